From an optimization exercise on the open Yosys and OpenROAD flow, aimed at small area, a short achievable clock period and few clock cycles per item; shortcuts taken in it are not production practice. Function was checked by simulation only, so behaviour that the tests miss may differ from the original. The runs stand in the order in which they began. Some may have run side by side, so a run need not build on the results above it, and the first need not be the original design. Not every run is shown, and edits may drop behaviour that the tests do not exercise. Power and IR drop assume default switching activity.

**run.sh**
```bash
#!/bin/bash
# synth_recipe.tcl (not shown) runs the flow's synth.tcl, then flattens the netlist and writes it again
# the make line also repeats each setting of config.mk as NAME=value (left out here)
make -C /OpenROAD-flow-scripts/flow DESIGN_CONFIG=/design/flow/config.mk WORK_HOME=/design/flow/orfs CLKGATE_MAP_FILE= SYNTH_SCRIPT=/design/flow/synth_recipe.tcl finish
```
**config.mk**
```make
export PLATFORM = sky130hd
export DESIGN_NAME = poly1305_reduce
export DESIGN_NICKNAME = poly1305_reduce
export VERILOG_FILES = /design/flow/design.v
export SDC_FILE = /design/flow/constraint.sdc
export NUM_CORES = 4
export LEC_CHECK = 0
export CAP_MARGIN = 20
export CORE_MARGIN = 2
export CORE_UTILIZATION = 40
export SLEW_MARGIN = 20
```
**constraint.sdc**
```tcl
create_clock -name core_clock -period 6.0 [get_ports {clk}]
set_input_delay 1.2000 -clock core_clock [delete_from_list [all_inputs] [get_ports {clk}]]
set_output_delay 1.2000 -clock core_clock [all_outputs]
set_load 0.01 [all_outputs]
```
**design.v**
```verilog
package poly1305_pkg;
  localparam int P_W = 259;
  localparam int H_W = 130;
endpackage
module poly1305_fold5
(
  input  logic [129:0] lo,
  input  logic [128:0] hi,
  output logic [131:0] sum
);
  assign sum = {2'b00, lo} + {3'b000, hi} + {1'b0, hi, 2'b00};
endmodule
import poly1305_pkg::*;
module poly1305_reduce
(
  input  logic           clk,
  input  logic           rst,
  input  logic           start,
  input  logic [P_W-1:0] P,
  output logic [H_W-1:0] H,
  output logic           ready,
  output logic           busy
);
  logic [131:0] fold_sum;
  logic [131:0] x;
  logic [1:0]   q;
  logic [4:0]   k1;
  logic [5:0]   low_sum;
  logic         c;
  logic [4:0]   k;
  poly1305_fold5 u_fold (
    .lo  (P[129:0]),
    .hi  (P[258:130]),
    .sum (fold_sum)
  );
  always_ff @(posedge clk) begin
    x <= fold_sum;
  end
  always_ff @(posedge clk or posedge rst) begin
    if (rst) ready <= 1'b0;
    else     ready <= start;
  end
  assign busy = 1'b0;
  assign q       = x[131:130];
  assign k1      = 5'(q) * 5'd5 + 5'd5;
  assign low_sum = {1'b0, x[4:0]} + {1'b0, k1};
  assign c       = (&x[129:5]) & low_sum[5];
  assign k       = c ? k1 : 5'(q) * 5'd5;
  assign H       = x[129:0] + 130'(k);
endmodule
```
==> flow_summary.yaml, run 1 <==
critical_path:
  cp.required_ns: 4.80
  crit_chain: "nand3_1 -> nor4_1 -> buf_4 -> and4_1 -> nand3_1 -> nand4b_1 -> buf_6 -> xnor2_2 -> ha_2 -> fa_2 -> a21o_1 -> a21oi_2 -> nor2b_1 -> o21a_2 -> and4_4 -> and4_4 -> nand2_8 -> nor3_4 -> buf_4 -> and3_4 -> nand3_1 -> xnor2_1 -> buf_2"
  endpoint_kind: "output pin"
  cpMostUsedCell: "nand3_1"
  critPathKind: "reg -> out"
  start_kind: "register"
  crit_slowest_cell: "xnor2_1"
  cp_top_family: "simple AND/OR/NAND/NOR gates"
  cp_max_fo: 4
  slowest_delay_ns: 0.79
  crit_buf_inv: 4
  worstPathArrival_ns: 6.26
power:
  powerDensity_nw_per_um2: 313
  ir_drop_uv: 281
  p_leak_uw: 0.0212
  total_power_uw: 14100
synth:
  synth_most_common_cell: "a21oi_1"
  ys_types: 88
  synth.area.top_cells: "ha_1 15%, dfxtp_1 11%, a21oi_1 8.9%"
  synth_flop_cell: "dfxtp_1"
  synth_area_um2: 23200
  async_reset_ff_share_pct: 0.752
  ys_seq_area_share_pct: 11.5
  syn_nets: 3892
  synth_top_area_share_pct: 14.6
  synth_edf_count: 0
  synth_largest_area_cell: "ha_1"
  syn_area_per_cell_um2: 6.91
  ys_seq_elements: 133
  synthTopCellsByCount: "414 x a21oi_1, 380 x nand2_1, 278 x nor2_1, 271 x ha_1"
  yosys_warnings: 1
  netlist_instances: 3356
sta:
  rsz0062_at_grt: "true"
  setup_ws_ns: -1.46
  period_minus_slack_ns: 7.46
  finalSetupViolCount: 169
  maxSlewHeadroom_pct: 7.24
  max_freq_ghz: 0.134
  hold_viol: 0
  worst-slew-pin-transition_ns: 1.38
  drv_slew: 0
  period_share_pct: 124
min_path:
  min_path_type: "in -> async"
global_route:
  antenna_found_initial: 7
  grt_max_degree: 17
  grt_pass1_wl_mm: 188
  grt_remaining_overflow: 0
  grt.total_usage_pct: 40.0
  grt_pass1_vias: 33216
floorplanning:
  initial_core_util_pct: 40.3
  dieArea_um2: 59900
  die_w_um: 245
  rows: 88
  die_y_um: 245
  ios: 394
  fp.coreArea_um2: 57500
clock_tree:
  cts_root_buf: "clkbuf_16"
  path_clk_slew_ns: 0.07
  hold_buffers: 0
  cts_tree: "built"
  htree_levels: 4
  clock_path_buffers: 2
  numCtsBuffers: 17
  cts.sink_count: 133
detailed_routing:
  wire_per_inst_um: 22.9
  firstDrtPassIters: 6
  routed_wl_mm: 139
  remaining_drc_errors: 0
  antenna_left: 0
  num_vias: 35838
  routed_via_density: 5.89
  drt-initial-drc-count: 3876
finish:
  fin_nets: 5841
  drive_above_1_share_pct: 46.0
  final_util_pct: 78.3
  area_delta_synth_final_pct: 94.1
placed_design:
  gp_congestion: 1.07
  hpwl_mm: 105
  portBuffers: 392
run_status:
  outcome: "finished with violations"
  so_faults: "negative setup slack"
flow_run:
  cap_violations: 0
==> layer usage <==
layer	up-vias	wire [um]	global-route usage [%]	share of wire (%)
li1	16220	-	-	-
met1	16772	54400	52.2	39
met2	2219	61600	65.6	44
met3	619	14600	5.99	10
met4	8	8770	17.0	6.3
met5	-	51	0	0.037
==> cell type report <==
| class | count | area [um2] |
|---|---|---|
| multi-input cells | 2993 | 23700 |
| inverters | 106 | 398 |
| fillers | 4019 | 12500 |
| well taps | 765 | 957 |
| clock inverters | 14 | 163 |
| diodes | 5 | 12.5 |
| clock buffers | 18 | 429 |
| flip-flops and latches | 133 | 2680 |
| repair buffers | 2054 | 16600 |
==> kinds of logic after synthesis <==
family,after synthesis,share of synthesized area (%)
compound gates,1122,30.4
buf+inv,230,3.81
simple gates,1216,25.1
flops,133,11.5
other cells,1,0.0162
fa+ha+maj,274,14.9
xor+xnor,380,14.4
==> flip-flops by register name, indices dropped and copies added (netlist names) <==
register and cells:
ready 1, x 132
==> stage by stage <==
step                      TNS, ns  area [um2]  hold slack [ns]  cells  worst slack [ns]
after global routing      -102.15       45000            0.914   6085             -1.64
after global placement    -100.04       38700             1.34   5863             -1.35
final                      -56.39       45000            0.897   6088             -1.46
after floorplan           -0.0414       23200            0.929   3356           -0.0414
after CTS                  -14.97       41400            0.878   5993            -0.409
after detailed placement  -108.13       38700             1.34   5863             -1.41
==> where the power goes <==
group | internal (uW) | switching [uW] | total, uW
Combinational | 5440 | 5800 | 11200
Clock | 623 | 470 | 1090
Sequential | 1370 | 369 | 1740
Total | 7430 | 6640 | 14100
==> what timing repair did <==
| item | 4_1_cts | 5_1_grt |
|---|---|---|
| gates resized for setup | 721 | 826 |
| setup buffers | 102 | 109 |
| setup endpoints to repair | 201 | 197 |
| gates cloned | 0 | 0 |
| pin swaps | 185 | 354 |
==> path summary, 6_finish.rpt <==
check / from / to / slack, ns / cells after the start
setup / recovery: x[7]$_DFF_P_ / H[128] / -1.46 / 23
hold / removal: rst / ready$_DFF_PP0_ / 0.90 / 2
max in group asynchronous: rst / ready$_DFF_PP0_ / 5.01 / 2
min in group core_clock: P[0] / x[0]$_DFF_P_ / 1.07 / 2
==> cells in the final DEF, fill, tap and decap left out, types with 58 or more instances in the layout <==
cell and count:
buf_6 149, nand4_1 147, o21ai_0 153, a21oi_1 320
a21o_1 138, nor3_1 58, dfxtp_1 128, ha_1 213
xnor2_1 178, clkdlybuf4s50_1 179, a21oi_2 78, o21bai_1 72
nand2_1 325, xor2_1 142, nand3_1 86, inv_1 100
nor2_1 212, buf_4 1576
Testbench counts, summed over its fixed seeds: cycles 1,600, items 1,600.
--- run 2: outline of the changes from run 1 ---
design.v: 50 -> 3212 lines; modules unchanged: 0
  poly1305_fold5: edited, 8 -> 25 lines
  poly1305_reduce: edited, 37 -> 3182 lines, shown in part
==> module poly1305_fold5 as of run 2 <==
module poly1305_fold5
(
  input  logic [129:0] lo,
  input  logic [128:0] hi,
  output logic [130:0] u,
  output logic [130:0] v
);
  logic [129:0] s;    
  logic [130:0] c;    
  assign u[1:0] = lo[1:0];
  assign v[1:0] = hi[1:0];
  assign s[1:0] = 2'b00;
  assign c[2:0] = 3'b000;
  for (genvar i = 2; i <= 128; i++) begin : g_fa
    assign s[i]   = lo[i] ^ hi[i] ^ hi[i-2];
    assign c[i+1] = (lo[i] & hi[i]) | (lo[i] & hi[i-2]) | (hi[i] & hi[i-2]);
  end
  assign s[129] = lo[129] ^ hi[127];
  assign c[130] = lo[129] & hi[127];
  assign u[129:2] = s[129:2];
  assign v[2]     = 1'b0;
  assign v[129:3] = c[129:3];
  assign u[130] = hi[128];
  assign v[130] = c[130];
endmodule
==> module poly1305_reduce, changes in run 2, first 78 of 3192 lines <==
@@ -8,30 +8,3175 @@
   output logic           ready,
   output logic           busy
 );
-  logic [131:0] fold_sum;
-  logic [131:0] x;
-  logic [1:0]   q;
-  logic [4:0]   k1;
-  logic [5:0]   low_sum;
+  logic [130:0] u;
+  logic [130:0] v;
+  logic [129:0] s0_next;
+  logic [8-1:0] kb_next;
+  logic         c_last;
+  logic [1:0]   qp_next;
+  logic [129:0] s0;
+  logic [8-1:0] kb;
+  logic [1:0]   qp;
+  logic [5:0]   l;
+  logic [4:0]   l5;
+  logic         cpre;
+  logic         e1;
+  logic         g_root;
+  logic         p_root;
+  logic         zc;
+  logic         cin5;
   logic         c;
-  logic [4:0]   k;
   poly1305_fold5 u_fold (
-    .lo  (P[129:0]),
-    .hi  (P[258:130]),
-    .sum (fold_sum)
+    .lo (P[129:0]),
+    .hi (P[258:130]),
+    .u  (u),
+    .v  (v)
   );
+  logic b0_g0;
+  assign b0_g0 = u[0] & v[0];
+  logic b0_g1;
+  assign b0_g1 = u[1] & v[1];
+  logic b0_g2;
+  assign b0_g2 = u[2] & v[2];
+  logic b0_g3;
+  assign b0_g3 = u[3] & v[3];
+  logic b0_g4;
+  assign b0_g4 = u[4] & v[4];
+  logic b0_g5;
+  assign b0_g5 = u[5] & v[5];
+  logic b0_g6;
+  assign b0_g6 = u[6] & v[6];
+  logic b0_g7;
+  assign b0_g7 = u[7] & v[7];
+  logic b0_g8;
+  assign b0_g8 = u[8] & v[8];
+  logic b0_g9;
+  assign b0_g9 = u[9] & v[9];
+  logic b0_g10;
+  assign b0_g10 = u[10] & v[10];
+  logic b0_g11;
+  assign b0_g11 = u[11] & v[11];
+  logic b0_g12;
+  assign b0_g12 = u[12] & v[12];
+  logic b0_g13;
+  assign b0_g13 = u[13] & v[13];
+  logic b0_g14;
+  assign b0_g14 = u[14] & v[14];
+  logic b0_g15;
+  assign b0_g15 = u[15] & v[15];
+  logic b0_p0;
+  assign b0_p0 = u[0] ^ v[0];
+  logic b0_p1;
+  assign b0_p1 = u[1] ^ v[1];
+  logic b0_p2;
+  assign b0_p2 = u[2] ^ v[2];
+  logic b0_p3;
+  assign b0_p3 = u[3] ^ v[3];
+  logic b0_p4;
==> flow_summary.yaml, run 2 <==
finish:
  final_cell_mix: "392 x clkdlybuf4s50_1, 161 x fa_1, 140 x dfxtp_1"
  regMostFlops: "s0"
  area_delta_synth_final_pct: 37.8
  final_util_pct: 55.7
  diodes: 0
  layout_commonest_cell: "clkdlybuf4s50_1"
  largest_register_ff_count: 130
  drive_above_1_share_pct: 3.86
  reg_top3: "s0: 130 flops, kb: 8 flops, qp: 2 flops"
  fin_nets: 2358
synth:
  synth_xor_area_share_pct: 8.51
  synth_top_area_share_pct: 23.9
  synth_flop_cell: "dfxtp_1"
  synth_most_common_cell: "fa_1"
  synth_compound_area_share_pct: 12.7
  synth_area_um2: 13500
  ys_types: 59
  yosys_warnings: 1
  ys_seq_elements: 141
  synth_largest_area_cell: "fa_1"
  syn_nets: 1963
  synth.area.top_cells: "fa_1 24%, dfxtp_1 21%, ha_1 13%"
  yosys.area_share.simple_pct: 17.1
  synthTopCellsByCount: "161 x fa_1, 140 x dfxtp_1, 136 x ha_1, 107 x nor2_1"
  synth_edf_count: 0
  ys_seq_area_share_pct: 21.0
  netlist_instances: 1404
  async_reset_ff_share_pct: 0.709
  syn_area_per_cell_um2: 9.60
  synth_comb_area_leader: "adder cells"
  synth_fa_ha_area_share_pct: 36.5
  synth.mux.area_fraction_pct: 1.11
detailed_routing:
  routed_wl_mm: 38.6
  routed_via_density: 5.15
  wire_per_inst_um: 17.1
  num_vias: 11636
  remaining_drc_errors: 0
  antenna_left: 0
  firstDrtPassIters: 5
  drt-initial-drc-count: 501
floorplanning:
  ios: 394
  die_w_um: 188
  rows: 67
  die_y_um: 188
  initial_core_util_pct: 40.4
  fp.coreArea_um2: 33400
  dieArea_um2: 35200
power:
  powerDensity_nw_per_um2: 351
  ir_drop_uv: 196
  p_comb_share_pct: 55.8
  p_leak_uw: 0.00764
  seq_power_share_pct: 27.3
  internal-power_uw: 3870
  p_clk_share_pct: 17.0
  p_sw_uw: 2650
  switching_share_pct: 40.7
global_route:
  grt_pass1_vias: 11934
  grt_pass1_wl_mm: 62.5
  grt_remaining_overflow: 0
  grt.total_usage_pct: 22.4
  antenna_found_initial: 0
  grt_max_degree: 47
critical_path:
  cp.required_ns: 4.80
  start_kind: "register"
  endpoint_kind: "output pin"
  crit_end: "H[104]"
  cp-startpoint: "s0[16]$_DFF_P_"
  worstPathArrival_ns: 4.48
  cp_max_fo: 7
  critPathKind: "reg -> out"
clock_tree:
  htree_levels: 4
  path_clk_slew_ns: 0.07
  clock_path_buffers: 2
  cts_root_buf: "clkbuf_16"
  cts_tree: "built"
  cts.sink_count: 141
  hold_buffers: 0
  numCtsBuffers: 17
sta:
  rsz0062_at_grt: "false"
  setup_ws_ns: 0.319
  period_share_pct: 94.7
  period_minus_slack_ns: 5.68
  tns_ns: 0
  hold_viol: 0
  drv_slew: 0
  finalSetupViolCount: 0
  hold-worst-slack_ns: 0.906
  worst-slew-pin-transition_ns: 0.817
  maxSlewHeadroom_pct: 45.1
  max_freq_ghz: 0.176
placed_design:
  hpwl_mm: 33.0
  portBuffers: 392
  place_ws_ns: 0.525
  gp_congestion: 0.867
run_status:
  outcome: "no timing/DRC/antenna violations"
min_path:
  min_path_type: "in -> async"
flow_run:
  cap_violations: 0
## run 2: area by class of cell
type,count,area [um2]
clock buffers,20,467
clock inverters,12,148
fillers,3029,14800
inverters,83,312
multi-input cells,1156,10300
flip-flops and latches,141,2830
well taps,448,561
repair buffers,400,4000
## run 2: worst min-delay path by stage
| stage | slack [ns] | from | endpoint | depth (start not counted) |
|---|---|---|---|---|
| final | 0.91 | rst | ready$_DFF_PP0_ | 2 |
| after global routing | 0.88 | rst | ready$_DFF_PP0_ | 2 |
| after CTS | 0.89 | rst | ready$_DFF_PP0_ | 2 |
| after detailed placement | 1.35 | rst | ready$_DFF_PP0_ | 2 |
| after global placement | 1.34 | rst | ready$_DFF_PP0_ | 2 |
| after floorplan | 0.93 | rst | ready$_DFF_PP0_ | 1 |
## run 2: kinds of logic (layout without fill, tap and decap cells)
kind of cell / count (synthesis) / in the layout
xor gates and xnor gates: 131 / 131
muxes: 15 / 15
other: 1 / 1
adders and majority gates: 297 / 297
buffers and inverters: 107 / 515
DFF: 141 / 141
AOI/OAI and AO/OA: 256 / 256
and+or+nand+nor: 456 / 456
## run 2: repair_timing
action / 4_1_cts / 5_1_grt
gates resized for setup: 0 / 3
setup endpoints to repair: 0 / 10
setup buffers: 0 / 0
## run 2: critical path: stages, from the launching register on
cell	delay [ns]
dfxtp_1	0.31
ha_1	0.31
inv_1	0.05
or4_1	0.54
or3_1	0.47
o22ai_1	0.24
o21ai_1	0.29
o31a_1	0.44
or4b_1	0.56
xor2_1	0.16
nor2_1	0.12
clkdlybuf4s50_1	0.56
## run 2: routing by layer
layer / up-vias / routed length (um) / global-route usage (%)
met5: - / 0 / 0
met4: 0 / 924 / 6.30
met3: 38 / 2080 / 5.07
met2: 311 / 18200 / 37.0
met1: 5527 / 17400 / 29.5
li1: 5760 / - / -
## run 2: stage by stage
| stage | instances | power [uW] | instance area [um2] |
|---|---|---|---|
| 3_3_place_gp | 2228 | 5390 | 18000 |
| 3_5_place_dp | 2228 | 5420 | 18000 |
| 5_1_grt | 2260 | 7050 | 18600 |
| 6_report | 2260 | 6520 | 18600 |
| 2_1_floorplan | 1404 | 3630 | 13500 |
| 4_1_cts | 2260 | 6580 | 18600 |
## run 2: power by group through the flow
stage	sequential (uW)	combinational (uW)	clock (uW)
after global routing	1840	4020	1180
after floorplan	1670	1950	0
after global placement	1770	3630	0
final	1780	3640	1110
after detailed placement	1780	3640	0
after CTS	1770	3680	1140
Testbench counts for the RTL of run 2, summed over its fixed seeds: cycles 1,600, items 1,600.
==> run 3, diff against run 2 <==
--- a/config.mk
+++ b/config.mk
@@ -7,5 +7,5 @@
 export LEC_CHECK = 0
 export CAP_MARGIN = 20
 export CORE_MARGIN = 2
-export CORE_UTILIZATION = 40
+export CORE_UTILIZATION = 65
 export SLEW_MARGIN = 20
==> flow_summary.yaml, run 3 <==
clock_tree:
  cts.sink_count: 141
  cts_tree: "built"
  htree_levels: 4
  numCtsBuffers: 17
  cts_setup_buffers: 0
  clock_path_buffers: 2
  cts_root_buf: "clkbuf_16"
  path_clk_slew_ns: 0.06
  hold_buffers: 0
synth:
  ys_seq_area_share_pct: 21.0
  synthTopCellsByCount: "161 x fa_1, 140 x dfxtp_1, 136 x ha_1, 107 x nor2_1"
  ys_seq_elements: 141
  synth_area_um2: 13500
  yosys_warnings: 1
  synth_flop_cell: "dfxtp_1"
  synth_edf_count: 0
  async_reset_ff_share_pct: 0.709
  synth.area.top_cells: "fa_1 24%, dfxtp_1 21%, ha_1 13%"
  synth_largest_area_cell: "fa_1"
  syn_nets: 1963
  syn_area_per_cell_um2: 9.60
  ys_types: 59
  netlist_instances: 1404
  synth_top_area_share_pct: 23.9
  synth_most_common_cell: "fa_1"
floorplanning:
  initial_core_util_pct: 66.4
  die_y_um: 148
  ios: 394
  die_w_um: 148
  fp.coreArea_um2: 20300
  dieArea_um2: 21900
  rows: 52
flow_run:
  cap_violations: 0
detailed_routing:
  remaining_drc_errors: 0
  routed_via_density: 6.41
  routed_wl_mm: 47.1
  num_vias: 13361
  antenna_left: 0
  drt-initial-drc-count: 1224
  firstDrtPassIters: 8
  wire_per_inst_um: 22.6
sta:
  tns_ns: -0.0519
  max_freq_ghz: 0.165
  hold-worst-slack_ns: 0.902
  finalSetupViolCount: 1
  period_share_pct: 101
  setup_ws_ns: -0.0519
  maxSlewHeadroom_pct: 46.0
  period_minus_slack_ns: 6.05
  hold_viol: 0
  drv_slew: 0
  worst-slew-pin-transition_ns: 0.802
finish:
  area_delta_synth_final_pct: 36.3
  largest_register_ff_count: 130
  final_util_pct: 90.5
  seqCellArea_um2: 2830
  fin_nets: 2356
  layout_commonest_cell: "clkdlybuf4s50_1"
  fillers: 930
  final_cell_mix: "392 x clkdlybuf4s50_1, 161 x fa_1, 140 x dfxtp_1"
  design_area_um2: 18400
  drive_above_1_share_pct: 3.76
  multi_input_area_um2: 10300
  regMostFlops: "s0"
  reg_top3: "s0: 130 flops, kb: 8 flops, qp: 2 flops"
power:
  powerDensity_nw_per_um2: 372
  ir_drop_uv: 204
  total_power_uw: 6840
  p_leak_uw: 0.00762
global_route:
  grt_pass1_vias: 14141
  antenna_found_initial: 4
  grt_pass1_wl_mm: 74.1
  grt_remaining_overflow: 0
  grt_max_degree: 63
  grt.total_usage_pct: 43.5
critical_path:
  cp-startpoint: "s0[96]$_DFF_P_"
  critPathKind: "reg -> out"
  cpMostUsedCell: "a21oi_1"
  cp.required_ns: 4.80
  crit_buf_inv: 2
  crit_slowest_cell: "nor4_1"
  crit_chain: "ha_1 -> nand3_1 -> nor4_1 -> a21oi_1 -> o31ai_4 -> a21oi_1 -> and2_1 -> buf_4 -> or4b_1 -> o21ai_0 -> clkdlybuf4s50_1"
  cp_num_cells: 11
  crit_end: "H[11]"
  slowest_delay_ns: 0.63
  cp_max_fo: 13
  start_kind: "register"
  cp_top_family: "simple AND/OR/NAND/NOR gates"
  endpoint_kind: "output pin"
  worstPathArrival_ns: 4.85
min_path:
  min_path_type: "in -> async"
placed_design:
  placed_cell_area_um2: 17700
  portBuffers: 392
  gp_congestion: 0.895
  hpwl_mm: 34.6
run_status:
  so_faults: "negative setup slack"
  outcome: "finished with violations"
-- run 3: kinds of logic after synthesis --
| kind of cell | synth area share (%) |
|---|---|
| fa+ha+maj | 36.5 |
| flops | 21.0 |
| compound gates | 12.7 |
| other cells | 0.0278 |
| xor+xnor | 8.51 |
| simple gates | 17.1 |
| buf+inv | 3.03 |
| mux | 1.11 |
-- run 3: cell type report --
class | count | share of cell area, %
multi-input combinational | 1156 | 55.9
timing repair buffer | 398 | 21.7
sequential | 141 | 15.4
clock buffer | 19 | 2.41
tap | 270 | 1.84
inverter | 83 | 1.70
clock inverter | 13 | 1.03
antenna | 3 | 0.0409
-- run 3: worst min-delay path by stage --
stage	endpoint	cells after the start	slack (ns)	startpoint
finish	ready$_DFF_PP0_	2	0.90	rst
detailed placement	ready$_DFF_PP0_	2	1.35	rst
floorplan	ready$_DFF_PP0_	1	0.93	rst
global placement	ready$_DFF_PP0_	2	1.34	rst
global route	ready$_DFF_PP0_	2	0.91	rst
CTS	ready$_DFF_PP0_	2	0.90	rst
-- run 3: stage by stage --
stage / setup slack (ns) / cells
global placement: 0.783 / 2048
floorplan: 1.69 / 1404
finish: -0.0519 / 2083
CTS: 0.0970 / 2080
global route: -0.0707 / 2082
detailed placement: 0.608 / 2048
-- run 3: layer usage --
| layer | global-route usage [%] | share of wire [%] | vias to the layer above |
|---|---|---|---|
| met1 | 45.8 | 33 | 6314 |
| met3 | 15.8 | 11 | 302 |
| met4 | 25.1 | 6.9 | 2 |
| met2 | 74.9 | 49 | 983 |
| met5 | 0 | 0.019 | - |
| li1 | - | - | 5760 |
-- run 3: timing repair --
| item | CTS | global route |
|---|---|---|
| resized for setup | 0 | 4 |
| endpoints found under the setup margin | 0 | 9 |
| endpoints found under the hold margin | 0 | 0 |
-- run 3: where the power goes --
| part | switching (uW) | internal [uW] |
|---|---|---|
| Clock | 453 | 709 |
| Combinational | 1980 | 1880 |
| Sequential | 459 | 1360 |
==> run 4, diff against run 3 <==
--- a/design.v
+++ b/design.v
@@ -40,17 +40,22 @@
 );
   logic [130:0] u;
   logic [130:0] v;
+  logic [129:0] sum1;
+  logic [1:0]   qt;
+  logic [5:0]   l_next;
   logic [129:0] s0_next;
   logic [8-1:0] kb_next;
-  logic         c_last;
-  logic [1:0]   qp_next;
+  logic         kl_next;
+  logic         cpre_next;
   logic [129:0] s0;
   logic [8-1:0] kb;
-  logic [1:0]   qp;
-  logic [5:0]   l;
-  logic [4:0]   l5;
+  logic         kl;
   logic         cpre;
+  logic [4:0]   l5;
+  logic [4:0]   l10;
   logic         e1;
+  logic         e2;
+  logic         k;
   logic         g_root;
   logic         p_root;
   logic         zc;
@@ -254,22 +259,22 @@
   assign b0_g3_15 = b0_g2_15 | (b0_p2_15 & b0_g2_7);
   logic b0_p3_15;
   assign b0_p3_15 = b0_p2_15 & b0_p2_7;
-  assign s0_next[0] = b0_p0;
-  assign s0_next[1] = b0_p1 ^ b0_g0;
-  assign s0_next[2] = b0_p2 ^ b0_g0_1;
-  assign s0_next[3] = b0_p3 ^ b0_g1_2;
-  assign s0_next[4] = b0_p4 ^ b0_g1_3;
-  assign s0_next[5] = b0_p5 ^ b0_g2_4;
-  assign s0_next[6] = b0_p6 ^ b0_g2_5;
-  assign s0_next[7] = b0_p7 ^ b0_g2_6;
-  assign s0_next[8] = b0_p8 ^ b0_g2_7;
-  assign s0_next[9] = b0_p9 ^ b0_g3_8;
-  assign s0_next[10] = b0_p10 ^ b0_g3_9;
-  assign s0_next[11] = b0_p11 ^ b0_g3_10;
-  assign s0_next[12] = b0_p12 ^ b0_g3_11;
-  assign s0_next[13] = b0_p13 ^ b0_g3_12;
-  assign s0_next[14] = b0_p14 ^ b0_g3_13;
-  assign s0_next[15] = b0_p15 ^ b0_g3_14;
+  assign sum1[0] = b0_p0;
+  assign sum1[1] = b0_p1 ^ b0_g0;
+  assign sum1[2] = b0_p2 ^ b0_g0_1;
+  assign sum1[3] = b0_p3 ^ b0_g1_2;
+  assign sum1[4] = b0_p4 ^ b0_g1_3;
+  assign sum1[5] = b0_p5 ^ b0_g2_4;
+  assign sum1[6] = b0_p6 ^ b0_g2_5;
+  assign sum1[7] = b0_p7 ^ b0_g2_6;
+  assign sum1[8] = b0_p8 ^ b0_g2_7;
+  assign sum1[9] = b0_p9 ^ b0_g3_8;
+  assign sum1[10] = b0_p10 ^ b0_g3_9;
+  assign sum1[11] = b0_p11 ^ b0_g3_10;
+  assign sum1[12] = b0_p12 ^ b0_g3_11;
+  assign sum1[13] = b0_p13 ^ b0_g3_12;
+  assign sum1[14] = b0_p14 ^ b0_g3_13;
+  assign sum1[15] = b0_p15 ^ b0_g3_14;
   assign kb_next[0] = b0_g3_15;
   logic b1_g0;
   assign b1_g0 = u[16] & v[16];
@@ -463,22 +468,22 @@
   assign b1_g3_15 = b1_g2_15 | (b1_p2_15 & b1_g2_7);
   logic b1_p3_15;
   assign b1_p3_15 = b1_p2_15 & b1_p2_7;
-  assign s0_next[16] = b1_p0;
-  assign s0_next[17] = b1_p1 ^ b1_g0;
-  assign s0_next[18] = b1_p2 ^ b1_g0_1;
-  assign s0_next[19] = b1_p3 ^ b1_g1_2;
-  assign s0_next[20] = b1_p4 ^ b1_g1_3;
-  assign s0_next[21] = b1_p5 ^ b1_g2_4;
-  assign s0_next[22] = b1_p6 ^ b1_g2_5;
-  assign s0_next[23] = b1_p7 ^ b1_g2_6;
-  assign s0_next[24] = b1_p8 ^ b1_g2_7;
-  assign s0_next[25] = b1_p9 ^ b1_g3_8;
-  assign s0_next[26] = b1_p10 ^ b1_g3_9;
-  assign s0_next[27] = b1_p11 ^ b1_g3_10;
-  assign s0_next[28] = b1_p12 ^ b1_g3_11;
-  assign s0_next[29] = b1_p13 ^ b1_g3_12;
-  assign s0_next[30] = b1_p14 ^ b1_g3_13;
-  assign s0_next[31] = b1_p15 ^ b1_g3_14;
+  assign sum1[16] = b1_p0;
+  assign sum1[17] = b1_p1 ^ b1_g0;
+  assign sum1[18] = b1_p2 ^ b1_g0_1;
+  assign sum1[19] = b1_p3 ^ b1_g1_2;
+  assign sum1[20] = b1_p4 ^ b1_g1_3;
+  assign sum1[21] = b1_p5 ^ b1_g2_4;
+  assign sum1[22] = b1_p6 ^ b1_g2_5;
+  assign sum1[23] = b1_p7 ^ b1_g2_6;
+  assign sum1[24] = b1_p8 ^ b1_g2_7;
+  assign sum1[25] = b1_p9 ^ b1_g3_8;
+  assign sum1[26] = b1_p10 ^ b1_g3_9;
+  assign sum1[27] = b1_p11 ^ b1_g3_10;
+  assign sum1[28] = b1_p12 ^ b1_g3_11;
+  assign sum1[29] = b1_p13 ^ b1_g3_12;
+  assign sum1[30] = b1_p14 ^ b1_g3_13;
+  assign sum1[31] = b1_p15 ^ b1_g3_14;
   assign kb_next[1] = b1_g3_15;
   logic b2_g0;
   assign b2_g0 = u[32] & v[32];
@@ -672,22 +677,22 @@
   assign b2_g3_15 = b2_g2_15 | (b2_p2_15 & b2_g2_7);
   logic b2_p3_15;
   assign b2_p3_15 = b2_p2_15 & b2_p2_7;
-  assign s0_next[32] = b2_p0;
-  assign s0_next[33] = b2_p1 ^ b2_g0;
-  assign s0_next[34] = b2_p2 ^ b2_g0_1;
-  assign s0_next[35] = b2_p3 ^ b2_g1_2;
-  assign s0_next[36] = b2_p4 ^ b2_g1_3;
-  assign s0_next[37] = b2_p5 ^ b2_g2_4;
-  assign s0_next[38] = b2_p6 ^ b2_g2_5;
-  assign s0_next[39] = b2_p7 ^ b2_g2_6;
-  assign s0_next[40] = b2_p8 ^ b2_g2_7;
-  assign s0_next[41] = b2_p9 ^ b2_g3_8;
-  assign s0_next[42] = b2_p10 ^ b2_g3_9;
-  assign s0_next[43] = b2_p11 ^ b2_g3_10;
-  assign s0_next[44] = b2_p12 ^ b2_g3_11;
-  assign s0_next[45] = b2_p13 ^ b2_g3_12;
-  assign s0_next[46] = b2_p14 ^ b2_g3_13;
-  assign s0_next[47] = b2_p15 ^ b2_g3_14;
+  assign sum1[32] = b2_p0;
+  assign sum1[33] = b2_p1 ^ b2_g0;
+  assign sum1[34] = b2_p2 ^ b2_g0_1;
+  assign sum1[35] = b2_p3 ^ b2_g1_2;
+  assign sum1[36] = b2_p4 ^ b2_g1_3;
+  assign sum1[37] = b2_p5 ^ b2_g2_4;
+  assign sum1[38] = b2_p6 ^ b2_g2_5;
+  assign sum1[39] = b2_p7 ^ b2_g2_6;
+  assign sum1[40] = b2_p8 ^ b2_g2_7;
+  assign sum1[41] = b2_p9 ^ b2_g3_8;
+  assign sum1[42] = b2_p10 ^ b2_g3_9;
+  assign sum1[43] = b2_p11 ^ b2_g3_10;
+  assign sum1[44] = b2_p12 ^ b2_g3_11;
+  assign sum1[45] = b2_p13 ^ b2_g3_12;
+  assign sum1[46] = b2_p14 ^ b2_g3_13;
+  assign sum1[47] = b2_p15 ^ b2_g3_14;
   assign kb_next[2] = b2_g3_15;
   logic b3_g0;
   assign b3_g0 = u[48] & v[48];
@@ -881,22 +886,22 @@
   assign b3_g3_15 = b3_g2_15 | (b3_p2_15 & b3_g2_7);
   logic b3_p3_15;
   assign b3_p3_15 = b3_p2_15 & b3_p2_7;
-  assign s0_next[48] = b3_p0;
-  assign s0_next[49] = b3_p1 ^ b3_g0;
-  assign s0_next[50] = b3_p2 ^ b3_g0_1;
-  assign s0_next[51] = b3_p3 ^ b3_g1_2;
-  assign s0_next[52] = b3_p4 ^ b3_g1_3;
-  assign s0_next[53] = b3_p5 ^ b3_g2_4;
-  assign s0_next[54] = b3_p6 ^ b3_g2_5;
-  assign s0_next[55] = b3_p7 ^ b3_g2_6;
-  assign s0_next[56] = b3_p8 ^ b3_g2_7;
-  assign s0_next[57] = b3_p9 ^ b3_g3_8;
-  assign s0_next[58] = b3_p10 ^ b3_g3_9;
-  assign s0_next[59] = b3_p11 ^ b3_g3_10;
-  assign s0_next[60] = b3_p12 ^ b3_g3_11;
-  assign s0_next[61] = b3_p13 ^ b3_g3_12;
-  assign s0_next[62] = b3_p14 ^ b3_g3_13;
-  assign s0_next[63] = b3_p15 ^ b3_g3_14;
+  assign sum1[48] = b3_p0;
+  assign sum1[49] = b3_p1 ^ b3_g0;
+  assign sum1[50] = b3_p2 ^ b3_g0_1;
+  assign sum1[51] = b3_p3 ^ b3_g1_2;
+  assign sum1[52] = b3_p4 ^ b3_g1_3;
+  assign sum1[53] = b3_p5 ^ b3_g2_4;
+  assign sum1[54] = b3_p6 ^ b3_g2_5;
+  assign sum1[55] = b3_p7 ^ b3_g2_6;
+  assign sum1[56] = b3_p8 ^ b3_g2_7;
+  assign sum1[57] = b3_p9 ^ b3_g3_8;
+  assign sum1[58] = b3_p10 ^ b3_g3_9;
+  assign sum1[59] = b3_p11 ^ b3_g3_10;
+  assign sum1[60] = b3_p12 ^ b3_g3_11;
+  assign sum1[61] = b3_p13 ^ b3_g3_12;
+  assign sum1[62] = b3_p14 ^ b3_g3_13;
+  assign sum1[63] = b3_p15 ^ b3_g3_14;
   assign kb_next[3] = b3_g3_15;
   logic b4_g0;
   assign b4_g0 = u[64] & v[64];
@@ -1090,22 +1095,22 @@
   assign b4_g3_15 = b4_g2_15 | (b4_p2_15 & b4_g2_7);
   logic b4_p3_15;
   assign b4_p3_15 = b4_p2_15 & b4_p2_7;
-  assign s0_next[64] = b4_p0;
-  assign s0_next[65] = b4_p1 ^ b4_g0;
-  assign s0_next[66] = b4_p2 ^ b4_g0_1;
-  assign s0_next[67] = b4_p3 ^ b4_g1_2;
-  assign s0_next[68] = b4_p4 ^ b4_g1_3;
-  assign s0_next[69] = b4_p5 ^ b4_g2_4;
-  assign s0_next[70] = b4_p6 ^ b4_g2_5;
-  assign s0_next[71] = b4_p7 ^ b4_g2_6;
-  assign s0_next[72] = b4_p8 ^ b4_g2_7;
-  assign s0_next[73] = b4_p9 ^ b4_g3_8;
-  assign s0_next[74] = b4_p10 ^ b4_g3_9;
-  assign s0_next[75] = b4_p11 ^ b4_g3_10;
-  assign s0_next[76] = b4_p12 ^ b4_g3_11;
-  assign s0_next[77] = b4_p13 ^ b4_g3_12;
-  assign s0_next[78] = b4_p14 ^ b4_g3_13;
-  assign s0_next[79] = b4_p15 ^ b4_g3_14;
+  assign sum1[64] = b4_p0;
+  assign sum1[65] = b4_p1 ^ b4_g0;
+  assign sum1[66] = b4_p2 ^ b4_g0_1;
+  assign sum1[67] = b4_p3 ^ b4_g1_2;
+  assign sum1[68] = b4_p4 ^ b4_g1_3;
+  assign sum1[69] = b4_p5 ^ b4_g2_4;
+  assign sum1[70] = b4_p6 ^ b4_g2_5;
+  assign sum1[71] = b4_p7 ^ b4_g2_6;
+  assign sum1[72] = b4_p8 ^ b4_g2_7;
+  assign sum1[73] = b4_p9 ^ b4_g3_8;
+  assign sum1[74] = b4_p10 ^ b4_g3_9;
+  assign sum1[75] = b4_p11 ^ b4_g3_10;
+  assign sum1[76] = b4_p12 ^ b4_g3_11;
+  assign sum1[77] = b4_p13 ^ b4_g3_12;
+  assign sum1[78] = b4_p14 ^ b4_g3_13;
+  assign sum1[79] = b4_p15 ^ b4_g3_14;
   assign kb_next[4] = b4_g3_15;
   logic b5_g0;
   assign b5_g0 = u[80] & v[80];
@@ -1299,22 +1304,22 @@
   assign b5_g3_15 = b5_g2_15 | (b5_p2_15 & b5_g2_7);
   logic b5_p3_15;
   assign b5_p3_15 = b5_p2_15 & b5_p2_7;
-  assign s0_next[80] = b5_p0;
-  assign s0_next[81] = b5_p1 ^ b5_g0;
-  assign s0_next[82] = b5_p2 ^ b5_g0_1;
-  assign s0_next[83] = b5_p3 ^ b5_g1_2;
-  assign s0_next[84] = b5_p4 ^ b5_g1_3;
-  assign s0_next[85] = b5_p5 ^ b5_g2_4;
-  assign s0_next[86] = b5_p6 ^ b5_g2_5;
-  assign s0_next[87] = b5_p7 ^ b5_g2_6;
-  assign s0_next[88] = b5_p8 ^ b5_g2_7;
-  assign s0_next[89] = b5_p9 ^ b5_g3_8;
-  assign s0_next[90] = b5_p10 ^ b5_g3_9;
-  assign s0_next[91] = b5_p11 ^ b5_g3_10;
-  assign s0_next[92] = b5_p12 ^ b5_g3_11;
-  assign s0_next[93] = b5_p13 ^ b5_g3_12;
-  assign s0_next[94] = b5_p14 ^ b5_g3_13;
-  assign s0_next[95] = b5_p15 ^ b5_g3_14;
+  assign sum1[80] = b5_p0;
+  assign sum1[81] = b5_p1 ^ b5_g0;
+  assign sum1[82] = b5_p2 ^ b5_g0_1;
+  assign sum1[83] = b5_p3 ^ b5_g1_2;
+  assign sum1[84] = b5_p4 ^ b5_g1_3;
+  assign sum1[85] = b5_p5 ^ b5_g2_4;
+  assign sum1[86] = b5_p6 ^ b5_g2_5;
+  assign sum1[87] = b5_p7 ^ b5_g2_6;
+  assign sum1[88] = b5_p8 ^ b5_g2_7;
+  assign sum1[89] = b5_p9 ^ b5_g3_8;
+  assign sum1[90] = b5_p10 ^ b5_g3_9;
+  assign sum1[91] = b5_p11 ^ b5_g3_10;
+  assign sum1[92] = b5_p12 ^ b5_g3_11;
+  assign sum1[93] = b5_p13 ^ b5_g3_12;
+  assign sum1[94] = b5_p14 ^ b5_g3_13;
+  assign sum1[95] = b5_p15 ^ b5_g3_14;
   assign kb_next[5] = b5_g3_15;
   logic b6_g0;
   assign b6_g0 = u[96] & v[96];
@@ -1508,22 +1513,22 @@
   assign b6_g3_15 = b6_g2_15 | (b6_p2_15 & b6_g2_7);
   logic b6_p3_15;
   assign b6_p3_15 = b6_p2_15 & b6_p2_7;
-  assign s0_next[96] = b6_p0;
-  assign s0_next[97] = b6_p1 ^ b6_g0;
-  assign s0_next[98] = b6_p2 ^ b6_g0_1;
-  assign s0_next[99] = b6_p3 ^ b6_g1_2;
-  assign s0_next[100] = b6_p4 ^ b6_g1_3;
-  assign s0_next[101] = b6_p5 ^ b6_g2_4;
-  assign s0_next[102] = b6_p6 ^ b6_g2_5;
-  assign s0_next[103] = b6_p7 ^ b6_g2_6;
-  assign s0_next[104] = b6_p8 ^ b6_g2_7;
-  assign s0_next[105] = b6_p9 ^ b6_g3_8;
-  assign s0_next[106] = b6_p10 ^ b6_g3_9;
-  assign s0_next[107] = b6_p11 ^ b6_g3_10;
-  assign s0_next[108] = b6_p12 ^ b6_g3_11;
-  assign s0_next[109] = b6_p13 ^ b6_g3_12;
-  assign s0_next[110] = b6_p14 ^ b6_g3_13;
-  assign s0_next[111] = b6_p15 ^ b6_g3_14;
+  assign sum1[96] = b6_p0;
+  assign sum1[97] = b6_p1 ^ b6_g0;
+  assign sum1[98] = b6_p2 ^ b6_g0_1;
+  assign sum1[99] = b6_p3 ^ b6_g1_2;
+  assign sum1[100] = b6_p4 ^ b6_g1_3;
+  assign sum1[101] = b6_p5 ^ b6_g2_4;
+  assign sum1[102] = b6_p6 ^ b6_g2_5;
+  assign sum1[103] = b6_p7 ^ b6_g2_6;
+  assign sum1[104] = b6_p8 ^ b6_g2_7;
+  assign sum1[105] = b6_p9 ^ b6_g3_8;
+  assign sum1[106] = b6_p10 ^ b6_g3_9;
+  assign sum1[107] = b6_p11 ^ b6_g3_10;
+  assign sum1[108] = b6_p12 ^ b6_g3_11;
+  assign sum1[109] = b6_p13 ^ b6_g3_12;
+  assign sum1[110] = b6_p14 ^ b6_g3_13;
+  assign sum1[111] = b6_p15 ^ b6_g3_14;
   assign kb_next[6] = b6_g3_15;
   logic b7_g0;
   assign b7_g0 = u[112] & v[112];
@@ -1717,22 +1722,22 @@
   assign b7_g3_15 = b7_g2_15 | (b7_p2_15 & b7_g2_7);
   logic b7_p3_15;
   assign b7_p3_15 = b7_p2_15 & b7_p2_7;
-  assign s0_next[112] = b7_p0;
-  assign s0_next[113] = b7_p1 ^ b7_g0;
-  assign s0_next[114] = b7_p2 ^ b7_g0_1;
-  assign s0_next[115] = b7_p3 ^ b7_g1_2;
-  assign s0_next[116] = b7_p4 ^ b7_g1_3;
-  assign s0_next[117] = b7_p5 ^ b7_g2_4;
-  assign s0_next[118] = b7_p6 ^ b7_g2_5;
-  assign s0_next[119] = b7_p7 ^ b7_g2_6;
-  assign s0_next[120] = b7_p8 ^ b7_g2_7;
-  assign s0_next[121] = b7_p9 ^ b7_g3_8;
-  assign s0_next[122] = b7_p10 ^ b7_g3_9;
-  assign s0_next[123] = b7_p11 ^ b7_g3_10;
-  assign s0_next[124] = b7_p12 ^ b7_g3_11;
-  assign s0_next[125] = b7_p13 ^ b7_g3_12;
-  assign s0_next[126] = b7_p14 ^ b7_g3_13;
-  assign s0_next[127] = b7_p15 ^ b7_g3_14;
+  assign sum1[112] = b7_p0;
+  assign sum1[113] = b7_p1 ^ b7_g0;
+  assign sum1[114] = b7_p2 ^ b7_g0_1;
+  assign sum1[115] = b7_p3 ^ b7_g1_2;
+  assign sum1[116] = b7_p4 ^ b7_g1_3;
+  assign sum1[117] = b7_p5 ^ b7_g2_4;
+  assign sum1[118] = b7_p6 ^ b7_g2_5;
+  assign sum1[119] = b7_p7 ^ b7_g2_6;
+  assign sum1[120] = b7_p8 ^ b7_g2_7;
+  assign sum1[121] = b7_p9 ^ b7_g3_8;
+  assign sum1[122] = b7_p10 ^ b7_g3_9;
+  assign sum1[123] = b7_p11 ^ b7_g3_10;
+  assign sum1[124] = b7_p12 ^ b7_g3_11;
+  assign sum1[125] = b7_p13 ^ b7_g3_12;
+  assign sum1[126] = b7_p14 ^ b7_g3_13;
+  assign sum1[127] = b7_p15 ^ b7_g3_14;
   assign kb_next[7] = b7_g3_15;
   logic b8_g0;
   assign b8_g0 = u[128] & v[128];
@@ -1746,28 +1751,33 @@
   assign b8_g0_1 = b8_g1 | (b8_p1 & b8_g0);
   logic b8_p0_1;
   assign b8_p0_1 = b8_p1 & b8_p0;
-  assign s0_next[128] = b8_p0;
-  assign s0_next[129] = b8_p1 ^ b8_g0;
-  assign c_last = b8_g0_1;
-  assign qp_next = {1'b0, u[130]} + {1'b0, v[130]} + {1'b0, c_last};
+  assign sum1[128] = b8_p0;
+  assign sum1[129] = b8_p1 ^ b8_g0;
+  assign kl_next = b8_g0_1;
+  assign qt        = {1'b0, u[130]} + {1'b0, v[130]};
+  assign l_next    = {1'b0, sum1[4:0]} + {2'b00, qt, 2'b00} + {4'b0000, qt};
+  assign cpre_next = l_next[5];
+  assign s0_next   = {sum1[129:5], l_next[4:0]};
   always_ff @(posedge clk) begin
     s0 <= s0_next;
     kb <= kb_next;
-    qp <= qp_next;
+    kl <= kl_next;
+    cpre <= cpre_next;
   end
   always_ff @(posedge clk or posedge rst) begin
     if (rst) ready <= 1'b0;
     else     ready <= start;
   end
   assign busy = 1'b0;
-  assign l    = {1'b0, s0[4:0]} + {2'b00, qp, 2'b00} + {4'b0000, qp};
-  assign cpre = l[5];
-  assign l5   = l[4:0] + 5'd5;
-  assign e1   = (l[4:0] >= 5'd27);
+  assign l5  = s0[4:0] + 5'd5;
+  assign l10 = s0[4:0] + 5'd10;
+  assign e1  = (s0[4:0] >= 5'd27);
+  assign e2  = (s0[4:0] >= 5'd22);
   assign zc   = g_root | (p_root & cpre);
-  assign cin5 = cpre | (zc & e1);
-  assign c    = p_root & ~cpre & e1;
-  assign H[4:0] = (c | zc) ? l5 : l[4:0];
+  assign k    = zc | kl;
+  assign cin5 = cpre | (k & e1);
+  assign c    = p_root & ~cpre & (kl ? e2 : e1);
+  assign H[4:0] = (c & kl) ? l10 : (c | k) ? l5 : s0[4:0];
   logic t_g16;
   assign t_g16 = s0[16] & kb[0];
   logic t_p16;
--- a/config.mk
+++ b/config.mk
@@ -7,5 +7,6 @@
 export LEC_CHECK = 0
 export CAP_MARGIN = 20
 export CORE_MARGIN = 2
-export CORE_UTILIZATION = 65
+export CORE_UTILIZATION = 40
+export SETUP_SLACK_MARGIN = 2
 export SLEW_MARGIN = 20
==> flow_summary.yaml, run 4 <==
run_status:
  outcome: "no timing/DRC/antenna violations"
synth:
  synth_area_um2: 14500
  ys_seq_elements: 141
  yosys_warnings: 1
  synth_top_area_share_pct: 22.1
  syn_area_per_cell_um2: 9.51
  ys_types: 83
  synth_edf_count: 0
  synth_flop_cell: "dfxtp_1"
  synth_most_common_cell: "fa_1"
  netlist_instances: 1521
  async_reset_ff_share_pct: 0.709
  synthTopCellsByCount: "160 x fa_1, 140 x dfxtp_1, 140 x ha_1, 129 x nand2_1, 92 x nor2_1"
  syn_nets: 2083
  synth_largest_area_cell: "fa_1"
  synth.area.top_cells: "fa_1 22%, dfxtp_1 19%, ha_1 12%"
  ys_seq_area_share_pct: 19.6
detailed_routing:
  wl_met2_mm: 24.7
  wl_met1_mm: 19.8
  routed_wl_mm: 49.2
  wl_met3_mm: 3.55
  remaining_drc_errors: 0
  firstDrtPassIters: 5
  antenna_left: 0
  drt-initial-drc-count: 669
  routed_via_density: 5.35
  wire_per_inst_um: 19.3
  num_vias: 13644
  top_layer: "met5"
finish:
  design_area_um2: 22000
  seqCellArea_um2: 2890
  layout_commonest_cell: "clkdlybuf4s50_1"
  fillers: 3004
  largest_register_ff_count: 130
  drive_above_1_share_pct: 28.6
  fin_nets: 2640
  regMostFlops: "s0"
  area_delta_synth_final_pct: 52.1
  final_util_pct: 61.9
  multi_input_area_um2: 12500
  diodes: 0
  reg_top3: "s0: 130 flops, kb: 8 flops"
  final_cell_mix: "257 x clkdlybuf4s50_1, 159 x fa_1, 133 x ha_1"
clock_tree:
  path_clk_slew_ns: 0.07
  cts_tree: "built"
  numCtsBuffers: 17
  htree_levels: 4
  hold_buffers: 0
  clock_path_buffers: 2
  cts_root_buf: "clkbuf_16"
  cts.sink_count: 141
placed_design:
  portBuffers: 392
  hpwl_mm: 36.8
  gp_congestion: 0.851
  placed_cell_area_um2: 18900
sta:
  drv_slew: 0
  period_share_pct: 77.6
  maxSlewHeadroom_pct: 30.1
  tns_ns: 0
  period_minus_slack_ns: 4.66
  worst-slew-pin-transition_ns: 1.04
  finalSetupViolCount: 0
  rsz0062_at_grt: "true"
  hold_viol: 0
  max_freq_ghz: 0.215
critical_path:
  endpoint_kind: "output pin"
  critPathKind: "reg -> out"
  worstPathArrival_ns: 3.46
  cp.required_ns: 4.80
  start_kind: "register"
  cp_max_fo: 6
power:
  powerDensity_nw_per_um2: 318
  ir_drop_uv: 217
  p_leak_uw: 0.00954
global_route:
  grt.total_usage_pct: 25.4
  grt_remaining_overflow: 0
  grt_pass1_vias: 14164
  antenna_found_initial: 4
  grt_max_degree: 39
  grt_pass1_wl_mm: 75.7
min_path:
  min_path_type: "in -> async"
floorplanning:
  rows: 69
  initial_core_util_pct: 40.7
  die_y_um: 194
  fp.coreArea_um2: 35600
  dieArea_um2: 37700
  die_w_um: 194
  ios: 394
flow_run:
  cap_violations: 0
==> run 4: layer usage <==
metal	up-vias	GRT usage [%]
met1	6594	30.0
met2	404	45.1
met3	63	7.18
met4	8	6.31
li1	6575	-
met5	-	0
==> run 4: cell type report <==
type	count	area share, %
flip-flops and latches	141	13.1
well taps	461	2.62
inverters	81	1.38
clock buffers	20	2.03
multi-input cells	1276	57.0
repair buffers	561	23.3
clock inverters	12	0.518
==> run 4: worst max path at each step <==
stage	slack, ns	to	cells past startpoint	start
6_report	1.34	H[51]	16	s0[128]$_DFF_P_
5_1_grt	1.21	H[26]	15	s0[128]$_DFF_P_
4_1_cts	1.40	H[118]	13	s0[128]$_DFF_P_
3_5_place_dp	0.89	H[116]	10	s0[115]$_DFF_P_
3_3_place_gp	0.94	H[40]	9	s0[82]$_DFF_P_
2_1_floorplan	2.07	s0[79]$_DFF_P_	12	P[64]
==> run 4: per-stage QoR <==
step                      cells  power (uW)  hold slack [ns]  worst slack, ns
final                      2552        7010            0.897             1.34
after global routing       2552        7510            0.909             1.21
after CTS                  2511        6730            0.882             1.40
after detailed placement   2353        5570             1.34            0.890
after global placement     2353        5540             1.34            0.939
after floorplan            1521        3730            0.929             2.07
==> run 4: cell families (layout without fill, tap and decap cells) <==
logic type	after synthesis	in the layout	share of synthesized area, %
multiplexers	70	70	4.85
buffers and inverters	109	674	3.01
adder cells (fa/ha/maj)	300	300	34.3
AND/OR/NAND/NOR	510	514	18.5
AO/OA/AOI/OAI	296	297	14.1
flip-flops	141	141	19.6
other	1	1	0.0259
XOR/XNOR	94	94	5.69
==> run 4: worst max-delay path, cell delays in order (launching register included) <==
cell and delay (ns):
dfxtp_2 0.33, ha_4 0.26, nand4_1 0.13, nor4_4 0.35
buf_4 0.19, nand2_4 0.05, a2111oi_4 0.22, buf_4 0.20
buf_12 0.11, nor2_4 0.05, buf_8 0.16, and3_4 0.17
buf_12 0.14, buf_6 0.11, nor3b_4 0.19, mux2i_1 0.20
buf_2 0.16
==> run 4: what timing repair did <==
action | in CTS | in global routing
endpoints found under the setup margin | 142 | 150
setup buffers | 117 | 41
gates resized for setup | 810 | 190
pin swaps | 106 | 96
gates cloned | 9 | 0
==> run 4: power by group <==
part | total [uW] | leakage [uW] | switching (uW) | internal (uW)
registers | 1930 | 0.00119 | 536 | 1400
logic | 4050 | 0.00808 | 2130 | 1920
clock network | 1020 | 0.000263 | 437 | 584
Testbench counts for the RTL of run 4, summed over its fixed seeds: cycles 1,600, items 1,600.
==> run 5, diff against run 4 <==
==> flow/run.sh (new file) <==
#!/bin/bash
# Layout flow: the standard layout (standard.sh: ORFS with the standard flow's synthesis, config and
# constraints), except that the port buffers buffer_ports inserts are buf_1 cells instead of
# the cell it picks by default (clkdlybuf4s50_1, a slow delay cell). Every port still gets
# its buffer. The full output of the run is kept in standard_flow.log in this folder; ORFS
# keeps each step's own log under orfs/logs/.
set -euo pipefail
bash standard.sh "BUFFER_PORTS_ARGS=-buffer_cell sky130_fd_sc_hd__buf_1" finish > standard_flow.log 2>&1
==> standard.sh (new file) <==
#!/bin/bash
# synth_recipe.tcl (not shown) runs the flow's synth.tcl, then flattens the netlist and writes it again
# the make line also repeats each setting of config.mk as NAME=value (left out here)
make -C /OpenROAD-flow-scripts/flow DESIGN_CONFIG=/design/flow/config.mk WORK_HOME=/design/flow/orfs CLKGATE_MAP_FILE= SYNTH_SCRIPT=/design/flow/synth_recipe.tcl "${@:-finish}"
removed: run.sh
==> flow_summary.yaml, run 5 <==
run_status:
  outcome: "no timing/DRC/antenna violations"
synth:
  netlist_instances: 1521
  ys_seq_elements: 141
  synth_top_area_share_pct: 22.1
  synth_area_um2: 14500
  async_reset_ff_share_pct: 0.709
  synth_edf_count: 0
  synth_flop_cell: "dfxtp_1"
  yosys_warnings: 1
  syn_area_per_cell_um2: 9.51
  syn_nets: 2083
  synth_most_common_cell: "fa_1"
  ys_seq_area_share_pct: 19.6
  synth.area.top_cells: "fa_1 22%, dfxtp_1 19%, ha_1 12%"
  synthTopCellsByCount: "160 x fa_1, 140 x dfxtp_1, 140 x ha_1, 129 x nand2_1, 92 x nor2_1"
  ys_types: 83
  synth_largest_area_cell: "fa_1"
power:
  powerDensity_nw_per_um2: 336
  p_sw_uw: 3060
  p_comb_share_pct: 55.6
  total_power_uw: 6830
  switching_share_pct: 44.8
  internal-power_uw: 3770
  seq_power_share_pct: 28.1
  ir_drop_uv: 205
  p_leak_uw: 0.00869
  p_clk_share_pct: 16.2
detailed_routing:
  wire_per_inst_um: 19.9
  firstDrtPassIters: 5
  remaining_drc_errors: 0
  drt-initial-drc-count: 613
  antenna_left: 0
  routed_wl_mm: 50.4
  num_vias: 13824
  routed_via_density: 5.46
min_path:
  min_path_type: "in -> async"
global_route:
  grt_max_degree: 21
  grt_remaining_overflow: 0
  grt.total_usage_pct: 24.2
  antenna_found_initial: 1
  grt_pass1_wl_mm: 72.3
  grt_pass1_vias: 13663
finish:
  fin_nets: 2617
  largest_register_ff_count: 130
  area_delta_synth_final_pct: 40.9
  reg_top3: "s0: 130 flops, kb: 8 flops"
  layout_commonest_cell: "buf_1"
  drive_above_1_share_pct: 28.1
  fillers: 3120
  regMostFlops: "s0"
  final_cell_mix: "265 x buf_1, 160 x fa_1, 132 x ha_1"
critical_path:
  cp_max_fo: 6
  critPathKind: "reg -> out"
  start_kind: "register"
  cp.required_ns: 4.80
  endpoint_kind: "output pin"
  worstPathArrival_ns: 3.47
  cp-startpoint: "s0[101]$_DFF_P_"
flow_run:
  cap_violations: 0
sta:
  finalSetupViolCount: 0
  drv_slew: 0
  tns_ns: 0
  rsz0062_at_grt: "true"
  worst-slew-pin-transition_ns: 0.863
  period_share_pct: 77.9
  max_freq_ghz: 0.214
  period_minus_slack_ns: 4.67
  hold-worst-slack_ns: 0.582
  setup_ws_ns: 1.33
  maxSlewHeadroom_pct: 42.0
  hold_viol: 0
placed_design:
  portBuffers: 392
  hpwl_mm: 35.1
  gp_congestion: 0.877
  place_ws_ns: 1.05
clock_tree:
  cts_root_buf: "clkbuf_16"
  cts.sink_count: 141
  clock_path_buffers: 2
  numCtsBuffers: 17
  path_clk_slew_ns: 0.06
  cts_tree: "built"
  htree_levels: 4
floorplanning:
  initial_core_util_pct: 40.7
  fp.coreArea_um2: 35600
  die_y_um: 194
  dieArea_um2: 37700
  ios: 394
  die_w_um: 194
  rows: 69
run 5: cell counts after synthesis:
Identical to the previous run, type by type.
run 5: area by class of cell:
class | count | area (um2) | area share (%)
Antenna cell | 1 | 2.50 | 0.0123
Timing Repair Buffer | 525 | 3140 | 15.4
Sequential cell | 141 | 2870 | 14.1
Tap cell | 461 | 577 | 2.83
Multi-Input combinational cell | 1289 | 12900 | 63.2
Clock inverter | 11 | 158 | 0.774
Clock buffer | 21 | 450 | 2.21
Inverter | 81 | 304 | 1.49
run 5: worst max path at each step:
| stage | end | slack (ns) |
|---|---|---|
| 6_report | H[2] | 1.33 |
| 5_1_grt | H[2] | 1.24 |
| 4_1_cts | H[126] | 1.50 |
| 3_5_place_dp | H[40] | 1.05 |
| 3_3_place_gp | H[117] | 1.16 |
| 2_1_floorplan | s0[79]$_DFF_P_ | 2.07 |
run 5: kinds of logic (layout without fill, tap and decap cells):
| family | count (synthesis) | in the layout | share of synthesized area, % |
|---|---|---|---|
| simple gates | 510 | 528 | 18.5 |
| xor+xnor | 94 | 94 | 5.69 |
| compound gates | 296 | 296 | 14.1 |
| flops | 141 | 141 | 19.6 |
| other cells | 1 | 2 | 0.0259 |
| fa+ha+maj | 300 | 300 | 34.3 |
| buf+inv | 109 | 638 | 3.01 |
| mux | 70 | 70 | 4.85 |
run 5: routing by layer:
layer  track usage (%)  vias up  routed length, um
li1                  -     6551                  -
met5                 0        -                  0
met3              6.38      113               3990
met1              29.0     6663              19600
met4              5.81        0               1710
met2              43.1      497              25100
run 5: per-stage QoR:
stage	cells	utilization, %	cell area, um2
after CTS	2469	53.7	19100
after detailed placement	2350	46.2	16400
after global placement	2350	46.2	16400
final	2530	57.3	20400
after floorplan	1521	-	14500
after global routing	2529	57.3	20400
run 5: repair_timing:
| item | in CTS | in global routing |
|---|---|---|
| setup buffers | 78 | 48 |
| hold buffers | 0 | 0 |
| pin swaps | 89 | 92 |
| resized for setup | 403 | 170 |
| setup endpoints to repair | 132 | 137 |
| cloned | 9 | 12 |
run 5: power groups by stage:
stage          clock (uW)  combinational (uW)  sequential (uW)
2_1_floorplan           0                2030             1710
3_3_place_gp            0                3040             1790
3_5_place_dp            0                3060             1820
4_1_cts              1130                3540             1870
5_1_grt              1180                4170             1980
6_report             1110                3800             1920
run 5: critical path, stage by stage, from the launching register on:
cell and delay, ns:
dfxtp_2 0.44, nand3_2 0.13, nor2_1 0.47, nand4_1 0.31
or4_1 0.57, nor4b_2 0.42, and2_4 0.23, mux2i_1 0.22
buf_1 0.26
==> run 6, diff against run 5 <==
--- a/config.mk
+++ b/config.mk
@@ -8,5 +8,5 @@
 export CAP_MARGIN = 20
 export CORE_MARGIN = 2
 export CORE_UTILIZATION = 40
-export SETUP_SLACK_MARGIN = 2
+export SETUP_SLACK_MARGIN = 2.5
 export SLEW_MARGIN = 20
==> flow_summary.yaml, run 6 <==
run_status:
  outcome: "no timing/DRC/antenna violations"
placed_design:
  gp_congestion: 0.841
  hpwl_mm: 33.2
  placed_cell_area_um2: 16800
  portBuffers: 392
finish:
  final_cell_mix: "250 x buf_1, 153 x fa_1, 127 x ha_1"
  reg_top3: "s0: 130 flops, kb: 8 flops"
  drive_above_1_share_pct: 33.7
  design_area_um2: 20600
  fillers: 3160
  fin_nets: 2616
  regMostFlops: "s0"
  largest_register_ff_count: 130
  area_delta_synth_final_pct: 42.6
  layout_commonest_cell: "buf_1"
detailed_routing:
  firstDrtPassIters: 4
  routed_via_density: 5.33
  antenna_left: 0
  drt-initial-drc-count: 555
  remaining_drc_errors: 0
  num_vias: 13487
  routed_wl_mm: 46.2
  wire_per_inst_um: 18.3
sta:
  rsz0062_at_grt: "true"
  period_minus_slack_ns: 4.57
  drv_slew: 0
  max_freq_ghz: 0.219
  finalSetupViolCount: 0
  period_share_pct: 76.2
  maxSlewHeadroom_pct: 30.3
  worst-slew-pin-transition_ns: 1.04
  tns_ns: 0
  hold_viol: 0
flow_run:
  cap_violations: 0
power:
  p_leak_uw: 0.00866
  powerDensity_nw_per_um2: 335
  ir_drop_uv: 207
floorplanning:
  initial_core_util_pct: 40.7
  fp.coreArea_um2: 35600
  die_y_um: 194
  ios: 394
  dieArea_um2: 37700
  rows: 69
  die_w_um: 194
global_route:
  grt_pass1_wl_mm: 70.3
  antenna_found_initial: 3
  grt_remaining_overflow: 0
  grt.total_usage_pct: 23.5
  grt_pass1_vias: 13233
  grt_max_degree: 17
critical_path:
  cpMostUsedCell: "buf_4"
  cp_max_fo: 6
  cp_top_family: "simple AND/OR/NAND/NOR gates"
  start_kind: "register"
  critPathKind: "reg -> out"
  crit_chain: "nand4_1 -> nor4_4 -> buf_4 -> nand4_1 -> buf_4 -> buf_4 -> o221ai_2 -> a32o_2 -> nor2_2 -> or4b_4 -> mux2i_2 -> buf_4"
  worstPathArrival_ns: 3.37
  slowest_delay_ns: 0.49
  crit_slowest_cell: "or4b_4"
  crit_buf_inv: 4
  endpoint_kind: "output pin"
  cp.required_ns: 4.80
clock_tree:
  cts_root_buf: "clkbuf_16"
  path_clk_slew_ns: 0.07
  clock_path_buffers: 2
  cts.sink_count: 141
  htree_levels: 4
  cts_tree: "built"
  numCtsBuffers: 17
synth:
  synth_largest_area_cell: "fa_1"
  ys_types: 83
  yosys_warnings: 1
  synth_flop_cell: "dfxtp_1"
  ys_seq_elements: 141
  synth_area_um2: 14500
  netlist_instances: 1521
  synth_most_common_cell: "fa_1"
  synth_edf_count: 0
  syn_nets: 2083
  async_reset_ff_share_pct: 0.709
  synth.area.top_cells: "fa_1 22%, dfxtp_1 19%, ha_1 12%"
  synth_top_area_share_pct: 22.1
  ys_seq_area_share_pct: 19.6
  synthTopCellsByCount: "160 x fa_1, 140 x dfxtp_1, 140 x ha_1, 129 x nand2_1, 92 x nor2_1"
  syn_area_per_cell_um2: 9.51
min_path:
  min_path_type: "in -> async"
==> run 6: cell counts after synthesis <==
Identical to the previous run, type by type.
==> run 6: timing repair <==
action                                  CTS  global route
pin swaps                                97           143
hold buffers                              0             0
gates resized for setup                 306           295
setup buffers                            64            61
endpoints found under the setup margin  132           150
gates cloned                             18             3
==> run 6: layout make-up <==
type,count,area (um2),share of cell area (%)
Multi-Input combinational cell,1288,13100,63.3
Timing Repair Buffer,525,3190,15.5
Sequential cell,141,2910,14.1
Tap cell,461,577,2.80
Clock buffer,19,443,2.15
Inverter,81,304,1.47
Clock inverter,13,129,0.625
Antenna cell,3,7.51,0.0364
==> run 6: final timing paths <==
kind                       cells past startpoint               to             from  slack [ns]
min                                            2  ready$_DFF_PP0_              rst        0.57
max                                           12            H[43]  s0[117]$_DFF_P_        1.43
max in group asynchronous                      2  ready$_DFF_PP0_              rst        5.34
min in group core_clock                        1  ready$_DFF_PP0_            start        0.87
==> run 6: cell families after synthesis <==
| group | count (synthesis) | synth area share (%) |
|---|---|---|
| buffers and inverters | 109 | 3.01 |
| flip-flops | 141 | 19.6 |
| XOR/XNOR | 94 | 5.69 |
| multiplexers | 70 | 4.85 |
| AO/OA/AOI/OAI | 296 | 14.1 |
| AND/OR/NAND/NOR | 510 | 18.5 |
| adder cells (fa/ha/maj) | 300 | 34.3 |
| other | 1 | 0.0259 |
==> run 6: metrics by stage <==
stage	worst slack [ns]	cells	power [uW]	hold slack [ns]	utilization, %
finish	1.43	2531	6900	0.569	58.0
global route	1.31	2531	7410	0.557	58.0
CTS	1.35	2464	6470	0.553	53.9
detailed placement	0.893	2350	4940	1.02	47.2
global placement	0.947	2350	4900	1.01	47.2
floorplan	2.21	1521	3870	0.929	-
==> run 6: layer usage <==
layer | global-route usage (%) | routed length, um | up-vias | part of all wire, %
met5 | 0 | 0 | - | 0
li1 | - | - | 6559 | -
met2 | 38.7 | 22200 | 365 | 48
met1 | 30.8 | 20300 | 6520 | 44
met3 | 5.10 | 2650 | 43 | 5.7
met4 | 7.38 | 992 | 0 | 2.1
==> run 6: power by group <==
group | internal (uW) | switching, uW | total [uW]
clock | 591 | 463 | 1050
sequential | 1410 | 540 | 1950
combinational | 1850 | 2040 | 3900
## Run 7: large edit since run 6, in outline
design.v: 3222 -> 2812 lines; modules unchanged: 1
  poly1305_reduce: edited, 3192 -> 2782 lines, shown in part
==> module poly1305_reduce, changes in run 7, first 74 of 2645 lines <==
@@ -8,29 +8,38 @@
   output logic           ready,
   output logic           busy
 );
-  logic [130:0] u;
-  logic [130:0] v;
-  logic [129:0] sum1;
-  logic [1:0]   qt;
-  logic [5:0]   l_next;
-  logic [129:0] s0_next;
-  logic [8-1:0] kb_next;
-  logic         kl_next;
-  logic         cpre_next;
-  logic [129:0] s0;
-  logic [8-1:0] kb;
-  logic         kl;
-  logic         cpre;
-  logic [4:0]   l5;
-  logic [4:0]   l10;
-  logic         e1;
-  logic         e2;
-  logic         k;
-  logic         g_root;
-  logic         p_root;
-  logic         zc;
-  logic         cin5;
-  logic         c;
+  localparam int NB = 9;
+  logic [130:0]  u;
+  logic [130:0]  v;
+  logic [129:0]  sum1;
+  logic [NB-1:0] kb;
+  logic [NB-1:0] ap;
+  logic [1:0]    qt;
+  logic [5:0]    l_next;
+  logic [129:5]  s0;
+  logic [NB-1:0] kbr;
+  logic [NB-1:0] bg;
+  logic [NB-1:0] bp;
+  logic [NB-1:0] bgr;
+  logic [NB-1:0] bpr;
+  logic [NB-1:0] kb2;
+  logic          cprer;
+  logic [4:0]    lr;
+  logic [NB-1:0] tpre;
+  logic [NB-1:0] ppre;
+  logic          kk;
+  logic          proot;
+  logic          kl;
+  logic          e1;
+  logic          e2;
+  logic          late;
+  logic          c;
+  logic [4:0]    hl;
+  logic [NB-1:0] tpre2;
+  logic [NB-1:0] ppre2;
+  logic          late2;
+  logic          c2;
+  logic [NB-1:0] t;
   poly1305_fold5 u_fold (
     .lo (P[129:0]),
     .hi (P[258:130]),
@@ -245,7 +254,7 @@
   assign sum1[13] = b0_p13 ^ b0_g3_12;
   assign sum1[14] = b0_p14 ^ b0_g3_13;
   assign sum1[15] = b0_p15 ^ b0_g3_14;
-  assign kb_next[0] = b0_g3_15;
+  assign kb[0] = b0_g3_15;
   logic b1_g0;
   assign b1_g0 = u[16] & v[16];
   logic b1_g1;
@@ -454,7 +463,8 @@
   assign sum1[29] = b1_p13 ^ b1_g3_12;
   assign sum1[30] = b1_p14 ^ b1_g3_13;
==> flow_summary.yaml, run 7 <==
floorplanning:
  rows: 69
  die_y_um: 195
  fp.coreArea_um2: 35700
  ios: 394
  die_w_um: 195
  dieArea_um2: 38000
  initial_core_util_pct: 40.8
critical_path:
  start_kind: "register"
  critPathKind: "reg -> out"
  worstPathArrival_ns: 3.76
  cp_max_fo: 4
  endpoint_kind: "output pin"
  cp.required_ns: 4.80
sta:
  worst-slew-pin-transition_ns: 0.625
  hold_viol: 0
  maxSlewHeadroom_pct: 58.0
  rsz0062_at_grt: "true"
  finalSetupViolCount: 0
  period_minus_slack_ns: 4.96
  hold-worst-slack_ns: 0.593
  drv_slew: 0
  period_share_pct: 82.7
  tns_ns: 0
  max_freq_ghz: 0.202
detailed_routing:
  routed_via_density: 4.95
  firstDrtPassIters: 4
  drt-initial-drc-count: 323
  wire_per_inst_um: 17.0
  antenna_left: 0
  num_vias: 12661
  routed_wl_mm: 43.4
  remaining_drc_errors: 0
finish:
  regMostFlops: "s0"
  largest_register_ff_count: 125
  layout_commonest_cell: "buf_1"
  fillers: 3148
  seqCellArea_um2: 3190
  multi_input_area_um2: 12200
  fin_nets: 2663
  final_cell_mix: "237 x buf_1, 158 x inv_1, 148 x fa_1"
  reg_top3: "s0: 125 flops, bpr: 9 flops, kbr: 9 flops"
  drive_above_1_share_pct: 31.0
  area_delta_synth_final_pct: 43.5
global_route:
  grt_pass1_wl_mm: 64.7
  grt_max_degree: 38
  grt.total_usage_pct: 21.4
  grt_remaining_overflow: 0
  antenna_found_initial: 4
  grt_pass1_vias: 13088
clock_tree:
  htree_levels: 4
  cts_tree: "built"
  cts.sink_count: 158
  numCtsBuffers: 17
  hold_buffers: 0
  path_clk_slew_ns: 0.07
  clock_path_buffers: 2
  cts_root_buf: "clkbuf_16"
flow_run:
  cap_violations: 0
synth:
  synth.area.top_cells: "fa_1 23%, dfxtp_1 22%, ha_1 13%"
  async_reset_ff_share_pct: 0.633
  synth_top_area_share_pct: 23.2
  synth_area_um2: 14600
  synth_flop_cell: "dfxtp_1"
  synth_edf_count: 0
  netlist_instances: 1533
  synthTopCellsByCount: "180 x inv_1, 169 x fa_1, 165 x nor2_1, 157 x dfxtp_1, 147 x ha_1"
  syn_area_per_cell_um2: 9.50
  ys_seq_area_share_pct: 21.7
  yosys_warnings: 1
  synth_most_common_cell: "inv_1"
  syn_nets: 2111
  ys_types: 71
  synth_largest_area_cell: "fa_1"
  ys_seq_elements: 158
placed_design:
  portBuffers: 392
  hpwl_mm: 33.3
  gp_congestion: 0.878
power:
  powerDensity_nw_per_um2: 333
  ir_drop_uv: 220
  p_leak_uw: 0.00921
run_status:
  outcome: "no timing/DRC/antenna violations"
min_path:
  min_path_type: "in -> async"
-- run 7: cell types whose count changed in the layout (fill, tap and decap cells not counted), sizes merged, moves of 40 or more --
cell   delta
nor2     +73
xor2     +46
inv     +101
nor3     -40
nand2    -77
mux2i    -67
xnor2    +47
-- run 7: stage by stage --
step | cell area, um2 | setup slack [ns] | total power (uW) | utilization [%] | std cells
global route | 20900 | 0.861 | 7450 | 58.5 | 2559
global placement | 17100 | 1.17 | 5030 | 47.7 | 2371
CTS | 19200 | 0.999 | 6450 | 53.8 | 2497
detailed placement | 17100 | 1.07 | 5060 | 47.7 | 2371
floorplan | 15100 | 1.47 | 3920 | - | 1533
finish | 20900 | 1.04 | 6960 | 58.5 | 2560
-- run 7: kinds of logic after synthesis --
group / share of synthesized area (%)
buffers and inverters: 5.14
other: 0.0257
AO/OA/AOI/OAI: 9.15
AND/OR/NAND/NOR: 16.6
multiplexers: 0.215
adder cells (fa/ha/maj): 35.8
XOR/XNOR: 11.2
flip-flops: 21.7
-- run 7: how the worst max path moves through the flow --
stage,endpoint,start,depth (start not counted),slack (ns)
6_report,H[95],lr[0]$_DFF_P_,17,1.04
5_1_grt,H[111],lr[1]$_DFF_P_,17,0.86
4_1_cts,H[63],bgr[1]$_DFF_P_,18,1.0
3_5_place_dp,bpr[1]$_DFF_P_,P[146],17,1.07
3_3_place_gp,bpr[1]$_DFF_P_,P[148],17,1.17
2_1_floorplan,bpr[1]$_DFF_P_,P[16],16,1.47
-- run 7: critical path: stages, from the launching register on --
cell and delay, ns:
dfxtp_2 0.34, a21oi_2 0.06, nor2b_2 0.12, a21oi_1 0.07, or2_4 0.29, o31ai_4 0.28
buf_6 0.16, a21oi_4 0.05, fa_2 0.39, nand3b_1 0.20, nor2_2 0.15, and3_4 0.21
and4_4 0.23, and4_4 0.24, nand4_1 0.10, xor2_1 0.16, nor2_1 0.14, buf_2 0.15
-- run 7: layer usage --
layer  track usage [%]  routed length, um  vias to the layer above
li1                  -                  -                     6245
met1              25.4              17500                     6053
met2              39.6              22800                      306
met3              4.42               2280                       51
met4              4.50                837                        6
met5                 0                 38                        -
-- run 7: cell type report --
class	count	share of cell area, %
clock inverters	14	0.604
inverters	181	3.30
flip-flops and latches	158	15.3
multi-input cells	1177	58.4
well taps	461	2.76
clock buffers	18	2.05
diodes	1	0.0120
repair buffers	550	17.6
-- run 7: where the power goes --
group | internal [uW] | switching, uW | total (uW) | leakage (uW)
Combinational | 1960 | 2120 | 4080 | 0.00761
Sequential | 1480 | 376 | 1860 | 0.00134
Clock | 544 | 477 | 1020 | 0.000261
-- run 7: repair_timing --
| item | CTS | global route |
|---|---|---|
| gates resized for setup | 278 | 272 |
| cloned | 7 | 9 |
| endpoints found under the setup margin | 144 | 166 |
| pin swaps | 96 | 119 |
| setup buffers | 87 | 53 |
Testbench counts for the RTL of run 7, summed over its fixed seeds: cycles 1,600, items 1,600.
==> run 8, diff against run 7 <==
--- a/design.v
+++ b/design.v
@@ -1792,20 +1792,20 @@
   assign bp[8] = kb[7] ? (sum1[129] & ~sum1[128]) : ap[8];
   assign qt     = {1'b0, u[130]} + {1'b0, v[130]};
   assign l_next = {1'b0, sum1[4:0]} + {2'b00, qt, 2'b00} + {4'b0000, qt};
+  assign kbr   = kb;
+  assign bgr   = bg;
+  assign bpr   = bp;
+  assign cprer = l_next[5];
+  assign lr    = l_next[4:0];
   always_ff @(posedge clk) begin
-    s0    <= sum1[129:5];
-    lr    <= l_next[4:0];
-    cprer <= l_next[5];
-    kbr   <= kb;
-    bgr   <= bg;
-    bpr   <= bp;
+    s0     <= sum1[129:5];
+    tpre2  <= tpre;
+    ppre2  <= ppre;
+    late2  <= late;
+    c2     <= c;
+    H[4:0] <= hl;
+    kb2    <= kb;
   end
-  assign kb2    = kbr;
-  assign tpre2  = tpre;
-  assign ppre2  = ppre;
-  assign late2  = late;
-  assign c2     = c;
-  assign H[4:0] = hl;
   always_ff @(posedge clk or posedge rst) begin
     if (rst) ready <= 1'b0;
     else     ready <= start;
==> flow_summary.yaml, run 8 <==
synth:
  synth_most_common_cell: "nor2_1"
  yosys_warnings: 126
  ys_types: 89
  ys_seq_elements: 158
  synth_top_area_share_pct: 22.3
  ys_seq_area_share_pct: 20.9
  syn_nets: 2198
  syn_area_per_cell_um2: 9.35
  synth_area_um2: 15100
  synthTopCellsByCount: "182 x nor2_1, 178 x inv_1, 169 x fa_1, 157 x dfxtp_1, 147 x ha_1"
  netlist_instances: 1620
  synth_flop_cell: "dfxtp_1"
  async_reset_ff_share_pct: 0.633
  synth.area.top_cells: "fa_1 22%, dfxtp_1 21%, ha_1 12%"
  synth_largest_area_cell: "fa_1"
  synth_edf_count: 0
finish:
  final_cell_mix: "274 x buf_1, 184 x buf_4, 174 x inv_1"
  area_delta_synth_final_pct: 47.0
  layout.cells.non_filler: 2838
  largest_register_ff_count: 125
  design_area_um2: 22200
  fin_nets: 2887
  regMostFlops: "s0"
  reg_top3: "s0: 125 flops, tpre2: 9 flops"
  layout_commonest_cell: "buf_1"
  drive_above_1_share_pct: 31.4
sta:
  drv_slew: 0
  maxSlewHeadroom_pct: 55.4
  finalSetupViolCount: 0
  period_minus_slack_ns: 5.90
  hold_viol: 0
  rsz0062_at_grt: "true"
  setup_ws_ns: 0.0985
  period_share_pct: 98.4
  worst-slew-pin-transition_ns: 0.659
  max_freq_ghz: 0.169
min_path:
  min_path_type: "in -> async"
clock_tree:
  path_clk_slew_ns: 0.07
  hold_buffers: 0
  numCtsBuffers: 17
  cts_tree: "built"
  htree_levels: 4
  cts_root_buf: "clkbuf_16"
  cts.sink_count: 158
  clock_path_buffers: 2
critical_path:
  worstPathArrival_ns: 6.25
  endpoint_kind: "register"
  critPathKind: "in -> reg"
  cp_max_fo: 4
  start_kind: "input port"
  cp.required_ns: 6.35
detailed_routing:
  num_vias: 13691
  routed_via_density: 4.82
  remaining_drc_errors: 0
  antenna_left: 0
  drt-initial-drc-count: 378
  wire_per_inst_um: 15.2
  routed_wl_mm: 43.0
  firstDrtPassIters: 6
placed_design:
  gp_congestion: 0.863
  placed_cell_area_um2: 18300
  hpwl_mm: 34.3
  dp_cells: 2630
  portBuffers: 392
  place_ws_ns: -0.470
global_route:
  grt_pass1_vias: 13961
  antenna_found_initial: 5
  grt_pass1_wl_mm: 66.4
  grt.total_usage_pct: 21.0
  grt_max_degree: 77
  grt_remaining_overflow: 0
power:
  powerDensity_nw_per_um2: 322
  ir_drop_uv: 189
  p_leak_uw: 0.00993
floorplanning:
  ios: 394
  die_w_um: 199
  initial_core_util_pct: 40.4
  die_y_um: 199
  fp.coreArea_um2: 37500
  dieArea_um2: 39400
  rows: 71
run_status:
  outcome: "no timing/DRC/antenna violations"
flow_run:
  cap_violations: 0
[run 8: stage by stage]
stage,TNS [ns],utilization (%),hold slack [ns],power [uW]
floorplan,-0.0961,-,0.929,3970
global placement,-0.697,48.8,1.01,5190
detailed placement,-1.28,48.8,1.01,5230
CTS,0,55.3,0.539,6770
global route,-0.0646,59.3,0.531,7730
finish,0,59.3,0.561,7170
[run 8: path summary, 6_finish.rpt]
check,slack [ns],from,end,cells past startpoint
worst max-delay path,0.1,P[64],H[4]$_DFF_P_,27
worst min-delay path,0.56,rst,ready$_DFF_PP0_,2
max in group asynchronous,5.35,rst,ready$_DFF_PP0_,2
min in group core_clock,0.87,start,ready$_DFF_PP0_,1
[run 8: worst max-delay path, stage by stage]
cell,delay (ns)
buf_6,0.09
fa_1,0.47
ha_2,0.19
inv_2,0.05
fa_2,0.19
nor2b_1,0.05
o21a_1,0.19
o21a_4,0.21
buf_4,0.13
buf_6,0.10
buf_6,0.11
o311a_4,0.31
or4_4,0.48
and3_4,0.17
a31o_4,0.25
o21ai_4,0.08
a211oi_2,0.06
buf_4,0.15
a221o_1,0.31
nor2b_4,0.14
nor3b_2,0.20
nor2_2,0.06
ha_2,0.20
fa_2,0.35
a21o_1,0.17
a21oi_2,0.14
xor2_1,0.18
[run 8: where the power goes]
group          internal (uW)  leakage, uW  switching, uW  total (uW)
clock                    570     0.000282            488        1060
sequential              1480      0.00133            413        1890
combinational           2050      0.00832           2170        4220
[run 8: cells by family (layout without fill, tap and decap cells)]
logic type	count (synthesis)	in the layout	share of synthesized area [%]
AOI/OAI and AO/OA	231	231	10.8
xor gates and xnor gates	198	198	11.5
adders and majority gates	316	316	34.5
buffers and inverters	199	901	4.96
DFF	158	158	20.9
muxes	7	7	0.488
other	1	6	0.0248
and+or+nand+nor	510	510	16.8
[run 8: metal layers]
layer | wire [um] | vias up | GRT usage [%]
li1 | - | 6842 | -
met1 | 18700 | 6509 | 26.4
met2 | 21800 | 289 | 37.5
met3 | 1730 | 51 | 3.20
met4 | 782 | 0 | 5.53
met5 | 0 | - | 0
[run 8: repair_timing]
action / 4_1_cts / 5_1_grt
setup buffers: 109 / 62
gates resized for setup: 287 / 265
endpoints found under the hold margin: 0 / 0
pin swaps: 111 / 108
endpoints found under the setup margin: 112 / 143
[run 8: layout make-up]
cell class                 count  area (um2)
tap                          511         639
timing repair buffer         689        4330
inverter                     180         676
clock buffer                  19         453
antenna                        5        12.5
multi-input combinational   1263       12800
sequential                   158        3180
fill                        3308       15200
clock inverter                13         120
Testbench counts for the RTL of run 8, summed over its fixed seeds: cycles 1,600, items 1,600.
==> run 9, diff against run 8 <==
==> design.v: back to that of run 4 <==
--- a/config.mk
+++ b/config.mk
@@ -7,6 +7,6 @@
 export LEC_CHECK = 0
 export CAP_MARGIN = 20
 export CORE_MARGIN = 2
-export CORE_UTILIZATION = 40
+export CORE_UTILIZATION = 55
 export SETUP_SLACK_MARGIN = 2.5
 export SLEW_MARGIN = 20
==> flow_summary.yaml, run 9 <==
detailed_routing:
  wire_per_inst_um: 20.0
  antenna_left: 0
  num_vias: 14206
  drt-initial-drc-count: 1035
  remaining_drc_errors: 0
  routed_via_density: 5.90
  firstDrtPassIters: 8
  routed_wl_mm: 48.2
placed_design:
  dp_cells: 2223
  portBuffers: 392
  gp_congestion: 0.875
  hpwl_mm: 31.4
critical_path:
  cp_top_family: "simple AND/OR/NAND/NOR gates"
  worstPathArrival_ns: 3.55
  crit_chain: "and4_1 -> nand4_1 -> nor4_4 -> o2bb2ai_2 -> buf_6 -> buf_12 -> a32o_2 -> nor2_2 -> or4b_4 -> mux2i_2 -> buf_4"
  endpoint_kind: "output pin"
  slowest_delay_ns: 0.52
  start_kind: "register"
  cp.required_ns: 4.80
  cp_num_cells: 11
  crit_buf_inv: 3
  critPathKind: "reg -> out"
  crit_slowest_cell: "or4b_4"
  cp_max_fo: 8
global_route:
  grt_remaining_overflow: 0
  grt_pass1_wl_mm: 65.9
  grt_max_degree: 20
  grt.total_usage_pct: 29.6
  grt_pass1_vias: 13029
  antenna_found_initial: 2
clock_tree:
  numCtsBuffers: 17
  cts.sink_count: 141
  clock_path_buffers: 2
  cts_root_buf: "clkbuf_16"
  cts_tree: "built"
  htree_levels: 4
  path_clk_slew_ns: 0.06
synth:
  synth_flop_cell: "dfxtp_1"
  synthTopCellsByCount: "160 x fa_1, 140 x dfxtp_1, 140 x ha_1, 129 x nand2_1, 92 x nor2_1"
  synth_area_um2: 14500
  synth_edf_count: 0
  netlist_instances: 1521
  synth_top_area_share_pct: 22.1
  ys_types: 83
  synth_most_common_cell: "fa_1"
  synth.area.top_cells: "fa_1 22%, dfxtp_1 19%, ha_1 12%"
  yosys_warnings: 1
  synth_largest_area_cell: "fa_1"
  syn_nets: 2083
  ys_seq_area_share_pct: 19.6
  ys_seq_elements: 141
  async_reset_ff_share_pct: 0.709
  syn_area_per_cell_um2: 9.51
finish:
  largest_register_ff_count: 130
  area_delta_synth_final_pct: 41.3
  drive_above_1_share_pct: 32.1
  layout.cells.non_filler: 2409
  final_cell_mix: "255 x buf_1, 154 x fa_1, 130 x ha_1"
  fillers: 1757
  regMostFlops: "s0"
  reg_top3: "s0: 130 flops, kb: 8 flops"
  fin_nets: 2621
  layout_commonest_cell: "buf_1"
power:
  powerDensity_nw_per_um2: 341
  ir_drop_uv: 245
  p_leak_uw: 0.00862
floorplanning:
  die_y_um: 166
  initial_core_util_pct: 55.8
  rows: 59
  fp.coreArea_um2: 25900
  dieArea_um2: 27600
  ios: 394
  die_w_um: 166
sta:
  drv_slew: 0
  tns_ns: 0
  max_freq_ghz: 0.210
  period_minus_slack_ns: 4.75
  maxSlewHeadroom_pct: 25.4
  finalSetupViolCount: 0
  rsz0062_at_grt: "true"
  worst-slew-pin-transition_ns: 1.11
  hold_viol: 0
  period_share_pct: 79.2
run_status:
  outcome: "no timing/DRC/antenna violations"
min_path:
  min_path_type: "in -> async"
flow_run:
  cap_violations: 0
run 9: cells by family after synthesis:
| group | count (synthesis) | share of synthesized area (%) |
|---|---|---|
| muxes | 70 | 4.85 |
| DFF | 141 | 19.6 |
| buffers and inverters | 109 | 3.01 |
| xor gates and xnor gates | 94 | 5.69 |
| AOI/OAI and AO/OA | 296 | 14.1 |
| other | 1 | 0.0259 |
| and+or+nand+nor | 510 | 18.5 |
| adders and majority gates | 300 | 34.3 |
run 9: area by class of cell:
type	instances	area [um2]	area share [%]
multi-input cells	1289	13000	63.8
repair buffers	529	3260	15.9
flip-flops and latches	141	2890	14.1
clock buffers	20	437	2.14
well taps	335	419	2.05
inverters	81	304	1.49
clock inverters	12	91.3	0.447
diodes	2	5.00	0.0245
run 9: timing repair:
| item | in CTS | in global routing |
|---|---|---|
| pin swaps | 69 | 140 |
| hold buffers | 0 | 0 |
| resized for setup | 238 | 377 |
| endpoints found under the hold margin | 0 | 0 |
| gates cloned | 9 | 12 |
| setup buffers | 51 | 80 |
| setup endpoints to repair | 132 | 146 |
run 9: worst max path at each step:
stage,start,end,slack [ns]
floorplan,s0[99]$_DFF_P_,H[118],2.21
global placement,s0[83]$_DFF_P_,H[54],1.37
detailed placement,s0[83]$_DFF_P_,H[54],1.29
CTS,kb[7]$_DFF_P_,H[118],1.40
global route,s0[40]$_DFF_P_,H[43],1.23
finish,s0[37]$_DFF_P_,H[43],1.25
run 9: through the flow:
stage	hold slack, ns	setup slack (ns)	area (um2)	power (uW)	util [%]
2_1_floorplan	0.929	2.21	14800	3870	-
3_3_place_gp	1.01	1.37	16600	4870	64.1
3_5_place_dp	1.01	1.29	16600	4910	64.1
4_1_cts	0.555	1.40	18400	6190	70.9
5_1_grt	0.558	1.23	20400	7400	78.9
6_report	0.553	1.25	20400	6960	78.9
run 9: where the power goes:
part | switching (uW) | internal, uW | leakage [uW]
Combinational | 2160 | 1890 | 0.00718
Clock | 440 | 530 | 0.000251
Sequential | 546 | 1400 | 0.00119
Total | 3150 | 3810 | 0.00862
run 9: per-layer routing:
layer / global-route usage, % / part of all wire, %
met1: 39.7 / 40
met2: 48.9 / 47
met3: 6.10 / 8.3
met4: 7.64 / 4.2
met5: 0 / 0
Testbench counts for the RTL of run 9, summed over its fixed seeds: cycles 1,600, items 1,600.
==> run 10, diff against run 9 <==
--- a/config.mk
+++ b/config.mk
@@ -5,8 +5,9 @@
 export SDC_FILE = /design/flow/constraint.sdc
 export NUM_CORES = 4
 export LEC_CHECK = 0
+export ABC_AREA = 1
 export CAP_MARGIN = 20
 export CORE_MARGIN = 2
-export CORE_UTILIZATION = 55
+export CORE_UTILIZATION = 40
 export SETUP_SLACK_MARGIN = 2.5
 export SLEW_MARGIN = 20
==> flow_summary.yaml, run 10 <==
run_status:
  outcome: "no timing/DRC/antenna violations"
synth:
  netlist_instances: 2353
  ys_seq_area_share_pct: 17.1
  synth_area_um2: 16600
  yosys_warnings: 1
  syn_nets: 2915
  synth_largest_area_cell: "fa_1"
  synth_top_area_share_pct: 19.3
  synth_most_common_cell: "nand2_1"
  ys_seq_elements: 141
  ys_types: 44
  synth_edf_count: 0
  synth.area.top_cells: "fa_1 19%, dfxtp_1 17%, nand2_1 13%"
  synthTopCellsByCount: "567 x nand2_1, 368 x nor2_1, 272 x inv_1, 202 x nand3_1, 160 x fa_1"
  syn_area_per_cell_um2: 7.04
  async_reset_ff_share_pct: 0.709
  synth_flop_cell: "dfxtp_1"
finish:
  drive_above_1_share_pct: 23.5
  area_delta_synth_final_pct: 37.3
  final_cell_mix: "434 x nand2_1, 282 x nor2_1, 278 x buf_1"
  reg_top3: "s0: 130 flops, kb: 8 flops"
  diodes: 0
  largest_register_ff_count: 130
  regMostFlops: "s0"
  layout_commonest_cell: "nand2_1"
  final_util_pct: 55.7
  fin_nets: 3408
floorplanning:
  rows: 74
  fp.coreArea_um2: 40800
  dieArea_um2: 43100
  ios: 394
  die_y_um: 208
  die_w_um: 208
  initial_core_util_pct: 40.6
sta:
  finalSetupViolCount: 0
  worst-slew-pin-transition_ns: 0.669
  period_share_pct: 70.8
  rsz0062_at_grt: "true"
  hold_viol: 0
  max_freq_ghz: 0.235
  maxSlewHeadroom_pct: 55.3
  setup_ws_ns: 1.75
  period_minus_slack_ns: 4.25
  tns_ns: 0
  drv_slew: 0
flow_run:
  cap_violations: 0
clock_tree:
  numCtsBuffers: 17
  hold_buffers: 0
  path_clk_slew_ns: 0.06
  cts_root_buf: "clkbuf_16"
  cts_tree: "built"
  htree_levels: 4
  cts.sink_count: 141
  clock_path_buffers: 2
global_route:
  grt_remaining_overflow: 0
  grt_max_degree: 36
  grt.total_usage_pct: 25.8
  grt_pass1_vias: 17191
  grt_pass1_wl_mm: 88.8
  antenna_found_initial: 2
min_path:
  min_path_type: "in -> async"
placed_design:
  place_ws_ns: 1.21
  hpwl_mm: 41.5
  gp_congestion: 0.906
  portBuffers: 392
critical_path:
  crit_chain: "ha_4 -> nand2_1 -> nor2_4 -> nand3_1 -> nor2_2 -> nand2_2 -> nor2_4 -> nand2_4 -> nand2_4 -> nand2_8 -> nand2_8 -> buf_12 -> buf_12 -> nand2_2 -> o21ai_2 -> nor2_1 -> nor2_1 -> buf_2"
  crit_slowest_cell: "dfxtp_1"
  cp.required_ns: 4.80
  endpoint_kind: "output pin"
  start_kind: "register"
  slowest_delay_ns: 0.33
  worstPathArrival_ns: 3.05
  critPathKind: "reg -> out"
  cp_max_fo: 7
detailed_routing:
  routed_wl_mm: 57.5
  remaining_drc_errors: 0
  firstDrtPassIters: 7
  antenna_left: 0
  routed_via_density: 5.17
  wire_per_inst_um: 17.0
  drt-initial-drc-count: 1231
  num_vias: 17537
power:
  p_leak_uw: 0.0111
  powerDensity_nw_per_um2: 325
  total_power_uw: 7380
  ir_drop_uv: 232
run 10: changes by cell type in the layout (fill, tap and decap cells not counted), moves of 36 or more:
| cell | delta |
|---|---|
| a21oi_1 | +80 |
| buf_6 | -37 |
| inv_1 | +181 |
| mux2i_1 | -57 |
| nand2_1 | +335 |
| nand2_2 | +64 |
| nand2_4 | +44 |
| nand3_1 | +133 |
| nor2_1 | +214 |
| nor2_2 | +62 |
| xnor2_1 | -36 |
run 10: kinds of logic (layout without fill, tap and decap cells):
group | count (synthesis) | after routing | share of synthesized area, %
other cells | 1 | 1 | 0.0226
buf+inv | 334 | 833 | 8.22
simple gates | 1290 | 1297 | 33.7
compound gates | 215 | 215 | 7.24
flops | 141 | 141 | 17.1
fa+ha+maj | 300 | 300 | 29.9
xor+xnor | 72 | 72 | 3.81
run 10: metal layers:
layer  part of all wire (%)  routed length [um]  vias up  global-route usage [%]
met5                  0.057                  33        -                       0
met4                    2.4                1410        4                    8.08
met3                    6.1                3500      101                    5.01
met2                     48               27300      594                    43.0
met1                     44               25300     8267                    33.8
li1                       -                   -     8571                       -
run 10: cell type report:
class | count | area (um2)
clock inverter | 14 | 159
fill | 3881 | 18100
clock buffer | 18 | 439
inverter | 283 | 1150
sequential | 141 | 2840
timing repair buffer | 517 | 3330
multi-input combinational | 1885 | 14100
tap | 532 | 666
timing repair inverter | 1 | 8.76
run 10: where the power goes:
group | internal (uW) | switching [uW]
clock | 629 | 473
sequential | 1370 | 392
combinational | 1900 | 2620
total | 3900 | 3490
run 10: repair_timing:
item	in CTS	in global routing
hold endpoints to repair	0	0
endpoints found under the setup margin	130	148
pin swaps	77	112
setup buffers	68	27
resized for setup	371	297
gates cloned	19	4
run 10: worst max-delay path: cells and delay by family, from the launching register on:
family / cells / cell delay (ns)
compound gates: 1 / 0.08
fa+ha+maj: 1 / 0.28
flops: 1 / 0.33
buf+inv: 3 / 0.48
simple gates: 13 / 1.40
run 10: how the worst max path moves through the flow:
stage	from	endpoint	slack, ns
2_1_floorplan	s0[32]$_DFF_P_	H[6]	2.52
3_3_place_gp	s0[64]$_DFF_P_	H[80]	1.24
3_5_place_dp	s0[64]$_DFF_P_	H[80]	1.21
4_1_cts	kb[1]$_DFF_P_	H[42]	1.76
5_1_grt	s0[64]$_DFF_P_	H[110]	1.61
6_report	s0[96]$_DFF_P_	H[18]	1.75
run 10: through the flow:
stage               instances  hold slack [ns]  cell area [um2]
floorplan                2353            0.929            16600
detailed placement       3241             1.01            18500
finish                   3391            0.534            22700
global route             3391            0.531            22700
global placement         3241             1.01            18500
CTS                      3360            0.515            21300
## Run 11: large edit since run 10, in outline
design.v: 3222 -> 3304 lines; modules unchanged: 1
  poly1305_reduce: edited, 3192 -> 3274 lines, shown in part
==> module poly1305_reduce, changes in run 11, first 72 of 3393 lines <==
@@ -14,11 +14,11 @@
   logic [1:0]   qt;
   logic [5:0]   l_next;
   logic [129:0] s0_next;
-  logic [8-1:0] kb_next;
+  logic [4-1:0] kb_next;
   logic         kl_next;
   logic         cpre_next;
   logic [129:0] s0;
-  logic [8-1:0] kb;
+  logic [4-1:0] kb;
   logic         kl;
   logic         cpre;
   logic [4:0]   l5;
@@ -69,6 +69,38 @@
   assign b0_g14 = u[14] & v[14];
   logic b0_g15;
   assign b0_g15 = u[15] & v[15];
+  logic b0_g16;
+  assign b0_g16 = u[16] & v[16];
+  logic b0_g17;
+  assign b0_g17 = u[17] & v[17];
+  logic b0_g18;
+  assign b0_g18 = u[18] & v[18];
+  logic b0_g19;
+  assign b0_g19 = u[19] & v[19];
+  logic b0_g20;
+  assign b0_g20 = u[20] & v[20];
+  logic b0_g21;
+  assign b0_g21 = u[21] & v[21];
+  logic b0_g22;
+  assign b0_g22 = u[22] & v[22];
+  logic b0_g23;
+  assign b0_g23 = u[23] & v[23];
+  logic b0_g24;
+  assign b0_g24 = u[24] & v[24];
+  logic b0_g25;
+  assign b0_g25 = u[25] & v[25];
+  logic b0_g26;
+  assign b0_g26 = u[26] & v[26];
+  logic b0_g27;
+  assign b0_g27 = u[27] & v[27];
+  logic b0_g28;
+  assign b0_g28 = u[28] & v[28];
+  logic b0_g29;
+  assign b0_g29 = u[29] & v[29];
+  logic b0_g30;
+  assign b0_g30 = u[30] & v[30];
+  logic b0_g31;
+  assign b0_g31 = u[31] & v[31];
   logic b0_p0;
   assign b0_p0 = u[0] ^ v[0];
   logic b0_p1;
@@ -101,6 +133,38 @@
   assign b0_p14 = u[14] ^ v[14];
   logic b0_p15;
   assign b0_p15 = u[15] ^ v[15];
+  logic b0_p16;
+  assign b0_p16 = u[16] ^ v[16];
+  logic b0_p17;
+  assign b0_p17 = u[17] ^ v[17];
+  logic b0_p18;
+  assign b0_p18 = u[18] ^ v[18];
+  logic b0_p19;
+  assign b0_p19 = u[19] ^ v[19];
+  logic b0_p20;
+  assign b0_p20 = u[20] ^ v[20];
+  logic b0_p21;
+  assign b0_p21 = u[21] ^ v[21];
+  logic b0_p22;
+  assign b0_p22 = u[22] ^ v[22];
+  logic b0_p23;
==> flow_summary.yaml, run 11 <==
critical_path:
  crit_buf_inv: 3
  cp_top_family: "simple AND/OR/NAND/NOR gates"
  cp.required_ns: 4.80
  worstPathArrival_ns: 2.81
  endpoint_kind: "output pin"
  crit_slowest_cell: "dfxtp_1"
  slowest_delay_ns: 0.40
  start_kind: "register"
  cp_max_fo: 10
  critPathKind: "reg -> out"
  crit_chain: "nand2_1 -> nor2_4 -> nand2_2 -> nor2_4 -> nand2_2 -> nor2_4 -> nand2_4 -> nand2_8 -> buf_12 -> nand2_8 -> buf_12 -> nand2_8 -> a21oi_1 -> nand2_1 -> nor2_1 -> buf_1"
finish:
  design_area_um2: 23400
  seqCellArea_um2: 2780
  fin_nets: 3568
  fillers: 4076
  area_delta_synth_final_pct: 36.2
  regMostFlops: "s0"
  diodes: 0
  layout.cells.non_filler: 3570
  layout_commonest_cell: "nand2_1"
  multi_input_area_um2: 15000
  largest_register_ff_count: 130
  drive_above_1_share_pct: 21.9
  final_cell_mix: "483 x nand2_1, 315 x nor2_1, 306 x inv_1"
  reg_top3: "s0: 130 flops, kb: 4 flops"
global_route:
  grt.total_usage_pct: 25.5
  grt_pass1_vias: 17424
  grt_pass1_wl_mm: 89.9
  antenna_found_initial: 0
  grt_max_degree: 39
  grt_remaining_overflow: 0
sta:
  hold_viol: 0
  period_share_pct: 66.8
  tns_ns: 0
  period_minus_slack_ns: 4.01
  hold-worst-slack_ns: 0.557
  drv_slew: 0
  max_freq_ghz: 0.250
  finalSetupViolCount: 0
  maxSlewHeadroom_pct: 34.2
  rsz0062_at_grt: "true"
  worst-slew-pin-transition_ns: 0.987
clock_tree:
  path_clk_slew_ns: 0.07
  numCtsBuffers: 17
  clock_path_buffers: 2
  htree_levels: 4
  hold_buffers: 0
  cts_root_buf: "clkbuf_16"
  cts.sink_count: 137
  cts_tree: "built"
placed_design:
  gp_congestion: 0.850
  portBuffers: 392
  hpwl_mm: 38.9
  dp_cells: 3393
  placed_cell_area_um2: 19100
power:
  ir_drop_uv: 188
  internal-power_uw: 3720
  switching_share_pct: 50.3
  p_leak_uw: 0.0113
  p_comb_share_pct: 63.2
  p_sw_uw: 3760
  powerDensity_nw_per_um2: 320
  p_clk_share_pct: 13.7
  seq_power_share_pct: 23.1
floorplanning:
  die_y_um: 211
  initial_core_util_pct: 40.7
  dieArea_um2: 44600
  fp.coreArea_um2: 42100
  rows: 75
  die_w_um: 211
  ios: 394
detailed_routing:
  drt-initial-drc-count: 979
  remaining_drc_errors: 0
  wire_per_inst_um: 17.2
  antenna_left: 0
  firstDrtPassIters: 5
  routed_wl_mm: 61.5
  routed_via_density: 5.19
  num_vias: 18522
run_status:
  outcome: "no timing/DRC/antenna violations"
synth:
  synthTopCellsByCount: "585 x nand2_1, 382 x nor2_1, 321 x inv_1, 218 x nand3_1, 161 x a21oi_1"
  synth.area.top_cells: "fa_1 17%, dfxtp_1 16%, nand2_1 13%"
  ys_seq_area_share_pct: 16.0
  ys_types: 47
  synth_largest_area_cell: "fa_1"
  synth_edf_count: 0
  ys_seq_elements: 137
  synth_top_area_share_pct: 17.3
  synth_flop_cell: "dfxtp_1"
  async_reset_ff_share_pct: 0.730
  synth_area_um2: 17200
  syn_area_per_cell_um2: 6.82
  yosys_warnings: 1
  syn_nets: 3067
  synth_most_common_cell: "nand2_1"
  netlist_instances: 2517
flow_run:
  cap_violations: 0
min_path:
  min_path_type: "in -> async"
==> run 11: layer usage <==
layer  routed length, um  GRT usage (%)
met2               29600           43.5
met5                   0              0
met4                1930           8.57
met1               26500           32.9
met3                3450           3.91
==> run 11: final cells by class <==
cell class | instances | area share, %
well taps | 539 | 2.89
flip-flops and latches | 137 | 11.9
repair inverters | 1 | 0.0214
multi-input cells | 2027 | 64.2
clock inverters | 13 | 0.520
repair buffers | 507 | 13.2
inverters | 327 | 5.43
clock buffers | 19 | 1.85
==> run 11: worst paths after layout <==
| check | end | cells past startpoint | slack [ns] | start |
|---|---|---|---|---|
| min | ready$_DFF_PP0_ | 2 | 0.56 | rst |
| max in group asynchronous | ready$_DFF_PP0_ | 2 | 5.36 | rst |
| min in group core_clock | ready$_DFF_PP0_ | 1 | 0.86 | start |
| max | H[63] | 16 | 1.99 | s0[117]$_DFF_P_ |
==> run 11: metrics by stage <==
| step | setup WS (ns) | util [%] | total power (uW) |
|---|---|---|---|
| after floorplan | 2.50 | - | 4090 |
| after global placement | 1.37 | 45.3 | 5180 |
| after detailed placement | 1.25 | 45.3 | 5200 |
| after CTS | 1.99 | 50.9 | 6880 |
| after global routing | 1.87 | 55.4 | 8050 |
| final | 1.99 | 55.4 | 7480 |
==> run 11: power by group through the flow <==
stage          registers, uW  clock network, uW  logic, uW
3_5_place_dp            1670                  0       3530
3_3_place_gp            1660                  0       3520
2_1_floorplan           1570                  0       2520
4_1_cts                 1670               1050       4160
6_report                1730               1030       4730
5_1_grt                 1770               1080       5190
==> run 11: what timing repair did <==
action / 4_1_cts / 5_1_grt
pin swaps: 63 / 123
cloned: 32 / 15
gates resized for setup: 267 / 386
endpoints found under the setup margin: 132 / 145
setup buffers: 51 / 47
==> run 11: cell families after synthesis <==
| logic type | count (synthesis) | synth area share, % |
|---|---|---|
| xor gates and xnor gates | 83 | 4.24 |
| buffers and inverters | 387 | 9.24 |
| and+or+nand+nor | 1363 | 34.6 |
| adders and majority gates | 288 | 27.5 |
| DFF | 137 | 16.0 |
| AOI/OAI and AO/OA | 258 | 8.42 |
| other | 1 | 0.0219 |
Testbench counts for the RTL of run 11, summed over its fixed seeds: cycles 1,600, items 1,600.
==> run 12: too many edits to list; what changed since run 11 <==
design.v: 3304 -> 2830 lines; modules unchanged: 1
  poly1305_reduce: edited, 3274 -> 2800 lines, shown in part
==> module poly1305_reduce, changes in run 12, first 78 of 4883 lines <==
@@ -8,29 +8,48 @@
   output logic           ready,
   output logic           busy
 );
-  logic [130:0] u;
-  logic [130:0] v;
-  logic [129:0] sum1;
-  logic [1:0]   qt;
-  logic [5:0]   l_next;
-  logic [129:0] s0_next;
-  logic [4-1:0] kb_next;
-  logic         kl_next;
-  logic         cpre_next;
-  logic [129:0] s0;
-  logic [4-1:0] kb;
-  logic         kl;
-  logic         cpre;
-  logic [4:0]   l5;
-  logic [4:0]   l10;
-  logic         e1;
-  logic         e2;
-  logic         k;
-  logic         g_root;
-  logic         p_root;
-  logic         zc;
-  logic         cin5;
-  logic         c;
+  localparam int NB = 9;
+  logic [130:0]  u;
+  logic [130:0]  v;
+  logic [129:0]  sum1;
+  logic [NB-1:0] kb;
+  logic [NB-1:0] ap;
+  logic [1:0]    qt;
+  logic [5:0]    l_next;
+  logic [129:5]  s0;
+  logic [NB-1:0] kbr;
+  logic [NB-1:0] bg;
+  logic [NB-1:0] bp;
+  logic [NB-1:0] bgr;
+  logic [NB-1:0] bpr;
+  logic [NB-1:0] kb2;
+  logic          cprer;
+  logic [4:0]    lr;
+  logic [4:0]    lr1;
+  logic          kk2;
+  logic          e1s;
+  logic          e1n;
+  logic          e2n;
+  logic          e1r;
+  logic          e2r;
+  logic [4:0]    l5;
+  logic [4:0]    l10;
+  logic [4:0]    hl2;
+  logic [NB-1:0] tpre;
+  logic [NB-1:0] ppre;
+  logic          kk;
+  logic          proot;
+  logic          kl;
+  logic          e1;
+  logic          e2;
+  logic          late;
+  logic          c;
+  logic [4:0]    hl;
+  logic [NB-1:0] tpre2;
+  logic [NB-1:0] ppre2;
+  logic          late2;
+  logic          c2;
+  logic [NB-1:0] t;
   poly1305_fold5 u_fold (
     .lo (P[129:0]),
     .hi (P[258:130]),
@@ -69,38 +88,6 @@
   assign b0_g14 = u[14] & v[14];
   logic b0_g15;
   assign b0_g15 = u[15] & v[15];
-  logic b0_g16;
-  assign b0_g16 = u[16] & v[16];
==> flow_summary.yaml, run 12 <==
global_route:
  grt_max_degree: 46
  grt.total_usage_pct: 21.2
  grt_pass1_vias: 15393
  antenna_found_initial: 0
  grt_remaining_overflow: 0
  grt_pass1_wl_mm: 72.6
synth:
  synth_flop_cell: "dfxtp_1"
  ys_types: 52
  async_reset_ff_share_pct: 0.625
  syn_area_per_cell_um2: 7.53
  netlist_instances: 2169
  syn_nets: 2745
  synthTopCellsByCount: "472 x nand2_1, 423 x inv_1, 200 x nor2_1, 168 x fa_1, 159 x dfxtp_1"
  ys_seq_elements: 160
  synth_top_area_share_pct: 20.6
  synth_most_common_cell: "nand2_1"
  ys_seq_area_share_pct: 19.6
  synth.area.top_cells: "fa_1 21%, dfxtp_1 19%, ha_1 11%"
  yosys_warnings: 1
  synth_largest_area_cell: "fa_1"
  synth_area_um2: 16300
  synth_edf_count: 0
detailed_routing:
  drt-initial-drc-count: 602
  top_layer: "met4"
  wl_met2_mm: 23.0
  wl_met3_mm: 2.02
  antenna_left: 0
  remaining_drc_errors: 0
  num_vias: 15458
  routed_via_density: 4.77
  wl_met1_mm: 20.4
  firstDrtPassIters: 5
  wire_per_inst_um: 14.4
  routed_wl_mm: 46.5
sta:
  hold_viol: 0
  maxSlewHeadroom_pct: 50.9
  worst-slew-pin-transition_ns: 0.737
  period_minus_slack_ns: 4.57
  period_share_pct: 76.2
  drv_slew: 0
  finalSetupViolCount: 0
  setup_ws_ns: 1.43
  rsz0062_at_grt: "true"
  max_freq_ghz: 0.219
  tns_ns: 0
floorplanning:
  rows: 74
  initial_core_util_pct: 40.3
  die_y_um: 206
  dieArea_um2: 42500
  ios: 394
  fp.coreArea_um2: 40600
  die_w_um: 206
clock_tree:
  cts_root_buf: "clkbuf_16"
  numCtsBuffers: 17
  path_clk_slew_ns: 0.08
  clock_path_buffers: 2
  htree_levels: 4
  cts.sink_count: 160
  cts_tree: "built"
  hold_buffers: 0
critical_path:
  endpoint_kind: "output pin"
  worstPathArrival_ns: 3.37
  cp.required_ns: 4.80
  cp_max_fo: 5
  critPathKind: "reg -> out"
  start_kind: "register"
finish:
  final_cell_mix: "429 x nand2_1, 387 x inv_1, 251 x buf_1"
  drive_above_1_share_pct: 23.9
  layout.cells.non_filler: 3238
  reg_top3: "s0: 125 flops, bpr: 9 flops, kbr: 9 flops"
  layout_commonest_cell: "nand2_1"
  diodes: 0
  area_delta_synth_final_pct: 32.2
  fin_nets: 3269
  final_util_pct: 53.3
  regMostFlops: "s0"
  largest_register_ff_count: 125
  fillers: 3886
power:
  switching_share_pct: 46.8
  powerDensity_nw_per_um2: 315
  seq_power_share_pct: 27.7
  p_sw_uw: 3180
  internal-power_uw: 3620
  p_comb_share_pct: 57.3
  p_clk_share_pct: 15.0
  p_leak_uw: 0.0108
  ir_drop_uv: 142
placed_design:
  gp_congestion: 0.849
  hpwl_mm: 37.3
  portBuffers: 392
  dp_cells: 3082
  place_ws_ns: 1.35
min_path:
  min_path_type: "in -> async"
flow_run:
  cap_violations: 0
run_status:
  outcome: "no timing/DRC/antenna violations"
[run 12: stage by stage]
step / cell area, um2 / hold WS, ns / total power [uW]
finish: 21600 / 0.569 / 6800
global route: 21600 / 0.562 / 7420
CTS: 20700 / 0.547 / 6600
detailed placement: 18600 / 1.01 / 5200
global placement: 18600 / 1.01 / 5150
floorplan: 16600 / 0.929 / 4070
[run 12: area by class of cell]
cell class	count	area, um2	area share (%)
multi-input combinational	1567	12700	59.0
sequential	160	3220	14.9
timing repair buffer	518	2790	12.9
inverter	429	1630	7.55
tap	532	666	3.08
clock buffer	20	447	2.07
clock inverter	12	103	0.475
[run 12: power groups by stage]
| stage | logic (uW) | clock network (uW) | registers (uW) |
|---|---|---|---|
| floorplan | 2330 | 0 | 1740 |
| global placement | 3330 | 0 | 1820 |
| detailed placement | 3370 | 0 | 1830 |
| CTS | 3710 | 1050 | 1840 |
| global route | 4380 | 1100 | 1930 |
| finish | 3900 | 1020 | 1880 |
[run 12: how the worst max path moves through the flow]
| stage | startpoint | endpoint | slack (ns) | cells past startpoint |
|---|---|---|---|---|
| 6_report | bpr[3]$_DFF_P_ | H[29] | 1.43 | 22 |
| 5_1_grt | bpr[0]$_DFF_P_ | H[29] | 1.17 | 24 |
| 4_1_cts | bpr[0]$_DFF_P_ | H[77] | 1.39 | 24 |
| 3_5_place_dp | bpr[2]$_DFF_P_ | H[77] | 1.35 | 22 |
| 3_3_place_gp | bpr[0]$_DFF_P_ | H[77] | 1.44 | 24 |
| 2_1_floorplan | bpr[0]$_DFF_P_ | H[77] | 2.03 | 23 |
[run 12: critical path: stages (launching register included)]
cell and delay (ns):
dfxtp_4 0.37, inv_2 0.08, nor3_4 0.19, nand3_1 0.11, nand2_1 0.10, inv_2 0.05, nand2_4 0.08, nand2_8 0.07
nand2_8 0.10, buf_4 0.11, buf_6 0.09, nand2_4 0.05, fa_2 0.37, nor2_4 0.13, nand3_4 0.09, nor2_4 0.14
nand4_4 0.11, nor2_4 0.14, and3_4 0.22, nand3_1 0.07, nand2_1 0.06, nor2_1 0.06, buf_2 0.14
[run 12: per-layer routing]
metal | GRT usage [%] | up-vias
met5 | 0 | -
met4 | 5.54 | 0
met3 | 2.60 | 48
met2 | 37.7 | 334
met1 | 27.1 | 7238
li1 | - | 7838
[run 12: what timing repair did]
item | 4_1_cts | 5_1_grt
cloned | 1 | 0
pin swaps | 139 | 123
endpoints found under the setup margin | 138 | 138
hold endpoints to repair | 0 | 0
resized for setup | 282 | 174
setup buffers | 82 | 41
[run 12: logic make-up after synthesis]
group	synth area share [%]
xor gates and xnor gates	3.69
other	0.0229
AOI/OAI and AO/OA	6.71
adders and majority gates	31.8
buffers and inverters	10.5
and+or+nand+nor	27.7
DFF	19.6
Testbench counts for the RTL of run 12, summed over its fixed seeds: cycles 1,600, items 1,600.
## Run 13: large edit since run 12, in outline
design.v: 2830 -> 3192 lines; modules unchanged: 1
  poly1305_reduce: edited, 2800 -> 3162 lines, shown in part
==> module poly1305_reduce, changes in run 13, first 78 of 5147 lines <==
@@ -8,48 +8,29 @@
   output logic           ready,
   output logic           busy
 );
-  localparam int NB = 9;
-  logic [130:0]  u;
-  logic [130:0]  v;
-  logic [129:0]  sum1;
-  logic [NB-1:0] kb;
-  logic [NB-1:0] ap;
-  logic [1:0]    qt;
-  logic [5:0]    l_next;
-  logic [129:5]  s0;
-  logic [NB-1:0] kbr;
-  logic [NB-1:0] bg;
-  logic [NB-1:0] bp;
-  logic [NB-1:0] bgr;
-  logic [NB-1:0] bpr;
-  logic [NB-1:0] kb2;
-  logic          cprer;
-  logic [4:0]    lr;
-  logic [4:0]    lr1;
-  logic          kk2;
-  logic          e1s;
-  logic          e1n;
-  logic          e2n;
-  logic          e1r;
-  logic          e2r;
-  logic [4:0]    l5;
-  logic [4:0]    l10;
-  logic [4:0]    hl2;
-  logic [NB-1:0] tpre;
-  logic [NB-1:0] ppre;
-  logic          kk;
-  logic          proot;
-  logic          kl;
-  logic          e1;
-  logic          e2;
-  logic          late;
-  logic          c;
-  logic [4:0]    hl;
-  logic [NB-1:0] tpre2;
-  logic [NB-1:0] ppre2;
-  logic          late2;
-  logic          c2;
-  logic [NB-1:0] t;
+  logic [130:0] u;
+  logic [130:0] v;
+  logic [129:0] sum1;
+  logic [1:0]   qt;
+  logic [5:0]   l_next;
+  logic [129:0] s0_next;
+  logic [16-1:0] kb_next;
+  logic         kl_next;
+  logic         cpre_next;
+  logic [129:0] s0;
+  logic [16-1:0] kb;
+  logic         kl;
+  logic         cpre;
+  logic [4:0]   l5;
+  logic [4:0]   l10;
+  logic         e1;
+  logic         e2;
+  logic         k;
+  logic         g_root;
+  logic         p_root;
+  logic         zc;
+  logic         cin5;
+  logic         c;
   poly1305_fold5 u_fold (
     .lo (P[129:0]),
     .hi (P[258:130]),
@@ -72,22 +53,6 @@
   assign b0_g6 = u[6] & v[6];
   logic b0_g7;
   assign b0_g7 = u[7] & v[7];
-  logic b0_g8;
-  assign b0_g8 = u[8] & v[8];
==> flow_summary.yaml, run 13 <==
placed_design:
  dp_cells: 2962
  hpwl_mm: 36.4
  portBuffers: 392
  gp_congestion: 0.855
finish:
  drive_above_1_share_pct: 27.5
  final_util_pct: 57.1
  final_cell_mix: "317 x nand2_1, 272 x inv_1, 272 x buf_1"
  reg_top3: "s0: 130 flops, kb: 16 flops"
  layout.cells.non_filler: 3124
  area_delta_synth_final_pct: 40.7
  largest_register_ff_count: 130
  layout_commonest_cell: "nand2_1"
  regMostFlops: "s0"
  fin_nets: 3170
synth:
  ys_seq_elements: 149
  netlist_instances: 2078
  synth_area_um2: 15700
  yosys_warnings: 1
  syn_area_per_cell_um2: 7.57
  syn_nets: 2656
  synth_xor_area_share_pct: 4.01
  ys_types: 48
  synth_largest_area_cell: "fa_1"
  yosys.area_share.simple_pct: 29.0
  synth.mux.area_fraction_pct: 0
  synth_compound_area_share_pct: 6.07
  synth_flop_cell: "dfxtp_1"
  synthTopCellsByCount: "453 x nand2_1, 285 x inv_1, 281 x nor2_1, 196 x nand3_1, 176 x fa_1"
  async_reset_ff_share_pct: 0.671
  synth_edf_count: 0
  ys_seq_area_share_pct: 19.0
  synth_top_area_share_pct: 22.4
  synth_comb_area_leader: "adder cells"
  synth_most_common_cell: "nand2_1"
  synth.area.top_cells: "fa_1 22%, dfxtp_1 19%, ha_1 11%"
  synth_fa_ha_area_share_pct: 33.6
critical_path:
  endpoint_kind: "output pin"
  crit_chain: "ha_1 -> nand2_2 -> nor2_4 -> nand2_4 -> nor2_4 -> nand2_2 -> nand2_4 -> nand2_4 -> nand2_8 -> nand2_2 -> nand3_2 -> nand2_4 -> nand2_8 -> buf_6 -> buf_12 -> clkbuf_16 -> buf_12 -> a21oi_4 -> nand2_2 -> nor2_2 -> buf_2"
  cp.required_ns: 4.80
  cp_top_family: "simple AND/OR/NAND/NOR gates"
  start_kind: "register"
  slowest_delay_ns: 0.31
  crit_buf_inv: 5
  crit_slowest_cell: "dfxtp_1"
  worstPathArrival_ns: 3.17
  critPathKind: "reg -> out"
  cp_max_fo: 6
clock_tree:
  numCtsBuffers: 17
  path_clk_slew_ns: 0.06
  cts.sink_count: 149
  cts_tree: "built"
  clock_path_buffers: 2
  htree_levels: 4
  cts_root_buf: "clkbuf_16"
detailed_routing:
  routed_via_density: 5.01
  num_vias: 15663
  wire_per_inst_um: 16.3
  antenna_left: 0
  firstDrtPassIters: 5
  drt-initial-drc-count: 710
  remaining_drc_errors: 0
  routed_wl_mm: 50.9
global_route:
  grt.total_usage_pct: 24.3
  grt_pass1_wl_mm: 79.3
  grt_remaining_overflow: 0
  antenna_found_initial: 2
  grt_max_degree: 36
  grt_pass1_vias: 15630
floorplanning:
  die_y_um: 202
  ios: 394
  fp.coreArea_um2: 38700
  initial_core_util_pct: 40.6
  dieArea_um2: 40900
  die_w_um: 202
  rows: 72
sta:
  rsz0062_at_grt: "true"
  worst-slew-pin-transition_ns: 0.748
  period_share_pct: 72.8
  finalSetupViolCount: 0
  max_freq_ghz: 0.229
  hold_viol: 0
  maxSlewHeadroom_pct: 50.1
  tns_ns: 0
  period_minus_slack_ns: 4.37
  drv_slew: 0
run_status:
  outcome: "no timing/DRC/antenna violations"
power:
  p_leak_uw: 0.0113
  ir_drop_uv: 218
  powerDensity_nw_per_um2: 345
min_path:
  min_path_type: "in -> async"
flow_run:
  cap_violations: 0
==> run 13: changes by cell type after synthesis, moves of 12 or more <==
cell,delta
o21bai_1,+14
nand2_1,-19
nand3_1,+66
nor3_1,-13
a21oi_1,-12
nand3b_1,-14
xor2_1,+29
inv_1,-138
nor2_2,+12
nor2_1,+81
xnor2_1,-24
nand4_1,-19
==> run 13: kinds of logic (layout without fill, tap and decap cells) <==
kind of cell	after synthesis	after routing
other cells	1	2
buf+inv	319	841
flops	149	149
compound gates	171	171
simple gates	1050	1055
fa+ha+maj	316	316
xor+xnor	72	72
==> run 13: final timing paths <==
| kind | slack, ns | cells after the start | end | start |
|---|---|---|---|---|
| min in group core_clock | 0.86 | 1 | ready$_DFF_PP0_ | start |
| max | 1.63 | 21 | H[18] | kb[2]$_DFF_P_ |
| max in group asynchronous | 5.36 | 2 | ready$_DFF_PP0_ | rst |
| min | 0.56 | 2 | ready$_DFF_PP0_ | rst |
==> run 13: timing repair <==
action / in CTS / in global routing
cloned: 13 / 3
hold buffers: 0 / 0
setup buffers: 70 / 43
resized for setup: 435 / 263
setup endpoints to repair: 130 / 130
pin swaps: 88 / 137
==> run 13: where the power goes <==
part / total (uW) / internal [uW] / switching (uW)
clock network: 1280 / 816 / 467
registers: 1820 / 1420 / 404
logic: 4510 / 1880 / 2640
==> run 13: final cells by class <==
class,count,area [um2]
Antenna cell,1,2.50
Inverter,289,1090
Clock buffer,21,470
Clock inverter,11,219
Timing Repair Buffer,520,3150
Tap cell,518,648
Sequential cell,149,3000
Fill cell,3582,16600
Multi-Input combinational cell,1615,13500
==> run 13: routing by layer <==
layer  track usage [%]  wire (um)  part of all wire, %
met1              31.5      21800                   43
met2              41.3      25100                   49
met3              3.63       2500                  4.9
met4              8.79       1580                  3.1
met5                 0          9                0.018
==> run 13: stage by stage <==
stage | total power [uW] | cell area [um2] | hold slack, ns | setup WS, ns
2_1_floorplan | 3930 | 15800 | 0.929 | 2.47
3_3_place_gp | 4980 | 17700 | 1.02 | 1.27
3_5_place_dp | 5010 | 17700 | 1.02 | 1.26
4_1_cts | 7180 | 20700 | 0.536 | 1.66
5_1_grt | 8210 | 22100 | 0.544 | 1.51
6_report | 7620 | 22100 | 0.556 | 1.63
Testbench counts for the RTL of run 13, summed over its fixed seeds: cycles 1,600, items 1,600.
--- run 14: outline of the changes from run 13 ---
design.v: 3192 -> 3533 lines; modules unchanged: 1
  poly1305_reduce: edited, 3162 -> 3503 lines, shown in part
==> module poly1305_reduce, changes in run 14, first 72 of 5438 lines <==
@@ -14,11 +14,11 @@
   logic [1:0]   qt;
   logic [5:0]   l_next;
   logic [129:0] s0_next;
-  logic [16-1:0] kb_next;
+  logic [1-1:0] kb_next;
   logic         kl_next;
   logic         cpre_next;
   logic [129:0] s0;
-  logic [16-1:0] kb;
+  logic [1-1:0] kb;
   logic         kl;
   logic         cpre;
   logic [4:0]   l5;
@@ -53,6 +53,246 @@
   assign b0_g6 = u[6] & v[6];
   logic b0_g7;
   assign b0_g7 = u[7] & v[7];
+  logic b0_g8;
+  assign b0_g8 = u[8] & v[8];
+  logic b0_g9;
+  assign b0_g9 = u[9] & v[9];
+  logic b0_g10;
+  assign b0_g10 = u[10] & v[10];
+  logic b0_g11;
+  assign b0_g11 = u[11] & v[11];
+  logic b0_g12;
+  assign b0_g12 = u[12] & v[12];
+  logic b0_g13;
+  assign b0_g13 = u[13] & v[13];
+  logic b0_g14;
+  assign b0_g14 = u[14] & v[14];
+  logic b0_g15;
+  assign b0_g15 = u[15] & v[15];
+  logic b0_g16;
+  assign b0_g16 = u[16] & v[16];
+  logic b0_g17;
+  assign b0_g17 = u[17] & v[17];
+  logic b0_g18;
+  assign b0_g18 = u[18] & v[18];
+  logic b0_g19;
+  assign b0_g19 = u[19] & v[19];
+  logic b0_g20;
+  assign b0_g20 = u[20] & v[20];
+  logic b0_g21;
+  assign b0_g21 = u[21] & v[21];
+  logic b0_g22;
+  assign b0_g22 = u[22] & v[22];
+  logic b0_g23;
+  assign b0_g23 = u[23] & v[23];
+  logic b0_g24;
+  assign b0_g24 = u[24] & v[24];
+  logic b0_g25;
+  assign b0_g25 = u[25] & v[25];
+  logic b0_g26;
+  assign b0_g26 = u[26] & v[26];
+  logic b0_g27;
+  assign b0_g27 = u[27] & v[27];
+  logic b0_g28;
+  assign b0_g28 = u[28] & v[28];
+  logic b0_g29;
+  assign b0_g29 = u[29] & v[29];
+  logic b0_g30;
+  assign b0_g30 = u[30] & v[30];
+  logic b0_g31;
+  assign b0_g31 = u[31] & v[31];
+  logic b0_g32;
+  assign b0_g32 = u[32] & v[32];
+  logic b0_g33;
+  assign b0_g33 = u[33] & v[33];
+  logic b0_g34;
+  assign b0_g34 = u[34] & v[34];
==> flow_summary.yaml, run 14 <==
run_status:
  outcome: "no timing/DRC/antenna violations"
synth:
  synthTopCellsByCount: "772 x nand2_1, 437 x inv_1, 296 x nor2_1, 197 x nand3_1, 158 x a21oi_1"
  synth_area_um2: 17500
  yosys_warnings: 1
  syn_area_per_cell_um2: 6.50
  synth_top_area_share_pct: 16.6
  synth.area.top_cells: "nand2_1 17%, fa_1 15%, dfxtp_1 15%"
  ys_seq_elements: 134
  netlist_instances: 2691
  synth_most_common_cell: "nand2_1"
  ys_types: 52
  synth_largest_area_cell: "nand2_1"
  syn_nets: 3228
  synth_flop_cell: "dfxtp_1"
  ys_seq_area_share_pct: 15.4
  async_reset_ff_share_pct: 0.746
  synth_edf_count: 0
clock_tree:
  htree_levels: 4
  hold_buffers: 0
  numCtsBuffers: 17
  path_clk_slew_ns: 0.07
  cts.sink_count: 134
  cts_tree: "built"
  cts_root_buf: "clkbuf_16"
  clock_path_buffers: 2
critical_path:
  critPathKind: "reg -> out"
  crit_buf_inv: 3
  cp-startpoint: "s0[25]$_DFF_P_"
  crit_chain: "nand2_2 -> nor2_2 -> nand2_2 -> nor2_4 -> nand2_8 -> buf_12 -> nor2_4 -> buf_6 -> nand4_1 -> nand2_1 -> nand2_2 -> nor2_2 -> buf_2"
  worstPathArrival_ns: 2.55
  cp_max_fo: 6
  slowest_delay_ns: 0.35
  cp.required_ns: 4.80
  crit_slowest_cell: "dfxtp_2"
  start_kind: "register"
  cpMostUsedCell: "nand2_2"
  endpoint_kind: "output pin"
  cp_top_family: "simple AND/OR/NAND/NOR gates"
floorplanning:
  fp.coreArea_um2: 43100
  initial_core_util_pct: 40.6
  dieArea_um2: 45400
  die_w_um: 213
  ios: 394
  rows: 76
  die_y_um: 213
power:
  powerDensity_nw_per_um2: 330
  p_leak_uw: 0.0131
  ir_drop_uv: 184
finish:
  final_cell_mix: "659 x nand2_1, 410 x inv_1, 234 x buf_1"
  regMostFlops: "s0"
  final_util_pct: 62.8
  fin_nets: 3844
  largest_register_ff_count: 130
  layout.cells.non_filler: 3905
  area_delta_synth_final_pct: 54.7
  drive_above_1_share_pct: 32.1
  layout_commonest_cell: "nand2_1"
placed_design:
  hpwl_mm: 44.0
  dp_cells: 3628
  portBuffers: 392
  gp_congestion: 0.886
detailed_routing:
  wire_per_inst_um: 16.7
  routed_via_density: 5.14
  antenna_left: 0
  num_vias: 20065
  drt-initial-drc-count: 1147
  routed_wl_mm: 65.3
  remaining_drc_errors: 0
  firstDrtPassIters: 8
sta:
  max_freq_ghz: 0.267
  finalSetupViolCount: 0
  period_minus_slack_ns: 3.75
  drv_slew: 0
  hold-worst-slack_ns: 0.559
  tns_ns: 0
  hold_viol: 0
  period_share_pct: 62.4
  rsz0062_at_grt: "true"
  maxSlewHeadroom_pct: 66.3
  worst-slew-pin-transition_ns: 0.505
global_route:
  grt_max_degree: 24
  grt_pass1_wl_mm: 93.3
  grt_pass1_vias: 18593
  antenna_found_initial: 1
  grt_remaining_overflow: 0
  grt.total_usage_pct: 25.7
min_path:
  min_path_type: "in -> async"
flow_run:
  cap_violations: 0
-- run 14: changes by cell type in the layout (fill, tap and decap cells not counted), moves of 38 or more --
cell / before / now
buf_1: 272 / 234
buf_4: 99 / 150
buf_6: 26 / 99
dfxtp_1: 136 / 70
dfxtp_2: 12 / 52
fa_1: 176 / 133
ha_1: 131 / 85
ha_4: 9 / 49
inv_1: 272 / 410
nand2_1: 317 / 659
nand2_4: 69 / 28
nor2_1: 198 / 157
nor2_4: 51 / 106
-- run 14: kinds of logic after synthesis --
logic type	count (synthesis)	share of synthesized area [%]
simple gates	1447	35.2
flops	134	15.4
compound gates	249	8.15
xor+xnor	89	4.46
buf+inv	496	11.3
fa+ha+maj	275	25.5
other cells	1	0.0214
-- run 14: final cells by class --
type	count	area (um2)
well taps	585	732
repair inverters	8	136
diodes	1	2.50
multi-input cells	2070	16200
clock inverters	12	226
repair buffers	626	4740
fillers	3690	16000
flip-flops and latches	134	2790
inverters	450	1730
clock buffers	19	443
-- run 14: path summary, 6_finish.rpt --
kind	to	slack (ns)	depth (start not counted)
worst max-delay path	H[99]	2.25	13
worst min-delay path	ready$_DFF_PP0_	0.56	2
max in group asynchronous	ready$_DFF_PP0_	5.35	2
min in group core_clock	ready$_DFF_PP0_	0.87	1
-- run 14: through the flow --
stage / area, um2 / power, uW / setup slack (ns)
floorplan: 17600 / 4140 / 2.29
global placement: 19600 / 5320 / 1.23
detailed placement: 19600 / 5360 / 1.12
CTS: 23800 / 7710 / 2.26
global route: 27100 / 9490 / 2.11
finish: 27100 / 8920 / 2.25
-- run 14: metal layers --
| layer | global-route usage (%) | up-vias | share of wire (%) |
|---|---|---|---|
| li1 | - | 9737 | - |
| met1 | 33.8 | 9512 | 42 |
| met2 | 45.2 | 695 | 50 |
| met3 | 2.41 | 121 | 5.6 |
| met4 | 6.63 | 0 | 2.9 |
| met5 | 0 | - | 0 |
-- run 14: report_power, final --
group	internal, uW	total, uW	switching [uW]	leakage, uW
combinational	2640	5920	3280	0.0116
clock	792	1250	453	0.000320
sequential	1360	1750	397	0.00114
-- run 14: timing repair --
item / CTS / global route
setup buffers: 129 / 79
endpoints found under the setup margin: 200 / 213
gates resized for setup: 585 / 542
pin swaps: 139 / 196
gates cloned: 24 / 13
Testbench counts for the RTL of run 14, summed over its fixed seeds: cycles 1,600, items 1,600.
==> run 15, diff against run 14 <==
==> design.v: back to that of run 11 <==
--- a/config.mk
+++ b/config.mk
@@ -9,5 +9,5 @@
 export CAP_MARGIN = 20
 export CORE_MARGIN = 2
 export CORE_UTILIZATION = 40
-export SETUP_SLACK_MARGIN = 2.5
+export SETUP_SLACK_MARGIN = 2
 export SLEW_MARGIN = 20
==> flow_summary.yaml, run 15 <==
critical_path:
  slowest_delay_ns: 0.38
  crit_slowest_cell: "dfxtp_1"
  worstPathArrival_ns: 2.77
  cp.required_ns: 4.80
  cp_max_fo: 9
  critPathKind: "reg -> out"
  endpoint_kind: "output pin"
  cp-startpoint: "s0[38]$_DFF_P_"
  start_kind: "register"
  crit_chain: "nand2_1 -> nor2_4 -> nand2_4 -> nor2_8 -> nand3_4 -> nand2_8 -> nand2_2 -> nand2_4 -> nand2_8 -> buf_16 -> nand2_8 -> nand2_1 -> nand3_1 -> nand2_1 -> nor2_1 -> buf_2"
  crit_buf_inv: 2
  cp_top_family: "simple AND/OR/NAND/NOR gates"
synth:
  synth_largest_area_cell: "fa_1"
  synth_flop_cell: "dfxtp_1"
  synth_area_um2: 17200
  synth.area.top_cells: "fa_1 17%, dfxtp_1 16%, nand2_1 13%"
  syn_area_per_cell_um2: 6.82
  netlist_instances: 2517
  ys_types: 47
  ys_seq_area_share_pct: 16.0
  async_reset_ff_share_pct: 0.730
  synth_most_common_cell: "nand2_1"
  yosys_warnings: 1
  synthTopCellsByCount: "585 x nand2_1, 382 x nor2_1, 321 x inv_1, 218 x nand3_1, 161 x a21oi_1"
  synth_top_area_share_pct: 17.3
  ys_seq_elements: 137
  syn_nets: 3067
  synth_edf_count: 0
placed_design:
  hpwl_mm: 38.8
  portBuffers: 392
  place_ws_ns: 1.27
  gp_congestion: 0.863
  placed_cell_area_um2: 19000
detailed_routing:
  routed_via_density: 5.14
  num_vias: 18169
  antenna_left: 0
  wire_per_inst_um: 16.8
  drt-initial-drc-count: 1034
  firstDrtPassIters: 5
  remaining_drc_errors: 0
  routed_wl_mm: 59.5
finish:
  largest_register_ff_count: 130
  area_delta_synth_final_pct: 29.4
  drive_above_1_share_pct: 17.0
  final_util_pct: 52.7
  fin_nets: 3534
  seqCellArea_um2: 2780
  fillers: 4170
  reg_top3: "s0: 130 flops, kb: 4 flops"
  layout_commonest_cell: "nand2_1"
  multi_input_area_um2: 14300
  final_cell_mix: "525 x nand2_1, 339 x nor2_1, 316 x inv_1"
  regMostFlops: "s0"
  design_area_um2: 22200
floorplanning:
  fp.coreArea_um2: 42100
  die_y_um: 211
  ios: 394
  rows: 75
  initial_core_util_pct: 40.7
  dieArea_um2: 44600
  die_w_um: 211
clock_tree:
  path_clk_slew_ns: 0.07
  cts_tree: "built"
  htree_levels: 4
  numCtsBuffers: 17
  cts_root_buf: "clkbuf_16"
  clock_path_buffers: 2
  hold_buffers: 0
  cts.sink_count: 137
sta:
  hold-worst-slack_ns: 0.551
  finalSetupViolCount: 0
  rsz0062_at_grt: "true"
  setup_ws_ns: 2.03
  maxSlewHeadroom_pct: 42.5
  max_freq_ghz: 0.252
  period_minus_slack_ns: 3.97
  hold_viol: 0
  tns_ns: 0
  worst-slew-pin-transition_ns: 0.863
  drv_slew: 0
  period_share_pct: 66.2
global_route:
  grt_pass1_wl_mm: 88.2
  grt_max_degree: 43
  grt.total_usage_pct: 25.0
  grt_remaining_overflow: 0
  grt_pass1_vias: 17270
  antenna_found_initial: 1
power:
  powerDensity_nw_per_um2: 322
  ir_drop_uv: 214
  p_leak_uw: 0.0107
flow_run:
  cap_violations: 0
run_status:
  outcome: "no timing/DRC/antenna violations"
min_path:
  min_path_type: "in -> async"
-- run 15: worst paths after layout --
| path | slack [ns] | cells after the start | end |
|---|---|---|---|
| setup / recovery | 2.03 | 16 | H[123] |
| hold / removal | 0.55 | 2 | ready$_DFF_PP0_ |
| max in group asynchronous | 5.36 | 2 | ready$_DFF_PP0_ |
| min in group core_clock | 0.85 | 1 | ready$_DFF_PP0_ |
-- run 15: cells by family after synthesis --
| kind of cell | after synthesis | synth area share [%] |
|---|---|---|
| buffers and inverters | 387 | 9.24 |
| adders and majority gates | 288 | 27.5 |
| xor gates and xnor gates | 83 | 4.24 |
| AOI/OAI and AO/OA | 258 | 8.42 |
| other | 1 | 0.0219 |
| DFF | 137 | 16.0 |
| and+or+nand+nor | 1363 | 34.6 |
-- run 15: final cells by class --
cell class | count | area share [%]
multi-input combinational | 2021 | 64.5
sequential | 137 | 12.5
timing repair buffer | 479 | 11.7
inverter | 327 | 5.66
tap | 539 | 3.04
clock buffer | 19 | 1.95
clock inverter | 13 | 0.558
timing repair inverter | 1 | 0.0338
antenna | 1 | 0.0113
-- run 15: per-stage QoR --
stage | total power, uW | std cells
after global placement | 5160 | 3394
after detailed placement | 5190 | 3394
after CTS | 6770 | 3491
after global routing | 7710 | 3536
after floorplan | 4060 | 2517
final | 7140 | 3537
-- run 15: report_power, final --
part / switching (uW) / internal [uW] / total [uW] / leakage [uW]
combinational: 2790 / 1610 / 4400 / 0.00932
sequential: 357 / 1360 / 1720 / 0.00116
clock: 452 / 573 / 1030 / 0.000264
-- run 15: what timing repair did --
item / in CTS / in global routing
gates cloned: 25 / 12
resized for setup: 162 / 292
pin swaps: 38 / 72
setup endpoints to repair: 130 / 130
setup buffers: 40 / 33
-- run 15: per-layer routing --
layer	wire length, um	GRT usage (%)	vias up
li1	-	-	9040
met1	26200	32.7	8552
met2	28600	42.9	509
met3	3440	3.48	68
met4	1220	7.07	0
met5	0	0	-
Testbench counts for the RTL of run 15, summed over its fixed seeds: cycles 1,600, items 1,600.
==> run 16, diff against run 15 <==
--- a/config.mk
+++ b/config.mk
@@ -9,5 +9,5 @@
 export CAP_MARGIN = 20
 export CORE_MARGIN = 2
 export CORE_UTILIZATION = 40
-export SETUP_SLACK_MARGIN = 2
+export SETUP_SLACK_MARGIN = 3
 export SLEW_MARGIN = 20
==> flow_summary.yaml, run 16 <==
floorplanning:
  dieArea_um2: 44600
  initial_core_util_pct: 40.7
  fp.coreArea_um2: 42100
  ios: 394
  rows: 75
  die_w_um: 211
  die_y_um: 211
clock_tree:
  hold_buffers: 0
  htree_levels: 4
  clock_path_buffers: 2
  cts.sink_count: 137
  path_clk_slew_ns: 0.06
  cts_tree: "built"
  cts_root_buf: "clkbuf_16"
  numCtsBuffers: 17
finish:
  fin_nets: 3615
  design_area_um2: 25400
  regMostFlops: "s0"
  layout_commonest_cell: "nand2_1"
  area_delta_synth_final_pct: 48.2
  drive_above_1_share_pct: 34.5
  fillers: 3772
  reg_top3: "s0: 130 flops, kb: 4 flops"
  largest_register_ff_count: 130
  final_cell_mix: "424 x nand2_1, 297 x inv_1, 242 x buf_1"
power:
  total_power_uw: 8250
  ir_drop_uv: 228
  p_leak_uw: 0.0119
  powerDensity_nw_per_um2: 324
run_status:
  outcome: "no timing/DRC/antenna violations"
synth:
  synth_largest_area_cell: "fa_1"
  synth_top_area_share_pct: 17.3
  synth_flop_cell: "dfxtp_1"
  syn_area_per_cell_um2: 6.82
  ys_types: 47
  synth.mux.area_fraction_pct: 0
  ys_seq_area_share_pct: 16.0
  synth_edf_count: 0
  synth_xor_area_share_pct: 4.24
  ys_seq_elements: 137
  synth_area_um2: 17200
  synth_compound_area_share_pct: 8.42
  async_reset_ff_share_pct: 0.730
  syn_nets: 3067
  synth.area.top_cells: "fa_1 17%, dfxtp_1 16%, nand2_1 13%"
  synth_comb_area_leader: "simple AND/OR/NAND/NOR gates"
  yosys_warnings: 1
  synth_most_common_cell: "nand2_1"
  synthTopCellsByCount: "585 x nand2_1, 382 x nor2_1, 321 x inv_1, 218 x nand3_1, 161 x a21oi_1"
  yosys.area_share.simple_pct: 34.6
  netlist_instances: 2517
  synth_fa_ha_area_share_pct: 27.5
detailed_routing:
  routed_wl_mm: 60.4
  wl_met2_mm: 29.5
  wire_per_inst_um: 16.7
  firstDrtPassIters: 5
  routed_via_density: 5.15
  drt-initial-drc-count: 935
  top_layer: "met4"
  wl_met1_mm: 26.3
  antenna_left: 0
  num_vias: 18633
  wl_met3_mm: 3.04
  remaining_drc_errors: 0
sta:
  period_minus_slack_ns: 4.03
  finalSetupViolCount: 0
  max_freq_ghz: 0.248
  hold_viol: 0
  tns_ns: 0
  drv_slew: 0
  maxSlewHeadroom_pct: 60.1
  period_share_pct: 67.1
  rsz0062_at_grt: "true"
  worst-slew-pin-transition_ns: 0.595
critical_path:
  cp_max_fo: 5
  cp_top_family: "simple AND/OR/NAND/NOR gates"
  slowest_delay_ns: 0.31
  cp.required_ns: 4.80
  endpoint_kind: "output pin"
  crit_slowest_cell: "ha_1"
  worstPathArrival_ns: 2.83
  cpMostUsedCell: "nand2_8"
  start_kind: "register"
  critPathKind: "reg -> out"
  crit_buf_inv: 3
  cp_num_cells: 16
  crit_chain: "ha_1 -> nand2_2 -> nor2_4 -> nand2_2 -> nor2_4 -> nand3_4 -> nand2_8 -> nand2_4 -> nand2_4 -> nand2_8 -> nand2_8 -> buf_12 -> buf_12 -> nand4_1 -> a21oi_2 -> buf_2"
global_route:
  grt_pass1_wl_mm: 91.1
  antenna_found_initial: 2
  grt_pass1_vias: 18132
  grt_remaining_overflow: 0
  grt.total_usage_pct: 25.7
  grt_max_degree: 39
placed_design:
  gp_congestion: 0.895
  portBuffers: 392
  hpwl_mm: 40.6
  placed_cell_area_um2: 20200
min_path:
  min_path_type: "in -> async"
flow_run:
  cap_violations: 0
[run 16: final timing paths]
kind / start / endpoint
max: s0[64]$_DFF_P_ / H[20]
min: rst / ready$_DFF_PP0_
max in group asynchronous: rst / ready$_DFF_PP0_
min in group core_clock: start / ready$_DFF_PP0_
[run 16: kinds of logic after synthesis]
logic type / after synthesis
AOI/OAI and AO/OA: 258
adders and majority gates: 288
other: 1
xor gates and xnor gates: 83
DFF: 137
and+or+nand+nor: 1363
buffers and inverters: 387
[run 16: final cells by class]
type                       instances  area, um2  area share [%]
tap                              539        674            2.65
timing repair inverter             2       10.0          0.0394
antenna                            2       5.00          0.0197
clock inverter                    11        148           0.581
inverter                         327       1280            5.04
clock buffer                      20        457            1.80
timing repair buffer             575       4020            15.8
multi-input combinational       2005      16100            63.1
sequential                       137       2780            10.9
[run 16: metrics by stage]
stage,hold WS [ns],setup WS [ns],instances,utilization [%]
6_report,0.541,1.97,3618,60.3
3_3_place_gp,1.01,1.37,3397,48.0
2_1_floorplan,0.929,2.51,2517,-
5_1_grt,0.522,1.85,3618,60.3
3_5_place_dp,1.01,1.29,3397,48.0
4_1_cts,0.525,1.96,3544,55.2
[run 16: timing repair]
| action | 4_1_cts | 5_1_grt |
|---|---|---|
| setup buffers | 92 | 64 |
| resized for setup | 359 | 402 |
| pin swaps | 96 | 180 |
| cloned | 24 | 8 |
| setup endpoints to repair | 209 | 219 |
| hold endpoints to repair | 0 | 0 |
[run 16: power by group]
group | internal [uW] | leakage [uW] | switching (uW)
clock network | 672 | 0.000284 | 442
logic | 2310 | 0.0104 | 3110
registers | 1360 | 0.00116 | 355
total | 4340 | 0.0119 | 3900
[run 16: layer usage]
layer,up-vias,track usage (%)
met5,-,0
met4,0,6.82
met3,87,4.43
met2,556,44.3
met1,8808,33.0
li1,9182,-
## Run 17: large edit since run 16, in outline
design.v: 3304 -> 2724 lines; modules unchanged: 1
  poly1305_reduce: edited, 3274 -> 2694 lines, shown in part
==> module poly1305_reduce, changes in run 17, first 72 of 4703 lines <==
@@ -14,11 +14,15 @@
   logic [1:0]   qt;
   logic [5:0]   l_next;
   logic [129:0] s0_next;
-  logic [4-1:0] kb_next;
+  logic [8-1:0] kb_next;
   logic         kl_next;
   logic         cpre_next;
+  logic [32-1:0] gp_next;
+  logic [8-1:0] gg_next;
+  logic [32-1:0] gp;
+  logic [8-1:0] gg;
   logic [129:0] s0;
-  logic [4-1:0] kb;
+  logic [8-1:0] kb;
   logic         kl;
   logic         cpre;
   logic [4:0]   l5;
@@ -69,38 +73,6 @@
   assign b0_g14 = u[14] & v[14];
   logic b0_g15;
   assign b0_g15 = u[15] & v[15];
-  logic b0_g16;
-  assign b0_g16 = u[16] & v[16];
-  logic b0_g17;
-  assign b0_g17 = u[17] & v[17];
-  logic b0_g18;
-  assign b0_g18 = u[18] & v[18];
-  logic b0_g19;
-  assign b0_g19 = u[19] & v[19];
-  logic b0_g20;
-  assign b0_g20 = u[20] & v[20];
-  logic b0_g21;
-  assign b0_g21 = u[21] & v[21];
-  logic b0_g22;
-  assign b0_g22 = u[22] & v[22];
-  logic b0_g23;
-  assign b0_g23 = u[23] & v[23];
-  logic b0_g24;
-  assign b0_g24 = u[24] & v[24];
-  logic b0_g25;
-  assign b0_g25 = u[25] & v[25];
-  logic b0_g26;
-  assign b0_g26 = u[26] & v[26];
-  logic b0_g27;
-  assign b0_g27 = u[27] & v[27];
-  logic b0_g28;
-  assign b0_g28 = u[28] & v[28];
-  logic b0_g29;
-  assign b0_g29 = u[29] & v[29];
-  logic b0_g30;
-  assign b0_g30 = u[30] & v[30];
-  logic b0_g31;
-  assign b0_g31 = u[31] & v[31];
   logic b0_p0;
   assign b0_p0 = u[0] ^ v[0];
   logic b0_p1;
@@ -133,38 +105,6 @@
   assign b0_p14 = u[14] ^ v[14];
   logic b0_p15;
   assign b0_p15 = u[15] ^ v[15];
-  logic b0_p16;
-  assign b0_p16 = u[16] ^ v[16];
-  logic b0_p17;
-  assign b0_p17 = u[17] ^ v[17];
-  logic b0_p18;
-  assign b0_p18 = u[18] ^ v[18];
-  logic b0_p19;
-  assign b0_p19 = u[19] ^ v[19];
-  logic b0_p20;
-  assign b0_p20 = u[20] ^ v[20];
-  logic b0_p21;
--- a/config.mk
+++ b/config.mk
@@ -9,5 +9,5 @@
 export CAP_MARGIN = 20
 export CORE_MARGIN = 2
 export CORE_UTILIZATION = 40
-export SETUP_SLACK_MARGIN = 3
+export SETUP_SLACK_MARGIN = 2.5
 export SLEW_MARGIN = 20
==> flow_summary.yaml, run 17 <==
critical_path:
  cp_max_fo: 7
  crit_buf_inv: 2
  cp_top_family: "simple AND/OR/NAND/NOR gates"
  crit_slowest_cell: "dfxtp_2"
  cp.required_ns: 4.80
  cpMostUsedCell: "nand2_4"
  worstPathArrival_ns: 2.64
  critPathKind: "reg -> out"
  slowest_delay_ns: 0.34
  crit_chain: "nand4_1 -> nor2_2 -> nand2_2 -> nand2_4 -> nand2_4 -> nand2_4 -> nand2_8 -> buf_12 -> nand2_8 -> nand2_4 -> a21oi_2 -> nor2_1 -> nor2_4 -> buf_6"
  start_kind: "register"
  endpoint_kind: "output pin"
global_route:
  grt_pass1_vias: 14920
  grt_remaining_overflow: 0
  antenna_found_initial: 8
  grt.total_usage_pct: 22.5
  grt_max_degree: 20
  grt_pass1_wl_mm: 73.7
finish:
  fillers: 3541
  seqCellArea_um2: 3650
  largest_register_ff_count: 129
  area_delta_synth_final_pct: 45.9
  fin_nets: 3159
  drive_above_1_share_pct: 31.2
  regMostFlops: "s0"
  layout_commonest_cell: "inv_1"
  layout.cells.non_filler: 3134
  multi_input_area_um2: 13700
  reg_top3: "s0: 129 flops, gp: 32 flops"
  final_cell_mix: "318 x inv_1, 286 x nand2_1, 254 x buf_1"
synth:
  ys_seq_elements: 180
  ys_types: 41
  async_reset_ff_share_pct: 0.556
  synthTopCellsByCount: "460 x nand2_1, 343 x inv_1, 268 x nor2_1, 179 x dfxtp_1, 160 x fa_1"
  ys_seq_area_share_pct: 22.7
  synth_area_um2: 15900
  yosys_warnings: 1
  syn_area_per_cell_um2: 7.68
  synth_largest_area_cell: "dfxtp_1"
  netlist_instances: 2071
  synth_flop_cell: "dfxtp_1"
  synth_top_area_share_pct: 22.5
  synth_edf_count: 0
  synth_most_common_cell: "nand2_1"
  syn_nets: 2641
  synth.area.top_cells: "dfxtp_1 23%, fa_1 20%, ha_1 12%"
power:
  powerDensity_nw_per_um2: 334
  ir_drop_uv: 175
  p_leak_uw: 0.0116
clock_tree:
  hold_buffers: 0
  cts_tree: "built"
  htree_levels: 4
  cts.sink_count: 180
  path_clk_slew_ns: 0.08
  clock_path_buffers: 2
  cts_root_buf: "clkbuf_16"
  numCtsBuffers: 17
placed_design:
  dp_cells: 2973
  gp_congestion: 0.900
  hpwl_mm: 35.4
  portBuffers: 392
  place_ws_ns: 1.62
sta:
  setup_ws_ns: 2.16
  tns_ns: 0
  drv_slew: 0
  hold_viol: 0
  worst-slew-pin-transition_ns: 0.636
  period_share_pct: 64.0
  finalSetupViolCount: 0
  rsz0062_at_grt: "true"
  max_freq_ghz: 0.260
  maxSlewHeadroom_pct: 57.3
  period_minus_slack_ns: 3.84
floorplanning:
  die_w_um: 203
  die_y_um: 203
  ios: 394
  rows: 73
  fp.coreArea_um2: 39500
  dieArea_um2: 41400
  initial_core_util_pct: 40.3
detailed_routing:
  wire_per_inst_um: 15.6
  remaining_drc_errors: 0
  routed_via_density: 4.82
  firstDrtPassIters: 5
  drt-initial-drc-count: 567
  num_vias: 15120
  antenna_left: 0
  routed_wl_mm: 48.8
flow_run:
  cap_violations: 0
run_status:
  outcome: "no timing/DRC/antenna violations"
min_path:
  min_path_type: "in -> async"
## run 17: kinds of logic after synthesis
group	after synthesis	synth area share, %
xor gates and xnor gates	100	5.51
other	1	0.0236
and+or+nand+nor	892	22.8
adders and majority gates	308	31.8
DFF	180	22.7
buffers and inverters	364	8.94
AOI/OAI and AO/OA	226	8.25
## run 17: power by group
part           internal (uW)  switching, uW  total (uW)
registers               1710            363        2070
clock network            558            542        1100
logic                   2000           2590        4590
## run 17: final timing paths
check	start	end	slack [ns]	depth (start not counted)
max	gp[8]$_DFF_P_	H[38]	2.16	14
min	rst	ready$_DFF_PP0_	0.57	2
max in group asynchronous	rst	ready$_DFF_PP0_	5.34	2
min in group core_clock	start	ready$_DFF_PP0_	0.88	1
## run 17: area by class of cell
type,instances,area share [%]
inverters,344,5.67
clock inverters,13,0.485
repair buffers,512,14.2
multi-input cells,1532,59.0
clock buffers,19,1.91
flip-flops and latches,180,15.7
diodes,7,0.0755
repair inverters,2,0.0755
well taps,525,2.83
## run 17: timing repair
action / CTS / global route
resized for setup: 472 / 447
pin swaps: 119 / 200
setup buffers: 55 / 51
cloned: 14 / 2
setup endpoints to repair: 134 / 152
## run 17: layer usage
layer	part of all wire, %	GRT usage, %	vias up
met5	0.027	0	-
met4	3.0	7.46	2
met3	4.0	2.65	76
met2	49	38.9	345
met1	44	29.3	7178
li1	-	-	7519
## run 17: per-stage QoR
stage                     power [uW]  util [%]  cell area, um2  hold slack [ns]
after floorplan                 4240         -           16000            0.929
after global placement          5290      45.8           18100             1.01
after detailed placement        5350      45.9           18100             1.02
after CTS                       7060      53.0           20900            0.548
after global routing            8360      58.8           23200            0.540
final                           7760      58.8           23200            0.565
Testbench counts for the RTL of run 17, summed over its fixed seeds: cycles 1,600, items 1,600.
==> run 18, diff against run 17 <==
--- a/config.mk
+++ b/config.mk
@@ -9,5 +9,5 @@
 export CAP_MARGIN = 20
 export CORE_MARGIN = 2
 export CORE_UTILIZATION = 40
-export SETUP_SLACK_MARGIN = 2.5
+export SETUP_SLACK_MARGIN = 2.25
 export SLEW_MARGIN = 20
==> flow_summary.yaml, run 18 <==
sta:
  max_freq_ghz: 0.264
  period_minus_slack_ns: 3.78
  worst-slew-pin-transition_ns: 0.512
  finalSetupViolCount: 0
  rsz0062_at_grt: "true"
  period_share_pct: 63.1
  hold_viol: 0
  tns_ns: 0
  maxSlewHeadroom_pct: 65.6
  drv_slew: 0
placed_design:
  gp_congestion: 0.853
  portBuffers: 392
  hpwl_mm: 35.4
detailed_routing:
  remaining_drc_errors: 0
  routed_wl_mm: 46.9
  firstDrtPassIters: 7
  wire_per_inst_um: 15.3
  antenna_left: 0
  num_vias: 14768
  routed_via_density: 4.81
  drt-initial-drc-count: 542
global_route:
  grt_pass1_vias: 14516
  antenna_found_initial: 0
  grt_max_degree: 21
  grt.total_usage_pct: 21.5
  grt_pass1_wl_mm: 70.6
  grt_remaining_overflow: 0
finish:
  multi_input_area_um2: 12500
  fin_nets: 3103
  largest_register_ff_count: 129
  area_delta_synth_final_pct: 33.7
  final_util_pct: 53.9
  seqCellArea_um2: 3650
  drive_above_1_share_pct: 20.9
  fillers: 3788
  layout_commonest_cell: "nand2_1"
  regMostFlops: "s0"
  final_cell_mix: "338 x nand2_1, 331 x inv_1, 273 x buf_1"
  reg_top3: "s0: 129 flops, gp: 32 flops"
floorplanning:
  fp.coreArea_um2: 39500
  ios: 394
  die_y_um: 203
  die_w_um: 203
  rows: 73
  dieArea_um2: 41400
  initial_core_util_pct: 40.3
synth:
  synth_largest_area_cell: "dfxtp_1"
  async_reset_ff_share_pct: 0.556
  synth_flop_cell: "dfxtp_1"
  netlist_instances: 2071
  synth_most_common_cell: "nand2_1"
  yosys_warnings: 1
  ys_seq_elements: 180
  synthTopCellsByCount: "460 x nand2_1, 343 x inv_1, 268 x nor2_1, 179 x dfxtp_1, 160 x fa_1"
  synth_area_um2: 15900
  ys_seq_area_share_pct: 22.7
  syn_nets: 2641
  synth_edf_count: 0
  syn_area_per_cell_um2: 7.68
  synth_top_area_share_pct: 22.5
  synth.area.top_cells: "dfxtp_1 23%, fa_1 20%, ha_1 12%"
  ys_types: 41
flow_run:
  cap_violations: 0
power:
  ir_drop_uv: 175
  powerDensity_nw_per_um2: 341
  p_leak_uw: 0.0108
critical_path:
  cp_max_fo: 7
  cp.required_ns: 4.80
  start_kind: "register"
  cp-startpoint: "gp[10]$_DFF_P_"
  worstPathArrival_ns: 2.58
  crit_end: "H[46]"
  critPathKind: "reg -> out"
  endpoint_kind: "output pin"
clock_tree:
  htree_levels: 4
  hold_buffers: 0
  cts_tree: "built"
  cts.sink_count: 180
  path_clk_slew_ns: 0.07
  clock_path_buffers: 2
  cts_root_buf: "clkbuf_16"
  numCtsBuffers: 17
min_path:
  min_path_type: "in -> async"
run_status:
  outcome: "no timing/DRC/antenna violations"
==> run 18: per-stage QoR <==
step	setup slack, ns	instance area, um2	hold WS, ns	cells	total power (uW)
detailed placement	1.56	17900	1.01	2973	5310
CTS	2.22	19500	0.539	3041	6730
finish	2.22	21300	0.563	3070	7260
floorplan	2.26	15900	0.929	2071	4200
global placement	1.63	17900	1.01	2973	5260
global route	2.12	21300	0.568	3069	7870
==> run 18: worst max-delay path, cell delays in order, from the launching register on <==
cell	delay [ns]
dfxtp_2	0.35
nand4_1	0.20
nor2_2	0.19
nand2_2	0.08
nand2_4	0.10
nand2_4	0.06
nand2_4	0.10
nand2_8	0.17
nand2_8	0.23
nand2_4	0.07
nand2_4	0.08
ha_4	0.13
xnor2_1	0.06
nor2_1	0.16
buf_2	0.16
==> run 18: worst min-delay path by stage <==
stage,slack [ns],endpoint,from
global placement,1.01,ready$_DFF_PP0_,rst
floorplan,0.93,ready$_DFF_PP0_,rst
finish,0.56,ready$_DFF_PP0_,rst
detailed placement,1.01,ready$_DFF_PP0_,rst
CTS,0.54,ready$_DFF_PP0_,rst
global route,0.57,ready$_DFF_PP0_,rst
==> run 18: cell type report <==
class	count	share of cell area, %
diodes	1	0.0118
clock buffers	22	2.23
clock inverters	8	0.594
inverters	344	6.24
multi-input cells	1532	58.8
flip-flops and latches	180	17.2
well taps	525	3.09
repair buffers	455	11.7
repair inverters	3	0.182
==> run 18: per-layer routing <==
layer | vias to the layer above | share of wire (%) | GRT usage (%)
li1 | 7390 | - | -
met1 | 6973 | 44 | 27.8
met2 | 352 | 49 | 37.0
met3 | 53 | 4.2 | 3.18
met4 | 0 | 2.1 | 6.65
met5 | - | 0 | 0
==> run 18: logic make-up (layout without fill, tap and decap cells) <==
| group | Yosys count | count (layout) | share of synthesized area (%) |
|---|---|---|---|
| xor gates and xnor gates | 100 | 100 | 5.51 |
| buffers and inverters | 364 | 832 | 8.94 |
| and+or+nand+nor | 892 | 897 | 22.8 |
| other | 1 | 2 | 0.0236 |
| DFF | 180 | 180 | 22.7 |
| AOI/OAI and AO/OA | 226 | 226 | 8.25 |
| adders and majority gates | 308 | 308 | 31.8 |
==> run 18: what timing repair did <==
item	CTS	global route
gates cloned	7	5
pin swaps	44	131
endpoints found under the setup margin	134	152
setup buffers	31	23
gates resized for setup	184	502
==> run 18: power by group <==
group          leakage (uW)  switching, uW  total [uW]  internal (uW)
Sequential          0.00152            316        2020           1710
Clock              0.000284            474        1160            685
Combinational       0.00901           2380        4080           1700
## Run 19: large edit since run 18, in outline
design.v: 2724 -> 2790 lines; modules unchanged: 1
  poly1305_reduce: edited, 2694 -> 2760 lines, shown in part
==> module poly1305_reduce, changes in run 19, first 73 of 4405 lines <==
@@ -14,15 +14,15 @@
   logic [1:0]   qt;
   logic [5:0]   l_next;
   logic [129:0] s0_next;
-  logic [8-1:0] kb_next;
+  logic [16-1:0] kb_next;
   logic         kl_next;
   logic         cpre_next;
-  logic [32-1:0] gp_next;
-  logic [8-1:0] gg_next;
-  logic [32-1:0] gp;
-  logic [8-1:0] gg;
+  logic [16-1:0] gp_next;
+  logic [16-1:0] gg_next;
+  logic [16-1:0] gp;
+  logic [16-1:0] gg;
   logic [129:0] s0;
-  logic [8-1:0] kb;
+  logic [16-1:0] kb;
   logic         kl;
   logic         cpre;
   logic [4:0]   l5;
@@ -57,22 +57,6 @@
   assign b0_g6 = u[6] & v[6];
   logic b0_g7;
   assign b0_g7 = u[7] & v[7];
-  logic b0_g8;
-  assign b0_g8 = u[8] & v[8];
-  logic b0_g9;
-  assign b0_g9 = u[9] & v[9];
-  logic b0_g10;
-  assign b0_g10 = u[10] & v[10];
-  logic b0_g11;
-  assign b0_g11 = u[11] & v[11];
-  logic b0_g12;
-  assign b0_g12 = u[12] & v[12];
-  logic b0_g13;
-  assign b0_g13 = u[13] & v[13];
-  logic b0_g14;
-  assign b0_g14 = u[14] & v[14];
-  logic b0_g15;
-  assign b0_g15 = u[15] & v[15];
   logic b0_p0;
   assign b0_p0 = u[0] ^ v[0];
   logic b0_p1;
@@ -89,22 +73,6 @@
   assign b0_p6 = u[6] ^ v[6];
   logic b0_p7;
   assign b0_p7 = u[7] ^ v[7];
-  logic b0_p8;
-  assign b0_p8 = u[8] ^ v[8];
-  logic b0_p9;
-  assign b0_p9 = u[9] ^ v[9];
-  logic b0_p10;
-  assign b0_p10 = u[10] ^ v[10];
-  logic b0_p11;
-  assign b0_p11 = u[11] ^ v[11];
-  logic b0_p12;
-  assign b0_p12 = u[12] ^ v[12];
-  logic b0_p13;
-  assign b0_p13 = u[13] ^ v[13];
-  logic b0_p14;
-  assign b0_p14 = u[14] ^ v[14];
-  logic b0_p15;
-  assign b0_p15 = u[15] ^ v[15];
   logic b0_g0_1;
   assign b0_g0_1 = b0_g1 | (b0_p1 & b0_g0);
   logic b0_p0_1;
@@ -121,22 +89,6 @@
   assign b0_g0_7 = b0_g7 | (b0_p7 & b0_g6);
   logic b0_p0_7;
   assign b0_p0_7 = b0_p7 & b0_p6;
-  logic b0_g0_9;
==> flow_summary.yaml, run 19 <==
global_route:
  grt_max_degree: 27
  grt_remaining_overflow: 0
  grt_pass1_vias: 13255
  grt.total_usage_pct: 21.2
  grt_pass1_wl_mm: 65.3
  antenna_found_initial: 6
power:
  powerDensity_nw_per_um2: 332
  p_sw_uw: 3020
  total_power_uw: 6750
  p_clk_share_pct: 16.8
  seq_power_share_pct: 29.0
  internal-power_uw: 3730
  p_leak_uw: 0.0107
  switching_share_pct: 44.8
  p_comb_share_pct: 54.2
  ir_drop_uv: 159
critical_path:
  crit_chain: "nand2_4 -> buf_12 -> nor2_4 -> nand2_4 -> nor2_4 -> nand3_2 -> nand3_4 -> nand2_8 -> nand2_8 -> nand3_4 -> nand2_8 -> ha_4 -> xnor2_2 -> nor2_1 -> buf_2"
  cp_top_family: "simple AND/OR/NAND/NOR gates"
  slowest_delay_ns: 0.37
  critPathKind: "reg -> out"
  cp_max_fo: 7
  crit_buf_inv: 2
  cpMostUsedCell: "nand2_8"
  crit_slowest_cell: "dfxtp_4"
  start_kind: "register"
  cp.required_ns: 4.80
  endpoint_kind: "output pin"
  worstPathArrival_ns: 2.62
sta:
  worst-slew-pin-transition_ns: 0.686
  setup_ws_ns: 2.18
  hold_viol: 0
  max_freq_ghz: 0.262
  period_minus_slack_ns: 3.82
  maxSlewHeadroom_pct: 53.9
  drv_slew: 0
  period_share_pct: 63.6
  finalSetupViolCount: 0
  rsz0062_at_grt: "true"
  tns_ns: 0
finish:
  regMostFlops: "s0"
  fin_nets: 2879
  largest_register_ff_count: 130
  layout_commonest_cell: "inv_1"
  layout.cells.non_filler: 2797
  fillers: 3486
  area_delta_synth_final_pct: 33.8
  final_cell_mix: "312 x inv_1, 262 x buf_1, 222 x nand2_1"
  drive_above_1_share_pct: 22.0
  design_area_um2: 20300
synth:
  synthTopCellsByCount: "325 x inv_1, 318 x nand2_1, 187 x nor2_1, 180 x dfxtp_1, 176 x fa_1"
  synth_largest_area_cell: "dfxtp_1"
  synth_most_common_cell: "inv_1"
  synth.area.top_cells: "dfxtp_1 24%, fa_1 23%, ha_1 14%"
  synth_edf_count: 0
  ys_seq_area_share_pct: 23.9
  async_reset_ff_share_pct: 0.552
  netlist_instances: 1819
  ys_seq_elements: 181
  ys_types: 33
  syn_area_per_cell_um2: 8.35
  yosys_warnings: 1
  synth_area_um2: 15200
  synth_flop_cell: "dfxtp_1"
  synth_top_area_share_pct: 23.7
  syn_nets: 2428
detailed_routing:
  routed_wl_mm: 43.2
  wire_per_inst_um: 15.4
  antenna_left: 0
  drt-initial-drc-count: 490
  routed_via_density: 4.78
  num_vias: 13361
  remaining_drc_errors: 0
  firstDrtPassIters: 5
placed_design:
  hpwl_mm: 32.9
  gp_congestion: 0.870
  portBuffers: 392
  place_ws_ns: 2.00
  placed_cell_area_um2: 17300
  dp_cells: 2711
clock_tree:
  numCtsBuffers: 17
  clock_path_buffers: 2
  cts.sink_count: 181
  path_clk_slew_ns: 0.08
  htree_levels: 4
  cts_root_buf: "clkbuf_16"
  cts_tree: "built"
floorplanning:
  die_w_um: 199
  rows: 71
  die_y_um: 199
  dieArea_um2: 39600
  fp.coreArea_um2: 37600
  initial_core_util_pct: 40.4
  ios: 394
run_status:
  outcome: "no timing/DRC/antenna violations"
min_path:
  min_path_type: "in -> async"
flow_run:
  cap_violations: 0
-- run 19: final timing paths --
path	start	end	slack (ns)	cells after the start
max in group asynchronous	rst	ready$_DFF_PP0_	5.36	2
hold / removal	rst	ready$_DFF_PP0_	0.55	2
setup / recovery	gp[3]$_DFF_P_	H[94]	2.18	15
min in group core_clock	start	ready$_DFF_PP0_	0.87	1
-- run 19: area by class of cell --
| class | count | area (um2) | share of cell area (%) |
|---|---|---|---|
| Multi-Input combinational cell | 1300 | 12000 | 58.8 |
| Sequential cell | 181 | 3650 | 18.0 |
| Timing Repair Buffer | 444 | 2260 | 11.1 |
| Inverter | 326 | 1230 | 6.06 |
| Tap cell | 511 | 639 | 3.14 |
| Clock buffer | 17 | 425 | 2.09 |
| Clock inverter | 15 | 160 | 0.788 |
| Antenna cell | 3 | 7.51 | 0.0369 |
-- run 19: timing repair --
action                     4_1_cts  5_1_grt
setup endpoints to repair      130      130
pin swaps                       96      104
cloned                           6        1
setup buffers                   31       13
resized for setup              298      283
hold buffers                     0        0
-- run 19: layer usage --
metal	track usage, %	part of all wire (%)	routed length, um	up-vias
met5	0	0.12	51	-
met4	5.83	1.8	770	6
met1	26.1	43	18400	6334
li1	-	-	-	6631
met2	37.0	50	21400	341
met3	4.70	5.9	2530	49
-- run 19: per-stage QoR --
| step | hold WS [ns] | util [%] |
|---|---|---|
| 2_1_floorplan | 0.929 | - |
| 3_3_place_gp | 1.01 | 46.0 |
| 3_5_place_dp | 1.01 | 46.0 |
| 4_1_cts | 0.526 | 51.1 |
| 5_1_grt | 0.539 | 54.1 |
| 6_report | 0.551 | 54.1 |
-- run 19: kinds of logic (layout without fill, tap and decap cells) --
family / count (synthesis) / after routing / share of synthesized area, %
xor gates and xnor gates: 82 / 82 / 4.73
and+or+nand+nor: 708 / 711 / 19.7
DFF: 181 / 181 / 23.9
buffers and inverters: 341 / 802 / 8.55
AOI/OAI and AO/OA: 159 / 159 / 5.85
adders and majority gates: 347 / 347 / 37.3
other: 1 / 4 / 0.0247
-- run 19: power by group through the flow --
| stage | clock network, uW | logic [uW] | registers (uW) |
|---|---|---|---|
| detailed placement | 0 | 3060 | 1910 |
| finish | 1130 | 3660 | 1950 |
| global route | 1210 | 4110 | 2010 |
| CTS | 1170 | 3390 | 1920 |
| floorplan | 0 | 2060 | 1850 |
| global placement | 0 | 3030 | 1910 |
Testbench counts for the RTL of run 19, summed over its fixed seeds: cycles 1,600, items 1,600.
==> run 20, diff against run 19 <==
--- a/config.mk
+++ b/config.mk
@@ -9,5 +9,5 @@
 export CAP_MARGIN = 20
 export CORE_MARGIN = 2
 export CORE_UTILIZATION = 40
-export SETUP_SLACK_MARGIN = 2.25
+export SETUP_SLACK_MARGIN = 2
 export SLEW_MARGIN = 20
==> flow_summary.yaml, run 20 <==
sta:
  rsz0062_at_grt: "true"
  hold_viol: 0
  maxSlewHeadroom_pct: 55.8
  setup_ws_ns: 2.12
  tns_ns: 0
  finalSetupViolCount: 0
  worst-slew-pin-transition_ns: 0.662
  drv_slew: 0
  period_share_pct: 64.7
  hold-worst-slack_ns: 0.551
  period_minus_slack_ns: 3.88
  max_freq_ghz: 0.258
synth:
  async_reset_ff_share_pct: 0.552
  netlist_instances: 1819
  ys_seq_elements: 181
  ys_seq_area_share_pct: 23.9
  synth.mux.area_fraction_pct: 0
  synth_flop_cell: "dfxtp_1"
  synth_edf_count: 0
  synth_xor_area_share_pct: 4.73
  yosys.area_share.simple_pct: 19.7
  yosys_warnings: 1
  syn_area_per_cell_um2: 8.35
  synth_compound_area_share_pct: 5.85
  synth_fa_ha_area_share_pct: 37.3
  ys_types: 33
  synth_area_um2: 15200
  synth_top_area_share_pct: 23.7
  synth_comb_area_leader: "adder cells"
  synth_largest_area_cell: "dfxtp_1"
  syn_nets: 2428
  synthTopCellsByCount: "325 x inv_1, 318 x nand2_1, 187 x nor2_1, 180 x dfxtp_1, 176 x fa_1"
  synth_most_common_cell: "inv_1"
  synth.area.top_cells: "dfxtp_1 24%, fa_1 23%, ha_1 14%"
flow_run:
  cap_violations: 0
min_path:
  min_path_type: "in -> async"
critical_path:
  cp_top_family: "simple AND/OR/NAND/NOR gates"
  crit_buf_inv: 3
  crit_chain: "nand2_1 -> nor2_4 -> nand2_4 -> nor2_4 -> inv_1 -> nor2_1 -> nand4_1 -> clkbuf_16 -> o31ai_1 -> o21bai_1 -> clkbuf_2"
  start_kind: "register"
  cp.required_ns: 4.80
  cp_max_fo: 13
  worstPathArrival_ns: 2.68
  crit_slowest_cell: "dfxtp_2"
  critPathKind: "reg -> out"
  slowest_delay_ns: 0.35
  endpoint_kind: "output pin"
  cpMostUsedCell: "nor2_4"
global_route:
  grt_max_degree: 53
  antenna_found_initial: 6
  grt_remaining_overflow: 0
  grt.total_usage_pct: 20.0
  grt_pass1_wl_mm: 62.2
  grt_pass1_vias: 12819
clock_tree:
  numCtsBuffers: 17
  path_clk_slew_ns: 0.08
  cts_root_buf: "clkbuf_16"
  cts_tree: "built"
  htree_levels: 4
  clock_path_buffers: 2
  hold_buffers: 0
  cts.sink_count: 181
detailed_routing:
  remaining_drc_errors: 0
  routed_via_density: 4.68
  num_vias: 12949
  drt-initial-drc-count: 492
  antenna_left: 0
  routed_wl_mm: 40.6
  wire_per_inst_um: 14.7
  firstDrtPassIters: 5
floorplanning:
  die_w_um: 199
  ios: 394
  initial_core_util_pct: 40.4
  die_y_um: 199
  fp.coreArea_um2: 37600
  rows: 71
  dieArea_um2: 39600
power:
  powerDensity_nw_per_um2: 337
  total_power_uw: 6190
  p_leak_uw: 0.00946
  ir_drop_uv: 159
finish:
  final_util_pct: 48.9
  drive_above_1_share_pct: 6.84
  largest_register_ff_count: 130
  final_cell_mix: "364 x buf_1, 324 x inv_1, 304 x nand2_1"
  layout_commonest_cell: "buf_1"
  area_delta_synth_final_pct: 20.9
  fin_nets: 2847
  regMostFlops: "s0"
placed_design:
  portBuffers: 392
  hpwl_mm: 32.9
  place_ws_ns: 2.00
  gp_congestion: 0.870
run_status:
  outcome: "no timing/DRC/antenna violations"
run 20: logic make-up (layout without fill, tap and decap cells):
group | Yosys count | in the layout
AND/OR/NAND/NOR | 708 | 712
adder cells (fa/ha/maj) | 347 | 347
buffers and inverters | 341 | 769
flip-flops | 181 | 181
AO/OA/AOI/OAI | 159 | 159
XOR/XNOR | 82 | 82
other | 1 | 5
run 20: worst max-delay path by stage:
stage | from | endpoint | cells past startpoint
2_1_floorplan | P[120] | gp[15]$_DFF_P_ | 12
3_3_place_gp | gp[2]$_DFF_P_ | H[54] | 16
3_5_place_dp | gp[2]$_DFF_P_ | H[62] | 16
4_1_cts | gp[2]$_DFF_P_ | H[110] | 14
5_1_grt | gp[6]$_DFF_P_ | H[1] | 11
6_report | gp[6]$_DFF_P_ | H[1] | 11
run 20: repair_timing:
| item | CTS | global route |
|---|---|---|
| endpoints found under the setup margin | 129 | 121 |
| pin swaps | 8 | 15 |
| setup buffers | 6 | 6 |
| resized for setup | 37 | 65 |
| gates cloned | 4 | 3 |
run 20: final cells by class:
cell class	instances	area [um2]
Antenna cell	4	10.0
Clock buffer	17	425
Sequential cell	181	3640
Timing Repair Buffer	411	1710
Inverter	326	1230
Multi-Input combinational cell	1301	10600
Clock inverter	15	160
Tap cell	511	639
Fill cell	3682	19200
run 20: where the power goes:
group / leakage (uW) / switching, uW / internal, uW
clock: 0.000288 / 539 / 592
combinational: 0.00765 / 1960 / 1200
sequential: 0.00152 / 269 / 1630
total: 0.00946 / 2760 / 3420
run 20: routing by layer:
metal / GRT usage [%] / vias to the layer above / routed length, um
met3: 4.76 / 46 / 2360
li1: - / 6562 / -
met4: 5.56 / 4 / 731
met2: 34.4 / 309 / 19400
met5: 0 / - / 37
met1: 25.0 / 6028 / 18100
run 20: per-stage QoR:
stage / cell area [um2] / instances
5_1_grt: 18400 / 2762
6_report: 18400 / 2766
3_3_place_gp: 17300 / 2711
4_1_cts: 18100 / 2753
2_1_floorplan: 15200 / 1819
3_5_place_dp: 17300 / 2711
==> run 21, diff against run 20 <==
--- a/config.mk
+++ b/config.mk
@@ -9,5 +9,5 @@
 export CAP_MARGIN = 20
 export CORE_MARGIN = 2
 export CORE_UTILIZATION = 40
-export SETUP_SLACK_MARGIN = 2
+export SETUP_SLACK_MARGIN = 1.75
 export SLEW_MARGIN = 20
==> flow_summary.yaml, run 21 <==
floorplanning:
  initial_core_util_pct: 40.4
  die_w_um: 199
  die_y_um: 199
  rows: 71
  fp.coreArea_um2: 37600
  dieArea_um2: 39600
  ios: 394
critical_path:
  crit_chain: "inv_1 -> ha_1 -> nand2_1 -> nand2_1 -> o21bai_1 -> nand2_1 -> nand4_1 -> buf_12 -> clkinvlp_4 -> a21oi_4 -> inv_2 -> o21bai_1 -> xor2_1 -> buf_1"
  crit_buf_inv: 5
  cp.required_ns: 4.80
  critPathKind: "reg -> out"
  worstPathArrival_ns: 2.81
  slowest_delay_ns: 0.38
  start_kind: "register"
  cp_max_fo: 20
  cp_top_family: "buffers and inverters"
  cpMostUsedCell: "nand2_1"
  endpoint_kind: "output pin"
  crit_slowest_cell: "dfxtp_2"
detailed_routing:
  antenna_left: 0
  routed_wl_mm: 38.7
  drt-initial-drc-count: 456
  wire_per_inst_um: 14.1
  num_vias: 12764
  remaining_drc_errors: 0
  firstDrtPassIters: 5
  routed_via_density: 4.64
synth:
  async_reset_ff_share_pct: 0.552
  synth.area.top_cells: "dfxtp_1 24%, fa_1 23%, ha_1 14%"
  synth_area_um2: 15200
  syn_nets: 2428
  netlist_instances: 1819
  ys_seq_area_share_pct: 23.9
  ys_types: 33
  synth_largest_area_cell: "dfxtp_1"
  synth_edf_count: 0
  syn_area_per_cell_um2: 8.35
  synth_flop_cell: "dfxtp_1"
  synth_top_area_share_pct: 23.7
  ys_seq_elements: 181
  synth_most_common_cell: "inv_1"
  synthTopCellsByCount: "325 x inv_1, 318 x nand2_1, 187 x nor2_1, 180 x dfxtp_1, 176 x fa_1"
  yosys_warnings: 1
flow_run:
  cap_violations: 0
sta:
  worst-slew-pin-transition_ns: 0.586
  hold-worst-slack_ns: 0.555
  period_minus_slack_ns: 4.01
  drv_slew: 0
  hold_viol: 0
  maxSlewHeadroom_pct: 60.9
  max_freq_ghz: 0.249
  period_share_pct: 66.9
  finalSetupViolCount: 0
  setup_ws_ns: 1.99
  tns_ns: 0
  rsz0062_at_grt: "false"
global_route:
  grt_remaining_overflow: 0
  grt_max_degree: 53
  grt.total_usage_pct: 19.5
  grt_pass1_vias: 12700
  grt_pass1_wl_mm: 60.9
  antenna_found_initial: 6
placed_design:
  portBuffers: 392
  dp_cells: 2711
  hpwl_mm: 32.9
  gp_congestion: 0.870
  place_ws_ns: 2.00
finish:
  final_cell_mix: "380 x buf_1, 324 x inv_1, 312 x nand2_1"
  largest_register_ff_count: 130
  layout_commonest_cell: "buf_1"
  fin_nets: 2833
  area_delta_synth_final_pct: 18.7
  regMostFlops: "s0"
  drive_above_1_share_pct: 4.38
  layout.cells.non_filler: 2751
clock_tree:
  clock_path_buffers: 2
  cts_tree: "built"
  cts_root_buf: "clkbuf_16"
  hold_buffers: 0
  htree_levels: 4
  numCtsBuffers: 17
  cts.sink_count: 181
  path_clk_slew_ns: 0.07
min_path:
  min_path_type: "in -> async"
power:
  ir_drop_uv: 159
  p_leak_uw: 0.00925
  powerDensity_nw_per_um2: 339
run_status:
  outcome: "no timing/DRC/antenna violations"
## run 21: cell counts after synthesis
Identical to the previous run, type by type.
## run 21: worst paths after layout
path,from,endpoint,slack [ns],cells past startpoint
max,s0[2]$_DFF_P_,H[4],1.99,14
max in group asynchronous,rst,ready$_DFF_PP0_,5.36,2
min,rst,ready$_DFF_PP0_,0.56,2
min in group core_clock,start,ready$_DFF_PP0_,0.86,1
## run 21: timing repair
action / 4_1_cts / 5_1_grt
pin swaps: 1 / 6
setup buffers: 2 / 1
endpoints found under the setup margin: 123 / 110
cloned: 1 / 1
resized for setup: 6 / 34
## run 21: layout make-up
type	count	area [um2]
fill	3705	19500
sequential	181	3630
antenna	3	7.51
inverter	326	1230
clock inverter	15	160
timing repair buffer	399	1560
tap	511	639
multi-input combinational	1299	10400
clock buffer	17	425
## run 21: power breakdown
part	total [uW]	switching [uW]	leakage (uW)	internal [uW]
clock network	1130	537	0.000288	593
registers	1900	268	0.00152	1630
logic	3090	1920	0.00744	1170
## run 21: kinds of logic after synthesis
| family | Yosys count | share of synthesized area, % |
|---|---|---|
| flip-flops | 181 | 23.9 |
| AO/OA/AOI/OAI | 159 | 5.85 |
| AND/OR/NAND/NOR | 708 | 19.7 |
| XOR/XNOR | 82 | 4.73 |
| adder cells (fa/ha/maj) | 347 | 37.3 |
| buffers and inverters | 341 | 8.55 |
| other | 1 | 0.0247 |
## run 21: layer usage
layer | part of all wire, % | wire length, um | up-vias | track usage, %
met5 | 0.13 | 51 | - | 0
met4 | 1.4 | 553 | 6 | 5.22
met3 | 6.1 | 2380 | 34 | 4.63
met2 | 48 | 18600 | 292 | 33.7
met1 | 44 | 17100 | 5901 | 24.4
li1 | - | - | 6531 | -
## run 21: stage by stage
| step | power (uW) | utilization, % | instance area, um2 |
|---|---|---|---|
| finish | 6120 | 48.0 | 18000 |
| global route | 6720 | 48.0 | 18000 |
| CTS | 6160 | 47.6 | 17900 |
| detailed placement | 4980 | 46.0 | 17300 |
| global placement | 4940 | 46.0 | 17300 |
| floorplan | 3910 | - | 15200 |
==> run 22, diff against run 21 <==
--- a/config.mk
+++ b/config.mk
@@ -9,5 +9,5 @@
 export CAP_MARGIN = 20
 export CORE_MARGIN = 2
 export CORE_UTILIZATION = 40
-export SETUP_SLACK_MARGIN = 1.75
+export SETUP_SLACK_MARGIN = 1.5
 export SLEW_MARGIN = 20
==> flow_summary.yaml, run 22 <==
detailed_routing:
  antenna_left: 0
  num_vias: 12730
  wire_per_inst_um: 14.0
  routed_via_density: 4.63
  firstDrtPassIters: 6
  remaining_drc_errors: 0
  drt-initial-drc-count: 460
  routed_wl_mm: 38.4
floorplanning:
  dieArea_um2: 39600
  rows: 71
  initial_core_util_pct: 40.4
  fp.coreArea_um2: 37600
  die_y_um: 199
  die_w_um: 199
  ios: 394
min_path:
  min_path_type: "in -> async"
critical_path:
  crit_end: "H[4]"
  start_kind: "register"
  cp_num_cells: 14
  cp_top_family: "buffers and inverters"
  cp-startpoint: "s0[2]$_DFF_P_"
  crit_slowest_cell: "dfxtp_1"
  cp.required_ns: 4.80
  critPathKind: "reg -> out"
  crit_buf_inv: 5
  endpoint_kind: "output pin"
  cpMostUsedCell: "nand2_1"
  crit_chain: "inv_1 -> ha_1 -> nand2_1 -> nand2_1 -> o21bai_1 -> nand2_1 -> nand4_1 -> buf_6 -> inv_1 -> a21oi_2 -> inv_2 -> o21bai_1 -> xor2_1 -> buf_1"
  slowest_delay_ns: 0.43
  worstPathArrival_ns: 3.02
  cp_max_fo: 20
synth:
  synth_flop_cell: "dfxtp_1"
  ys_types: 33
  netlist_instances: 1819
  synth_area_um2: 15200
  synth_top_area_share_pct: 23.7
  synth_largest_area_cell: "dfxtp_1"
  synth_most_common_cell: "inv_1"
  async_reset_ff_share_pct: 0.552
  synthTopCellsByCount: "325 x inv_1, 318 x nand2_1, 187 x nor2_1, 180 x dfxtp_1, 176 x fa_1"
  syn_nets: 2428
  synth.area.top_cells: "dfxtp_1 24%, fa_1 23%, ha_1 14%"
  yosys_warnings: 1
  ys_seq_elements: 181
  syn_area_per_cell_um2: 8.35
  synth_edf_count: 0
  ys_seq_area_share_pct: 23.9
clock_tree:
  numCtsBuffers: 17
  cts.sink_count: 181
  path_clk_slew_ns: 0.07
  cts_root_buf: "clkbuf_16"
  clock_path_buffers: 2
  cts_tree: "built"
  htree_levels: 4
sta:
  worst-slew-pin-transition_ns: 0.727
  period_share_pct: 70.3
  period_minus_slack_ns: 4.22
  tns_ns: 0
  max_freq_ghz: 0.237
  hold_viol: 0
  maxSlewHeadroom_pct: 51.5
  rsz0062_at_grt: "true"
  hold-worst-slack_ns: 0.555
  finalSetupViolCount: 0
  drv_slew: 0
  setup_ws_ns: 1.78
flow_run:
  cap_violations: 0
placed_design:
  portBuffers: 392
  place_ws_ns: 2.00
  gp_congestion: 0.870
  placed_cell_area_um2: 17300
  hpwl_mm: 32.9
power:
  p_leak_uw: 0.00916
  powerDensity_nw_per_um2: 339
  total_power_uw: 6070
  ir_drop_uv: 153
global_route:
  grt_pass1_vias: 12676
  grt_remaining_overflow: 0
  grt_max_degree: 53
  grt.total_usage_pct: 19.4
  grt_pass1_wl_mm: 60.5
  antenna_found_initial: 6
finish:
  design_area_um2: 17900
  drive_above_1_share_pct: 3.04
  layout_commonest_cell: "buf_1"
  final_cell_mix: "392 x buf_1, 325 x inv_1, 318 x nand2_1"
  fin_nets: 2831
  area_delta_synth_final_pct: 17.8
  regMostFlops: "s0"
  largest_register_ff_count: 130
run_status:
  outcome: "no timing/DRC/antenna violations"
[run 22: through the flow]
stage	instances	utilization, %
after floorplan	1819	-
after global placement	2711	46.0
after detailed placement	2711	46.0
after CTS	2743	47.5
after global routing	2746	47.6
final	2749	47.6
[run 22: repair_timing]
action / in CTS / in global routing
hold endpoints to repair: 0 / 0
setup endpoints to repair: 0 / 111
gates resized for setup: 0 / 3
hold buffers: 0 / 0
setup buffers: 0 / 2
[run 22: worst min-delay path by stage]
stage,startpoint,to,slack (ns),depth (start not counted)
after global routing,rst,ready$_DFF_PP0_,0.54,2
after global placement,rst,ready$_DFF_PP0_,1.01,2
after CTS,rst,ready$_DFF_PP0_,0.53,2
final,rst,ready$_DFF_PP0_,0.55,2
after floorplan,rst,ready$_DFF_PP0_,0.93,1
after detailed placement,rst,ready$_DFF_PP0_,1.01,2
[run 22: final cells by class]
type	count	area, um2
Inverter	326	1220
Sequential cell	181	3630
Multi-Input combinational cell	1298	10300
Clock inverter	15	160
Timing Repair Buffer	398	1520
Fill cell	3714	19700
Tap cell	511	639
Clock buffer	17	425
Antenna cell	3	7.51
[run 22: logic make-up after synthesis]
group / count (synthesis) / synth area share (%)
fa+ha+maj: 347 / 37.3
compound gates: 159 / 5.85
xor+xnor: 82 / 4.73
other cells: 1 / 0.0247
buf+inv: 341 / 8.55
simple gates: 708 / 19.7
flops: 181 / 23.9
[run 22: metal layers]
metal  vias to the layer above  GRT usage (%)  share of wire [%]  wire length, um
li1                       6524              -                  -                -
met1                      5880           24.3                 45            17100
met2                       283           33.3                 47            18200
met3                        37           4.65                6.2             2380
met4                         6           5.20                1.6              606
met5                         -              0               0.13               51
[run 22: where the power goes]
part | switching (uW) | total [uW] | internal [uW]
registers | 266 | 1890 | 1630
clock network | 537 | 1130 | 592
logic | 1900 | 3050 | 1150
==> run 23, diff against run 22 <==
--- a/config.mk
+++ b/config.mk
@@ -9,5 +9,6 @@
 export CAP_MARGIN = 20
 export CORE_MARGIN = 2
 export CORE_UTILIZATION = 40
-export SETUP_SLACK_MARGIN = 1.5
+export GPL_TIMING_DRIVEN = 1
+export SETUP_SLACK_MARGIN = 2
 export SLEW_MARGIN = 20
==> flow_summary.yaml, run 23 <==
run_status:
  outcome: "no timing/DRC/antenna violations"
clock_tree:
  cts.sink_count: 181
  clock_path_buffers: 2
  path_clk_slew_ns: 0.08
  numCtsBuffers: 17
  htree_levels: 4
  cts_tree: "built"
  hold_buffers: 0
  cts_root_buf: "clkbuf_16"
synth:
  ys_types: 33
  synth_xor_area_share_pct: 4.73
  yosys.area_share.simple_pct: 19.7
  synth_top_area_share_pct: 23.7
  synth_comb_area_leader: "adder cells"
  syn_nets: 2428
  ys_seq_area_share_pct: 23.9
  yosys_warnings: 1
  netlist_instances: 1819
  ys_seq_elements: 181
  async_reset_ff_share_pct: 0.552
  synth_area_um2: 15200
  synth_edf_count: 0
  synth_flop_cell: "dfxtp_1"
  synth.mux.area_fraction_pct: 0
  synth_largest_area_cell: "dfxtp_1"
  syn_area_per_cell_um2: 8.35
  synthTopCellsByCount: "325 x inv_1, 318 x nand2_1, 187 x nor2_1, 180 x dfxtp_1, 176 x fa_1"
  synth_most_common_cell: "inv_1"
  synth.area.top_cells: "dfxtp_1 24%, fa_1 23%, ha_1 14%"
  synth_compound_area_share_pct: 5.85
  synth_fa_ha_area_share_pct: 37.3
finish:
  fillers: 3682
  drive_above_1_share_pct: 6.84
  layout.cells.non_filler: 2766
  area_delta_synth_final_pct: 20.9
  final_cell_mix: "364 x buf_1, 324 x inv_1, 304 x nand2_1"
  seqCellArea_um2: 3640
  largest_register_ff_count: 130
  layout_commonest_cell: "buf_1"
  regMostFlops: "s0"
  multi_input_area_um2: 10600
  fin_nets: 2847
flow_run:
  cap_violations: 0
floorplanning:
  die_y_um: 199
  initial_core_util_pct: 40.4
  ios: 394
  rows: 71
  die_w_um: 199
  dieArea_um2: 39600
  fp.coreArea_um2: 37600
placed_design:
  gp_congestion: 0.870
  dp_cells: 2711
  portBuffers: 392
  hpwl_mm: 32.9
critical_path:
  endpoint_kind: "output pin"
  crit_slowest_cell: "dfxtp_2"
  start_kind: "register"
  cp_max_fo: 13
  cp.required_ns: 4.80
  slowest_delay_ns: 0.35
  crit_chain: "nand2_1 -> nor2_4 -> nand2_4 -> nor2_4 -> inv_1 -> nor2_1 -> nand4_1 -> clkbuf_16 -> o31ai_1 -> o21bai_1 -> clkbuf_2"
  critPathKind: "reg -> out"
  cpMostUsedCell: "nor2_4"
  worstPathArrival_ns: 2.68
detailed_routing:
  remaining_drc_errors: 0
  num_vias: 12949
  antenna_left: 0
  wire_per_inst_um: 14.7
  routed_wl_mm: 40.6
  drt-initial-drc-count: 492
  wl_met1_mm: 18.1
  wl_met2_mm: 19.4
  wl_met3_mm: 2.36
  top_layer: "met5"
  firstDrtPassIters: 5
  routed_via_density: 4.68
sta:
  max_freq_ghz: 0.258
  hold_viol: 0
  period_share_pct: 64.7
  maxSlewHeadroom_pct: 55.8
  drv_slew: 0
  tns_ns: 0
  worst-slew-pin-transition_ns: 0.662
  finalSetupViolCount: 0
  rsz0062_at_grt: "true"
  period_minus_slack_ns: 3.88
global_route:
  grt_pass1_wl_mm: 62.2
  antenna_found_initial: 6
  grt_pass1_vias: 12819
  grt.total_usage_pct: 20.0
  grt_remaining_overflow: 0
  grt_max_degree: 53
min_path:
  min_path_type: "in -> async"
power:
  powerDensity_nw_per_um2: 337
  ir_drop_uv: 159
  p_leak_uw: 0.00946
==> run 23: cell counts after synthesis <==
No cell type changed its count.
==> run 23: logic make-up after synthesis <==
family                     Yosys count
AOI/OAI and AO/OA                  159
other                                1
buffers and inverters              341
xor gates and xnor gates            82
adders and majority gates          347
and+or+nand+nor                    708
DFF                                181
==> run 23: area by class of cell <==
cell class,count,share of cell area [%]
repair buffers,411,9.32
clock buffers,17,2.32
inverters,326,6.68
multi-input cells,1301,57.5
well taps,511,3.48
diodes,4,0.0545
clock inverters,15,0.872
flip-flops and latches,181,19.8
==> run 23: path summary, 6_finish.rpt <==
path                                from              end  slack, ns  cells past startpoint
max                        gp[6]$_DFF_P_             H[1]       2.12                     11
min                                  rst  ready$_DFF_PP0_       0.55                      2
max in group asynchronous            rst  ready$_DFF_PP0_       5.36                      2
min in group core_clock            start  ready$_DFF_PP0_       0.87                      1
==> run 23: critical path: cells and delay by family (launching register included) <==
family,cells,cell delay (ns)
AO/OA/AOI/OAI,2,0.38
buffers and inverters,3,0.56
flip-flops,1,0.35
AND/OR/NAND/NOR,6,0.94
==> run 23: metrics by stage <==
stage	util (%)	instance area, um2	setup slack [ns]	hold WS (ns)	total power, uW
final	48.9	18400	2.12	0.551	6190
after floorplan	-	15200	2.57	0.929	3910
after global placement	46.0	17300	2.05	1.01	4940
after CTS	48.1	18100	2.00	0.526	6210
after global routing	48.9	18400	1.90	0.540	6780
after detailed placement	46.0	17300	2.00	1.01	4980
==> run 23: what timing repair did <==
item / in CTS / in global routing
endpoints found under the setup margin: 129 / 121
pin swaps: 8 / 15
setup buffers: 6 / 6
resized for setup: 37 / 65
cloned: 4 / 3
==> run 23: power breakdown <==
| group | total [uW] | internal [uW] | leakage (uW) | switching, uW |
|---|---|---|---|---|
| clock | 1130 | 592 | 0.000288 | 539 |
| combinational | 3150 | 1200 | 0.00765 | 1960 |
| sequential | 1900 | 1630 | 0.00152 | 269 |
==> run 23: layer usage <==
| layer | vias to the layer above | track usage (%) |
|---|---|---|
| li1 | 6562 | - |
| met1 | 6028 | 25.0 |
| met2 | 309 | 34.4 |
| met3 | 46 | 4.76 |
| met4 | 4 | 5.56 |
| met5 | - | 0 |
==> run 24, diff against run 23 <==
--- a/config.mk
+++ b/config.mk
@@ -8,7 +8,6 @@
 export ABC_AREA = 1
 export CAP_MARGIN = 20
 export CORE_MARGIN = 2
-export CORE_UTILIZATION = 40
-export GPL_TIMING_DRIVEN = 1
+export CORE_UTILIZATION = 45
 export SETUP_SLACK_MARGIN = 2
 export SLEW_MARGIN = 20
==> flow_summary.yaml, run 24 <==
synth:
  synth_edf_count: 0
  synth.area.top_cells: "dfxtp_1 24%, fa_1 23%, ha_1 14%"
  netlist_instances: 1819
  synth_largest_area_cell: "dfxtp_1"
  ys_seq_area_share_pct: 23.9
  ys_seq_elements: 181
  synth_most_common_cell: "inv_1"
  async_reset_ff_share_pct: 0.552
  yosys_warnings: 1
  ys_types: 33
  syn_nets: 2428
  synth_top_area_share_pct: 23.7
  synthTopCellsByCount: "325 x inv_1, 318 x nand2_1, 187 x nor2_1, 180 x dfxtp_1, 176 x fa_1"
  synth_area_um2: 15200
  synth_flop_cell: "dfxtp_1"
  syn_area_per_cell_um2: 8.35
sta:
  rsz0062_at_grt: "true"
  hold_viol: 0
  period_minus_slack_ns: 3.96
  drv_slew: 0
  max_freq_ghz: 0.252
  tns_ns: 0
  finalSetupViolCount: 0
  hold-worst-slack_ns: 0.566
  period_share_pct: 66.0
global_route:
  grt_max_degree: 38
  grt_pass1_wl_mm: 60.4
  grt_pass1_vias: 12788
  antenna_found_initial: 4
  grt_remaining_overflow: 0
  grt.total_usage_pct: 21.0
floorplanning:
  ios: 394
  fp.coreArea_um2: 33400
  initial_core_util_pct: 45.5
  die_y_um: 188
  die_w_um: 188
  dieArea_um2: 35300
  rows: 67
critical_path:
  crit_chain: "nand2_2 -> inv_1 -> nand2_1 -> nand2_2 -> nand2_2 -> nand2_4 -> nand2_1 -> nand3_2 -> nand2_4 -> nand2_8 -> nand3_2 -> nand2_2 -> ha_1 -> xnor2_1 -> nor2_1 -> buf_2"
  cpMostUsedCell: "nand2_2"
  endpoint_kind: "output pin"
  crit_slowest_cell: "dfxtp_1"
  start_kind: "register"
  cp_max_fo: 10
  critPathKind: "reg -> out"
  slowest_delay_ns: 0.34
  worstPathArrival_ns: 2.76
  cp.required_ns: 4.80
flow_run:
  cap_violations: 0
clock_tree:
  htree_levels: 4
  path_clk_slew_ns: 0.08
  hold_buffers: 0
  cts.sink_count: 181
  clock_path_buffers: 2
  cts_tree: "built"
  numCtsBuffers: 17
  cts_root_buf: "clkbuf_16"
finish:
  final_util_pct: 54.3
  largest_register_ff_count: 130
  fin_nets: 2844
  drive_above_1_share_pct: 5.74
  final_cell_mix: "370 x buf_1, 324 x inv_1, 306 x nand2_1"
  regMostFlops: "s0"
  layout_commonest_cell: "buf_1"
  area_delta_synth_final_pct: 19.2
  layout.cells.non_filler: 2699
power:
  p_leak_uw: 0.00933
  powerDensity_nw_per_um2: 336
  total_power_uw: 6080
  ir_drop_uv: 196
detailed_routing:
  num_vias: 12774
  antenna_left: 0
  routed_via_density: 4.73
  drt-initial-drc-count: 428
  remaining_drc_errors: 0
  routed_wl_mm: 36.9
  firstDrtPassIters: 5
  wire_per_inst_um: 13.7
placed_design:
  hpwl_mm: 31.4
  dp_cells: 2650
  gp_congestion: 0.833
  portBuffers: 392
run_status:
  outcome: "no timing/DRC/antenna violations"
min_path:
  min_path_type: "in -> async"
run 24: area by class of cell:
| type | count | area, um2 |
|---|---|---|
| Sequential cell | 181 | 3630 |
| Timing Repair Buffer | 411 | 1690 |
| Fill cell | 3262 | 15200 |
| Clock inverter | 14 | 156 |
| Inverter | 326 | 1230 |
| Clock buffer | 18 | 429 |
| Tap cell | 448 | 561 |
| Multi-Input combinational cell | 1298 | 10400 |
| Antenna cell | 3 | 7.51 |
run 24: cells by family after synthesis:
| logic type | count (synthesis) | synth area share, % |
|---|---|---|
| and+or+nand+nor | 708 | 19.7 |
| adders and majority gates | 347 | 37.3 |
| buffers and inverters | 341 | 8.55 |
| DFF | 181 | 23.9 |
| AOI/OAI and AO/OA | 159 | 5.85 |
| xor gates and xnor gates | 82 | 4.73 |
| other | 1 | 0.0247 |
run 24: what timing repair did:
action,4_1_cts,5_1_grt
pin swaps,5,7
gates resized for setup,16,51
setup buffers,3,9
setup endpoints to repair,129,123
hold endpoints to repair,0,0
gates cloned,1,1
run 24: metrics by stage:
stage | worst slack (ns) | cell area (um2)
2_1_floorplan | 2.57 | 15200
3_3_place_gp | 2.04 | 17200
3_5_place_dp | 2.07 | 17200
4_1_cts | 2.00 | 17900
5_1_grt | 1.92 | 18100
6_report | 2.04 | 18100
run 24: worst max-delay path, delay by kind of cell (launching register included):
family                   cells  cell delay (ns)
AND/OR/NAND/NOR             12             1.39
flip-flops                   1             0.34
buffers and inverters        2             0.23
adder cells (fa/ha/maj)      1             0.21
XOR/XNOR                     1             0.13
run 24: path summary, 6_finish.rpt:
kind	start	end	slack, ns	depth (start not counted)
worst max-delay path	gp[2]$_DFF_P_	H[62]	2.04	16
worst min-delay path	rst	ready$_DFF_PP0_	0.57	2
max in group asynchronous	rst	ready$_DFF_PP0_	5.35	2
min in group core_clock	start	ready$_DFF_PP0_	0.87	1
run 24: metal layers:
metal,global-route usage [%],up-vias,part of all wire [%],routed length [um]
met2,36.6,299,48,17800
li1,-,6556,-,-
met4,4.91,2,1.6,599
met3,5.13,32,6.3,2320
met5,0,-,0.043,16
met1,26.3,5885,44,16200
run 24: power breakdown:
group,internal [uW],switching (uW)
registers,1630,262
logic,1180,1890
clock network,594,527
total,3400,2680
==> run 25, diff against run 24 <==
--- a/design.v
+++ b/design.v
@@ -2156,78 +2156,102 @@
   assign z_g0_15 = gg[15] | (gp[15] & gg[14]);
   logic z_p0_15;
   assign z_p0_15 = gp[15] & gp[14];
+  logic z_g1_2;
+  assign z_g1_2 = gg[2] | (gp[2] & z_g0_1);
+  logic z_p1_2;
+  assign z_p1_2 = gp[2] & z_p0_1;
   logic z_g1_3;
   assign z_g1_3 = z_g0_3 | (z_p0_3 & z_g0_1);
   logic z_p1_3;
   assign z_p1_3 = z_p0_3 & z_p0_1;
+  logic z_g1_6;
+  assign z_g1_6 = gg[6] | (gp[6] & z_g0_5);
+  logic z_p1_6;
+  assign z_p1_6 = gp[6] & z_p0_5;
   logic z_g1_7;
   assign z_g1_7 = z_g0_7 | (z_p0_7 & z_g0_5);
   logic z_p1_7;
   assign z_p1_7 = z_p0_7 & z_p0_5;
+  logic z_g1_10;
+  assign z_g1_10 = gg[10] | (gp[10] & z_g0_9);
+  logic z_p1_10;
+  assign z_p1_10 = gp[10] & z_p0_9;
   logic z_g1_11;
   assign z_g1_11 = z_g0_11 | (z_p0_11 & z_g0_9);
   logic z_p1_11;
   assign z_p1_11 = z_p0_11 & z_p0_9;
+  logic z_g1_14;
+  assign z_g1_14 = gg[14] | (gp[14] & z_g0_13);
+  logic z_p1_14;
+  assign z_p1_14 = gp[14] & z_p0_13;
   logic z_g1_15;
   assign z_g1_15 = z_g0_15 | (z_p0_15 & z_g0_13);
   logic z_p1_15;
   assign z_p1_15 = z_p0_15 & z_p0_13;
+  logic z_g2_4;
+  assign z_g2_4 = gg[4] | (gp[4] & z_g1_3);
+  logic z_p2_4;
+  assign z_p2_4 = gp[4] & z_p1_3;
+  logic z_g2_5;
+  assign z_g2_5 = z_g0_5 | (z_p0_5 & z_g1_3);
+  logic z_p2_5;
+  assign z_p2_5 = z_p0_5 & z_p1_3;
+  logic z_g2_6;
+  assign z_g2_6 = z_g1_6 | (z_p1_6 & z_g1_3);
+  logic z_p2_6;
+  assign z_p2_6 = z_p1_6 & z_p1_3;
   logic z_g2_7;
   assign z_g2_7 = z_g1_7 | (z_p1_7 & z_g1_3);
   logic z_p2_7;
   assign z_p2_7 = z_p1_7 & z_p1_3;
+  logic z_g2_12;
+  assign z_g2_12 = gg[12] | (gp[12] & z_g1_11);
+  logic z_p2_12;
+  assign z_p2_12 = gp[12] & z_p1_11;
+  logic z_g2_13;
+  assign z_g2_13 = z_g0_13 | (z_p0_13 & z_g1_11);
+  logic z_p2_13;
+  assign z_p2_13 = z_p0_13 & z_p1_11;
+  logic z_g2_14;
+  assign z_g2_14 = z_g1_14 | (z_p1_14 & z_g1_11);
+  logic z_p2_14;
+  assign z_p2_14 = z_p1_14 & z_p1_11;
   logic z_g2_15;
   assign z_g2_15 = z_g1_15 | (z_p1_15 & z_g1_11);
   logic z_p2_15;
   assign z_p2_15 = z_p1_15 & z_p1_11;
+  logic z_g3_8;
+  assign z_g3_8 = gg[8] | (gp[8] & z_g2_7);
+  logic z_p3_8;
+  assign z_p3_8 = gp[8] & z_p2_7;
+  logic z_g3_9;
+  assign z_g3_9 = z_g0_9 | (z_p0_9 & z_g2_7);
+  logic z_p3_9;
+  assign z_p3_9 = z_p0_9 & z_p2_7;
+  logic z_g3_10;
+  assign z_g3_10 = z_g1_10 | (z_p1_10 & z_g2_7);
+  logic z_p3_10;
+  assign z_p3_10 = z_p1_10 & z_p2_7;
+  logic z_g3_11;
+  assign z_g3_11 = z_g1_11 | (z_p1_11 & z_g2_7);
+  logic z_p3_11;
+  assign z_p3_11 = z_p1_11 & z_p2_7;
+  logic z_g3_12;
+  assign z_g3_12 = z_g2_12 | (z_p2_12 & z_g2_7);
+  logic z_p3_12;
+  assign z_p3_12 = z_p2_12 & z_p2_7;
+  logic z_g3_13;
+  assign z_g3_13 = z_g2_13 | (z_p2_13 & z_g2_7);
+  logic z_p3_13;
+  assign z_p3_13 = z_p2_13 & z_p2_7;
+  logic z_g3_14;
+  assign z_g3_14 = z_g2_14 | (z_p2_14 & z_g2_7);
+  logic z_p3_14;
+  assign z_p3_14 = z_p2_14 & z_p2_7;
   logic z_g3_15;
   assign z_g3_15 = z_g2_15 | (z_p2_15 & z_g2_7);
   logic z_p3_15;
   assign z_p3_15 = z_p2_15 & z_p2_7;
-  logic z_g4_11;
-  assign z_g4_11 = z_g1_11 | (z_p1_11 & z_g2_7);
-  logic z_p4_11;
-  assign z_p4_11 = z_p1_11 & z_p2_7;
-  logic z_g5_5;
-  assign z_g5_5 = z_g0_5 | (z_p0_5 & z_g1_3);
-  logic z_p5_5;
-  assign z_p5_5 = z_p0_5 & z_p1_3;
-  logic z_g5_9;
-  assign z_g5_9 = z_g0_9 | (z_p0_9 & z_g2_7);
-  logic z_p5_9;
-  assign z_p5_9 = z_p0_9 & z_p2_7;
-  logic z_g5_13;
-  assign z_g5_13 = z_g0_13 | (z_p0_13 & z_g4_11);
-  logic z_p5_13;
-  assign z_p5_13 = z_p0_13 & z_p4_11;
-  logic z_g6_2;
-  assign z_g6_2 = gg[2] | (gp[2] & z_g0_1);
-  logic z_p6_2;
-  assign z_p6_2 = gp[2] & z_p0_1;
-  logic z_g6_4;
-  assign z_g6_4 = gg[4] | (gp[4] & z_g1_3);
-  logic z_p6_4;
-  assign z_p6_4 = gp[4] & z_p1_3;
-  logic z_g6_6;
-  assign z_g6_6 = gg[6] | (gp[6] & z_g5_5);
-  logic z_p6_6;
-  assign z_p6_6 = gp[6] & z_p5_5;
-  logic z_g6_8;
-  assign z_g6_8 = gg[8] | (gp[8] & z_g2_7);
-  logic z_p6_8;
-  assign z_p6_8 = gp[8] & z_p2_7;
-  logic z_g6_10;
-  assign z_g6_10 = gg[10] | (gp[10] & z_g5_9);
-  logic z_p6_10;
-  assign z_p6_10 = gp[10] & z_p5_9;
-  logic z_g6_12;
-  assign z_g6_12 = gg[12] | (gp[12] & z_g4_11);
-  logic z_p6_12;
-  assign z_p6_12 = gp[12] & z_p4_11;
-  logic z_g6_14;
-  assign z_g6_14 = gg[14] | (gp[14] & z_g5_13);
-  logic z_p6_14;
-  assign z_p6_14 = gp[14] & z_p5_13;
   assign g_root = z_g3_15;
   assign p_root = z_p3_15;
   logic t_g8;
@@ -2240,30 +2264,32 @@
   assign t0_p0_3 = t_p8 & s0[7];
   logic t0_p0_5;
   assign t0_p0_5 = s0[10] & s0[9];
+  logic t0_p1_2;
+  assign t0_p1_2 = s0[7] & t0_p0_1;
   logic t0_p1_3;
   assign t0_p1_3 = t0_p0_3 & t0_p0_1;
+  logic t0_p1_6;
+  assign t0_p1_6 = s0[11] & t0_p0_5;
+  logic t0_g2_4;
+  assign t0_g2_4 = s0[9] & t_g8;
+  logic t0_p2_4;
+  assign t0_p2_4 = s0[9] & t0_p1_3;
   logic t0_g2_5;
   assign t0_g2_5 = t0_p0_5 & t_g8;
   logic t0_p2_5;
   assign t0_p2_5 = t0_p0_5 & t0_p1_3;
-  logic t0_p3_2;
-  assign t0_p3_2 = s0[7] & t0_p0_1;
-  logic t0_g3_4;
-  assign t0_g3_4 = s0[9] & t_g8;
-  logic t0_p3_4;
-  assign t0_p3_4 = s0[9] & t0_p1_3;
-  logic t0_g3_6;
-  assign t0_g3_6 = s0[11] & t0_g2_5;
-  logic t0_p3_6;
-  assign t0_p3_6 = s0[11] & t0_p2_5;
+  logic t0_g2_6;
+  assign t0_g2_6 = t0_p1_6 & t_g8;
+  logic t0_p2_6;
+  assign t0_p2_6 = t0_p1_6 & t0_p1_3;
   assign H[5] = ~c & (s0[5] ^ cin5);
   assign H[6] = ~c & (s0[6] ^ (s0[5] & cin5));
   assign H[7] = ~c & (s0[7] ^ (t0_p0_1 & cin5));
-  assign H[8] = ~c & (t_p8 ^ (t0_p3_2 & cin5));
+  assign H[8] = ~c & (t_p8 ^ (t0_p1_2 & cin5));
   assign H[9] = ~c & (s0[9] ^ (t_g8 | (t0_p1_3 & cin5)));
-  assign H[10] = ~c & (s0[10] ^ (t0_g3_4 | (t0_p3_4 & cin5)));
+  assign H[10] = ~c & (s0[10] ^ (t0_g2_4 | (t0_p2_4 & cin5)));
   assign H[11] = ~c & (s0[11] ^ (t0_g2_5 | (t0_p2_5 & cin5)));
-  assign H[12] = ~c & (s0[12] ^ (t0_g3_6 | (t0_p3_6 & cin5)));
+  assign H[12] = ~c & (s0[12] ^ (t0_g2_6 | (t0_p2_6 & cin5)));
   logic cg1;
   assign cg1 = gg[0] | (gp[0] & cin5);
   logic t_g16;
@@ -2276,30 +2302,32 @@
   assign t1_p0_3 = t_p16 & s0[15];
   logic t1_p0_5;
   assign t1_p0_5 = s0[18] & s0[17];
+  logic t1_p1_2;
+  assign t1_p1_2 = s0[15] & t1_p0_1;
   logic t1_p1_3;
   assign t1_p1_3 = t1_p0_3 & t1_p0_1;
+  logic t1_p1_6;
+  assign t1_p1_6 = s0[19] & t1_p0_5;
+  logic t1_g2_4;
+  assign t1_g2_4 = s0[17] & t_g16;
+  logic t1_p2_4;
+  assign t1_p2_4 = s0[17] & t1_p1_3;
   logic t1_g2_5;
   assign t1_g2_5 = t1_p0_5 & t_g16;
   logic t1_p2_5;
   assign t1_p2_5 = t1_p0_5 & t1_p1_3;
-  logic t1_p3_2;
-  assign t1_p3_2 = s0[15] & t1_p0_1;
-  logic t1_g3_4;
-  assign t1_g3_4 = s0[17] & t_g16;
-  logic t1_p3_4;
-  assign t1_p3_4 = s0[17] & t1_p1_3;
-  logic t1_g3_6;
-  assign t1_g3_6 = s0[19] & t1_g2_5;
-  logic t1_p3_6;
-  assign t1_p3_6 = s0[19] & t1_p2_5;
+  logic t1_g2_6;
+  assign t1_g2_6 = t1_p1_6 & t_g16;
+  logic t1_p2_6;
+  assign t1_p2_6 = t1_p1_6 & t1_p1_3;
   assign H[13] = ~c & (s0[13] ^ cg1);
   assign H[14] = ~c & (s0[14] ^ (s0[13] & cg1));
   assign H[15] = ~c & (s0[15] ^ (t1_p0_1 & cg1));
-  assign H[16] = ~c & (t_p16 ^ (t1_p3_2 & cg1));
+  assign H[16] = ~c & (t_p16 ^ (t1_p1_2 & cg1));
   assign H[17] = ~c & (s0[17] ^ (t_g16 | (t1_p1_3 & cg1)));
-  assign H[18] = ~c & (s0[18] ^ (t1_g3_4 | (t1_p3_4 & cg1)));
+  assign H[18] = ~c & (s0[18] ^ (t1_g2_4 | (t1_p2_4 & cg1)));
   assign H[19] = ~c & (s0[19] ^ (t1_g2_5 | (t1_p2_5 & cg1)));
-  assign H[20] = ~c & (s0[20] ^ (t1_g3_6 | (t1_p3_6 & cg1)));
+  assign H[20] = ~c & (s0[20] ^ (t1_g2_6 | (t1_p2_6 & cg1)));
   logic cg2;
   assign cg2 = z_g0_1 | (z_p0_1 & cin5);
   logic t_g24;
@@ -2312,32 +2340,34 @@
   assign t2_p0_3 = t_p24 & s0[23];
   logic t2_p0_5;
   assign t2_p0_5 = s0[26] & s0[25];
+  logic t2_p1_2;
+  assign t2_p1_2 = s0[23] & t2_p0_1;
   logic t2_p1_3;
   assign t2_p1_3 = t2_p0_3 & t2_p0_1;
+  logic t2_p1_6;
+  assign t2_p1_6 = s0[27] & t2_p0_5;
+  logic t2_g2_4;
+  assign t2_g2_4 = s0[25] & t_g24;
+  logic t2_p2_4;
+  assign t2_p2_4 = s0[25] & t2_p1_3;
   logic t2_g2_5;
   assign t2_g2_5 = t2_p0_5 & t_g24;
   logic t2_p2_5;
   assign t2_p2_5 = t2_p0_5 & t2_p1_3;
-  logic t2_p3_2;
-  assign t2_p3_2 = s0[23] & t2_p0_1;
-  logic t2_g3_4;
-  assign t2_g3_4 = s0[25] & t_g24;
-  logic t2_p3_4;
-  assign t2_p3_4 = s0[25] & t2_p1_3;
-  logic t2_g3_6;
-  assign t2_g3_6 = s0[27] & t2_g2_5;
-  logic t2_p3_6;
-  assign t2_p3_6 = s0[27] & t2_p2_5;
+  logic t2_g2_6;
+  assign t2_g2_6 = t2_p1_6 & t_g24;
+  logic t2_p2_6;
+  assign t2_p2_6 = t2_p1_6 & t2_p1_3;
   assign H[21] = ~c & (s0[21] ^ cg2);
   assign H[22] = ~c & (s0[22] ^ (s0[21] & cg2));
   assign H[23] = ~c & (s0[23] ^ (t2_p0_1 & cg2));
-  assign H[24] = ~c & (t_p24 ^ (t2_p3_2 & cg2));
+  assign H[24] = ~c & (t_p24 ^ (t2_p1_2 & cg2));
   assign H[25] = ~c & (s0[25] ^ (t_g24 | (t2_p1_3 & cg2)));
-  assign H[26] = ~c & (s0[26] ^ (t2_g3_4 | (t2_p3_4 & cg2)));
+  assign H[26] = ~c & (s0[26] ^ (t2_g2_4 | (t2_p2_4 & cg2)));
   assign H[27] = ~c & (s0[27] ^ (t2_g2_5 | (t2_p2_5 & cg2)));
-  assign H[28] = ~c & (s0[28] ^ (t2_g3_6 | (t2_p3_6 & cg2)));
+  assign H[28] = ~c & (s0[28] ^ (t2_g2_6 | (t2_p2_6 & cg2)));
   logic cg3;
-  assign cg3 = z_g6_2 | (z_p6_2 & cin5);
+  assign cg3 = z_g1_2 | (z_p1_2 & cin5);
   logic t_g32;
   assign t_g32 = s0[32] & kb[3];
   logic t_p32;
@@ -2348,30 +2378,32 @@
   assign t3_p0_3 = t_p32 & s0[31];
   logic t3_p0_5;
   assign t3_p0_5 = s0[34] & s0[33];
+  logic t3_p1_2;
+  assign t3_p1_2 = s0[31] & t3_p0_1;
   logic t3_p1_3;
   assign t3_p1_3 = t3_p0_3 & t3_p0_1;
+  logic t3_p1_6;
+  assign t3_p1_6 = s0[35] & t3_p0_5;
+  logic t3_g2_4;
+  assign t3_g2_4 = s0[33] & t_g32;
+  logic t3_p2_4;
+  assign t3_p2_4 = s0[33] & t3_p1_3;
   logic t3_g2_5;
   assign t3_g2_5 = t3_p0_5 & t_g32;
   logic t3_p2_5;
   assign t3_p2_5 = t3_p0_5 & t3_p1_3;
-  logic t3_p3_2;
-  assign t3_p3_2 = s0[31] & t3_p0_1;
-  logic t3_g3_4;
-  assign t3_g3_4 = s0[33] & t_g32;
-  logic t3_p3_4;
-  assign t3_p3_4 = s0[33] & t3_p1_3;
-  logic t3_g3_6;
-  assign t3_g3_6 = s0[35] & t3_g2_5;
-  logic t3_p3_6;
-  assign t3_p3_6 = s0[35] & t3_p2_5;
+  logic t3_g2_6;
+  assign t3_g2_6 = t3_p1_6 & t_g32;
+  logic t3_p2_6;
+  assign t3_p2_6 = t3_p1_6 & t3_p1_3;
   assign H[29] = ~c & (s0[29] ^ cg3);
   assign H[30] = ~c & (s0[30] ^ (s0[29] & cg3));
   assign H[31] = ~c & (s0[31] ^ (t3_p0_1 & cg3));
-  assign H[32] = ~c & (t_p32 ^ (t3_p3_2 & cg3));
+  assign H[32] = ~c & (t_p32 ^ (t3_p1_2 & cg3));
   assign H[33] = ~c & (s0[33] ^ (t_g32 | (t3_p1_3 & cg3)));
-  assign H[34] = ~c & (s0[34] ^ (t3_g3_4 | (t3_p3_4 & cg3)));
+  assign H[34] = ~c & (s0[34] ^ (t3_g2_4 | (t3_p2_4 & cg3)));
   assign H[35] = ~c & (s0[35] ^ (t3_g2_5 | (t3_p2_5 & cg3)));
-  assign H[36] = ~c & (s0[36] ^ (t3_g3_6 | (t3_p3_6 & cg3)));
+  assign H[36] = ~c & (s0[36] ^ (t3_g2_6 | (t3_p2_6 & cg3)));
   logic cg4;
   assign cg4 = z_g1_3 | (z_p1_3 & cin5);
   logic t_g40;
@@ -2384,32 +2416,34 @@
   assign t4_p0_3 = t_p40 & s0[39];
   logic t4_p0_5;
   assign t4_p0_5 = s0[42] & s0[41];
+  logic t4_p1_2;
+  assign t4_p1_2 = s0[39] & t4_p0_1;
   logic t4_p1_3;
   assign t4_p1_3 = t4_p0_3 & t4_p0_1;
+  logic t4_p1_6;
+  assign t4_p1_6 = s0[43] & t4_p0_5;
+  logic t4_g2_4;
+  assign t4_g2_4 = s0[41] & t_g40;
+  logic t4_p2_4;
+  assign t4_p2_4 = s0[41] & t4_p1_3;
   logic t4_g2_5;
   assign t4_g2_5 = t4_p0_5 & t_g40;
   logic t4_p2_5;
   assign t4_p2_5 = t4_p0_5 & t4_p1_3;
-  logic t4_p3_2;
-  assign t4_p3_2 = s0[39] & t4_p0_1;
-  logic t4_g3_4;
-  assign t4_g3_4 = s0[41] & t_g40;
-  logic t4_p3_4;
-  assign t4_p3_4 = s0[41] & t4_p1_3;
-  logic t4_g3_6;
-  assign t4_g3_6 = s0[43] & t4_g2_5;
-  logic t4_p3_6;
-  assign t4_p3_6 = s0[43] & t4_p2_5;
+  logic t4_g2_6;
+  assign t4_g2_6 = t4_p1_6 & t_g40;
+  logic t4_p2_6;
+  assign t4_p2_6 = t4_p1_6 & t4_p1_3;
   assign H[37] = ~c & (s0[37] ^ cg4);
   assign H[38] = ~c & (s0[38] ^ (s0[37] & cg4));
   assign H[39] = ~c & (s0[39] ^ (t4_p0_1 & cg4));
-  assign H[40] = ~c & (t_p40 ^ (t4_p3_2 & cg4));
+  assign H[40] = ~c & (t_p40 ^ (t4_p1_2 & cg4));
   assign H[41] = ~c & (s0[41] ^ (t_g40 | (t4_p1_3 & cg4)));
-  assign H[42] = ~c & (s0[42] ^ (t4_g3_4 | (t4_p3_4 & cg4)));
+  assign H[42] = ~c & (s0[42] ^ (t4_g2_4 | (t4_p2_4 & cg4)));
   assign H[43] = ~c & (s0[43] ^ (t4_g2_5 | (t4_p2_5 & cg4)));
-  assign H[44] = ~c & (s0[44] ^ (t4_g3_6 | (t4_p3_6 & cg4)));
+  assign H[44] = ~c & (s0[44] ^ (t4_g2_6 | (t4_p2_6 & cg4)));
   logic cg5;
-  assign cg5 = z_g6_4 | (z_p6_4 & cin5);
+  assign cg5 = z_g2_4 | (z_p2_4 & cin5);
   logic t_g48;
   assign t_g48 = s0[48] & kb[5];
   logic t_p48;
@@ -2420,32 +2454,34 @@
   assign t5_p0_3 = t_p48 & s0[47];
   logic t5_p0_5;
   assign t5_p0_5 = s0[50] & s0[49];
+  logic t5_p1_2;
+  assign t5_p1_2 = s0[47] & t5_p0_1;
   logic t5_p1_3;
   assign t5_p1_3 = t5_p0_3 & t5_p0_1;
+  logic t5_p1_6;
+  assign t5_p1_6 = s0[51] & t5_p0_5;
+  logic t5_g2_4;
+  assign t5_g2_4 = s0[49] & t_g48;
+  logic t5_p2_4;
+  assign t5_p2_4 = s0[49] & t5_p1_3;
   logic t5_g2_5;
   assign t5_g2_5 = t5_p0_5 & t_g48;
   logic t5_p2_5;
   assign t5_p2_5 = t5_p0_5 & t5_p1_3;
-  logic t5_p3_2;
-  assign t5_p3_2 = s0[47] & t5_p0_1;
-  logic t5_g3_4;
-  assign t5_g3_4 = s0[49] & t_g48;
-  logic t5_p3_4;
-  assign t5_p3_4 = s0[49] & t5_p1_3;
-  logic t5_g3_6;
-  assign t5_g3_6 = s0[51] & t5_g2_5;
-  logic t5_p3_6;
-  assign t5_p3_6 = s0[51] & t5_p2_5;
+  logic t5_g2_6;
+  assign t5_g2_6 = t5_p1_6 & t_g48;
+  logic t5_p2_6;
+  assign t5_p2_6 = t5_p1_6 & t5_p1_3;
   assign H[45] = ~c & (s0[45] ^ cg5);
   assign H[46] = ~c & (s0[46] ^ (s0[45] & cg5));
   assign H[47] = ~c & (s0[47] ^ (t5_p0_1 & cg5));
-  assign H[48] = ~c & (t_p48 ^ (t5_p3_2 & cg5));
+  assign H[48] = ~c & (t_p48 ^ (t5_p1_2 & cg5));
   assign H[49] = ~c & (s0[49] ^ (t_g48 | (t5_p1_3 & cg5)));
-  assign H[50] = ~c & (s0[50] ^ (t5_g3_4 | (t5_p3_4 & cg5)));
+  assign H[50] = ~c & (s0[50] ^ (t5_g2_4 | (t5_p2_4 & cg5)));
   assign H[51] = ~c & (s0[51] ^ (t5_g2_5 | (t5_p2_5 & cg5)));
-  assign H[52] = ~c & (s0[52] ^ (t5_g3_6 | (t5_p3_6 & cg5)));
+  assign H[52] = ~c & (s0[52] ^ (t5_g2_6 | (t5_p2_6 & cg5)));
   logic cg6;
-  assign cg6 = z_g5_5 | (z_p5_5 & cin5);
+  assign cg6 = z_g2_5 | (z_p2_5 & cin5);
   logic t_g56;
   assign t_g56 = s0[56] & kb[6];
   logic t_p56;
@@ -2456,32 +2492,34 @@
   assign t6_p0_3 = t_p56 & s0[55];
   logic t6_p0_5;
   assign t6_p0_5 = s0[58] & s0[57];
+  logic t6_p1_2;
+  assign t6_p1_2 = s0[55] & t6_p0_1;
   logic t6_p1_3;
   assign t6_p1_3 = t6_p0_3 & t6_p0_1;
+  logic t6_p1_6;
+  assign t6_p1_6 = s0[59] & t6_p0_5;
+  logic t6_g2_4;
+  assign t6_g2_4 = s0[57] & t_g56;
+  logic t6_p2_4;
+  assign t6_p2_4 = s0[57] & t6_p1_3;
   logic t6_g2_5;
   assign t6_g2_5 = t6_p0_5 & t_g56;
   logic t6_p2_5;
   assign t6_p2_5 = t6_p0_5 & t6_p1_3;
-  logic t6_p3_2;
-  assign t6_p3_2 = s0[55] & t6_p0_1;
-  logic t6_g3_4;
-  assign t6_g3_4 = s0[57] & t_g56;
-  logic t6_p3_4;
-  assign t6_p3_4 = s0[57] & t6_p1_3;
-  logic t6_g3_6;
-  assign t6_g3_6 = s0[59] & t6_g2_5;
-  logic t6_p3_6;
-  assign t6_p3_6 = s0[59] & t6_p2_5;
+  logic t6_g2_6;
+  assign t6_g2_6 = t6_p1_6 & t_g56;
+  logic t6_p2_6;
+  assign t6_p2_6 = t6_p1_6 & t6_p1_3;
   assign H[53] = ~c & (s0[53] ^ cg6);
   assign H[54] = ~c & (s0[54] ^ (s0[53] & cg6));
   assign H[55] = ~c & (s0[55] ^ (t6_p0_1 & cg6));
-  assign H[56] = ~c & (t_p56 ^ (t6_p3_2 & cg6));
+  assign H[56] = ~c & (t_p56 ^ (t6_p1_2 & cg6));
   assign H[57] = ~c & (s0[57] ^ (t_g56 | (t6_p1_3 & cg6)));
-  assign H[58] = ~c & (s0[58] ^ (t6_g3_4 | (t6_p3_4 & cg6)));
+  assign H[58] = ~c & (s0[58] ^ (t6_g2_4 | (t6_p2_4 & cg6)));
   assign H[59] = ~c & (s0[59] ^ (t6_g2_5 | (t6_p2_5 & cg6)));
-  assign H[60] = ~c & (s0[60] ^ (t6_g3_6 | (t6_p3_6 & cg6)));
+  assign H[60] = ~c & (s0[60] ^ (t6_g2_6 | (t6_p2_6 & cg6)));
   logic cg7;
-  assign cg7 = z_g6_6 | (z_p6_6 & cin5);
+  assign cg7 = z_g2_6 | (z_p2_6 & cin5);
   logic t_g64;
   assign t_g64 = s0[64] & kb[7];
   logic t_p64;
@@ -2492,30 +2530,32 @@
   assign t7_p0_3 = t_p64 & s0[63];
   logic t7_p0_5;
   assign t7_p0_5 = s0[66] & s0[65];
+  logic t7_p1_2;
+  assign t7_p1_2 = s0[63] & t7_p0_1;
   logic t7_p1_3;
   assign t7_p1_3 = t7_p0_3 & t7_p0_1;
+  logic t7_p1_6;
+  assign t7_p1_6 = s0[67] & t7_p0_5;
+  logic t7_g2_4;
+  assign t7_g2_4 = s0[65] & t_g64;
+  logic t7_p2_4;
+  assign t7_p2_4 = s0[65] & t7_p1_3;
   logic t7_g2_5;
   assign t7_g2_5 = t7_p0_5 & t_g64;
   logic t7_p2_5;
   assign t7_p2_5 = t7_p0_5 & t7_p1_3;
-  logic t7_p3_2;
-  assign t7_p3_2 = s0[63] & t7_p0_1;
-  logic t7_g3_4;
-  assign t7_g3_4 = s0[65] & t_g64;
-  logic t7_p3_4;
-  assign t7_p3_4 = s0[65] & t7_p1_3;
-  logic t7_g3_6;
-  assign t7_g3_6 = s0[67] & t7_g2_5;
-  logic t7_p3_6;
-  assign t7_p3_6 = s0[67] & t7_p2_5;
+  logic t7_g2_6;
+  assign t7_g2_6 = t7_p1_6 & t_g64;
+  logic t7_p2_6;
+  assign t7_p2_6 = t7_p1_6 & t7_p1_3;
   assign H[61] = ~c & (s0[61] ^ cg7);
   assign H[62] = ~c & (s0[62] ^ (s0[61] & cg7));
   assign H[63] = ~c & (s0[63] ^ (t7_p0_1 & cg7));
-  assign H[64] = ~c & (t_p64 ^ (t7_p3_2 & cg7));
+  assign H[64] = ~c & (t_p64 ^ (t7_p1_2 & cg7));
   assign H[65] = ~c & (s0[65] ^ (t_g64 | (t7_p1_3 & cg7)));
-  assign H[66] = ~c & (s0[66] ^ (t7_g3_4 | (t7_p3_4 & cg7)));
+  assign H[66] = ~c & (s0[66] ^ (t7_g2_4 | (t7_p2_4 & cg7)));
   assign H[67] = ~c & (s0[67] ^ (t7_g2_5 | (t7_p2_5 & cg7)));
-  assign H[68] = ~c & (s0[68] ^ (t7_g3_6 | (t7_p3_6 & cg7)));
+  assign H[68] = ~c & (s0[68] ^ (t7_g2_6 | (t7_p2_6 & cg7)));
   logic cg8;
   assign cg8 = z_g2_7 | (z_p2_7 & cin5);
   logic t_g72;
@@ -2528,32 +2568,34 @@
   assign t8_p0_3 = t_p72 & s0[71];
   logic t8_p0_5;
   assign t8_p0_5 = s0[74] & s0[73];
+  logic t8_p1_2;
+  assign t8_p1_2 = s0[71] & t8_p0_1;
   logic t8_p1_3;
   assign t8_p1_3 = t8_p0_3 & t8_p0_1;
+  logic t8_p1_6;
+  assign t8_p1_6 = s0[75] & t8_p0_5;
+  logic t8_g2_4;
+  assign t8_g2_4 = s0[73] & t_g72;
+  logic t8_p2_4;
+  assign t8_p2_4 = s0[73] & t8_p1_3;
   logic t8_g2_5;
   assign t8_g2_5 = t8_p0_5 & t_g72;
   logic t8_p2_5;
   assign t8_p2_5 = t8_p0_5 & t8_p1_3;
-  logic t8_p3_2;
-  assign t8_p3_2 = s0[71] & t8_p0_1;
-  logic t8_g3_4;
-  assign t8_g3_4 = s0[73] & t_g72;
-  logic t8_p3_4;
-  assign t8_p3_4 = s0[73] & t8_p1_3;
-  logic t8_g3_6;
-  assign t8_g3_6 = s0[75] & t8_g2_5;
-  logic t8_p3_6;
-  assign t8_p3_6 = s0[75] & t8_p2_5;
+  logic t8_g2_6;
+  assign t8_g2_6 = t8_p1_6 & t_g72;
+  logic t8_p2_6;
+  assign t8_p2_6 = t8_p1_6 & t8_p1_3;
   assign H[69] = ~c & (s0[69] ^ cg8);
   assign H[70] = ~c & (s0[70] ^ (s0[69] & cg8));
   assign H[71] = ~c & (s0[71] ^ (t8_p0_1 & cg8));
-  assign H[72] = ~c & (t_p72 ^ (t8_p3_2 & cg8));
+  assign H[72] = ~c & (t_p72 ^ (t8_p1_2 & cg8));
   assign H[73] = ~c & (s0[73] ^ (t_g72 | (t8_p1_3 & cg8)));
-  assign H[74] = ~c & (s0[74] ^ (t8_g3_4 | (t8_p3_4 & cg8)));
+  assign H[74] = ~c & (s0[74] ^ (t8_g2_4 | (t8_p2_4 & cg8)));
   assign H[75] = ~c & (s0[75] ^ (t8_g2_5 | (t8_p2_5 & cg8)));
-  assign H[76] = ~c & (s0[76] ^ (t8_g3_6 | (t8_p3_6 & cg8)));
+  assign H[76] = ~c & (s0[76] ^ (t8_g2_6 | (t8_p2_6 & cg8)));
   logic cg9;
-  assign cg9 = z_g6_8 | (z_p6_8 & cin5);
+  assign cg9 = z_g3_8 | (z_p3_8 & cin5);
   logic t_g80;
   assign t_g80 = s0[80] & kb[9];
   logic t_p80;
@@ -2564,32 +2606,34 @@
   assign t9_p0_3 = t_p80 & s0[79];
   logic t9_p0_5;
   assign t9_p0_5 = s0[82] & s0[81];
+  logic t9_p1_2;
+  assign t9_p1_2 = s0[79] & t9_p0_1;
   logic t9_p1_3;
   assign t9_p1_3 = t9_p0_3 & t9_p0_1;
+  logic t9_p1_6;
+  assign t9_p1_6 = s0[83] & t9_p0_5;
+  logic t9_g2_4;
+  assign t9_g2_4 = s0[81] & t_g80;
+  logic t9_p2_4;
+  assign t9_p2_4 = s0[81] & t9_p1_3;
   logic t9_g2_5;
   assign t9_g2_5 = t9_p0_5 & t_g80;
   logic t9_p2_5;
   assign t9_p2_5 = t9_p0_5 & t9_p1_3;
-  logic t9_p3_2;
-  assign t9_p3_2 = s0[79] & t9_p0_1;
-  logic t9_g3_4;
-  assign t9_g3_4 = s0[81] & t_g80;
-  logic t9_p3_4;
-  assign t9_p3_4 = s0[81] & t9_p1_3;
-  logic t9_g3_6;
-  assign t9_g3_6 = s0[83] & t9_g2_5;
-  logic t9_p3_6;
-  assign t9_p3_6 = s0[83] & t9_p2_5;
+  logic t9_g2_6;
+  assign t9_g2_6 = t9_p1_6 & t_g80;
+  logic t9_p2_6;
+  assign t9_p2_6 = t9_p1_6 & t9_p1_3;
   assign H[77] = ~c & (s0[77] ^ cg9);
   assign H[78] = ~c & (s0[78] ^ (s0[77] & cg9));
   assign H[79] = ~c & (s0[79] ^ (t9_p0_1 & cg9));
-  assign H[80] = ~c & (t_p80 ^ (t9_p3_2 & cg9));
+  assign H[80] = ~c & (t_p80 ^ (t9_p1_2 & cg9));
   assign H[81] = ~c & (s0[81] ^ (t_g80 | (t9_p1_3 & cg9)));
-  assign H[82] = ~c & (s0[82] ^ (t9_g3_4 | (t9_p3_4 & cg9)));
+  assign H[82] = ~c & (s0[82] ^ (t9_g2_4 | (t9_p2_4 & cg9)));
   assign H[83] = ~c & (s0[83] ^ (t9_g2_5 | (t9_p2_5 & cg9)));
-  assign H[84] = ~c & (s0[84] ^ (t9_g3_6 | (t9_p3_6 & cg9)));
+  assign H[84] = ~c & (s0[84] ^ (t9_g2_6 | (t9_p2_6 & cg9)));
   logic cg10;
-  assign cg10 = z_g5_9 | (z_p5_9 & cin5);
+  assign cg10 = z_g3_9 | (z_p3_9 & cin5);
   logic t_g88;
   assign t_g88 = s0[88] & kb[10];
   logic t_p88;
@@ -2600,32 +2644,34 @@
   assign t10_p0_3 = t_p88 & s0[87];
   logic t10_p0_5;
   assign t10_p0_5 = s0[90] & s0[89];
+  logic t10_p1_2;
+  assign t10_p1_2 = s0[87] & t10_p0_1;
   logic t10_p1_3;
   assign t10_p1_3 = t10_p0_3 & t10_p0_1;
+  logic t10_p1_6;
+  assign t10_p1_6 = s0[91] & t10_p0_5;
+  logic t10_g2_4;
+  assign t10_g2_4 = s0[89] & t_g88;
+  logic t10_p2_4;
+  assign t10_p2_4 = s0[89] & t10_p1_3;
   logic t10_g2_5;
   assign t10_g2_5 = t10_p0_5 & t_g88;
   logic t10_p2_5;
   assign t10_p2_5 = t10_p0_5 & t10_p1_3;
-  logic t10_p3_2;
-  assign t10_p3_2 = s0[87] & t10_p0_1;
-  logic t10_g3_4;
-  assign t10_g3_4 = s0[89] & t_g88;
-  logic t10_p3_4;
-  assign t10_p3_4 = s0[89] & t10_p1_3;
-  logic t10_g3_6;
-  assign t10_g3_6 = s0[91] & t10_g2_5;
-  logic t10_p3_6;
-  assign t10_p3_6 = s0[91] & t10_p2_5;
+  logic t10_g2_6;
+  assign t10_g2_6 = t10_p1_6 & t_g88;
+  logic t10_p2_6;
+  assign t10_p2_6 = t10_p1_6 & t10_p1_3;
   assign H[85] = ~c & (s0[85] ^ cg10);
   assign H[86] = ~c & (s0[86] ^ (s0[85] & cg10));
   assign H[87] = ~c & (s0[87] ^ (t10_p0_1 & cg10));
-  assign H[88] = ~c & (t_p88 ^ (t10_p3_2 & cg10));
+  assign H[88] = ~c & (t_p88 ^ (t10_p1_2 & cg10));
   assign H[89] = ~c & (s0[89] ^ (t_g88 | (t10_p1_3 & cg10)));
-  assign H[90] = ~c & (s0[90] ^ (t10_g3_4 | (t10_p3_4 & cg10)));
+  assign H[90] = ~c & (s0[90] ^ (t10_g2_4 | (t10_p2_4 & cg10)));
   assign H[91] = ~c & (s0[91] ^ (t10_g2_5 | (t10_p2_5 & cg10)));
-  assign H[92] = ~c & (s0[92] ^ (t10_g3_6 | (t10_p3_6 & cg10)));
+  assign H[92] = ~c & (s0[92] ^ (t10_g2_6 | (t10_p2_6 & cg10)));
   logic cg11;
-  assign cg11 = z_g6_10 | (z_p6_10 & cin5);
+  assign cg11 = z_g3_10 | (z_p3_10 & cin5);
   logic t_g96;
   assign t_g96 = s0[96] & kb[11];
   logic t_p96;
@@ -2636,32 +2682,34 @@
   assign t11_p0_3 = t_p96 & s0[95];
   logic t11_p0_5;
   assign t11_p0_5 = s0[98] & s0[97];
+  logic t11_p1_2;
+  assign t11_p1_2 = s0[95] & t11_p0_1;
   logic t11_p1_3;
   assign t11_p1_3 = t11_p0_3 & t11_p0_1;
+  logic t11_p1_6;
+  assign t11_p1_6 = s0[99] & t11_p0_5;
+  logic t11_g2_4;
+  assign t11_g2_4 = s0[97] & t_g96;
+  logic t11_p2_4;
+  assign t11_p2_4 = s0[97] & t11_p1_3;
   logic t11_g2_5;
   assign t11_g2_5 = t11_p0_5 & t_g96;
   logic t11_p2_5;
   assign t11_p2_5 = t11_p0_5 & t11_p1_3;
-  logic t11_p3_2;
-  assign t11_p3_2 = s0[95] & t11_p0_1;
-  logic t11_g3_4;
-  assign t11_g3_4 = s0[97] & t_g96;
-  logic t11_p3_4;
-  assign t11_p3_4 = s0[97] & t11_p1_3;
-  logic t11_g3_6;
-  assign t11_g3_6 = s0[99] & t11_g2_5;
-  logic t11_p3_6;
-  assign t11_p3_6 = s0[99] & t11_p2_5;
+  logic t11_g2_6;
+  assign t11_g2_6 = t11_p1_6 & t_g96;
+  logic t11_p2_6;
+  assign t11_p2_6 = t11_p1_6 & t11_p1_3;
   assign H[93] = ~c & (s0[93] ^ cg11);
   assign H[94] = ~c & (s0[94] ^ (s0[93] & cg11));
   assign H[95] = ~c & (s0[95] ^ (t11_p0_1 & cg11));
-  assign H[96] = ~c & (t_p96 ^ (t11_p3_2 & cg11));
+  assign H[96] = ~c & (t_p96 ^ (t11_p1_2 & cg11));
   assign H[97] = ~c & (s0[97] ^ (t_g96 | (t11_p1_3 & cg11)));
-  assign H[98] = ~c & (s0[98] ^ (t11_g3_4 | (t11_p3_4 & cg11)));
+  assign H[98] = ~c & (s0[98] ^ (t11_g2_4 | (t11_p2_4 & cg11)));
   assign H[99] = ~c & (s0[99] ^ (t11_g2_5 | (t11_p2_5 & cg11)));
-  assign H[100] = ~c & (s0[100] ^ (t11_g3_6 | (t11_p3_6 & cg11)));
+  assign H[100] = ~c & (s0[100] ^ (t11_g2_6 | (t11_p2_6 & cg11)));
   logic cg12;
-  assign cg12 = z_g4_11 | (z_p4_11 & cin5);
+  assign cg12 = z_g3_11 | (z_p3_11 & cin5);
   logic t_g104;
   assign t_g104 = s0[104] & kb[12];
   logic t_p104;
@@ -2672,32 +2720,34 @@
   assign t12_p0_3 = t_p104 & s0[103];
   logic t12_p0_5;
   assign t12_p0_5 = s0[106] & s0[105];
+  logic t12_p1_2;
+  assign t12_p1_2 = s0[103] & t12_p0_1;
   logic t12_p1_3;
   assign t12_p1_3 = t12_p0_3 & t12_p0_1;
+  logic t12_p1_6;
+  assign t12_p1_6 = s0[107] & t12_p0_5;
+  logic t12_g2_4;
+  assign t12_g2_4 = s0[105] & t_g104;
+  logic t12_p2_4;
+  assign t12_p2_4 = s0[105] & t12_p1_3;
   logic t12_g2_5;
   assign t12_g2_5 = t12_p0_5 & t_g104;
   logic t12_p2_5;
   assign t12_p2_5 = t12_p0_5 & t12_p1_3;
-  logic t12_p3_2;
-  assign t12_p3_2 = s0[103] & t12_p0_1;
-  logic t12_g3_4;
-  assign t12_g3_4 = s0[105] & t_g104;
-  logic t12_p3_4;
-  assign t12_p3_4 = s0[105] & t12_p1_3;
-  logic t12_g3_6;
-  assign t12_g3_6 = s0[107] & t12_g2_5;
-  logic t12_p3_6;
-  assign t12_p3_6 = s0[107] & t12_p2_5;
+  logic t12_g2_6;
+  assign t12_g2_6 = t12_p1_6 & t_g104;
+  logic t12_p2_6;
+  assign t12_p2_6 = t12_p1_6 & t12_p1_3;
   assign H[101] = ~c & (s0[101] ^ cg12);
   assign H[102] = ~c & (s0[102] ^ (s0[101] & cg12));
   assign H[103] = ~c & (s0[103] ^ (t12_p0_1 & cg12));
-  assign H[104] = ~c & (t_p104 ^ (t12_p3_2 & cg12));
+  assign H[104] = ~c & (t_p104 ^ (t12_p1_2 & cg12));
   assign H[105] = ~c & (s0[105] ^ (t_g104 | (t12_p1_3 & cg12)));
-  assign H[106] = ~c & (s0[106] ^ (t12_g3_4 | (t12_p3_4 & cg12)));
+  assign H[106] = ~c & (s0[106] ^ (t12_g2_4 | (t12_p2_4 & cg12)));
   assign H[107] = ~c & (s0[107] ^ (t12_g2_5 | (t12_p2_5 & cg12)));
-  assign H[108] = ~c & (s0[108] ^ (t12_g3_6 | (t12_p3_6 & cg12)));
+  assign H[108] = ~c & (s0[108] ^ (t12_g2_6 | (t12_p2_6 & cg12)));
   logic cg13;
-  assign cg13 = z_g6_12 | (z_p6_12 & cin5);
+  assign cg13 = z_g3_12 | (z_p3_12 & cin5);
   logic t_g112;
   assign t_g112 = s0[112] & kb[13];
   logic t_p112;
@@ -2708,32 +2758,34 @@
   assign t13_p0_3 = t_p112 & s0[111];
   logic t13_p0_5;
   assign t13_p0_5 = s0[114] & s0[113];
+  logic t13_p1_2;
+  assign t13_p1_2 = s0[111] & t13_p0_1;
   logic t13_p1_3;
   assign t13_p1_3 = t13_p0_3 & t13_p0_1;
+  logic t13_p1_6;
+  assign t13_p1_6 = s0[115] & t13_p0_5;
+  logic t13_g2_4;
+  assign t13_g2_4 = s0[113] & t_g112;
+  logic t13_p2_4;
+  assign t13_p2_4 = s0[113] & t13_p1_3;
   logic t13_g2_5;
   assign t13_g2_5 = t13_p0_5 & t_g112;
   logic t13_p2_5;
   assign t13_p2_5 = t13_p0_5 & t13_p1_3;
-  logic t13_p3_2;
-  assign t13_p3_2 = s0[111] & t13_p0_1;
-  logic t13_g3_4;
-  assign t13_g3_4 = s0[113] & t_g112;
-  logic t13_p3_4;
-  assign t13_p3_4 = s0[113] & t13_p1_3;
-  logic t13_g3_6;
-  assign t13_g3_6 = s0[115] & t13_g2_5;
-  logic t13_p3_6;
-  assign t13_p3_6 = s0[115] & t13_p2_5;
+  logic t13_g2_6;
+  assign t13_g2_6 = t13_p1_6 & t_g112;
+  logic t13_p2_6;
+  assign t13_p2_6 = t13_p1_6 & t13_p1_3;
   assign H[109] = ~c & (s0[109] ^ cg13);
   assign H[110] = ~c & (s0[110] ^ (s0[109] & cg13));
   assign H[111] = ~c & (s0[111] ^ (t13_p0_1 & cg13));
-  assign H[112] = ~c & (t_p112 ^ (t13_p3_2 & cg13));
+  assign H[112] = ~c & (t_p112 ^ (t13_p1_2 & cg13));
   assign H[113] = ~c & (s0[113] ^ (t_g112 | (t13_p1_3 & cg13)));
-  assign H[114] = ~c & (s0[114] ^ (t13_g3_4 | (t13_p3_4 & cg13)));
+  assign H[114] = ~c & (s0[114] ^ (t13_g2_4 | (t13_p2_4 & cg13)));
   assign H[115] = ~c & (s0[115] ^ (t13_g2_5 | (t13_p2_5 & cg13)));
-  assign H[116] = ~c & (s0[116] ^ (t13_g3_6 | (t13_p3_6 & cg13)));
+  assign H[116] = ~c & (s0[116] ^ (t13_g2_6 | (t13_p2_6 & cg13)));
   logic cg14;
-  assign cg14 = z_g5_13 | (z_p5_13 & cin5);
+  assign cg14 = z_g3_13 | (z_p3_13 & cin5);
   logic t_g120;
   assign t_g120 = s0[120] & kb[14];
   logic t_p120;
@@ -2744,32 +2796,34 @@
   assign t14_p0_3 = t_p120 & s0[119];
   logic t14_p0_5;
   assign t14_p0_5 = s0[122] & s0[121];
+  logic t14_p1_2;
+  assign t14_p1_2 = s0[119] & t14_p0_1;
   logic t14_p1_3;
   assign t14_p1_3 = t14_p0_3 & t14_p0_1;
+  logic t14_p1_6;
+  assign t14_p1_6 = s0[123] & t14_p0_5;
+  logic t14_g2_4;
+  assign t14_g2_4 = s0[121] & t_g120;
+  logic t14_p2_4;
+  assign t14_p2_4 = s0[121] & t14_p1_3;
   logic t14_g2_5;
   assign t14_g2_5 = t14_p0_5 & t_g120;
   logic t14_p2_5;
   assign t14_p2_5 = t14_p0_5 & t14_p1_3;
-  logic t14_p3_2;
-  assign t14_p3_2 = s0[119] & t14_p0_1;
-  logic t14_g3_4;
-  assign t14_g3_4 = s0[121] & t_g120;
-  logic t14_p3_4;
-  assign t14_p3_4 = s0[121] & t14_p1_3;
-  logic t14_g3_6;
-  assign t14_g3_6 = s0[123] & t14_g2_5;
-  logic t14_p3_6;
-  assign t14_p3_6 = s0[123] & t14_p2_5;
+  logic t14_g2_6;
+  assign t14_g2_6 = t14_p1_6 & t_g120;
+  logic t14_p2_6;
+  assign t14_p2_6 = t14_p1_6 & t14_p1_3;
   assign H[117] = ~c & (s0[117] ^ cg14);
   assign H[118] = ~c & (s0[118] ^ (s0[117] & cg14));
   assign H[119] = ~c & (s0[119] ^ (t14_p0_1 & cg14));
-  assign H[120] = ~c & (t_p120 ^ (t14_p3_2 & cg14));
+  assign H[120] = ~c & (t_p120 ^ (t14_p1_2 & cg14));
   assign H[121] = ~c & (s0[121] ^ (t_g120 | (t14_p1_3 & cg14)));
-  assign H[122] = ~c & (s0[122] ^ (t14_g3_4 | (t14_p3_4 & cg14)));
+  assign H[122] = ~c & (s0[122] ^ (t14_g2_4 | (t14_p2_4 & cg14)));
   assign H[123] = ~c & (s0[123] ^ (t14_g2_5 | (t14_p2_5 & cg14)));
-  assign H[124] = ~c & (s0[124] ^ (t14_g3_6 | (t14_p3_6 & cg14)));
+  assign H[124] = ~c & (s0[124] ^ (t14_g2_6 | (t14_p2_6 & cg14)));
   logic cg15;
-  assign cg15 = z_g6_14 | (z_p6_14 & cin5);
+  assign cg15 = z_g3_14 | (z_p3_14 & cin5);
   logic t_g128;
   assign t_g128 = s0[128] & kb[15];
   logic t_p128;
@@ -2778,13 +2832,13 @@
   assign t15_p0_1 = s0[126] & s0[125];
   logic t15_p0_3;
   assign t15_p0_3 = t_p128 & s0[127];
+  logic t15_p1_2;
+  assign t15_p1_2 = s0[127] & t15_p0_1;
   logic t15_p1_3;
   assign t15_p1_3 = t15_p0_3 & t15_p0_1;
-  logic t15_p2_2;
-  assign t15_p2_2 = s0[127] & t15_p0_1;
   assign H[125] = ~c & (s0[125] ^ cg15);
   assign H[126] = ~c & (s0[126] ^ (s0[125] & cg15));
   assign H[127] = ~c & (s0[127] ^ (t15_p0_1 & cg15));
-  assign H[128] = ~c & (t_p128 ^ (t15_p2_2 & cg15));
+  assign H[128] = ~c & (t_p128 ^ (t15_p1_2 & cg15));
   assign H[129] = ~c & (s0[129] ^ (t_g128 | (t15_p1_3 & cg15)));
 endmodule
--- a/config.mk
+++ b/config.mk
@@ -8,6 +8,6 @@
 export ABC_AREA = 1
 export CAP_MARGIN = 20
 export CORE_MARGIN = 2
-export CORE_UTILIZATION = 45
+export CORE_UTILIZATION = 40
 export SETUP_SLACK_MARGIN = 2
 export SLEW_MARGIN = 20
==> flow_summary.yaml, run 25 <==
clock_tree:
  path_clk_slew_ns: 0.08
  clock_path_buffers: 2
  cts_tree: "built"
  cts.sink_count: 181
  cts_root_buf: "clkbuf_16"
  htree_levels: 4
  hold_buffers: 0
  numCtsBuffers: 17
synth:
  syn_nets: 2450
  ys_types: 39
  ys_seq_area_share_pct: 23.4
  synth_area_um2: 15500
  async_reset_ff_share_pct: 0.552
  ys_seq_elements: 181
  synth_top_area_share_pct: 23.2
  netlist_instances: 1841
  synth_flop_cell: "dfxtp_1"
  synth_edf_count: 0
  syn_area_per_cell_um2: 8.43
  synthTopCellsByCount: "302 x inv_1, 278 x nand2_1, 221 x nor2_1, 180 x dfxtp_1, 176 x fa_1"
  yosys_warnings: 1
  synth.area.top_cells: "dfxtp_1 23%, fa_1 23%, ha_1 14%"
  synth_most_common_cell: "inv_1"
  synth_largest_area_cell: "dfxtp_1"
finish:
  drive_above_1_share_pct: 6.07
  regMostFlops: "s0"
  final_cell_mix: "368 x buf_1, 301 x inv_1, 272 x nand2_1"
  fin_nets: 2852
  layout_commonest_cell: "buf_1"
  largest_register_ff_count: 130
  design_area_um2: 18400
  multi_input_area_um2: 10800
  fillers: 3873
  final_util_pct: 47.9
  area_delta_synth_final_pct: 18.6
  layout.cells.non_filler: 2776
  seqCellArea_um2: 3630
critical_path:
  cp_top_family: "simple AND/OR/NAND/NOR gates"
  crit_chain: "nand2_2 -> nor2_4 -> nand2_4 -> nor2_4 -> nand2_2 -> nand3_2 -> nand2_4 -> nand2_8 -> nand2_2 -> nand2_4 -> ha_1 -> xnor2_1 -> nor2_1 -> buf_1"
  endpoint_kind: "output pin"
  start_kind: "register"
  cp.required_ns: 4.80
  crit_slowest_cell: "dfxtp_1"
  critPathKind: "reg -> out"
  cp_max_fo: 10
  crit_buf_inv: 1
  slowest_delay_ns: 0.38
  worstPathArrival_ns: 2.70
detailed_routing:
  remaining_drc_errors: 0
  wire_per_inst_um: 13.9
  num_vias: 13059
  drt-initial-drc-count: 486
  routed_via_density: 4.70
  antenna_left: 0
  routed_wl_mm: 38.5
  firstDrtPassIters: 5
sta:
  hold_viol: 0
  rsz0062_at_grt: "true"
  worst-slew-pin-transition_ns: 0.565
  period_minus_slack_ns: 3.90
  drv_slew: 0
  hold-worst-slack_ns: 0.556
  period_share_pct: 65.0
  maxSlewHeadroom_pct: 62.3
  tns_ns: 0
  finalSetupViolCount: 0
  max_freq_ghz: 0.257
placed_design:
  placed_cell_area_um2: 17600
  hpwl_mm: 32.5
  gp_congestion: 0.832
  portBuffers: 392
  dp_cells: 2737
global_route:
  grt_max_degree: 76
  antenna_found_initial: 0
  grt.total_usage_pct: 19.3
  grt_pass1_vias: 12963
  gr-max-usage-layer: "met2"
  use_met1_pct: 25.8
  grtUsageMet3_pct: 2.89
  use_met2_pct: 33.5
  grt_remaining_overflow: 0
  grt_pass1_wl_mm: 63.1
power:
  ir_drop_uv: 190
  p_leak_uw: 0.00923
  powerDensity_nw_per_um2: 341
floorplanning:
  initial_core_util_pct: 40.4
  die_y_um: 201
  fp.coreArea_um2: 38500
  ios: 394
  die_w_um: 201
  dieArea_um2: 40400
  rows: 72
run_status:
  outcome: "no timing/DRC/antenna violations"
flow_run:
  cap_violations: 0
min_path:
  min_path_type: "in -> async"
==> run 25: changes by cell type in the layout (fill, tap and decap cells not counted), sizes merged, moves of 4 or more <==
cell / before / now
nor2: 190 / 225
inv: 333 / 307
nand4: 25 / 47
nand2: 335 / 318
buf: 394 / 378
a31oi: 1 / 13
nor3: 24 / 12
a21oi: 106 / 95
nor3b: 0 / 11
o21ai: 17 / 22
o21bai: 5 / 1
==> run 25: where the power goes <==
part	total [uW]	internal [uW]	leakage (uW)	switching, uW
registers	1940	1630	0.00152	306
logic	3190	1220	0.00741	1970
clock network	1160	606	0.000297	555
total	6290	3450	0.00923	2830
==> run 25: stage by stage <==
stage / total power [uW] / worst slack (ns)
6_report: 6290 / 2.10
5_1_grt: 6880 / 1.94
4_1_cts: 6320 / 2.01
3_5_place_dp: 5100 / 2.02
3_3_place_gp: 5060 / 2.05
2_1_floorplan: 4010 / 2.57
==> run 25: kinds of logic (layout without fill, tap and decap cells) <==
kind of cell	count (synthesis)	after routing	synth area share, %
AO/OA/AOI/OAI	161	161	5.83
XOR/XNOR	83	83	4.68
adder cells (fa/ha/maj)	347	347	36.5
buffers and inverters	318	732	7.84
flip-flops	181	181	23.4
multiplexers	1	1	0.0725
other	1	3	0.0242
AND/OR/NAND/NOR	749	750	21.7
==> run 25: final timing paths <==
check | startpoint | endpoint | slack [ns] | cells after the start
min in group core_clock | start | ready$_DFF_PP0_ | 0.87 | 1
max in group asynchronous | rst | ready$_DFF_PP0_ | 5.35 | 2
worst min-delay path | rst | ready$_DFF_PP0_ | 0.56 | 2
worst max-delay path | gp[0]$_DFF_P_ | H[38] | 2.10 | 14
==> run 25: layout make-up <==
type / instances / share of cell area, %
Antenna cell: 2 / 0.0272
Clock buffer: 18 / 2.39
Tap cell: 518 / 3.52
Sequential cell: 181 / 19.7
Clock inverter: 14 / 0.883
Timing Repair Buffer: 398 / 8.59
Multi-Input combinational cell: 1343 / 58.7
Inverter: 302 / 6.18
==> run 25: timing repair <==
action / in CTS / in global routing
gates resized for setup: 19 / 42
pin swaps: 1 / 2
endpoints found under the setup margin: 128 / 99
gates cloned: 1 / 0
setup buffers: 2 / 2
==> run 25: routing by layer <==
metal  vias up  share of wire, %  wire length [um]
li1       6665                 -                 -
met1      6088                46             17900
met2       279                48             18300
met3        27               4.8              1850
met4         0               1.1               427
met5         -                 0                 0
Testbench counts for the RTL of run 25, summed over its fixed seeds: cycles 1,600, items 1,600.
==> run 26, diff against run 25 <==
--- a/design.v
+++ b/design.v
@@ -47,9 +47,9 @@
   logic [16-1:0] kb_next;
   logic         kl_next;
   logic         cpre_next;
-  logic [16-1:0] gp_next;
+  logic [32-1:0] gp_next;
   logic [16-1:0] gg_next;
-  logic [16-1:0] gp;
+  logic [32-1:0] gp;
   logic [16-1:0] gg;
   logic [129:0] s0;
   logic [16-1:0] kb;
@@ -1518,586 +1518,358 @@
   assign q0_p0_1 = sum1[6] & sum1[5];
   logic q0_p0_3;
   assign q0_p0_3 = q0_p8 & sum1[7];
-  logic q0_p0_5;
-  assign q0_p0_5 = sum1[10] & sum1[9];
-  logic q0_p0_7;
-  assign q0_p0_7 = sum1[12] & sum1[11];
   logic q0_p1_2;
   assign q0_p1_2 = sum1[7] & q0_p0_1;
   logic q0_p1_3;
   assign q0_p1_3 = q0_p0_3 & q0_p0_1;
-  logic q0_p1_6;
-  assign q0_p1_6 = sum1[11] & q0_p0_5;
-  logic q0_p1_7;
-  assign q0_p1_7 = q0_p0_7 & q0_p0_5;
-  logic q0_g2_4;
-  assign q0_g2_4 = sum1[9] & q0_g8;
-  logic q0_p2_4;
-  assign q0_p2_4 = sum1[9] & q0_p1_3;
-  logic q0_g2_5;
-  assign q0_g2_5 = q0_p0_5 & q0_g8;
-  logic q0_p2_5;
-  assign q0_p2_5 = q0_p0_5 & q0_p1_3;
-  logic q0_g2_6;
-  assign q0_g2_6 = q0_p1_6 & q0_g8;
-  logic q0_p2_6;
-  assign q0_p2_6 = q0_p1_6 & q0_p1_3;
-  logic q0_g2_7;
-  assign q0_g2_7 = q0_p1_7 & q0_g8;
-  logic q0_p2_7;
-  assign q0_p2_7 = q0_p1_7 & q0_p1_3;
-  assign gp_next[0] = q0_p2_7;
-  assign gg_next[0] = q0_g2_7;
-  logic q1_g16;
-  assign q1_g16 = sum1[16] & kb_next[1];
-  logic q1_p16;
-  assign q1_p16 = sum1[16] ^ kb_next[1];
+  assign gp_next[0] = q0_p1_3;
+  assign gg_next[0] = q0_g8;
   logic q1_p0_1;
-  assign q1_p0_1 = sum1[14] & sum1[13];
+  assign q1_p0_1 = sum1[10] & sum1[9];
   logic q1_p0_3;
-  assign q1_p0_3 = q1_p16 & sum1[15];
-  logic q1_p0_5;
-  assign q1_p0_5 = sum1[18] & sum1[17];
-  logic q1_p0_7;
-  assign q1_p0_7 = sum1[20] & sum1[19];
+  assign q1_p0_3 = sum1[12] & sum1[11];
   logic q1_p1_2;
-  assign q1_p1_2 = sum1[15] & q1_p0_1;
+  assign q1_p1_2 = sum1[11] & q1_p0_1;
   logic q1_p1_3;
   assign q1_p1_3 = q1_p0_3 & q1_p0_1;
-  logic q1_p1_6;
-  assign q1_p1_6 = sum1[19] & q1_p0_5;
-  logic q1_p1_7;
-  assign q1_p1_7 = q1_p0_7 & q1_p0_5;
-  logic q1_g2_4;
-  assign q1_g2_4 = sum1[17] & q1_g16;
-  logic q1_p2_4;
-  assign q1_p2_4 = sum1[17] & q1_p1_3;
-  logic q1_g2_5;
-  assign q1_g2_5 = q1_p0_5 & q1_g16;
-  logic q1_p2_5;
-  assign q1_p2_5 = q1_p0_5 & q1_p1_3;
-  logic q1_g2_6;
-  assign q1_g2_6 = q1_p1_6 & q1_g16;
-  logic q1_p2_6;
-  assign q1_p2_6 = q1_p1_6 & q1_p1_3;
-  logic q1_g2_7;
-  assign q1_g2_7 = q1_p1_7 & q1_g16;
-  logic q1_p2_7;
-  assign q1_p2_7 = q1_p1_7 & q1_p1_3;
-  assign gp_next[1] = q1_p2_7;
-  assign gg_next[1] = q1_g2_7;
-  logic q2_g24;
-  assign q2_g24 = sum1[24] & kb_next[2];
-  logic q2_p24;
-  assign q2_p24 = sum1[24] ^ kb_next[2];
+  assign gp_next[1] = q1_p1_3;
+  logic q2_g16;
+  assign q2_g16 = sum1[16] & kb_next[1];
+  logic q2_p16;
+  assign q2_p16 = sum1[16] ^ kb_next[1];
   logic q2_p0_1;
-  assign q2_p0_1 = sum1[22] & sum1[21];
+  assign q2_p0_1 = sum1[14] & sum1[13];
   logic q2_p0_3;
-  assign q2_p0_3 = q2_p24 & sum1[23];
-  logic q2_p0_5;
-  assign q2_p0_5 = sum1[26] & sum1[25];
-  logic q2_p0_7;
-  assign q2_p0_7 = sum1[28] & sum1[27];
+  assign q2_p0_3 = q2_p16 & sum1[15];
   logic q2_p1_2;
-  assign q2_p1_2 = sum1[23] & q2_p0_1;
+  assign q2_p1_2 = sum1[15] & q2_p0_1;
   logic q2_p1_3;
   assign q2_p1_3 = q2_p0_3 & q2_p0_1;
-  logic q2_p1_6;
-  assign q2_p1_6 = sum1[27] & q2_p0_5;
-  logic q2_p1_7;
-  assign q2_p1_7 = q2_p0_7 & q2_p0_5;
-  logic q2_g2_4;
-  assign q2_g2_4 = sum1[25] & q2_g24;
-  logic q2_p2_4;
-  assign q2_p2_4 = sum1[25] & q2_p1_3;
-  logic q2_g2_5;
-  assign q2_g2_5 = q2_p0_5 & q2_g24;
-  logic q2_p2_5;
-  assign q2_p2_5 = q2_p0_5 & q2_p1_3;
-  logic q2_g2_6;
-  assign q2_g2_6 = q2_p1_6 & q2_g24;
-  logic q2_p2_6;
-  assign q2_p2_6 = q2_p1_6 & q2_p1_3;
-  logic q2_g2_7;
-  assign q2_g2_7 = q2_p1_7 & q2_g24;
-  logic q2_p2_7;
-  assign q2_p2_7 = q2_p1_7 & q2_p1_3;
-  assign gp_next[2] = q2_p2_7;
-  assign gg_next[2] = q2_g2_7;
-  logic q3_g32;
-  assign q3_g32 = sum1[32] & kb_next[3];
-  logic q3_p32;
-  assign q3_p32 = sum1[32] ^ kb_next[3];
+  assign gp_next[2] = q2_p1_3;
+  assign gg_next[1] = q2_g16;
   logic q3_p0_1;
-  assign q3_p0_1 = sum1[30] & sum1[29];
+  assign q3_p0_1 = sum1[18] & sum1[17];
   logic q3_p0_3;
-  assign q3_p0_3 = q3_p32 & sum1[31];
-  logic q3_p0_5;
-  assign q3_p0_5 = sum1[34] & sum1[33];
-  logic q3_p0_7;
-  assign q3_p0_7 = sum1[36] & sum1[35];
+  assign q3_p0_3 = sum1[20] & sum1[19];
   logic q3_p1_2;
-  assign q3_p1_2 = sum1[31] & q3_p0_1;
+  assign q3_p1_2 = sum1[19] & q3_p0_1;
   logic q3_p1_3;
   assign q3_p1_3 = q3_p0_3 & q3_p0_1;
-  logic q3_p1_6;
-  assign q3_p1_6 = sum1[35] & q3_p0_5;
-  logic q3_p1_7;
-  assign q3_p1_7 = q3_p0_7 & q3_p0_5;
-  logic q3_g2_4;
-  assign q3_g2_4 = sum1[33] & q3_g32;
-  logic q3_p2_4;
-  assign q3_p2_4 = sum1[33] & q3_p1_3;
-  logic q3_g2_5;
-  assign q3_g2_5 = q3_p0_5 & q3_g32;
-  logic q3_p2_5;
-  assign q3_p2_5 = q3_p0_5 & q3_p1_3;
-  logic q3_g2_6;
-  assign q3_g2_6 = q3_p1_6 & q3_g32;
-  logic q3_p2_6;
-  assign q3_p2_6 = q3_p1_6 & q3_p1_3;
-  logic q3_g2_7;
-  assign q3_g2_7 = q3_p1_7 & q3_g32;
-  logic q3_p2_7;
-  assign q3_p2_7 = q3_p1_7 & q3_p1_3;
-  assign gp_next[3] = q3_p2_7;
-  assign gg_next[3] = q3_g2_7;
-  logic q4_g40;
-  assign q4_g40 = sum1[40] & kb_next[4];
-  logic q4_p40;
-  assign q4_p40 = sum1[40] ^ kb_next[4];
+  assign gp_next[3] = q3_p1_3;
+  logic q4_g24;
+  assign q4_g24 = sum1[24] & kb_next[2];
+  logic q4_p24;
+  assign q4_p24 = sum1[24] ^ kb_next[2];
   logic q4_p0_1;
-  assign q4_p0_1 = sum1[38] & sum1[37];
+  assign q4_p0_1 = sum1[22] & sum1[21];
   logic q4_p0_3;
-  assign q4_p0_3 = q4_p40 & sum1[39];
-  logic q4_p0_5;
-  assign q4_p0_5 = sum1[42] & sum1[41];
-  logic q4_p0_7;
-  assign q4_p0_7 = sum1[44] & sum1[43];
+  assign q4_p0_3 = q4_p24 & sum1[23];
   logic q4_p1_2;
-  assign q4_p1_2 = sum1[39] & q4_p0_1;
+  assign q4_p1_2 = sum1[23] & q4_p0_1;
   logic q4_p1_3;
   assign q4_p1_3 = q4_p0_3 & q4_p0_1;
-  logic q4_p1_6;
-  assign q4_p1_6 = sum1[43] & q4_p0_5;
-  logic q4_p1_7;
-  assign q4_p1_7 = q4_p0_7 & q4_p0_5;
-  logic q4_g2_4;
-  assign q4_g2_4 = sum1[41] & q4_g40;
-  logic q4_p2_4;
-  assign q4_p2_4 = sum1[41] & q4_p1_3;
-  logic q4_g2_5;
-  assign q4_g2_5 = q4_p0_5 & q4_g40;
-  logic q4_p2_5;
-  assign q4_p2_5 = q4_p0_5 & q4_p1_3;
-  logic q4_g2_6;
-  assign q4_g2_6 = q4_p1_6 & q4_g40;
-  logic q4_p2_6;
-  assign q4_p2_6 = q4_p1_6 & q4_p1_3;
-  logic q4_g2_7;
-  assign q4_g2_7 = q4_p1_7 & q4_g40;
-  logic q4_p2_7;
-  assign q4_p2_7 = q4_p1_7 & q4_p1_3;
-  assign gp_next[4] = q4_p2_7;
-  assign gg_next[4] = q4_g2_7;
-  logic q5_g48;
-  assign q5_g48 = sum1[48] & kb_next[5];
-  logic q5_p48;
-  assign q5_p48 = sum1[48] ^ kb_next[5];
+  assign gp_next[4] = q4_p1_3;
+  assign gg_next[2] = q4_g24;
   logic q5_p0_1;
-  assign q5_p0_1 = sum1[46] & sum1[45];
+  assign q5_p0_1 = sum1[26] & sum1[25];
   logic q5_p0_3;
-  assign q5_p0_3 = q5_p48 & sum1[47];
-  logic q5_p0_5;
-  assign q5_p0_5 = sum1[50] & sum1[49];
-  logic q5_p0_7;
-  assign q5_p0_7 = sum1[52] & sum1[51];
+  assign q5_p0_3 = sum1[28] & sum1[27];
   logic q5_p1_2;
-  assign q5_p1_2 = sum1[47] & q5_p0_1;
+  assign q5_p1_2 = sum1[27] & q5_p0_1;
   logic q5_p1_3;
   assign q5_p1_3 = q5_p0_3 & q5_p0_1;
-  logic q5_p1_6;
-  assign q5_p1_6 = sum1[51] & q5_p0_5;
-  logic q5_p1_7;
-  assign q5_p1_7 = q5_p0_7 & q5_p0_5;
-  logic q5_g2_4;
-  assign q5_g2_4 = sum1[49] & q5_g48;
-  logic q5_p2_4;
-  assign q5_p2_4 = sum1[49] & q5_p1_3;
-  logic q5_g2_5;
-  assign q5_g2_5 = q5_p0_5 & q5_g48;
-  logic q5_p2_5;
-  assign q5_p2_5 = q5_p0_5 & q5_p1_3;
-  logic q5_g2_6;
-  assign q5_g2_6 = q5_p1_6 & q5_g48;
-  logic q5_p2_6;
-  assign q5_p2_6 = q5_p1_6 & q5_p1_3;
-  logic q5_g2_7;
-  assign q5_g2_7 = q5_p1_7 & q5_g48;
-  logic q5_p2_7;
-  assign q5_p2_7 = q5_p1_7 & q5_p1_3;
-  assign gp_next[5] = q5_p2_7;
-  assign gg_next[5] = q5_g2_7;
-  logic q6_g56;
-  assign q6_g56 = sum1[56] & kb_next[6];
-  logic q6_p56;
-  assign q6_p56 = sum1[56] ^ kb_next[6];
+  assign gp_next[5] = q5_p1_3;
+  logic q6_g32;
+  assign q6_g32 = sum1[32] & kb_next[3];
+  logic q6_p32;
+  assign q6_p32 = sum1[32] ^ kb_next[3];
   logic q6_p0_1;
-  assign q6_p0_1 = sum1[54] & sum1[53];
+  assign q6_p0_1 = sum1[30] & sum1[29];
   logic q6_p0_3;
-  assign q6_p0_3 = q6_p56 & sum1[55];
-  logic q6_p0_5;
-  assign q6_p0_5 = sum1[58] & sum1[57];
-  logic q6_p0_7;
-  assign q6_p0_7 = sum1[60] & sum1[59];
+  assign q6_p0_3 = q6_p32 & sum1[31];
   logic q6_p1_2;
-  assign q6_p1_2 = sum1[55] & q6_p0_1;
+  assign q6_p1_2 = sum1[31] & q6_p0_1;
   logic q6_p1_3;
   assign q6_p1_3 = q6_p0_3 & q6_p0_1;
-  logic q6_p1_6;
-  assign q6_p1_6 = sum1[59] & q6_p0_5;
-  logic q6_p1_7;
-  assign q6_p1_7 = q6_p0_7 & q6_p0_5;
-  logic q6_g2_4;
-  assign q6_g2_4 = sum1[57] & q6_g56;
-  logic q6_p2_4;
-  assign q6_p2_4 = sum1[57] & q6_p1_3;
-  logic q6_g2_5;
-  assign q6_g2_5 = q6_p0_5 & q6_g56;
-  logic q6_p2_5;
-  assign q6_p2_5 = q6_p0_5 & q6_p1_3;
-  logic q6_g2_6;
-  assign q6_g2_6 = q6_p1_6 & q6_g56;
-  logic q6_p2_6;
-  assign q6_p2_6 = q6_p1_6 & q6_p1_3;
-  logic q6_g2_7;
-  assign q6_g2_7 = q6_p1_7 & q6_g56;
-  logic q6_p2_7;
-  assign q6_p2_7 = q6_p1_7 & q6_p1_3;
-  assign gp_next[6] = q6_p2_7;
-  assign gg_next[6] = q6_g2_7;
-  logic q7_g64;
-  assign q7_g64 = sum1[64] & kb_next[7];
-  logic q7_p64;
-  assign q7_p64 = sum1[64] ^ kb_next[7];
+  assign gp_next[6] = q6_p1_3;
+  assign gg_next[3] = q6_g32;
   logic q7_p0_1;
-  assign q7_p0_1 = sum1[62] & sum1[61];
+  assign q7_p0_1 = sum1[34] & sum1[33];
   logic q7_p0_3;
-  assign q7_p0_3 = q7_p64 & sum1[63];
-  logic q7_p0_5;
-  assign q7_p0_5 = sum1[66] & sum1[65];
-  logic q7_p0_7;
-  assign q7_p0_7 = sum1[68] & sum1[67];
+  assign q7_p0_3 = sum1[36] & sum1[35];
   logic q7_p1_2;
-  assign q7_p1_2 = sum1[63] & q7_p0_1;
+  assign q7_p1_2 = sum1[35] & q7_p0_1;
   logic q7_p1_3;
   assign q7_p1_3 = q7_p0_3 & q7_p0_1;
-  logic q7_p1_6;
-  assign q7_p1_6 = sum1[67] & q7_p0_5;
-  logic q7_p1_7;
-  assign q7_p1_7 = q7_p0_7 & q7_p0_5;
-  logic q7_g2_4;
-  assign q7_g2_4 = sum1[65] & q7_g64;
-  logic q7_p2_4;
-  assign q7_p2_4 = sum1[65] & q7_p1_3;
-  logic q7_g2_5;
-  assign q7_g2_5 = q7_p0_5 & q7_g64;
-  logic q7_p2_5;
-  assign q7_p2_5 = q7_p0_5 & q7_p1_3;
-  logic q7_g2_6;
-  assign q7_g2_6 = q7_p1_6 & q7_g64;
-  logic q7_p2_6;
-  assign q7_p2_6 = q7_p1_6 & q7_p1_3;
-  logic q7_g2_7;
-  assign q7_g2_7 = q7_p1_7 & q7_g64;
-  logic q7_p2_7;
-  assign q7_p2_7 = q7_p1_7 & q7_p1_3;
-  assign gp_next[7] = q7_p2_7;
-  assign gg_next[7] = q7_g2_7;
-  logic q8_g72;
-  assign q8_g72 = sum1[72] & kb_next[8];
-  logic q8_p72;
-  assign q8_p72 = sum1[72] ^ kb_next[8];
+  assign gp_next[7] = q7_p1_3;
+  logic q8_g40;
+  assign q8_g40 = sum1[40] & kb_next[4];
+  logic q8_p40;
+  assign q8_p40 = sum1[40] ^ kb_next[4];
   logic q8_p0_1;
-  assign q8_p0_1 = sum1[70] & sum1[69];
+  assign q8_p0_1 = sum1[38] & sum1[37];
   logic q8_p0_3;
-  assign q8_p0_3 = q8_p72 & sum1[71];
-  logic q8_p0_5;
-  assign q8_p0_5 = sum1[74] & sum1[73];
-  logic q8_p0_7;
-  assign q8_p0_7 = sum1[76] & sum1[75];
+  assign q8_p0_3 = q8_p40 & sum1[39];
   logic q8_p1_2;
-  assign q8_p1_2 = sum1[71] & q8_p0_1;
+  assign q8_p1_2 = sum1[39] & q8_p0_1;
   logic q8_p1_3;
   assign q8_p1_3 = q8_p0_3 & q8_p0_1;
-  logic q8_p1_6;
-  assign q8_p1_6 = sum1[75] & q8_p0_5;
-  logic q8_p1_7;
-  assign q8_p1_7 = q8_p0_7 & q8_p0_5;
-  logic q8_g2_4;
-  assign q8_g2_4 = sum1[73] & q8_g72;
-  logic q8_p2_4;
-  assign q8_p2_4 = sum1[73] & q8_p1_3;
-  logic q8_g2_5;
-  assign q8_g2_5 = q8_p0_5 & q8_g72;
-  logic q8_p2_5;
-  assign q8_p2_5 = q8_p0_5 & q8_p1_3;
-  logic q8_g2_6;
-  assign q8_g2_6 = q8_p1_6 & q8_g72;
-  logic q8_p2_6;
-  assign q8_p2_6 = q8_p1_6 & q8_p1_3;
-  logic q8_g2_7;
-  assign q8_g2_7 = q8_p1_7 & q8_g72;
-  logic q8_p2_7;
-  assign q8_p2_7 = q8_p1_7 & q8_p1_3;
-  assign gp_next[8] = q8_p2_7;
-  assign gg_next[8] = q8_g2_7;
-  logic q9_g80;
-  assign q9_g80 = sum1[80] & kb_next[9];
-  logic q9_p80;
-  assign q9_p80 = sum1[80] ^ kb_next[9];
+  assign gp_next[8] = q8_p1_3;
+  assign gg_next[4] = q8_g40;
   logic q9_p0_1;
-  assign q9_p0_1 = sum1[78] & sum1[77];
+  assign q9_p0_1 = sum1[42] & sum1[41];
   logic q9_p0_3;
-  assign q9_p0_3 = q9_p80 & sum1[79];
-  logic q9_p0_5;
-  assign q9_p0_5 = sum1[82] & sum1[81];
-  logic q9_p0_7;
-  assign q9_p0_7 = sum1[84] & sum1[83];
+  assign q9_p0_3 = sum1[44] & sum1[43];
   logic q9_p1_2;
-  assign q9_p1_2 = sum1[79] & q9_p0_1;
+  assign q9_p1_2 = sum1[43] & q9_p0_1;
   logic q9_p1_3;
   assign q9_p1_3 = q9_p0_3 & q9_p0_1;
-  logic q9_p1_6;
-  assign q9_p1_6 = sum1[83] & q9_p0_5;
-  logic q9_p1_7;
-  assign q9_p1_7 = q9_p0_7 & q9_p0_5;
-  logic q9_g2_4;
-  assign q9_g2_4 = sum1[81] & q9_g80;
-  logic q9_p2_4;
-  assign q9_p2_4 = sum1[81] & q9_p1_3;
-  logic q9_g2_5;
-  assign q9_g2_5 = q9_p0_5 & q9_g80;
-  logic q9_p2_5;
-  assign q9_p2_5 = q9_p0_5 & q9_p1_3;
-  logic q9_g2_6;
-  assign q9_g2_6 = q9_p1_6 & q9_g80;
-  logic q9_p2_6;
-  assign q9_p2_6 = q9_p1_6 & q9_p1_3;
-  logic q9_g2_7;
-  assign q9_g2_7 = q9_p1_7 & q9_g80;
-  logic q9_p2_7;
-  assign q9_p2_7 = q9_p1_7 & q9_p1_3;
-  assign gp_next[9] = q9_p2_7;
-  assign gg_next[9] = q9_g2_7;
-  logic q10_g88;
-  assign q10_g88 = sum1[88] & kb_next[10];
-  logic q10_p88;
-  assign q10_p88 = sum1[88] ^ kb_next[10];
+  assign gp_next[9] = q9_p1_3;
+  logic q10_g48;
+  assign q10_g48 = sum1[48] & kb_next[5];
+  logic q10_p48;
+  assign q10_p48 = sum1[48] ^ kb_next[5];
   logic q10_p0_1;
-  assign q10_p0_1 = sum1[86] & sum1[85];
+  assign q10_p0_1 = sum1[46] & sum1[45];
   logic q10_p0_3;
-  assign q10_p0_3 = q10_p88 & sum1[87];
-  logic q10_p0_5;
-  assign q10_p0_5 = sum1[90] & sum1[89];
-  logic q10_p0_7;
-  assign q10_p0_7 = sum1[92] & sum1[91];
+  assign q10_p0_3 = q10_p48 & sum1[47];
   logic q10_p1_2;
-  assign q10_p1_2 = sum1[87] & q10_p0_1;
+  assign q10_p1_2 = sum1[47] & q10_p0_1;
   logic q10_p1_3;
   assign q10_p1_3 = q10_p0_3 & q10_p0_1;
-  logic q10_p1_6;
-  assign q10_p1_6 = sum1[91] & q10_p0_5;
-  logic q10_p1_7;
-  assign q10_p1_7 = q10_p0_7 & q10_p0_5;
-  logic q10_g2_4;
-  assign q10_g2_4 = sum1[89] & q10_g88;
-  logic q10_p2_4;
-  assign q10_p2_4 = sum1[89] & q10_p1_3;
-  logic q10_g2_5;
-  assign q10_g2_5 = q10_p0_5 & q10_g88;
-  logic q10_p2_5;
-  assign q10_p2_5 = q10_p0_5 & q10_p1_3;
-  logic q10_g2_6;
-  assign q10_g2_6 = q10_p1_6 & q10_g88;
-  logic q10_p2_6;
-  assign q10_p2_6 = q10_p1_6 & q10_p1_3;
-  logic q10_g2_7;
-  assign q10_g2_7 = q10_p1_7 & q10_g88;
-  logic q10_p2_7;
-  assign q10_p2_7 = q10_p1_7 & q10_p1_3;
-  assign gp_next[10] = q10_p2_7;
-  assign gg_next[10] = q10_g2_7;
-  logic q11_g96;
-  assign q11_g96 = sum1[96] & kb_next[11];
-  logic q11_p96;
-  assign q11_p96 = sum1[96] ^ kb_next[11];
+  assign gp_next[10] = q10_p1_3;
+  assign gg_next[5] = q10_g48;
   logic q11_p0_1;
-  assign q11_p0_1 = sum1[94] & sum1[93];
+  assign q11_p0_1 = sum1[50] & sum1[49];
   logic q11_p0_3;
-  assign q11_p0_3 = q11_p96 & sum1[95];
-  logic q11_p0_5;
-  assign q11_p0_5 = sum1[98] & sum1[97];
-  logic q11_p0_7;
-  assign q11_p0_7 = sum1[100] & sum1[99];
+  assign q11_p0_3 = sum1[52] & sum1[51];
   logic q11_p1_2;
-  assign q11_p1_2 = sum1[95] & q11_p0_1;
+  assign q11_p1_2 = sum1[51] & q11_p0_1;
   logic q11_p1_3;
   assign q11_p1_3 = q11_p0_3 & q11_p0_1;
-  logic q11_p1_6;
-  assign q11_p1_6 = sum1[99] & q11_p0_5;
-  logic q11_p1_7;
-  assign q11_p1_7 = q11_p0_7 & q11_p0_5;
-  logic q11_g2_4;
-  assign q11_g2_4 = sum1[97] & q11_g96;
-  logic q11_p2_4;
-  assign q11_p2_4 = sum1[97] & q11_p1_3;
-  logic q11_g2_5;
-  assign q11_g2_5 = q11_p0_5 & q11_g96;
-  logic q11_p2_5;
-  assign q11_p2_5 = q11_p0_5 & q11_p1_3;
-  logic q11_g2_6;
-  assign q11_g2_6 = q11_p1_6 & q11_g96;
-  logic q11_p2_6;
-  assign q11_p2_6 = q11_p1_6 & q11_p1_3;
-  logic q11_g2_7;
-  assign q11_g2_7 = q11_p1_7 & q11_g96;
-  logic q11_p2_7;
-  assign q11_p2_7 = q11_p1_7 & q11_p1_3;
-  assign gp_next[11] = q11_p2_7;
-  assign gg_next[11] = q11_g2_7;
-  logic q12_g104;
-  assign q12_g104 = sum1[104] & kb_next[12];
-  logic q12_p104;
-  assign q12_p104 = sum1[104] ^ kb_next[12];
+  assign gp_next[11] = q11_p1_3;
+  logic q12_g56;
+  assign q12_g56 = sum1[56] & kb_next[6];
+  logic q12_p56;
+  assign q12_p56 = sum1[56] ^ kb_next[6];
   logic q12_p0_1;
-  assign q12_p0_1 = sum1[102] & sum1[101];
+  assign q12_p0_1 = sum1[54] & sum1[53];
   logic q12_p0_3;
-  assign q12_p0_3 = q12_p104 & sum1[103];
-  logic q12_p0_5;
-  assign q12_p0_5 = sum1[106] & sum1[105];
-  logic q12_p0_7;
-  assign q12_p0_7 = sum1[108] & sum1[107];
+  assign q12_p0_3 = q12_p56 & sum1[55];
   logic q12_p1_2;
-  assign q12_p1_2 = sum1[103] & q12_p0_1;
+  assign q12_p1_2 = sum1[55] & q12_p0_1;
   logic q12_p1_3;
   assign q12_p1_3 = q12_p0_3 & q12_p0_1;
-  logic q12_p1_6;
-  assign q12_p1_6 = sum1[107] & q12_p0_5;
-  logic q12_p1_7;
-  assign q12_p1_7 = q12_p0_7 & q12_p0_5;
-  logic q12_g2_4;
-  assign q12_g2_4 = sum1[105] & q12_g104;
-  logic q12_p2_4;
-  assign q12_p2_4 = sum1[105] & q12_p1_3;
-  logic q12_g2_5;
-  assign q12_g2_5 = q12_p0_5 & q12_g104;
-  logic q12_p2_5;
-  assign q12_p2_5 = q12_p0_5 & q12_p1_3;
-  logic q12_g2_6;
-  assign q12_g2_6 = q12_p1_6 & q12_g104;
-  logic q12_p2_6;
-  assign q12_p2_6 = q12_p1_6 & q12_p1_3;
-  logic q12_g2_7;
-  assign q12_g2_7 = q12_p1_7 & q12_g104;
-  logic q12_p2_7;
-  assign q12_p2_7 = q12_p1_7 & q12_p1_3;
-  assign gp_next[12] = q12_p2_7;
-  assign gg_next[12] = q12_g2_7;
-  logic q13_g112;
-  assign q13_g112 = sum1[112] & kb_next[13];
-  logic q13_p112;
-  assign q13_p112 = sum1[112] ^ kb_next[13];
+  assign gp_next[12] = q12_p1_3;
+  assign gg_next[6] = q12_g56;
   logic q13_p0_1;
-  assign q13_p0_1 = sum1[110] & sum1[109];
+  assign q13_p0_1 = sum1[58] & sum1[57];
   logic q13_p0_3;
-  assign q13_p0_3 = q13_p112 & sum1[111];
-  logic q13_p0_5;
-  assign q13_p0_5 = sum1[114] & sum1[113];
-  logic q13_p0_7;
-  assign q13_p0_7 = sum1[116] & sum1[115];
+  assign q13_p0_3 = sum1[60] & sum1[59];
   logic q13_p1_2;
-  assign q13_p1_2 = sum1[111] & q13_p0_1;
+  assign q13_p1_2 = sum1[59] & q13_p0_1;
   logic q13_p1_3;
   assign q13_p1_3 = q13_p0_3 & q13_p0_1;
-  logic q13_p1_6;
-  assign q13_p1_6 = sum1[115] & q13_p0_5;
-  logic q13_p1_7;
-  assign q13_p1_7 = q13_p0_7 & q13_p0_5;
-  logic q13_g2_4;
-  assign q13_g2_4 = sum1[113] & q13_g112;
-  logic q13_p2_4;
-  assign q13_p2_4 = sum1[113] & q13_p1_3;
-  logic q13_g2_5;
-  assign q13_g2_5 = q13_p0_5 & q13_g112;
-  logic q13_p2_5;
-  assign q13_p2_5 = q13_p0_5 & q13_p1_3;
-  logic q13_g2_6;
-  assign q13_g2_6 = q13_p1_6 & q13_g112;
-  logic q13_p2_6;
-  assign q13_p2_6 = q13_p1_6 & q13_p1_3;
-  logic q13_g2_7;
-  assign q13_g2_7 = q13_p1_7 & q13_g112;
-  logic q13_p2_7;
-  assign q13_p2_7 = q13_p1_7 & q13_p1_3;
-  assign gp_next[13] = q13_p2_7;
-  assign gg_next[13] = q13_g2_7;
-  logic q14_g120;
-  assign q14_g120 = sum1[120] & kb_next[14];
-  logic q14_p120;
-  assign q14_p120 = sum1[120] ^ kb_next[14];
+  assign gp_next[13] = q13_p1_3;
+  logic q14_g64;
+  assign q14_g64 = sum1[64] & kb_next[7];
+  logic q14_p64;
+  assign q14_p64 = sum1[64] ^ kb_next[7];
   logic q14_p0_1;
-  assign q14_p0_1 = sum1[118] & sum1[117];
+  assign q14_p0_1 = sum1[62] & sum1[61];
   logic q14_p0_3;
-  assign q14_p0_3 = q14_p120 & sum1[119];
-  logic q14_p0_5;
-  assign q14_p0_5 = sum1[122] & sum1[121];
-  logic q14_p0_7;
-  assign q14_p0_7 = sum1[124] & sum1[123];
+  assign q14_p0_3 = q14_p64 & sum1[63];
   logic q14_p1_2;
-  assign q14_p1_2 = sum1[119] & q14_p0_1;
+  assign q14_p1_2 = sum1[63] & q14_p0_1;
   logic q14_p1_3;
   assign q14_p1_3 = q14_p0_3 & q14_p0_1;
-  logic q14_p1_6;
-  assign q14_p1_6 = sum1[123] & q14_p0_5;
-  logic q14_p1_7;
-  assign q14_p1_7 = q14_p0_7 & q14_p0_5;
-  logic q14_g2_4;
-  assign q14_g2_4 = sum1[121] & q14_g120;
-  logic q14_p2_4;
-  assign q14_p2_4 = sum1[121] & q14_p1_3;
-  logic q14_g2_5;
-  assign q14_g2_5 = q14_p0_5 & q14_g120;
-  logic q14_p2_5;
-  assign q14_p2_5 = q14_p0_5 & q14_p1_3;
-  logic q14_g2_6;
-  assign q14_g2_6 = q14_p1_6 & q14_g120;
-  logic q14_p2_6;
-  assign q14_p2_6 = q14_p1_6 & q14_p1_3;
-  logic q14_g2_7;
-  assign q14_g2_7 = q14_p1_7 & q14_g120;
-  logic q14_p2_7;
-  assign q14_p2_7 = q14_p1_7 & q14_p1_3;
-  assign gp_next[14] = q14_p2_7;
-  assign gg_next[14] = q14_g2_7;
-  logic q15_g128;
-  assign q15_g128 = sum1[128] & kb_next[15];
-  logic q15_p128;
-  assign q15_p128 = sum1[128] ^ kb_next[15];
+  assign gp_next[14] = q14_p1_3;
+  assign gg_next[7] = q14_g64;
   logic q15_p0_1;
-  assign q15_p0_1 = sum1[126] & sum1[125];
+  assign q15_p0_1 = sum1[66] & sum1[65];
   logic q15_p0_3;
-  assign q15_p0_3 = q15_p128 & sum1[127];
+  assign q15_p0_3 = sum1[68] & sum1[67];
   logic q15_p1_2;
-  assign q15_p1_2 = sum1[127] & q15_p0_1;
+  assign q15_p1_2 = sum1[67] & q15_p0_1;
   logic q15_p1_3;
   assign q15_p1_3 = q15_p0_3 & q15_p0_1;
-  logic q15_g2_4;
-  assign q15_g2_4 = sum1[129] & q15_g128;
-  logic q15_p2_4;
-  assign q15_p2_4 = sum1[129] & q15_p1_3;
-  assign gp_next[15] = q15_p2_4;
-  assign gg_next[15] = q15_g2_4;
+  assign gp_next[15] = q15_p1_3;
+  logic q16_g72;
+  assign q16_g72 = sum1[72] & kb_next[8];
+  logic q16_p72;
+  assign q16_p72 = sum1[72] ^ kb_next[8];
+  logic q16_p0_1;
+  assign q16_p0_1 = sum1[70] & sum1[69];
+  logic q16_p0_3;
+  assign q16_p0_3 = q16_p72 & sum1[71];
+  logic q16_p1_2;
+  assign q16_p1_2 = sum1[71] & q16_p0_1;
+  logic q16_p1_3;
+  assign q16_p1_3 = q16_p0_3 & q16_p0_1;
+  assign gp_next[16] = q16_p1_3;
+  assign gg_next[8] = q16_g72;
+  logic q17_p0_1;
+  assign q17_p0_1 = sum1[74] & sum1[73];
+  logic q17_p0_3;
+  assign q17_p0_3 = sum1[76] & sum1[75];
+  logic q17_p1_2;
+  assign q17_p1_2 = sum1[75] & q17_p0_1;
+  logic q17_p1_3;
+  assign q17_p1_3 = q17_p0_3 & q17_p0_1;
+  assign gp_next[17] = q17_p1_3;
+  logic q18_g80;
+  assign q18_g80 = sum1[80] & kb_next[9];
+  logic q18_p80;
+  assign q18_p80 = sum1[80] ^ kb_next[9];
+  logic q18_p0_1;
+  assign q18_p0_1 = sum1[78] & sum1[77];
+  logic q18_p0_3;
+  assign q18_p0_3 = q18_p80 & sum1[79];
+  logic q18_p1_2;
+  assign q18_p1_2 = sum1[79] & q18_p0_1;
+  logic q18_p1_3;
+  assign q18_p1_3 = q18_p0_3 & q18_p0_1;
+  assign gp_next[18] = q18_p1_3;
+  assign gg_next[9] = q18_g80;
+  logic q19_p0_1;
+  assign q19_p0_1 = sum1[82] & sum1[81];
+  logic q19_p0_3;
+  assign q19_p0_3 = sum1[84] & sum1[83];
+  logic q19_p1_2;
+  assign q19_p1_2 = sum1[83] & q19_p0_1;
+  logic q19_p1_3;
+  assign q19_p1_3 = q19_p0_3 & q19_p0_1;
+  assign gp_next[19] = q19_p1_3;
+  logic q20_g88;
+  assign q20_g88 = sum1[88] & kb_next[10];
+  logic q20_p88;
+  assign q20_p88 = sum1[88] ^ kb_next[10];
+  logic q20_p0_1;
+  assign q20_p0_1 = sum1[86] & sum1[85];
+  logic q20_p0_3;
+  assign q20_p0_3 = q20_p88 & sum1[87];
+  logic q20_p1_2;
+  assign q20_p1_2 = sum1[87] & q20_p0_1;
+  logic q20_p1_3;
+  assign q20_p1_3 = q20_p0_3 & q20_p0_1;
+  assign gp_next[20] = q20_p1_3;
+  assign gg_next[10] = q20_g88;
+  logic q21_p0_1;
+  assign q21_p0_1 = sum1[90] & sum1[89];
+  logic q21_p0_3;
+  assign q21_p0_3 = sum1[92] & sum1[91];
+  logic q21_p1_2;
+  assign q21_p1_2 = sum1[91] & q21_p0_1;
+  logic q21_p1_3;
+  assign q21_p1_3 = q21_p0_3 & q21_p0_1;
+  assign gp_next[21] = q21_p1_3;
+  logic q22_g96;
+  assign q22_g96 = sum1[96] & kb_next[11];
+  logic q22_p96;
+  assign q22_p96 = sum1[96] ^ kb_next[11];
+  logic q22_p0_1;
+  assign q22_p0_1 = sum1[94] & sum1[93];
+  logic q22_p0_3;
+  assign q22_p0_3 = q22_p96 & sum1[95];
+  logic q22_p1_2;
+  assign q22_p1_2 = sum1[95] & q22_p0_1;
+  logic q22_p1_3;
+  assign q22_p1_3 = q22_p0_3 & q22_p0_1;
+  assign gp_next[22] = q22_p1_3;
+  assign gg_next[11] = q22_g96;
+  logic q23_p0_1;
+  assign q23_p0_1 = sum1[98] & sum1[97];
+  logic q23_p0_3;
+  assign q23_p0_3 = sum1[100] & sum1[99];
+  logic q23_p1_2;
+  assign q23_p1_2 = sum1[99] & q23_p0_1;
+  logic q23_p1_3;
+  assign q23_p1_3 = q23_p0_3 & q23_p0_1;
+  assign gp_next[23] = q23_p1_3;
+  logic q24_g104;
+  assign q24_g104 = sum1[104] & kb_next[12];
+  logic q24_p104;
+  assign q24_p104 = sum1[104] ^ kb_next[12];
+  logic q24_p0_1;
+  assign q24_p0_1 = sum1[102] & sum1[101];
+  logic q24_p0_3;
+  assign q24_p0_3 = q24_p104 & sum1[103];
+  logic q24_p1_2;
+  assign q24_p1_2 = sum1[103] & q24_p0_1;
+  logic q24_p1_3;
+  assign q24_p1_3 = q24_p0_3 & q24_p0_1;
+  assign gp_next[24] = q24_p1_3;
+  assign gg_next[12] = q24_g104;
+  logic q25_p0_1;
+  assign q25_p0_1 = sum1[106] & sum1[105];
+  logic q25_p0_3;
+  assign q25_p0_3 = sum1[108] & sum1[107];
+  logic q25_p1_2;
+  assign q25_p1_2 = sum1[107] & q25_p0_1;
+  logic q25_p1_3;
+  assign q25_p1_3 = q25_p0_3 & q25_p0_1;
+  assign gp_next[25] = q25_p1_3;
+  logic q26_g112;
+  assign q26_g112 = sum1[112] & kb_next[13];
+  logic q26_p112;
+  assign q26_p112 = sum1[112] ^ kb_next[13];
+  logic q26_p0_1;
+  assign q26_p0_1 = sum1[110] & sum1[109];
+  logic q26_p0_3;
+  assign q26_p0_3 = q26_p112 & sum1[111];
+  logic q26_p1_2;
+  assign q26_p1_2 = sum1[111] & q26_p0_1;
+  logic q26_p1_3;
+  assign q26_p1_3 = q26_p0_3 & q26_p0_1;
+  assign gp_next[26] = q26_p1_3;
+  assign gg_next[13] = q26_g112;
+  logic q27_p0_1;
+  assign q27_p0_1 = sum1[114] & sum1[113];
+  logic q27_p0_3;
+  assign q27_p0_3 = sum1[116] & sum1[115];
+  logic q27_p1_2;
+  assign q27_p1_2 = sum1[115] & q27_p0_1;
+  logic q27_p1_3;
+  assign q27_p1_3 = q27_p0_3 & q27_p0_1;
+  assign gp_next[27] = q27_p1_3;
+  logic q28_g120;
+  assign q28_g120 = sum1[120] & kb_next[14];
+  logic q28_p120;
+  assign q28_p120 = sum1[120] ^ kb_next[14];
+  logic q28_p0_1;
+  assign q28_p0_1 = sum1[118] & sum1[117];
+  logic q28_p0_3;
+  assign q28_p0_3 = q28_p120 & sum1[119];
+  logic q28_p1_2;
+  assign q28_p1_2 = sum1[119] & q28_p0_1;
+  logic q28_p1_3;
+  assign q28_p1_3 = q28_p0_3 & q28_p0_1;
+  assign gp_next[28] = q28_p1_3;
+  assign gg_next[14] = q28_g120;
+  logic q29_p0_1;
+  assign q29_p0_1 = sum1[122] & sum1[121];
+  logic q29_p0_3;
+  assign q29_p0_3 = sum1[124] & sum1[123];
+  logic q29_p1_2;
+  assign q29_p1_2 = sum1[123] & q29_p0_1;
+  logic q29_p1_3;
+  assign q29_p1_3 = q29_p0_3 & q29_p0_1;
+  assign gp_next[29] = q29_p1_3;
+  logic q30_g128;
+  assign q30_g128 = sum1[128] & kb_next[15];
+  logic q30_p128;
+  assign q30_p128 = sum1[128] ^ kb_next[15];
+  logic q30_p0_1;
+  assign q30_p0_1 = sum1[126] & sum1[125];
+  logic q30_p0_3;
+  assign q30_p0_3 = q30_p128 & sum1[127];
+  logic q30_p1_2;
+  assign q30_p1_2 = sum1[127] & q30_p0_1;
+  logic q30_p1_3;
+  assign q30_p1_3 = q30_p0_3 & q30_p0_1;
+  assign gp_next[30] = q30_p1_3;
+  assign gg_next[15] = q30_g128;
+  assign gp_next[31] = sum1[129];
   assign qt        = {1'b0, u[130]} + {1'b0, v[130]};
   assign l_next    = {1'b0, sum1[4:0]} + {2'b00, qt, 2'b00} + {4'b0000, qt};
   assign cpre_next = l_next[5];
@@ -2125,720 +1897,608 @@
   assign c    = p_root & ~cpre & (kl ? e2 : e1);
   assign H[4:0] = (c & kl) ? l10 : (c | k) ? l5 : s0[4:0];
   logic z_g0_1;
-  assign z_g0_1 = gg[1] | (gp[1] & gg[0]);
+  assign z_g0_1 = gp[1] & gg[0];
   logic z_p0_1;
   assign z_p0_1 = gp[1] & gp[0];
   logic z_g0_3;
-  assign z_g0_3 = gg[3] | (gp[3] & gg[2]);
+  assign z_g0_3 = gp[3] & gg[1];
   logic z_p0_3;
   assign z_p0_3 = gp[3] & gp[2];
   logic z_g0_5;
-  assign z_g0_5 = gg[5] | (gp[5] & gg[4]);
+  assign z_g0_5 = gp[5] & gg[2];
   logic z_p0_5;
   assign z_p0_5 = gp[5] & gp[4];
   logic z_g0_7;
-  assign z_g0_7 = gg[7] | (gp[7] & gg[6]);
+  assign z_g0_7 = gp[7] & gg[3];
   logic z_p0_7;
   assign z_p0_7 = gp[7] & gp[6];
   logic z_g0_9;
-  assign z_g0_9 = gg[9] | (gp[9] & gg[8]);
+  assign z_g0_9 = gp[9] & gg[4];
   logic z_p0_9;
   assign z_p0_9 = gp[9] & gp[8];
   logic z_g0_11;
-  assign z_g0_11 = gg[11] | (gp[11] & gg[10]);
+  assign z_g0_11 = gp[11] & gg[5];
   logic z_p0_11;
   assign z_p0_11 = gp[11] & gp[10];
   logic z_g0_13;
-  assign z_g0_13 = gg[13] | (gp[13] & gg[12]);
+  assign z_g0_13 = gp[13] & gg[6];
   logic z_p0_13;
   assign z_p0_13 = gp[13] & gp[12];
   logic z_g0_15;
-  assign z_g0_15 = gg[15] | (gp[15] & gg[14]);
+  assign z_g0_15 = gp[15] & gg[7];
   logic z_p0_15;
   assign z_p0_15 = gp[15] & gp[14];
-  logic z_g1_2;
-  assign z_g1_2 = gg[2] | (gp[2] & z_g0_1);
-  logic z_p1_2;
-  assign z_p1_2 = gp[2] & z_p0_1;
+  logic z_g0_17;
+  assign z_g0_17 = gp[17] & gg[8];
+  logic z_p0_17;
+  assign z_p0_17 = gp[17] & gp[16];
+  logic z_g0_19;
+  assign z_g0_19 = gp[19] & gg[9];
+  logic z_p0_19;
+  assign z_p0_19 = gp[19] & gp[18];
+  logic z_g0_21;
+  assign z_g0_21 = gp[21] & gg[10];
+  logic z_p0_21;
+  assign z_p0_21 = gp[21] & gp[20];
+  logic z_g0_23;
+  assign z_g0_23 = gp[23] & gg[11];
+  logic z_p0_23;
+  assign z_p0_23 = gp[23] & gp[22];
+  logic z_g0_25;
+  assign z_g0_25 = gp[25] & gg[12];
+  logic z_p0_25;
+  assign z_p0_25 = gp[25] & gp[24];
+  logic z_g0_27;
+  assign z_g0_27 = gp[27] & gg[13];
+  logic z_p0_27;
+  assign z_p0_27 = gp[27] & gp[26];
+  logic z_g0_29;
+  assign z_g0_29 = gp[29] & gg[14];
+  logic z_p0_29;
+  assign z_p0_29 = gp[29] & gp[28];
+  logic z_g0_31;
+  assign z_g0_31 = gp[31] & gg[15];
+  logic z_p0_31;
+  assign z_p0_31 = gp[31] & gp[30];
   logic z_g1_3;
   assign z_g1_3 = z_g0_3 | (z_p0_3 & z_g0_1);
   logic z_p1_3;
   assign z_p1_3 = z_p0_3 & z_p0_1;
-  logic z_g1_6;
-  assign z_g1_6 = gg[6] | (gp[6] & z_g0_5);
-  logic z_p1_6;
-  assign z_p1_6 = gp[6] & z_p0_5;
   logic z_g1_7;
   assign z_g1_7 = z_g0_7 | (z_p0_7 & z_g0_5);
   logic z_p1_7;
   assign z_p1_7 = z_p0_7 & z_p0_5;
-  logic z_g1_10;
-  assign z_g1_10 = gg[10] | (gp[10] & z_g0_9);
-  logic z_p1_10;
-  assign z_p1_10 = gp[10] & z_p0_9;
   logic z_g1_11;
   assign z_g1_11 = z_g0_11 | (z_p0_11 & z_g0_9);
   logic z_p1_11;
   assign z_p1_11 = z_p0_11 & z_p0_9;
-  logic z_g1_14;
-  assign z_g1_14 = gg[14] | (gp[14] & z_g0_13);
-  logic z_p1_14;
-  assign z_p1_14 = gp[14] & z_p0_13;
   logic z_g1_15;
   assign z_g1_15 = z_g0_15 | (z_p0_15 & z_g0_13);
   logic z_p1_15;
   assign z_p1_15 = z_p0_15 & z_p0_13;
-  logic z_g2_4;
-  assign z_g2_4 = gg[4] | (gp[4] & z_g1_3);
-  logic z_p2_4;
-  assign z_p2_4 = gp[4] & z_p1_3;
-  logic z_g2_5;
-  assign z_g2_5 = z_g0_5 | (z_p0_5 & z_g1_3);
-  logic z_p2_5;
-  assign z_p2_5 = z_p0_5 & z_p1_3;
-  logic z_g2_6;
-  assign z_g2_6 = z_g1_6 | (z_p1_6 & z_g1_3);
-  logic z_p2_6;
-  assign z_p2_6 = z_p1_6 & z_p1_3;
+  logic z_g1_19;
+  assign z_g1_19 = z_g0_19 | (z_p0_19 & z_g0_17);
+  logic z_p1_19;
+  assign z_p1_19 = z_p0_19 & z_p0_17;
+  logic z_g1_23;
+  assign z_g1_23 = z_g0_23 | (z_p0_23 & z_g0_21);
+  logic z_p1_23;
+  assign z_p1_23 = z_p0_23 & z_p0_21;
+  logic z_g1_27;
+  assign z_g1_27 = z_g0_27 | (z_p0_27 & z_g0_25);
+  logic z_p1_27;
+  assign z_p1_27 = z_p0_27 & z_p0_25;
+  logic z_g1_31;
+  assign z_g1_31 = z_g0_31 | (z_p0_31 & z_g0_29);
+  logic z_p1_31;
+  assign z_p1_31 = z_p0_31 & z_p0_29;
   logic z_g2_7;
   assign z_g2_7 = z_g1_7 | (z_p1_7 & z_g1_3);
   logic z_p2_7;
   assign z_p2_7 = z_p1_7 & z_p1_3;
-  logic z_g2_12;
-  assign z_g2_12 = gg[12] | (gp[12] & z_g1_11);
-  logic z_p2_12;
-  assign z_p2_12 = gp[12] & z_p1_11;
-  logic z_g2_13;
-  assign z_g2_13 = z_g0_13 | (z_p0_13 & z_g1_11);
-  logic z_p2_13;
-  assign z_p2_13 = z_p0_13 & z_p1_11;
-  logic z_g2_14;
-  assign z_g2_14 = z_g1_14 | (z_p1_14 & z_g1_11);
-  logic z_p2_14;
-  assign z_p2_14 = z_p1_14 & z_p1_11;
   logic z_g2_15;
   assign z_g2_15 = z_g1_15 | (z_p1_15 & z_g1_11);
   logic z_p2_15;
   assign z_p2_15 = z_p1_15 & z_p1_11;
-  logic z_g3_8;
-  assign z_g3_8 = gg[8] | (gp[8] & z_g2_7);
-  logic z_p3_8;
-  assign z_p3_8 = gp[8] & z_p2_7;
-  logic z_g3_9;
-  assign z_g3_9 = z_g0_9 | (z_p0_9 & z_g2_7);
-  logic z_p3_9;
-  assign z_p3_9 = z_p0_9 & z_p2_7;
-  logic z_g3_10;
-  assign z_g3_10 = z_g1_10 | (z_p1_10 & z_g2_7);
-  logic z_p3_10;
-  assign z_p3_10 = z_p1_10 & z_p2_7;
-  logic z_g3_11;
-  assign z_g3_11 = z_g1_11 | (z_p1_11 & z_g2_7);
-  logic z_p3_11;
-  assign z_p3_11 = z_p1_11 & z_p2_7;
-  logic z_g3_12;
-  assign z_g3_12 = z_g2_12 | (z_p2_12 & z_g2_7);
-  logic z_p3_12;
-  assign z_p3_12 = z_p2_12 & z_p2_7;
-  logic z_g3_13;
-  assign z_g3_13 = z_g2_13 | (z_p2_13 & z_g2_7);
-  logic z_p3_13;
-  assign z_p3_13 = z_p2_13 & z_p2_7;
-  logic z_g3_14;
-  assign z_g3_14 = z_g2_14 | (z_p2_14 & z_g2_7);
-  logic z_p3_14;
-  assign z_p3_14 = z_p2_14 & z_p2_7;
+  logic z_g2_23;
+  assign z_g2_23 = z_g1_23 | (z_p1_23 & z_g1_19);
+  logic z_p2_23;
+  assign z_p2_23 = z_p1_23 & z_p1_19;
+  logic z_g2_31;
+  assign z_g2_31 = z_g1_31 | (z_p1_31 & z_g1_27);
+  logic z_p2_31;
+  assign z_p2_31 = z_p1_31 & z_p1_27;
   logic z_g3_15;
   assign z_g3_15 = z_g2_15 | (z_p2_15 & z_g2_7);
   logic z_p3_15;
   assign z_p3_15 = z_p2_15 & z_p2_7;
-  assign g_root = z_g3_15;
-  assign p_root = z_p3_15;
+  logic z_g3_31;
+  assign z_g3_31 = z_g2_31 | (z_p2_31 & z_g2_23);
+  logic z_p3_31;
+  assign z_p3_31 = z_p2_31 & z_p2_23;
+  logic z_g4_31;
+  assign z_g4_31 = z_g3_31 | (z_p3_31 & z_g3_15);
+  logic z_p4_31;
+  assign z_p4_31 = z_p3_31 & z_p3_15;
+  logic z_g5_23;
+  assign z_g5_23 = z_g2_23 | (z_p2_23 & z_g3_15);
+  logic z_p5_23;
+  assign z_p5_23 = z_p2_23 & z_p3_15;
+  logic z_g6_11;
+  assign z_g6_11 = z_g1_11 | (z_p1_11 & z_g2_7);
+  logic z_p6_11;
+  assign z_p6_11 = z_p1_11 & z_p2_7;
+  logic z_g6_19;
+  assign z_g6_19 = z_g1_19 | (z_p1_19 & z_g3_15);
+  logic z_p6_19;
+  assign z_p6_19 = z_p1_19 & z_p3_15;
+  logic z_g6_27;
+  assign z_g6_27 = z_g1_27 | (z_p1_27 & z_g5_23);
+  logic z_p6_27;
+  assign z_p6_27 = z_p1_27 & z_p5_23;
+  logic z_g7_5;
+  assign z_g7_5 = z_g0_5 | (z_p0_5 & z_g1_3);
+  logic z_p7_5;
+  assign z_p7_5 = z_p0_5 & z_p1_3;
+  logic z_g7_9;
+  assign z_g7_9 = z_g0_9 | (z_p0_9 & z_g2_7);
+  logic z_p7_9;
+  assign z_p7_9 = z_p0_9 & z_p2_7;
+  logic z_g7_13;
+  assign z_g7_13 = z_g0_13 | (z_p0_13 & z_g6_11);
+  logic z_p7_13;
+  assign z_p7_13 = z_p0_13 & z_p6_11;
+  logic z_g7_17;
+  assign z_g7_17 = z_g0_17 | (z_p0_17 & z_g3_15);
+  logic z_p7_17;
+  assign z_p7_17 = z_p0_17 & z_p3_15;
+  logic z_g7_21;
+  assign z_g7_21 = z_g0_21 | (z_p0_21 & z_g6_19);
+  logic z_p7_21;
+  assign z_p7_21 = z_p0_21 & z_p6_19;
+  logic z_g7_25;
+  assign z_g7_25 = z_g0_25 | (z_p0_25 & z_g5_23);
+  logic z_p7_25;
+  assign z_p7_25 = z_p0_25 & z_p5_23;
+  logic z_g7_29;
+  assign z_g7_29 = z_g0_29 | (z_p0_29 & z_g6_27);
+  logic z_p7_29;
+  assign z_p7_29 = z_p0_29 & z_p6_27;
+  logic z_g8_2;
+  assign z_g8_2 = gg[1] | (gp[2] & z_g0_1);
+  logic z_p8_2;
+  assign z_p8_2 = gp[2] & z_p0_1;
+  logic z_g8_4;
+  assign z_g8_4 = gg[2] | (gp[4] & z_g1_3);
+  logic z_p8_4;
+  assign z_p8_4 = gp[4] & z_p1_3;
+  logic z_g8_6;
+  assign z_g8_6 = gg[3] | (gp[6] & z_g7_5);
+  logic z_p8_6;
+  assign z_p8_6 = gp[6] & z_p7_5;
+  logic z_g8_8;
+  assign z_g8_8 = gg[4] | (gp[8] & z_g2_7);
+  logic z_p8_8;
+  assign z_p8_8 = gp[8] & z_p2_7;
+  logic z_g8_10;
+  assign z_g8_10 = gg[5] | (gp[10] & z_g7_9);
+  logic z_p8_10;
+  assign z_p8_10 = gp[10] & z_p7_9;
+  logic z_g8_12;
+  assign z_g8_12 = gg[6] | (gp[12] & z_g6_11);
+  logic z_p8_12;
+  assign z_p8_12 = gp[12] & z_p6_11;
+  logic z_g8_14;
+  assign z_g8_14 = gg[7] | (gp[14] & z_g7_13);
+  logic z_p8_14;
+  assign z_p8_14 = gp[14] & z_p7_13;
+  logic z_g8_16;
+  assign z_g8_16 = gg[8] | (gp[16] & z_g3_15);
+  logic z_p8_16;
+  assign z_p8_16 = gp[16] & z_p3_15;
+  logic z_g8_18;
+  assign z_g8_18 = gg[9] | (gp[18] & z_g7_17);
+  logic z_p8_18;
+  assign z_p8_18 = gp[18] & z_p7_17;
+  logic z_g8_20;
+  assign z_g8_20 = gg[10] | (gp[20] & z_g6_19);
+  logic z_p8_20;
+  assign z_p8_20 = gp[20] & z_p6_19;
+  logic z_g8_22;
+  assign z_g8_22 = gg[11] | (gp[22] & z_g7_21);
+  logic z_p8_22;
+  assign z_p8_22 = gp[22] & z_p7_21;
+  logic z_g8_24;
+  assign z_g8_24 = gg[12] | (gp[24] & z_g5_23);
+  logic z_p8_24;
+  assign z_p8_24 = gp[24] & z_p5_23;
+  logic z_g8_26;
+  assign z_g8_26 = gg[13] | (gp[26] & z_g7_25);
+  logic z_p8_26;
+  assign z_p8_26 = gp[26] & z_p7_25;
+  logic z_g8_28;
+  assign z_g8_28 = gg[14] | (gp[28] & z_g6_27);
+  logic z_p8_28;
+  assign z_p8_28 = gp[28] & z_p6_27;
+  logic z_g8_30;
+  assign z_g8_30 = gg[15] | (gp[30] & z_g7_29);
+  logic z_p8_30;
+  assign z_p8_30 = gp[30] & z_p7_29;
+  assign g_root = z_g4_31;
+  assign p_root = z_p4_31;
   logic t_g8;
   assign t_g8 = s0[8] & kb[0];
   logic t_p8;
   assign t_p8 = s0[8] ^ kb[0];
   logic t0_p0_1;
   assign t0_p0_1 = s0[6] & s0[5];
-  logic t0_p0_3;
-  assign t0_p0_3 = t_p8 & s0[7];
-  logic t0_p0_5;
-  assign t0_p0_5 = s0[10] & s0[9];
   logic t0_p1_2;
   assign t0_p1_2 = s0[7] & t0_p0_1;
-  logic t0_p1_3;
-  assign t0_p1_3 = t0_p0_3 & t0_p0_1;
-  logic t0_p1_6;
-  assign t0_p1_6 = s0[11] & t0_p0_5;
-  logic t0_g2_4;
-  assign t0_g2_4 = s0[9] & t_g8;
-  logic t0_p2_4;
-  assign t0_p2_4 = s0[9] & t0_p1_3;
-  logic t0_g2_5;
-  assign t0_g2_5 = t0_p0_5 & t_g8;
-  logic t0_p2_5;
-  assign t0_p2_5 = t0_p0_5 & t0_p1_3;
-  logic t0_g2_6;
-  assign t0_g2_6 = t0_p1_6 & t_g8;
-  logic t0_p2_6;
-  assign t0_p2_6 = t0_p1_6 & t0_p1_3;
   assign H[5] = ~c & (s0[5] ^ cin5);
   assign H[6] = ~c & (s0[6] ^ (s0[5] & cin5));
   assign H[7] = ~c & (s0[7] ^ (t0_p0_1 & cin5));
   assign H[8] = ~c & (t_p8 ^ (t0_p1_2 & cin5));
-  assign H[9] = ~c & (s0[9] ^ (t_g8 | (t0_p1_3 & cin5)));
-  assign H[10] = ~c & (s0[10] ^ (t0_g2_4 | (t0_p2_4 & cin5)));
-  assign H[11] = ~c & (s0[11] ^ (t0_g2_5 | (t0_p2_5 & cin5)));
-  assign H[12] = ~c & (s0[12] ^ (t0_g2_6 | (t0_p2_6 & cin5)));
   logic cg1;
   assign cg1 = gg[0] | (gp[0] & cin5);
-  logic t_g16;
-  assign t_g16 = s0[16] & kb[1];
-  logic t_p16;
-  assign t_p16 = s0[16] ^ kb[1];
   logic t1_p0_1;
-  assign t1_p0_1 = s0[14] & s0[13];
-  logic t1_p0_3;
-  assign t1_p0_3 = t_p16 & s0[15];
-  logic t1_p0_5;
-  assign t1_p0_5 = s0[18] & s0[17];
+  assign t1_p0_1 = s0[10] & s0[9];
   logic t1_p1_2;
-  assign t1_p1_2 = s0[15] & t1_p0_1;
-  logic t1_p1_3;
-  assign t1_p1_3 = t1_p0_3 & t1_p0_1;
-  logic t1_p1_6;
-  assign t1_p1_6 = s0[19] & t1_p0_5;
-  logic t1_g2_4;
-  assign t1_g2_4 = s0[17] & t_g16;
-  logic t1_p2_4;
-  assign t1_p2_4 = s0[17] & t1_p1_3;
-  logic t1_g2_5;
-  assign t1_g2_5 = t1_p0_5 & t_g16;
-  logic t1_p2_5;
-  assign t1_p2_5 = t1_p0_5 & t1_p1_3;
-  logic t1_g2_6;
-  assign t1_g2_6 = t1_p1_6 & t_g16;
-  logic t1_p2_6;
-  assign t1_p2_6 = t1_p1_6 & t1_p1_3;
-  assign H[13] = ~c & (s0[13] ^ cg1);
-  assign H[14] = ~c & (s0[14] ^ (s0[13] & cg1));
-  assign H[15] = ~c & (s0[15] ^ (t1_p0_1 & cg1));
-  assign H[16] = ~c & (t_p16 ^ (t1_p1_2 & cg1));
-  assign H[17] = ~c & (s0[17] ^ (t_g16 | (t1_p1_3 & cg1)));
-  assign H[18] = ~c & (s0[18] ^ (t1_g2_4 | (t1_p2_4 & cg1)));
-  assign H[19] = ~c & (s0[19] ^ (t1_g2_5 | (t1_p2_5 & cg1)));
-  assign H[20] = ~c & (s0[20] ^ (t1_g2_6 | (t1_p2_6 & cg1)));
+  assign t1_p1_2 = s0[11] & t1_p0_1;
+  assign H[9] = ~c & (s0[9] ^ cg1);
+  assign H[10] = ~c & (s0[10] ^ (s0[9] & cg1));
+  assign H[11] = ~c & (s0[11] ^ (t1_p0_1 & cg1));
+  assign H[12] = ~c & (s0[12] ^ (t1_p1_2 & cg1));
   logic cg2;
   assign cg2 = z_g0_1 | (z_p0_1 & cin5);
+  logic t_g16;
+  assign t_g16 = s0[16] & kb[1];
+  logic t_p16;
+  assign t_p16 = s0[16] ^ kb[1];
+  logic t2_p0_1;
+  assign t2_p0_1 = s0[14] & s0[13];
+  logic t2_p1_2;
+  assign t2_p1_2 = s0[15] & t2_p0_1;
+  assign H[13] = ~c & (s0[13] ^ cg2);
+  assign H[14] = ~c & (s0[14] ^ (s0[13] & cg2));
+  assign H[15] = ~c & (s0[15] ^ (t2_p0_1 & cg2));
+  assign H[16] = ~c & (t_p16 ^ (t2_p1_2 & cg2));
+  logic cg3;
+  assign cg3 = z_g8_2 | (z_p8_2 & cin5);
+  logic t3_p0_1;
+  assign t3_p0_1 = s0[18] & s0[17];
+  logic t3_p1_2;
+  assign t3_p1_2 = s0[19] & t3_p0_1;
+  assign H[17] = ~c & (s0[17] ^ cg3);
+  assign H[18] = ~c & (s0[18] ^ (s0[17] & cg3));
+  assign H[19] = ~c & (s0[19] ^ (t3_p0_1 & cg3));
+  assign H[20] = ~c & (s0[20] ^ (t3_p1_2 & cg3));
+  logic cg4;
+  assign cg4 = z_g1_3 | (z_p1_3 & cin5);
   logic t_g24;
   assign t_g24 = s0[24] & kb[2];
   logic t_p24;
   assign t_p24 = s0[24] ^ kb[2];
-  logic t2_p0_1;
-  assign t2_p0_1 = s0[22] & s0[21];
-  logic t2_p0_3;
-  assign t2_p0_3 = t_p24 & s0[23];
-  logic t2_p0_5;
-  assign t2_p0_5 = s0[26] & s0[25];
-  logic t2_p1_2;
-  assign t2_p1_2 = s0[23] & t2_p0_1;
-  logic t2_p1_3;
-  assign t2_p1_3 = t2_p0_3 & t2_p0_1;
-  logic t2_p1_6;
-  assign t2_p1_6 = s0[27] & t2_p0_5;
-  logic t2_g2_4;
-  assign t2_g2_4 = s0[25] & t_g24;
-  logic t2_p2_4;
-  assign t2_p2_4 = s0[25] & t2_p1_3;
-  logic t2_g2_5;
-  assign t2_g2_5 = t2_p0_5 & t_g24;
-  logic t2_p2_5;
-  assign t2_p2_5 = t2_p0_5 & t2_p1_3;
-  logic t2_g2_6;
-  assign t2_g2_6 = t2_p1_6 & t_g24;
-  logic t2_p2_6;
-  assign t2_p2_6 = t2_p1_6 & t2_p1_3;
-  assign H[21] = ~c & (s0[21] ^ cg2);
-  assign H[22] = ~c & (s0[22] ^ (s0[21] & cg2));
-  assign H[23] = ~c & (s0[23] ^ (t2_p0_1 & cg2));
-  assign H[24] = ~c & (t_p24 ^ (t2_p1_2 & cg2));
-  assign H[25] = ~c & (s0[25] ^ (t_g24 | (t2_p1_3 & cg2)));
-  assign H[26] = ~c & (s0[26] ^ (t2_g2_4 | (t2_p2_4 & cg2)));
-  assign H[27] = ~c & (s0[27] ^ (t2_g2_5 | (t2_p2_5 & cg2)));
-  assign H[28] = ~c & (s0[28] ^ (t2_g2_6 | (t2_p2_6 & cg2)));
-  logic cg3;
-  assign cg3 = z_g1_2 | (z_p1_2 & cin5);
+  logic t4_p0_1;
+  assign t4_p0_1 = s0[22] & s0[21];
+  logic t4_p1_2;
+  assign t4_p1_2 = s0[23] & t4_p0_1;
+  assign H[21] = ~c & (s0[21] ^ cg4);
+  assign H[22] = ~c & (s0[22] ^ (s0[21] & cg4));
+  assign H[23] = ~c & (s0[23] ^ (t4_p0_1 & cg4));
+  assign H[24] = ~c & (t_p24 ^ (t4_p1_2 & cg4));
+  logic cg5;
+  assign cg5 = z_g8_4 | (z_p8_4 & cin5);
+  logic t5_p0_1;
+  assign t5_p0_1 = s0[26] & s0[25];
+  logic t5_p1_2;
+  assign t5_p1_2 = s0[27] & t5_p0_1;
+  assign H[25] = ~c & (s0[25] ^ cg5);
+  assign H[26] = ~c & (s0[26] ^ (s0[25] & cg5));
+  assign H[27] = ~c & (s0[27] ^ (t5_p0_1 & cg5));
+  assign H[28] = ~c & (s0[28] ^ (t5_p1_2 & cg5));
+  logic cg6;
+  assign cg6 = z_g7_5 | (z_p7_5 & cin5);
   logic t_g32;
   assign t_g32 = s0[32] & kb[3];
   logic t_p32;
   assign t_p32 = s0[32] ^ kb[3];
-  logic t3_p0_1;
-  assign t3_p0_1 = s0[30] & s0[29];
-  logic t3_p0_3;
-  assign t3_p0_3 = t_p32 & s0[31];
-  logic t3_p0_5;
-  assign t3_p0_5 = s0[34] & s0[33];
-  logic t3_p1_2;
-  assign t3_p1_2 = s0[31] & t3_p0_1;
-  logic t3_p1_3;
-  assign t3_p1_3 = t3_p0_3 & t3_p0_1;
-  logic t3_p1_6;
-  assign t3_p1_6 = s0[35] & t3_p0_5;
-  logic t3_g2_4;
-  assign t3_g2_4 = s0[33] & t_g32;
-  logic t3_p2_4;
-  assign t3_p2_4 = s0[33] & t3_p1_3;
-  logic t3_g2_5;
-  assign t3_g2_5 = t3_p0_5 & t_g32;
-  logic t3_p2_5;
-  assign t3_p2_5 = t3_p0_5 & t3_p1_3;
-  logic t3_g2_6;
-  assign t3_g2_6 = t3_p1_6 & t_g32;
-  logic t3_p2_6;
-  assign t3_p2_6 = t3_p1_6 & t3_p1_3;
-  assign H[29] = ~c & (s0[29] ^ cg3);
-  assign H[30] = ~c & (s0[30] ^ (s0[29] & cg3));
-  assign H[31] = ~c & (s0[31] ^ (t3_p0_1 & cg3));
-  assign H[32] = ~c & (t_p32 ^ (t3_p1_2 & cg3));
-  assign H[33] = ~c & (s0[33] ^ (t_g32 | (t3_p1_3 & cg3)));
-  assign H[34] = ~c & (s0[34] ^ (t3_g2_4 | (t3_p2_4 & cg3)));
-  assign H[35] = ~c & (s0[35] ^ (t3_g2_5 | (t3_p2_5 & cg3)));
-  assign H[36] = ~c & (s0[36] ^ (t3_g2_6 | (t3_p2_6 & cg3)));
-  logic cg4;
-  assign cg4 = z_g1_3 | (z_p1_3 & cin5);
+  logic t6_p0_1;
+  assign t6_p0_1 = s0[30] & s0[29];
+  logic t6_p1_2;
+  assign t6_p1_2 = s0[31] & t6_p0_1;
+  assign H[29] = ~c & (s0[29] ^ cg6);
+  assign H[30] = ~c & (s0[30] ^ (s0[29] & cg6));
+  assign H[31] = ~c & (s0[31] ^ (t6_p0_1 & cg6));
+  assign H[32] = ~c & (t_p32 ^ (t6_p1_2 & cg6));
+  logic cg7;
+  assign cg7 = z_g8_6 | (z_p8_6 & cin5);
+  logic t7_p0_1;
+  assign t7_p0_1 = s0[34] & s0[33];
+  logic t7_p1_2;
+  assign t7_p1_2 = s0[35] & t7_p0_1;
+  assign H[33] = ~c & (s0[33] ^ cg7);
+  assign H[34] = ~c & (s0[34] ^ (s0[33] & cg7));
+  assign H[35] = ~c & (s0[35] ^ (t7_p0_1 & cg7));
+  assign H[36] = ~c & (s0[36] ^ (t7_p1_2 & cg7));
+  logic cg8;
+  assign cg8 = z_g2_7 | (z_p2_7 & cin5);
   logic t_g40;
   assign t_g40 = s0[40] & kb[4];
   logic t_p40;
   assign t_p40 = s0[40] ^ kb[4];
-  logic t4_p0_1;
-  assign t4_p0_1 = s0[38] & s0[37];
-  logic t4_p0_3;
-  assign t4_p0_3 = t_p40 & s0[39];
-  logic t4_p0_5;
-  assign t4_p0_5 = s0[42] & s0[41];
-  logic t4_p1_2;
-  assign t4_p1_2 = s0[39] & t4_p0_1;
-  logic t4_p1_3;
-  assign t4_p1_3 = t4_p0_3 & t4_p0_1;
-  logic t4_p1_6;
-  assign t4_p1_6 = s0[43] & t4_p0_5;
-  logic t4_g2_4;
-  assign t4_g2_4 = s0[41] & t_g40;
-  logic t4_p2_4;
-  assign t4_p2_4 = s0[41] & t4_p1_3;
-  logic t4_g2_5;
-  assign t4_g2_5 = t4_p0_5 & t_g40;
-  logic t4_p2_5;
-  assign t4_p2_5 = t4_p0_5 & t4_p1_3;
-  logic t4_g2_6;
-  assign t4_g2_6 = t4_p1_6 & t_g40;
-  logic t4_p2_6;
-  assign t4_p2_6 = t4_p1_6 & t4_p1_3;
-  assign H[37] = ~c & (s0[37] ^ cg4);
-  assign H[38] = ~c & (s0[38] ^ (s0[37] & cg4));
-  assign H[39] = ~c & (s0[39] ^ (t4_p0_1 & cg4));
-  assign H[40] = ~c & (t_p40 ^ (t4_p1_2 & cg4));
-  assign H[41] = ~c & (s0[41] ^ (t_g40 | (t4_p1_3 & cg4)));
-  assign H[42] = ~c & (s0[42] ^ (t4_g2_4 | (t4_p2_4 & cg4)));
-  assign H[43] = ~c & (s0[43] ^ (t4_g2_5 | (t4_p2_5 & cg4)));
-  assign H[44] = ~c & (s0[44] ^ (t4_g2_6 | (t4_p2_6 & cg4)));
-  logic cg5;
-  assign cg5 = z_g2_4 | (z_p2_4 & cin5);
+  logic t8_p0_1;
+  assign t8_p0_1 = s0[38] & s0[37];
+  logic t8_p1_2;
+  assign t8_p1_2 = s0[39] & t8_p0_1;
+  assign H[37] = ~c & (s0[37] ^ cg8);
+  assign H[38] = ~c & (s0[38] ^ (s0[37] & cg8));
+  assign H[39] = ~c & (s0[39] ^ (t8_p0_1 & cg8));
+  assign H[40] = ~c & (t_p40 ^ (t8_p1_2 & cg8));
+  logic cg9;
+  assign cg9 = z_g8_8 | (z_p8_8 & cin5);
+  logic t9_p0_1;
+  assign t9_p0_1 = s0[42] & s0[41];
+  logic t9_p1_2;
+  assign t9_p1_2 = s0[43] & t9_p0_1;
+  assign H[41] = ~c & (s0[41] ^ cg9);
+  assign H[42] = ~c & (s0[42] ^ (s0[41] & cg9));
+  assign H[43] = ~c & (s0[43] ^ (t9_p0_1 & cg9));
+  assign H[44] = ~c & (s0[44] ^ (t9_p1_2 & cg9));
+  logic cg10;
+  assign cg10 = z_g7_9 | (z_p7_9 & cin5);
   logic t_g48;
   assign t_g48 = s0[48] & kb[5];
   logic t_p48;
   assign t_p48 = s0[48] ^ kb[5];
-  logic t5_p0_1;
-  assign t5_p0_1 = s0[46] & s0[45];
-  logic t5_p0_3;
-  assign t5_p0_3 = t_p48 & s0[47];
-  logic t5_p0_5;
-  assign t5_p0_5 = s0[50] & s0[49];
-  logic t5_p1_2;
-  assign t5_p1_2 = s0[47] & t5_p0_1;
-  logic t5_p1_3;
-  assign t5_p1_3 = t5_p0_3 & t5_p0_1;
-  logic t5_p1_6;
-  assign t5_p1_6 = s0[51] & t5_p0_5;
-  logic t5_g2_4;
-  assign t5_g2_4 = s0[49] & t_g48;
-  logic t5_p2_4;
-  assign t5_p2_4 = s0[49] & t5_p1_3;
-  logic t5_g2_5;
-  assign t5_g2_5 = t5_p0_5 & t_g48;
-  logic t5_p2_5;
-  assign t5_p2_5 = t5_p0_5 & t5_p1_3;
-  logic t5_g2_6;
-  assign t5_g2_6 = t5_p1_6 & t_g48;
-  logic t5_p2_6;
-  assign t5_p2_6 = t5_p1_6 & t5_p1_3;
-  assign H[45] = ~c & (s0[45] ^ cg5);
-  assign H[46] = ~c & (s0[46] ^ (s0[45] & cg5));
-  assign H[47] = ~c & (s0[47] ^ (t5_p0_1 & cg5));
-  assign H[48] = ~c & (t_p48 ^ (t5_p1_2 & cg5));
-  assign H[49] = ~c & (s0[49] ^ (t_g48 | (t5_p1_3 & cg5)));
-  assign H[50] = ~c & (s0[50] ^ (t5_g2_4 | (t5_p2_4 & cg5)));
-  assign H[51] = ~c & (s0[51] ^ (t5_g2_5 | (t5_p2_5 & cg5)));
-  assign H[52] = ~c & (s0[52] ^ (t5_g2_6 | (t5_p2_6 & cg5)));
-  logic cg6;
-  assign cg6 = z_g2_5 | (z_p2_5 & cin5);
+  logic t10_p0_1;
+  assign t10_p0_1 = s0[46] & s0[45];
+  logic t10_p1_2;
+  assign t10_p1_2 = s0[47] & t10_p0_1;
+  assign H[45] = ~c & (s0[45] ^ cg10);
+  assign H[46] = ~c & (s0[46] ^ (s0[45] & cg10));
+  assign H[47] = ~c & (s0[47] ^ (t10_p0_1 & cg10));
+  assign H[48] = ~c & (t_p48 ^ (t10_p1_2 & cg10));
+  logic cg11;
+  assign cg11 = z_g8_10 | (z_p8_10 & cin5);
+  logic t11_p0_1;
+  assign t11_p0_1 = s0[50] & s0[49];
+  logic t11_p1_2;
+  assign t11_p1_2 = s0[51] & t11_p0_1;
+  assign H[49] = ~c & (s0[49] ^ cg11);
+  assign H[50] = ~c & (s0[50] ^ (s0[49] & cg11));
+  assign H[51] = ~c & (s0[51] ^ (t11_p0_1 & cg11));
+  assign H[52] = ~c & (s0[52] ^ (t11_p1_2 & cg11));
+  logic cg12;
+  assign cg12 = z_g6_11 | (z_p6_11 & cin5);
   logic t_g56;
   assign t_g56 = s0[56] & kb[6];
   logic t_p56;
   assign t_p56 = s0[56] ^ kb[6];
-  logic t6_p0_1;
-  assign t6_p0_1 = s0[54] & s0[53];
-  logic t6_p0_3;
-  assign t6_p0_3 = t_p56 & s0[55];
-  logic t6_p0_5;
-  assign t6_p0_5 = s0[58] & s0[57];
-  logic t6_p1_2;
-  assign t6_p1_2 = s0[55] & t6_p0_1;
-  logic t6_p1_3;
-  assign t6_p1_3 = t6_p0_3 & t6_p0_1;
-  logic t6_p1_6;
-  assign t6_p1_6 = s0[59] & t6_p0_5;
-  logic t6_g2_4;
-  assign t6_g2_4 = s0[57] & t_g56;
-  logic t6_p2_4;
-  assign t6_p2_4 = s0[57] & t6_p1_3;
-  logic t6_g2_5;
-  assign t6_g2_5 = t6_p0_5 & t_g56;
-  logic t6_p2_5;
-  assign t6_p2_5 = t6_p0_5 & t6_p1_3;
-  logic t6_g2_6;
-  assign t6_g2_6 = t6_p1_6 & t_g56;
-  logic t6_p2_6;
-  assign t6_p2_6 = t6_p1_6 & t6_p1_3;
-  assign H[53] = ~c & (s0[53] ^ cg6);
-  assign H[54] = ~c & (s0[54] ^ (s0[53] & cg6));
-  assign H[55] = ~c & (s0[55] ^ (t6_p0_1 & cg6));
-  assign H[56] = ~c & (t_p56 ^ (t6_p1_2 & cg6));
-  assign H[57] = ~c & (s0[57] ^ (t_g56 | (t6_p1_3 & cg6)));
-  assign H[58] = ~c & (s0[58] ^ (t6_g2_4 | (t6_p2_4 & cg6)));
-  assign H[59] = ~c & (s0[59] ^ (t6_g2_5 | (t6_p2_5 & cg6)));
-  assign H[60] = ~c & (s0[60] ^ (t6_g2_6 | (t6_p2_6 & cg6)));
-  logic cg7;
-  assign cg7 = z_g2_6 | (z_p2_6 & cin5);
+  logic t12_p0_1;
+  assign t12_p0_1 = s0[54] & s0[53];
+  logic t12_p1_2;
+  assign t12_p1_2 = s0[55] & t12_p0_1;
+  assign H[53] = ~c & (s0[53] ^ cg12);
+  assign H[54] = ~c & (s0[54] ^ (s0[53] & cg12));
+  assign H[55] = ~c & (s0[55] ^ (t12_p0_1 & cg12));
+  assign H[56] = ~c & (t_p56 ^ (t12_p1_2 & cg12));
+  logic cg13;
+  assign cg13 = z_g8_12 | (z_p8_12 & cin5);
+  logic t13_p0_1;
+  assign t13_p0_1 = s0[58] & s0[57];
+  logic t13_p1_2;
+  assign t13_p1_2 = s0[59] & t13_p0_1;
+  assign H[57] = ~c & (s0[57] ^ cg13);
+  assign H[58] = ~c & (s0[58] ^ (s0[57] & cg13));
+  assign H[59] = ~c & (s0[59] ^ (t13_p0_1 & cg13));
+  assign H[60] = ~c & (s0[60] ^ (t13_p1_2 & cg13));
+  logic cg14;
+  assign cg14 = z_g7_13 | (z_p7_13 & cin5);
   logic t_g64;
   assign t_g64 = s0[64] & kb[7];
   logic t_p64;
   assign t_p64 = s0[64] ^ kb[7];
-  logic t7_p0_1;
-  assign t7_p0_1 = s0[62] & s0[61];
-  logic t7_p0_3;
-  assign t7_p0_3 = t_p64 & s0[63];
-  logic t7_p0_5;
-  assign t7_p0_5 = s0[66] & s0[65];
-  logic t7_p1_2;
-  assign t7_p1_2 = s0[63] & t7_p0_1;
-  logic t7_p1_3;
-  assign t7_p1_3 = t7_p0_3 & t7_p0_1;
-  logic t7_p1_6;
-  assign t7_p1_6 = s0[67] & t7_p0_5;
-  logic t7_g2_4;
-  assign t7_g2_4 = s0[65] & t_g64;
-  logic t7_p2_4;
-  assign t7_p2_4 = s0[65] & t7_p1_3;
-  logic t7_g2_5;
-  assign t7_g2_5 = t7_p0_5 & t_g64;
-  logic t7_p2_5;
-  assign t7_p2_5 = t7_p0_5 & t7_p1_3;
-  logic t7_g2_6;
-  assign t7_g2_6 = t7_p1_6 & t_g64;
-  logic t7_p2_6;
-  assign t7_p2_6 = t7_p1_6 & t7_p1_3;
-  assign H[61] = ~c & (s0[61] ^ cg7);
-  assign H[62] = ~c & (s0[62] ^ (s0[61] & cg7));
-  assign H[63] = ~c & (s0[63] ^ (t7_p0_1 & cg7));
-  assign H[64] = ~c & (t_p64 ^ (t7_p1_2 & cg7));
-  assign H[65] = ~c & (s0[65] ^ (t_g64 | (t7_p1_3 & cg7)));
-  assign H[66] = ~c & (s0[66] ^ (t7_g2_4 | (t7_p2_4 & cg7)));
-  assign H[67] = ~c & (s0[67] ^ (t7_g2_5 | (t7_p2_5 & cg7)));
-  assign H[68] = ~c & (s0[68] ^ (t7_g2_6 | (t7_p2_6 & cg7)));
-  logic cg8;
-  assign cg8 = z_g2_7 | (z_p2_7 & cin5);
+  logic t14_p0_1;
+  assign t14_p0_1 = s0[62] & s0[61];
+  logic t14_p1_2;
+  assign t14_p1_2 = s0[63] & t14_p0_1;
+  assign H[61] = ~c & (s0[61] ^ cg14);
+  assign H[62] = ~c & (s0[62] ^ (s0[61] & cg14));
+  assign H[63] = ~c & (s0[63] ^ (t14_p0_1 & cg14));
+  assign H[64] = ~c & (t_p64 ^ (t14_p1_2 & cg14));
+  logic cg15;
+  assign cg15 = z_g8_14 | (z_p8_14 & cin5);
+  logic t15_p0_1;
+  assign t15_p0_1 = s0[66] & s0[65];
+  logic t15_p1_2;
+  assign t15_p1_2 = s0[67] & t15_p0_1;
+  assign H[65] = ~c & (s0[65] ^ cg15);
+  assign H[66] = ~c & (s0[66] ^ (s0[65] & cg15));
+  assign H[67] = ~c & (s0[67] ^ (t15_p0_1 & cg15));
+  assign H[68] = ~c & (s0[68] ^ (t15_p1_2 & cg15));
+  logic cg16;
+  assign cg16 = z_g3_15 | (z_p3_15 & cin5);
   logic t_g72;
   assign t_g72 = s0[72] & kb[8];
   logic t_p72;
   assign t_p72 = s0[72] ^ kb[8];
-  logic t8_p0_1;
-  assign t8_p0_1 = s0[70] & s0[69];
-  logic t8_p0_3;
-  assign t8_p0_3 = t_p72 & s0[71];
-  logic t8_p0_5;
-  assign t8_p0_5 = s0[74] & s0[73];
-  logic t8_p1_2;
-  assign t8_p1_2 = s0[71] & t8_p0_1;
-  logic t8_p1_3;
-  assign t8_p1_3 = t8_p0_3 & t8_p0_1;
-  logic t8_p1_6;
-  assign t8_p1_6 = s0[75] & t8_p0_5;
-  logic t8_g2_4;
-  assign t8_g2_4 = s0[73] & t_g72;
-  logic t8_p2_4;
-  assign t8_p2_4 = s0[73] & t8_p1_3;
-  logic t8_g2_5;
-  assign t8_g2_5 = t8_p0_5 & t_g72;
-  logic t8_p2_5;
-  assign t8_p2_5 = t8_p0_5 & t8_p1_3;
-  logic t8_g2_6;
-  assign t8_g2_6 = t8_p1_6 & t_g72;
-  logic t8_p2_6;
-  assign t8_p2_6 = t8_p1_6 & t8_p1_3;
-  assign H[69] = ~c & (s0[69] ^ cg8);
-  assign H[70] = ~c & (s0[70] ^ (s0[69] & cg8));
-  assign H[71] = ~c & (s0[71] ^ (t8_p0_1 & cg8));
-  assign H[72] = ~c & (t_p72 ^ (t8_p1_2 & cg8));
-  assign H[73] = ~c & (s0[73] ^ (t_g72 | (t8_p1_3 & cg8)));
-  assign H[74] = ~c & (s0[74] ^ (t8_g2_4 | (t8_p2_4 & cg8)));
-  assign H[75] = ~c & (s0[75] ^ (t8_g2_5 | (t8_p2_5 & cg8)));
-  assign H[76] = ~c & (s0[76] ^ (t8_g2_6 | (t8_p2_6 & cg8)));
-  logic cg9;
-  assign cg9 = z_g3_8 | (z_p3_8 & cin5);
+  logic t16_p0_1;
+  assign t16_p0_1 = s0[70] & s0[69];
+  logic t16_p1_2;
+  assign t16_p1_2 = s0[71] & t16_p0_1;
+  assign H[69] = ~c & (s0[69] ^ cg16);
+  assign H[70] = ~c & (s0[70] ^ (s0[69] & cg16));
+  assign H[71] = ~c & (s0[71] ^ (t16_p0_1 & cg16));
+  assign H[72] = ~c & (t_p72 ^ (t16_p1_2 & cg16));
+  logic cg17;
+  assign cg17 = z_g8_16 | (z_p8_16 & cin5);
+  logic t17_p0_1;
+  assign t17_p0_1 = s0[74] & s0[73];
+  logic t17_p1_2;
+  assign t17_p1_2 = s0[75] & t17_p0_1;
+  assign H[73] = ~c & (s0[73] ^ cg17);
+  assign H[74] = ~c & (s0[74] ^ (s0[73] & cg17));
+  assign H[75] = ~c & (s0[75] ^ (t17_p0_1 & cg17));
+  assign H[76] = ~c & (s0[76] ^ (t17_p1_2 & cg17));
+  logic cg18;
+  assign cg18 = z_g7_17 | (z_p7_17 & cin5);
   logic t_g80;
   assign t_g80 = s0[80] & kb[9];
   logic t_p80;
   assign t_p80 = s0[80] ^ kb[9];
-  logic t9_p0_1;
-  assign t9_p0_1 = s0[78] & s0[77];
-  logic t9_p0_3;
-  assign t9_p0_3 = t_p80 & s0[79];
-  logic t9_p0_5;
-  assign t9_p0_5 = s0[82] & s0[81];
-  logic t9_p1_2;
-  assign t9_p1_2 = s0[79] & t9_p0_1;
-  logic t9_p1_3;
-  assign t9_p1_3 = t9_p0_3 & t9_p0_1;
-  logic t9_p1_6;
-  assign t9_p1_6 = s0[83] & t9_p0_5;
-  logic t9_g2_4;
-  assign t9_g2_4 = s0[81] & t_g80;
-  logic t9_p2_4;
-  assign t9_p2_4 = s0[81] & t9_p1_3;
-  logic t9_g2_5;
-  assign t9_g2_5 = t9_p0_5 & t_g80;
-  logic t9_p2_5;
-  assign t9_p2_5 = t9_p0_5 & t9_p1_3;
-  logic t9_g2_6;
-  assign t9_g2_6 = t9_p1_6 & t_g80;
-  logic t9_p2_6;
-  assign t9_p2_6 = t9_p1_6 & t9_p1_3;
-  assign H[77] = ~c & (s0[77] ^ cg9);
-  assign H[78] = ~c & (s0[78] ^ (s0[77] & cg9));
-  assign H[79] = ~c & (s0[79] ^ (t9_p0_1 & cg9));
-  assign H[80] = ~c & (t_p80 ^ (t9_p1_2 & cg9));
-  assign H[81] = ~c & (s0[81] ^ (t_g80 | (t9_p1_3 & cg9)));
-  assign H[82] = ~c & (s0[82] ^ (t9_g2_4 | (t9_p2_4 & cg9)));
-  assign H[83] = ~c & (s0[83] ^ (t9_g2_5 | (t9_p2_5 & cg9)));
-  assign H[84] = ~c & (s0[84] ^ (t9_g2_6 | (t9_p2_6 & cg9)));
-  logic cg10;
-  assign cg10 = z_g3_9 | (z_p3_9 & cin5);
+  logic t18_p0_1;
+  assign t18_p0_1 = s0[78] & s0[77];
+  logic t18_p1_2;
+  assign t18_p1_2 = s0[79] & t18_p0_1;
+  assign H[77] = ~c & (s0[77] ^ cg18);
+  assign H[78] = ~c & (s0[78] ^ (s0[77] & cg18));
+  assign H[79] = ~c & (s0[79] ^ (t18_p0_1 & cg18));
+  assign H[80] = ~c & (t_p80 ^ (t18_p1_2 & cg18));
+  logic cg19;
+  assign cg19 = z_g8_18 | (z_p8_18 & cin5);
+  logic t19_p0_1;
+  assign t19_p0_1 = s0[82] & s0[81];
+  logic t19_p1_2;
+  assign t19_p1_2 = s0[83] & t19_p0_1;
+  assign H[81] = ~c & (s0[81] ^ cg19);
+  assign H[82] = ~c & (s0[82] ^ (s0[81] & cg19));
+  assign H[83] = ~c & (s0[83] ^ (t19_p0_1 & cg19));
+  assign H[84] = ~c & (s0[84] ^ (t19_p1_2 & cg19));
+  logic cg20;
+  assign cg20 = z_g6_19 | (z_p6_19 & cin5);
   logic t_g88;
   assign t_g88 = s0[88] & kb[10];
   logic t_p88;
   assign t_p88 = s0[88] ^ kb[10];
-  logic t10_p0_1;
-  assign t10_p0_1 = s0[86] & s0[85];
-  logic t10_p0_3;
-  assign t10_p0_3 = t_p88 & s0[87];
-  logic t10_p0_5;
-  assign t10_p0_5 = s0[90] & s0[89];
-  logic t10_p1_2;
-  assign t10_p1_2 = s0[87] & t10_p0_1;
-  logic t10_p1_3;
-  assign t10_p1_3 = t10_p0_3 & t10_p0_1;
-  logic t10_p1_6;
-  assign t10_p1_6 = s0[91] & t10_p0_5;
-  logic t10_g2_4;
-  assign t10_g2_4 = s0[89] & t_g88;
-  logic t10_p2_4;
-  assign t10_p2_4 = s0[89] & t10_p1_3;
-  logic t10_g2_5;
-  assign t10_g2_5 = t10_p0_5 & t_g88;
-  logic t10_p2_5;
-  assign t10_p2_5 = t10_p0_5 & t10_p1_3;
-  logic t10_g2_6;
-  assign t10_g2_6 = t10_p1_6 & t_g88;
-  logic t10_p2_6;
-  assign t10_p2_6 = t10_p1_6 & t10_p1_3;
-  assign H[85] = ~c & (s0[85] ^ cg10);
-  assign H[86] = ~c & (s0[86] ^ (s0[85] & cg10));
-  assign H[87] = ~c & (s0[87] ^ (t10_p0_1 & cg10));
-  assign H[88] = ~c & (t_p88 ^ (t10_p1_2 & cg10));
-  assign H[89] = ~c & (s0[89] ^ (t_g88 | (t10_p1_3 & cg10)));
-  assign H[90] = ~c & (s0[90] ^ (t10_g2_4 | (t10_p2_4 & cg10)));
-  assign H[91] = ~c & (s0[91] ^ (t10_g2_5 | (t10_p2_5 & cg10)));
-  assign H[92] = ~c & (s0[92] ^ (t10_g2_6 | (t10_p2_6 & cg10)));
-  logic cg11;
-  assign cg11 = z_g3_10 | (z_p3_10 & cin5);
+  logic t20_p0_1;
+  assign t20_p0_1 = s0[86] & s0[85];
+  logic t20_p1_2;
+  assign t20_p1_2 = s0[87] & t20_p0_1;
+  assign H[85] = ~c & (s0[85] ^ cg20);
+  assign H[86] = ~c & (s0[86] ^ (s0[85] & cg20));
+  assign H[87] = ~c & (s0[87] ^ (t20_p0_1 & cg20));
+  assign H[88] = ~c & (t_p88 ^ (t20_p1_2 & cg20));
+  logic cg21;
+  assign cg21 = z_g8_20 | (z_p8_20 & cin5);
+  logic t21_p0_1;
+  assign t21_p0_1 = s0[90] & s0[89];
+  logic t21_p1_2;
+  assign t21_p1_2 = s0[91] & t21_p0_1;
+  assign H[89] = ~c & (s0[89] ^ cg21);
+  assign H[90] = ~c & (s0[90] ^ (s0[89] & cg21));
+  assign H[91] = ~c & (s0[91] ^ (t21_p0_1 & cg21));
+  assign H[92] = ~c & (s0[92] ^ (t21_p1_2 & cg21));
+  logic cg22;
+  assign cg22 = z_g7_21 | (z_p7_21 & cin5);
   logic t_g96;
   assign t_g96 = s0[96] & kb[11];
   logic t_p96;
   assign t_p96 = s0[96] ^ kb[11];
-  logic t11_p0_1;
-  assign t11_p0_1 = s0[94] & s0[93];
-  logic t11_p0_3;
-  assign t11_p0_3 = t_p96 & s0[95];
-  logic t11_p0_5;
-  assign t11_p0_5 = s0[98] & s0[97];
-  logic t11_p1_2;
-  assign t11_p1_2 = s0[95] & t11_p0_1;
-  logic t11_p1_3;
-  assign t11_p1_3 = t11_p0_3 & t11_p0_1;
-  logic t11_p1_6;
-  assign t11_p1_6 = s0[99] & t11_p0_5;
-  logic t11_g2_4;
-  assign t11_g2_4 = s0[97] & t_g96;
-  logic t11_p2_4;
-  assign t11_p2_4 = s0[97] & t11_p1_3;
-  logic t11_g2_5;
-  assign t11_g2_5 = t11_p0_5 & t_g96;
-  logic t11_p2_5;
-  assign t11_p2_5 = t11_p0_5 & t11_p1_3;
-  logic t11_g2_6;
-  assign t11_g2_6 = t11_p1_6 & t_g96;
-  logic t11_p2_6;
-  assign t11_p2_6 = t11_p1_6 & t11_p1_3;
-  assign H[93] = ~c & (s0[93] ^ cg11);
-  assign H[94] = ~c & (s0[94] ^ (s0[93] & cg11));
-  assign H[95] = ~c & (s0[95] ^ (t11_p0_1 & cg11));
-  assign H[96] = ~c & (t_p96 ^ (t11_p1_2 & cg11));
-  assign H[97] = ~c & (s0[97] ^ (t_g96 | (t11_p1_3 & cg11)));
-  assign H[98] = ~c & (s0[98] ^ (t11_g2_4 | (t11_p2_4 & cg11)));
-  assign H[99] = ~c & (s0[99] ^ (t11_g2_5 | (t11_p2_5 & cg11)));
-  assign H[100] = ~c & (s0[100] ^ (t11_g2_6 | (t11_p2_6 & cg11)));
-  logic cg12;
-  assign cg12 = z_g3_11 | (z_p3_11 & cin5);
+  logic t22_p0_1;
+  assign t22_p0_1 = s0[94] & s0[93];
+  logic t22_p1_2;
+  assign t22_p1_2 = s0[95] & t22_p0_1;
+  assign H[93] = ~c & (s0[93] ^ cg22);
+  assign H[94] = ~c & (s0[94] ^ (s0[93] & cg22));
+  assign H[95] = ~c & (s0[95] ^ (t22_p0_1 & cg22));
+  assign H[96] = ~c & (t_p96 ^ (t22_p1_2 & cg22));
+  logic cg23;
+  assign cg23 = z_g8_22 | (z_p8_22 & cin5);
+  logic t23_p0_1;
+  assign t23_p0_1 = s0[98] & s0[97];
+  logic t23_p1_2;
+  assign t23_p1_2 = s0[99] & t23_p0_1;
+  assign H[97] = ~c & (s0[97] ^ cg23);
+  assign H[98] = ~c & (s0[98] ^ (s0[97] & cg23));
+  assign H[99] = ~c & (s0[99] ^ (t23_p0_1 & cg23));
+  assign H[100] = ~c & (s0[100] ^ (t23_p1_2 & cg23));
+  logic cg24;
+  assign cg24 = z_g5_23 | (z_p5_23 & cin5);
   logic t_g104;
   assign t_g104 = s0[104] & kb[12];
   logic t_p104;
   assign t_p104 = s0[104] ^ kb[12];
-  logic t12_p0_1;
-  assign t12_p0_1 = s0[102] & s0[101];
-  logic t12_p0_3;
-  assign t12_p0_3 = t_p104 & s0[103];
-  logic t12_p0_5;
-  assign t12_p0_5 = s0[106] & s0[105];
-  logic t12_p1_2;
-  assign t12_p1_2 = s0[103] & t12_p0_1;
-  logic t12_p1_3;
-  assign t12_p1_3 = t12_p0_3 & t12_p0_1;
-  logic t12_p1_6;
-  assign t12_p1_6 = s0[107] & t12_p0_5;
-  logic t12_g2_4;
-  assign t12_g2_4 = s0[105] & t_g104;
-  logic t12_p2_4;
-  assign t12_p2_4 = s0[105] & t12_p1_3;
-  logic t12_g2_5;
-  assign t12_g2_5 = t12_p0_5 & t_g104;
-  logic t12_p2_5;
-  assign t12_p2_5 = t12_p0_5 & t12_p1_3;
-  logic t12_g2_6;
-  assign t12_g2_6 = t12_p1_6 & t_g104;
-  logic t12_p2_6;
-  assign t12_p2_6 = t12_p1_6 & t12_p1_3;
-  assign H[101] = ~c & (s0[101] ^ cg12);
-  assign H[102] = ~c & (s0[102] ^ (s0[101] & cg12));
-  assign H[103] = ~c & (s0[103] ^ (t12_p0_1 & cg12));
-  assign H[104] = ~c & (t_p104 ^ (t12_p1_2 & cg12));
-  assign H[105] = ~c & (s0[105] ^ (t_g104 | (t12_p1_3 & cg12)));
-  assign H[106] = ~c & (s0[106] ^ (t12_g2_4 | (t12_p2_4 & cg12)));
-  assign H[107] = ~c & (s0[107] ^ (t12_g2_5 | (t12_p2_5 & cg12)));
-  assign H[108] = ~c & (s0[108] ^ (t12_g2_6 | (t12_p2_6 & cg12)));
-  logic cg13;
-  assign cg13 = z_g3_12 | (z_p3_12 & cin5);
+  logic t24_p0_1;
+  assign t24_p0_1 = s0[102] & s0[101];
+  logic t24_p1_2;
+  assign t24_p1_2 = s0[103] & t24_p0_1;
+  assign H[101] = ~c & (s0[101] ^ cg24);
+  assign H[102] = ~c & (s0[102] ^ (s0[101] & cg24));
+  assign H[103] = ~c & (s0[103] ^ (t24_p0_1 & cg24));
+  assign H[104] = ~c & (t_p104 ^ (t24_p1_2 & cg24));
+  logic cg25;
+  assign cg25 = z_g8_24 | (z_p8_24 & cin5);
+  logic t25_p0_1;
+  assign t25_p0_1 = s0[106] & s0[105];
+  logic t25_p1_2;
+  assign t25_p1_2 = s0[107] & t25_p0_1;
+  assign H[105] = ~c & (s0[105] ^ cg25);
+  assign H[106] = ~c & (s0[106] ^ (s0[105] & cg25));
+  assign H[107] = ~c & (s0[107] ^ (t25_p0_1 & cg25));
+  assign H[108] = ~c & (s0[108] ^ (t25_p1_2 & cg25));
+  logic cg26;
+  assign cg26 = z_g7_25 | (z_p7_25 & cin5);
   logic t_g112;
   assign t_g112 = s0[112] & kb[13];
   logic t_p112;
   assign t_p112 = s0[112] ^ kb[13];
-  logic t13_p0_1;
-  assign t13_p0_1 = s0[110] & s0[109];
-  logic t13_p0_3;
-  assign t13_p0_3 = t_p112 & s0[111];
-  logic t13_p0_5;
-  assign t13_p0_5 = s0[114] & s0[113];
-  logic t13_p1_2;
-  assign t13_p1_2 = s0[111] & t13_p0_1;
-  logic t13_p1_3;
-  assign t13_p1_3 = t13_p0_3 & t13_p0_1;
-  logic t13_p1_6;
-  assign t13_p1_6 = s0[115] & t13_p0_5;
-  logic t13_g2_4;
-  assign t13_g2_4 = s0[113] & t_g112;
-  logic t13_p2_4;
-  assign t13_p2_4 = s0[113] & t13_p1_3;
-  logic t13_g2_5;
-  assign t13_g2_5 = t13_p0_5 & t_g112;
-  logic t13_p2_5;
-  assign t13_p2_5 = t13_p0_5 & t13_p1_3;
-  logic t13_g2_6;
-  assign t13_g2_6 = t13_p1_6 & t_g112;
-  logic t13_p2_6;
-  assign t13_p2_6 = t13_p1_6 & t13_p1_3;
-  assign H[109] = ~c & (s0[109] ^ cg13);
-  assign H[110] = ~c & (s0[110] ^ (s0[109] & cg13));
-  assign H[111] = ~c & (s0[111] ^ (t13_p0_1 & cg13));
-  assign H[112] = ~c & (t_p112 ^ (t13_p1_2 & cg13));
-  assign H[113] = ~c & (s0[113] ^ (t_g112 | (t13_p1_3 & cg13)));
-  assign H[114] = ~c & (s0[114] ^ (t13_g2_4 | (t13_p2_4 & cg13)));
-  assign H[115] = ~c & (s0[115] ^ (t13_g2_5 | (t13_p2_5 & cg13)));
-  assign H[116] = ~c & (s0[116] ^ (t13_g2_6 | (t13_p2_6 & cg13)));
-  logic cg14;
-  assign cg14 = z_g3_13 | (z_p3_13 & cin5);
+  logic t26_p0_1;
+  assign t26_p0_1 = s0[110] & s0[109];
+  logic t26_p1_2;
+  assign t26_p1_2 = s0[111] & t26_p0_1;
+  assign H[109] = ~c & (s0[109] ^ cg26);
+  assign H[110] = ~c & (s0[110] ^ (s0[109] & cg26));
+  assign H[111] = ~c & (s0[111] ^ (t26_p0_1 & cg26));
+  assign H[112] = ~c & (t_p112 ^ (t26_p1_2 & cg26));
+  logic cg27;
+  assign cg27 = z_g8_26 | (z_p8_26 & cin5);
+  logic t27_p0_1;
+  assign t27_p0_1 = s0[114] & s0[113];
+  logic t27_p1_2;
+  assign t27_p1_2 = s0[115] & t27_p0_1;
+  assign H[113] = ~c & (s0[113] ^ cg27);
+  assign H[114] = ~c & (s0[114] ^ (s0[113] & cg27));
+  assign H[115] = ~c & (s0[115] ^ (t27_p0_1 & cg27));
+  assign H[116] = ~c & (s0[116] ^ (t27_p1_2 & cg27));
+  logic cg28;
+  assign cg28 = z_g6_27 | (z_p6_27 & cin5);
   logic t_g120;
   assign t_g120 = s0[120] & kb[14];
   logic t_p120;
   assign t_p120 = s0[120] ^ kb[14];
-  logic t14_p0_1;
-  assign t14_p0_1 = s0[118] & s0[117];
-  logic t14_p0_3;
-  assign t14_p0_3 = t_p120 & s0[119];
-  logic t14_p0_5;
-  assign t14_p0_5 = s0[122] & s0[121];
-  logic t14_p1_2;
-  assign t14_p1_2 = s0[119] & t14_p0_1;
-  logic t14_p1_3;
-  assign t14_p1_3 = t14_p0_3 & t14_p0_1;
-  logic t14_p1_6;
-  assign t14_p1_6 = s0[123] & t14_p0_5;
-  logic t14_g2_4;
-  assign t14_g2_4 = s0[121] & t_g120;
-  logic t14_p2_4;
-  assign t14_p2_4 = s0[121] & t14_p1_3;
-  logic t14_g2_5;
-  assign t14_g2_5 = t14_p0_5 & t_g120;
-  logic t14_p2_5;
-  assign t14_p2_5 = t14_p0_5 & t14_p1_3;
-  logic t14_g2_6;
-  assign t14_g2_6 = t14_p1_6 & t_g120;
-  logic t14_p2_6;
-  assign t14_p2_6 = t14_p1_6 & t14_p1_3;
-  assign H[117] = ~c & (s0[117] ^ cg14);
-  assign H[118] = ~c & (s0[118] ^ (s0[117] & cg14));
-  assign H[119] = ~c & (s0[119] ^ (t14_p0_1 & cg14));
-  assign H[120] = ~c & (t_p120 ^ (t14_p1_2 & cg14));
-  assign H[121] = ~c & (s0[121] ^ (t_g120 | (t14_p1_3 & cg14)));
-  assign H[122] = ~c & (s0[122] ^ (t14_g2_4 | (t14_p2_4 & cg14)));
-  assign H[123] = ~c & (s0[123] ^ (t14_g2_5 | (t14_p2_5 & cg14)));
-  assign H[124] = ~c & (s0[124] ^ (t14_g2_6 | (t14_p2_6 & cg14)));
-  logic cg15;
-  assign cg15 = z_g3_14 | (z_p3_14 & cin5);
+  logic t28_p0_1;
+  assign t28_p0_1 = s0[118] & s0[117];
+  logic t28_p1_2;
+  assign t28_p1_2 = s0[119] & t28_p0_1;
+  assign H[117] = ~c & (s0[117] ^ cg28);
+  assign H[118] = ~c & (s0[118] ^ (s0[117] & cg28));
+  assign H[119] = ~c & (s0[119] ^ (t28_p0_1 & cg28));
+  assign H[120] = ~c & (t_p120 ^ (t28_p1_2 & cg28));
+  logic cg29;
+  assign cg29 = z_g8_28 | (z_p8_28 & cin5);
+  logic t29_p0_1;
+  assign t29_p0_1 = s0[122] & s0[121];
+  logic t29_p1_2;
+  assign t29_p1_2 = s0[123] & t29_p0_1;
+  assign H[121] = ~c & (s0[121] ^ cg29);
+  assign H[122] = ~c & (s0[122] ^ (s0[121] & cg29));
+  assign H[123] = ~c & (s0[123] ^ (t29_p0_1 & cg29));
+  assign H[124] = ~c & (s0[124] ^ (t29_p1_2 & cg29));
+  logic cg30;
+  assign cg30 = z_g7_29 | (z_p7_29 & cin5);
   logic t_g128;
   assign t_g128 = s0[128] & kb[15];
   logic t_p128;
   assign t_p128 = s0[128] ^ kb[15];
-  logic t15_p0_1;
-  assign t15_p0_1 = s0[126] & s0[125];
-  logic t15_p0_3;
-  assign t15_p0_3 = t_p128 & s0[127];
-  logic t15_p1_2;
-  assign t15_p1_2 = s0[127] & t15_p0_1;
-  logic t15_p1_3;
-  assign t15_p1_3 = t15_p0_3 & t15_p0_1;
-  assign H[125] = ~c & (s0[125] ^ cg15);
-  assign H[126] = ~c & (s0[126] ^ (s0[125] & cg15));
-  assign H[127] = ~c & (s0[127] ^ (t15_p0_1 & cg15));
-  assign H[128] = ~c & (t_p128 ^ (t15_p1_2 & cg15));
-  assign H[129] = ~c & (s0[129] ^ (t_g128 | (t15_p1_3 & cg15)));
+  logic t30_p0_1;
+  assign t30_p0_1 = s0[126] & s0[125];
+  logic t30_p1_2;
+  assign t30_p1_2 = s0[127] & t30_p0_1;
+  assign H[125] = ~c & (s0[125] ^ cg30);
+  assign H[126] = ~c & (s0[126] ^ (s0[125] & cg30));
+  assign H[127] = ~c & (s0[127] ^ (t30_p0_1 & cg30));
+  assign H[128] = ~c & (t_p128 ^ (t30_p1_2 & cg30));
+  logic cg31;
+  assign cg31 = z_g8_30 | (z_p8_30 & cin5);
+  assign H[129] = ~c & (s0[129] ^ cg31);
 endmodule
==> flow_summary.yaml, run 26 <==
placed_design:
  hpwl_mm: 31.6
  gp_congestion: 0.832
  place_ws_ns: 1.65
  placed_cell_area_um2: 17100
  portBuffers: 392
detailed_routing:
  num_vias: 12484
  wire_per_inst_um: 14.8
  firstDrtPassIters: 5
  routed_wl_mm: 39.8
  antenna_left: 0
  drt-initial-drc-count: 306
  routed_via_density: 4.63
  remaining_drc_errors: 0
synth:
  syn_nets: 2327
  async_reset_ff_share_pct: 0.510
  synth_top_area_share_pct: 25.9
  synth_edf_count: 0
  synth_area_um2: 15100
  ys_types: 42
  yosys_warnings: 1
  netlist_instances: 1734
  synth_largest_area_cell: "dfxtp_1"
  ys_seq_elements: 196
  synth.area.top_cells: "dfxtp_1 26%, fa_1 23%, ha_1 13%"
  synth_flop_cell: "dfxtp_1"
  synthTopCellsByCount: "334 x nand2_1, 241 x nor2_1, 222 x inv_1, 195 x dfxtp_1, 176 x fa_1"
  synth_most_common_cell: "nand2_1"
  ys_seq_area_share_pct: 26.1
  syn_area_per_cell_um2: 8.69
finish:
  layout_commonest_cell: "buf_1"
  design_area_um2: 18700
  regMostFlops: "s0"
  fin_nets: 2764
  area_delta_synth_final_pct: 24.4
  largest_register_ff_count: 129
  drive_above_1_share_pct: 13.6
  diodes: 0
  reg_top3: "s0: 129 flops, gp: 32 flops"
  final_cell_mix: "342 x buf_1, 285 x nand2_1, 220 x inv_1"
global_route:
  grt.total_usage_pct: 20.4
  antenna_found_initial: 6
  grt_pass1_vias: 12820
  grt_max_degree: 41
  grt_remaining_overflow: 0
  grt_pass1_wl_mm: 62.5
critical_path:
  crit_buf_inv: 1
  start_kind: "register"
  crit_chain: "nand2_1 -> nor2_2 -> nand2_2 -> nor2_4 -> nand2_4 -> nor2_4 -> nor2_4 -> nand2_4 -> nand2_8 -> nand2_8 -> nand2_1 -> nand2_2 -> ha_2 -> xnor2_2 -> nor2_2 -> buf_2"
  cp.required_ns: 4.80
  critPathKind: "reg -> out"
  crit_slowest_cell: "dfxtp_1"
  worstPathArrival_ns: 2.70
  cpMostUsedCell: "nor2_4"
  cp_max_fo: 8
  cp_top_family: "simple AND/OR/NAND/NOR gates"
  endpoint_kind: "output pin"
  slowest_delay_ns: 0.37
power:
  p_leak_uw: 0.00919
  total_power_uw: 6610
  ir_drop_uv: 203
  powerDensity_nw_per_um2: 353
sta:
  drv_slew: 0
  period_minus_slack_ns: 3.90
  rsz0062_at_grt: "true"
  hold-worst-slack_ns: 0.558
  finalSetupViolCount: 0
  worst-slew-pin-transition_ns: 0.681
  setup_ws_ns: 2.10
  period_share_pct: 65.1
  max_freq_ghz: 0.256
  tns_ns: 0
  hold_viol: 0
  maxSlewHeadroom_pct: 54.3
clock_tree:
  cts_root_buf: "clkbuf_16"
  cts.sink_count: 196
  numCtsBuffers: 17
  path_clk_slew_ns: 0.07
  cts_tree: "built"
  htree_levels: 4
  hold_buffers: 0
  clock_path_buffers: 2
min_path:
  min_path_type: "in -> async"
floorplanning:
  die_w_um: 198
  initial_core_util_pct: 40.3
  dieArea_um2: 39200
  rows: 71
  fp.coreArea_um2: 37400
  die_y_um: 198
  ios: 394
flow_run:
  cap_violations: 0
run_status:
  outcome: "no timing/DRC/antenna violations"
run 26: cell count changes after synthesis, moves of 15 or more:
cell,before,now
inv_1,302,222
nor2_1,221,241
xnor2_1,24,49
ha_1,171,155
nand3_1,119,89
nand2_1,278,334
dfxtp_1,180,195
nand4_1,47,3
run 26: where the power goes:
| group | total [uW] | leakage, uW | internal (uW) | switching (uW) |
|---|---|---|---|---|
| sequential | 2120 | 0.00165 | 1810 | 313 |
| clock | 1110 | 0.000285 | 569 | 545 |
| combinational | 3380 | 0.00726 | 1340 | 2040 |
run 26: routing by layer:
| metal | share of wire, % | vias to the layer above | track usage (%) |
|---|---|---|---|
| met5 | 0.20 | - | 0 |
| met4 | 2.0 | 12 | 5.63 |
| met3 | 6.0 | 64 | 5.16 |
| met2 | 49 | 281 | 35.9 |
| met1 | 43 | 5786 | 24.8 |
| li1 | - | 6341 | - |
run 26: final cells by class:
| cell class | instances | area [um2] |
|---|---|---|
| Tap cell | 511 | 639 |
| Inverter | 224 | 861 |
| Clock inverter | 13 | 114 |
| Sequential cell | 196 | 3960 |
| Multi-Input combinational cell | 1303 | 10800 |
| Fill cell | 3607 | 18700 |
| Timing Repair Buffer | 429 | 1880 |
| Clock buffer | 19 | 453 |
run 26: how the worst max path moves through the flow:
stage | start | to | slack, ns | cells after the start
6_report | gp[20]$_DFF_P_ | H[38] | 2.10 | 16
5_1_grt | gp[8]$_DFF_P_ | H[94] | 1.91 | 12
4_1_cts | s0[2]$_DFF_P_ | H[38] | 1.99 | 14
3_5_place_dp | gp[14]$_DFF_P_ | H[42] | 1.65 | 17
3_3_place_gp | gp[14]$_DFF_P_ | H[9] | 1.68 | 15
2_1_floorplan | P[80] | gp[20]$_DFF_P_ | 2.64 | 12
run 26: logic make-up (layout without fill, tap and decap cells):
logic type / after synthesis / count (layout) / share of synthesized area, %
flops: 196 / 196 / 26.1
fa+ha+maj: 331 / 331 / 36.3
xor+xnor: 101 / 101 / 5.87
buf+inv: 239 / 685 / 6.16
compound gates: 162 / 162 / 6.27
other cells: 1 / 1 / 0.0249
simple gates: 704 / 708 / 19.3
run 26: through the flow:
step	utilization (%)	cells
2_1_floorplan	-	1734
3_3_place_gp	45.8	2625
3_5_place_dp	45.8	2625
4_1_cts	48.3	2674
5_1_grt	50.1	2695
6_report	50.1	2695
run 26: what timing repair did:
| action | in CTS | in global routing |
|---|---|---|
| hold endpoints to repair | 0 | 0 |
| resized for setup | 61 | 196 |
| pin swaps | 11 | 58 |
| gates cloned | 4 | 1 |
| setup buffers | 13 | 20 |
| endpoints found under the setup margin | 130 | 125 |
Testbench counts for the RTL of run 26, summed over its fixed seeds: cycles 1,600, items 1,600.

port drivers added, routing unchanged:
Ports are ideal in the flow. The routed layouts listed here were re-timed in OpenROAD. Step 1 assumes that a clkbuf_16 drives the clock port and a buf_2 every other input. Step 2 moves the port delays by t, midway between the first and last clock arrival at a register: inputs arrive t later, outputs are due t later. That takes back most of the time a late clock gives input paths. Slacks: ideal / step 1 / step 2; pairs: ideal / step 1.
run	t (ns)	setup WS [ns]	worst setup path after step 2
run 1	0.505	-1.457 / -1.521 / -1.016	register to output
run 2	0.471	0.319 / 0.269 / 0.739	register to output
run 3	0.489	-0.052 / -0.102 / 0.387	register to output
run 4	0.472	1.341 / 1.290 / 1.708	input to register
run 5	0.458	1.325 / 1.278 / 1.736	register to output
run 6	0.476	1.429 / 1.378 / 1.854	register to output
run 7	0.474	1.038 / 0.985 / 1.182	input to register
run 8	0.479	0.098 / 0.116 / -0.363	input to register
run 9	0.486	1.246 / 1.196 / 1.682	register to output
run 10	0.508	1.750 / 1.696 / 2.184	input to register
run 11	0.485	1.993 / 1.940 / 2.199	input to register
run 12	0.466	1.428 / 1.373 / 1.839	register to output
run 13	0.500	1.633 / 1.582 / 2.082	register to output
run 14	0.469	2.254 / 2.204 / 2.109	input to register
run 15	0.492	2.030 / 1.974 / 1.879	input to register
run 16	0.503	1.972 / 1.917 / 2.336	input to register
run 17	0.475	2.158 / 2.106 / 2.045	input to register
run 18	0.477	2.216 / 2.165 / 1.903	input to register
run 19	0.480	2.182 / 2.132 / 2.130	input to register
run 20	0.476	2.120 / 2.073 / 2.133	input to register
run 21	0.474	1.988 / 1.941 / 2.136	input to register
run 22	0.476	1.780 / 1.732 / 2.135	input to register
run 23	0.476	2.120 / 2.073 / 2.133	input to register
run 24	0.471	2.037 / 1.988 / 2.095	input to register
run 25	0.479	2.103 / 2.053 / 2.071	input to register
run 26	0.485	2.096 / 2.044 / 2.201	input to register
With both steps, setup timing fails in run 8, where it was met with ideal ports. For run 8, which loses most, drivers alone change the setup slack by +0.018 ns; drivers and shift together by -0.461 ns.
